This design comes from an exercise in tuning for small area, a short achievable clock period and few clock cycles on the open sky130 flow, not from production work.
At most, simulation tests tie the RTL to the original design; equivalence was not proved.
Runs are listed by start time; runs that overlapped did not see each other's results, and the first one shown may already differ from the original design.
The series may have gaps, and a smaller design here may also do less where the tests do not look.
For runs 2 to 8, 15 to 20, 37, 38, 40 and 41, only the layout was checked, not whether the RTL still works.
Power figures rest on the tool's default switching activity, not on a simulated workload.

--- flow/design.v ---
package mac_pkg;
  localparam int unsigned MaxW = 128;
  typedef struct packed {
    logic round;
    logic sat;
  } mac_mode_t;
  typedef struct packed {
    logic            ovf;
    logic [MaxW-1:0] val;
  } mac_scaled_t;
  function automatic mac_scaled_t mac_scale(input logic signed [MaxW-1:0] s,
                                            input logic                   round,
                                            input logic                   sat,
                                            input int unsigned            scale,
                                            input int unsigned            out_w);
    logic signed [MaxW-1:0] t;
    logic signed [MaxW-1:0] r;
    logic signed [MaxW-1:0] hi;
    logic signed [MaxW-1:0] lo;
    mac_scaled_t            res;
    t = s;
    if (round && (scale != 0)) begin
      t = t + (MaxW'(1) << (scale - 1));
    end
    r  = t >>> scale;
    hi = (MaxW'(1) << (out_w - 1)) - MaxW'(1);
    lo = ~hi;
    res.ovf = (r > hi) || (r < lo);
    if (sat && (r > hi)) begin
      res.val = hi;
    end else if (sat && (r < lo)) begin
      res.val = lo;
    end else begin
      res.val = r;
    end
    mac_scale = res;
  endfunction
endpackage
module mac_lane
#(
  parameter int unsigned A_WIDTH   = 16,
  parameter int unsigned B_WIDTH   = 16,
  parameter int unsigned ACC_WIDTH = 48,
  parameter int unsigned OUT_WIDTH = 16,
  parameter int unsigned OUT_SCALE = 16,
  parameter int unsigned PIPE      = 2
) (
  input  logic                        clk_i,
  input  logic                        rst_ni,
  input  logic                        en_i,
  input  logic signed [A_WIDTH-1:0]   a_i,
  input  logic signed [B_WIDTH-1:0]   b_i,
  input  logic                        acc_en_i,
  input  logic                        last_i,
  input  mac_pkg::mac_mode_t                   mode_i,
  output logic        [OUT_WIDTH-1:0] res_o,
  output logic                        ovf_o
);
  localparam int unsigned PW = A_WIDTH + B_WIDTH;
  logic signed [A_WIDTH-1:0]   a_q;
  logic signed [B_WIDTH-1:0]   b_q;
  logic signed [PW-1:0]        prod_d [PIPE];
  logic signed [PW-1:0]        prod_q [PIPE];
  logic signed [ACC_WIDTH-1:0] acc_d, acc_q;
  logic signed [ACC_WIDTH-1:0] sum;
  logic        [OUT_WIDTH-1:0] res_d, res_q;
  logic                        ovf_d, ovf_q;
  mac_pkg::mac_scaled_t                 scaled;
  logic                        unused_hi;
  always_comb begin
    prod_d[0] = PW'(a_q) * PW'(b_q);
    for (int i = 1; i < PIPE; i++) begin
      prod_d[i] = prod_q[i-1];
    end
  end
  always_comb begin
    sum    = acc_q + ACC_WIDTH'(prod_q[PIPE-1]);
    scaled = mac_pkg::mac_scale(mac_pkg::MaxW'(sum), mode_i.round, mode_i.sat, OUT_SCALE, OUT_WIDTH);
    acc_d  = acc_q;
    res_d  = res_q;
    ovf_d  = ovf_q;
    if (acc_en_i) begin
      if (last_i) begin
        acc_d = '0;
        res_d = scaled.val[OUT_WIDTH-1:0];
        ovf_d = scaled.ovf;
      end else begin
        acc_d = sum;
      end
    end
  end
  assign unused_hi = ^scaled.val[mac_pkg::MaxW-1:OUT_WIDTH];
  always_ff @(posedge clk_i or negedge rst_ni) begin
    if (!rst_ni) begin
      a_q <= '0;
      b_q <= '0;
      for (int i = 0; i < PIPE; i++) begin
        prod_q[i] <= '0;
      end
    end else if (en_i) begin
      a_q    <= a_i;
      b_q    <= b_i;
      for (int i = 0; i < PIPE; i++) begin
        prod_q[i] <= prod_d[i];
      end
    end
  end
  always_ff @(posedge clk_i or negedge rst_ni) begin
    if (!rst_ni) begin
      acc_q <= '0;
      res_q <= '0;
      ovf_q <= 1'b0;
    end else begin
      acc_q <= acc_d;
      res_q <= res_d;
      ovf_q <= ovf_d;
    end
  end
  assign res_o = res_q;
  assign ovf_o = ovf_q;
endmodule
module mac_array
#(
  parameter int unsigned A_WIDTH   = 16,
  parameter int unsigned B_WIDTH   = 16,
  parameter int unsigned ACC_WIDTH = 48,
  parameter int unsigned OUT_WIDTH = 16,
  parameter int unsigned OUT_SCALE = 16,
  parameter int unsigned LANES     = 4,
  parameter int unsigned PIPE      = 2
) (
  input  logic                       clk,
  input  logic                       arst_n_in,
  input  logic                       in_valid,
  output logic                       in_ready,
  input  logic [LANES*A_WIDTH-1:0]   a_in,
  input  logic [LANES*B_WIDTH-1:0]   b_in,
  input  logic                       in_last,
  input  logic                       round_in,
  input  logic                       sat_in,
  output logic                       out_valid,
  input  logic                       out_ready,
  output logic [LANES*OUT_WIDTH-1:0] out,
  output logic [LANES-1:0]           out_ovf
);
  logic                  stall, en, fire, res_load;
  logic                  v0_d, v0_q;
  logic                  last0_d, last0_q;
  mac_pkg::mac_mode_t             mode0_d, mode0_q;
  logic      [PIPE-1:0]  vld_d, vld_q;
  logic      [PIPE-1:0]  last_d, last_q;
  logic [PIPE-1:0][1:0]  mode_d, mode_q;
  logic                  out_valid_d, out_valid_q;
  always_comb begin
    stall    = out_valid_q & ~out_ready;
    en       = ~stall;
    in_ready = en;
    fire     = vld_q[PIPE-1] & en;
    res_load = fire & last_q[PIPE-1];
  end
  always_comb begin
    v0_d         = in_valid;
    last0_d      = in_last;
    mode0_d.round = round_in;
    mode0_d.sat   = sat_in;
    vld_d[0]     = v0_q;
    last_d[0]    = last0_q;
    mode_d[0]    = mode0_q;
    for (int i = 1; i < PIPE; i++) begin
      vld_d[i]  = vld_q[i-1];
      last_d[i] = last_q[i-1];
      mode_d[i] = mode_q[i-1];
    end
    if (res_load) begin
      out_valid_d = 1'b1;
    end else if (out_ready) begin
      out_valid_d = 1'b0;
    end else begin
      out_valid_d = out_valid_q;
    end
  end
  always_ff @(posedge clk or negedge arst_n_in) begin
    if (!arst_n_in) begin
      v0_q        <= 1'b0;
      last0_q     <= 1'b0;
      mode0_q     <= '0;
      vld_q       <= '0;
      last_q      <= '0;
      mode_q      <= '0;
      out_valid_q <= 1'b0;
    end else begin
      if (en) begin
        v0_q    <= v0_d;
        last0_q <= last0_d;
        mode0_q <= mode0_d;
        vld_q   <= vld_d;
        last_q  <= last_d;
        mode_q  <= mode_d;
      end
      out_valid_q <= out_valid_d;
    end
  end
  assign out_valid = out_valid_q;
  for (genvar gi = 0; gi < LANES; gi++) begin : g_lane
    mac_lane #(
      .A_WIDTH  (A_WIDTH),
      .B_WIDTH  (B_WIDTH),
      .ACC_WIDTH(ACC_WIDTH),
      .OUT_WIDTH(OUT_WIDTH),
      .OUT_SCALE(OUT_SCALE),
      .PIPE     (PIPE)
    ) u_lane (
      .clk_i   (clk),
      .rst_ni  (arst_n_in),
      .en_i    (en),
      .a_i     (a_in[gi*A_WIDTH +: A_WIDTH]),
      .b_i     (b_in[gi*B_WIDTH +: B_WIDTH]),
      .acc_en_i(fire),
      .last_i  (last_q[PIPE-1]),
      .mode_i  (mode_q[PIPE-1]),
      .res_o   (out[gi*OUT_WIDTH +: OUT_WIDTH]),
      .ovf_o   (out_ovf[gi])
    );
  end
endmodule
--- flow/run.sh ---
#!/bin/bash
# synth_recipe.tcl (not shown) runs the flow's synth.tcl, then flattens the netlist and writes it again
# the make line also repeats each setting of config.mk as NAME=value (left out here)
make -C /OpenROAD-flow-scripts/flow DESIGN_CONFIG=/design/flow/config.mk WORK_HOME=/design/flow/orfs CLKGATE_MAP_FILE= SYNTH_SCRIPT=/design/flow/synth_recipe.tcl finish
--- flow/config.mk ---
export PLATFORM = sky130hd
export DESIGN_NAME = mac_array
export DESIGN_NICKNAME = mac_array
export VERILOG_FILES = /design/flow/design.v
export SDC_FILE = /design/flow/constraint.sdc
export NUM_CORES = 4
export LEC_CHECK = 0
export CAP_MARGIN = 20
export CORE_MARGIN = 2
export CORE_UTILIZATION = 40
export SLEW_MARGIN = 20
--- flow/constraint.sdc ---
create_clock -name core_clock -period 7.0 [get_ports {clk}]
set_input_delay 1.4000 -clock core_clock [delete_from_list [all_inputs] [get_ports {clk}]]
set_output_delay 1.4000 -clock core_clock [all_outputs]
set_load 0.01 [all_outputs]
==> flow_metrics.py, run 1 <==
metrics = {
    "timing": {
        "setup_violations": 0,
        "worst_pin_slew_ps": 1244,
        "slew_violations": 0,
        "whs_ps": 458.2,
        "fin_skew_ps": 46.98,
        "setup_ws_ps": 189.7,
        "slew_headroom_pct": 17.08,
        "finalHoldViolations": 0,
        "period_share_pct": 97.29,
        "min_period_ps": 6810,
        "max_freq_ghz": 0.1468,
    },
    "run": {
        "cap_viol_max_count": 0,
    },
    "cells_and_area": {
        "regArea_um2": 16490,
        "final_util_pct": 45.28,
        "fin_nets": 10850,
        "layout-drive-gt1-share_pct": 7.338,
        "syn_to_final_growth_pct": 12.35,
        "fillers": 19150,
        "multi_input_area_um2": 56360,
    },
    "grt": {
        "track_usage_pct": 21.24,
        "antenna_found_initial": 0,
        "busiest_layer": "met2",
        "grt-ovfl-total": 0,
        "grt_pass1_vias": 64880,
        "grtUsageMet2_pct": 36.00,
        "grt_max_degree": 221,
        "use_met3_pct": 2.289,
        "use_met1_pct": 28.54,
        "grt_pass1_wl_um": 344400,
    },
    "clocking": {
        "cts_buffers": 82,
        "htreeDepth": 3,
        "cts_tree": "built",
        "hold_buffers": 0,
        "clock_latency_ps": 730,
        "clk_pin_slew_ps": 70,
        "clockRootBuffer": "clkbuf_16",
        "cts.sinks": 657,
        "cts_buffer_depth": 3,
    },
    "route": {
        "drt_iter0_markers": 4009,
        "final_antenna_net_count": 0,
        "num_vias": 61900,
        "drc": 0,
        "via_per_inst": 5.229,
        "drt-pass1-iter-count": 5,
        "wire_per_inst_um": 17.51,
        "routed_wl_um": 207300,
    },
    "placement": {
        "dp_hpwl_um": 163200,
        "portBuffers": 204,
        "place_congestion": 0.9245,
        "pre_cts_ws_ps": -65.09,
    },
    "die": {
        "die_width_um": 447.2,
        "initial_utilization_pct": 40.30,
        "coreArea_um2": 195000,
        "die_h_um": 447.2,
        "std_cell_rows": 162,
        "io_pins": 205,
        "dieArea_um2": 200000,
    },
    "synthesis": {
        "syn-cell-area_um2": 78580,
        "synth_area_per_cell_um2": 8.783,
        "yosysWarnings": 4,
        "ys_ff_latch": 657,
        "synth.distinct_cells": 116,
        "netlist.area_leader.share_pct": 26.80,
        "mappedNetlistNets": 10650,
        "synth_edf_count": 0,
        "synthCells": 8947,
        "async_reset_ff_share_pct": 100.0,
        "synthTopCellsByCount": "nand2_1 (1782), inv_1 (1234), fa_1 (1052)",
        "synth.area.top_cells": "fa_1 (27%), dfrtp_1 (21%), nand2_1 (8.5%)",
        "synth.most_common_cell": "nand2_1",
        "yosysTopAreaCell": "fa_1",
        "yosysSeqAreaShare_pct": 20.92,
        "ys.flop_type": "dfrtp_1",
    },
    "critical_path": {
        "critPathArrivalTime_ps": 7330,
        "max_stage_delay_ps": 530,
        "cpMostUsedCell": "fa_1",
        "cp_slowest_cell": "fa_1",
        "startpoint_type": "flip-flop",
        "crit_fanout": 9,
        "critPathTopFamily": "adder cells",
        "worst-path-buf-inv": 8,
        "cp.required_ps": 7520,
        "critPathCaptureType": "flip-flop",
        "worst-setup-path-type": "reg -> reg",
    },
    "min_path": {
        "hp-class": "reg -> reg",
    },
    "status": {
        "status": "no timing/DRC/antenna violations",
    },
}
state kept, by name (all words and copies together) (netlist names), 2 cells and up:
signal and flops:
vld_q 2, g_lane.u_lane.res_q 64, g_lane.u_lane.a_q 64, g_lane.u_lane.prod_q 256, mode0_q 2, mode_q 4
g_lane.u_lane.b_q 64, g_lane.u_lane.acc_q 192, last_q 2, g_lane.u_lane.ovf_q 4
final timing paths:
kind,startpoint,to,slack (ps),cells past startpoint
max reg2reg,g_lane[1].u_lane.b_q[5],g_lane[1].u_lane.prod_q[0][30],190,27
max,g_lane[1].u_lane.b_q[5],g_lane[1].u_lane.prod_q[0][30],190,27
min in group asynchronous,arst_n_in,g_lane[0].u_lane.acc_q[0],700,1
max in group asynchronous,arst_n_in,g_lane[3].u_lane.a_q[5],4650,2
min,g_lane[2].u_lane.prod_q[0][15],g_lane[2].u_lane.prod_q[1][15],460,2
min reg2reg,g_lane[2].u_lane.prod_q[0][15],g_lane[2].u_lane.prod_q[1][15],460,2
cell usage in the layout, fill, tap and decap left out, drive strengths merged, types with 17 or more instances in the layout:
cell / count
nor4: 43
or2: 30
o21ai: 308
fa: 1052
nand3: 130
ha: 520
a31oi: 46
o21bai: 54
a2111oi: 17
o21a: 40
o211ai: 48
a211oi: 60
clkdlybuf4s50: 203
or3: 38
a211o: 20
a311oi: 19
a21oi: 329
clkbuf: 105
and4: 18
clkinv: 19
xnor2: 228
dfrtp: 657
nor2b: 30
nand2b: 88
and3: 65
a21o: 185
o31ai: 36
a221o: 20
buf: 304
xor2: 119
inv: 1243
nand4: 55
nand2: 1785
a22o: 84
and2: 462
nor2: 362
nor3: 108
per-layer routing:
| metal | up-vias | wire length, µm |
|---|---|---|
| li1 | 29290 | - |
| met1 | 31140 | 92570 |
| met2 | 1202 | 99710 |
| met3 | 269 | 8570 |
| met4 | 0 | 6456 |
| met5 | - | 0 |
metrics by stage:
| stage | setup TNS (ps) | cell area [µm²] | cells |
|---|---|---|---|
| 2_1_floorplan | 0 | 78590 | 8947 |
| 3_3_place_gp | 0 | 84590 | 11650 |
| 3_5_place_dp | -83.62 | 84600 | 11650 |
| 4_1_cts | -74.23 | 87520 | 11800 |
| 5_1_grt | -47.96 | 88280 | 11840 |
| 6_report | 0 | 88280 | 11840 |
cells by family after synthesis:
family / Yosys count / share of synthesized area, %
buffers and inverters: 1628 / 7.864
DFF: 657 / 20.92
adders and majority gates: 1572 / 35.08
xor gates and xnor gates: 347 / 3.920
and+or+nand+nor: 3276 / 19.33
AOI/OAI and AO/OA: 1446 / 12.61
muxes: 21 / 0.2755
timing repair:
item | in CTS | in global routing
cloned | 0 | 0
resized for setup | 5 | 133
setup buffers | 0 | 32
pin swaps | 0 | 48
endpoints found under the setup margin | 2 | 23
layout make-up:
type	instances	share of cell area, %
Multi-Input combinational cell	6662	63.84
Clock inverter	46	0.7228
Inverter	1235	5.259
Timing Repair Buffer	507	5.201
Sequential cell	657	18.68
Clock buffer	105	2.581
Tap cell	2624	3.719
Antenna cell	1	0.002835
worst register-to-register path, stage by stage (launching register included):
cell     delay [ps]
dfrtp_2         420
buf_6           160
nand2_1          90
fa_1            510
inv_1            60
fa_1            530
inv_1            50
fa_1            510
inv_1            60
fa_1            470
inv_1            50
fa_1            530
inv_1            50
fa_1            480
ha_4            190
buf_4           150
or2_4           270
o31ai_4          80
o31ai_4         110
o41ai_2         340
buf_4           190
o21ai_4          70
o41ai_4         410
nor3_2           80
or3_4           390
a21oi_2         130
xor2_1          170
o21ai_1          70
Testbench counts, summed over its fixed seeds: cycles 20,652.
Power of run 1 is not shown: default switching activity piles up to over one toggle a cycle in this logic, so the estimate is an artifact.
==> inputs of run 2 (changes only) <==
==> flow/design.v (replaced) <==
package mac_pkg;
  function automatic logic [2:0] booth_enc(input logic b2, input logic b1, input logic b0);
    logic one, two;
    one = b1 ^ b0;
    two = (b2 & ~b1 & ~b0) | (~b2 & b1 & b0);
    booth_enc = {b2, two, one};
  endfunction
endpackage
module mac_lane #(
  parameter int unsigned NV = 85
) (
  input  logic        clk_i,
  input  logic        rst_ni,
  input  logic        take_i,     
  input  logic [15:0] a_i,
  input  logic [15:0] b_i,
  input  logic        v1_i,       
  input  logic        l1_i,       
  input  logic        rnd_i,      
  input  logic        sat_i,
  output logic [15:0] res_o,      
  output logic        ovf_o
);
  logic [15:0]   a_q;
  logic [7:0]    one_d, two_d, neg_d, one_q, two_q, neg_q;
  logic [NV-1:0] pv, pv_q;
  logic [47:0]   acc_q, acc_g, rs, rc;
  logic          first_q;
  always_comb begin
    for (int i = 0; i < 8; i++) begin
      {neg_d[i], two_d[i], one_d[i]} =
        mac_pkg::booth_enc(b_i[2*i+1], b_i[2*i], (i == 0) ? 1'b0 : b_i[2*i-1]);
    end
  end
  always_ff @(posedge clk_i) begin
    a_q   <= take_i ? a_i : 16'h0;
    one_q <= one_d;
    two_q <= two_d;
    neg_q <= neg_d;
  end
  mac_pp_tree u_pp (.a(a_q), .one(one_q), .two(two_q), .neg(neg_q), .v(pv));
  always_ff @(posedge clk_i) begin
    pv_q <= pv;
  end
  always_ff @(posedge clk_i or negedge rst_ni) begin
    if (!rst_ni) begin
      first_q <= 1'b1;
    end else if (v1_i) begin
      first_q <= l1_i;
    end
  end
  assign acc_g = first_q ? 48'h0 : acc_q;
  mac_acc_tree u_acc (.v(pv_q), .acc(acc_g), .s(rs), .c(rc));
  always_ff @(posedge clk_i) begin
    acc_q <= rs + rc;
  end
  logic        c16, c31, all1, all0;
  logic [15:0] lo;
  always_comb begin
    c16   = rnd_i & acc_q[15];
    c31   = c16 & (&acc_q[30:16]);
    all1  = &acc_q[47:31];
    all0  = ~|acc_q[47:31];
    lo    = acc_q[31:16] + {15'h0, c16};
    ovf_o = c31 ? ~(&acc_q[47:32]) : ~(all1 | all0);
    res_o = (sat_i & ovf_o) ? (acc_q[47] ? 16'h8000 : 16'h7fff) : lo;
  end
endmodule
module mac_pp_tree (
  input  logic [15:0] a,
  input  logic [7:0]  one,
  input  logic [7:0]  two,
  input  logic [7:0]  neg,
  output logic [84:0] v
);
  logic [16:0] pp0;
  logic [16:0] pp1;
  logic [16:0] pp2;
  logic [16:0] pp3;
  logic [16:0] pp4;
  logic [16:0] pp5;
  logic [16:0] pp6;
  logic [16:0] pp7;
  logic t1, t2;
  logic t3, t4;
  logic t5, t6;
  logic t7, t8;
  logic t9, t10;
  logic t11, t12;
  logic t13, t14;
  logic t15, t16;
  logic t17, t18;
  logic t19, t20;
  logic t21, t22;
  logic t23, t24;
  logic t25, t26;
  logic t27, t28;
  logic t29, t30;
  logic t31, t32;
  logic t33, t34;
  logic t35, t36;
  logic t37, t38;
  logic t39, t40;
  logic t41, t42;
  logic t43, t44;
  logic t45, t46;
  logic t47, t48;
  logic t49, t50;
  logic t51, t52;
  logic t53, t54;
  logic t55, t56;
  logic t57, t58;
  logic t59, t60;
  logic t61, t62;
  logic t63, t64;
  logic t65, t66;
  logic t67, t68;
  logic t69, t70;
  logic t71, t72;
  logic t73, t74;
  logic t75, t76;
  logic t77, t78;
  logic t79, t80;
  logic t81, t82;
  logic t83, t84;
  logic t85, t86;
  logic t87, t88;
  logic t89, t90;
  logic t91, t92;
  logic t93, t94;
  logic t95, t96;
  logic t97, t98;
  logic t99, t100;
  logic t101, t102;
  logic t103, t104;
  logic t105, t106;
  logic t107, t108;
  logic t109, t110;
  logic t111, t112;
  logic t113, t114;
  logic t115, t116;
  logic t117, t118;
  logic t119, t120;
  logic t121, t122;
  logic t123, t124;
  logic t125, t126;
  logic t127, t128;
  logic t129, t130;
  logic t131, t132;
  logic t133, t134;
  logic t135, t136;
  logic t137, t138;
  logic t139, t140;
  logic t141, t142;
  logic t143, t144;
  logic t145, t146;
  logic t147, t148;
  logic t149, t150;
  logic t151, t152;
  logic t153, t154;
  logic t155, t156;
  logic t157, t158;
  logic t159, t160;
  logic t161, t162;
  logic t163, t164;
  logic t165, t166;
  logic t167, t168;
  assign pp0[0] = ((one[0] & a[0]) | (two[0] & 1'b0)) ^ neg[0];
  assign pp0[1] = ((one[0] & a[1]) | (two[0] & a[0])) ^ neg[0];
  assign pp0[2] = ((one[0] & a[2]) | (two[0] & a[1])) ^ neg[0];
  assign pp0[3] = ((one[0] & a[3]) | (two[0] & a[2])) ^ neg[0];
  assign pp0[4] = ((one[0] & a[4]) | (two[0] & a[3])) ^ neg[0];
  assign pp0[5] = ((one[0] & a[5]) | (two[0] & a[4])) ^ neg[0];
  assign pp0[6] = ((one[0] & a[6]) | (two[0] & a[5])) ^ neg[0];
  assign pp0[7] = ((one[0] & a[7]) | (two[0] & a[6])) ^ neg[0];
  assign pp0[8] = ((one[0] & a[8]) | (two[0] & a[7])) ^ neg[0];
  assign pp0[9] = ((one[0] & a[9]) | (two[0] & a[8])) ^ neg[0];
  assign pp0[10] = ((one[0] & a[10]) | (two[0] & a[9])) ^ neg[0];
  assign pp0[11] = ((one[0] & a[11]) | (two[0] & a[10])) ^ neg[0];
  assign pp0[12] = ((one[0] & a[12]) | (two[0] & a[11])) ^ neg[0];
  assign pp0[13] = ((one[0] & a[13]) | (two[0] & a[12])) ^ neg[0];
  assign pp0[14] = ((one[0] & a[14]) | (two[0] & a[13])) ^ neg[0];
  assign pp0[15] = ((one[0] & a[15]) | (two[0] & a[14])) ^ neg[0];
  assign pp0[16] = ((one[0] & a[15]) | (two[0] & a[15])) ^ neg[0];
  assign pp1[0] = ((one[1] & a[0]) | (two[1] & 1'b0)) ^ neg[1];
  assign pp1[1] = ((one[1] & a[1]) | (two[1] & a[0])) ^ neg[1];
  assign pp1[2] = ((one[1] & a[2]) | (two[1] & a[1])) ^ neg[1];
  assign pp1[3] = ((one[1] & a[3]) | (two[1] & a[2])) ^ neg[1];
  assign pp1[4] = ((one[1] & a[4]) | (two[1] & a[3])) ^ neg[1];
  assign pp1[5] = ((one[1] & a[5]) | (two[1] & a[4])) ^ neg[1];
  assign pp1[6] = ((one[1] & a[6]) | (two[1] & a[5])) ^ neg[1];
  assign pp1[7] = ((one[1] & a[7]) | (two[1] & a[6])) ^ neg[1];
  assign pp1[8] = ((one[1] & a[8]) | (two[1] & a[7])) ^ neg[1];
  assign pp1[9] = ((one[1] & a[9]) | (two[1] & a[8])) ^ neg[1];
  assign pp1[10] = ((one[1] & a[10]) | (two[1] & a[9])) ^ neg[1];
  assign pp1[11] = ((one[1] & a[11]) | (two[1] & a[10])) ^ neg[1];
  assign pp1[12] = ((one[1] & a[12]) | (two[1] & a[11])) ^ neg[1];
  assign pp1[13] = ((one[1] & a[13]) | (two[1] & a[12])) ^ neg[1];
  assign pp1[14] = ((one[1] & a[14]) | (two[1] & a[13])) ^ neg[1];
  assign pp1[15] = ((one[1] & a[15]) | (two[1] & a[14])) ^ neg[1];
  assign pp1[16] = ((one[1] & a[15]) | (two[1] & a[15])) ^ neg[1];
  assign pp2[0] = ((one[2] & a[0]) | (two[2] & 1'b0)) ^ neg[2];
  assign pp2[1] = ((one[2] & a[1]) | (two[2] & a[0])) ^ neg[2];
  assign pp2[2] = ((one[2] & a[2]) | (two[2] & a[1])) ^ neg[2];
  assign pp2[3] = ((one[2] & a[3]) | (two[2] & a[2])) ^ neg[2];
  assign pp2[4] = ((one[2] & a[4]) | (two[2] & a[3])) ^ neg[2];
  assign pp2[5] = ((one[2] & a[5]) | (two[2] & a[4])) ^ neg[2];
  assign pp2[6] = ((one[2] & a[6]) | (two[2] & a[5])) ^ neg[2];
  assign pp2[7] = ((one[2] & a[7]) | (two[2] & a[6])) ^ neg[2];
  assign pp2[8] = ((one[2] & a[8]) | (two[2] & a[7])) ^ neg[2];
  assign pp2[9] = ((one[2] & a[9]) | (two[2] & a[8])) ^ neg[2];
  assign pp2[10] = ((one[2] & a[10]) | (two[2] & a[9])) ^ neg[2];
  assign pp2[11] = ((one[2] & a[11]) | (two[2] & a[10])) ^ neg[2];
  assign pp2[12] = ((one[2] & a[12]) | (two[2] & a[11])) ^ neg[2];
  assign pp2[13] = ((one[2] & a[13]) | (two[2] & a[12])) ^ neg[2];
  assign pp2[14] = ((one[2] & a[14]) | (two[2] & a[13])) ^ neg[2];
  assign pp2[15] = ((one[2] & a[15]) | (two[2] & a[14])) ^ neg[2];
  assign pp2[16] = ((one[2] & a[15]) | (two[2] & a[15])) ^ neg[2];
  assign pp3[0] = ((one[3] & a[0]) | (two[3] & 1'b0)) ^ neg[3];
  assign pp3[1] = ((one[3] & a[1]) | (two[3] & a[0])) ^ neg[3];
  assign pp3[2] = ((one[3] & a[2]) | (two[3] & a[1])) ^ neg[3];
  assign pp3[3] = ((one[3] & a[3]) | (two[3] & a[2])) ^ neg[3];
  assign pp3[4] = ((one[3] & a[4]) | (two[3] & a[3])) ^ neg[3];
  assign pp3[5] = ((one[3] & a[5]) | (two[3] & a[4])) ^ neg[3];
  assign pp3[6] = ((one[3] & a[6]) | (two[3] & a[5])) ^ neg[3];
  assign pp3[7] = ((one[3] & a[7]) | (two[3] & a[6])) ^ neg[3];
  assign pp3[8] = ((one[3] & a[8]) | (two[3] & a[7])) ^ neg[3];
  assign pp3[9] = ((one[3] & a[9]) | (two[3] & a[8])) ^ neg[3];
  assign pp3[10] = ((one[3] & a[10]) | (two[3] & a[9])) ^ neg[3];
  assign pp3[11] = ((one[3] & a[11]) | (two[3] & a[10])) ^ neg[3];
  assign pp3[12] = ((one[3] & a[12]) | (two[3] & a[11])) ^ neg[3];
  assign pp3[13] = ((one[3] & a[13]) | (two[3] & a[12])) ^ neg[3];
  assign pp3[14] = ((one[3] & a[14]) | (two[3] & a[13])) ^ neg[3];
  assign pp3[15] = ((one[3] & a[15]) | (two[3] & a[14])) ^ neg[3];
  assign pp3[16] = ((one[3] & a[15]) | (two[3] & a[15])) ^ neg[3];
  assign pp4[0] = ((one[4] & a[0]) | (two[4] & 1'b0)) ^ neg[4];
  assign pp4[1] = ((one[4] & a[1]) | (two[4] & a[0])) ^ neg[4];
  assign pp4[2] = ((one[4] & a[2]) | (two[4] & a[1])) ^ neg[4];
  assign pp4[3] = ((one[4] & a[3]) | (two[4] & a[2])) ^ neg[4];
  assign pp4[4] = ((one[4] & a[4]) | (two[4] & a[3])) ^ neg[4];
  assign pp4[5] = ((one[4] & a[5]) | (two[4] & a[4])) ^ neg[4];
  assign pp4[6] = ((one[4] & a[6]) | (two[4] & a[5])) ^ neg[4];
  assign pp4[7] = ((one[4] & a[7]) | (two[4] & a[6])) ^ neg[4];
  assign pp4[8] = ((one[4] & a[8]) | (two[4] & a[7])) ^ neg[4];
  assign pp4[9] = ((one[4] & a[9]) | (two[4] & a[8])) ^ neg[4];
  assign pp4[10] = ((one[4] & a[10]) | (two[4] & a[9])) ^ neg[4];
  assign pp4[11] = ((one[4] & a[11]) | (two[4] & a[10])) ^ neg[4];
  assign pp4[12] = ((one[4] & a[12]) | (two[4] & a[11])) ^ neg[4];
  assign pp4[13] = ((one[4] & a[13]) | (two[4] & a[12])) ^ neg[4];
  assign pp4[14] = ((one[4] & a[14]) | (two[4] & a[13])) ^ neg[4];
  assign pp4[15] = ((one[4] & a[15]) | (two[4] & a[14])) ^ neg[4];
  assign pp4[16] = ((one[4] & a[15]) | (two[4] & a[15])) ^ neg[4];
  assign pp5[0] = ((one[5] & a[0]) | (two[5] & 1'b0)) ^ neg[5];
  assign pp5[1] = ((one[5] & a[1]) | (two[5] & a[0])) ^ neg[5];
  assign pp5[2] = ((one[5] & a[2]) | (two[5] & a[1])) ^ neg[5];
  assign pp5[3] = ((one[5] & a[3]) | (two[5] & a[2])) ^ neg[5];
  assign pp5[4] = ((one[5] & a[4]) | (two[5] & a[3])) ^ neg[5];
  assign pp5[5] = ((one[5] & a[5]) | (two[5] & a[4])) ^ neg[5];
  assign pp5[6] = ((one[5] & a[6]) | (two[5] & a[5])) ^ neg[5];
  assign pp5[7] = ((one[5] & a[7]) | (two[5] & a[6])) ^ neg[5];
  assign pp5[8] = ((one[5] & a[8]) | (two[5] & a[7])) ^ neg[5];
  assign pp5[9] = ((one[5] & a[9]) | (two[5] & a[8])) ^ neg[5];
  assign pp5[10] = ((one[5] & a[10]) | (two[5] & a[9])) ^ neg[5];
  assign pp5[11] = ((one[5] & a[11]) | (two[5] & a[10])) ^ neg[5];
  assign pp5[12] = ((one[5] & a[12]) | (two[5] & a[11])) ^ neg[5];
  assign pp5[13] = ((one[5] & a[13]) | (two[5] & a[12])) ^ neg[5];
  assign pp5[14] = ((one[5] & a[14]) | (two[5] & a[13])) ^ neg[5];
  assign pp5[15] = ((one[5] & a[15]) | (two[5] & a[14])) ^ neg[5];
  assign pp5[16] = ((one[5] & a[15]) | (two[5] & a[15])) ^ neg[5];
  assign pp6[0] = ((one[6] & a[0]) | (two[6] & 1'b0)) ^ neg[6];
  assign pp6[1] = ((one[6] & a[1]) | (two[6] & a[0])) ^ neg[6];
  assign pp6[2] = ((one[6] & a[2]) | (two[6] & a[1])) ^ neg[6];
  assign pp6[3] = ((one[6] & a[3]) | (two[6] & a[2])) ^ neg[6];
  assign pp6[4] = ((one[6] & a[4]) | (two[6] & a[3])) ^ neg[6];
  assign pp6[5] = ((one[6] & a[5]) | (two[6] & a[4])) ^ neg[6];
  assign pp6[6] = ((one[6] & a[6]) | (two[6] & a[5])) ^ neg[6];
  assign pp6[7] = ((one[6] & a[7]) | (two[6] & a[6])) ^ neg[6];
  assign pp6[8] = ((one[6] & a[8]) | (two[6] & a[7])) ^ neg[6];
  assign pp6[9] = ((one[6] & a[9]) | (two[6] & a[8])) ^ neg[6];
  assign pp6[10] = ((one[6] & a[10]) | (two[6] & a[9])) ^ neg[6];
  assign pp6[11] = ((one[6] & a[11]) | (two[6] & a[10])) ^ neg[6];
  assign pp6[12] = ((one[6] & a[12]) | (two[6] & a[11])) ^ neg[6];
  assign pp6[13] = ((one[6] & a[13]) | (two[6] & a[12])) ^ neg[6];
  assign pp6[14] = ((one[6] & a[14]) | (two[6] & a[13])) ^ neg[6];
  assign pp6[15] = ((one[6] & a[15]) | (two[6] & a[14])) ^ neg[6];
  assign pp6[16] = ((one[6] & a[15]) | (two[6] & a[15])) ^ neg[6];
  assign pp7[0] = ((one[7] & a[0]) | (two[7] & 1'b0)) ^ neg[7];
  assign pp7[1] = ((one[7] & a[1]) | (two[7] & a[0])) ^ neg[7];
  assign pp7[2] = ((one[7] & a[2]) | (two[7] & a[1])) ^ neg[7];
  assign pp7[3] = ((one[7] & a[3]) | (two[7] & a[2])) ^ neg[7];
  assign pp7[4] = ((one[7] & a[4]) | (two[7] & a[3])) ^ neg[7];
  assign pp7[5] = ((one[7] & a[5]) | (two[7] & a[4])) ^ neg[7];
  assign pp7[6] = ((one[7] & a[6]) | (two[7] & a[5])) ^ neg[7];
  assign pp7[7] = ((one[7] & a[7]) | (two[7] & a[6])) ^ neg[7];
  assign pp7[8] = ((one[7] & a[8]) | (two[7] & a[7])) ^ neg[7];
  assign pp7[9] = ((one[7] & a[9]) | (two[7] & a[8])) ^ neg[7];
  assign pp7[10] = ((one[7] & a[10]) | (two[7] & a[9])) ^ neg[7];
  assign pp7[11] = ((one[7] & a[11]) | (two[7] & a[10])) ^ neg[7];
  assign pp7[12] = ((one[7] & a[12]) | (two[7] & a[11])) ^ neg[7];
  assign pp7[13] = ((one[7] & a[13]) | (two[7] & a[12])) ^ neg[7];
  assign pp7[14] = ((one[7] & a[14]) | (two[7] & a[13])) ^ neg[7];
  assign pp7[15] = ((one[7] & a[15]) | (two[7] & a[14])) ^ neg[7];
  assign pp7[16] = ((one[7] & a[15]) | (two[7] & a[15])) ^ neg[7];
  assign t1 = pp0[10] ^ pp1[8];
  assign t2 = pp0[10] & pp1[8];
  assign t3 = pp0[11] ^ pp1[9];
  assign t4 = pp0[11] & pp1[9];
  assign t5 = pp0[12] ^ pp1[10] ^ pp2[8];
  assign t6 = (pp0[12] & pp1[10]) | (pp0[12] & pp2[8]) | (pp1[10] & pp2[8]);
  assign t7 = pp3[6] ^ pp4[4];
  assign t8 = pp3[6] & pp4[4];
  assign t9 = pp0[13] ^ pp1[11] ^ pp2[9];
  assign t10 = (pp0[13] & pp1[11]) | (pp0[13] & pp2[9]) | (pp1[11] & pp2[9]);
  assign t11 = pp3[7] ^ pp4[5];
  assign t12 = pp3[7] & pp4[5];
  assign t13 = pp0[14] ^ pp1[12] ^ pp2[10];
  assign t14 = (pp0[14] & pp1[12]) | (pp0[14] & pp2[10]) | (pp1[12] & pp2[10]);
  assign t15 = pp3[8] ^ pp4[6] ^ pp5[4];
  assign t16 = (pp3[8] & pp4[6]) | (pp3[8] & pp5[4]) | (pp4[6] & pp5[4]);
  assign t17 = pp6[2] ^ pp7[0];
  assign t18 = pp6[2] & pp7[0];
  assign t19 = pp0[15] ^ pp1[13] ^ pp2[11];
  assign t20 = (pp0[15] & pp1[13]) | (pp0[15] & pp2[11]) | (pp1[13] & pp2[11]);
  assign t21 = pp3[9] ^ pp4[7] ^ pp5[5];
  assign t22 = (pp3[9] & pp4[7]) | (pp3[9] & pp5[5]) | (pp4[7] & pp5[5]);
  assign t23 = pp6[3] ^ pp7[1];
  assign t24 = pp6[3] & pp7[1];
  assign t25 = ~(~pp0[16] ^ pp1[14]);
  assign t26 = ~pp0[16] | pp1[14];
  assign t27 = pp2[12] ^ pp3[10] ^ pp4[8];
  assign t28 = (pp2[12] & pp3[10]) | (pp2[12] & pp4[8]) | (pp3[10] & pp4[8]);
  assign t29 = pp5[6] ^ pp6[4] ^ pp7[2];
  assign t30 = (pp5[6] & pp6[4]) | (pp5[6] & pp7[2]) | (pp6[4] & pp7[2]);
  assign t31 = ~(pp1[15] ^ pp2[13]);
  assign t32 = pp1[15] | pp2[13];
  assign t33 = pp3[11] ^ pp4[9] ^ pp5[7];
  assign t34 = (pp3[11] & pp4[9]) | (pp3[11] & pp5[7]) | (pp4[9] & pp5[7]);
  assign t35 = pp6[5] ^ pp7[3];
  assign t36 = pp6[5] & pp7[3];
  assign t37 = ~pp1[16] ^ pp2[14] ^ pp3[12];
  assign t38 = (~pp1[16] & pp2[14]) | (~pp1[16] & pp3[12]) | (pp2[14] & pp3[12]);
  assign t39 = pp4[10] ^ pp5[8] ^ pp6[6];
  assign t40 = (pp4[10] & pp5[8]) | (pp4[10] & pp6[6]) | (pp5[8] & pp6[6]);
  assign t41 = ~(pp2[15] ^ pp3[13]);
  assign t42 = pp2[15] | pp3[13];
  assign t43 = pp4[11] ^ pp5[9];
  assign t44 = pp4[11] & pp5[9];
  assign t45 = ~pp2[16] ^ pp3[14] ^ pp4[12];
  assign t46 = (~pp2[16] & pp3[14]) | (~pp2[16] & pp4[12]) | (pp3[14] & pp4[12]);
  assign t47 = ~pp3[15];
  assign t48 = pp3[15];
  assign t49 = pp0[6] ^ pp1[4];
  assign t50 = pp0[6] & pp1[4];
  assign t51 = pp0[7] ^ pp1[5];
  assign t52 = pp0[7] & pp1[5];
  assign t53 = pp0[8] ^ pp1[6] ^ pp2[4];
  assign t54 = (pp0[8] & pp1[6]) | (pp0[8] & pp2[4]) | (pp1[6] & pp2[4]);
  assign t55 = pp3[2] ^ pp4[0];
  assign t56 = pp3[2] & pp4[0];
  assign t57 = pp0[9] ^ pp1[7] ^ pp2[5];
  assign t58 = (pp0[9] & pp1[7]) | (pp0[9] & pp2[5]) | (pp1[7] & pp2[5]);
  assign t59 = pp3[3] ^ pp4[1];
  assign t60 = pp3[3] & pp4[1];
  assign t61 = t1 ^ pp2[6] ^ pp3[4];
  assign t62 = (t1 & pp2[6]) | (t1 & pp3[4]) | (pp2[6] & pp3[4]);
  assign t63 = pp4[2] ^ pp5[0] ^ neg[5];
  assign t64 = (pp4[2] & pp5[0]) | (pp4[2] & neg[5]) | (pp5[0] & neg[5]);
  assign t65 = t3 ^ pp2[7] ^ pp3[5];
  assign t66 = (t3 & pp2[7]) | (t3 & pp3[5]) | (pp2[7] & pp3[5]);
  assign t67 = pp4[3] ^ pp5[1] ^ t2;
  assign t68 = (pp4[3] & pp5[1]) | (pp4[3] & t2) | (pp5[1] & t2);
  assign t69 = t5 ^ t7 ^ pp5[2];
  assign t70 = (t5 & t7) | (t5 & pp5[2]) | (t7 & pp5[2]);
  assign t71 = pp6[0] ^ neg[6] ^ t4;
  assign t72 = (pp6[0] & neg[6]) | (pp6[0] & t4) | (neg[6] & t4);
  assign t73 = t9 ^ t11 ^ pp5[3];
  assign t74 = (t9 & t11) | (t9 & pp5[3]) | (t11 & pp5[3]);
  assign t75 = pp6[1] ^ t6 ^ t8;
  assign t76 = (pp6[1] & t6) | (pp6[1] & t8) | (t6 & t8);
  assign t77 = t13 ^ t15 ^ t17;
  assign t78 = (t13 & t15) | (t13 & t17) | (t15 & t17);
  assign t79 = neg[7] ^ t10 ^ t12;
  assign t80 = (neg[7] & t10) | (neg[7] & t12) | (t10 & t12);
  assign t81 = t19 ^ t21 ^ t23;
  assign t82 = (t19 & t21) | (t19 & t23) | (t21 & t23);
  assign t83 = t14 ^ t16 ^ t18;
  assign t84 = (t14 & t16) | (t14 & t18) | (t16 & t18);
  assign t85 = t25 ^ t27 ^ t29;
  assign t86 = (t25 & t27) | (t25 & t29) | (t27 & t29);
  assign t87 = t20 ^ t22 ^ t24;
  assign t88 = (t20 & t22) | (t20 & t24) | (t22 & t24);
  assign t89 = t31 ^ t33 ^ t35;
  assign t90 = (t31 & t33) | (t31 & t35) | (t33 & t35);
  assign t91 = t26 ^ t28 ^ t30;
  assign t92 = (t26 & t28) | (t26 & t30) | (t28 & t30);
  assign t93 = t37 ^ t39 ^ pp7[4];
  assign t94 = (t37 & t39) | (t37 & pp7[4]) | (t39 & pp7[4]);
  assign t95 = t32 ^ t34 ^ t36;
  assign t96 = (t32 & t34) | (t32 & t36) | (t34 & t36);
  assign t97 = t41 ^ t43 ^ pp6[7];
  assign t98 = (t41 & t43) | (t41 & pp6[7]) | (t43 & pp6[7]);
  assign t99 = pp7[5] ^ t38 ^ t40;
  assign t100 = (pp7[5] & t38) | (pp7[5] & t40) | (t38 & t40);
  assign t101 = t45 ^ pp5[10] ^ pp6[8];
  assign t102 = (t45 & pp5[10]) | (t45 & pp6[8]) | (pp5[10] & pp6[8]);
  assign t103 = pp7[6] ^ t42 ^ t44;
  assign t104 = (pp7[6] & t42) | (pp7[6] & t44) | (t42 & t44);
  assign t105 = t47 ^ pp4[13] ^ pp5[11];
  assign t106 = (t47 & pp4[13]) | (t47 & pp5[11]) | (pp4[13] & pp5[11]);
  assign t107 = pp6[9] ^ pp7[7] ^ t46;
  assign t108 = (pp6[9] & pp7[7]) | (pp6[9] & t46) | (pp7[7] & t46);
  assign t109 = ~pp3[16] ^ pp4[14] ^ pp5[12];
  assign t110 = (~pp3[16] & pp4[14]) | (~pp3[16] & pp5[12]) | (pp4[14] & pp5[12]);
  assign t111 = pp6[10] ^ pp7[8] ^ t48;
  assign t112 = (pp6[10] & pp7[8]) | (pp6[10] & t48) | (pp7[8] & t48);
  assign t113 = ~(pp4[15] ^ pp5[13]);
  assign t114 = pp4[15] | pp5[13];
  assign t115 = pp6[11] ^ pp7[9];
  assign t116 = pp6[11] & pp7[9];
  assign t117 = ~pp4[16] ^ pp5[14] ^ pp6[12];
  assign t118 = (~pp4[16] & pp5[14]) | (~pp4[16] & pp6[12]) | (pp5[14] & pp6[12]);
  assign t119 = ~pp5[15];
  assign t120 = pp5[15];
  assign t121 = pp0[4] ^ pp1[2];
  assign t122 = pp0[4] & pp1[2];
  assign t123 = pp0[5] ^ pp1[3];
  assign t124 = pp0[5] & pp1[3];
  assign t125 = t49 ^ pp2[2] ^ pp3[0];
  assign t126 = (t49 & pp2[2]) | (t49 & pp3[0]) | (pp2[2] & pp3[0]);
  assign t127 = t51 ^ pp2[3] ^ pp3[1];
  assign t128 = (t51 & pp2[3]) | (t51 & pp3[1]) | (pp2[3] & pp3[1]);
  assign t129 = t53 ^ t55 ^ neg[4];
  assign t130 = (t53 & t55) | (t53 & neg[4]) | (t55 & neg[4]);
  assign t131 = t57 ^ t59 ^ t54;
  assign t132 = (t57 & t59) | (t57 & t54) | (t59 & t54);
  assign t133 = t61 ^ t63 ^ t58;
  assign t134 = (t61 & t63) | (t61 & t58) | (t63 & t58);
  assign t135 = t65 ^ t67 ^ t62;
  assign t136 = (t65 & t67) | (t65 & t62) | (t67 & t62);
  assign t137 = t69 ^ t71 ^ t66;
  assign t138 = (t69 & t71) | (t69 & t66) | (t71 & t66);
  assign t139 = t73 ^ t75 ^ t70;
  assign t140 = (t73 & t75) | (t73 & t70) | (t75 & t70);
  assign t141 = t77 ^ t79 ^ t74;
  assign t142 = (t77 & t79) | (t77 & t74) | (t79 & t74);
  assign t143 = t81 ^ t83 ^ t78;
  assign t144 = (t81 & t83) | (t81 & t78) | (t83 & t78);
  assign t145 = t85 ^ t87 ^ t82;
  assign t146 = (t85 & t87) | (t85 & t82) | (t87 & t82);
  assign t147 = t89 ^ t91 ^ t86;
  assign t148 = (t89 & t91) | (t89 & t86) | (t91 & t86);
  assign t149 = t93 ^ t95 ^ t90;
  assign t150 = (t93 & t95) | (t93 & t90) | (t95 & t90);
  assign t151 = t97 ^ t99 ^ t94;
  assign t152 = (t97 & t99) | (t97 & t94) | (t99 & t94);
  assign t153 = t101 ^ t103 ^ t98;
  assign t154 = (t101 & t103) | (t101 & t98) | (t103 & t98);
  assign t155 = t105 ^ t107 ^ t102;
  assign t156 = (t105 & t107) | (t105 & t102) | (t107 & t102);
  assign t157 = t109 ^ t111 ^ t106;
  assign t158 = (t109 & t111) | (t109 & t106) | (t111 & t106);
  assign t159 = t113 ^ t115 ^ t110;
  assign t160 = (t113 & t115) | (t113 & t110) | (t115 & t110);
  assign t161 = t117 ^ pp7[10] ^ t114;
  assign t162 = (t117 & pp7[10]) | (t117 & t114) | (pp7[10] & t114);
  assign t163 = t119 ^ pp6[13] ^ pp7[11];
  assign t164 = (t119 & pp6[13]) | (t119 & pp7[11]) | (pp6[13] & pp7[11]);
  assign t165 = ~pp5[16] ^ pp6[14] ^ pp7[12];
  assign t166 = (~pp5[16] & pp6[14]) | (~pp5[16] & pp7[12]) | (pp6[14] & pp7[12]);
  assign t167 = ~pp6[15];
  assign t168 = pp6[15];
  assign v[0] = pp0[0];
  assign v[1] = neg[0];
  assign v[2] = pp0[1];
  assign v[3] = pp0[2];
  assign v[4] = pp1[0];
  assign v[5] = neg[1];
  assign v[6] = pp0[3];
  assign v[7] = pp1[1];
  assign v[8] = t121;
  assign v[9] = pp2[0];
  assign v[10] = neg[2];
  assign v[11] = t123;
  assign v[12] = pp2[1];
  assign v[13] = t122;
  assign v[14] = t125;
  assign v[15] = neg[3];
  assign v[16] = t124;
  assign v[17] = t127;
  assign v[18] = t50;
  assign v[19] = t126;
  assign v[20] = t129;
  assign v[21] = t52;
  assign v[22] = t128;
  assign v[23] = t131;
  assign v[24] = t56;
  assign v[25] = t130;
  assign v[26] = t133;
  assign v[27] = t60;
  assign v[28] = t132;
  assign v[29] = t135;
  assign v[30] = t64;
  assign v[31] = t134;
  assign v[32] = t137;
  assign v[33] = t68;
  assign v[34] = t136;
  assign v[35] = t139;
  assign v[36] = t72;
  assign v[37] = t138;
  assign v[38] = t141;
  assign v[39] = t76;
  assign v[40] = t140;
  assign v[41] = t143;
  assign v[42] = t80;
  assign v[43] = t142;
  assign v[44] = t145;
  assign v[45] = t84;
  assign v[46] = t144;
  assign v[47] = t147;
  assign v[48] = t88;
  assign v[49] = t146;
  assign v[50] = t149;
  assign v[51] = t92;
  assign v[52] = t148;
  assign v[53] = t151;
  assign v[54] = t96;
  assign v[55] = t150;
  assign v[56] = t153;
  assign v[57] = t100;
  assign v[58] = t152;
  assign v[59] = t155;
  assign v[60] = t104;
  assign v[61] = t154;
  assign v[62] = t157;
  assign v[63] = t108;
  assign v[64] = t156;
  assign v[65] = t159;
  assign v[66] = t112;
  assign v[67] = t158;
  assign v[68] = t161;
  assign v[69] = t116;
  assign v[70] = t160;
  assign v[71] = t163;
  assign v[72] = t118;
  assign v[73] = t162;
  assign v[74] = t165;
  assign v[75] = t120;
  assign v[76] = t164;
  assign v[77] = t167;
  assign v[78] = pp7[13];
  assign v[79] = t166;
  assign v[80] = ~pp6[16];
  assign v[81] = pp7[14];
  assign v[82] = t168;
  assign v[83] = pp7[15];
  assign v[84] = ~pp7[16];
endmodule
module mac_acc_tree (
  input  logic [84:0] v,
  input  logic [47:0] acc,
  output logic [47:0] s,
  output logic [47:0] c
);
  logic t1, t2;
  logic t3, t4;
  logic t5, t6;
  logic t7, t8;
  logic t9, t10;
  logic t11, t12;
  logic t13, t14;
  logic t15, t16;
  logic t17, t18;
  logic t19, t20;
  logic t21, t22;
  logic t23, t24;
  logic t25, t26;
  logic t27, t28;
  logic t29, t30;
  logic t31, t32;
  logic t33, t34;
  logic t35, t36;
  logic t37, t38;
  logic t39, t40;
  logic t41, t42;
  logic t43, t44;
  logic t45, t46;
  logic t47, t48;
  logic t49, t50;
  logic t51, t52;
  logic t53, t54;
  logic t55, t56;
  logic t57, t58;
  logic t59, t60;
  logic t61, t62;
  logic t63, t64;
  logic t65, t66;
  logic t67, t68;
  logic t69, t70;
  logic t71, t72;
  logic t73, t74;
  logic t75, t76;
  logic t77, t78;
  logic t79, t80;
  logic t81, t82;
  logic t83, t84;
  logic t85, t86;
  logic t87, t88;
  logic t89, t90;
  logic t91, t92;
  logic t93, t94;
  logic t95, t96;
  logic t97, t98;
  logic t99, t100;
  logic t101, t102;
  logic t103, t104;
  logic t105, t106;
  logic t107, t108;
  logic t109, t110;
  logic t111, t112;
  logic t113, t114;
  logic t115, t116;
  logic t117, t118;
  logic t119, t120;
  logic t121, t122;
  logic t123, t124;
  logic t125, t126;
  logic t127, t128;
  logic t129, t130;
  logic t131, t132;
  logic t133, t134;
  logic t135, t136;
  logic t137, t138;
  logic t139, t140;
  logic t141, t142;
  logic t143, t144;
  logic t145, t146;
  logic t147, t148;
  logic t149, t150;
  logic t151, t152;
  assign t1 = v[3] ^ v[4];
  assign t2 = v[3] & v[4];
  assign t3 = v[6] ^ v[7];
  assign t4 = v[6] & v[7];
  assign t5 = v[8] ^ v[9] ^ v[10];
  assign t6 = (v[8] & v[9]) | (v[8] & v[10]) | (v[9] & v[10]);
  assign t7 = v[11] ^ v[12] ^ v[13];
  assign t8 = (v[11] & v[12]) | (v[11] & v[13]) | (v[12] & v[13]);
  assign t9 = v[14] ^ v[15] ^ v[16];
  assign t10 = (v[14] & v[15]) | (v[14] & v[16]) | (v[15] & v[16]);
  assign t11 = v[17] ^ v[18] ^ v[19];
  assign t12 = (v[17] & v[18]) | (v[17] & v[19]) | (v[18] & v[19]);
  assign t13 = v[20] ^ v[21] ^ v[22];
  assign t14 = (v[20] & v[21]) | (v[20] & v[22]) | (v[21] & v[22]);
  assign t15 = v[23] ^ v[24] ^ v[25];
  assign t16 = (v[23] & v[24]) | (v[23] & v[25]) | (v[24] & v[25]);
  assign t17 = v[26] ^ v[27] ^ v[28];
  assign t18 = (v[26] & v[27]) | (v[26] & v[28]) | (v[27] & v[28]);
  assign t19 = v[29] ^ v[30] ^ v[31];
  assign t20 = (v[29] & v[30]) | (v[29] & v[31]) | (v[30] & v[31]);
  assign t21 = v[32] ^ v[33] ^ v[34];
  assign t22 = (v[32] & v[33]) | (v[32] & v[34]) | (v[33] & v[34]);
  assign t23 = v[35] ^ v[36] ^ v[37];
  assign t24 = (v[35] & v[36]) | (v[35] & v[37]) | (v[36] & v[37]);
  assign t25 = v[38] ^ v[39] ^ v[40];
  assign t26 = (v[38] & v[39]) | (v[38] & v[40]) | (v[39] & v[40]);
  assign t27 = v[41] ^ v[42] ^ v[43];
  assign t28 = (v[41] & v[42]) | (v[41] & v[43]) | (v[42] & v[43]);
  assign t29 = v[44] ^ v[45] ^ v[46];
  assign t30 = (v[44] & v[45]) | (v[44] & v[46]) | (v[45] & v[46]);
  assign t31 = v[47] ^ v[48] ^ v[49];
  assign t32 = (v[47] & v[48]) | (v[47] & v[49]) | (v[48] & v[49]);
  assign t33 = v[50] ^ v[51] ^ v[52];
  assign t34 = (v[50] & v[51]) | (v[50] & v[52]) | (v[51] & v[52]);
  assign t35 = v[53] ^ v[54] ^ v[55];
  assign t36 = (v[53] & v[54]) | (v[53] & v[55]) | (v[54] & v[55]);
  assign t37 = v[56] ^ v[57] ^ v[58];
  assign t38 = (v[56] & v[57]) | (v[56] & v[58]) | (v[57] & v[58]);
  assign t39 = v[59] ^ v[60] ^ v[61];
  assign t40 = (v[59] & v[60]) | (v[59] & v[61]) | (v[60] & v[61]);
  assign t41 = v[62] ^ v[63] ^ v[64];
  assign t42 = (v[62] & v[63]) | (v[62] & v[64]) | (v[63] & v[64]);
  assign t43 = v[65] ^ v[66] ^ v[67];
  assign t44 = (v[65] & v[66]) | (v[65] & v[67]) | (v[66] & v[67]);
  assign t45 = v[68] ^ v[69] ^ v[70];
  assign t46 = (v[68] & v[69]) | (v[68] & v[70]) | (v[69] & v[70]);
  assign t47 = v[71] ^ v[72] ^ v[73];
  assign t48 = (v[71] & v[72]) | (v[71] & v[73]) | (v[72] & v[73]);
  assign t49 = v[74] ^ v[75] ^ v[76];
  assign t50 = (v[74] & v[75]) | (v[74] & v[76]) | (v[75] & v[76]);
  assign t51 = v[77] ^ v[78] ^ v[79];
  assign t52 = (v[77] & v[78]) | (v[77] & v[79]) | (v[78] & v[79]);
  assign t53 = v[80] ^ v[81] ^ v[82];
  assign t54 = (v[80] & v[81]) | (v[80] & v[82]) | (v[81] & v[82]);
  assign t55 = ~v[83];
  assign t56 = v[83];
  assign t57 = v[0] ^ v[1];
  assign t58 = v[0] & v[1];
  assign t59 = v[2] ^ acc[1];
  assign t60 = v[2] & acc[1];
  assign t61 = t1 ^ v[5] ^ acc[2];
  assign t62 = (t1 & v[5]) | (t1 & acc[2]) | (v[5] & acc[2]);
  assign t63 = t3 ^ acc[3] ^ t2;
  assign t64 = (t3 & acc[3]) | (t3 & t2) | (acc[3] & t2);
  assign t65 = t5 ^ acc[4] ^ t4;
  assign t66 = (t5 & acc[4]) | (t5 & t4) | (acc[4] & t4);
  assign t67 = t7 ^ acc[5] ^ t6;
  assign t68 = (t7 & acc[5]) | (t7 & t6) | (acc[5] & t6);
  assign t69 = t9 ^ acc[6] ^ t8;
  assign t70 = (t9 & acc[6]) | (t9 & t8) | (acc[6] & t8);
  assign t71 = t11 ^ acc[7] ^ t10;
  assign t72 = (t11 & acc[7]) | (t11 & t10) | (acc[7] & t10);
  assign t73 = t13 ^ acc[8] ^ t12;
  assign t74 = (t13 & acc[8]) | (t13 & t12) | (acc[8] & t12);
  assign t75 = t15 ^ acc[9] ^ t14;
  assign t76 = (t15 & acc[9]) | (t15 & t14) | (acc[9] & t14);
  assign t77 = t17 ^ acc[10] ^ t16;
  assign t78 = (t17 & acc[10]) | (t17 & t16) | (acc[10] & t16);
  assign t79 = t19 ^ acc[11] ^ t18;
  assign t80 = (t19 & acc[11]) | (t19 & t18) | (acc[11] & t18);
  assign t81 = t21 ^ acc[12] ^ t20;
  assign t82 = (t21 & acc[12]) | (t21 & t20) | (acc[12] & t20);
  assign t83 = t23 ^ acc[13] ^ t22;
  assign t84 = (t23 & acc[13]) | (t23 & t22) | (acc[13] & t22);
  assign t85 = t25 ^ acc[14] ^ t24;
  assign t86 = (t25 & acc[14]) | (t25 & t24) | (acc[14] & t24);
  assign t87 = t27 ^ acc[15] ^ t26;
  assign t88 = (t27 & acc[15]) | (t27 & t26) | (acc[15] & t26);
  assign t89 = t29 ^ acc[16] ^ t28;
  assign t90 = (t29 & acc[16]) | (t29 & t28) | (acc[16] & t28);
  assign t91 = t31 ^ acc[17] ^ t30;
  assign t92 = (t31 & acc[17]) | (t31 & t30) | (acc[17] & t30);
  assign t93 = t33 ^ acc[18] ^ t32;
  assign t94 = (t33 & acc[18]) | (t33 & t32) | (acc[18] & t32);
  assign t95 = t35 ^ acc[19] ^ t34;
  assign t96 = (t35 & acc[19]) | (t35 & t34) | (acc[19] & t34);
  assign t97 = t37 ^ acc[20] ^ t36;
  assign t98 = (t37 & acc[20]) | (t37 & t36) | (acc[20] & t36);
  assign t99 = t39 ^ acc[21] ^ t38;
  assign t100 = (t39 & acc[21]) | (t39 & t38) | (acc[21] & t38);
  assign t101 = t41 ^ acc[22] ^ t40;
  assign t102 = (t41 & acc[22]) | (t41 & t40) | (acc[22] & t40);
  assign t103 = t43 ^ acc[23] ^ t42;
  assign t104 = (t43 & acc[23]) | (t43 & t42) | (acc[23] & t42);
  assign t105 = t45 ^ acc[24] ^ t44;
  assign t106 = (t45 & acc[24]) | (t45 & t44) | (acc[24] & t44);
  assign t107 = t47 ^ acc[25] ^ t46;
  assign t108 = (t47 & acc[25]) | (t47 & t46) | (acc[25] & t46);
  assign t109 = t49 ^ acc[26] ^ t48;
  assign t110 = (t49 & acc[26]) | (t49 & t48) | (acc[26] & t48);
  assign t111 = t51 ^ acc[27] ^ t50;
  assign t112 = (t51 & acc[27]) | (t51 & t50) | (acc[27] & t50);
  assign t113 = t53 ^ acc[28] ^ t52;
  assign t114 = (t53 & acc[28]) | (t53 & t52) | (acc[28] & t52);
  assign t115 = t55 ^ acc[29] ^ t54;
  assign t116 = (t55 & acc[29]) | (t55 & t54) | (acc[29] & t54);
  assign t117 = v[84] ^ acc[30] ^ t56;
  assign t118 = (v[84] & acc[30]) | (v[84] & t56) | (acc[30] & t56);
  assign t119 = ~acc[31];
  assign t120 = acc[31];
  assign t121 = ~acc[32];
  assign t122 = acc[32];
  assign t123 = ~acc[33];
  assign t124 = acc[33];
  assign t125 = ~acc[34];
  assign t126 = acc[34];
  assign t127 = ~acc[35];
  assign t128 = acc[35];
  assign t129 = ~acc[36];
  assign t130 = acc[36];
  assign t131 = ~acc[37];
  assign t132 = acc[37];
  assign t133 = ~acc[38];
  assign t134 = acc[38];
  assign t135 = ~acc[39];
  assign t136 = acc[39];
  assign t137 = ~acc[40];
  assign t138 = acc[40];
  assign t139 = ~acc[41];
  assign t140 = acc[41];
  assign t141 = ~acc[42];
  assign t142 = acc[42];
  assign t143 = ~acc[43];
  assign t144 = acc[43];
  assign t145 = ~acc[44];
  assign t146 = acc[44];
  assign t147 = ~acc[45];
  assign t148 = acc[45];
  assign t149 = ~acc[46];
  assign t150 = acc[46];
  assign t151 = ~acc[47];
  assign t152 = acc[47];
  assign s[0] = t57;
  assign c[0] = acc[0];
  assign s[1] = t59;
  assign c[1] = t58;
  assign s[2] = t61;
  assign c[2] = t60;
  assign s[3] = t63;
  assign c[3] = t62;
  assign s[4] = t65;
  assign c[4] = t64;
  assign s[5] = t67;
  assign c[5] = t66;
  assign s[6] = t69;
  assign c[6] = t68;
  assign s[7] = t71;
  assign c[7] = t70;
  assign s[8] = t73;
  assign c[8] = t72;
  assign s[9] = t75;
  assign c[9] = t74;
  assign s[10] = t77;
  assign c[10] = t76;
  assign s[11] = t79;
  assign c[11] = t78;
  assign s[12] = t81;
  assign c[12] = t80;
  assign s[13] = t83;
  assign c[13] = t82;
  assign s[14] = t85;
  assign c[14] = t84;
  assign s[15] = t87;
  assign c[15] = t86;
  assign s[16] = t89;
  assign c[16] = t88;
  assign s[17] = t91;
  assign c[17] = t90;
  assign s[18] = t93;
  assign c[18] = t92;
  assign s[19] = t95;
  assign c[19] = t94;
  assign s[20] = t97;
  assign c[20] = t96;
  assign s[21] = t99;
  assign c[21] = t98;
  assign s[22] = t101;
  assign c[22] = t100;
  assign s[23] = t103;
  assign c[23] = t102;
  assign s[24] = t105;
  assign c[24] = t104;
  assign s[25] = t107;
  assign c[25] = t106;
  assign s[26] = t109;
  assign c[26] = t108;
  assign s[27] = t111;
  assign c[27] = t110;
  assign s[28] = t113;
  assign c[28] = t112;
  assign s[29] = t115;
  assign c[29] = t114;
  assign s[30] = t117;
  assign c[30] = t116;
  assign s[31] = t119;
  assign c[31] = t118;
  assign s[32] = t121;
  assign c[32] = t120;
  assign s[33] = t123;
  assign c[33] = t122;
  assign s[34] = t125;
  assign c[34] = t124;
  assign s[35] = t127;
  assign c[35] = t126;
  assign s[36] = t129;
  assign c[36] = t128;
  assign s[37] = t131;
  assign c[37] = t130;
  assign s[38] = t133;
  assign c[38] = t132;
  assign s[39] = t135;
  assign c[39] = t134;
  assign s[40] = t137;
  assign c[40] = t136;
  assign s[41] = t139;
  assign c[41] = t138;
  assign s[42] = t141;
  assign c[42] = t140;
  assign s[43] = t143;
  assign c[43] = t142;
  assign s[44] = t145;
  assign c[44] = t144;
  assign s[45] = t147;
  assign c[45] = t146;
  assign s[46] = t149;
  assign c[46] = t148;
  assign s[47] = t151;
  assign c[47] = t150;
endmodule
module mac_array (
  input  logic        clk,
  input  logic        arst_n_in,
  input  logic        in_valid,
  output logic        in_ready,
  input  logic [63:0] a_in,
  input  logic [63:0] b_in,
  input  logic        in_last,
  input  logic        round_in,
  input  logic        sat_in,
  output logic        out_valid,
  input  logic        out_ready,
  output logic [63:0] out,
  output logic [3:0]  out_ovf
);
  localparam int unsigned RW = 68;   
  logic          rdy_q, take, pop, o_free;
  logic          v0_q, l0_q, v1_q, l1_q, done_q;
  logic          r0_q, s0_q, r1_q, s1_q, r2_q, s2_q;
  logic [1:0]    cnt_q, cnt_d;
  logic [RW-1:0] res, o_q;
  logic          ov_q;
  logic [RW-1:0] sk_q [2];
  logic [1:0]    sc_q;
  logic          rp_q, wp_q;
  assign take     = in_valid & rdy_q;
  assign in_ready = rdy_q;
  assign pop      = ov_q & out_ready;
  assign o_free   = ~ov_q | out_ready;
  assign cnt_d = cnt_q + {1'b0, take & in_last} - {1'b0, pop};
  always_ff @(posedge clk or negedge arst_n_in) begin
    if (!arst_n_in) begin
      rdy_q   <= 1'b1;
      cnt_q   <= 2'd0;
      v0_q    <= 1'b0;
      l0_q    <= 1'b0;
      v1_q    <= 1'b0;
      l1_q    <= 1'b0;
      done_q  <= 1'b0;
    end else begin
      rdy_q   <= (cnt_d != 2'd3);
      cnt_q   <= cnt_d;
      v0_q    <= take;
      l0_q    <= take & in_last;
      v1_q    <= v0_q;
      l1_q    <= l0_q;
      done_q  <= l1_q;
    end
  end
  always_ff @(posedge clk) begin
    r0_q <= round_in;
    s0_q <= sat_in;
    r1_q <= r0_q;
    s1_q <= s0_q;
    r2_q <= r1_q;
    s2_q <= s1_q;
  end
  for (genvar gi = 0; gi < 4; gi++) begin : g_lane
    mac_lane u_lane (
      .clk_i  (clk),
      .take_i (take),
      .a_i    (a_in[gi*16 +: 16]),
      .b_i    (b_in[gi*16 +: 16]),
      .rst_ni (arst_n_in),
      .v1_i   (v1_q),
      .l1_i   (l1_q),
      .rnd_i  (r2_q),
      .sat_i  (s2_q),
      .res_o  (res[gi*16 +: 16]),
      .ovf_o  (res[64 + gi])
    );
  end
  always_ff @(posedge clk) begin
    if (done_q) sk_q[wp_q] <= res;
    if (o_free) o_q <= (sc_q != 2'd0) ? sk_q[rp_q] : res;
  end
  always_ff @(posedge clk or negedge arst_n_in) begin
    if (!arst_n_in) begin
      ov_q <= 1'b0;
      sc_q <= 2'd0;
      rp_q <= 1'b0;
      wp_q <= 1'b0;
    end else begin
      if (o_free) ov_q <= (sc_q != 2'd0) | done_q;
      if (o_free && sc_q != 2'd0) rp_q <= ~rp_q;
      if (done_q && !(o_free && sc_q == 2'd0)) wp_q <= ~wp_q;
      sc_q <= sc_q + {1'b0, done_q && !(o_free && sc_q == 2'd0)}
                   - {1'b0, o_free && sc_q != 2'd0};
    end
  end
  assign out_valid = ov_q;
  assign out       = o_q[63:0];
  assign out_ovf   = o_q[67:64];
endmodule
--- a/flow/config.mk
+++ b/flow/config.mk
@@ -5,7 +5,9 @@
 export SDC_FILE = /design/flow/constraint.sdc
 export NUM_CORES = 4
 export LEC_CHECK = 0
+export ABC_AREA = 1
 export CAP_MARGIN = 20
 export CORE_MARGIN = 2
 export CORE_UTILIZATION = 40
+export SETUP_SLACK_MARGIN = 4.0
 export SLEW_MARGIN = 20
==> run 2 against run 1 <==
Count of clock-buffer cells in the layout increased by 21. Global-route usage up 2.8 points. Still clean. Critical path type unchanged. Highest routed layer unchanged. Critical endpoint is now g_lane[1].u_lane.acc_q[38]. Non-clock buffer count up 89. Clock skew fell by 3.8 ps.
==> flow_metrics.py, run 2 <==
metrics = {
    "grt": {
        "track_usage_pct": 24.06,
        "grt_pass1_wl_um": 298900,
        "grt-ovfl-total": 0,
        "grt_max_degree": 76,
        "antenna_found_initial": 4,
        "grt_pass1_vias": 52150,
    },
    "cells_and_area": {
        "diodes": 0,
        "final_common_cell": "inv_1",
        "fin_nets": 8930,
        "largest_reg_flops": 340,
        "top_register": "g_lane.u_lane.pv_q",
        "regArea_um2": 20490,
        "layout-drive-gt1-share_pct": 27.90,
        "multi_input_area_um2": 44490,
        "top_regs": "g_lane.u_lane.pv_q: 340 flops, g_lane.u_lane.acc_q: 192 flops, sk_q: 136 flops",
        "layout_common_cells": "inv_1 (1109), nand2_1 (1031), xor2_1 (675)",
        "fillers": 13950,
        "design_area_um2": 82370,
        "syn_to_final_growth_pct": 31.64,
    },
    "critical_path": {
        "worst_r2r_path_depth": 17,
        "timing.rr.end": "g_lane[1].u_lane.acc_q[38]",
        "startpoint_type": "flip-flop",
        "critPathArrivalTime_ps": 3970,
        "worst-path-buf-inv": 6,
        "rrSetupSlack_ps": 3650,
        "critPathTopFamily": "simple AND/OR/NAND/NOR gates",
        "cp.required_ps": 7620,
        "crit_path_cell_trace": "buf_6, buf_12, buf_12, buf_16, buf_12, nor2_4, fa_1, ha_4, nand2_4, nor2_4, inv_2, nor3_4, nand3b_1, nand3b_1, nand2_2, nand3_1, nand2_1",
        "r2r_start": "g_lane[2].u_lane.first_q",
        "cpMostUsedCell": "buf_12",
        "crit_fanout": 6,
        "cp_slowest_cell": "dfstp_4",
        "critPathCaptureType": "flip-flop",
        "worst-setup-path-type": "reg -> reg",
        "max_stage_delay_ps": 640,
    },
    "die": {
        "die_h_um": 399.5,
        "dieArea_um2": 159600,
        "std_cell_rows": 145,
        "die_width_um": 399.5,
        "initial_utilization_pct": 40.15,
        "coreArea_um2": 155800,
        "io_pins": 205,
    },
    "timing": {
        "slew_headroom_pct": 38.66,
        "setup_violations": 0,
        "slew_violations": 0,
        "period_share_pct": 47.87,
        "worst_pin_slew_ps": 910.5,
        "fin_skew_ps": 43.22,
        "min_period_ps": 3351,
        "whs_ps": 324.9,
        "rsz0062_at_grt": "yes",
        "setup_ws_ps": 3649,
        "max_freq_ghz": 0.2984,
        "setup_tns_ps": 0,
        "finalHoldViolations": 0,
    },
    "min_path": {
        "hold-path-cell-count": 0,
        "min_to": "s2_q",
        "hp-class": "reg -> reg",
        "hp-start": "s1_q",
    },
    "placement": {
        "portBuffers": 204,
        "dp_hpwl_um": 141100,
        "place_area_um2": 66340,
        "place_congestion": 0.9312,
        "pre_cts_ws_ps": 2389,
    },
    "route": {
        "via_per_inst": 5.204,
        "drt-pass1-iter-count": 7,
        "final_antenna_net_count": 0,
        "num_vias": 53020,
        "drt_iter0_markers": 3783,
        "drc": 0,
        "routed_wl_um": 201800,
        "wire_per_inst_um": 19.81,
    },
    "synthesis": {
        "yosysSeqAreaShare_pct": 32.69,
        "synthCells": 7568,
        "yosysWarnings": 2,
        "synth_area_per_cell_um2": 8.268,
        "async_reset_ff_share_pct": 1.528,
        "synthTopCellsByCount": "nand2_1 (1549), inv_1 (1275), dfxtp_1 (698)",
        "synth.distinct_cells": 50,
        "mappedNetlistNets": 8455,
        "synth.most_common_cell": "nand2_1",
        "ys_ff_latch": 916,
        "netlist.area_leader.share_pct": 22.33,
        "synth_edf_count": 204,
        "syn-cell-area_um2": 62570,
        "yosysTopAreaCell": "dfxtp_1",
        "ys.flop_type": "dfxtp_1",
        "synth.area.top_cells": "dfxtp_1 (22%), fa_1 (15%), edfxtp_1 (9.8%)",
    },
    "clocking": {
        "cts.sinks": 916,
        "clockRootBuffer": "clkbuf_16",
        "clock_latency_ps": 750,
        "cts_buffer_depth": 3,
        "clk_pin_slew_ps": 60,
        "htreeDepth": 3,
        "cts_tree": "built",
        "cts_buffers": 103,
    },
    "status": {
        "status": "no timing/DRC/antenna violations",
    },
    "run": {
        "cap_viol_max_count": 0,
    },
}
run 2: how the worst max path moves through the flow:
| stage | to | from | cells past startpoint | slack (ps) |
|---|---|---|---|---|
| floorplan | g_lane[0].u_lane.acc_q[44] | g_lane[2].u_lane.first_q | 15 | 4030 |
| global placement | g_lane[3].u_lane.acc_q[38] | g_lane[2].u_lane.first_q | 13 | 2400 |
| detailed placement | g_lane[3].u_lane.acc_q[38] | g_lane[2].u_lane.first_q | 13 | 2390 |
| CTS | o_q[19] | out_ready | 4 | 3700 |
| global route | o_q[26] | out_ready | 4 | 3490 |
| finish | g_lane[1].u_lane.acc_q[38] | g_lane[2].u_lane.first_q | 17 | 3650 |
run 2: final cells by class:
cell class	instances	area share (%)
clock buffers	126	3.473
multi-input cells	5118	54.01
repair buffers	596	7.364
flip-flops and latches	916	24.88
well taps	2058	3.126
inverters	1308	6.164
clock inverters	66	0.9767
run 2: repair_timing:
| item | CTS | global route |
|---|---|---|
| hold buffers | 0 | 0 |
| hold endpoints to repair | 0 | 0 |
| gates resized for setup | 1362 | 946 |
| cloned | 12 | 1 |
| setup endpoints to repair | 344 | 258 |
| setup buffers | 172 | 195 |
| pin swaps | 375 | 567 |
run 2: kinds of logic (layout without fill, tap and decap cells):
kind of cell	Yosys count	after routing	share of synthesized area, %
AO/OA/AOI/OAI	964	964	9.174
adder cells (fa/ha/maj)	752	752	20.56
flip-flops	916	916	32.69
multiplexers	35	35	0.6239
buffers and inverters	1534	2096	9.420
XOR/XNOR	710	710	9.938
AND/OR/NAND/NOR	2657	2657	17.60
run 2: per-layer routing:
layer  vias to the layer above  share of wire (%)  GRT usage [%]
met1                     25810                 43          32.92
met4                         0                3.6          7.807
met5                         -                  0              0
met3                       425                7.1          3.824
met2                      1895                 46          38.81
li1                      24890                  -              -
run 2: through the flow:
| stage | util (%) | instances |
|---|---|---|
| 2_1_floorplan | - | 7568 |
| 3_3_place_gp | 42.57 | 9616 |
| 3_5_place_dp | 42.57 | 9616 |
| 4_1_cts | 49.40 | 9992 |
| 5_1_grt | 52.85 | 10190 |
| 6_report | 52.85 | 10190 |
Power of run 2 is left out for the same reason.
==> inputs of run 3 (changes only) <==
--- a/flow/config.mk
+++ b/flow/config.mk
@@ -9,5 +9,5 @@
 export CAP_MARGIN = 20
 export CORE_MARGIN = 2
 export CORE_UTILIZATION = 40
-export SETUP_SLACK_MARGIN = 4.0
+export SETUP_SLACK_MARGIN = 3.0
 export SLEW_MARGIN = 20
==> run 3 against run 2 <==
Die area unchanged. Critical endpoint is now g_lane[0].u_lane.acc_q[28]. Sequential share of layout area increased by 4.3 points. Register-to-register slack got worse by 420 ps. Maximum frequency decreased by 11%. Routed wire length decreased by 9.5%. Global-route usage decreased by 1.3 points. Critical path type unchanged. Worst hold slack improved by 1.5 ps. Largest cell class unchanged. Setup slack got worse by 420 ps. Final cell count decreased by 3.6%.
==> flow_metrics.py, run 3 <==
metrics = {
    "critical_path": {
        "cp_slowest_cell": "dfstp_4",
        "crit_fanout": 64,
        "critPathCaptureType": "flip-flop",
        "startpoint_type": "flip-flop",
        "max_stage_delay_ps": 800,
        "rrSetupSlack_ps": 3230,
        "cp.required_ps": 7640,
        "r2r_start": "g_lane[2].u_lane.first_q",
        "worst_r2r_path_depth": 13,
        "timing.rr.end": "g_lane[0].u_lane.acc_q[28]",
        "critPathArrivalTime_ps": 4410,
        "crit_path_cell_trace": "buf_12, nor2_1, fa_1, ha_1, nand2_1, nor2_1, inv_1, nor3_1, nand2_1, nand2_1, inv_1, nand2_1, xor2_1",
        "cpMostUsedCell": "nand2_1",
        "worst-setup-path-type": "reg -> reg",
    },
    "synthesis": {
        "synth.most_common_cell": "nand2_1",
        "ys.flop_type": "dfxtp_1",
        "synth.distinct_cells": 50,
        "synthTopCellsByCount": "nand2_1 (1549), inv_1 (1275), dfxtp_1 (698)",
        "synthCells": 7568,
        "syn-cell-area_um2": 62570,
        "yosysSeqAreaShare_pct": 32.69,
        "synth_edf_count": 204,
        "yosysTopAreaCell": "dfxtp_1",
        "async_reset_ff_share_pct": 1.528,
        "synth.area.top_cells": "dfxtp_1 (22%), fa_1 (15%), edfxtp_1 (9.8%)",
        "netlist.area_leader.share_pct": 22.33,
        "synth_area_per_cell_um2": 8.268,
        "mappedNetlistNets": 8455,
        "ys_ff_latch": 916,
        "yosysWarnings": 2,
    },
    "run": {
        "cap_viol_max_count": 0,
    },
    "clocking": {
        "cts_tree": "built",
        "htreeDepth": 3,
        "clk_pin_slew_ps": 60,
        "cts_buffers": 105,
        "cts_buffer_depth": 3,
        "clock_latency_ps": 750,
        "clockRootBuffer": "clkbuf_16",
        "cts.sinks": 916,
    },
    "placement": {
        "portBuffers": 204,
        "place_area_um2": 66360,
        "dp.cells": 9621,
        "place_congestion": 0.9588,
        "dp_hpwl_um": 141300,
    },
    "route": {
        "route.met3.wl_um": 11980,
        "final_antenna_net_count": 0,
        "highest_layer": "met5",
        "drt_iter0_markers": 4377,
        "drc": 0,
        "wl_met1_um": 84720,
        "routed_wl_um": 182600,
        "drt-pass1-iter-count": 6,
        "wire_per_inst_um": 18.59,
        "num_vias": 49830,
        "dr_wl_met2_um": 81340,
        "via_per_inst": 5.074,
    },
    "die": {
        "io_pins": 205,
        "die_width_um": 399.5,
        "dieArea_um2": 159600,
        "coreArea_um2": 155800,
        "initial_utilization_pct": 40.15,
        "std_cell_rows": 145,
        "die_h_um": 399.5,
    },
    "grt": {
        "antenna_found_initial": 6,
        "grt_pass1_wl_um": 282600,
        "grt-ovfl-total": 0,
        "grt_max_degree": 75,
        "track_usage_pct": 22.72,
        "grt_pass1_vias": 49050,
    },
    "min_path": {
        "hold-path-cell-count": 0,
        "min_to": "r1_q",
        "hp-start": "r0_q",
        "hp-class": "reg -> reg",
    },
    "timing": {
        "max_freq_ghz": 0.2649,
        "rsz0062_at_grt": "no",
        "min_period_ps": 3775,
        "worst_pin_slew_ps": 1001,
        "slew_headroom_pct": 33.25,
        "finalHoldViolations": 0,
        "period_share_pct": 53.93,
        "setup_tns_ps": 0,
        "slew_violations": 0,
        "setup_violations": 0,
        "fin_skew_ps": 45.68,
    },
    "cells_and_area": {
        "syn_to_final_growth_pct": 12.02,
        "top_register": "g_lane.u_lane.pv_q",
        "layout_common_cells": "nand2_1 (1548), inv_1 (1271), dfxtp_1 (698)",
        "final_common_cell": "nand2_1",
        "fillers": 15310,
        "design_area_um2": 70090,
        "layout-drive-gt1-share_pct": 5.012,
        "fin_nets": 8558,
        "top_regs": "g_lane.u_lane.pv_q: 340 flops, g_lane.u_lane.acc_q: 192 flops, sk_q: 136 flops",
        "largest_reg_flops": 340,
        "finalNonFillerCells": 9820,
    },
    "status": {
        "status": "no timing/DRC/antenna violations",
    },
}
## run 3: kinds of logic (layout without fill, tap and decap cells)
kind of cell               count (synthesis)  in the layout  synth area share (%)
and+or+nand+nor                         2657           2657                 17.60
adders and majority gates                752            752                 20.56
AOI/OAI and AO/OA                        964            964                 9.174
muxes                                     35             35                0.6239
xor gates and xnor gates                 710            710                 9.938
DFF                                      916            916                 32.69
buffers and inverters                   1534           1727                 9.420
other                                      0              1                     0
## run 3: area by class of cell
| cell class | instances | area [µm²] | share of cell area, % |
|---|---|---|---|
| diodes | 1 | 2.502 | 0.003570 |
| clock buffers | 142 | 3074 | 4.386 |
| clock inverters | 55 | 606.8 | 0.8658 |
| inverters | 1308 | 4915 | 7.012 |
| multi-input cells | 5118 | 36250 | 51.71 |
| flip-flops and latches | 916 | 20460 | 29.19 |
| well taps | 2058 | 2575 | 3.674 |
| repair buffers | 222 | 2215 | 3.160 |
## run 3: worst max path at each step
stage	start	to	slack [ps]	cells after the start
2_1_floorplan	wp_q	sk_q[0][0]	3250	1
3_3_place_gp	g_lane[2].u_lane.first_q	g_lane[3].u_lane.acc_q[38]	2840	13
3_5_place_dp	g_lane[2].u_lane.first_q	g_lane[3].u_lane.acc_q[28]	2840	13
4_1_cts	g_lane[2].u_lane.first_q	g_lane[0].u_lane.acc_q[28]	3020	13
5_1_grt	g_lane[2].u_lane.first_q	g_lane[2].u_lane.acc_q[39]	3020	14
6_report	g_lane[2].u_lane.first_q	g_lane[0].u_lane.acc_q[28]	3230	13
## run 3: repair_timing
item,4_1_cts,5_1_grt
setup buffers,0,1
hold buffers,0,0
setup endpoints to repair,24,52
resized for setup,2,7
gates cloned,0,0
## run 3: routing by layer
metal | track usage, % | vias to the layer above
li1 | - | 24130
met1 | 32.58 | 23860
met2 | 35.52 | 1601
met3 | 3.376 | 246
met4 | 6.277 | 2
met5 | 0 | -
## run 3: per-stage QoR
step	hold slack (ps)	util, %	setup WS (ps)
after global routing	333.0	44.97	3015
after global placement	317.6	42.58	2838
after floorplan	309.6	-	3251
after detailed placement	314.7	42.58	2841
after CTS	329.2	44.95	3021
final	326.4	44.98	3225
## run 3: critical path: cells and delay by family (launching register included)
| family | cells | cell delay [ps] |
|---|---|---|
| xor+xnor | 1 | 190 |
| fa+ha+maj | 2 | 850 |
| buf+inv | 3 | 500 |
| flops | 1 | 800 |
| simple gates | 7 | 1290 |
Power of run 3 is left out for the same reason.
==> inputs of run 4 (changes only) <==
--- a/flow/design.v
+++ b/flow/design.v
@@ -24,7 +24,8 @@
   logic [15:0]   a_q;
   logic [7:0]    one_d, two_d, neg_d, one_q, two_q, neg_q;
   logic [NV-1:0] pv, pv_q;
-  logic [47:0]   acc_q, acc_g, rs, rc;
+  logic [47:0]   acc_q, rs, rc;
+  logic [47:15]  fin_q;
   logic          first_q;
   always_comb begin
     for (int i = 0; i < 8; i++) begin
@@ -42,6 +43,8 @@
   always_ff @(posedge clk_i) begin
     pv_q <= pv;
   end
+  logic        clr;
+  logic [47:0] acc_n;
   always_ff @(posedge clk_i or negedge rst_ni) begin
     if (!rst_ni) begin
       first_q <= 1'b1;
@@ -49,21 +52,23 @@
       first_q <= l1_i;
     end
   end
-  assign acc_g = first_q ? 48'h0 : acc_q;
-  mac_acc_tree u_acc (.v(pv_q), .acc(acc_g), .s(rs), .c(rc));
+  assign clr = v1_i ? l1_i : first_q;
+  mac_acc_tree u_acc (.v(pv_q), .acc(acc_q), .s(rs), .c(rc));
+  mac_add48 u_add (.a(rs), .b(rc), .y(acc_n));
   always_ff @(posedge clk_i) begin
-    acc_q <= rs + rc;
+    acc_q <= clr ? 48'h0 : acc_n;
+    fin_q <= acc_n[47:15];
   end
   logic        c16, c31, all1, all0;
   logic [15:0] lo;
   always_comb begin
-    c16   = rnd_i & acc_q[15];
-    c31   = c16 & (&acc_q[30:16]);
-    all1  = &acc_q[47:31];
-    all0  = ~|acc_q[47:31];
-    lo    = acc_q[31:16] + {15'h0, c16};
-    ovf_o = c31 ? ~(&acc_q[47:32]) : ~(all1 | all0);
-    res_o = (sat_i & ovf_o) ? (acc_q[47] ? 16'h8000 : 16'h7fff) : lo;
+    c16   = rnd_i & fin_q[15];
+    c31   = c16 & (&fin_q[30:16]);
+    all1  = &fin_q[47:31];
+    all0  = ~|fin_q[47:31];
+    lo    = fin_q[31:16] + {15'h0, c16};
+    ovf_o = c31 ? ~(&fin_q[47:32]) : ~(all1 | all0);
+    res_o = (sat_i & ovf_o) ? (fin_q[47] ? 16'h8000 : 16'h7fff) : lo;
   end
 endmodule
 module mac_pp_tree (
@@ -886,6 +891,472 @@
   assign s[47] = t151;
   assign c[47] = t150;
 endmodule
+module mac_add48 (
+  input  logic [47:0] a,
+  input  logic [47:0] b,
+  output logic [47:0] y
+);
+  logic [47:0] g, p, cy;
+  assign g = a & b;
+  assign p = a ^ b;
+  logic gg1, pp1;
+  logic gg2, pp2;
+  logic gg3, pp3;
+  logic gg4, pp4;
+  logic gg5, pp5;
+  logic gg6, pp6;
+  logic gg7, pp7;
+  logic gg8, pp8;
+  logic gg9, pp9;
+  logic gg10, pp10;
+  logic gg11, pp11;
+  logic gg12, pp12;
+  logic gg13, pp13;
+  logic gg14, pp14;
+  logic gg15, pp15;
+  logic gg16, pp16;
+  logic gg17, pp17;
+  logic gg18, pp18;
+  logic gg19, pp19;
+  logic gg20, pp20;
+  logic gg21, pp21;
+  logic gg22, pp22;
+  logic gg23, pp23;
+  logic gg24, pp24;
+  logic gg25, pp25;
+  logic gg26, pp26;
+  logic gg27, pp27;
+  logic gg28, pp28;
+  logic gg29, pp29;
+  logic gg30, pp30;
+  logic gg31, pp31;
+  logic gg32, pp32;
+  logic gg33, pp33;
+  logic gg34, pp34;
+  logic gg35, pp35;
+  logic gg36, pp36;
+  logic gg37, pp37;
+  logic gg38, pp38;
+  logic gg39, pp39;
+  logic gg40, pp40;
+  logic gg41, pp41;
+  logic gg42, pp42;
+  logic gg43, pp43;
+  logic gg44, pp44;
+  logic gg45, pp45;
+  logic gg46, pp46;
+  logic gg47, pp47;
+  logic gg48, pp48;
+  logic gg49, pp49;
+  logic gg50, pp50;
+  logic gg51, pp51;
+  logic gg52, pp52;
+  logic gg53, pp53;
+  logic gg54, pp54;
+  logic gg55, pp55;
+  logic gg56, pp56;
+  logic gg57, pp57;
+  logic gg58, pp58;
+  logic gg59, pp59;
+  logic gg60, pp60;
+  logic gg61, pp61;
+  logic gg62, pp62;
+  logic gg63, pp63;
+  logic gg64, pp64;
+  logic gg65, pp65;
+  logic gg66, pp66;
+  logic gg67, pp67;
+  logic gg68, pp68;
+  logic gg69, pp69;
+  logic gg70, pp70;
+  logic gg71, pp71;
+  logic gg72, pp72;
+  logic gg73, pp73;
+  logic gg74, pp74;
+  logic gg75, pp75;
+  logic gg76, pp76;
+  logic gg77, pp77;
+  logic gg78, pp78;
+  logic gg79, pp79;
+  logic gg80, pp80;
+  logic gg81, pp81;
+  logic gg82, pp82;
+  logic gg83, pp83;
+  logic gg84, pp84;
+  logic gg85, pp85;
+  logic gg86, pp86;
+  logic gg87, pp87;
+  logic gg88, pp88;
+  logic gg89, pp89;
+  logic gg90, pp90;
+  logic gg91, pp91;
+  logic gg92, pp92;
+  logic gg93, pp93;
+  logic gg94, pp94;
+  logic gg95, pp95;
+  logic gg96, pp96;
+  logic gg97, pp97;
+  logic gg98, pp98;
+  logic gg99, pp99;
+  logic gg100, pp100;
+  logic gg101, pp101;
+  logic gg102, pp102;
+  logic gg103, pp103;
+  logic gg104, pp104;
+  logic gg105, pp105;
+  logic gg106, pp106;
+  logic gg107, pp107;
+  logic gg108, pp108;
+  logic gg109, pp109;
+  logic gg110, pp110;
+  logic gg111, pp111;
+  logic gg112, pp112;
+  logic gg113, pp113;
+  logic gg114, pp114;
+  logic gg115, pp115;
+  logic gg116, pp116;
+  logic gg117, pp117;
+  logic gg118, pp118;
+  logic gg119, pp119;
+  logic gg120, pp120;
+  logic gg121, pp121;
+  logic gg122, pp122;
+  logic gg123, pp123;
+  logic gg124, pp124;
+  logic gg125, pp125;
+  logic gg126, pp126;
+  logic gg127, pp127;
+  logic gg128, pp128;
+  logic gg129, pp129;
+  logic gg130, pp130;
+  logic gg131, pp131;
+  logic gg132, pp132;
+  logic gg133, pp133;
+  logic gg134, pp134;
+  logic gg135, pp135;
+  logic gg136, pp136;
+  assign gg1 = g[1] | (p[1] & g[0]);
+  assign pp1 = 1'b0;
+  assign gg2 = g[3] | (p[3] & g[2]);
+  assign pp2 = p[3] & p[2];
+  assign gg3 = g[5] | (p[5] & g[4]);
+  assign pp3 = p[5] & p[4];
+  assign gg4 = g[7] | (p[7] & g[6]);
+  assign pp4 = p[7] & p[6];
+  assign gg5 = g[9] | (p[9] & g[8]);
+  assign pp5 = p[9] & p[8];
+  assign gg6 = g[11] | (p[11] & g[10]);
+  assign pp6 = p[11] & p[10];
+  assign gg7 = g[13] | (p[13] & g[12]);
+  assign pp7 = p[13] & p[12];
+  assign gg8 = g[15] | (p[15] & g[14]);
+  assign pp8 = p[15] & p[14];
+  assign gg9 = g[17] | (p[17] & g[16]);
+  assign pp9 = p[17] & p[16];
+  assign gg10 = g[19] | (p[19] & g[18]);
+  assign pp10 = p[19] & p[18];
+  assign gg11 = g[21] | (p[21] & g[20]);
+  assign pp11 = p[21] & p[20];
+  assign gg12 = g[23] | (p[23] & g[22]);
+  assign pp12 = p[23] & p[22];
+  assign gg13 = g[25] | (p[25] & g[24]);
+  assign pp13 = p[25] & p[24];
+  assign gg14 = g[27] | (p[27] & g[26]);
+  assign pp14 = p[27] & p[26];
+  assign gg15 = g[29] | (p[29] & g[28]);
+  assign pp15 = p[29] & p[28];
+  assign gg16 = g[31] | (p[31] & g[30]);
+  assign pp16 = p[31] & p[30];
+  assign gg17 = g[33] | (p[33] & g[32]);
+  assign pp17 = p[33] & p[32];
+  assign gg18 = g[35] | (p[35] & g[34]);
+  assign pp18 = p[35] & p[34];
+  assign gg19 = g[37] | (p[37] & g[36]);
+  assign pp19 = p[37] & p[36];
+  assign gg20 = g[39] | (p[39] & g[38]);
+  assign pp20 = p[39] & p[38];
+  assign gg21 = g[41] | (p[41] & g[40]);
+  assign pp21 = p[41] & p[40];
+  assign gg22 = g[43] | (p[43] & g[42]);
+  assign pp22 = p[43] & p[42];
+  assign gg23 = g[45] | (p[45] & g[44]);
+  assign pp23 = p[45] & p[44];
+  assign gg24 = g[47] | (p[47] & g[46]);
+  assign pp24 = p[47] & p[46];
+  assign gg25 = gg2 | (pp2 & gg1);
+  assign pp25 = 1'b0;
+  assign gg26 = gg3 | (pp3 & gg2);
+  assign pp26 = pp3 & pp2;
+  assign gg27 = gg4 | (pp4 & gg3);
+  assign pp27 = pp4 & pp3;
+  assign gg28 = gg5 | (pp5 & gg4);
+  assign pp28 = pp5 & pp4;
+  assign gg29 = gg6 | (pp6 & gg5);
+  assign pp29 = pp6 & pp5;
+  assign gg30 = gg7 | (pp7 & gg6);
+  assign pp30 = pp7 & pp6;
+  assign gg31 = gg8 | (pp8 & gg7);
+  assign pp31 = pp8 & pp7;
+  assign gg32 = gg9 | (pp9 & gg8);
+  assign pp32 = pp9 & pp8;
+  assign gg33 = gg10 | (pp10 & gg9);
+  assign pp33 = pp10 & pp9;
+  assign gg34 = gg11 | (pp11 & gg10);
+  assign pp34 = pp11 & pp10;
+  assign gg35 = gg12 | (pp12 & gg11);
+  assign pp35 = pp12 & pp11;
+  assign gg36 = gg13 | (pp13 & gg12);
+  assign pp36 = pp13 & pp12;
+  assign gg37 = gg14 | (pp14 & gg13);
+  assign pp37 = pp14 & pp13;
+  assign gg38 = gg15 | (pp15 & gg14);
+  assign pp38 = pp15 & pp14;
+  assign gg39 = gg16 | (pp16 & gg15);
+  assign pp39 = pp16 & pp15;
+  assign gg40 = gg17 | (pp17 & gg16);
+  assign pp40 = pp17 & pp16;
+  assign gg41 = gg18 | (pp18 & gg17);
+  assign pp41 = pp18 & pp17;
+  assign gg42 = gg19 | (pp19 & gg18);
+  assign pp42 = pp19 & pp18;
+  assign gg43 = gg20 | (pp20 & gg19);
+  assign pp43 = pp20 & pp19;
+  assign gg44 = gg21 | (pp21 & gg20);
+  assign pp44 = pp21 & pp20;
+  assign gg45 = gg22 | (pp22 & gg21);
+  assign pp45 = pp22 & pp21;
+  assign gg46 = gg23 | (pp23 & gg22);
+  assign pp46 = pp23 & pp22;
+  assign gg47 = gg24 | (pp24 & gg23);
+  assign pp47 = pp24 & pp23;
+  assign gg48 = gg26 | (pp26 & gg1);
+  assign pp48 = 1'b0;
+  assign gg49 = gg27 | (pp27 & gg25);
+  assign pp49 = 1'b0;
+  assign gg50 = gg28 | (pp28 & gg26);
+  assign pp50 = pp28 & pp26;
+  assign gg51 = gg29 | (pp29 & gg27);
+  assign pp51 = pp29 & pp27;
+  assign gg52 = gg30 | (pp30 & gg28);
+  assign pp52 = pp30 & pp28;
+  assign gg53 = gg31 | (pp31 & gg29);
+  assign pp53 = pp31 & pp29;
+  assign gg54 = gg32 | (pp32 & gg30);
+  assign pp54 = pp32 & pp30;
+  assign gg55 = gg33 | (pp33 & gg31);
+  assign pp55 = pp33 & pp31;
+  assign gg56 = gg34 | (pp34 & gg32);
+  assign pp56 = pp34 & pp32;
+  assign gg57 = gg35 | (pp35 & gg33);
+  assign pp57 = pp35 & pp33;
+  assign gg58 = gg36 | (pp36 & gg34);
+  assign pp58 = pp36 & pp34;
+  assign gg59 = gg37 | (pp37 & gg35);
+  assign pp59 = pp37 & pp35;
+  assign gg60 = gg38 | (pp38 & gg36);
+  assign pp60 = pp38 & pp36;
+  assign gg61 = gg39 | (pp39 & gg37);
+  assign pp61 = pp39 & pp37;
+  assign gg62 = gg40 | (pp40 & gg38);
+  assign pp62 = pp40 & pp38;
+  assign gg63 = gg41 | (pp41 & gg39);
+  assign pp63 = pp41 & pp39;
+  assign gg64 = gg42 | (pp42 & gg40);
+  assign pp64 = pp42 & pp40;
+  assign gg65 = gg43 | (pp43 & gg41);
+  assign pp65 = pp43 & pp41;
+  assign gg66 = gg44 | (pp44 & gg42);
+  assign pp66 = pp44 & pp42;
+  assign gg67 = gg45 | (pp45 & gg43);
+  assign pp67 = pp45 & pp43;
+  assign gg68 = gg46 | (pp46 & gg44);
+  assign pp68 = pp46 & pp44;
+  assign gg69 = gg47 | (pp47 & gg45);
+  assign pp69 = pp47 & pp45;
+  assign gg70 = gg50 | (pp50 & gg1);
+  assign pp70 = 1'b0;
+  assign gg71 = gg51 | (pp51 & gg25);
+  assign pp71 = 1'b0;
+  assign gg72 = gg52 | (pp52 & gg48);
+  assign pp72 = 1'b0;
+  assign gg73 = gg53 | (pp53 & gg49);
+  assign pp73 = 1'b0;
+  assign gg74 = gg54 | (pp54 & gg50);
+  assign pp74 = pp54 & pp50;
+  assign gg75 = gg55 | (pp55 & gg51);
+  assign pp75 = pp55 & pp51;
+  assign gg76 = gg56 | (pp56 & gg52);
+  assign pp76 = pp56 & pp52;
+  assign gg77 = gg57 | (pp57 & gg53);
+  assign pp77 = pp57 & pp53;
+  assign gg78 = gg58 | (pp58 & gg54);
+  assign pp78 = pp58 & pp54;
+  assign gg79 = gg59 | (pp59 & gg55);
+  assign pp79 = pp59 & pp55;
+  assign gg80 = gg60 | (pp60 & gg56);
+  assign pp80 = pp60 & pp56;
+  assign gg81 = gg61 | (pp61 & gg57);
+  assign pp81 = pp61 & pp57;
+  assign gg82 = gg62 | (pp62 & gg58);
+  assign pp82 = pp62 & pp58;
+  assign gg83 = gg63 | (pp63 & gg59);
+  assign pp83 = pp63 & pp59;
+  assign gg84 = gg64 | (pp64 & gg60);
+  assign pp84 = pp64 & pp60;
+  assign gg85 = gg65 | (pp65 & gg61);
+  assign pp85 = pp65 & pp61;
+  assign gg86 = gg66 | (pp66 & gg62);
+  assign pp86 = pp66 & pp62;
+  assign gg87 = gg67 | (pp67 & gg63);
+  assign pp87 = pp67 & pp63;
+  assign gg88 = gg68 | (pp68 & gg64);
+  assign pp88 = pp68 & pp64;
+  assign gg89 = gg69 | (pp69 & gg65);
+  assign pp89 = pp69 & pp65;
+  assign gg90 = gg74 | (pp74 & gg1);
+  assign pp90 = 1'b0;
+  assign gg91 = gg75 | (pp75 & gg25);
+  assign pp91 = 1'b0;
+  assign gg92 = gg76 | (pp76 & gg48);
+  assign pp92 = 1'b0;
+  assign gg93 = gg77 | (pp77 & gg49);
+  assign pp93 = 1'b0;
+  assign gg94 = gg78 | (pp78 & gg70);
+  assign pp94 = 1'b0;
+  assign gg95 = gg79 | (pp79 & gg71);
+  assign pp95 = 1'b0;
+  assign gg96 = gg80 | (pp80 & gg72);
+  assign pp96 = 1'b0;
+  assign gg97 = gg81 | (pp81 & gg73);
+  assign pp97 = 1'b0;
+  assign gg98 = gg82 | (pp82 & gg74);
+  assign pp98 = pp82 & pp74;
+  assign gg99 = gg83 | (pp83 & gg75);
+  assign pp99 = pp83 & pp75;
+  assign gg100 = gg84 | (pp84 & gg76);
+  assign pp100 = pp84 & pp76;
+  assign gg101 = gg85 | (pp85 & gg77);
+  assign pp101 = pp85 & pp77;
+  assign gg102 = gg86 | (pp86 & gg78);
+  assign pp102 = pp86 & pp78;
+  assign gg103 = gg87 | (pp87 & gg79);
+  assign pp103 = pp87 & pp79;
+  assign gg104 = gg88 | (pp88 & gg80);
+  assign pp104 = pp88 & pp80;
+  assign gg105 = gg89 | (pp89 & gg81);
+  assign pp105 = pp89 & pp81;
+  assign gg106 = gg98 | (pp98 & gg1);
+  assign pp106 = 1'b0;
+  assign gg107 = gg99 | (pp99 & gg25);
+  assign pp107 = 1'b0;
+  assign gg108 = gg100 | (pp100 & gg48);
+  assign pp108 = 1'b0;
+  assign gg109 = gg101 | (pp101 & gg49);
+  assign pp109 = 1'b0;
+  assign gg110 = gg102 | (pp102 & gg70);
+  assign pp110 = 1'b0;
+  assign gg111 = gg103 | (pp103 & gg71);
+  assign pp111 = 1'b0;
+  assign gg112 = gg104 | (pp104 & gg72);
+  assign pp112 = 1'b0;
+  assign gg113 = gg105 | (pp105 & gg73);
+  assign pp113 = 1'b0;
+  assign gg114 = g[2] | (p[2] & gg1);
+  assign pp114 = 1'b0;
+  assign gg115 = g[4] | (p[4] & gg25);
+  assign pp115 = 1'b0;
+  assign gg116 = g[6] | (p[6] & gg48);
+  assign pp116 = 1'b0;
+  assign gg117 = g[8] | (p[8] & gg49);
+  assign pp117 = 1'b0;
+  assign gg118 = g[10] | (p[10] & gg70);
+  assign pp118 = 1'b0;
+  assign gg119 = g[12] | (p[12] & gg71);
+  assign pp119 = 1'b0;
+  assign gg120 = g[14] | (p[14] & gg72);
+  assign pp120 = 1'b0;
+  assign gg121 = g[16] | (p[16] & gg73);
+  assign pp121 = 1'b0;
+  assign gg122 = g[18] | (p[18] & gg90);
+  assign pp122 = 1'b0;
+  assign gg123 = g[20] | (p[20] & gg91);
+  assign pp123 = 1'b0;
+  assign gg124 = g[22] | (p[22] & gg92);
+  assign pp124 = 1'b0;
+  assign gg125 = g[24] | (p[24] & gg93);
+  assign pp125 = 1'b0;
+  assign gg126 = g[26] | (p[26] & gg94);
+  assign pp126 = 1'b0;
+  assign gg127 = g[28] | (p[28] & gg95);
+  assign pp127 = 1'b0;
+  assign gg128 = g[30] | (p[30] & gg96);
+  assign pp128 = 1'b0;
+  assign gg129 = g[32] | (p[32] & gg97);
+  assign pp129 = 1'b0;
+  assign gg130 = g[34] | (p[34] & gg106);
+  assign pp130 = 1'b0;
+  assign gg131 = g[36] | (p[36] & gg107);
+  assign pp131 = 1'b0;
+  assign gg132 = g[38] | (p[38] & gg108);
+  assign pp132 = 1'b0;
+  assign gg133 = g[40] | (p[40] & gg109);
+  assign pp133 = 1'b0;
+  assign gg134 = g[42] | (p[42] & gg110);
+  assign pp134 = 1'b0;
+  assign gg135 = g[44] | (p[44] & gg111);
+  assign pp135 = 1'b0;
+  assign gg136 = g[46] | (p[46] & gg112);
+  assign pp136 = 1'b0;
+  assign cy[0] = 1'b0;
+  assign cy[1] = g[0];
+  assign cy[2] = gg1;
+  assign cy[3] = gg114;
+  assign cy[4] = gg25;
+  assign cy[5] = gg115;
+  assign cy[6] = gg48;
+  assign cy[7] = gg116;
+  assign cy[8] = gg49;
+  assign cy[9] = gg117;
+  assign cy[10] = gg70;
+  assign cy[11] = gg118;
+  assign cy[12] = gg71;
+  assign cy[13] = gg119;
+  assign cy[14] = gg72;
+  assign cy[15] = gg120;
+  assign cy[16] = gg73;
+  assign cy[17] = gg121;
+  assign cy[18] = gg90;
+  assign cy[19] = gg122;
+  assign cy[20] = gg91;
+  assign cy[21] = gg123;
+  assign cy[22] = gg92;
+  assign cy[23] = gg124;
+  assign cy[24] = gg93;
+  assign cy[25] = gg125;
+  assign cy[26] = gg94;
+  assign cy[27] = gg126;
+  assign cy[28] = gg95;
+  assign cy[29] = gg127;
+  assign cy[30] = gg96;
+  assign cy[31] = gg128;
+  assign cy[32] = gg97;
+  assign cy[33] = gg129;
+  assign cy[34] = gg106;
+  assign cy[35] = gg130;
+  assign cy[36] = gg107;
+  assign cy[37] = gg131;
+  assign cy[38] = gg108;
+  assign cy[39] = gg132;
+  assign cy[40] = gg109;
+  assign cy[41] = gg133;
+  assign cy[42] = gg110;
+  assign cy[43] = gg134;
+  assign cy[44] = gg111;
+  assign cy[45] = gg135;
+  assign cy[46] = gg112;
+  assign cy[47] = gg136;
+  assign y = p ^ cy;
+endmodule
 module mac_array (
   input  logic        clk,
   input  logic        arst_n_in,
@@ -902,7 +1373,7 @@
   output logic [3:0]  out_ovf
 );
   localparam int unsigned RW = 68;   
-  logic          rdy_q, take, pop, o_free;
+  logic          busy_q, take, pop, o_free;
   logic          v0_q, l0_q, v1_q, l1_q, done_q;
   logic          r0_q, s0_q, r1_q, s1_q, r2_q, s2_q;
   logic [1:0]    cnt_q, cnt_d;
@@ -911,14 +1382,14 @@
   logic [RW-1:0] sk_q [2];
   logic [1:0]    sc_q;
   logic          rp_q, wp_q;
-  assign take     = in_valid & rdy_q;
-  assign in_ready = rdy_q;
+  assign take     = in_valid & ~busy_q;
+  assign in_ready = ~busy_q;
   assign pop      = ov_q & out_ready;
   assign o_free   = ~ov_q | out_ready;
   assign cnt_d = cnt_q + {1'b0, take & in_last} - {1'b0, pop};
   always_ff @(posedge clk or negedge arst_n_in) begin
     if (!arst_n_in) begin
-      rdy_q   <= 1'b1;
+      busy_q  <= 1'b0;
       cnt_q   <= 2'd0;
       v0_q    <= 1'b0;
       l0_q    <= 1'b0;
@@ -926,7 +1397,7 @@
       l1_q    <= 1'b0;
       done_q  <= 1'b0;
     end else begin
-      rdy_q   <= (cnt_d != 2'd3);
+      busy_q  <= (cnt_d == 2'd3);
       cnt_q   <= cnt_d;
       v0_q    <= take;
       l0_q    <= take & in_last;
--- a/flow/config.mk
+++ b/flow/config.mk
@@ -9,5 +9,5 @@
 export CAP_MARGIN = 20
 export CORE_MARGIN = 2
 export CORE_UTILIZATION = 40
-export SETUP_SLACK_MARGIN = 3.0
+export SETUP_SLACK_MARGIN = 4.2
 export SLEW_MARGIN = 20
==> run 4 against run 3 <==
Via count shrank 7.9%. Area after synthesis shrank 2.8%. Register-to-register slack gained 340 ps. Die area shrank 2.8%. Critical endpoint is now g_lane[2].u_lane.acc_q[39]. Non-clock buffer count grew 571. Routed wire length shrank 6.8%. Sequential cell count grew 135. Core utilization grew 7.9 points.
==> flow_metrics.py, run 4 <==
metrics = {
    "status": {
        "status": "no timing/DRC/antenna violations",
    },
    "grt": {
        "grt-ovfl-total": 0,
        "grt_pass1_vias": 46570,
        "track_usage_pct": 20.93,
        "busiest_layer": "met2",
        "grt_pass1_wl_um": 258900,
        "grt_max_degree": 76,
        "antenna_found_initial": 7,
        "use_met3_pct": 3.005,
        "grtUsageMet2_pct": 33.99,
        "use_met1_pct": 28.28,
    },
    "timing": {
        "min_period_ps": 3434,
        "worst_pin_slew_ps": 1004,
        "max_freq_ghz": 0.2912,
        "slew_headroom_pct": 33.06,
        "period_share_pct": 49.06,
        "setup_violations": 0,
        "rsz0062_at_grt": "yes",
        "fin_skew_ps": 29.14,
        "setup_tns_ps": 0,
        "finalHoldViolations": 0,
        "slew_violations": 0,
    },
    "critical_path": {
        "cp.required_ps": 7650,
        "startpoint_type": "flip-flop",
        "crit_fanout": 3,
        "critPathCaptureType": "flip-flop",
        "worst-setup-path-type": "reg -> reg",
        "critPathArrivalTime_ps": 4080,
    },
    "synthesis": {
        "synth.most_common_cell": "inv_1",
        "synthCells": 6288,
        "synth_edf_count": 204,
        "ys.flop_type": "dfxtp_1",
        "syn-cell-area_um2": 60800,
        "synthTopCellsByCount": "inv_1 (882), dfxtp_1 (830), nand2_1 (763)",
        "mappedNetlistNets": 7259,
        "synth.area.top_cells": "dfxtp_1 (27%), fa_1 (18%), edfxtp_1 (10%)",
        "netlist.area_leader.share_pct": 27.33,
        "yosysTopAreaCell": "dfxtp_1",
        "yosysSeqAreaShare_pct": 38.11,
        "async_reset_ff_share_pct": 1.618,
        "ys_ff_latch": 1051,
        "yosysWarnings": 2,
        "synth_area_per_cell_um2": 9.669,
        "synth.distinct_cells": 53,
    },
    "placement": {
        "portBuffers": 204,
        "place_congestion": 0.9030,
        "dp.cells": 8317,
        "dp_hpwl_um": 115000,
    },
    "route": {
        "via_per_inst": 5.030,
        "routed_wl_um": 170300,
        "drt_iter0_markers": 3295,
        "num_vias": 45900,
        "wire_per_inst_um": 18.66,
        "drt-pass1-iter-count": 6,
        "final_antenna_net_count": 0,
        "drc": 0,
    },
    "die": {
        "die_width_um": 393.9,
        "die_h_um": 393.9,
        "std_cell_rows": 143,
        "initial_utilization_pct": 40.17,
        "coreArea_um2": 151400,
        "dieArea_um2": 155100,
        "io_pins": 205,
    },
    "clocking": {
        "cts_buffers": 116,
        "cts_tree": "built",
        "clockRootBuffer": "clkbuf_16",
        "hold_buffers": 0,
        "htreeDepth": 3,
        "cts_buffer_depth": 3,
        "clk_pin_slew_ps": 60,
        "cts.sinks": 1051,
        "clock_latency_ps": 740,
    },
    "cells_and_area": {
        "final_common_cell": "dfxtp_1",
        "layout_common_cells": "dfxtp_1 (712), inv_1 (626), nand2_1 (586)",
        "layout-drive-gt1-share_pct": 33.47,
        "fin_nets": 7963,
        "top_regs": "g_lane.u_lane.pv_q: 340 flops, g_lane.u_lane.acc_q: 192 flops, sk_q: 136 flops",
        "syn_to_final_growth_pct": 31.67,
        "finalNonFillerCells": 9126,
        "largest_reg_flops": 340,
        "fillers": 13250,
        "top_register": "g_lane.u_lane.pv_q",
    },
    "run": {
        "cap_viol_max_count": 0,
    },
    "min_path": {
        "hp-class": "reg -> reg",
    },
}
## run 4: cell types whose count changed in the layout (fill, tap and decap cells not counted), moves of 109 or more
cell	previous run	this run
nor2_1	650	393
buf_4	15	494
nand2_1	1548	586
xor2_1	697	580
nor2_4	2	118
inv_2	30	139
clkinvlp_4	5	130
inv_1	1271	626
a21oi_1	224	63
nand3_1	185	51
nand2_2	34	150
## run 4: layout make-up
cell class                 count  area [µm²]  share of cell area (%)
multi-input combinational   4102       39310                   49.10
sequential                  1051       23370                   29.20
timing repair buffer         793        6699                   8.368
inverter                     913        3948                   4.931
clock buffer                 160        3354                   4.190
tap                         2030        2540                   3.173
clock inverter                61       750.7                  0.9377
timing repair inverter        15       80.08                  0.1000
antenna                        1       2.502                0.003126
## run 4: worst paths after layout
kind | slack, ps | depth (start not counted) | startpoint | to
max | 3570 | 15 | g_lane[2].u_lane.pv_q[31] | g_lane[2].u_lane.acc_q[39]
min | 340 | 0 | r0_q | r1_q
max reg2reg | 3570 | 15 | g_lane[2].u_lane.pv_q[31] | g_lane[2].u_lane.acc_q[39]
min reg2reg | 340 | 0 | r0_q | r1_q
max in group asynchronous | 5170 | 1 | arst_n_in | busy_q
min in group asynchronous | 1190 | 1 | arst_n_in | v1_q
## run 4: cell families (layout without fill, tap and decap cells)
logic type | Yosys count | count (layout) | synth area share (%)
simple gates | 1636 | 1638 | 11.49
buf+inv | 1137 | 1942 | 7.227
flops | 1051 | 1051 | 38.11
compound gates | 960 | 960 | 9.394
fa+ha+maj | 836 | 836 | 24.02
xor+xnor | 633 | 633 | 9.118
mux | 35 | 35 | 0.6421
other cells | 0 | 1 | 0
## run 4: what timing repair did
item / in CTS / in global routing
gates resized for setup: 920 / 572
endpoints found under the setup margin: 449 / 407
gates cloned: 2 / 15
pin swaps: 275 / 284
setup buffers: 300 / 270
## run 4: metrics by stage
stage | worst slack, ps | instance area [µm²] | util (%) | hold slack [ps]
after floorplan | 3821 | 63180 | - | 309.6
final | 3566 | 80060 | 52.89 | 335.1
after detailed placement | 3202 | 67000 | 44.27 | 315.0
after global placement | 3102 | 67000 | 44.27 | 313.6
after CTS | 3602 | 75650 | 49.98 | 334.3
after global routing | 3402 | 80060 | 52.89 | 336.3
## run 4: critical path: stages (launching register included)
cell,delay [ps]
dfxtp_2,320
fa_1,560
fa_1,460
ha_4,320
nand2_4,70
nor2_4,150
inv_1,80
o21bai_1,230
buf_4,160
buf_6,100
nand2_4,40
nand3_4,90
a21oi_4,70
fa_2,370
or2_4,240
a21oi_2,110
## run 4: metal layers
layer,up-vias,wire (µm)
li1,21610,-
met1,22410,74340
met2,1500,80050
met3,380,9402
met4,4,6441
met5,-,25
Power of run 4 is left out for the same reason.
==> inputs of run 5 (changes only) <==
--- a/flow/config.mk
+++ b/flow/config.mk
@@ -9,5 +9,7 @@
 export CAP_MARGIN = 20
 export CORE_MARGIN = 2
 export CORE_UTILIZATION = 40
+export CTS_CLUSTER_DIAMETER = 150
+export CTS_CLUSTER_SIZE = 30
 export SETUP_SLACK_MARGIN = 4.2
 export SLEW_MARGIN = 20
==> run 5 against run 4 <==
Final cell count fell by 1.7%. Global-route usage is 0.43 points lower. Non-clock buffer count is 3 lower. Critical path type unchanged. Highest routed layer unchanged. Setup slack better by 16 ps. Sequential share of layout area rose by 1.1 points. Synthesized cell count is the same. Register-to-register slack improved by 20 ps.
==> flow_metrics.py, run 5 <==
metrics = {
    "status": {
        "status": "no timing/DRC/antenna violations",
    },
    "synthesis": {
        "yosysTopAreaCell": "dfxtp_1",
        "syn-cell-area_um2": 60800,
        "ys.flop_type": "dfxtp_1",
        "synth_edf_count": 204,
        "synth.distinct_cells": 53,
        "synthTopCellsByCount": "inv_1 (882), dfxtp_1 (830), nand2_1 (763)",
        "async_reset_ff_share_pct": 1.618,
        "synth.most_common_cell": "inv_1",
        "synth_area_per_cell_um2": 9.669,
        "netlist.area_leader.share_pct": 27.33,
        "yosysWarnings": 2,
        "synthCells": 6288,
        "mappedNetlistNets": 7259,
        "yosysSeqAreaShare_pct": 38.11,
        "synth.area.top_cells": "dfxtp_1 (27%), fa_1 (18%), edfxtp_1 (10%)",
        "ys_ff_latch": 1051,
    },
    "cells_and_area": {
        "fin_nets": 7887,
        "layout-drive-gt1-share_pct": 32.08,
        "final_common_cell": "dfxtp_1",
        "top_regs": "g_lane.u_lane.pv_q: 340 flops, g_lane.u_lane.acc_q: 192 flops, sk_q: 136 flops",
        "largest_reg_flops": 340,
        "layout_common_cells": "dfxtp_1 (683), inv_1 (632), nand2_1 (592)",
        "top_register": "g_lane.u_lane.pv_q",
        "syn_to_final_growth_pct": 27.04,
    },
    "grt": {
        "track_usage_pct": 20.49,
        "grt_pass1_vias": 45720,
        "grt_max_degree": 76,
        "grt-ovfl-total": 0,
        "antenna_found_initial": 5,
        "grt_pass1_wl_um": 254600,
    },
    "timing": {
        "fin_skew_ps": 21.57,
        "rsz0062_at_grt": "yes",
        "slew_headroom_pct": 32.75,
        "min_period_ps": 3418,
        "finalHoldViolations": 0,
        "period_share_pct": 48.83,
        "setup_violations": 0,
        "worst_pin_slew_ps": 1009,
        "max_freq_ghz": 0.2926,
        "setup_tns_ps": 0,
        "slew_violations": 0,
    },
    "clocking": {
        "cts_tree": "built",
        "cts.sinks": 1051,
        "clockRootBuffer": "clkbuf_16",
        "cts_buffers": 42,
        "clock_latency_ps": 670,
        "cts_buffer_depth": 3,
        "hold_buffers": 0,
        "clk_pin_slew_ps": 120,
        "htreeDepth": 2,
    },
    "die": {
        "die_width_um": 393.9,
        "std_cell_rows": 143,
        "dieArea_um2": 155100,
        "initial_utilization_pct": 40.17,
        "io_pins": 205,
        "die_h_um": 393.9,
        "coreArea_um2": 151400,
    },
    "route": {
        "drt-pass1-iter-count": 6,
        "drc": 0,
        "final_antenna_net_count": 0,
        "num_vias": 45470,
        "wire_per_inst_um": 18.73,
        "drt_iter0_markers": 3465,
        "via_per_inst": 5.069,
        "routed_wl_um": 168000,
    },
    "run": {
        "cap_viol_max_count": 0,
    },
    "critical_path": {
        "cp.required_ps": 7610,
        "rrSetupSlack_ps": 3580,
        "startpoint_type": "flip-flop",
        "crit_fanout": 3,
        "critPathCaptureType": "flip-flop",
        "worst-setup-path-type": "reg -> reg",
        "critPathArrivalTime_ps": 4030,
    },
    "placement": {
        "portBuffers": 204,
        "dp_hpwl_um": 115000,
        "place_congestion": 0.9030,
    },
    "min_path": {
        "hp-class": "reg -> reg",
    },
}
==> run 5: metrics by stage <==
stage	cells	hold slack (ps)	instance area (µm²)	worst slack [ps]	utilization, %
after CTS	8697	342.1	72800	3598	48.09
final	8970	339.2	77240	3582	51.03
after detailed placement	8317	315.0	67000	3202	44.27
after floorplan	6288	309.6	63180	3821	-
after global routing	8969	345.3	77240	3434	51.03
after global placement	8317	313.6	67000	3102	44.27
==> run 5: layout make-up <==
class | count | area [µm²]
antenna | 1 | 2.502
clock buffer | 59 | 1146
clock inverter | 8 | 103.9
fill | 13490 | 74120
inverter | 913 | 3964
multi-input combinational | 4102 | 39300
sequential | 1051 | 23420
tap | 2030 | 2540
timing repair buffer | 790 | 6674
timing repair inverter | 16 | 95.09
==> run 5: cell families after synthesis <==
family | after synthesis | synth area share (%)
xor+xnor | 633 | 9.118
buf+inv | 1137 | 7.227
fa+ha+maj | 836 | 24.02
simple gates | 1636 | 11.49
flops | 1051 | 38.11
compound gates | 960 | 9.394
mux | 35 | 0.6421
==> run 5: repair_timing <==
action / in CTS / in global routing
setup endpoints to repair: 450 / 410
pin swaps: 256 / 270
setup buffers: 311 / 256
gates cloned: 2 / 16
gates resized for setup: 840 / 624
==> run 5: layer usage <==
metal / global-route usage, % / wire length (µm)
met1: 28.08 / 74380
met2: 33.76 / 78900
met3: 2.451 / 8536
met4: 6.609 / 6185
met5: 0 / 11
==> run 5: critical path, stage by stage (launching register included) <==
cell     delay, ps
dfxtp_2        340
fa_1           570
fa_1           470
ha_4           310
nand2_4         80
nor2_4         100
inv_4           60
nor3_4         190
nand2_1        110
nand2_2        130
inv_4           60
nor2_4         100
nor2_4          50
fa_2           330
xor2_1         160
xor2_1         190
inv_1           50
nor2_1          70
==> run 5: worst paths after layout <==
kind                                                 from                          to  cells after the start
worst max-delay path            g_lane[1].u_lane.pv_q[32]  g_lane[1].u_lane.acc_q[47]                     17
worst min-delay path                                 r0_q                        r1_q                      0
worst max register to register  g_lane[1].u_lane.pv_q[32]  g_lane[1].u_lane.acc_q[47]                     17
worst min register to register                       r0_q                        r1_q                      0
max in group asynchronous                       arst_n_in                        rp_q                      1
min in group asynchronous                       arst_n_in                     sc_q[1]                      1
Power of run 5 is left out for the same reason.
--- run 6: outline of the changes from run 5 ---
flow/design.v: 1453 -> 1605 lines; modules unchanged: 2
  mac_lane: edited, 65 -> 68 lines, not shown
  mac_acc_tree: edited, 331 -> 476 lines, shown in part
  mac_array: edited, 94 -> 98 lines, not shown
==> module mac_acc_tree, changes in run 6, first 38 of 545 lines <==
@@ -1,6 +1,7 @@
 module mac_acc_tree (
   input  logic [84:0] v,
-  input  logic [47:0] acc,
+  input  logic [47:0] acc_s,
+  input  logic [47:0] acc_c,
   output logic [47:0] s,
   output logic [47:0] c
 );
@@ -80,6 +81,54 @@
   logic t147, t148;
   logic t149, t150;
   logic t151, t152;
+  logic t153, t154;
+  logic t155, t156;
+  logic t157, t158;
+  logic t159, t160;
+  logic t161, t162;
+  logic t163, t164;
+  logic t165, t166;
+  logic t167, t168;
+  logic t169, t170;
+  logic t171, t172;
+  logic t173, t174;
+  logic t175, t176;
+  logic t177, t178;
+  logic t179, t180;
+  logic t181, t182;
+  logic t183, t184;
+  logic t185, t186;
+  logic t187, t188;
+  logic t189, t190;
+  logic t191, t192;
+  logic t193, t194;
+  logic t195, t196;
+  logic t197, t198;
+  logic t199, t200;
+  logic t201, t202;
--- a/flow/config.mk
+++ b/flow/config.mk
@@ -9,7 +9,5 @@
 export CAP_MARGIN = 20
 export CORE_MARGIN = 2
 export CORE_UTILIZATION = 40
-export CTS_CLUSTER_DIAMETER = 150
-export CTS_CLUSTER_SIZE = 30
-export SETUP_SLACK_MARGIN = 4.2
+export SETUP_SLACK_MARGIN = 4.3
 export SLEW_MARGIN = 20
==> run 6 against run 5 <==
Synthesized cell count increased by 12%. Sequential share of layout area increased by 1.9 points. Final cell count increased by 12%. Core utilization decreased by 1.9 points. Sequential cell count increased by 188.
==> flow_metrics.py, run 6 <==
metrics = {
    "timing": {
        "slew_headroom_pct": 32.31,
        "setup_tns_ps": 0,
        "finalHoldViolations": 0,
        "min_period_ps": 2891,
        "slew_violations": 0,
        "fin_skew_ps": 30.94,
        "setup_violations": 0,
        "setup_ws_ps": 4109,
        "period_share_pct": 41.30,
        "rsz0062_at_grt": "yes",
        "worst_pin_slew_ps": 1015,
        "max_freq_ghz": 0.3459,
    },
    "clocking": {
        "cts_tree": "built",
        "clock_latency_ps": 790,
        "clk_pin_slew_ps": 60,
        "clockRootBuffer": "clkbuf_16",
        "cts_buffer_depth": 3,
        "htreeDepth": 4,
        "cts_buffers": 142,
        "hold_buffers": 0,
        "cts.sinks": 1239,
    },
    "grt": {
        "track_usage_pct": 19.83,
        "antenna_found_initial": 3,
        "busiest_layer": "met2",
        "use_met1_pct": 25.25,
        "grt_pass1_wl_um": 274100,
        "grt-ovfl-total": 0,
        "grt_max_degree": 83,
        "grt_pass1_vias": 50100,
        "use_met3_pct": 3.622,
        "grtUsageMet2_pct": 32.52,
    },
    "critical_path": {
        "crit_fanout": 1,
        "cp.required_ps": 5600,
        "critPathTopFamily": "flip-flops",
        "cp_slowest_cell": "edfxtp_1",
        "worst-setup-path-type": "reg -> out",
        "critPathCaptureType": "output pin",
        "worst-path-buf-inv": 1,
        "startpoint_type": "flip-flop",
        "crit_path_cell_trace": "buf_2",
        "max_stage_delay_ps": 520,
        "critPathArrivalTime_ps": 1490,
    },
    "route": {
        "routed_wl_um": 178100,
        "via_per_inst": 4.867,
        "drt_iter0_markers": 3451,
        "num_vias": 49010,
        "wire_per_inst_um": 17.69,
        "final_antenna_net_count": 0,
        "drt-pass1-iter-count": 5,
        "drc": 0,
    },
    "cells_and_area": {
        "largest_reg_flops": 340,
        "fin_nets": 8772,
        "diodes": 0,
        "design_area_um2": 84440,
        "syn_to_final_growth_pct": 22.01,
        "finalNonFillerCells": 10070,
        "layout_common_cells": "inv_1 (1062), nand2_1 (985), dfxtp_1 (903)",
        "final_common_cell": "inv_1",
        "layout-drive-gt1-share_pct": 19.55,
        "top_regs": "g_lane.u_lane.pv_q: 340 flops, g_lane.u_lane.acc_s: 192 flops, g_lane.u_lane.acc_c: 188 flops",
        "top_register": "g_lane.u_lane.pv_q",
    },
    "status": {
        "status": "no timing/DRC/antenna violations",
    },
    "die": {
        "std_cell_rows": 152,
        "die_h_um": 419.9,
        "coreArea_um2": 171700,
        "dieArea_um2": 176300,
        "io_pins": 205,
        "die_width_um": 419.9,
        "initial_utilization_pct": 40.30,
    },
    "synthesis": {
        "mappedNetlistNets": 8154,
        "yosysTopAreaCell": "dfxtp_1",
        "synth.area.top_cells": "dfxtp_1 (30%), fa_1 (20%), edfxtp_1 (8.9%)",
        "synth_edf_count": 204,
        "synth.most_common_cell": "inv_1",
        "synth_area_per_cell_um2": 9.842,
        "synthTopCellsByCount": "inv_1 (1229), dfxtp_1 (1020), nand2_1 (987)",
        "ys.flop_type": "dfxtp_1",
        "synth.distinct_cells": 46,
        "synthCells": 7031,
        "yosysSeqAreaShare_pct": 38.90,
        "ys_ff_latch": 1239,
        "async_reset_ff_share_pct": 1.211,
        "netlist.area_leader.share_pct": 29.51,
        "syn-cell-area_um2": 69200,
        "yosysWarnings": 2,
    },
    "placement": {
        "pre_cts_ws_ps": 3433,
        "dp.cells": 9306,
        "dp_hpwl_um": 122300,
        "place_congestion": 0.9037,
        "portBuffers": 204,
        "place_area_um2": 73240,
    },
    "power_and_ir_drop": {
        "p_total_mw": 41.77,
        "vdd_ir_drop_max_mv": 0.2517,
        "total_leakage_power_nw": 38.91,
        "power.density_nw_per_um2": 494.7,
    },
    "run": {
        "cap_viol_max_count": 0,
    },
    "min_path": {
        "hp-class": "reg -> reg",
    },
}
==> run 6: cell families after synthesis <==
logic type / Yosys count / share of synthesized area (%)
fa+ha+maj: 988 / 25.50
simple gates: 1649 / 10.01
xor+xnor: 676 / 8.556
mux: 31 / 0.4972
compound gates: 929 / 8.131
buf+inv: 1519 / 8.407
flops: 1239 / 38.90
==> run 6: path summary, 6_finish.rpt <==
check | startpoint | endpoint | slack (ps) | cells after the start
max in group asynchronous | arst_n_in | g_lane[2].u_lane.part_q | 5480 | 1
min in group asynchronous | arst_n_in | v0_q | 1010 | 1
worst min register to register | s2_q | s3_q | 320 | 0
worst min-delay path | s2_q | s3_q | 320 | 0
worst max register to register | g_lane[1].u_lane.a_q[6] | g_lane[1].u_lane.pv_q[44] | 4120 | 9
worst max-delay path | o_q[48] | out[48] | 4110 | 1
==> run 6: area by class of cell <==
| type | instances | area (µm²) |
|---|---|---|
| Fill cell | 15510 | 87300 |
| Multi-Input combinational cell | 4273 | 38130 |
| Sequential cell | 1239 | 27200 |
| Timing Repair Buffer | 707 | 6108 |
| Inverter | 1262 | 5223 |
| Clock buffer | 201 | 4110 |
| Tap cell | 2310 | 2890 |
| Clock inverter | 54 | 598.1 |
| Timing Repair inverter | 24 | 177.7 |
==> run 6: through the flow <==
step / hold slack (ps) / utilization, %
finish: 324.8 / 49.17
global route: 340.8 / 49.17
CTS: 327.0 / 47.15
detailed placement: 313.8 / 42.65
global placement: 315.4 / 42.65
floorplan: 309.6 / -
==> run 6: report_power, final <==
group	internal (mW)	switching [mW]	total, mW
clock network	4.38	3.05	7.43
registers	10.8	1.94	12.8
logic	8.93	12.6	21.6
total	24.2	17.6	41.8
==> run 6: timing repair <==
action / in CTS / in global routing
cloned: 21 / 4
endpoints found under the hold margin: 0 / 0
setup buffers: 283 / 201
resized for setup: 605 / 380
pin swaps: 38 / 190
setup endpoints to repair: 394 / 193
==> run 6: per-layer routing <==
| layer | part of all wire (%) | wire length (µm) |
|---|---|---|
| met3 | 6.0 | 10720 |
| met2 | 47 | 83310 |
| met4 | 5.0 | 8903 |
| met5 | 0.0073 | 13 |
| met1 | 42 | 75190 |
==> inputs of run 7 (changes only) <==
--- a/flow/config.mk
+++ b/flow/config.mk
@@ -8,6 +8,6 @@
 export ABC_AREA = 1
 export CAP_MARGIN = 20
 export CORE_MARGIN = 2
-export CORE_UTILIZATION = 40
+export CORE_UTILIZATION = 60
 export SETUP_SLACK_MARGIN = 4.3
 export SLEW_MARGIN = 20
==> run 7 against run 6 <==
Worst hold slack about the same. Sequential cell count stayed put. Routed wire length rose by 1.3%. Maximum frequency is 1.3% lower. Synthesized cell count did not move. Highest routed layer unchanged. Sequential share of layout area increased by 0.58 points. Global-route usage increased by 9.4 points. First-iteration DRC count up 33%. Die area down 33%. Critical path depth rose by 9. Count of clock-buffer cells in the layout down 11. Core utilization up 23 points.
==> flow_metrics.py, run 7 <==
metrics = {
    "clocking": {
        "cts_tree": "built",
        "hold_buffers": 0,
        "htreeDepth": 4,
        "clock_latency_ps": 750,
        "cts.sinks": 1239,
        "cts_buffers": 138,
        "cts_buffer_depth": 3,
        "clk_pin_slew_ps": 60,
        "clockRootBuffer": "clkbuf_16",
    },
    "synthesis": {
        "mappedNetlistNets": 8154,
        "synth.most_common_cell": "inv_1",
        "synth.distinct_cells": 46,
        "yosysWarnings": 2,
        "ys_ff_latch": 1239,
        "yosysSeqAreaShare_pct": 38.90,
        "synth_edf_count": 204,
        "syn-cell-area_um2": 69200,
        "async_reset_ff_share_pct": 1.211,
        "netlist.area_leader.share_pct": 29.51,
        "synthTopCellsByCount": "inv_1 (1229), dfxtp_1 (1020), nand2_1 (987)",
        "synth_area_per_cell_um2": 9.842,
        "synthCells": 7031,
        "synth.area.top_cells": "dfxtp_1 (30%), fa_1 (20%), edfxtp_1 (8.9%)",
        "yosysTopAreaCell": "dfxtp_1",
        "ys.flop_type": "dfxtp_1",
    },
    "critical_path": {
        "critPathArrivalTime_ps": 3540,
        "timing.rr.end": "g_lane[3].u_lane.pv_q[41]",
        "rrSetupSlack_ps": 4070,
        "r2r_start": "g_lane[3].u_lane.one_q[2]",
        "worst_r2r_path_depth": 10,
        "critPathTopFamily": "adder cells",
        "startpoint_type": "flip-flop",
        "cp.required_ps": 7610,
        "max_stage_delay_ps": 470,
        "crit_fanout": 4,
        "crit_path_cell_trace": "clkinvlp_4, buf_6, buf_6, o22ai_4, xor2_2, fa_1, inv_2, fa_1, inv_1, fa_2",
        "worst-setup-path-type": "reg -> reg",
        "critPathCaptureType": "flip-flop",
        "worst-path-buf-inv": 5,
        "cp_slowest_cell": "fa_1",
    },
    "timing": {
        "setup_tns_ps": 0,
        "period_share_pct": 41.85,
        "min_period_ps": 2929,
        "slew_headroom_pct": 32.46,
        "slew_violations": 0,
        "fin_skew_ps": 17.84,
        "setup_violations": 0,
        "finalHoldViolations": 0,
        "worst_pin_slew_ps": 1013,
        "max_freq_ghz": 0.3414,
        "rsz0062_at_grt": "yes",
    },
    "die": {
        "die_h_um": 343.6,
        "die_width_um": 343.6,
        "dieArea_um2": 118100,
        "coreArea_um2": 114300,
        "io_pins": 205,
        "std_cell_rows": 124,
        "initial_utilization_pct": 60.52,
    },
    "cells_and_area": {
        "top_regs": "g_lane.u_lane.pv_q: 340 flops, g_lane.u_lane.acc_s: 192 flops, g_lane.u_lane.acc_c: 188 flops",
        "diodes": 0,
        "largest_reg_flops": 340,
        "layout-drive-gt1-share_pct": 19.16,
        "final_util_pct": 72.63,
        "final_common_cell": "inv_1",
        "fillers": 8113,
        "top_register": "g_lane.u_lane.pv_q",
        "syn_to_final_growth_pct": 20.00,
        "fin_nets": 8751,
        "layout_common_cells": "inv_1 (1071), nand2_1 (985), dfxtp_1 (898)",
    },
    "route": {
        "routed_wl_um": 180400,
        "num_vias": 50580,
        "drc": 0,
        "wire_per_inst_um": 19.51,
        "via_per_inst": 5.470,
        "drt-pass1-iter-count": 7,
        "drt_iter0_markers": 4575,
        "final_antenna_net_count": 0,
    },
    "grt": {
        "grt_max_degree": 208,
        "antenna_found_initial": 6,
        "grt-ovfl-total": 0,
        "grt_pass1_wl_um": 269000,
        "grt_pass1_vias": 49730,
        "track_usage_pct": 29.24,
    },
    "placement": {
        "dp_hpwl_um": 120200,
        "place_congestion": 0.9378,
        "portBuffers": 204,
    },
    "min_path": {
        "min_to": "s3_q",
        "hp-start": "s2_q",
        "hold-path-cell-count": 0,
        "hp-class": "reg -> reg",
    },
    "run": {
        "cap_viol_max_count": 0,
    },
    "status": {
        "status": "no timing/DRC/antenna violations",
    },
}
## run 7: cell counts after synthesis
Identical to the previous run, type by type.
## run 7: logic make-up after synthesis
family / Yosys count / share of synthesized area (%)
simple gates: 1649 / 10.01
buf+inv: 1519 / 8.407
flops: 1239 / 38.90
fa+ha+maj: 988 / 25.50
compound gates: 929 / 8.131
xor+xnor: 676 / 8.556
mux: 31 / 0.4972
## run 7: final cells by class
| cell class | instances | area (µm²) | area share (%) |
|---|---|---|---|
| inverter | 1262 | 5228 | 6.295 |
| multi-input combinational | 4273 | 38070 | 45.84 |
| timing repair inverter | 33 | 237.7 | 0.2863 |
| clock inverter | 56 | 564.3 | 0.6795 |
| sequential | 1239 | 27230 | 32.79 |
| timing repair buffer | 681 | 5869 | 7.068 |
| clock buffer | 190 | 3956 | 4.764 |
| tap | 1512 | 1892 | 2.278 |
## run 7: repair_timing
item                       in CTS  in global routing
setup buffers                 270                192
gates resized for setup       675                373
pin swaps                      33                188
gates cloned                   23                 11
setup endpoints to repair     269                222
## run 7: worst max path at each step
stage / from / to / slack (ps) / cells past startpoint
5_1_grt: g_lane[3].u_lane.one_q[2] / g_lane[3].u_lane.pv_q[41] / 4020 / 10
4_1_cts: o_q[4] / out[4] / 4090 / 1
6_report: g_lane[3].u_lane.one_q[2] / g_lane[3].u_lane.pv_q[41] / 4070 / 10
3_3_place_gp: in_valid / busy_q / 3710 / 10
3_5_place_dp: in_valid / cnt_q[1] / 3730 / 10
2_1_floorplan: out_ready / o_q[0] / 4110 / 2
## run 7: worst register-to-register path, cell delays in order (launching register included)
cell and delay (ps):
dfxtp_2 370, clkinvlp_4 230, buf_6 190, buf_6 130, o22ai_4 200, xor2_2 220
fa_1 470, inv_2 100, fa_1 410, inv_1 80, fa_2 420
## run 7: per-layer routing
metal | share of wire, % | track usage (%)
met3 | 9.1 | 6.233
met5 | 0.035 | 0
met4 | 4.1 | 9.452
met1 | 42 | 41.60
met2 | 44 | 44.84
## run 7: metrics by stage
| stage | setup slack (ps) | std cells | hold slack (ps) | cell area (µm²) |
|---|---|---|---|---|
| after CTS | 4094 | 9043 | 324.5 | 79750 |
| after global routing | 4018 | 9246 | 339.1 | 83040 |
| after global placement | 3707 | 8504 | 310.7 | 72210 |
| final | 4071 | 9246 | 325.2 | 83040 |
| after detailed placement | 3725 | 8504 | 312.8 | 72210 |
| after floorplan | 4106 | 7031 | 309.6 | 69260 |
Power of run 7 is not shown: the default activity estimate is doubtful for this run.
## Run 8: large edit since run 7, in outline
flow/design.v: 1605 -> 1521 lines; modules unchanged: 2
  mac_lane: edited, 68 -> 76 lines, not shown
  mac_acc_tree: edited, 476 -> 331 lines, shown in part
  mac_add8c: new, 57 lines, not shown
  mac_array: edited, 98 -> 94 lines, not shown
==> module mac_acc_tree as of run 8, first 46 of 331 lines <==
module mac_acc_tree (
  input  logic [84:0] v,
  input  logic [47:0] acc,
  output logic [47:0] s,
  output logic [47:0] c
);
  logic t1, t2;
  logic t3, t4;
  logic t5, t6;
  logic t7, t8;
  logic t9, t10;
  logic t11, t12;
  logic t13, t14;
  logic t15, t16;
  logic t17, t18;
  logic t19, t20;
  logic t21, t22;
  logic t23, t24;
  logic t25, t26;
  logic t27, t28;
  logic t29, t30;
  logic t31, t32;
  logic t33, t34;
  logic t35, t36;
  logic t37, t38;
  logic t39, t40;
  logic t41, t42;
  logic t43, t44;
  logic t45, t46;
  logic t47, t48;
  logic t49, t50;
  logic t51, t52;
  logic t53, t54;
  logic t55, t56;
  logic t57, t58;
  logic t59, t60;
  logic t61, t62;
  logic t63, t64;
  logic t65, t66;
  logic t67, t68;
  logic t69, t70;
  logic t71, t72;
  logic t73, t74;
  logic t75, t76;
  logic t77, t78;
  logic t79, t80;
--- a/flow/config.mk
+++ b/flow/config.mk
@@ -8,6 +8,6 @@
 export ABC_AREA = 1
 export CAP_MARGIN = 20
 export CORE_MARGIN = 2
-export CORE_UTILIZATION = 60
+export CORE_UTILIZATION = 40
 export SETUP_SLACK_MARGIN = 4.3
 export SLEW_MARGIN = 20
==> run 8 against run 7 <==
Critical endpoint is now o_q[43]. Cell area decreased by 10%. Setup slack worse by 570 ps. Via count shrank 14%. Global-route usage down 8.7 points. Sequential cell count decreased by 303. Critical path type unchanged. Register-to-register slack worse by 570 ps. Non-clock buffer count grew 135. Maximum frequency decreased by 16%. Clock skew increased by 7.6 ps. Worst hold slack improved by 1.8 ps. Highest routed layer is now met4. First-iteration DRC count fell by 22%.
==> flow_metrics.py, run 8 <==
metrics = {
    "die": {
        "initial_utilization_pct": 40.38,
        "dieArea_um2": 146100,
        "io_pins": 205,
        "die_h_um": 382.3,
        "coreArea_um2": 141800,
        "std_cell_rows": 138,
        "die_width_um": 382.3,
    },
    "grt": {
        "grt_pass1_wl_um": 238900,
        "grt-ovfl-total": 0,
        "grt_pass1_vias": 43470,
        "antenna_found_initial": 3,
        "track_usage_pct": 20.56,
        "grt_max_degree": 71,
    },
    "synthesis": {
        "yosysSeqAreaShare_pct": 36.42,
        "synthCells": 5867,
        "syn-cell-area_um2": 57240,
        "yosysWarnings": 2,
        "yosysTopAreaCell": "dfxtp_1",
        "ys_ff_latch": 936,
        "synth-xor-area-share_pct": 10.34,
        "synth.area.top_cells": "dfxtp_1 (25%), fa_1 (20%), edfxtp_1 (11%)",
        "synth-simple-area-share_pct": 10.21,
        "synth_edf_count": 204,
        "netlist.area_leader.share_pct": 25.11,
        "synth_area_per_cell_um2": 9.757,
        "synth_compound_gate_area_share_pct": 7.956,
        "synth_fa_ha_area_share_pct": 26.46,
        "async_reset_ff_share_pct": 1.496,
        "synthTopCellsByCount": "inv_1 (943), nand2_1 (899), dfxtp_1 (718)",
        "synth.distinct_cells": 49,
        "synthMuxAreaShare_pct": 0.5508,
        "ys.flop_type": "dfxtp_1",
        "synth_comb_area_leader": "adder cells",
        "mappedNetlistNets": 6874,
        "synth.most_common_cell": "inv_1",
    },
    "cells_and_area": {
        "syn_to_final_growth_pct": 30.43,
        "top_regs": "g_lane.u_lane.pv_q: 340 flops, g_lane.u_lane.acc_q: 192 flops, sk_q: 136 flops",
        "top_register": "g_lane.u_lane.pv_q",
        "layout-drive-gt1-share_pct": 30.00,
        "layout_common_cells": "nand2_1 (712), inv_1 (710), xor2_1 (603)",
        "final_common_cell": "nand2_1",
        "largest_reg_flops": 340,
        "fin_nets": 7616,
    },
    "route": {
        "wire_per_inst_um": 18.80,
        "highest_layer": "met4",
        "drt_iter0_markers": 3567,
        "num_vias": 43680,
        "drt-pass1-iter-count": 6,
        "drc": 0,
        "via_per_inst": 5.085,
        "route.met3.wl_um": 11830,
        "dr_wl_met2_um": 75310,
        "final_antenna_net_count": 0,
        "routed_wl_um": 161500,
        "wl_met1_um": 68860,
    },
    "critical_path": {
        "worst-setup-path-type": "reg -> reg",
        "cp.required_ps": 7470,
        "critPathCaptureType": "flip-flop",
        "crit_fanout": 8,
        "startpoint_type": "flip-flop",
        "critPathArrivalTime_ps": 3970,
    },
    "clocking": {
        "cts_buffer_depth": 3,
        "htreeDepth": 3,
        "clk_pin_slew_ps": 60,
        "hold_buffers": 0,
        "cts_tree": "built",
        "clock_latency_ps": 720,
        "cts_buffers": 106,
        "cts.sinks": 936,
        "clockRootBuffer": "clkbuf_16",
    },
    "timing": {
        "setup_violations": 0,
        "whs_ps": 327.0,
        "min_period_ps": 3503,
        "max_freq_ghz": 0.2855,
        "period_share_pct": 50.04,
        "fin_skew_ps": 25.40,
        "setup_tns_ps": 0,
        "slew_violations": 0,
        "worst_pin_slew_ps": 1018,
        "slew_headroom_pct": 32.15,
        "finalHoldViolations": 0,
        "rsz0062_at_grt": "yes",
    },
    "min_path": {
        "hp-class": "reg -> reg",
    },
    "placement": {
        "dp_hpwl_um": 99170,
        "place_congestion": 0.8769,
        "portBuffers": 204,
    },
    "status": {
        "status": "no timing/DRC/antenna violations",
    },
    "run": {
        "cap_viol_max_count": 0,
    },
}
-- run 8: logic make-up (layout without fill, tap and decap cells) --
logic type	after synthesis	after routing
AO/OA/AOI/OAI	732	732
multiplexers	28	28
buffers and inverters	1205	2025
XOR/XNOR	676	676
adder cells (fa/ha/maj)	872	872
flip-flops	936	936
other	0	1
AND/OR/NAND/NOR	1418	1430
-- run 8: final cells by class --
| cell class | instances | area, µm² |
|---|---|---|
| antenna | 1 | 2.502 |
| multi-input combinational | 3738 | 35750 |
| tap | 1890 | 2365 |
| clock buffer | 157 | 3089 |
| sequential | 936 | 21140 |
| fill | 12130 | 67100 |
| timing repair inverter | 33 | 217.7 |
| clock inverter | 41 | 500.5 |
| timing repair buffer | 816 | 7421 |
| inverter | 978 | 4175 |
-- run 8: through the flow --
step | utilization [%] | instance area (µm²) | instances | setup slack, ps
finish | 52.67 | 74660 | 8590 | 3498
global route | 52.67 | 74660 | 8589 | 3320
CTS | 49.32 | 69920 | 8302 | 3505
detailed placement | 43.25 | 61310 | 7748 | 3069
global placement | 43.25 | 61310 | 7748 | 3130
floorplan | - | 57830 | 5867 | 3793
-- run 8: final timing paths --
check | start | to | slack (ps) | cells past startpoint
max in group asynchronous | arst_n_in | g_lane[2].u_lane.part_q | 5440 | 1
hold reg to reg | r0_q | r1_q | 330 | 0
setup reg to reg | r2_q | o_q[43] | 3500 | 18
hold / removal | r0_q | r1_q | 330 | 0
min in group asynchronous | arst_n_in | wp_q | 1080 | 1
setup / recovery | r2_q | o_q[43] | 3500 | 18
-- run 8: what timing repair did --
| action | CTS | global route |
|---|---|---|
| gates resized for setup | 921 | 605 |
| endpoints found under the setup margin | 569 | 495 |
| pin swaps | 211 | 328 |
| gates cloned | 35 | 24 |
| setup buffers | 321 | 263 |
| endpoints found under the hold margin | 0 | 0 |
-- run 8: routing by layer --
metal,GRT usage (%),up-vias
met4,5.913,0
met1,28.30,21290
met2,33.54,1816
li1,-,20140
met3,3.095,425
met5,0,-
-- run 8: critical path, cell delays in order (launching register included) --
cell and delay (ps):
dfxtp_4 390, buf_12 150, ha_4 270, nand3_4 70, o21ai_4 150, inv_2 70
o21ai_4 130, nand4_1 170, a21oi_2 200, fa_1 460, or2_4 250, nor2_2 80
nand4_1 220, nand3_4 230, inv_8 80, nand2_8 140, nand2_4 70, nand2_1 60
nand2_1 60
Power of run 8 is not shown: the default activity estimate is doubtful for this run.
==> inputs of run 9 (changes only) <==
--- a/flow/design.v
+++ b/flow/design.v
@@ -17,7 +17,8 @@
   input  logic        v1_i,       
   input  logic        l1_i,       
   input  logic        rnd_i,      
-  input  logic        sat_i,
+  input  logic        rnd_f_i,    
+  input  logic        sat_f_i,
   output logic [15:0] res_o,      
   output logic        ovf_o
 );
@@ -25,6 +26,7 @@
   logic [7:0]    one_d, two_d, neg_d, one_q, two_q, neg_q;
   logic [NV-1:0] pv, pv_q;
   logic [47:0]   rs, rc;
+  logic [47:15]  fin_q;
   always_comb begin
     for (int i = 0; i < 8; i++) begin
       {neg_d[i], two_d[i], one_d[i]} =
@@ -74,12 +76,15 @@
     pend[15] = rnd_i;
   end
   mac_add48 u_fin (.a(acc_q), .b(pend), .y(t));
+  always_ff @(posedge clk_i) begin
+    fin_q <= t[47:15];
+  end
   logic wrap, sgn;
   always_comb begin
-    wrap  = rnd_i & t[47] & ~|t[46:15];
-    sgn   = t[47] & ~wrap;
-    ovf_o = ~(&t[47:31] | ~|t[47:31]);
-    res_o = (sat_i & ovf_o) ? (sgn ? 16'h8000 : 16'h7fff) : t[31:16];
+    wrap  = rnd_f_i & fin_q[47] & ~|fin_q[46:15];
+    sgn   = fin_q[47] & ~wrap;
+    ovf_o = ~(&fin_q[47:31] | ~|fin_q[47:31]);
+    res_o = (sat_f_i & ovf_o) ? (sgn ? 16'h8000 : 16'h7fff) : fin_q[31:16];
   end
 endmodule
 module mac_pp_tree (
@@ -715,62 +720,62 @@
   assign t60 = v[2] & acc[1];
   assign t61 = t1 ^ v[5] ^ acc[2];
   assign t62 = (t1 & v[5]) | (t1 & acc[2]) | (v[5] & acc[2]);
-  assign t63 = t3 ^ acc[3] ^ t2;
-  assign t64 = (t3 & acc[3]) | (t3 & t2) | (acc[3] & t2);
-  assign t65 = t5 ^ acc[4] ^ t4;
-  assign t66 = (t5 & acc[4]) | (t5 & t4) | (acc[4] & t4);
-  assign t67 = t7 ^ acc[5] ^ t6;
-  assign t68 = (t7 & acc[5]) | (t7 & t6) | (acc[5] & t6);
-  assign t69 = t9 ^ acc[6] ^ t8;
-  assign t70 = (t9 & acc[6]) | (t9 & t8) | (acc[6] & t8);
-  assign t71 = t11 ^ acc[7] ^ t10;
-  assign t72 = (t11 & acc[7]) | (t11 & t10) | (acc[7] & t10);
-  assign t73 = t13 ^ acc[8] ^ t12;
-  assign t74 = (t13 & acc[8]) | (t13 & t12) | (acc[8] & t12);
-  assign t75 = t15 ^ acc[9] ^ t14;
-  assign t76 = (t15 & acc[9]) | (t15 & t14) | (acc[9] & t14);
-  assign t77 = t17 ^ acc[10] ^ t16;
-  assign t78 = (t17 & acc[10]) | (t17 & t16) | (acc[10] & t16);
-  assign t79 = t19 ^ acc[11] ^ t18;
-  assign t80 = (t19 & acc[11]) | (t19 & t18) | (acc[11] & t18);
-  assign t81 = t21 ^ acc[12] ^ t20;
-  assign t82 = (t21 & acc[12]) | (t21 & t20) | (acc[12] & t20);
-  assign t83 = t23 ^ acc[13] ^ t22;
-  assign t84 = (t23 & acc[13]) | (t23 & t22) | (acc[13] & t22);
-  assign t85 = t25 ^ acc[14] ^ t24;
-  assign t86 = (t25 & acc[14]) | (t25 & t24) | (acc[14] & t24);
-  assign t87 = t27 ^ acc[15] ^ t26;
-  assign t88 = (t27 & acc[15]) | (t27 & t26) | (acc[15] & t26);
-  assign t89 = t29 ^ acc[16] ^ t28;
-  assign t90 = (t29 & acc[16]) | (t29 & t28) | (acc[16] & t28);
-  assign t91 = t31 ^ acc[17] ^ t30;
-  assign t92 = (t31 & acc[17]) | (t31 & t30) | (acc[17] & t30);
-  assign t93 = t33 ^ acc[18] ^ t32;
-  assign t94 = (t33 & acc[18]) | (t33 & t32) | (acc[18] & t32);
-  assign t95 = t35 ^ acc[19] ^ t34;
-  assign t96 = (t35 & acc[19]) | (t35 & t34) | (acc[19] & t34);
-  assign t97 = t37 ^ acc[20] ^ t36;
-  assign t98 = (t37 & acc[20]) | (t37 & t36) | (acc[20] & t36);
-  assign t99 = t39 ^ acc[21] ^ t38;
-  assign t100 = (t39 & acc[21]) | (t39 & t38) | (acc[21] & t38);
-  assign t101 = t41 ^ acc[22] ^ t40;
-  assign t102 = (t41 & acc[22]) | (t41 & t40) | (acc[22] & t40);
-  assign t103 = t43 ^ acc[23] ^ t42;
-  assign t104 = (t43 & acc[23]) | (t43 & t42) | (acc[23] & t42);
-  assign t105 = t45 ^ acc[24] ^ t44;
-  assign t106 = (t45 & acc[24]) | (t45 & t44) | (acc[24] & t44);
-  assign t107 = t47 ^ acc[25] ^ t46;
-  assign t108 = (t47 & acc[25]) | (t47 & t46) | (acc[25] & t46);
-  assign t109 = t49 ^ acc[26] ^ t48;
-  assign t110 = (t49 & acc[26]) | (t49 & t48) | (acc[26] & t48);
-  assign t111 = t51 ^ acc[27] ^ t50;
-  assign t112 = (t51 & acc[27]) | (t51 & t50) | (acc[27] & t50);
-  assign t113 = t53 ^ acc[28] ^ t52;
-  assign t114 = (t53 & acc[28]) | (t53 & t52) | (acc[28] & t52);
-  assign t115 = t55 ^ acc[29] ^ t54;
-  assign t116 = (t55 & acc[29]) | (t55 & t54) | (acc[29] & t54);
-  assign t117 = v[84] ^ acc[30] ^ t56;
-  assign t118 = (v[84] & acc[30]) | (v[84] & t56) | (acc[30] & t56);
+  assign t63 = t3 ^ t2 ^ acc[3];
+  assign t64 = (t3 & t2) | (t3 & acc[3]) | (t2 & acc[3]);
+  assign t65 = t5 ^ t4 ^ acc[4];
+  assign t66 = (t5 & t4) | (t5 & acc[4]) | (t4 & acc[4]);
+  assign t67 = t7 ^ t6 ^ acc[5];
+  assign t68 = (t7 & t6) | (t7 & acc[5]) | (t6 & acc[5]);
+  assign t69 = t9 ^ t8 ^ acc[6];
+  assign t70 = (t9 & t8) | (t9 & acc[6]) | (t8 & acc[6]);
+  assign t71 = t11 ^ t10 ^ acc[7];
+  assign t72 = (t11 & t10) | (t11 & acc[7]) | (t10 & acc[7]);
+  assign t73 = t13 ^ t12 ^ acc[8];
+  assign t74 = (t13 & t12) | (t13 & acc[8]) | (t12 & acc[8]);
+  assign t75 = t15 ^ t14 ^ acc[9];
+  assign t76 = (t15 & t14) | (t15 & acc[9]) | (t14 & acc[9]);
+  assign t77 = t17 ^ t16 ^ acc[10];
+  assign t78 = (t17 & t16) | (t17 & acc[10]) | (t16 & acc[10]);
+  assign t79 = t19 ^ t18 ^ acc[11];
+  assign t80 = (t19 & t18) | (t19 & acc[11]) | (t18 & acc[11]);
+  assign t81 = t21 ^ t20 ^ acc[12];
+  assign t82 = (t21 & t20) | (t21 & acc[12]) | (t20 & acc[12]);
+  assign t83 = t23 ^ t22 ^ acc[13];
+  assign t84 = (t23 & t22) | (t23 & acc[13]) | (t22 & acc[13]);
+  assign t85 = t25 ^ t24 ^ acc[14];
+  assign t86 = (t25 & t24) | (t25 & acc[14]) | (t24 & acc[14]);
+  assign t87 = t27 ^ t26 ^ acc[15];
+  assign t88 = (t27 & t26) | (t27 & acc[15]) | (t26 & acc[15]);
+  assign t89 = t29 ^ t28 ^ acc[16];
+  assign t90 = (t29 & t28) | (t29 & acc[16]) | (t28 & acc[16]);
+  assign t91 = t31 ^ t30 ^ acc[17];
+  assign t92 = (t31 & t30) | (t31 & acc[17]) | (t30 & acc[17]);
+  assign t93 = t33 ^ t32 ^ acc[18];
+  assign t94 = (t33 & t32) | (t33 & acc[18]) | (t32 & acc[18]);
+  assign t95 = t35 ^ t34 ^ acc[19];
+  assign t96 = (t35 & t34) | (t35 & acc[19]) | (t34 & acc[19]);
+  assign t97 = t37 ^ t36 ^ acc[20];
+  assign t98 = (t37 & t36) | (t37 & acc[20]) | (t36 & acc[20]);
+  assign t99 = t39 ^ t38 ^ acc[21];
+  assign t100 = (t39 & t38) | (t39 & acc[21]) | (t38 & acc[21]);
+  assign t101 = t41 ^ t40 ^ acc[22];
+  assign t102 = (t41 & t40) | (t41 & acc[22]) | (t40 & acc[22]);
+  assign t103 = t43 ^ t42 ^ acc[23];
+  assign t104 = (t43 & t42) | (t43 & acc[23]) | (t42 & acc[23]);
+  assign t105 = t45 ^ t44 ^ acc[24];
+  assign t106 = (t45 & t44) | (t45 & acc[24]) | (t44 & acc[24]);
+  assign t107 = t47 ^ t46 ^ acc[25];
+  assign t108 = (t47 & t46) | (t47 & acc[25]) | (t46 & acc[25]);
+  assign t109 = t49 ^ t48 ^ acc[26];
+  assign t110 = (t49 & t48) | (t49 & acc[26]) | (t48 & acc[26]);
+  assign t111 = t51 ^ t50 ^ acc[27];
+  assign t112 = (t51 & t50) | (t51 & acc[27]) | (t50 & acc[27]);
+  assign t113 = t53 ^ t52 ^ acc[28];
+  assign t114 = (t53 & t52) | (t53 & acc[28]) | (t52 & acc[28]);
+  assign t115 = t55 ^ t54 ^ acc[29];
+  assign t116 = (t55 & t54) | (t55 & acc[29]) | (t54 & acc[29]);
+  assign t117 = v[84] ^ t56 ^ acc[30];
+  assign t118 = (v[84] & t56) | (v[84] & acc[30]) | (t56 & acc[30]);
   assign t119 = ~acc[31];
   assign t120 = acc[31];
   assign t121 = ~acc[32];
@@ -1442,8 +1447,8 @@
 );
   localparam int unsigned RW = 68;   
   logic          busy_q, take, pop, o_free;
-  logic          v0_q, l0_q, v1_q, l1_q, done_q;
-  logic          r0_q, s0_q, r1_q, s1_q, r2_q, s2_q;
+  logic          v0_q, l0_q, v1_q, l1_q, l2_q, done_q;
+  logic          r0_q, s0_q, r1_q, s1_q, r2_q, s2_q, r3_q, s3_q;
   logic [1:0]    cnt_q, cnt_d;
   logic [RW-1:0] res, o_q;
   logic          ov_q;
@@ -1463,6 +1468,7 @@
       l0_q    <= 1'b0;
       v1_q    <= 1'b0;
       l1_q    <= 1'b0;
+      l2_q    <= 1'b0;
       done_q  <= 1'b0;
     end else begin
       busy_q  <= (cnt_d == 2'd3);
@@ -1471,7 +1477,8 @@
       l0_q    <= take & in_last;
       v1_q    <= v0_q;
       l1_q    <= l0_q;
-      done_q  <= l1_q;
+      l2_q    <= l1_q;
+      done_q  <= l2_q;
     end
   end
   always_ff @(posedge clk) begin
@@ -1481,6 +1488,8 @@
     s1_q <= s0_q;
     r2_q <= r1_q;
     s2_q <= s1_q;
+    r3_q <= r2_q;
+    s3_q <= s2_q;
   end
   for (genvar gi = 0; gi < 4; gi++) begin : g_lane
     mac_lane u_lane (
@@ -1492,7 +1501,8 @@
       .v1_i   (v1_q),
       .l1_i   (l1_q),
       .rnd_i  (r2_q),
-      .sat_i  (s2_q),
+      .rnd_f_i(r3_q),
+      .sat_f_i(s3_q),
       .res_o  (res[gi*16 +: 16]),
       .ovf_o  (res[64 + gi])
     );
--- a/flow/config.mk
+++ b/flow/config.mk
@@ -9,5 +9,5 @@
 export CAP_MARGIN = 20
 export CORE_MARGIN = 2
 export CORE_UTILIZATION = 40
-export SETUP_SLACK_MARGIN = 4.3
+export SETUP_SLACK_MARGIN = 4.2
 export SLEW_MARGIN = 20
==> run 9 against run 8 <==
Global-route usage is 1.1 points lower. Routed wire length decreased by 1.6%. Via count shrank 2.2%. Synthesized cell count is 3.4% higher. Maximum frequency increased by 19%. Non-clock buffer count fell by 203. Setup slack better by 560 ps. Core utilization decreased by 3.5 points. Still clean. Die area grew 6.0%. Cell area is 0.95% lower.
==> flow_metrics.py, run 9 <==
metrics = {
    "status": {
        "status": "no timing/DRC/antenna violations",
    },
    "cells_and_area": {
        "layout-drive-gt1-share_pct": 20.61,
        "syn_to_final_growth_pct": 21.84,
        "largest_reg_flops": 340,
        "fin_nets": 7610,
        "layout_common_cells": "inv_1 (886), dfxtp_1 (761), nand2_1 (696)",
        "top_regs": "g_lane.u_lane.pv_q: 340 flops, g_lane.u_lane.acc_q: 192 flops, sk_q: 136 flops",
        "final_common_cell": "inv_1",
        "top_register": "g_lane.u_lane.pv_q",
    },
    "synthesis": {
        "synth.area.top_cells": "dfxtp_1 (28%), fa_1 (19%), edfxtp_1 (10%)",
        "synth_area_per_cell_um2": 10.00,
        "ys.flop_type": "dfxtp_1",
        "yosysSeqAreaShare_pct": 38.81,
        "synth_edf_count": 204,
        "synthTopCellsByCount": "inv_1 (1063), dfxtp_1 (852), nand2_1 (763)",
        "yosysWarnings": 2,
        "synth.most_common_cell": "inv_1",
        "synth.distinct_cells": 52,
        "mappedNetlistNets": 7074,
        "async_reset_ff_share_pct": 1.401,
        "yosysTopAreaCell": "dfxtp_1",
        "synthCells": 6067,
        "syn-cell-area_um2": 60700,
        "ys_ff_latch": 1071,
        "netlist.area_leader.share_pct": 28.10,
    },
    "critical_path": {
        "rrSetupSlack_ps": 4060,
        "timing.rr.end": "g_lane[1].u_lane.acc_q[29]",
        "critPathArrivalTime_ps": 3550,
        "crit_fanout": 2,
        "worst_r2r_path_depth": 10,
        "critPathCaptureType": "flip-flop",
        "r2r_start": "g_lane[1].u_lane.pv_q[68]",
        "cp.required_ps": 7610,
        "startpoint_type": "flip-flop",
        "worst-setup-path-type": "reg -> reg",
    },
    "grt": {
        "grt-ovfl-total": 0,
        "track_usage_pct": 19.45,
        "grt_max_degree": 70,
        "grt_pass1_wl_um": 239500,
        "antenna_found_initial": 4,
        "grt_pass1_vias": 42240,
    },
    "min_path": {
        "hp-class": "reg -> reg",
        "hp-start": "r0_q",
        "hold-path-cell-count": 0,
        "min_to": "r1_q",
    },
    "timing": {
        "finalHoldViolations": 0,
        "slew_violations": 0,
        "min_period_ps": 2938,
        "slew_headroom_pct": 29.38,
        "worst_pin_slew_ps": 1059,
        "rsz0062_at_grt": "yes",
        "max_freq_ghz": 0.3404,
        "setup_tns_ps": 0,
        "whs_ps": 325.3,
        "setup_violations": 0,
        "period_share_pct": 41.97,
        "fin_skew_ps": 26.21,
    },
    "placement": {
        "dp_hpwl_um": 103600,
        "place_congestion": 0.8822,
        "portBuffers": 204,
    },
    "clocking": {
        "hold_buffers": 0,
        "cts_tree": "built",
        "clockRootBuffer": "clkbuf_16",
        "cts.sinks": 1071,
        "htreeDepth": 3,
        "clk_pin_slew_ps": 60,
        "cts_buffers": 117,
        "cts_buffer_depth": 3,
        "clock_latency_ps": 740,
    },
    "route": {
        "num_vias": 42710,
        "routed_wl_um": 158900,
        "drt_iter0_markers": 3376,
        "via_per_inst": 4.898,
        "wire_per_inst_um": 18.22,
        "drc": 0,
        "drt-pass1-iter-count": 7,
        "final_antenna_net_count": 0,
    },
    "die": {
        "initial_utilization_pct": 40.38,
        "coreArea_um2": 150300,
        "die_h_um": 393.5,
        "dieArea_um2": 154900,
        "io_pins": 205,
        "die_width_um": 393.5,
        "std_cell_rows": 142,
    },
    "run": {
        "cap_viol_max_count": 0,
    },
}
## run 9: worst max-delay path: stages, from the launching register on
cell     delay [ps]
dfxtp_2         320
fa_1            570
inv_2            60
fa_1            550
fa_2            190
inv_2            40
fa_2            370
nand3_2          90
nand2_2          80
fa_2            390
xor2_1          150
## run 9: layout make-up
| class | count | area, µm² |
|---|---|---|
| Fill cell | 13720 | 76350 |
| Multi-Input combinational cell | 3674 | 33250 |
| Sequential cell | 1071 | 23720 |
| Timing Repair Buffer | 613 | 5678 |
| Inverter | 1095 | 4567 |
| Clock buffer | 154 | 3304 |
| Tap cell | 2016 | 2522 |
| Clock inverter | 66 | 724.4 |
| Timing Repair inverter | 31 | 185.2 |
| Antenna cell | 1 | 2.502 |
## run 9: routing by layer
layer,GRT usage [%],wire (µm)
met3,2.947,10480
met5,0,0
met1,27.44,72210
met2,30.58,70870
met4,6.370,5322
## run 9: repair_timing
item,4_1_cts,5_1_grt
pin swaps,52,115
gates resized for setup,444,395
gates cloned,14,34
setup buffers,155,222
endpoints found under the setup margin,273,225
## run 9: cell families (layout without fill, tap and decap cells)
kind of cell | Yosys count | count (layout) | synth area share, %
adders and majority gates | 872 | 872 | 24.95
muxes | 29 | 29 | 0.5380
AOI/OAI and AO/OA | 728 | 728 | 7.555
buffers and inverters | 1322 | 1959 | 8.419
xor gates and xnor gates | 720 | 720 | 10.39
DFF | 1071 | 1071 | 38.81
other | 0 | 1 | 0
and+or+nand+nor | 1325 | 1325 | 9.338
## run 9: how the worst max path moves through the flow
stage | startpoint | to | slack, ps
CTS | o_q[24] | out[24] | 4060
global route | g_lane[1].u_lane.pv_q[68] | g_lane[1].u_lane.acc_q[29] | 3970
detailed placement | out_ready | o_q[8] | 3540
floorplan | out_ready | o_q[0] | 4100
finish | g_lane[1].u_lane.pv_q[68] | g_lane[1].u_lane.acc_q[29] | 4060
global placement | in_valid | cnt_q[1] | 3550
## run 9: through the flow
stage	area [µm²]	utilization, %	worst slack, ps	instances
6_report	73950	49.20	4062	8721
3_3_place_gp	64430	42.86	3555	8075
2_1_floorplan	60740	-	4102	6067
3_5_place_dp	64430	42.86	3542	8075
5_1_grt	73950	49.20	3971	8720
4_1_cts	70690	47.03	4059	8464
Testbench counts for the RTL of run 9, summed over its fixed seeds: cycles 20,723.
Power of run 9 is not shown: the default activity estimate is doubtful for this run.
==> inputs of run 10 (changes only) <==
--- a/flow/config.mk
+++ b/flow/config.mk
@@ -9,5 +9,5 @@
 export CAP_MARGIN = 20
 export CORE_MARGIN = 2
 export CORE_UTILIZATION = 40
-export SETUP_SLACK_MARGIN = 4.2
+export SETUP_SLACK_MARGIN = 3.6
 export SLEW_MARGIN = 20
==> run 10 against run 9 <==
Cell area is 7.2% lower. Critical path depth is 8 lower. Maximum frequency decreased by 11%. Count of clock-buffer cells in the layout increased by 6. Register-to-register slack lost 240 ps. Die area unchanged. Area after synthesis unchanged. Critical path type is now reg -> out. Largest cell class unchanged. Highest routed layer is now met5.
==> flow_metrics.py, run 10 <==
metrics = {
    "status": {
        "status": "no timing/DRC/antenna violations",
    },
    "critical_path": {
        "cp_slowest_cell": "clkdlybuf4s50_1",
        "crit_path_cell_trace": "inv_1, clkdlybuf4s50_1",
        "cp.required_ps": 5600,
        "worst_r2r_path_depth": 6,
        "startpoint_type": "flip-flop",
        "crit_fanout": 2,
        "critPathTopFamily": "buffers and inverters",
        "critPathCaptureType": "output pin",
        "max_stage_delay_ps": 590,
        "worst-path-buf-inv": 2,
        "worst-setup-path-type": "reg -> out",
        "critPathArrivalTime_ps": 1890,
        "worst-path-stages": 2,
    },
    "grt": {
        "grt_pass1_wl_um": 228700,
        "track_usage_pct": 18.31,
        "antenna_found_initial": 3,
        "grt_pass1_vias": 41540,
        "grt-ovfl-total": 0,
        "grt_max_degree": 107,
    },
    "route": {
        "via_per_inst": 4.838,
        "routed_wl_um": 142900,
        "drc": 0,
        "final_antenna_net_count": 0,
        "drt_iter0_markers": 2744,
        "drt-pass1-iter-count": 6,
        "wire_per_inst_um": 17.21,
        "num_vias": 40180,
    },
    "clocking": {
        "cts_buffer_depth": 3,
        "hold_buffers": 0,
        "cts_tree": "built",
        "cts.sinks": 1071,
        "htreeDepth": 3,
        "clockRootBuffer": "clkbuf_16",
        "clk_pin_slew_ps": 60,
        "clock_latency_ps": 740,
        "cts_buffers": 117,
    },
    "synthesis": {
        "synth.area.top_cells": "dfxtp_1 (28%), fa_1 (19%), edfxtp_1 (10%)",
        "synth.most_common_cell": "inv_1",
        "syn-cell-area_um2": 60700,
        "synth.distinct_cells": 52,
        "mappedNetlistNets": 7074,
        "yosysWarnings": 2,
        "yosysTopAreaCell": "dfxtp_1",
        "netlist.area_leader.share_pct": 28.10,
        "synthCells": 6067,
        "synthTopCellsByCount": "inv_1 (1063), dfxtp_1 (852), nand2_1 (763)",
        "synth_area_per_cell_um2": 10.00,
        "async_reset_ff_share_pct": 1.401,
        "ys.flop_type": "dfxtp_1",
        "synth_edf_count": 204,
        "ys_ff_latch": 1071,
        "yosysSeqAreaShare_pct": 38.81,
    },
    "die": {
        "std_cell_rows": 142,
        "initial_utilization_pct": 40.38,
        "die_width_um": 393.5,
        "die_h_um": 393.5,
        "dieArea_um2": 154900,
        "io_pins": 205,
        "coreArea_um2": 150300,
    },
    "timing": {
        "setup_tns_ps": 0,
        "period_share_pct": 47.00,
        "min_period_ps": 3290,
        "slew_violations": 0,
        "slew_headroom_pct": 30.76,
        "fin_skew_ps": 35.83,
        "worst_pin_slew_ps": 1039,
        "rsz0062_at_grt": "no",
        "finalHoldViolations": 0,
        "setup_violations": 0,
        "max_freq_ghz": 0.3039,
    },
    "cells_and_area": {
        "fin_nets": 7190,
        "syn_to_final_growth_pct": 13.09,
        "final_common_cell": "inv_1",
        "largest_reg_flops": 340,
        "top_register": "g_lane.u_lane.pv_q",
        "layout_common_cells": "inv_1 (1061), dfxtp_1 (852), nand2_1 (762)",
        "top_regs": "g_lane.u_lane.pv_q: 340 flops, g_lane.u_lane.acc_q: 192 flops, sk_q: 136 flops",
        "layout-drive-gt1-share_pct": 6.395,
    },
    "placement": {
        "dp_hpwl_um": 104700,
        "place_congestion": 0.9014,
        "portBuffers": 204,
    },
    "min_path": {
        "hold-path-cell-count": 0,
        "hp-class": "reg -> reg",
    },
    "run": {
        "cap_viol_max_count": 0,
    },
}
-- run 10: changes by cell type in the layout (fill, tap and decap cells not counted), sizes merged, moves of 34 or more --
cell and delta:
buf -418, clkdlybuf4s15 -34, clkdlybuf4s50 +70, clkinvlp -148, inv +115
-- run 10: kinds of logic after synthesis --
family | count (synthesis) | synth area share, %
xor+xnor | 720 | 10.39
buf+inv | 1322 | 8.419
fa+ha+maj | 872 | 24.95
simple gates | 1325 | 9.338
mux | 29 | 0.5380
compound gates | 728 | 7.555
flops | 1071 | 38.81
-- run 10: cell type report --
| cell class | count | area (µm²) |
|---|---|---|
| diodes | 2 | 5.005 |
| inverters | 1095 | 4111 |
| clock buffers | 160 | 3374 |
| repair buffers | 224 | 2270 |
| multi-input cells | 3674 | 32050 |
| fillers | 14190 | 81670 |
| flip-flops and latches | 1071 | 23560 |
| well taps | 2016 | 2522 |
| clock inverters | 62 | 742.0 |
-- run 10: repair_timing --
action | in CTS | in global routing
setup buffers | 1 | 1
setup endpoints to repair | 40 | 40
resized for setup | 1 | 4
cloned | 0 | 1
-- run 10: worst register-to-register path, cell delays in order (launching register included) --
cell	delay, ps
dfxtp_1	770
clkinv_1	480
xor2_1	320
fa_1	460
fa_1	500
inv_1	60
fa_1	470
-- run 10: worst paths after layout --
kind                                      startpoint                        end  slack [ps]
max                                           busy_q                   in_ready        3710
min                                             r0_q                       r1_q         330
max reg2reg                g_lane[2].u_lane.neg_q[6]  g_lane[2].u_lane.pv_q[44]        3820
min reg2reg                                     r0_q                       r1_q         330
max in group asynchronous                  arst_n_in    g_lane[2].u_lane.part_q        5130
min in group asynchronous                  arst_n_in                       ov_q        1160
-- run 10: metrics by stage --
| step | cells | utilization, % | hold WS (ps) | area, µm² | setup WS (ps) |
|---|---|---|---|---|---|
| 4_1_cts | 8300 | 45.63 | 327.8 | 68580 | 3608 |
| 5_1_grt | 8302 | 45.66 | 333.4 | 68640 | 3613 |
| 3_5_place_dp | 8077 | 42.87 | 315.0 | 64430 | 3299 |
| 6_report | 8304 | 45.67 | 326.6 | 68640 | 3710 |
| 3_3_place_gp | 8077 | 42.87 | 313.5 | 64430 | 3392 |
| 2_1_floorplan | 6067 | - | 309.6 | 60700 | 3790 |
-- run 10: metal layers --
layer	routed length, µm	global-route usage, %
met2	63530	28.59
met4	3971	5.925
met3	9035	3.278
met1	66340	25.71
met5	7	0
Power of run 10 is not shown: the default activity estimate is doubtful for this run.
==> inputs of run 11 (changes only) <==
--- a/flow/config.mk
+++ b/flow/config.mk
@@ -9,5 +9,5 @@
 export CAP_MARGIN = 20
 export CORE_MARGIN = 2
 export CORE_UTILIZATION = 40
-export SETUP_SLACK_MARGIN = 3.6
+export SETUP_SLACK_MARGIN = 3.3
 export SLEW_MARGIN = 20
==> run 11 against run 10 <==
Setup slack got worse by 34 ps. Clock skew increased by 0.99 ps. Area after synthesis unchanged. Non-clock buffer count decreased by 2. Register-to-register slack got worse by 140 ps. Core utilization about the same. First-iteration DRC count decreased by 1.5%. Maximum frequency decreased by 1.0%. Final cell count about the same. Critical path depth increased by 8. Die area unchanged. Synthesized cell count unchanged. Largest cell class unchanged.
==> flow_metrics.py, run 11 <==
metrics = {
    "run": {
        "cap_viol_max_count": 0,
    },
    "timing": {
        "finalHoldViolations": 0,
        "slew_headroom_pct": 29.48,
        "rsz0062_at_grt": "no",
        "setup_violations": 0,
        "period_share_pct": 47.48,
        "fin_skew_ps": 36.81,
        "slew_violations": 0,
        "worst_pin_slew_ps": 1058,
        "whs_ps": 327.4,
        "max_freq_ghz": 0.3009,
        "min_period_ps": 3324,
        "setup_tns_ps": 0,
    },
    "grt": {
        "track_usage_pct": 18.27,
        "antenna_found_initial": 3,
        "grt-ovfl-total": 0,
        "grt_pass1_vias": 41490,
        "grt_max_degree": 107,
        "grt_pass1_wl_um": 228300,
    },
    "synthesis": {
        "synth_comb_area_leader": "adder cells",
        "synth-simple-area-share_pct": 9.338,
        "yosysSeqAreaShare_pct": 38.81,
        "synth.most_common_cell": "inv_1",
        "syn-cell-area_um2": 60700,
        "synth_area_per_cell_um2": 10.00,
        "synth.area.top_cells": "dfxtp_1 (28%), fa_1 (19%), edfxtp_1 (10%)",
        "synth_compound_gate_area_share_pct": 7.555,
        "ys_ff_latch": 1071,
        "synthTopCellsByCount": "inv_1 (1063), dfxtp_1 (852), nand2_1 (763)",
        "synth_edf_count": 204,
        "ys.flop_type": "dfxtp_1",
        "synthCells": 6067,
        "netlist.area_leader.share_pct": 28.10,
        "synth.distinct_cells": 52,
        "yosysWarnings": 2,
        "synth_fa_ha_area_share_pct": 24.95,
        "async_reset_ff_share_pct": 1.401,
        "synthMuxAreaShare_pct": 0.5380,
        "synth-xor-area-share_pct": 10.39,
        "mappedNetlistNets": 7074,
        "yosysTopAreaCell": "dfxtp_1",
    },
    "placement": {
        "dp_hpwl_um": 104700,
        "portBuffers": 204,
        "place_congestion": 0.9014,
    },
    "clocking": {
        "cts_buffer_depth": 3,
        "clk_pin_slew_ps": 60,
        "clockRootBuffer": "clkbuf_16",
        "htreeDepth": 3,
        "cts.sinks": 1071,
        "cts_buffers": 117,
        "cts_tree": "built",
        "clock_latency_ps": 740,
        "hold_buffers": 0,
    },
    "route": {
        "drt_iter0_markers": 2702,
        "drc": 0,
        "routed_wl_um": 141600,
        "final_antenna_net_count": 0,
        "drt-pass1-iter-count": 6,
        "wire_per_inst_um": 17.06,
        "num_vias": 40080,
        "via_per_inst": 4.828,
    },
    "cells_and_area": {
        "fin_nets": 7188,
        "final_common_cell": "inv_1",
        "largest_reg_flops": 340,
        "top_register": "g_lane.u_lane.pv_q",
        "layout_common_cells": "inv_1 (1061), dfxtp_1 (852), nand2_1 (762)",
        "layout-drive-gt1-share_pct": 6.365,
        "syn_to_final_growth_pct": 12.98,
        "top_regs": "g_lane.u_lane.pv_q: 340 flops, g_lane.u_lane.acc_q: 192 flops, sk_q: 136 flops",
    },
    "die": {
        "initial_utilization_pct": 40.38,
        "coreArea_um2": 150300,
        "die_h_um": 393.5,
        "dieArea_um2": 154900,
        "std_cell_rows": 142,
        "die_width_um": 393.5,
        "io_pins": 205,
    },
    "critical_path": {
        "worst-setup-path-type": "reg -> reg",
        "worst_r2r_path_depth": 10,
        "critPathCaptureType": "flip-flop",
        "timing.rr.end": "g_lane[0].u_lane.acc_q[21]",
        "rrSetupSlack_ps": 3680,
        "cp.required_ps": 7610,
        "crit_fanout": 62,
        "startpoint_type": "flip-flop",
        "r2r_start": "g_lane[2].u_lane.part_q",
        "critPathArrivalTime_ps": 3930,
    },
    "min_path": {
        "hp-start": "r0_q",
        "hp-class": "reg -> reg",
        "min_to": "r1_q",
        "hold-path-cell-count": 0,
    },
    "status": {
        "status": "no timing/DRC/antenna violations",
    },
}
-- run 11: cell counts after synthesis --
Identical to the previous run, type by type.
-- run 11: layout make-up --
| type | count | area [µm²] |
|---|---|---|
| well taps | 2016 | 2522 |
| fillers | 14200 | 81730 |
| diodes | 1 | 2.502 |
| flip-flops and latches | 1071 | 23560 |
| multi-input cells | 3674 | 32050 |
| inverters | 1095 | 4111 |
| clock buffers | 160 | 3374 |
| repair buffers | 222 | 2206 |
| clock inverters | 62 | 742.0 |
-- run 11: kinds of logic after synthesis --
kind of cell / count (synthesis)
xor gates and xnor gates: 720
AOI/OAI and AO/OA: 728
DFF: 1071
muxes: 29
adders and majority gates: 872
buffers and inverters: 1322
and+or+nand+nor: 1325
-- run 11: metal layers --
layer,vias to the layer above,wire (µm),GRT usage [%]
li1,19380,-,-
met1,19320,66140,25.66
met2,1129,62680,28.51
met3,248,8708,3.278
met4,2,4083,5.925
met5,-,7,0
-- run 11: worst max-delay path: stages (launching register included) --
cell,delay [ps]
dfrtp_4,650
buf_6,450
nand2_1,150
fa_1,540
fa_1,180
inv_1,50
fa_1,400
nand3_1,100
nand2_1,80
fa_1,380
xor2_1,150
-- run 11: how the worst max path moves through the flow --
stage	startpoint	end	depth (start not counted)
2_1_floorplan	out_ready	o_q[0]	2
3_3_place_gp	g_lane[2].u_lane.part_q	g_lane[0].u_lane.acc_q[29]	10
3_5_place_dp	g_lane[2].u_lane.part_q	g_lane[0].u_lane.acc_q[21]	10
4_1_cts	g_lane[2].u_lane.part_q	g_lane[0].u_lane.acc_q[21]	10
5_1_grt	g_lane[2].u_lane.part_q	g_lane[0].u_lane.acc_q[23]	12
6_report	g_lane[2].u_lane.part_q	g_lane[0].u_lane.acc_q[21]	10
-- run 11: metrics by stage --
| step | utilization (%) | cells | cell area, µm² | setup WS (ps) |
|---|---|---|---|---|
| floorplan | - | 6067 | 60700 | 3790 |
| global placement | 42.87 | 8077 | 64430 | 3392 |
| detailed placement | 42.87 | 8077 | 64430 | 3299 |
| CTS | 45.60 | 8299 | 68550 | 3305 |
| global route | 45.62 | 8300 | 68570 | 3420 |
| finish | 45.62 | 8301 | 68570 | 3676 |
-- run 11: what timing repair did --
action,CTS,global route
setup buffers,0,1
endpoints found under the setup margin,0,19
resized for setup,0,1
Power of run 11 is not shown: the default activity estimate is doubtful for this run.
==> inputs of run 12 (changes only) <==
--- a/flow/config.mk
+++ b/flow/config.mk
@@ -9,5 +9,5 @@
 export CAP_MARGIN = 20
 export CORE_MARGIN = 2
 export CORE_UTILIZATION = 40
-export SETUP_SLACK_MARGIN = 3.3
+export SETUP_SLACK_MARGIN = 3.9
 export SLEW_MARGIN = 20
==> run 12 against run 11 <==
Cell area hardly changed. Final cell count hardly changed. Routed wire length increased by 1.4%. Critical path depth down 9. Highest routed layer is now met4.
==> flow_metrics.py, run 12 <==
metrics = {
    "status": {
        "status": "no timing/DRC/antenna violations",
    },
    "synthesis": {
        "ys.flop_type": "dfxtp_1",
        "synth_area_per_cell_um2": 10.00,
        "netlist.area_leader.share_pct": 28.10,
        "synth-simple-area-share_pct": 9.338,
        "yosysSeqAreaShare_pct": 38.81,
        "async_reset_ff_share_pct": 1.401,
        "synth.area.top_cells": "dfxtp_1 (28%), fa_1 (19%), edfxtp_1 (10%)",
        "synth_edf_count": 204,
        "syn-cell-area_um2": 60700,
        "ys_ff_latch": 1071,
        "synth-xor-area-share_pct": 10.39,
        "synthMuxAreaShare_pct": 0.5380,
        "synth_compound_gate_area_share_pct": 7.555,
        "synth.distinct_cells": 52,
        "mappedNetlistNets": 7074,
        "yosysTopAreaCell": "dfxtp_1",
        "synth_fa_ha_area_share_pct": 24.95,
        "synth_comb_area_leader": "adder cells",
        "synthTopCellsByCount": "inv_1 (1063), dfxtp_1 (852), nand2_1 (763)",
        "yosysWarnings": 2,
        "synth.most_common_cell": "inv_1",
        "synthCells": 6067,
    },
    "cells_and_area": {
        "fillers": 14250,
        "syn_to_final_growth_pct": 13.09,
        "largest_reg_flops": 340,
        "top_regs": "g_lane.u_lane.pv_q: 340 flops, g_lane.u_lane.acc_q: 192 flops, sk_q: 136 flops",
        "layout_common_cells": "inv_1 (1060), dfxtp_1 (836), nand2_1 (761)",
        "top_register": "g_lane.u_lane.pv_q",
        "regArea_um2": 23580,
        "layout-drive-gt1-share_pct": 6.665,
        "multi_input_area_um2": 32080,
        "final_common_cell": "inv_1",
        "fin_nets": 7192,
    },
    "route": {
        "dr_wl_met2_um": 64020,
        "wl_met1_um": 67060,
        "via_per_inst": 4.850,
        "drc": 0,
        "num_vias": 40280,
        "wire_per_inst_um": 17.29,
        "route.met3.wl_um": 8474,
        "drt-pass1-iter-count": 6,
        "highest_layer": "met4",
        "final_antenna_net_count": 0,
        "routed_wl_um": 143600,
        "drt_iter0_markers": 2859,
    },
    "critical_path": {
        "worst-path-buf-inv": 1,
        "max_stage_delay_ps": 570,
        "endpoint": "out[13]",
        "crit_path_cell_trace": "clkdlybuf4s50_1",
        "cp_slowest_cell": "clkdlybuf4s50_1",
        "critPathArrivalTime_ps": 1630,
        "worst_r2r_path_depth": 6,
        "critPathCaptureType": "output pin",
        "r2r_start": "g_lane[2].u_lane.neg_q[5]",
        "timing.rr.end": "g_lane[2].u_lane.pv_q[47]",
        "critPathTopFamily": "buffers and inverters",
        "startpoint_type": "flip-flop",
        "crit_fanout": 1,
        "crit_start": "o_q[13]",
        "worst-setup-path-type": "reg -> out",
        "cp.required_ps": 5600,
        "rrSetupSlack_ps": 3970,
        "worst-path-stages": 1,
    },
    "grt": {
        "antenna_found_initial": 3,
        "grt_pass1_vias": 41870,
        "grt-ovfl-total": 0,
        "grt_max_degree": 71,
        "grt_pass1_wl_um": 231000,
        "track_usage_pct": 18.51,
    },
    "clocking": {
        "cts.sinks": 1071,
        "htreeDepth": 3,
        "cts_tree": "built",
        "clock_latency_ps": 740,
        "clk_pin_slew_ps": 60,
        "clockRootBuffer": "clkbuf_16",
        "hold_buffers": 0,
        "cts_buffers": 115,
        "cts_buffer_depth": 3,
    },
    "placement": {
        "place_congestion": 0.8930,
        "dp_hpwl_um": 103700,
        "portBuffers": 204,
    },
    "timing": {
        "worst_pin_slew_ps": 1068,
        "slew_violations": 0,
        "setup_violations": 0,
        "whs_ps": 325.0,
        "finalHoldViolations": 0,
        "min_period_ps": 3032,
        "period_share_pct": 43.32,
        "fin_skew_ps": 39.73,
        "rsz0062_at_grt": "yes",
        "max_freq_ghz": 0.3298,
        "setup_tns_ps": 0,
        "slew_headroom_pct": 28.78,
    },
    "die": {
        "io_pins": 205,
        "die_width_um": 393.5,
        "coreArea_um2": 150300,
        "dieArea_um2": 154900,
        "die_h_um": 393.5,
        "initial_utilization_pct": 40.38,
        "std_cell_rows": 142,
    },
    "min_path": {
        "hp-class": "reg -> reg",
    },
    "run": {
        "cap_viol_max_count": 0,
    },
}
## run 12: cell counts after synthesis
Identical to the previous run, type by type.
## run 12: routing by layer
| metal | vias to the layer above | track usage [%] |
|---|---|---|
| met4 | 0 | 5.822 |
| met2 | 1172 | 29.16 |
| li1 | 19400 | - |
| met3 | 218 | 2.712 |
| met5 | - | 0 |
| met1 | 19490 | 26.21 |
## run 12: cells by family after synthesis
group	after synthesis
xor+xnor	720
compound gates	728
simple gates	1325
buf+inv	1322
mux	29
flops	1071
fa+ha+maj	872
## run 12: metrics by stage
step / util, % / std cells / setup WS [ps] / instance area (µm²)
finish: 45.67 / 8305 / 3968 / 68640
floorplan: - / 6067 / 3917 / 60700
global placement: 42.86 / 8076 / 2938 / 64430
global route: 45.66 / 8303 / 3881 / 68640
detailed placement: 42.86 / 8076 / 2983 / 64430
CTS: 45.61 / 8300 / 3902 / 68560
## run 12: worst min-delay path by stage
stage | startpoint | cells past startpoint | to
final | r0_q | 0 | r1_q
after global routing | r0_q | 0 | r1_q
after CTS | r0_q | 0 | r1_q
after detailed placement | r0_q | 0 | r1_q
after global placement | r1_q | 0 | r2_q
after floorplan | r0_q | 0 | r1_q
## run 12: cell type report
type / count / area share [%]
Inverter: 1095 / 5.999
Antenna cell: 2 / 0.007291
Tap cell: 2016 / 3.675
Clock inverter: 58 / 1.074
Clock buffer: 161 / 4.814
Timing Repair Buffer: 228 / 3.345
Sequential cell: 1071 / 34.36
Multi-Input combinational cell: 3674 / 46.73
## run 12: what timing repair did
action,in CTS,in global routing
endpoints found under the setup margin,181,44
cloned,1,1
pin swaps,0,2
setup buffers,4,2
resized for setup,43,15
Power of run 12 is not shown: the default activity estimate is doubtful for this run.
==> inputs of run 13 (changes only) <==
--- a/flow/design.v
+++ b/flow/design.v
@@ -1459,7 +1459,16 @@
   assign in_ready = ~busy_q;
   assign pop      = ov_q & out_ready;
   assign o_free   = ~ov_q | out_ready;
-  assign cnt_d = cnt_q + {1'b0, take & in_last} - {1'b0, pop};
+  logic inc, dec;
+  assign inc = take & in_last;
+  assign dec = pop;
+  always_comb begin
+    case ({inc, dec})
+      2'b10:   cnt_d = cnt_q + 2'd1;
+      2'b01:   cnt_d = cnt_q - 2'd1;
+      default: cnt_d = cnt_q;
+    endcase
+  end
   always_ff @(posedge clk or negedge arst_n_in) begin
     if (!arst_n_in) begin
       busy_q  <= 1'b0;
@@ -1471,7 +1480,7 @@
       l2_q    <= 1'b0;
       done_q  <= 1'b0;
     end else begin
-      busy_q  <= (cnt_d == 2'd3);
+      busy_q  <= ~dec & (busy_q | ((cnt_q == 2'd2) & in_valid & in_last));
       cnt_q   <= cnt_d;
       v0_q    <= take;
       l0_q    <= take & in_last;
==> run 13 against run 12 <==
Still clean. Register-to-register slack about the same. Non-clock buffer count up 2. Core utilization down 0.29 points. Die area up 0.43%. Final cell count up 0.82%. Area after synthesis up 0.43%. Synthesized cell count up 1.0%. Count of clock-buffer cells in the layout down 7. Sequential cell count unchanged. Sequential share of layout area down 0.11 points. Critical endpoint is now g_lane[2].u_lane.pv_q[41].
==> flow_metrics.py, run 13 <==
metrics = {
    "timing": {
        "fin_skew_ps": 22.83,
        "max_freq_ghz": 0.3300,
        "whs_ps": 327.7,
        "setup_ws_ps": 3969,
        "rsz0062_at_grt": "yes",
        "min_period_ps": 3031,
        "period_share_pct": 43.30,
        "setup_tns_ps": 0,
        "slew_headroom_pct": 28.40,
        "slew_violations": 0,
        "worst_pin_slew_ps": 1074,
        "finalHoldViolations": 0,
        "setup_violations": 0,
    },
    "synthesis": {
        "yosysTopAreaCell": "dfxtp_1",
        "ys_ff_latch": 1071,
        "synth_edf_count": 204,
        "synth-simple-area-share_pct": 9.480,
        "synth-xor-area-share_pct": 10.33,
        "synthCells": 6130,
        "mappedNetlistNets": 7136,
        "synthTopCellsByCount": "inv_1 (1071), dfxtp_1 (852), nand2_1 (793)",
        "yosysSeqAreaShare_pct": 38.64,
        "synth.area.top_cells": "dfxtp_1 (28%), fa_1 (19%), edfxtp_1 (10%)",
        "yosysWarnings": 2,
        "netlist.area_leader.share_pct": 27.98,
        "synth_area_per_cell_um2": 9.945,
        "ys.flop_type": "dfxtp_1",
        "synth_fa_ha_area_share_pct": 24.82,
        "synth_comb_area_leader": "adder cells",
        "async_reset_ff_share_pct": 1.401,
        "synth_compound_gate_area_share_pct": 7.719,
        "syn-cell-area_um2": 60960,
        "synth.most_common_cell": "inv_1",
        "synthMuxAreaShare_pct": 0.5542,
        "synth.distinct_cells": 49,
    },
    "cells_and_area": {
        "fin_nets": 7254,
        "layout_common_cells": "inv_1 (1069), dfxtp_1 (839), nand2_1 (792)",
        "final_util_pct": 45.37,
        "final_common_cell": "inv_1",
        "largest_reg_flops": 340,
        "finalNonFillerCells": 8373,
        "top_regs": "g_lane.u_lane.pv_q: 340 flops, g_lane.u_lane.acc_q: 192 flops, sk_q: 136 flops",
        "top_register": "g_lane.u_lane.pv_q",
        "syn_to_final_growth_pct": 12.92,
        "layout-drive-gt1-share_pct": 6.339,
    },
    "placement": {
        "pre_cts_ws_ps": 3209,
        "place_congestion": 0.8987,
        "dp_hpwl_um": 104900,
        "dp.cells": 8154,
        "portBuffers": 204,
    },
    "grt": {
        "antenna_found_initial": 3,
        "grt-ovfl-total": 0,
        "grt_pass1_vias": 41850,
        "grt_max_degree": 81,
        "grt_pass1_wl_um": 230500,
        "track_usage_pct": 18.50,
    },
    "route": {
        "via_per_inst": 4.878,
        "routed_wl_um": 146700,
        "route.met3.wl_um": 8077,
        "drt-pass1-iter-count": 6,
        "wl_met1_um": 67280,
        "num_vias": 40840,
        "final_antenna_net_count": 0,
        "drc": 0,
        "highest_layer": "met5",
        "dr_wl_met2_um": 67000,
        "drt_iter0_markers": 2921,
        "wire_per_inst_um": 17.51,
    },
    "critical_path": {
        "cp.required_ps": 7590,
        "startpoint_type": "flip-flop",
        "crit_fanout": 11,
        "worst-setup-path-type": "reg -> reg",
        "critPathArrivalTime_ps": 3620,
        "critPathCaptureType": "flip-flop",
    },
    "die": {
        "io_pins": 205,
        "coreArea_um2": 151700,
        "die_h_um": 394.4,
        "std_cell_rows": 143,
        "die_width_um": 394.4,
        "initial_utilization_pct": 40.18,
        "dieArea_um2": 155500,
    },
    "clocking": {
        "cts.sinks": 1071,
        "clk_pin_slew_ps": 60,
        "cts_buffers": 113,
        "clock_latency_ps": 730,
        "cts_buffer_depth": 3,
        "cts_tree": "built",
        "htreeDepth": 3,
        "clockRootBuffer": "clkbuf_16",
        "hold_buffers": 0,
    },
    "power_and_ir_drop": {
        "power.density_nw_per_um2": 519.5,
        "vdd_ir_drop_max_mv": 0.2339,
        "total_leakage_power_nw": 32.38,
    },
    "status": {
        "status": "no timing/DRC/antenna violations",
    },
    "run": {
        "cap_viol_max_count": 0,
    },
    "min_path": {
        "hp-class": "reg -> reg",
    },
}
==> run 13: cell types whose count changed after synthesis, moves of 7 or more <==
cell | before | now
nand2_1 | 763 | 793
a21oi_1 | 58 | 71
nor2_1 | 298 | 311
clkbuf_1 | 118 | 106
o21ai_0 | 49 | 61
nor3_1 | 30 | 21
buf_1 | 44 | 52
inv_1 | 1063 | 1071
nand2_2 | 8 | 1
==> run 13: metrics by stage <==
stage	total power, mW	area [µm²]
floorplan	24.52	60970
global placement	28.88	64690
detailed placement	29.72	64690
CTS	36.27	68740
global route	39.68	68840
finish	35.76	68840
==> run 13: worst paths after layout <==
path | start | end | slack, ps | cells after the start
worst max-delay path | g_lane[2].u_lane.neg_q[1] | g_lane[2].u_lane.pv_q[41] | 3970 | 6
worst min-delay path | s1_q | s2_q | 330 | 0
worst max register to register | g_lane[2].u_lane.neg_q[1] | g_lane[2].u_lane.pv_q[41] | 3970 | 6
worst min register to register | s1_q | s2_q | 330 | 0
max in group asynchronous | arst_n_in | g_lane[2].u_lane.part_q | 5400 | 1
min in group asynchronous | arst_n_in | busy_q | 1090 | 1
==> run 13: repair_timing <==
| item | CTS | global route |
|---|---|---|
| cloned | 1 | 3 |
| gates resized for setup | 37 | 13 |
| setup buffers | 4 | 1 |
| pin swaps | 0 | 1 |
| setup endpoints to repair | 177 | 60 |
==> run 13: kinds of logic (layout without fill, tap and decap cells) <==
logic type,Yosys count,in the layout
multiplexers,30,30
buffers and inverters,1328,1540
other,0,1
AND/OR/NAND/NOR,1358,1358
adder cells (fa/ha/maj),871,871
XOR/XNOR,719,719
AO/OA/AOI/OAI,753,753
flip-flops,1071,1071
==> run 13: area by class of cell <==
cell class | count | area, µm²
sequential | 1071 | 23580
antenna | 1 | 2.502
inverter | 1101 | 4138
tap | 2030 | 2540
clock inverter | 55 | 764.5
timing repair buffer | 230 | 2331
fill | 14500 | 82880
multi-input combinational | 3731 | 32280
clock buffer | 154 | 3209
==> run 13: worst max-delay path, stage by stage, from the launching register on <==
cell and delay (ps):
dfxtp_1 780, inv_2 270, xor2_1 240, fa_1 560, inv_1 70, fa_1 510
fa_1 470
==> run 13: per-layer routing <==
| layer | track usage (%) | vias to the layer above |
|---|---|---|
| li1 | - | 19580 |
| met1 | 25.65 | 19850 |
| met2 | 29.59 | 1173 |
| met3 | 2.733 | 244 |
| met4 | 6.250 | 2 |
| met5 | 0 | - |
==> run 13: report_power, final <==
group | switching (mW) | leakage [nW] | total, mW | internal (mW)
clock | 2.56 | 1.95 | 6.36 | 3.80
sequential | 1.52 | 9.27 | 10.7 | 9.22
combinational | 10.5 | 21.2 | 18.7 | 8.15
Testbench counts for the RTL of run 13, summed over its fixed seeds: cycles 20,723.
==> inputs of run 14 (changes only) <==
--- a/flow/config.mk
+++ b/flow/config.mk
@@ -9,5 +9,5 @@
 export CAP_MARGIN = 20
 export CORE_MARGIN = 2
 export CORE_UTILIZATION = 40
-export SETUP_SLACK_MARGIN = 3.9
+export SETUP_SLACK_MARGIN = 4.05
 export SLEW_MARGIN = 20
==> run 14 against run 13 <==
Still clean. Sequential cell count unchanged. Core utilization grew 1.2 points. Cell area grew 2.6%. Critical path type unchanged. Highest routed layer is now met4.
==> flow_metrics.py, run 14 <==
metrics = {
    "status": {
        "status": "no timing/DRC/antenna violations",
    },
    "grt": {
        "grt-ovfl-total": 0,
        "use_met1_pct": 25.98,
        "grt_pass1_wl_um": 233300,
        "grt_max_degree": 71,
        "antenna_found_initial": 4,
        "use_met3_pct": 2.931,
        "grt_pass1_vias": 42130,
        "track_usage_pct": 18.75,
        "busiest_layer": "met2",
        "grtUsageMet2_pct": 30.08,
    },
    "placement": {
        "portBuffers": 204,
        "place_congestion": 0.9141,
        "dp.cells": 8154,
        "dp_hpwl_um": 106000,
    },
    "cells_and_area": {
        "final_common_cell": "inv_1",
        "syn_to_final_growth_pct": 15.84,
        "top_register": "g_lane.u_lane.pv_q",
        "largest_reg_flops": 340,
        "layout_common_cells": "inv_1 (1003), dfxtp_1 (820), nand2_1 (773)",
        "fin_nets": 7385,
        "finalNonFillerCells": 8512,
        "layout-drive-gt1-share_pct": 11.03,
        "top_regs": "g_lane.u_lane.pv_q: 340 flops, g_lane.u_lane.acc_q: 192 flops, sk_q: 136 flops",
        "multi_input_area_um2": 32510,
        "regArea_um2": 23600,
        "fillers": 14350,
    },
    "route": {
        "drt_iter0_markers": 2831,
        "final_antenna_net_count": 0,
        "num_vias": 41320,
        "drt-pass1-iter-count": 6,
        "via_per_inst": 4.855,
        "routed_wl_um": 148100,
        "drc": 0,
        "wire_per_inst_um": 17.40,
    },
    "synthesis": {
        "synth.most_common_cell": "inv_1",
        "yosysTopAreaCell": "dfxtp_1",
        "syn-cell-area_um2": 60960,
        "ys.flop_type": "dfxtp_1",
        "ys_ff_latch": 1071,
        "synth_area_per_cell_um2": 9.945,
        "synthTopCellsByCount": "inv_1 (1071), dfxtp_1 (852), nand2_1 (793)",
        "mappedNetlistNets": 7136,
        "synth.distinct_cells": 49,
        "synth.area.top_cells": "dfxtp_1 (28%), fa_1 (19%), edfxtp_1 (10%)",
        "synth_edf_count": 204,
        "netlist.area_leader.share_pct": 27.98,
        "synthCells": 6130,
        "async_reset_ff_share_pct": 1.401,
        "yosysWarnings": 2,
        "yosysSeqAreaShare_pct": 38.64,
    },
    "timing": {
        "finalHoldViolations": 0,
        "min_period_ps": 2903,
        "whs_ps": 325.3,
        "slew_violations": 0,
        "fin_skew_ps": 27.83,
        "worst_pin_slew_ps": 1125,
        "max_freq_ghz": 0.3445,
        "setup_tns_ps": 0,
        "slew_headroom_pct": 24.99,
        "rsz0062_at_grt": "yes",
        "setup_violations": 0,
        "period_share_pct": 41.47,
    },
    "clocking": {
        "cts_buffers": 117,
        "cts_buffer_depth": 3,
        "hold_buffers": 0,
        "clk_pin_slew_ps": 60,
        "clock_latency_ps": 740,
        "htreeDepth": 3,
        "clockRootBuffer": "clkbuf_16",
        "cts.sinks": 1071,
        "cts_tree": "built",
    },
    "die": {
        "io_pins": 205,
        "coreArea_um2": 151700,
        "die_h_um": 394.4,
        "dieArea_um2": 155500,
        "std_cell_rows": 143,
        "initial_utilization_pct": 40.18,
        "die_width_um": 394.4,
    },
    "critical_path": {
        "critPathCaptureType": "flip-flop",
        "critPathArrivalTime_ps": 3510,
        "startpoint_type": "flip-flop",
        "worst-setup-path-type": "reg -> reg",
        "crit_fanout": 15,
        "cp.required_ps": 7610,
        "worst_r2r_path_depth": 7,
    },
    "min_path": {
        "hp-class": "reg -> reg",
        "hold-path-cell-count": 0,
    },
    "run": {
        "cap_viol_max_count": 0,
    },
}
## run 14: critical path: stages, from the launching register on
cell and delay, ps:
dfxtp_1 320, inv_1 470, o22ai_1 180, xor2_1 200
fa_1 530, inv_1 70, fa_1 520, fa_1 490
## run 14: routing by layer
metal,vias to the layer above,wire [µm]
li1,19870,-
met1,20000,67060
met2,1222,68080
met3,239,9035
met4,0,3919
met5,-,0
## run 14: stage by stage
stage                     cell area [µm²]  utilization, %  setup slack [ps]
after floorplan                     60980               -              4086
after global placement              64700           42.64              3281
after detailed placement            64700           42.64              3230
after CTS                           68990           45.47              4050
after global routing                70610           46.54              4012
final                               70620           46.54              4097
## run 14: cell families (layout without fill, tap and decap cells)
| family | count (synthesis) | after routing | synth area share (%) |
|---|---|---|---|
| multiplexers | 30 | 30 | 0.5541 |
| other | 0 | 1 | 0 |
| buffers and inverters | 1328 | 1679 | 8.452 |
| flip-flops | 1071 | 1071 | 38.64 |
| adder cells (fa/ha/maj) | 871 | 871 | 24.82 |
| AND/OR/NAND/NOR | 1358 | 1358 | 9.480 |
| XOR/XNOR | 719 | 719 | 10.33 |
| AO/OA/AOI/OAI | 753 | 753 | 7.719 |
## run 14: final timing paths
check                                          start                   endpoint  slack (ps)
max                        g_lane[0].u_lane.two_q[4]  g_lane[0].u_lane.pv_q[38]        4100
max reg2reg                g_lane[0].u_lane.two_q[4]  g_lane[0].u_lane.pv_q[38]        4100
min                                             r1_q                       r2_q         330
min reg2reg                                     r1_q                       r2_q         330
min in group asynchronous                  arst_n_in                   cnt_q[1]        1090
max in group asynchronous                  arst_n_in    g_lane[2].u_lane.part_q        5390
## run 14: area by class of cell
type | count | share of cell area [%]
inverter | 1101 | 6.194
timing repair buffer | 356 | 4.846
tap | 2030 | 3.597
multi-input combinational | 3731 | 46.04
clock inverter | 54 | 0.9958
clock buffer | 167 | 4.897
antenna | 1 | 0.003544
timing repair inverter | 1 | 0.007087
sequential | 1071 | 33.42
## run 14: what timing repair did
action,in CTS,in global routing
gates cloned,3,4
resized for setup,180,134
setup buffers,8,121
pin swaps,2,36
setup endpoints to repair,273,114
Power of run 14 is not shown: the default activity estimate is doubtful for this run.
## Run 15: large edit since run 14, in outline
flow/design.v: 1540 -> 1532 lines; modules unchanged: 2
  mac_lane: edited, 81 -> 81 lines, not shown
  mac_pp_tree: edited, 489 -> 437 lines, not shown
  mac_acc_tree: edited, 331 -> 403 lines, shown in part
  mac_add4c: new, 29 lines, not shown
  removed: mac_add8c
==> module mac_acc_tree as of run 15, first 15 of 403 lines <==
module mac_acc_tree (
  input  logic [104:0] v,
  input  logic [47:0] acc,
  output logic [47:0] s,
  output logic [47:0] c
);
  logic t1, t2;
  logic t3, t4;
  logic t5, t6;
  logic t7, t8;
  logic t9, t10;
  logic t11, t12;
  logic t13, t14;
  logic t15, t16;
  logic t17, t18;
removed: flow/run.sh
==> flow/flow/run.sh (new file) <==
#!/bin/bash
# Standard layout flow, with the port buffers made from a regular buffer
# cell (the default pick is a delay cell). All tool output is in
# orfs/logs/ (per step) and in standard.log here.
set -euo pipefail
export BUFFER_PORTS_ARGS="-buffer_cell sky130_fd_sc_hd__buf_4"
bash standard.sh > standard.log 2>&1
==> flow/standard.sh (new file) <==
#!/bin/bash
# synth_recipe.tcl (not shown) runs the flow's synth.tcl, then flattens the netlist and writes it again
# the make line also repeats each setting of config.mk as NAME=value (left out here)
make -C /OpenROAD-flow-scripts/flow DESIGN_CONFIG=/design/flow/config.mk WORK_HOME=/design/flow/orfs CLKGATE_MAP_FILE= SYNTH_SCRIPT=/design/flow/synth_recipe.tcl "${@:-finish}"
--- a/flow/config.mk
+++ b/flow/config.mk
@@ -9,5 +9,5 @@
 export CAP_MARGIN = 20
 export CORE_MARGIN = 2
 export CORE_UTILIZATION = 40
-export SETUP_SLACK_MARGIN = 4.05
+export SETUP_SLACK_MARGIN = 4.1
 export SLEW_MARGIN = 20
==> run 15 against run 14 <==
Still clean. Maximum frequency decreased by 11%. Setup slack got worse by 380 ps. Non-clock buffer count decreased by 115. Area after synthesis increased by 5.7%. Sequential cell count increased by 104. Critical path depth increased by 3. Critical endpoint is now g_lane[0].u_lane.acc_q[26].
==> flow_metrics.py, run 15 <==
metrics = {
    "route": {
        "routed_wl_um": 151400,
        "wire_per_inst_um": 16.89,
        "drc": 0,
        "drt-pass1-iter-count": 6,
        "via_per_inst": 4.760,
        "num_vias": 42660,
        "final_antenna_net_count": 0,
        "drt_iter0_markers": 2625,
    },
    "clocking": {
        "cts_tree": "built",
        "cts_buffers": 134,
        "cts.sinks": 1175,
        "hold_buffers": 0,
        "cts_buffer_depth": 3,
        "clock_latency_ps": 770,
        "clk_pin_slew_ps": 60,
        "htreeDepth": 4,
        "clockRootBuffer": "clkbuf_16",
    },
    "min_path": {
        "hp-start": "s2_q",
        "hp-class": "reg -> reg",
        "min_to": "s3_q",
        "hold-path-cell-count": 0,
    },
    "timing": {
        "fin_skew_ps": 32.06,
        "period_share_pct": 46.86,
        "slew_headroom_pct": 29.75,
        "finalHoldViolations": 0,
        "min_period_ps": 3280,
        "max_freq_ghz": 0.3049,
        "setup_tns_ps": 0,
        "setup_violations": 0,
        "whs_ps": 331.3,
        "setup_ws_ps": 3720,
        "rsz0062_at_grt": "yes",
        "worst_pin_slew_ps": 1052,
        "slew_violations": 0,
    },
    "critical_path": {
        "worst-path-buf-inv": 4,
        "timing.rr.end": "g_lane[0].u_lane.acc_q[26]",
        "crit_fanout": 2,
        "worst-setup-path-type": "reg -> reg",
        "cp.required_ps": 7650,
        "crit_path_cell_trace": "inv_2, fa_1, inv_1, fa_1, fa_1, inv_2, fa_2, fa_2, fa_2, inv_1",
        "max_stage_delay_ps": 540,
        "worst_r2r_path_depth": 10,
        "rrSetupSlack_ps": 3720,
        "critPathTopFamily": "adder cells",
        "critPathCaptureType": "flip-flop",
        "worst-path-stages": 10,
        "cp_slowest_cell": "fa_2",
        "startpoint_type": "flip-flop",
        "r2r_start": "g_lane[0].u_lane.pv_q[87]",
        "critPathArrivalTime_ps": 3930,
    },
    "grt": {
        "antenna_found_initial": 3,
        "grt_pass1_wl_um": 243400,
        "grt-ovfl-total": 0,
        "grt_pass1_vias": 44470,
        "grt_max_degree": 70,
        "track_usage_pct": 18.73,
    },
    "cells_and_area": {
        "largest_reg_flops": 420,
        "syn_to_final_growth_pct": 13.11,
        "final_common_cell": "inv_1",
        "layout-drive-gt1-share_pct": 12.69,
        "layout_common_cells": "inv_1 (1164), dfxtp_1 (917), nand2_1 (881)",
        "fin_nets": 7717,
        "top_regs": "g_lane.u_lane.pv_q: 420 flops, g_lane.u_lane.acc_q: 192 flops, sk_q: 136 flops",
        "top_register": "g_lane.u_lane.pv_q",
    },
    "placement": {
        "pre_cts_ws_ps": 3644,
        "place_congestion": 0.9002,
        "portBuffers": 204,
        "dp_hpwl_um": 112800,
    },
    "synthesis": {
        "netlist.area_leader.share_pct": 29.70,
        "synth.distinct_cells": 49,
        "ys.flop_type": "dfxtp_1",
        "async_reset_ff_share_pct": 1.277,
        "synthTopCellsByCount": "inv_1 (1266), dfxtp_1 (956), nand2_1 (882)",
        "mappedNetlistNets": 7581,
        "synth.area.top_cells": "dfxtp_1 (30%), fa_1 (20%), edfxtp_1 (9.5%)",
        "yosysWarnings": 2,
        "ys_ff_latch": 1175,
        "yosysSeqAreaShare_pct": 39.79,
        "synth_edf_count": 204,
        "syn-cell-area_um2": 64440,
        "synth_area_per_cell_um2": 9.831,
        "synth.most_common_cell": "inv_1",
        "synthCells": 6555,
        "yosysTopAreaCell": "dfxtp_1",
    },
    "die": {
        "die_h_um": 405.4,
        "dieArea_um2": 164300,
        "die_width_um": 405.4,
        "std_cell_rows": 147,
        "coreArea_um2": 160200,
        "initial_utilization_pct": 40.23,
        "io_pins": 205,
    },
    "run": {
        "cap_viol_max_count": 0,
    },
    "status": {
        "status": "no timing/DRC/antenna violations",
    },
}
run 15: layout make-up:
| class | count | area [µm²] |
|---|---|---|
| multi-input cells | 3853 | 33330 |
| clock inverters | 50 | 462.9 |
| flip-flops and latches | 1175 | 25700 |
| fillers | 15100 | 87310 |
| inverters | 1286 | 4832 |
| clock buffers | 196 | 3958 |
| repair buffers | 241 | 1909 |
| well taps | 2160 | 2703 |
| diodes | 1 | 2.502 |
run 15: through the flow:
step | instance area, µm² | instances | util, %
6_report | 72890 | 8962 | 45.50
3_5_place_dp | 68010 | 8695 | 42.45
2_1_floorplan | 64660 | 6555 | -
3_3_place_gp | 68010 | 8695 | 42.45
4_1_cts | 72670 | 8955 | 45.36
5_1_grt | 72890 | 8961 | 45.50
run 15: worst max path at each step:
stage,startpoint,endpoint
floorplan,g_lane[0].u_lane.pv_q[71],g_lane[0].u_lane.acc_q[22]
global placement,g_lane[0].u_lane.pv_q[87],g_lane[0].u_lane.acc_q[26]
detailed placement,g_lane[2].u_lane.part_q,g_lane[3].u_lane.acc_q[7]
CTS,g_lane[0].u_lane.pv_q[71],g_lane[0].u_lane.acc_q[22]
global route,g_lane[0].u_lane.pv_q[87],g_lane[0].u_lane.acc_q[26]
finish,g_lane[0].u_lane.pv_q[87],g_lane[0].u_lane.acc_q[26]
run 15: cell families after synthesis:
kind of cell	share of synthesized area (%)
buffers and inverters	9.100
and+or+nand+nor	9.529
DFF	39.79
adders and majority gates	24.62
AOI/OAI and AO/OA	7.456
xor gates and xnor gates	9.147
muxes	0.3670
run 15: timing repair:
action	4_1_cts	5_1_grt
setup buffers	14	6
gates cloned	0	0
pin swaps	78	55
gates resized for setup	105	81
setup endpoints to repair	130	107
run 15: metal layers:
| layer | global-route usage, % | share of wire [%] | up-vias |
|---|---|---|---|
| met1 | 25.73 | 46 | 20700 |
| met4 | 5.826 | 2.5 | 0 |
| met2 | 30.26 | 46 | 1037 |
| met5 | 0 | 0 | - |
| li1 | - | - | 20700 |
| met3 | 3.025 | 5.0 | 224 |
Power of run 15 is not shown: the default activity estimate is doubtful for this run.
==> inputs of run 16 (changes only) <==
==> flow/run.sh (new file) <==
#!/bin/bash
# synth_recipe.tcl (not shown) runs the flow's synth.tcl, then flattens the netlist and writes it again
# the make line also repeats each setting of config.mk as NAME=value (left out here)
make -C /OpenROAD-flow-scripts/flow DESIGN_CONFIG=/design/flow/config.mk WORK_HOME=/design/flow/orfs CLKGATE_MAP_FILE= SYNTH_SCRIPT=/design/flow/synth_recipe.tcl finish
removed: flow/flow/run.sh
removed: flow/standard.sh
==> run 16 against run 15 <==
Clock skew increased by 2.5 ps. Register-to-register slack got worse by 30 ps. Non-clock buffer count increased by 3. Sequential cell count unchanged.
==> flow_metrics.py, run 16 <==
metrics = {
    "timing": {
        "fin_skew_ps": 34.58,
        "rsz0062_at_grt": "yes",
        "setup_violations": 0,
        "min_period_ps": 3314,
        "slew_violations": 0,
        "max_freq_ghz": 0.3018,
        "setup_tns_ps": 0,
        "whs_ps": 321.6,
        "worst_pin_slew_ps": 1067,
        "period_share_pct": 47.34,
        "finalHoldViolations": 0,
        "slew_headroom_pct": 28.84,
    },
    "route": {
        "drt-pass1-iter-count": 6,
        "num_vias": 42770,
        "drc": 0,
        "drt_iter0_markers": 2605,
        "routed_wl_um": 153600,
        "final_antenna_net_count": 0,
        "via_per_inst": 4.770,
        "wire_per_inst_um": 17.13,
    },
    "clocking": {
        "clk_pin_slew_ps": 60,
        "clock_latency_ps": 770,
        "cts_buffer_depth": 3,
        "cts.sinks": 1175,
        "htreeDepth": 4,
        "cts_tree": "built",
        "clockRootBuffer": "clkbuf_16",
        "cts_buffers": 135,
    },
    "synthesis": {
        "synth_edf_count": 204,
        "synth-simple-area-share_pct": 9.529,
        "syn-cell-area_um2": 64440,
        "synth-xor-area-share_pct": 9.147,
        "yosysSeqAreaShare_pct": 39.79,
        "async_reset_ff_share_pct": 1.277,
        "synth_fa_ha_area_share_pct": 24.62,
        "synthTopCellsByCount": "inv_1 (1266), dfxtp_1 (956), nand2_1 (882)",
        "synth_comb_area_leader": "adder cells",
        "ys.flop_type": "dfxtp_1",
        "yosysWarnings": 2,
        "synth.area.top_cells": "dfxtp_1 (30%), fa_1 (20%), edfxtp_1 (9.5%)",
        "netlist.area_leader.share_pct": 29.70,
        "ys_ff_latch": 1175,
        "synth.most_common_cell": "inv_1",
        "synth_compound_gate_area_share_pct": 7.456,
        "synth_area_per_cell_um2": 9.831,
        "synthCells": 6555,
        "yosysTopAreaCell": "dfxtp_1",
        "mappedNetlistNets": 7581,
        "synthMuxAreaShare_pct": 0.3670,
        "synth.distinct_cells": 49,
    },
    "placement": {
        "dp_hpwl_um": 110900,
        "place_congestion": 0.8886,
        "place_area_um2": 68510,
        "portBuffers": 204,
    },
    "cells_and_area": {
        "largest_reg_flops": 420,
        "syn_to_final_growth_pct": 14.11,
        "design_area_um2": 73540,
        "final_common_cell": "inv_1",
        "top_regs": "g_lane.u_lane.pv_q: 420 flops, g_lane.u_lane.acc_q: 192 flops, sk_q: 136 flops",
        "layout-drive-gt1-share_pct": 10.26,
        "layout_common_cells": "inv_1 (1161), dfxtp_1 (910), nand2_1 (879)",
        "fillers": 15100,
        "final_util_pct": 45.90,
        "top_register": "g_lane.u_lane.pv_q",
        "fin_nets": 7721,
    },
    "die": {
        "initial_utilization_pct": 40.23,
        "std_cell_rows": 147,
        "io_pins": 205,
        "die_h_um": 405.4,
        "dieArea_um2": 164300,
        "coreArea_um2": 160200,
        "die_width_um": 405.4,
    },
    "grt": {
        "grt_pass1_wl_um": 243600,
        "track_usage_pct": 18.80,
        "grt-ovfl-total": 0,
        "grt_max_degree": 71,
        "grt_pass1_vias": 44260,
        "antenna_found_initial": 2,
    },
    "status": {
        "status": "no timing/DRC/antenna violations",
    },
    "critical_path": {
        "critPathArrivalTime_ps": 3960,
        "r2r_start": "g_lane[0].u_lane.pv_q[71]",
        "startpoint_type": "flip-flop",
        "crit_fanout": 2,
        "endpoint": "g_lane[0].u_lane.acc_q[22]",
        "timing.rr.end": "g_lane[0].u_lane.acc_q[22]",
        "rrSetupSlack_ps": 3690,
        "crit_start": "g_lane[0].u_lane.pv_q[71]",
        "cp.required_ps": 7650,
        "critPathCaptureType": "flip-flop",
        "worst_r2r_path_depth": 10,
        "worst-setup-path-type": "reg -> reg",
    },
    "run": {
        "cap_viol_max_count": 0,
    },
    "min_path": {
        "hp-class": "reg -> reg",
    },
}
## run 16: cell counts after synthesis
No cell type changed its count.
## run 16: critical path, cell delays in order (launching register included)
cell and delay [ps]:
dfxtp_2 320, inv_2 30, fa_1 550, inv_2 40
fa_1 460, fa_1 510, inv_2 40, fa_2 330
fa_2 370, fa_2 540, inv_1 30
## run 16: kinds of logic (layout without fill, tap and decap cells)
family,after synthesis,after routing
buffers and inverters,1527,1776
AND/OR/NAND/NOR,1481,1481
flip-flops,1175,1175
adder cells (fa/ha/maj),891,891
AO/OA/AOI/OAI,787,787
XOR/XNOR,673,673
multiplexers,21,21
other,0,1
## run 16: per-stage QoR
step	instances	worst slack, ps
after floorplan	6555	3760
after global placement	8693	3440
after detailed placement	8693	3437
after CTS	8955	3680
after global routing	8964	3590
final	8965	3686
## run 16: layout make-up
type | count | area [µm²] | share of cell area, %
Sequential cell | 1175 | 25710 | 34.96
Clock buffer | 190 | 3954 | 5.377
Antenna cell | 1 | 2.502 | 0.003403
Clock inverter | 56 | 600.6 | 0.8167
Multi-Input combinational cell | 3853 | 33340 | 45.34
Inverter | 1286 | 4831 | 6.569
Timing Repair Buffer | 244 | 2399 | 3.262
Tap cell | 2160 | 2703 | 3.675
## run 16: how the worst min path moves through the flow
stage                     start   end  slack, ps  cells past startpoint
after floorplan            r0_q  r1_q        310                      0
after global placement     s2_q  s3_q        310                      0
after detailed placement   s2_q  s3_q        310                      0
after CTS                  r1_q  r2_q        320                      0
after global routing       r1_q  r2_q        330                      0
final                      r1_q  r2_q        320                      0
## run 16: what timing repair did
action	CTS	global route
pin swaps	84	66
hold buffers	0	0
hold endpoints to repair	0	0
gates cloned	3	2
resized for setup	217	104
setup buffers	13	7
setup endpoints to repair	175	117
## run 16: per-layer routing
metal	part of all wire, %	track usage [%]	vias to the layer above
met2	46	30.62	1050
met1	46	25.76	20770
met4	2.4	5.427	2
li1	-	-	20710
met5	0.0052	0	-
met3	5.2	3.052	227
Power of run 16 is not shown: the default activity estimate is doubtful for this run.
## Run 17: large edit since run 16, in outline
flow/design.v: 1532 -> 1512 lines; modules unchanged: 3
  mac_lane: edited, 81 -> 81 lines
  mac_pp_tree: edited, 437 -> 489 lines, not shown
  mac_acc_tree: edited, 403 -> 331 lines, not shown
==> module mac_lane, changes in run 17 <==
@@ -1,5 +1,5 @@
 module mac_lane #(
-  parameter int unsigned NV = 105
+  parameter int unsigned NV = 85
 ) (
   input  logic        clk_i,
   input  logic        rst_ni,
removed: flow/run.sh
==> flow/flow/run.sh (new file) <==
#!/bin/bash
# Standard layout flow, with the port buffers made from a regular buffer
# cell (the default pick is a delay cell). All tool output is in
# orfs/logs/ (per step) and in standard.log here.
set -euo pipefail
export BUFFER_PORTS_ARGS="-buffer_cell sky130_fd_sc_hd__buf_4"
bash standard.sh > standard.log 2>&1
==> flow/standard.sh (new file) <==
#!/bin/bash
# synth_recipe.tcl (not shown) runs the flow's synth.tcl, then flattens the netlist and writes it again
# the make line also repeats each setting of config.mk as NAME=value (left out here)
make -C /OpenROAD-flow-scripts/flow DESIGN_CONFIG=/design/flow/config.mk WORK_HOME=/design/flow/orfs CLKGATE_MAP_FILE= SYNTH_SCRIPT=/design/flow/synth_recipe.tcl "${@:-finish}"
--- a/flow/config.mk
+++ b/flow/config.mk
@@ -9,5 +9,5 @@
 export CAP_MARGIN = 20
 export CORE_MARGIN = 2
 export CORE_UTILIZATION = 40
-export SETUP_SLACK_MARGIN = 4.1
+export SETUP_SLACK_MARGIN = 4.2
 export SLEW_MARGIN = 20
==> run 17 against run 16 <==
Critical path depth down 2. Global-route usage up 0.61 points. Still clean. Worst hold slack better by 5.6 ps. Die area down 2.0%. Routed wire length up 6.3%. Clock skew down 5.5 ps. Non-clock buffer count up 360. Core utilization up 2.5 points.
==> flow_metrics.py, run 17 <==
metrics = {
    "status": {
        "status": "no timing/DRC/antenna violations",
    },
    "synthesis": {
        "synth.most_common_cell": "inv_1",
        "yosysWarnings": 2,
        "yosysSeqAreaShare_pct": 38.08,
        "synth_area_per_cell_um2": 9.694,
        "synthTopCellsByCount": "inv_1 (1328), dfxtp_1 (876), nand2_1 (866)",
        "mappedNetlistNets": 7537,
        "synth.distinct_cells": 47,
        "netlist.area_leader.share_pct": 27.78,
        "ys.flop_type": "dfxtp_1",
        "async_reset_ff_share_pct": 1.370,
        "synthCells": 6511,
        "synth.area.top_cells": "dfxtp_1 (28%), fa_1 (20%), edfxtp_1 (9.7%)",
        "synth_edf_count": 204,
        "syn-cell-area_um2": 63120,
        "yosysTopAreaCell": "dfxtp_1",
        "ys_ff_latch": 1095,
    },
    "route": {
        "drt_iter0_markers": 3213,
        "num_vias": 44940,
        "final_antenna_net_count": 0,
        "routed_wl_um": 163300,
        "via_per_inst": 4.884,
        "drc": 0,
        "wire_per_inst_um": 17.75,
        "drt-pass1-iter-count": 6,
    },
    "die": {
        "coreArea_um2": 156400,
        "die_width_um": 401.2,
        "io_pins": 205,
        "die_h_um": 401.2,
        "dieArea_um2": 161000,
        "std_cell_rows": 145,
        "initial_utilization_pct": 40.36,
    },
    "clocking": {
        "htreeDepth": 3,
        "cts_buffers": 119,
        "clk_pin_slew_ps": 60,
        "cts_tree": "built",
        "cts.sinks": 1095,
        "clock_latency_ps": 750,
        "cts_buffer_depth": 3,
        "clockRootBuffer": "clkbuf_16",
    },
    "cells_and_area": {
        "multi_input_area_um2": 33790,
        "syn_to_final_growth_pct": 20.01,
        "fin_nets": 8062,
        "final_util_pct": 48.44,
        "finalNonFillerCells": 9202,
        "top_regs": "g_lane.u_lane.pv_q: 340 flops, g_lane.u_lane.acc_q: 192 flops, sk_q: 136 flops",
        "final_common_cell": "inv_1",
        "largest_reg_flops": 340,
        "design_area_um2": 75750,
        "top_register": "g_lane.u_lane.pv_q",
        "layout_common_cells": "inv_1 (1179), nand2_1 (852), dfxtp_1 (772)",
        "regArea_um2": 24230,
        "layout-drive-gt1-share_pct": 19.93,
        "fillers": 14490,
    },
    "timing": {
        "fin_skew_ps": 29.07,
        "slew_violations": 0,
        "period_share_pct": 41.27,
        "min_period_ps": 2889,
        "worst_pin_slew_ps": 1001,
        "slew_headroom_pct": 33.29,
        "rsz0062_at_grt": "yes",
        "setup_ws_ps": 4111,
        "whs_ps": 327.3,
        "setup_tns_ps": 0,
        "finalHoldViolations": 0,
        "max_freq_ghz": 0.3462,
        "setup_violations": 0,
    },
    "critical_path": {
        "critPathArrivalTime_ps": 3510,
        "r2r_start": "g_lane[0].u_lane.one_q[2]",
        "crit_start": "g_lane[0].u_lane.one_q[2]",
        "cpMostUsedCell": "fa_1",
        "startpoint_type": "flip-flop",
        "crit_fanout": 7,
        "max_stage_delay_ps": 550,
        "worst-setup-path-type": "reg -> reg",
        "cp.required_ps": 7620,
        "critPathCaptureType": "flip-flop",
        "crit_path_cell_trace": "clkinvlp_4, buf_4, o22ai_1, xor2_1, fa_1, fa_1, inv_1, fa_1",
        "cp_slowest_cell": "fa_1",
    },
    "run": {
        "cap_viol_max_count": 0,
    },
    "grt": {
        "grt_pass1_wl_um": 249200,
        "antenna_found_initial": 4,
        "grt_max_degree": 78,
        "track_usage_pct": 19.41,
        "grt_pass1_vias": 45480,
        "grt-ovfl-total": 0,
    },
    "power_and_ir_drop": {
        "vdd_ir_drop_max_mv": 0.2589,
        "p_total_mw": 36.65,
        "total_leakage_power_nw": 35.92,
        "power.density_nw_per_um2": 483.8,
    },
    "placement": {
        "dp.cells": 8543,
        "pre_cts_ws_ps": 3562,
        "place_congestion": 0.9049,
        "dp_hpwl_um": 109600,
        "place_area_um2": 66320,
        "portBuffers": 204,
    },
    "min_path": {
        "hp-class": "reg -> reg",
        "hp-start": "s0_q",
    },
}
## run 17: path summary, 6_finish.rpt
kind / endpoint / slack (ps) / cells past startpoint
setup / recovery: g_lane[0].u_lane.pv_q[44] / 4110 / 8
hold / removal: s1_q / 330 / 0
setup reg to reg: g_lane[0].u_lane.pv_q[44] / 4110 / 8
hold reg to reg: s1_q / 330 / 0
max in group asynchronous: g_lane[2].u_lane.part_q / 6210 / 1
min in group asynchronous: l1_q / 530 / 1
## run 17: kinds of logic after synthesis
| family | after synthesis | share of synthesized area, % |
|---|---|---|
| compound gates | 771 | 7.445 |
| mux | 25 | 0.4460 |
| buf+inv | 1587 | 9.650 |
| simple gates | 1469 | 9.905 |
| xor+xnor | 673 | 9.339 |
| fa+ha+maj | 891 | 25.13 |
| flops | 1095 | 38.08 |
## run 17: cell type report
type	instances	share of cell area (%)
antenna	4	0.01321
inverter	1346	7.299
clock buffer	155	4.531
tap	2058	3.399
sequential	1095	31.99
timing repair inverter	41	0.3469
multi-input combinational	3829	44.62
timing repair buffer	604	6.559
clock inverter	70	1.245
## run 17: critical path, delay by kind of cell, from the launching register on
| family | cells | cell delay [ps] |
|---|---|---|
| fa+ha+maj | 3 | 1480 |
| xor+xnor | 1 | 260 |
| buf+inv | 3 | 430 |
| flops | 1 | 370 |
| compound gates | 1 | 200 |
## run 17: report_power, final
part	leakage [nW]	internal (mW)	switching [mW]
Combinational	24.3	8.00	10.8
Clock	2.13	4.16	2.71
Sequential	9.49	9.42	1.56
## run 17: per-layer routing
metal | up-vias | wire length [µm] | share of wire, % | global-route usage (%)
met5 | - | 0 | 0 | 0
met3 | 409 | 11500 | 7.0 | 3.103
met2 | 1625 | 73820 | 45 | 31.18
li1 | 21290 | - | - | -
met1 | 21620 | 71960 | 44 | 26.51
met4 | 0 | 6061 | 3.7 | 6.925
## run 17: what timing repair did
action / in CTS / in global routing
setup buffers: 242 / 138
gates cloned: 9 / 41
pin swaps: 19 / 93
endpoints found under the setup margin: 240 / 139
hold buffers: 0 / 0
gates resized for setup: 217 / 282
endpoints found under the hold margin: 0 / 0
==> inputs of run 18 (changes only) <==
--- a/flow/config.mk
+++ b/flow/config.mk
@@ -9,5 +9,5 @@
 export CAP_MARGIN = 20
 export CORE_MARGIN = 2
 export CORE_UTILIZATION = 40
-export SETUP_SLACK_MARGIN = 4.2
+export SETUP_SLACK_MARGIN = 4.05
 export SLEW_MARGIN = 20
==> run 18 against run 17 <==
Routed wire length shrank 4.9%. Maximum frequency shrank 1.5%. Sequential cell count is the same. Sequential share of layout area grew 0.77 points. Critical path depth shrank 1. Sequential power is essentially flat. Synthesized cell count is the same. Area after synthesis is the same. First-iteration DRC count shrank 14%. Final cell count shrank 1.4%.
==> flow_metrics.py, run 18 <==
metrics = {
    "grt": {
        "antenna_found_initial": 1,
        "grt_pass1_vias": 44520,
        "track_usage_pct": 18.90,
        "grt_max_degree": 74,
        "grt_pass1_wl_um": 244400,
        "grt-ovfl-total": 0,
    },
    "power_and_ir_drop": {
        "vdd_ir_drop_max_mv": 0.2551,
        "power.density_nw_per_um2": 484.9,
        "total_leakage_power_nw": 35.28,
    },
    "placement": {
        "dp_hpwl_um": 110000,
        "place_congestion": 0.9033,
        "portBuffers": 204,
        "place_area_um2": 66330,
    },
    "min_path": {
        "hp-class": "reg -> reg",
    },
    "route": {
        "num_vias": 43900,
        "wire_per_inst_um": 17.13,
        "drt-pass1-iter-count": 8,
        "routed_wl_um": 155400,
        "drc": 0,
        "via_per_inst": 4.838,
        "drt_iter0_markers": 2770,
        "final_antenna_net_count": 0,
    },
    "die": {
        "coreArea_um2": 156400,
        "dieArea_um2": 161000,
        "initial_utilization_pct": 40.36,
        "die_width_um": 401.2,
        "die_h_um": 401.2,
        "io_pins": 205,
        "std_cell_rows": 145,
    },
    "clocking": {
        "clk_pin_slew_ps": 60,
        "clockRootBuffer": "clkbuf_16",
        "cts_tree": "built",
        "htreeDepth": 3,
        "hold_buffers": 0,
        "cts_buffer_depth": 3,
        "clock_latency_ps": 740,
        "cts_buffers": 118,
        "cts.sinks": 1095,
    },
    "synthesis": {
        "async_reset_ff_share_pct": 1.370,
        "synthCells": 6511,
        "syn-cell-area_um2": 63120,
        "yosysWarnings": 2,
        "synth_edf_count": 204,
        "synthTopCellsByCount": "inv_1 (1328), dfxtp_1 (876), nand2_1 (866)",
        "synth_area_per_cell_um2": 9.694,
        "synth.area.top_cells": "dfxtp_1 (28%), fa_1 (20%), edfxtp_1 (9.7%)",
        "yosysTopAreaCell": "dfxtp_1",
        "mappedNetlistNets": 7537,
        "synth.distinct_cells": 47,
        "ys_ff_latch": 1095,
        "synth.most_common_cell": "inv_1",
        "netlist.area_leader.share_pct": 27.78,
        "ys.flop_type": "dfxtp_1",
        "yosysSeqAreaShare_pct": 38.08,
    },
    "cells_and_area": {
        "final_common_cell": "inv_1",
        "design_area_um2": 73540,
        "layout_common_cells": "inv_1 (1213), nand2_1 (865), dfxtp_1 (837)",
        "largest_reg_flops": 340,
        "fillers": 14710,
        "top_register": "g_lane.u_lane.pv_q",
        "fin_nets": 7935,
        "final_util_pct": 47.02,
        "multi_input_area_um2": 33060,
        "top_regs": "g_lane.u_lane.pv_q: 340 flops, g_lane.u_lane.acc_q: 192 flops, sk_q: 136 flops",
        "regArea_um2": 24090,
        "layout-drive-gt1-share_pct": 14.86,
        "syn_to_final_growth_pct": 16.50,
    },
    "timing": {
        "min_period_ps": 2934,
        "whs_ps": 333.0,
        "slew_headroom_pct": 29.84,
        "fin_skew_ps": 46.77,
        "setup_tns_ps": 0,
        "worst_pin_slew_ps": 1052,
        "max_freq_ghz": 0.3409,
        "period_share_pct": 41.91,
        "setup_violations": 0,
        "rsz0062_at_grt": "yes",
        "finalHoldViolations": 0,
        "slew_violations": 0,
    },
    "critical_path": {
        "crit_fanout": 7,
        "critPathCaptureType": "flip-flop",
        "worst-setup-path-type": "reg -> reg",
        "critPathArrivalTime_ps": 3510,
        "cp.required_ps": 7570,
        "startpoint_type": "flip-flop",
    },
    "status": {
        "status": "no timing/DRC/antenna violations",
    },
    "run": {
        "cap_viol_max_count": 0,
    },
}
## run 18: cell counts after synthesis
Identical to the previous run, type by type.
## run 18: through the flow
| stage | total power [mW] | setup WS (ps) | instances |
|---|---|---|---|
| 2_1_floorplan | 23.82 | 4081 | 6511 |
| 3_3_place_gp | 28.15 | 3440 | 8544 |
| 3_5_place_dp | 29.17 | 3323 | 8544 |
| 4_1_cts | 35.93 | 4047 | 8820 |
| 5_1_grt | 39.51 | 3969 | 9070 |
| 6_report | 35.66 | 4066 | 9073 |
## run 18: worst paths after layout
kind,startpoint,end,slack [ps],depth (start not counted)
max in group asynchronous,arst_n_in,g_lane[2].u_lane.part_q,6200,1
max,g_lane[3].u_lane.neg_q[5],g_lane[3].u_lane.pv_q[38],4070,7
min,s2_q,s3_q,330,0
min in group asynchronous,arst_n_in,rp_q,530,1
min reg2reg,s2_q,s3_q,330,0
max reg2reg,g_lane[3].u_lane.neg_q[5],g_lane[3].u_lane.pv_q[38],4070,7
## run 18: cells by family after synthesis
group	synth area share, %
simple gates	9.905
buf+inv	9.650
xor+xnor	9.339
flops	38.08
mux	0.4460
fa+ha+maj	25.13
compound gates	7.445
## run 18: critical path, cell delays in order, from the launching register on
cell,delay [ps]
dfxtp_1,670
clkinvlp_4,160
buf_4,190
xor2_1,240
fa_1,500
fa_1,520
inv_1,60
fa_1,460
## run 18: area by class of cell
class | instances | share of cell area (%)
Antenna cell | 3 | 0.01021
Tap cell | 2058 | 3.502
Timing Repair inverter | 9 | 0.06125
Clock inverter | 63 | 0.9937
Multi-Input combinational cell | 3829 | 44.95
Inverter | 1346 | 7.437
Sequential cell | 1095 | 32.76
Timing Repair Buffer | 510 | 5.739
Clock buffer | 160 | 4.541
## run 18: routing by layer
layer,track usage (%),vias to the layer above,share of wire [%]
li1,-,21010,-
met1,26.22,21170,46
met2,30.09,1417,45
met3,2.999,298,6.2
met4,6.283,0,3.1
met5,0,-,0
## run 18: what timing repair did
action,4_1_cts,5_1_grt
gates cloned,2,10
pin swaps,0,6
resized for setup,72,97
endpoints found under the hold margin,0,0
setup endpoints to repair,193,84
setup buffers,51,240
## run 18: power breakdown
part           switching (mW)  total [mW]  internal (mW)
logic                    10.6        18.3           7.68
registers                1.51        10.9           9.41
clock network            2.68        6.47           3.79
==> inputs of run 19 (changes only) <==
--- a/flow/design.v
+++ b/flow/design.v
@@ -44,8 +44,8 @@
     pv_q <= pv;
   end
   logic [47:0] acc_q, acc_g, acc_n, pend, t;
-  logic [11:1] cc_q, cc_g;
-  logic [11:0] co;
+  logic [5:1]  cc_q, cc_g;
+  logic [5:0]  co;
   logic        part_q;
   always_ff @(posedge clk_i or negedge rst_ni) begin
     if (!rst_ni) begin
@@ -55,24 +55,24 @@
     end
   end
   assign acc_g = part_q ? acc_q : 48'h0;
-  assign cc_g  = part_q ? cc_q : 11'h0;
+  assign cc_g  = part_q ? cc_q : 5'h0;
   mac_acc_tree u_acc (.v(pv_q), .acc(acc_g), .s(rs), .c(rc));
-  for (genvar gj = 0; gj < 12; gj++) begin : g_blk
-    mac_add4c u_blk (
-      .a (rs[4*gj +: 4]),
-      .b (rc[4*gj +: 4]),
+  for (genvar gj = 0; gj < 6; gj++) begin : g_blk
+    mac_add8c u_blk (
+      .a (rs[8*gj +: 8]),
+      .b (rc[8*gj +: 8]),
       .ci((gj == 0) ? 1'b0 : cc_g[gj]),
       .co(co[gj]),
-      .y (acc_n[4*gj +: 4])
+      .y (acc_n[8*gj +: 8])
     );
   end
   always_ff @(posedge clk_i) begin
     acc_q <= acc_n;
-    cc_q  <= co[10:0];
+    cc_q  <= co[4:0];
   end
   always_comb begin
     pend = 48'h0;
-    for (int j = 1; j < 12; j++) pend[4*j] = cc_q[j];
+    for (int j = 1; j < 6; j++) pend[8*j] = cc_q[j];
     pend[15] = rnd_i;
   end
   mac_add48 u_fin (.a(acc_q), .b(pend), .y(t));
@@ -907,34 +907,55 @@
   assign s[47] = t151;
   assign c[47] = t150;
 endmodule
-module mac_add4c (
-  input  logic [3:0] a,
-  input  logic [3:0] b,
+module mac_add8c (
+  input  logic [7:0] a,
+  input  logic [7:0] b,
   input  logic        ci,
   output logic        co,
-  output logic [3:0] y
+  output logic [7:0] y
 );
-  logic [3:0] g, p, cy;
-  assign g = {a[3:1] & b[3:1], (a[0] & b[0]) | ((a[0] ^ b[0]) & ci)};
-  assign p = a ^ b;
-  logic gg1, pp1;
-  logic gg2, pp2;
-  logic gg3, pp3;
-  logic gg4, pp4;
-  assign gg1 = g[1] | (p[1] & g[0]);
-  assign pp1 = 1'b0;
-  assign gg2 = g[3] | (p[3] & g[2]);
-  assign pp2 = p[3] & p[2];
-  assign gg3 = g[2] | (p[2] & gg1);
-  assign pp3 = 1'b0;
-  assign gg4 = gg2 | (pp2 & gg1);
-  assign pp4 = 1'b0;
-  assign cy[0] = ci;
-  assign cy[1] = g[0];
-  assign cy[2] = gg1;
-  assign cy[3] = gg3;
-  assign y = p ^ cy;
-  assign co = gg4;
+  logic [7:0] g, p, x;
+  logic [8:0]   c;
+  logic [1:0] gg, gp;
+  assign g = a & b;
+  assign p = a | b;
+  assign x = a ^ b;
+  assign c[0] = ci;
+  assign gg[0] = (g[3])
+      | (g[2] & p[3])
+      | (g[1] & p[2] & p[3])
+      | (g[0] & p[1] & p[2] & p[3]);
+  assign gp[0] = p[0] & p[1] & p[2] & p[3];
+  assign gg[1] = (g[7])
+      | (g[6] & p[7])
+      | (g[5] & p[6] & p[7])
+      | (g[4] & p[5] & p[6] & p[7]);
+  assign gp[1] = p[4] & p[5] & p[6] & p[7];
+  assign c[4] = (gg[0])
+      | (ci & gp[0]);
+  assign c[8] = (gg[1])
+      | (gg[0] & gp[1])
+      | (ci & gp[0] & gp[1]);
+  assign c[1] = (g[0])
+      | (c[0] & p[0]);
+  assign c[2] = (g[1])
+      | (g[0] & p[1])
+      | (c[0] & p[0] & p[1]);
+  assign c[3] = (g[2])
+      | (g[1] & p[2])
+      | (g[0] & p[1] & p[2])
+      | (c[0] & p[0] & p[1] & p[2]);
+  assign c[5] = (g[4])
+      | (c[4] & p[4]);
+  assign c[6] = (g[5])
+      | (g[4] & p[5])
+      | (c[4] & p[4] & p[5]);
+  assign c[7] = (g[6])
+      | (g[5] & p[6])
+      | (g[4] & p[5] & p[6])
+      | (c[4] & p[4] & p[5] & p[6]);
+  assign y = x ^ c[7:0];
+  assign co = c[8];
 endmodule
 module mac_add48 (
   input  logic [47:0] a,
==> flow/run.sh (new file) <==
#!/bin/bash
# synth_recipe.tcl (not shown) runs the flow's synth.tcl, then flattens the netlist and writes it again
# the make line also repeats each setting of config.mk as NAME=value (left out here)
make -C /OpenROAD-flow-scripts/flow DESIGN_CONFIG=/design/flow/config.mk WORK_HOME=/design/flow/orfs CLKGATE_MAP_FILE= SYNTH_SCRIPT=/design/flow/synth_recipe.tcl finish
removed: flow/flow/run.sh
removed: flow/standard.sh
==> run 19 against run 18 <==
Still clean on timing, DRC and antenna. Clock skew is 12 ps higher. First-iteration DRC count is 3.1% higher. Routed wire length is 3.5% lower. Via count is 4.1% higher. Count of clock-buffer cells in the layout is 4 higher. Final cell count is 6.4% higher. Setup slack better by 44 ps. Critical path depth is 5 lower. Core utilization is 1.3 points lower. Highest routed layer is now met5.
==> flow_metrics.py, run 19 <==
metrics = {
    "die": {
        "std_cell_rows": 149,
        "die_h_um": 411.9,
        "dieArea_um2": 169700,
        "coreArea_um2": 165200,
        "initial_utilization_pct": 40.30,
        "die_width_um": 411.9,
        "io_pins": 205,
    },
    "route": {
        "num_vias": 45700,
        "wire_per_inst_um": 15.54,
        "drc": 0,
        "routed_wl_um": 150000,
        "via_per_inst": 4.735,
        "drt-pass1-iter-count": 5,
        "final_antenna_net_count": 0,
        "drt_iter0_markers": 2855,
    },
    "cells_and_area": {
        "final_common_cell": "inv_1",
        "regArea_um2": 23610,
        "top_register": "g_lane.u_lane.pv_q",
        "finalNonFillerCells": 9651,
        "fin_nets": 8561,
        "fillers": 15740,
        "multi_input_area_um2": 36220,
        "layout-drive-gt1-share_pct": 7.787,
        "layout_common_cells": "inv_1 (1491), nand2_1 (982), dfxtp_1 (818)",
        "syn_to_final_growth_pct": 13.55,
        "top_regs": "g_lane.u_lane.pv_q: 340 flops, g_lane.u_lane.acc_q: 192 flops, sk_q: 136 flops",
        "largest_reg_flops": 340,
        "final_util_pct": 45.75,
    },
    "critical_path": {
        "startpoint_type": "flip-flop",
        "critPathTopFamily": "flip-flops",
        "crit_path_cell_trace": "inv_2, clkdlybuf4s15_2",
        "cp_slowest_cell": "dfrtp_1",
        "critPathCaptureType": "output pin",
        "worst-setup-path-type": "reg -> out",
        "crit_fanout": 3,
        "max_stage_delay_ps": 370,
        "critPathArrivalTime_ps": 1490,
        "worst-path-buf-inv": 2,
        "cp.required_ps": 5600,
    },
    "placement": {
        "place_congestion": 0.8932,
        "portBuffers": 204,
        "dp_hpwl_um": 110800,
        "dp.cells": 9352,
    },
    "timing": {
        "setup_violations": 0,
        "slew_headroom_pct": 32.07,
        "slew_violations": 0,
        "whs_ps": 330.9,
        "min_period_ps": 2889,
        "fin_skew_ps": 59.19,
        "finalHoldViolations": 0,
        "max_freq_ghz": 0.3461,
        "period_share_pct": 41.28,
        "setup_tns_ps": 0,
        "worst_pin_slew_ps": 1019,
        "rsz0062_at_grt": "yes",
    },
    "grt": {
        "grt-ovfl-total": 0,
        "antenna_found_initial": 2,
        "grt_max_degree": 77,
        "grt_pass1_wl_um": 243100,
        "grt_pass1_vias": 46510,
        "track_usage_pct": 17.57,
    },
    "synthesis": {
        "synth_edf_count": 204,
        "synth_area_per_cell_um2": 9.276,
        "synth.most_common_cell": "inv_1",
        "synth-xor-area-share_pct": 9.488,
        "yosysWarnings": 2,
        "synth.area.top_cells": "dfxtp_1 (26%), fa_1 (16%), ha_1 (10%)",
        "synth-simple-area-share_pct": 11.15,
        "yosysSeqAreaShare_pct": 35.39,
        "netlist.area_leader.share_pct": 25.63,
        "async_reset_ff_share_pct": 1.401,
        "mappedNetlistNets": 8377,
        "synth.distinct_cells": 48,
        "synth_compound_gate_area_share_pct": 7.230,
        "synthCells": 7175,
        "yosysTopAreaCell": "dfxtp_1",
        "synth_fa_ha_area_share_pct": 25.92,
        "synthTopCellsByCount": "inv_1 (1523), nand2_1 (983), dfxtp_1 (852)",
        "syn-cell-area_um2": 66560,
        "synthMuxAreaShare_pct": 0.5076,
        "ys.flop_type": "dfxtp_1",
        "ys_ff_latch": 1071,
        "synth_comb_area_leader": "adder cells",
    },
    "clocking": {
        "clk_pin_slew_ps": 60,
        "clock_latency_ps": 770,
        "cts_tree": "built",
        "htreeDepth": 3,
        "cts_buffers": 117,
        "clockRootBuffer": "clkbuf_16",
        "cts_buffer_depth": 3,
        "cts.sinks": 1071,
    },
    "run": {
        "cap_viol_max_count": 0,
    },
    "min_path": {
        "hp-class": "reg -> reg",
    },
    "status": {
        "status": "no timing/DRC/antenna violations",
    },
}
run 19: cell types whose count changed in the layout (fill, tap and decap cells not counted), sizes merged, moves of 93 or more:
cell | previous run | this run
buf | 507 | 96
clkdlybuf4s50 | 0 | 134
clkinvlp | 132 | 39
fa | 628 | 520
ha | 263 | 547
inv | 1237 | 1535
nand2 | 903 | 1019
run 19: stage by stage:
stage	worst slack, ps	instance area, µm²
2_1_floorplan	4086	66570
3_3_place_gp	3285	70480
3_5_place_dp	3295	70480
4_1_cts	4050	74770
5_1_grt	3941	75570
6_report	4111	75580
run 19: final cells by class:
| type | instances | area share (%) |
|---|---|---|
| Tap cell | 2189 | 3.624 |
| Multi-Input combinational cell | 4316 | 47.92 |
| Antenna cell | 1 | 0.003311 |
| Clock inverter | 57 | 1.033 |
| Clock buffer | 164 | 4.617 |
| Sequential cell | 1071 | 31.23 |
| Timing Repair Buffer | 290 | 3.651 |
| Inverter | 1562 | 7.910 |
| Timing Repair inverter | 1 | 0.006622 |
run 19: final timing paths:
kind	startpoint	endpoint	slack, ps	cells after the start
worst min-delay path	r1_q	r2_q	330	0
min in group asynchronous	arst_n_in	wp_q	1070	1
worst min register to register	r1_q	r2_q	330	0
max in group asynchronous	arst_n_in	g_lane[2].u_lane.part_q	5380	1
worst max-delay path	busy_q	in_ready	4110	2
worst max register to register	g_lane[0].u_lane.a_q[10]	g_lane[0].u_lane.pv_q[32]	4130	7
run 19: routing by layer:
metal	track usage (%)	vias to the layer above	wire, µm
met5	0	-	13
met4	4.549	2	3403
met3	2.376	227	7166
met2	28.69	1012	68160
met1	24.48	21850	71240
li1	-	22610	-
run 19: what timing repair did:
item,CTS,global route
resized for setup,163,59
setup buffers,6,68
cloned,0,3
hold endpoints to repair,0,0
hold buffers,0,0
setup endpoints to repair,212,78
pin swaps,0,8
run 19: logic make-up after synthesis:
group / after synthesis
AOI/OAI and AO/OA: 770
xor gates and xnor gates: 721
adders and majority gates: 1067
buffers and inverters: 1788
DFF: 1071
muxes: 30
and+or+nand+nor: 1728
Power of run 19 is not shown: the default activity estimate is doubtful for this run.
==> inputs of run 20 (changes only) <==
--- a/flow/design.v
+++ b/flow/design.v
@@ -44,8 +44,8 @@
     pv_q <= pv;
   end
   logic [47:0] acc_q, acc_g, acc_n, pend, t;
-  logic [5:1]  cc_q, cc_g;
-  logic [5:0]  co;
+  logic [11:1] cc_q, cc_g;
+  logic [11:0] co;
   logic        part_q;
   always_ff @(posedge clk_i or negedge rst_ni) begin
     if (!rst_ni) begin
@@ -55,24 +55,24 @@
     end
   end
   assign acc_g = part_q ? acc_q : 48'h0;
-  assign cc_g  = part_q ? cc_q : 5'h0;
+  assign cc_g  = part_q ? cc_q : 11'h0;
   mac_acc_tree u_acc (.v(pv_q), .acc(acc_g), .s(rs), .c(rc));
-  for (genvar gj = 0; gj < 6; gj++) begin : g_blk
-    mac_add8c u_blk (
-      .a (rs[8*gj +: 8]),
-      .b (rc[8*gj +: 8]),
+  for (genvar gj = 0; gj < 12; gj++) begin : g_blk
+    mac_add4c u_blk (
+      .a (rs[4*gj +: 4]),
+      .b (rc[4*gj +: 4]),
       .ci((gj == 0) ? 1'b0 : cc_g[gj]),
       .co(co[gj]),
-      .y (acc_n[8*gj +: 8])
+      .y (acc_n[4*gj +: 4])
     );
   end
   always_ff @(posedge clk_i) begin
     acc_q <= acc_n;
-    cc_q  <= co[4:0];
+    cc_q  <= co[10:0];
   end
   always_comb begin
     pend = 48'h0;
-    for (int j = 1; j < 6; j++) pend[8*j] = cc_q[j];
+    for (int j = 1; j < 12; j++) pend[4*j] = cc_q[j];
     pend[15] = rnd_i;
   end
   mac_add48 u_fin (.a(acc_q), .b(pend), .y(t));
@@ -907,16 +907,16 @@
   assign s[47] = t151;
   assign c[47] = t150;
 endmodule
-module mac_add8c (
-  input  logic [7:0] a,
-  input  logic [7:0] b,
+module mac_add4c (
+  input  logic [3:0] a,
+  input  logic [3:0] b,
   input  logic        ci,
   output logic        co,
-  output logic [7:0] y
+  output logic [3:0] y
 );
-  logic [7:0] g, p, x;
-  logic [8:0]   c;
-  logic [1:0] gg, gp;
+  logic [3:0] g, p, x;
+  logic [4:0]   c;
+  logic [0:0] gg, gp;
   assign g = a & b;
   assign p = a | b;
   assign x = a ^ b;
@@ -926,16 +926,8 @@
       | (g[1] & p[2] & p[3])
       | (g[0] & p[1] & p[2] & p[3]);
   assign gp[0] = p[0] & p[1] & p[2] & p[3];
-  assign gg[1] = (g[7])
-      | (g[6] & p[7])
-      | (g[5] & p[6] & p[7])
-      | (g[4] & p[5] & p[6] & p[7]);
-  assign gp[1] = p[4] & p[5] & p[6] & p[7];
   assign c[4] = (gg[0])
       | (ci & gp[0]);
-  assign c[8] = (gg[1])
-      | (gg[0] & gp[1])
-      | (ci & gp[0] & gp[1]);
   assign c[1] = (g[0])
       | (c[0] & p[0]);
   assign c[2] = (g[1])
@@ -945,17 +937,8 @@
       | (g[1] & p[2])
       | (g[0] & p[1] & p[2])
       | (c[0] & p[0] & p[1] & p[2]);
-  assign c[5] = (g[4])
-      | (c[4] & p[4]);
-  assign c[6] = (g[5])
-      | (g[4] & p[5])
-      | (c[4] & p[4] & p[5]);
-  assign c[7] = (g[6])
-      | (g[5] & p[6])
-      | (g[4] & p[5] & p[6])
-      | (c[4] & p[4] & p[5] & p[6]);
-  assign y = x ^ c[7:0];
-  assign co = c[8];
+  assign y = x ^ c[3:0];
+  assign co = c[4];
 endmodule
 module mac_add48 (
   input  logic [47:0] a,
==> run 20 against run 19 <==
Still clean on timing, DRC and antenna. Non-clock buffer count grew 145. Worst hold slack lost 8.7 ps. Core utilization grew 0.61 points. Setup slack lost 56 ps. Synthesized cell count shrank 1.6%. Sequential cell count grew 24. Largest cell class unchanged.
==> flow_metrics.py, run 20 <==
metrics = {
    "synthesis": {
        "yosysWarnings": 2,
        "synth-xor-area-share_pct": 10.07,
        "async_reset_ff_share_pct": 1.370,
        "synth.area.top_cells": "dfxtp_1 (26%), fa_1 (16%), ha_1 (10%)",
        "synth.distinct_cells": 48,
        "syn-cell-area_um2": 66860,
        "synthCells": 7059,
        "synth.most_common_cell": "inv_1",
        "ys.flop_type": "dfxtp_1",
        "yosysSeqAreaShare_pct": 35.95,
        "ys_ff_latch": 1095,
        "synthMuxAreaShare_pct": 0.4211,
        "synth_fa_ha_area_share_pct": 26.21,
        "synth_compound_gate_area_share_pct": 8.176,
        "netlist.area_leader.share_pct": 26.23,
        "synth_comb_area_leader": "adder cells",
        "synth-simple-area-share_pct": 9.241,
        "synth_area_per_cell_um2": 9.471,
        "mappedNetlistNets": 8273,
        "yosysTopAreaCell": "dfxtp_1",
        "synth_edf_count": 204,
        "synthTopCellsByCount": "inv_1 (1468), dfxtp_1 (876), nand2_1 (852)",
    },
    "critical_path": {
        "crit_path_cell_trace": "buf_2",
        "max_stage_delay_ps": 560,
        "critPathCaptureType": "output pin",
        "startpoint_type": "flip-flop",
        "crit_fanout": 1,
        "worst-path-buf-inv": 1,
        "cp.required_ps": 5600,
        "critPathArrivalTime_ps": 1550,
        "worst-setup-path-type": "reg -> out",
        "cp_slowest_cell": "edfxtp_1",
        "critPathTopFamily": "flip-flops",
    },
    "cells_and_area": {
        "fin_nets": 8602,
        "syn_to_final_growth_pct": 15.57,
        "fillers": 15950,
        "layout-drive-gt1-share_pct": 10.04,
        "diodes": 0,
        "layout_common_cells": "inv_1 (1367), nand2_1 (851), dfxtp_1 (843)",
        "final_common_cell": "inv_1",
        "top_register": "g_lane.u_lane.pv_q",
        "largest_reg_flops": 340,
        "finalNonFillerCells": 9696,
        "top_regs": "g_lane.u_lane.pv_q: 340 flops, g_lane.u_lane.acc_q: 192 flops, sk_q: 136 flops",
    },
    "die": {
        "initial_utilization_pct": 40.12,
        "die_h_um": 412.8,
        "io_pins": 205,
        "dieArea_um2": 170400,
        "coreArea_um2": 166700,
        "std_cell_rows": 150,
        "die_width_um": 412.8,
    },
    "grt": {
        "track_usage_pct": 18.76,
        "grt_pass1_vias": 47080,
        "grt-ovfl-total": 0,
        "grt_max_degree": 77,
        "grt_pass1_wl_um": 254000,
        "antenna_found_initial": 4,
    },
    "route": {
        "wire_per_inst_um": 16.62,
        "drc": 0,
        "final_antenna_net_count": 0,
        "dr_wl_met2_um": 73980,
        "drt-pass1-iter-count": 8,
        "via_per_inst": 4.776,
        "routed_wl_um": 161100,
        "wl_met1_um": 73590,
        "drt_iter0_markers": 3206,
        "highest_layer": "met5",
        "num_vias": 46310,
        "route.met3.wl_um": 9158,
    },
    "run": {
        "cap_viol_max_count": 0,
    },
    "clocking": {
        "htreeDepth": 4,
        "clk_pin_slew_ps": 60,
        "cts_buffers": 130,
        "clock_latency_ps": 800,
        "cts_tree": "built",
        "cts_buffer_depth": 3,
        "clockRootBuffer": "clkbuf_16",
        "cts.sinks": 1095,
    },
    "placement": {
        "place_congestion": 0.9067,
        "portBuffers": 204,
        "dp_hpwl_um": 116300,
        "dp.cells": 9236,
    },
    "timing": {
        "finalHoldViolations": 0,
        "period_share_pct": 42.08,
        "worst_pin_slew_ps": 1091,
        "rsz0062_at_grt": "yes",
        "max_freq_ghz": 0.3395,
        "fin_skew_ps": 33.27,
        "min_period_ps": 2946,
        "slew_violations": 0,
        "setup_violations": 0,
        "slew_headroom_pct": 27.30,
        "setup_tns_ps": 0,
    },
    "min_path": {
        "hp-class": "reg -> reg",
    },
    "status": {
        "status": "no timing/DRC/antenna violations",
    },
}
==> run 20: changes by cell type in the layout (fill, tap and decap cells not counted), sizes merged, moves of 24 or more <==
cell      previous run  this run
nand4               79        20
buf                 96       243
o21bai               4        90
clkinvlp            39       114
a211oi              28         1
nand3              122        85
nand2             1019       865
xor2               679       725
nor2               390       433
inv               1535      1398
a21oi               79        52
dfxtp              852       876
a21o                 6        48
==> run 20: layout make-up <==
cell class,count,area [µm²],area share (%)
timing repair buffer,435,3892,5.038
multi-input combinational,4236,36220,46.88
clock buffer,164,3522,4.558
tap,2204,2758,3.569
timing repair inverter,4,20.02,0.02591
clock inverter,72,817.0,1.057
sequential,1095,24090,31.18
inverter,1486,5946,7.695
==> run 20: per-layer routing <==
layer,GRT usage (%),vias up
met2,30.52,1226
met5,0,-
li1,-,22530
met4,5.862,2
met3,3.288,269
met1,25.36,22290
==> run 20: final timing paths <==
check                      slack, ps  depth (start not counted)                   endpoint                       from
max                             4050                          1                    out[51]                    o_q[51]
min                              320                          0                       r1_q                       r0_q
max reg2reg                     4110                          9  g_lane[3].u_lane.pv_q[53]  g_lane[3].u_lane.one_q[4]
min reg2reg                      320                          0                       r1_q                       r0_q
max in group asynchronous       5330                          1    g_lane[2].u_lane.part_q                  arst_n_in
min in group asynchronous       1090                          1                   cnt_q[1]                  arst_n_in
==> run 20: timing repair <==
action	in CTS	in global routing
gates resized for setup	184	97
hold buffers	0	0
setup buffers	18	200
endpoints found under the setup margin	191	112
gates cloned	1	5
==> run 20: metrics by stage <==
step / setup WS, ps / cell area [µm²] / hold WS, ps / utilization (%)
global route: 4005 / 77270 / 338.0 / 46.36
global placement: 3727 / 70740 / 316.0 / 42.44
CTS: 3846 / 75290 / 323.8 / 45.17
floorplan: 4089 / 66870 / 309.6 / -
finish: 4054 / 77270 / 322.2 / 46.36
detailed placement: 3742 / 70740 / 312.1 / 42.44
==> run 20: logic make-up after synthesis <==
family	count (synthesis)
AO/OA/AOI/OAI	842
XOR/XNOR	769
adder cells (fa/ha/maj)	1079
buffers and inverters	1728
flip-flops	1095
multiplexers	25
AND/OR/NAND/NOR	1521
Power of run 20 is not shown: the default activity estimate is doubtful for this run.
==> inputs of run 21 (changes only) <==
==> flow/design.v: back to that of run 13 <==
--- a/flow/config.mk
+++ b/flow/config.mk
@@ -8,6 +8,6 @@
 export ABC_AREA = 1
 export CAP_MARGIN = 20
 export CORE_MARGIN = 2
-export CORE_UTILIZATION = 40
+export CORE_UTILIZATION = 55
 export SETUP_SLACK_MARGIN = 4.05
 export SLEW_MARGIN = 20
==> run 21 against run 20 <==
Sequential share of layout area is 2.6 points higher. First-iteration DRC count is 8.6% lower. Non-clock buffer count decreased by 61. Cell area decreased by 9.6%. Still clean on timing, DRC and antenna. Global-route usage up 6.9 points. Critical path type unchanged.
==> flow_metrics.py, run 21 <==
metrics = {
    "placement": {
        "dp_hpwl_um": 104000,
        "portBuffers": 204,
        "place_congestion": 0.9115,
    },
    "clocking": {
        "cts.sinks": 1071,
        "cts_buffers": 116,
        "clockRootBuffer": "clkbuf_16",
        "hold_buffers": 0,
        "cts_tree": "built",
        "cts_buffer_depth": 3,
        "clk_pin_slew_ps": 60,
        "clock_latency_ps": 700,
        "htreeDepth": 3,
    },
    "grt": {
        "antenna_found_initial": 4,
        "use_met1_pct": 35.91,
        "track_usage_pct": 25.69,
        "grtUsageMet2_pct": 41.47,
        "grt_max_degree": 71,
        "grt_pass1_vias": 41390,
        "use_met3_pct": 3.641,
        "busiest_layer": "met2",
        "grt_pass1_wl_um": 228900,
        "grt-ovfl-total": 0,
    },
    "status": {
        "status": "no timing/DRC/antenna violations",
    },
    "die": {
        "dieArea_um2": 113500,
        "die_h_um": 336.9,
        "io_pins": 205,
        "initial_utilization_pct": 55.24,
        "coreArea_um2": 110400,
        "std_cell_rows": 122,
        "die_width_um": 336.9,
    },
    "synthesis": {
        "ys.flop_type": "dfxtp_1",
        "yosysSeqAreaShare_pct": 38.64,
        "yosysWarnings": 2,
        "synth.most_common_cell": "inv_1",
        "synthTopCellsByCount": "inv_1 (1071), dfxtp_1 (852), nand2_1 (793)",
        "synth.area.top_cells": "dfxtp_1 (28%), fa_1 (19%), edfxtp_1 (10%)",
        "yosysTopAreaCell": "dfxtp_1",
        "synth.distinct_cells": 49,
        "ys_ff_latch": 1071,
        "synth_edf_count": 204,
        "syn-cell-area_um2": 60960,
        "async_reset_ff_share_pct": 1.401,
        "mappedNetlistNets": 7136,
        "synthCells": 6130,
        "netlist.area_leader.share_pct": 27.98,
        "synth_area_per_cell_um2": 9.945,
    },
    "cells_and_area": {
        "largest_reg_flops": 340,
        "final_util_pct": 63.26,
        "regArea_um2": 23600,
        "final_common_cell": "inv_1",
        "layout_common_cells": "inv_1 (1010), dfxtp_1 (820), nand2_1 (761)",
        "fillers": 9311,
        "top_register": "g_lane.u_lane.pv_q",
        "layout-drive-gt1-share_pct": 11.05,
        "syn_to_final_growth_pct": 14.52,
        "multi_input_area_um2": 32570,
        "top_regs": "g_lane.u_lane.pv_q: 340 flops, g_lane.u_lane.acc_q: 192 flops, sk_q: 136 flops",
        "fin_nets": 7405,
    },
    "min_path": {
        "hold-path-cell-count": 0,
        "hp-start": "s2_q",
        "min_to": "s3_q",
        "hp-class": "reg -> reg",
    },
    "timing": {
        "period_share_pct": 41.45,
        "min_period_ps": 2902,
        "slew_headroom_pct": 29.05,
        "setup_violations": 0,
        "setup_tns_ps": 0,
        "max_freq_ghz": 0.3446,
        "worst_pin_slew_ps": 1064,
        "slew_violations": 0,
        "fin_skew_ps": 22.02,
        "rsz0062_at_grt": "yes",
        "finalHoldViolations": 0,
    },
    "route": {
        "drt_iter0_markers": 2929,
        "final_antenna_net_count": 0,
        "drc": 0,
        "num_vias": 41450,
        "routed_wl_um": 145500,
        "via_per_inst": 5.191,
        "wire_per_inst_um": 18.22,
        "drt-pass1-iter-count": 6,
    },
    "critical_path": {
        "startpoint_type": "flip-flop",
        "worst_r2r_path_depth": 7,
        "critPathArrivalTime_ps": 1500,
        "rrSetupSlack_ps": 4110,
        "cp.required_ps": 5600,
        "worst-setup-path-type": "reg -> out",
        "max_stage_delay_ps": 520,
        "crit_start": "o_q[12]",
        "r2r_start": "g_lane[1].u_lane.a_q[6]",
        "cp_slowest_cell": "edfxtp_1",
        "timing.rr.end": "g_lane[1].u_lane.pv_q[44]",
        "worst-path-buf-inv": 1,
        "crit_fanout": 1,
        "critPathCaptureType": "output pin",
        "crit_path_cell_trace": "clkdlybuf4s15_2",
        "critPathTopFamily": "flip-flops",
    },
    "run": {
        "cap_viol_max_count": 0,
    },
}
[run 21: cell count changes after synthesis, moves of 59 or more]
cell / previous run / this run
o21bai_1: 74 / 14
nand2_1: 852 / 793
xor2_1: 725 / 665
inv_1: 1468 / 1071
nor2_1: 433 / 311
ha_1: 543 / 307
[run 21: kinds of logic after synthesis]
logic type / Yosys count / synth area share (%)
simple gates: 1358 / 9.480
buf+inv: 1328 / 8.452
flops: 1071 / 38.64
fa+ha+maj: 871 / 24.82
compound gates: 753 / 7.719
xor+xnor: 719 / 10.33
mux: 30 / 0.5541
[run 21: routing by layer]
| metal | vias to the layer above | routed length [µm] |
|---|---|---|
| li1 | 19930 | - |
| met1 | 19970 | 65040 |
| met2 | 1299 | 67590 |
| met3 | 251 | 9005 |
| met4 | 0 | 3851 |
| met5 | - | 0 |
[run 21: how the worst max path moves through the flow]
stage | end | slack, ps | depth (start not counted)
2_1_floorplan | o_q[0] | 4090 | 2
3_3_place_gp | cnt_q[1] | 3250 | 9
3_5_place_dp | cnt_q[1] | 3260 | 9
4_1_cts | g_lane[0].u_lane.acc_q[21] | 4040 | 11
5_1_grt | g_lane[3].u_lane.acc_q[37] | 4000 | 12
6_report | out[12] | 4100 | 1
[run 21: cell type report]
class	instances	share of cell area (%)
multi-input cells	3731	46.66
flip-flops and latches	1071	33.81
inverters	1101	6.237
repair buffers	374	5.036
clock buffers	160	4.660
well taps	1488	2.667
clock inverters	55	0.9015
repair inverters	4	0.02868
diodes	1	0.003584
[run 21: per-stage QoR]
stage          hold WS [ps]  std cells  setup slack (ps)  instance area (µm²)
4_1_cts               325.4       7843              4042                68130
3_5_place_dp          312.1       7617              3260                64060
2_1_floorplan         309.6       6130              4086                60980
6_report              325.7       7985              4098                69810
3_3_place_gp          310.1       7617              3251                64060
5_1_grt               333.1       7984              4001                69810
[run 21: timing repair]
item	in CTS	in global routing
gates cloned	3	6
setup buffers	8	135
endpoints found under the setup margin	269	125
resized for setup	124	157
pin swaps	1	37
Testbench counts for the RTL of run 21, summed over its fixed seeds: cycles 20,723.
Power of run 21 is not shown: the default activity estimate is doubtful for this run.
==> inputs of run 22 (changes only) <==
==> flow/flow/run.sh (new file) <==
#!/bin/bash
# Standard layout flow, with the port buffers made from a regular buffer
# cell (the default pick is a delay cell). All tool output is in
# orfs/logs/ (per step) and in standard.log here.
set -euo pipefail
export BUFFER_PORTS_ARGS="-buffer_cell sky130_fd_sc_hd__buf_4"
bash standard.sh > standard.log 2>&1
==> flow/standard.sh (new file) <==
#!/bin/bash
# synth_recipe.tcl (not shown) runs the flow's synth.tcl, then flattens the netlist and writes it again
# the make line also repeats each setting of config.mk as NAME=value (left out here)
make -C /OpenROAD-flow-scripts/flow DESIGN_CONFIG=/design/flow/config.mk WORK_HOME=/design/flow/orfs CLKGATE_MAP_FILE= SYNTH_SCRIPT=/design/flow/synth_recipe.tcl "${@:-finish}"
--- a/flow/config.mk
+++ b/flow/config.mk
@@ -8,6 +8,6 @@
 export ABC_AREA = 1
 export CAP_MARGIN = 20
 export CORE_MARGIN = 2
-export CORE_UTILIZATION = 55
+export CORE_UTILIZATION = 40
 export SETUP_SLACK_MARGIN = 4.05
 export SLEW_MARGIN = 20
removed: flow/run.sh
==> run 22 against run 21 <==
Global-route usage decreased by 7.2 points. Non-clock buffer count fell by 28. Core utilization decreased by 17 points. Via count barely moved. Worst hold slack improved by 4.6 ps. Register-to-register slack barely moved. Sequential cell count is the same. Cell area is essentially flat. Largest cell class unchanged. Area after synthesis stayed put. Highest routed layer unchanged.
==> flow_metrics.py, run 22 <==
metrics = {
    "status": {
        "status": "no timing/DRC/antenna violations",
    },
    "placement": {
        "pre_cts_ws_ps": 3297,
        "place_congestion": 0.9009,
        "dp.cells": 8154,
        "portBuffers": 204,
        "dp_hpwl_um": 105800,
    },
    "synthesis": {
        "synth_area_per_cell_um2": 9.945,
        "syn-cell-area_um2": 60960,
        "ys.flop_type": "dfxtp_1",
        "netlist.area_leader.share_pct": 27.98,
        "yosysWarnings": 2,
        "ys_ff_latch": 1071,
        "async_reset_ff_share_pct": 1.401,
        "mappedNetlistNets": 7136,
        "synthTopCellsByCount": "inv_1 (1071), dfxtp_1 (852), nand2_1 (793)",
        "synth.distinct_cells": 49,
        "yosysTopAreaCell": "dfxtp_1",
        "synthCells": 6130,
        "yosysSeqAreaShare_pct": 38.64,
        "synth_edf_count": 204,
        "synth.area.top_cells": "dfxtp_1 (28%), fa_1 (19%), edfxtp_1 (10%)",
        "synth.most_common_cell": "inv_1",
    },
    "clocking": {
        "cts_tree": "built",
        "cts_buffer_depth": 3,
        "clock_latency_ps": 740,
        "cts.sinks": 1071,
        "clockRootBuffer": "clkbuf_16",
        "htreeDepth": 3,
        "clk_pin_slew_ps": 60,
        "cts_buffers": 114,
        "hold_buffers": 0,
    },
    "die": {
        "initial_utilization_pct": 40.18,
        "io_pins": 205,
        "coreArea_um2": 151700,
        "die_h_um": 394.4,
        "die_width_um": 394.4,
        "std_cell_rows": 143,
        "dieArea_um2": 155500,
    },
    "critical_path": {
        "cp_slowest_cell": "edfxtp_1",
        "startpoint_type": "flip-flop",
        "crit_fanout": 1,
        "crit_path_cell_trace": "buf_4",
        "critPathArrivalTime_ps": 1490,
        "critPathTopFamily": "flip-flops",
        "worst-path-buf-inv": 1,
        "cp.required_ps": 5600,
        "max_stage_delay_ps": 540,
        "critPathCaptureType": "output pin",
        "worst-setup-path-type": "reg -> out",
    },
    "cells_and_area": {
        "largest_reg_flops": 340,
        "finalNonFillerCells": 8497,
        "top_register": "g_lane.u_lane.pv_q",
        "layout-drive-gt1-share_pct": 12.92,
        "fin_nets": 7372,
        "final_common_cell": "inv_1",
        "layout_common_cells": "inv_1 (1017), dfxtp_1 (821), nand2_1 (781)",
        "top_regs": "g_lane.u_lane.pv_q: 340 flops, g_lane.u_lane.acc_q: 192 flops, sk_q: 136 flops",
        "syn_to_final_growth_pct": 14.54,
    },
    "route": {
        "routed_wl_um": 146600,
        "drt-pass1-iter-count": 6,
        "final_antenna_net_count": 0,
        "drt_iter0_markers": 2850,
        "drc": 0,
        "wire_per_inst_um": 17.25,
        "num_vias": 41470,
        "via_per_inst": 4.880,
    },
    "timing": {
        "min_period_ps": 2890,
        "setup_violations": 0,
        "slew_violations": 0,
        "slew_headroom_pct": 27.49,
        "whs_ps": 330.2,
        "period_share_pct": 41.29,
        "worst_pin_slew_ps": 1088,
        "setup_tns_ps": 0,
        "fin_skew_ps": 23.40,
        "setup_ws_ps": 4110,
        "max_freq_ghz": 0.3460,
        "finalHoldViolations": 0,
        "rsz0062_at_grt": "yes",
    },
    "min_path": {
        "hp-class": "reg -> reg",
    },
    "grt": {
        "grt_max_degree": 71,
        "grt_pass1_vias": 42300,
        "track_usage_pct": 18.46,
        "grt_pass1_wl_um": 230800,
        "grt-ovfl-total": 0,
        "antenna_found_initial": 5,
    },
    "run": {
        "cap_viol_max_count": 0,
    },
}
run 22: final timing paths:
| path | start | to | slack [ps] | cells past startpoint |
|---|---|---|---|---|
| min in group asynchronous | arst_n_in | ov_q | 510 | 1 |
| worst min-delay path | s0_q | s1_q | 330 | 0 |
| worst max-delay path | o_q[0] | out[0] | 4110 | 1 |
| worst min register to register | s0_q | s1_q | 330 | 0 |
| max in group asynchronous | arst_n_in | g_lane[2].u_lane.part_q | 6280 | 1 |
| worst max register to register | g_lane[0].u_lane.pv_q[70] | g_lane[0].u_lane.acc_q[29] | 4120 | 10 |
run 22: logic make-up (layout without fill, tap and decap cells):
kind of cell / Yosys count / count (layout) / share of synthesized area, %
flops: 1071 / 1071 / 38.64
mux: 30 / 30 / 0.5541
other cells: 0 / 2 / 0
buf+inv: 1328 / 1663 / 8.452
xor+xnor: 719 / 719 / 10.33
fa+ha+maj: 871 / 871 / 24.82
simple gates: 1358 / 1358 / 9.480
compound gates: 753 / 753 / 7.719
run 22: cell type report:
type	count	area (µm²)
repair buffers	346	2902
diodes	2	5.005
well taps	2030	2540
inverters	1101	4329
clock inverters	67	849.6
fillers	14270	81900
repair inverters	1	5.005
flip-flops and latches	1071	23600
clock buffers	148	3218
multi-input cells	3731	32370
run 22: timing repair:
| item | 4_1_cts | 5_1_grt |
|---|---|---|
| cloned | 1 | 5 |
| gates resized for setup | 35 | 94 |
| setup buffers | 4 | 116 |
| pin swaps | 0 | 19 |
| setup endpoints to repair | 192 | 108 |
run 22: per-layer routing:
layer / vias up / track usage (%) / share of wire, %
met5: - / 0 / 0
met4: 0 / 6.073 / 3.0
met3: 258 / 2.535 / 5.5
met2: 1220 / 29.72 / 46
met1: 20140 / 25.63 / 45
li1: 19860 / - / -
run 22: stage by stage:
step / instance area [µm²] / utilization (%)
after floorplan: 60980 / -
after global placement: 64190 / 42.31
after detailed placement: 64190 / 42.31
after CTS: 68410 / 45.09
after global routing: 69820 / 46.02
final: 69820 / 46.02
Power of run 22 is not shown: the default activity estimate is doubtful for this run.
==> inputs of run 23 (changes only) <==
--- a/flow/config.mk
+++ b/flow/config.mk
@@ -9,5 +9,6 @@
 export CAP_MARGIN = 20
 export CORE_MARGIN = 2
 export CORE_UTILIZATION = 40
+export PLACE_DENSITY = 0.75
 export SETUP_SLACK_MARGIN = 4.05
 export SLEW_MARGIN = 20
==> run 23 against run 22 <==
First-iteration DRC count grew 13%. Cell area grew 0.82%. Sequential share of layout area shrank 0.26 points. Setup slack lost 70 ps. Clock skew grew 15 ps. Synthesized cell count is the same. Critical path type is now reg -> reg. Non-clock buffer count grew 31.
==> flow_metrics.py, run 23 <==
metrics = {
    "cells_and_area": {
        "top_register": "g_lane.u_lane.pv_q",
        "layout-drive-gt1-share_pct": 14.45,
        "syn_to_final_growth_pct": 15.47,
        "layout_common_cells": "inv_1 (1000), dfxtp_1 (814), nand2_1 (765)",
        "fin_nets": 7402,
        "top_regs": "g_lane.u_lane.pv_q: 340 flops, g_lane.u_lane.acc_q: 192 flops, sk_q: 136 flops",
        "final_common_cell": "inv_1",
        "largest_reg_flops": 340,
    },
    "route": {
        "drt_iter0_markers": 3210,
        "num_vias": 42110,
        "via_per_inst": 4.939,
        "drc": 0,
        "wire_per_inst_um": 17.77,
        "drt-pass1-iter-count": 8,
        "routed_wl_um": 151500,
        "final_antenna_net_count": 0,
    },
    "synthesis": {
        "yosysTopAreaCell": "dfxtp_1",
        "synth_edf_count": 204,
        "netlist.area_leader.share_pct": 27.98,
        "synth_area_per_cell_um2": 9.945,
        "syn-cell-area_um2": 60960,
        "synth.area.top_cells": "dfxtp_1 (28%), fa_1 (19%), edfxtp_1 (10%)",
        "ys.flop_type": "dfxtp_1",
        "ys_ff_latch": 1071,
        "async_reset_ff_share_pct": 1.401,
        "synth.distinct_cells": 49,
        "synthTopCellsByCount": "inv_1 (1071), dfxtp_1 (852), nand2_1 (793)",
        "yosysSeqAreaShare_pct": 38.64,
        "synthCells": 6130,
        "yosysWarnings": 2,
        "synth.most_common_cell": "inv_1",
        "mappedNetlistNets": 7136,
    },
    "grt": {
        "grt_pass1_vias": 43050,
        "grt_max_degree": 75,
        "grt_pass1_wl_um": 233800,
        "antenna_found_initial": 2,
        "grt-ovfl-total": 0,
        "track_usage_pct": 18.74,
    },
    "timing": {
        "fin_skew_ps": 38.85,
        "period_share_pct": 42.28,
        "setup_violations": 0,
        "slew_violations": 0,
        "min_period_ps": 2960,
        "max_freq_ghz": 0.3379,
        "finalHoldViolations": 0,
        "setup_tns_ps": 0,
        "worst_pin_slew_ps": 1064,
        "slew_headroom_pct": 29.06,
        "rsz0062_at_grt": "yes",
        "whs_ps": 326.7,
    },
    "critical_path": {
        "cp_slowest_cell": "fa_1",
        "crit_path_cell_trace": "inv_1, o22ai_1, xor2_1, fa_1, inv_1, fa_1, fa_1",
        "crit_fanout": 16,
        "worst-setup-path-type": "reg -> reg",
        "max_stage_delay_ps": 540,
        "cp.required_ps": 7630,
        "cpMostUsedCell": "fa_1",
        "startpoint_type": "flip-flop",
        "critPathTopFamily": "adder cells",
        "worst-path-buf-inv": 2,
        "critPathCaptureType": "flip-flop",
        "critPathArrivalTime_ps": 3590,
    },
    "clocking": {
        "cts_buffers": 114,
        "cts.sinks": 1071,
        "cts_tree": "built",
        "clock_latency_ps": 760,
        "hold_buffers": 0,
        "clk_pin_slew_ps": 60,
        "cts_buffer_depth": 3,
        "htreeDepth": 3,
        "clockRootBuffer": "clkbuf_16",
    },
    "die": {
        "dieArea_um2": 155500,
        "initial_utilization_pct": 40.18,
        "die_h_um": 394.4,
        "std_cell_rows": 143,
        "coreArea_um2": 151700,
        "io_pins": 205,
        "die_width_um": 394.4,
    },
    "status": {
        "status": "no timing/DRC/antenna violations",
    },
    "placement": {
        "dp_hpwl_um": 105200,
        "portBuffers": 204,
        "place_congestion": 0.9358,
    },
    "run": {
        "cap_viol_max_count": 0,
    },
    "min_path": {
        "hp-class": "reg -> reg",
    },
}
[run 23: cell type report]
cell class | instances | area (µm²)
multi-input combinational | 3731 | 32590
tap | 2030 | 2540
timing repair buffer | 377 | 3236
sequential | 1071 | 23610
fill | 13900 | 81330
clock inverter | 57 | 835.8
inverter | 1101 | 4369
clock buffer | 156 | 3208
antenna | 2 | 5.005
[run 23: routing by layer]
layer / GRT usage [%] / share of wire [%] / vias up
li1: - / - / 19900
met1: 24.92 / 43 / 20520
met2: 30.48 / 47 / 1391
met3: 3.117 / 6.3 / 289
met4: 7.375 / 3.6 / 2
met5: 0 / 0.0073 / -
[run 23: cell families after synthesis]
| group | synth area share (%) |
|---|---|
| adder cells (fa/ha/maj) | 24.82 |
| AO/OA/AOI/OAI | 7.719 |
| AND/OR/NAND/NOR | 9.480 |
| XOR/XNOR | 10.33 |
| multiplexers | 0.5541 |
| flip-flops | 38.64 |
| buffers and inverters | 8.452 |
[run 23: final timing paths]
check                      cells past startpoint                   endpoint                    start  slack, ps
setup / recovery                               7  g_lane[2].u_lane.pv_q[38]  g_lane[2].u_lane.a_q[3]       4040
hold / removal                                 0                       r1_q                     r0_q        330
setup reg to reg                               7  g_lane[2].u_lane.pv_q[38]  g_lane[2].u_lane.a_q[3]       4040
hold reg to reg                                0                       r1_q                     r0_q        330
max in group asynchronous                      1    g_lane[2].u_lane.part_q                arst_n_in       6300
min in group asynchronous                      1                   cnt_q[0]                arst_n_in        490
[run 23: metrics by stage]
stage	setup WS, ps	util, %	std cells	area (µm²)
CTS	4018	45.17	8380	68530
finish	4040	46.40	8525	70390
detailed placement	3197	42.28	8149	64150
global placement	3326	42.28	8149	64150
floorplan	4086	-	6130	60980
global route	3992	46.39	8523	70390
[run 23: what timing repair did]
action	4_1_cts	5_1_grt
cloned	3	7
endpoints found under the setup margin	212	147
pin swaps	4	57
gates resized for setup	37	174
setup buffers	15	136
Power of run 23 is not shown: the default activity estimate is doubtful for this run.
==> inputs of run 24 (changes only) <==
--- a/flow/config.mk
+++ b/flow/config.mk
@@ -9,6 +9,6 @@
 export CAP_MARGIN = 20
 export CORE_MARGIN = 2
 export CORE_UTILIZATION = 40
-export PLACE_DENSITY = 0.75
+export CTS_BUF_LIST = sky130_fd_sc_hd__clkbuf_4 sky130_fd_sc_hd__clkbuf_8
 export SETUP_SLACK_MARGIN = 4.05
 export SLEW_MARGIN = 20
==> run 24 against run 23 <==
Non-clock buffer count down 18. Area after synthesis is the same. Routed wire length shrank 2.2%. Synthesized cell count is the same. Critical path depth decreased by 6. Sequential share of layout area shrank 0.17 points. Clock skew grew 8.9 ps. Critical endpoint is now out[6].
==> flow_metrics.py, run 24 <==
metrics = {
    "status": {
        "status": "no timing/DRC/antenna violations",
    },
    "cells_and_area": {
        "top_register": "g_lane.u_lane.pv_q",
        "layout-drive-gt1-share_pct": 15.73,
        "largest_reg_flops": 340,
        "final_common_cell": "inv_1",
        "syn_to_final_growth_pct": 16.02,
        "regArea_um2": 23600,
        "multi_input_area_um2": 32490,
        "layout_common_cells": "inv_1 (1008), dfxtp_1 (820), nand2_1 (774)",
        "fillers": 14240,
        "design_area_um2": 70730,
        "top_regs": "g_lane.u_lane.pv_q: 340 flops, g_lane.u_lane.acc_q: 192 flops, sk_q: 136 flops",
        "fin_nets": 7459,
    },
    "synthesis": {
        "ys_ff_latch": 1071,
        "yosysSeqAreaShare_pct": 38.64,
        "async_reset_ff_share_pct": 1.401,
        "synthTopCellsByCount": "inv_1 (1071), dfxtp_1 (852), nand2_1 (793)",
        "synth_area_per_cell_um2": 9.945,
        "ys.flop_type": "dfxtp_1",
        "synth.most_common_cell": "inv_1",
        "yosysWarnings": 2,
        "syn-cell-area_um2": 60960,
        "netlist.area_leader.share_pct": 27.98,
        "synth.area.top_cells": "dfxtp_1 (28%), fa_1 (19%), edfxtp_1 (10%)",
        "yosysTopAreaCell": "dfxtp_1",
        "synth_edf_count": 204,
        "synth.distinct_cells": 49,
        "synthCells": 6130,
        "mappedNetlistNets": 7136,
    },
    "critical_path": {
        "rrSetupSlack_ps": 4070,
        "startpoint_type": "flip-flop",
        "critPathTopFamily": "flip-flops",
        "cp_slowest_cell": "edfxtp_1",
        "critPathArrivalTime_ps": 1660,
        "crit_fanout": 1,
        "max_stage_delay_ps": 550,
        "cp.required_ps": 5600,
        "worst-setup-path-type": "reg -> out",
        "worst-path-buf-inv": 1,
        "crit_path_cell_trace": "buf_6",
        "critPathCaptureType": "output pin",
    },
    "route": {
        "num_vias": 42060,
        "drt-pass1-iter-count": 6,
        "drc": 0,
        "drt_iter0_markers": 2840,
        "wire_per_inst_um": 17.12,
        "via_per_inst": 4.863,
        "routed_wl_um": 148100,
        "final_antenna_net_count": 0,
    },
    "placement": {
        "dp_hpwl_um": 105800,
        "place_area_um2": 64190,
        "place_congestion": 0.9009,
        "portBuffers": 204,
    },
    "grt": {
        "track_usage_pct": 18.71,
        "grt_pass1_wl_um": 233400,
        "use_met1_pct": 25.59,
        "antenna_found_initial": 3,
        "busiest_layer": "met2",
        "grt_pass1_vias": 43160,
        "grt_max_degree": 71,
        "grtUsageMet2_pct": 29.91,
        "use_met3_pct": 3.220,
        "grt-ovfl-total": 0,
    },
    "clocking": {
        "clock_latency_ps": 920,
        "cts_buffers": 188,
        "clk_pin_slew_ps": 70,
        "htreeDepth": 4,
        "hold_buffers": 0,
        "cts_tree": "built",
        "cts.sinks": 1071,
        "cts_buffer_depth": 3,
        "clockRootBuffer": "clkbuf_8",
    },
    "run": {
        "cap_viol_max_count": 0,
    },
    "die": {
        "initial_utilization_pct": 40.18,
        "die_width_um": 394.4,
        "dieArea_um2": 155500,
        "coreArea_um2": 151700,
        "die_h_um": 394.4,
        "io_pins": 205,
        "std_cell_rows": 143,
    },
    "min_path": {
        "hp-class": "reg -> reg",
    },
    "timing": {
        "period_share_pct": 43.71,
        "fin_skew_ps": 47.76,
        "finalHoldViolations": 0,
        "slew_headroom_pct": 25.40,
        "setup_violations": 0,
        "slew_violations": 0,
        "max_freq_ghz": 0.3269,
        "min_period_ps": 3059,
        "setup_tns_ps": 0,
        "worst_pin_slew_ps": 1119,
        "rsz0062_at_grt": "yes",
    },
}
[run 24: cell count changes in the layout (fill, tap and decap cells not counted), moves of 8 or more]
cell	before	now
clkbuf_1	23	0
nand3_1	70	83
fa_2	38	26
fa_1	526	538
nand2_1	765	774
clkinv_2	15	27
clkbuf_4	1	50
buf_4	349	301
inv_1	1000	1008
nand3_2	25	12
bufinv_16	14	23
clkbuf_16	123	4
clkbuf_8	15	229
buf_6	2	39
[run 24: final timing paths]
| check | start | endpoint | depth (start not counted) |
|---|---|---|---|
| worst max register to register | g_lane[2].u_lane.part_q | g_lane[0].u_lane.acc_q[21] | 11 |
| worst min register to register | s0_q | s1_q | 0 |
| min in group asynchronous | arst_n_in | g_lane[2].u_lane.part_q | 1 |
| worst min-delay path | s0_q | s1_q | 0 |
| max in group asynchronous | arst_n_in | g_lane[2].u_lane.part_q | 1 |
| worst max-delay path | o_q[6] | out[6] | 1 |
[run 24: kinds of logic (layout without fill, tap and decap cells)]
group                    count (synthesis)  after routing  share of synthesized area (%)
XOR/XNOR                               719            719                          10.33
flip-flops                            1071           1071                          38.64
AO/OA/AOI/OAI                          753            753                          7.719
other                                    0              2                              0
multiplexers                            30             30                         0.5541
adder cells (fa/ha/maj)                871            871                          24.82
buffers and inverters                 1328           1815                          8.452
AND/OR/NAND/NOR                       1358           1358                          9.480
[run 24: final cells by class]
cell class | instances | area share, %
repair inverters | 1 | 0.007076
repair buffers | 359 | 4.400
clock inverters | 75 | 1.564
well taps | 2030 | 3.591
flip-flops and latches | 1071 | 33.37
diodes | 2 | 0.007076
multi-input cells | 3731 | 45.93
inverters | 1101 | 6.142
clock buffers | 279 | 4.987
[run 24: what timing repair did]
| item | in CTS | in global routing |
|---|---|---|
| endpoints found under the setup margin | 237 | 127 |
| pin swaps | 0 | 31 |
| cloned | 1 | 5 |
| setup buffers | 6 | 127 |
| gates resized for setup | 76 | 129 |
[run 24: per-layer routing]
layer | wire [µm] | part of all wire (%)
met5 | 0 | 0
met4 | 4311 | 2.9
met3 | 8670 | 5.9
met2 | 68010 | 46
met1 | 67110 | 45
[run 24: stage by stage]
| stage | hold WS (ps) | util [%] | std cells | setup WS [ps] |
|---|---|---|---|---|
| final | 326.7 | 46.62 | 8649 | 3941 |
| after global routing | 275.4 | 46.61 | 8648 | 3843 |
| after CTS | 234.2 | 45.57 | 8515 | 3828 |
| after detailed placement | 317.9 | 42.31 | 8154 | 3297 |
| after global placement | 311.1 | 42.31 | 8154 | 3364 |
| after floorplan | 309.6 | - | 6130 | 4086 |
Power of run 24 is not shown: the default activity estimate is doubtful for this run.
==> inputs of run 25 (changes only) <==
==> flow/flow/run.sh (replaced) <==
#!/bin/bash
# Standard layout flow, with the port buffers made from a regular buffer
# cell (the default pick is a delay cell), and timing repair free to pick
# cells of any footprint. All tool output is in orfs/logs/ (per step) and
# in standard.log here.
set -euo pipefail
export BUFFER_PORTS_ARGS="-buffer_cell sky130_fd_sc_hd__buf_4"
bash standard.sh MATCH_CELL_FOOTPRINT=0 finish > standard.log 2>&1
--- a/flow/config.mk
+++ b/flow/config.mk
@@ -9,6 +9,5 @@
 export CAP_MARGIN = 20
 export CORE_MARGIN = 2
 export CORE_UTILIZATION = 40
-export CTS_BUF_LIST = sky130_fd_sc_hd__clkbuf_4 sky130_fd_sc_hd__clkbuf_8
 export SETUP_SLACK_MARGIN = 4.05
 export SLEW_MARGIN = 20
==> run 25 against run 24 <==
Cell area is 1.3% lower. Highest routed layer unchanged. Register-to-register slack improved by 50 ps. Still clean on timing, DRC and antenna. Largest cell class unchanged. Critical path type unchanged. Final cell count is 1.8% lower.
==> flow_metrics.py, run 25 <==
metrics = {
    "critical_path": {
        "worst-setup-path-type": "reg -> out",
        "startpoint_type": "flip-flop",
        "critPathCaptureType": "output pin",
        "rrSetupSlack_ps": 4120,
        "worst-path-buf-inv": 1,
        "cp_slowest_cell": "edfxtp_1",
        "critPathArrivalTime_ps": 1490,
        "max_stage_delay_ps": 540,
        "crit_fanout": 1,
        "critPathTopFamily": "flip-flops",
        "cp.required_ps": 5600,
        "crit_path_cell_trace": "buf_4",
    },
    "die": {
        "die_width_um": 394.4,
        "initial_utilization_pct": 40.18,
        "coreArea_um2": 151700,
        "dieArea_um2": 155500,
        "io_pins": 205,
        "die_h_um": 394.4,
        "std_cell_rows": 143,
    },
    "grt": {
        "grt_pass1_vias": 42300,
        "track_usage_pct": 18.46,
        "grt_pass1_wl_um": 230800,
        "grt_max_degree": 71,
        "antenna_found_initial": 5,
        "grt-ovfl-total": 0,
    },
    "route": {
        "drt-pass1-iter-count": 6,
        "drt_iter0_markers": 2933,
        "num_vias": 41460,
        "final_antenna_net_count": 0,
        "via_per_inst": 4.879,
        "drc": 0,
        "routed_wl_um": 146400,
        "wire_per_inst_um": 17.23,
    },
    "synthesis": {
        "yosysWarnings": 2,
        "synthCells": 6130,
        "ys.flop_type": "dfxtp_1",
        "synth-simple-area-share_pct": 9.480,
        "synth-xor-area-share_pct": 10.33,
        "async_reset_ff_share_pct": 1.401,
        "synth.most_common_cell": "inv_1",
        "synth_comb_area_leader": "adder cells",
        "yosysTopAreaCell": "dfxtp_1",
        "syn-cell-area_um2": 60960,
        "yosysSeqAreaShare_pct": 38.64,
        "synth_edf_count": 204,
        "ys_ff_latch": 1071,
        "synth.distinct_cells": 49,
        "synth_compound_gate_area_share_pct": 7.719,
        "synthTopCellsByCount": "inv_1 (1071), dfxtp_1 (852), nand2_1 (793)",
        "synthMuxAreaShare_pct": 0.5542,
        "mappedNetlistNets": 7136,
        "synth_area_per_cell_um2": 9.945,
        "synth_fa_ha_area_share_pct": 24.82,
        "netlist.area_leader.share_pct": 27.98,
        "synth.area.top_cells": "dfxtp_1 (28%), fa_1 (19%), edfxtp_1 (10%)",
    },
    "min_path": {
        "hp-class": "reg -> reg",
    },
    "clocking": {
        "htreeDepth": 3,
        "clock_latency_ps": 740,
        "clockRootBuffer": "clkbuf_16",
        "cts_buffers": 114,
        "cts.sinks": 1071,
        "cts_buffer_depth": 3,
        "cts_tree": "built",
        "clk_pin_slew_ps": 60,
    },
    "cells_and_area": {
        "layout_common_cells": "inv_1 (1017), dfxtp_1 (821), nand2_1 (781)",
        "top_register": "g_lane.u_lane.pv_q",
        "layout-drive-gt1-share_pct": 12.92,
        "fin_nets": 7372,
        "largest_reg_flops": 340,
        "final_common_cell": "inv_1",
        "multi_input_area_um2": 32370,
        "finalNonFillerCells": 8497,
        "regArea_um2": 23600,
        "fillers": 14270,
        "syn_to_final_growth_pct": 14.53,
        "top_regs": "g_lane.u_lane.pv_q: 340 flops, g_lane.u_lane.acc_q: 192 flops, sk_q: 136 flops",
    },
    "run": {
        "cap_viol_max_count": 0,
    },
    "placement": {
        "place_congestion": 0.9009,
        "portBuffers": 204,
        "dp.cells": 8154,
        "dp_hpwl_um": 105800,
        "pre_cts_ws_ps": 3297,
    },
    "timing": {
        "min_period_ps": 2890,
        "slew_headroom_pct": 26.68,
        "slew_violations": 0,
        "max_freq_ghz": 0.3460,
        "setup_violations": 0,
        "setup_ws_ps": 4110,
        "worst_pin_slew_ps": 1100,
        "rsz0062_at_grt": "yes",
        "finalHoldViolations": 0,
        "period_share_pct": 41.29,
        "fin_skew_ps": 22.76,
        "setup_tns_ps": 0,
    },
    "status": {
        "status": "no timing/DRC/antenna violations",
    },
}
-- run 25: cell counts after synthesis --
Identical to the previous run, type by type.
-- run 25: stage by stage --
step           cell area, µm²  hold slack, ps  utilization [%]
5_1_grt                 69810           345.2            46.01
3_5_place_dp            64190           317.9            42.31
4_1_cts                 68410           331.4            45.09
2_1_floorplan           60980           309.6                -
3_3_place_gp            64190           311.1            42.31
6_report                69820           330.2            46.02
-- run 25: worst paths after layout --
path / startpoint / to / cells past startpoint
min reg2reg: s0_q / s1_q / 0
max in group asynchronous: arst_n_in / g_lane[2].u_lane.part_q / 1
min: s0_q / s1_q / 0
max: o_q[0] / out[0] / 1
min in group asynchronous: arst_n_in / ov_q / 1
max reg2reg: g_lane[0].u_lane.pv_q[70] / g_lane[0].u_lane.acc_q[29] / 10
-- run 25: logic make-up (layout without fill, tap and decap cells) --
kind of cell | count (synthesis) | count (layout)
xor gates and xnor gates | 719 | 719
AOI/OAI and AO/OA | 753 | 753
adders and majority gates | 871 | 871
and+or+nand+nor | 1358 | 1358
DFF | 1071 | 1071
muxes | 30 | 30
buffers and inverters | 1328 | 1663
other | 0 | 2
-- run 25: area by class of cell --
class                           instances  area share, %
Timing Repair Buffer                  346          4.145
Sequential cell                      1071          33.80
Timing Repair inverter                  1       0.007168
Antenna cell                            2       0.007168
Tap cell                             2030          3.638
Multi-Input combinational cell       3731          46.37
Clock inverter                         67          1.217
Inverter                             1101          6.201
Clock buffer                          148          4.609
-- run 25: what timing repair did --
item	CTS	global route
setup buffers	4	116
cloned	1	5
pin swaps	0	19
gates resized for setup	36	94
setup endpoints to repair	192	108
hold buffers	0	0
-- run 25: metal layers --
metal  vias to the layer above  GRT usage [%]  share of wire, %
met3                       245          2.535               5.6
met1                     20100          25.63                45
li1                      19860              -                 -
met2                      1256          29.72                46
met5                         -              0                 0
met4                         0          6.073               3.0
Power of run 25 is not shown: the default activity estimate is doubtful for this run.
==> inputs of run 26 (changes only) <==
==> flow/flow/run.sh (replaced) <==
#!/bin/bash
# Standard layout flow, with the port buffers made from a regular buffer
# cell (the default pick is a delay cell). All tool output is in
# orfs/logs/ (per step) and in standard.log here.
set -euo pipefail
export BUFFER_PORTS_ARGS="-buffer_cell sky130_fd_sc_hd__buf_4"
bash standard.sh > standard.log 2>&1
--- a/flow/config.mk
+++ b/flow/config.mk
@@ -9,5 +9,5 @@
 export CAP_MARGIN = 20
 export CORE_MARGIN = 2
 export CORE_UTILIZATION = 40
-export SETUP_SLACK_MARGIN = 4.05
+export SETUP_SLACK_MARGIN = 4.15
 export SLEW_MARGIN = 20
==> run 26 against run 25 <==
Still clean on timing, DRC and antenna. Die area unchanged. Register-to-register slack about the same. Via count up 2.7%. Setup slack worse by 3.3 ps. Highest routed layer unchanged.
==> flow_metrics.py, run 26 <==
metrics = {
    "critical_path": {
        "worst_r2r_path_depth": 10,
        "worst-setup-path-type": "reg -> out",
        "worst-path-buf-inv": 1,
        "worst-path-stages": 1,
        "max_stage_delay_ps": 550,
        "cp.required_ps": 5600,
        "crit_fanout": 1,
        "critPathTopFamily": "flip-flops",
        "critPathArrivalTime_ps": 1490,
        "startpoint_type": "flip-flop",
        "critPathCaptureType": "output pin",
        "cp_slowest_cell": "edfxtp_1",
        "crit_path_cell_trace": "buf_6",
    },
    "min_path": {
        "hp-class": "reg -> reg",
        "hold-path-cell-count": 0,
    },
    "timing": {
        "period_share_pct": 41.33,
        "setup_tns_ps": 0,
        "min_period_ps": 2893,
        "fin_skew_ps": 29.03,
        "rsz0062_at_grt": "yes",
        "worst_pin_slew_ps": 916.9,
        "finalHoldViolations": 0,
        "slew_violations": 0,
        "setup_ws_ps": 4107,
        "slew_headroom_pct": 38.87,
        "max_freq_ghz": 0.3456,
        "setup_violations": 0,
    },
    "clocking": {
        "clockRootBuffer": "clkbuf_16",
        "cts.sinks": 1071,
        "htreeDepth": 3,
        "clk_pin_slew_ps": 60,
        "clock_latency_ps": 750,
        "hold_buffers": 0,
        "cts_buffers": 117,
        "cts_tree": "built",
        "cts_buffer_depth": 3,
    },
    "synthesis": {
        "synth.area.top_cells": "dfxtp_1 (28%), fa_1 (19%), edfxtp_1 (10%)",
        "netlist.area_leader.share_pct": 27.98,
        "synth_edf_count": 204,
        "mappedNetlistNets": 7136,
        "synth_comb_area_leader": "adder cells",
        "ys.flop_type": "dfxtp_1",
        "synth-xor-area-share_pct": 10.33,
        "synthTopCellsByCount": "inv_1 (1071), dfxtp_1 (852), nand2_1 (793)",
        "yosysWarnings": 2,
        "async_reset_ff_share_pct": 1.401,
        "synthCells": 6130,
        "synth_fa_ha_area_share_pct": 24.82,
        "synth_area_per_cell_um2": 9.945,
        "synth.distinct_cells": 49,
        "ys_ff_latch": 1071,
        "synth.most_common_cell": "inv_1",
        "yosysTopAreaCell": "dfxtp_1",
        "yosysSeqAreaShare_pct": 38.64,
        "syn-cell-area_um2": 60960,
        "synth-simple-area-share_pct": 9.480,
        "synth_compound_gate_area_share_pct": 7.719,
        "synthMuxAreaShare_pct": 0.5542,
    },
    "cells_and_area": {
        "finalNonFillerCells": 8703,
        "layout_common_cells": "inv_1 (944), dfxtp_1 (789), nand2_1 (756)",
        "fin_nets": 7577,
        "final_util_pct": 47.79,
        "largest_reg_flops": 340,
        "syn_to_final_growth_pct": 18.94,
        "layout-drive-gt1-share_pct": 18.55,
        "top_regs": "g_lane.u_lane.pv_q: 340 flops, g_lane.u_lane.acc_q: 192 flops, sk_q: 136 flops",
        "top_register": "g_lane.u_lane.pv_q",
        "final_common_cell": "inv_1",
        "diodes": 0,
    },
    "placement": {
        "pre_cts_ws_ps": 3331,
        "portBuffers": 204,
        "dp_hpwl_um": 106100,
        "place_congestion": 0.9121,
        "dp.cells": 8154,
    },
    "die": {
        "io_pins": 205,
        "dieArea_um2": 155500,
        "die_h_um": 394.4,
        "coreArea_um2": 151700,
        "initial_utilization_pct": 40.18,
        "std_cell_rows": 143,
        "die_width_um": 394.4,
    },
    "grt": {
        "grt-ovfl-total": 0,
        "antenna_found_initial": 3,
        "grt_pass1_vias": 42890,
        "grt_pass1_wl_um": 235500,
        "track_usage_pct": 18.85,
        "grt_max_degree": 70,
    },
    "route": {
        "drt_iter0_markers": 3178,
        "drc": 0,
        "wire_per_inst_um": 17.46,
        "routed_wl_um": 152000,
        "drt-pass1-iter-count": 6,
        "via_per_inst": 4.893,
        "final_antenna_net_count": 0,
        "num_vias": 42590,
    },
    "status": {
        "status": "no timing/DRC/antenna violations",
    },
    "run": {
        "cap_viol_max_count": 0,
    },
}
-- run 26: kinds of logic (layout without fill, tap and decap cells) --
logic type	count (synthesis)	count (layout)
AO/OA/AOI/OAI	753	753
XOR/XNOR	719	719
adder cells (fa/ha/maj)	871	871
buffers and inverters	1328	1871
flip-flops	1071	1071
multiplexers	30	30
AND/OR/NAND/NOR	1358	1358
-- run 26: cell type report --
| cell class | count | area [µm²] |
|---|---|---|
| fill | 13990 | 79220 |
| clock inverter | 49 | 738.2 |
| timing repair buffer | 541 | 4674 |
| clock buffer | 172 | 3572 |
| timing repair inverter | 8 | 40.04 |
| multi-input combinational | 3731 | 32740 |
| sequential | 1071 | 23660 |
| tap | 2030 | 2540 |
| inverter | 1101 | 4547 |
-- run 26: final timing paths --
path / from / end / slack (ps)
min in group asynchronous: arst_n_in / g_lane[2].u_lane.part_q / 520
worst max register to register: g_lane[0].u_lane.pv_q[69] / g_lane[0].u_lane.acc_q[29] / 4120
worst min-delay path: r1_q / r2_q / 330
max in group asynchronous: arst_n_in / rp_q / 6260
worst max-delay path: o_q[6] / out[6] / 4110
worst min register to register: r1_q / r2_q / 330
-- run 26: what timing repair did --
item	in CTS	in global routing
resized for setup	132	232
pin swaps	21	71
endpoints found under the setup margin	241	183
setup buffers	77	234
cloned	4	13
-- run 26: metrics by stage --
step	instance area, µm²	hold slack (ps)
after floorplan	60990	309.6
after global placement	64190	316.5
after detailed placement	64190	312.1
after CTS	69670	326.5
after global routing	72510	327.9
final	72510	326.5
-- run 26: layer usage --
layer	vias to the layer above	routed length [µm]	global-route usage [%]	part of all wire [%]
met1	20470	66350	25.41	44
met3	337	10460	3.530	6.9
met5	-	0	0	0
met2	1552	69670	30.38	46
li1	20230	-	-	-
met4	0	5515	6.482	3.6
Power of run 26 is not shown: the default activity estimate is doubtful for this run.
==> inputs of run 27 (changes only) <==
--- a/flow/config.mk
+++ b/flow/config.mk
@@ -9,5 +9,5 @@
 export CAP_MARGIN = 20
 export CORE_MARGIN = 2
 export CORE_UTILIZATION = 40
-export SETUP_SLACK_MARGIN = 4.15
+export SETUP_SLACK_MARGIN = 4.0
 export SLEW_MARGIN = 20
==> run 27 against run 26 <==
Die area is the same. Clock skew grew 30 ps. Area after synthesis is the same. Worst hold slack lost 16 ps. Critical path type is now reg -> reg. Critical endpoint is now g_lane[0].u_lane.pv_q[44]. Highest routed layer unchanged.
==> flow_metrics.py, run 27 <==
metrics = {
    "status": {
        "status": "no timing/DRC/antenna violations",
    },
    "placement": {
        "portBuffers": 204,
        "dp_hpwl_um": 106200,
        "place_area_um2": 64190,
        "place_congestion": 0.8945,
    },
    "route": {
        "drc": 0,
        "drt-pass1-iter-count": 5,
        "wire_per_inst_um": 17.35,
        "drt_iter0_markers": 3108,
        "num_vias": 40960,
        "final_antenna_net_count": 0,
        "routed_wl_um": 145800,
        "via_per_inst": 4.871,
    },
    "synthesis": {
        "async_reset_ff_share_pct": 1.401,
        "synth_edf_count": 204,
        "synth_compound_gate_area_share_pct": 7.719,
        "syn-cell-area_um2": 60960,
        "yosysWarnings": 2,
        "netlist.area_leader.share_pct": 27.98,
        "synthMuxAreaShare_pct": 0.5542,
        "synth-xor-area-share_pct": 10.33,
        "mappedNetlistNets": 7136,
        "synth.area.top_cells": "dfxtp_1 (28%), fa_1 (19%), edfxtp_1 (10%)",
        "synth_area_per_cell_um2": 9.945,
        "ys_ff_latch": 1071,
        "synth-simple-area-share_pct": 9.480,
        "synth.most_common_cell": "inv_1",
        "yosysSeqAreaShare_pct": 38.64,
        "ys.flop_type": "dfxtp_1",
        "synth_fa_ha_area_share_pct": 24.82,
        "synthCells": 6130,
        "synth_comb_area_leader": "adder cells",
        "synth.distinct_cells": 49,
        "yosysTopAreaCell": "dfxtp_1",
        "synthTopCellsByCount": "inv_1 (1071), dfxtp_1 (852), nand2_1 (793)",
    },
    "cells_and_area": {
        "design_area_um2": 69100,
        "syn_to_final_growth_pct": 13.35,
        "layout_common_cells": "inv_1 (1061), dfxtp_1 (826), nand2_1 (784)",
        "top_regs": "g_lane.u_lane.pv_q: 340 flops, g_lane.u_lane.acc_q: 192 flops, sk_q: 136 flops",
        "fillers": 14400,
        "top_register": "g_lane.u_lane.pv_q",
        "fin_nets": 7279,
        "layout-drive-gt1-share_pct": 10.85,
        "final_common_cell": "inv_1",
        "final_util_pct": 45.54,
        "largest_reg_flops": 340,
    },
    "timing": {
        "worst_pin_slew_ps": 984.6,
        "slew_violations": 0,
        "min_period_ps": 2968,
        "setup_tns_ps": 0,
        "max_freq_ghz": 0.3369,
        "finalHoldViolations": 0,
        "setup_violations": 0,
        "slew_headroom_pct": 34.36,
        "fin_skew_ps": 58.83,
        "period_share_pct": 42.40,
        "rsz0062_at_grt": "yes",
    },
    "critical_path": {
        "crit_start": "g_lane[0].u_lane.a_q[3]",
        "critPathArrivalTime_ps": 3590,
        "worst-setup-path-type": "reg -> reg",
        "startpoint_type": "flip-flop",
        "r2r_start": "g_lane[0].u_lane.a_q[3]",
        "cp.required_ps": 7620,
        "critPathCaptureType": "flip-flop",
        "crit_fanout": 16,
        "worst_r2r_path_depth": 7,
        "endpoint": "g_lane[0].u_lane.pv_q[44]",
        "rrSetupSlack_ps": 4030,
        "timing.rr.end": "g_lane[0].u_lane.pv_q[44]",
    },
    "grt": {
        "grt-ovfl-total": 0,
        "grt_max_degree": 71,
        "grt_pass1_vias": 42230,
        "antenna_found_initial": 2,
        "grt_pass1_wl_um": 231900,
        "track_usage_pct": 18.61,
    },
    "run": {
        "cap_viol_max_count": 0,
    },
    "die": {
        "die_h_um": 394.4,
        "die_width_um": 394.4,
        "io_pins": 205,
        "coreArea_um2": 151700,
        "dieArea_um2": 155500,
        "initial_utilization_pct": 40.18,
        "std_cell_rows": 143,
    },
    "clocking": {
        "clockRootBuffer": "clkbuf_16",
        "cts_buffers": 117,
        "cts.sinks": 1071,
        "cts_tree": "built",
        "clock_latency_ps": 760,
        "clk_pin_slew_ps": 60,
        "cts_buffer_depth": 3,
        "htreeDepth": 3,
    },
    "min_path": {
        "hp-class": "reg -> reg",
        "hold-path-cell-count": 0,
    },
}
run 27: cell counts after synthesis:
Identical to the previous run, type by type.
run 27: metal layers:
metal,wire [µm],track usage (%)
met5,0,0
met4,4418,6.475
met3,7716,2.490
met2,66710,29.95
met1,66990,25.74
run 27: repair_timing:
| item | 4_1_cts | 5_1_grt |
|---|---|---|
| hold buffers | 0 | 0 |
| cloned | 2 | 4 |
| resized for setup | 14 | 55 |
| pin swaps | 2 | 12 |
| setup buffers | 4 | 19 |
| setup endpoints to repair | 138 | 80 |
run 27: worst max-delay path, stage by stage (launching register included):
cell and delay, ps:
dfxtp_1 290, inv_1 510, o22ai_1 220, xor2_1 270, fa_1 470, fa_1 530, inv_1 70, fa_1 460
run 27: layout make-up:
cell class / count / area [µm²] / share of cell area, %
clock buffers: 164 / 3432 / 4.967
inverters: 1101 / 4172 / 6.037
diodes: 2 / 5.005 / 0.007243
well taps: 2030 / 2540 / 3.676
flip-flops and latches: 1071 / 23600 / 34.15
multi-input cells: 3731 / 32360 / 46.83
repair buffers: 251 / 2108 / 3.051
clock inverters: 58 / 887.1 / 1.284
run 27: how the worst min path moves through the flow:
stage	startpoint	slack, ps	to
final	r1_q	310	r2_q
after global placement	r1_q	310	r2_q
after floorplan	r0_q	310	r1_q
after global routing	r1_q	320	r2_q
after CTS	r1_q	310	r2_q
after detailed placement	r1_q	320	r2_q
run 27: kinds of logic after synthesis:
family / count (synthesis)
buf+inv: 1328
mux: 30
fa+ha+maj: 871
simple gates: 1358
xor+xnor: 719
flops: 1071
compound gates: 753
run 27: through the flow:
step / cells / setup WS, ps / hold slack (ps)
floorplan: 6130 / 4013 / 309.6
global placement: 8155 / 3539 / 313.8
detailed placement: 8155 / 3485 / 315.1
CTS: 8383 / 3971 / 312.1
global route: 8406 / 3946 / 324.9
finish: 8408 / 4032 / 310.2
Power of run 27 is not shown: the default activity estimate is doubtful for this run.
==> inputs of run 28 (changes only) <==
--- a/flow/config.mk
+++ b/flow/config.mk
@@ -9,5 +9,7 @@
 export CAP_MARGIN = 20
 export CORE_MARGIN = 2
 export CORE_UTILIZATION = 40
-export SETUP_SLACK_MARGIN = 4.0
+export CTS_CLUSTER_DIAMETER = 120
+export CTS_CLUSTER_SIZE = 22
+export SETUP_SLACK_MARGIN = 4.05
 export SLEW_MARGIN = 20
==> run 28 against run 27 <==
Critical path depth down 1. Global-route usage down 0.41 points. Register-to-register slack better by 60 ps. Die area unchanged. Final cell count down 0.29%. Non-clock buffer count up 114. Cell area down 2.2%. Setup slack better by 59 ps.
==> flow_metrics.py, run 28 <==
metrics = {
    "grt": {
        "use_met1_pct": 25.60,
        "antenna_found_initial": 4,
        "grtUsageMet2_pct": 29.67,
        "grt-ovfl-total": 0,
        "use_met3_pct": 2.287,
        "track_usage_pct": 18.20,
        "busiest_layer": "met2",
        "grt_max_degree": 71,
        "grt_pass1_vias": 41540,
        "grt_pass1_wl_um": 228400,
    },
    "clocking": {
        "clock_latency_ps": 700,
        "hold_buffers": 0,
        "clockRootBuffer": "clkbuf_16",
        "cts_buffers": 55,
        "htreeDepth": 2,
        "cts_tree": "built",
        "clk_pin_slew_ps": 90,
        "cts.sinks": 1071,
        "cts_buffer_depth": 3,
    },
    "cells_and_area": {
        "fin_nets": 7332,
        "layout_common_cells": "inv_1 (1007), dfxtp_1 (820), nand2_1 (777)",
        "multi_input_area_um2": 32410,
        "layout-drive-gt1-share_pct": 11.74,
        "regArea_um2": 23600,
        "top_regs": "g_lane.u_lane.pv_q: 340 flops, g_lane.u_lane.acc_q: 192 flops, sk_q: 136 flops",
        "finalNonFillerCells": 8384,
        "syn_to_final_growth_pct": 10.82,
        "top_register": "g_lane.u_lane.pv_q",
        "largest_reg_flops": 340,
        "fillers": 14500,
        "final_common_cell": "inv_1",
    },
    "synthesis": {
        "mappedNetlistNets": 7136,
        "yosysWarnings": 2,
        "synthCells": 6130,
        "ys.flop_type": "dfxtp_1",
        "yosysTopAreaCell": "dfxtp_1",
        "synthTopCellsByCount": "inv_1 (1071), dfxtp_1 (852), nand2_1 (793)",
        "async_reset_ff_share_pct": 1.401,
        "netlist.area_leader.share_pct": 27.98,
        "synth_edf_count": 204,
        "synth_area_per_cell_um2": 9.945,
        "synth.area.top_cells": "dfxtp_1 (28%), fa_1 (19%), edfxtp_1 (10%)",
        "synth.distinct_cells": 49,
        "syn-cell-area_um2": 60960,
        "synth.most_common_cell": "inv_1",
        "yosysSeqAreaShare_pct": 38.64,
        "ys_ff_latch": 1071,
    },
    "timing": {
        "fin_skew_ps": 50.13,
        "setup_ws_ps": 4091,
        "period_share_pct": 41.56,
        "min_period_ps": 2909,
        "max_freq_ghz": 0.3437,
        "setup_tns_ps": 0,
        "finalHoldViolations": 0,
        "slew_violations": 0,
        "worst_pin_slew_ps": 1103,
        "slew_headroom_pct": 26.50,
        "setup_violations": 0,
        "rsz0062_at_grt": "yes",
    },
    "die": {
        "initial_utilization_pct": 40.18,
        "std_cell_rows": 143,
        "io_pins": 205,
        "dieArea_um2": 155500,
        "coreArea_um2": 151700,
        "die_width_um": 394.4,
        "die_h_um": 394.4,
    },
    "placement": {
        "dp.cells": 8154,
        "dp_hpwl_um": 105800,
        "portBuffers": 204,
        "pre_cts_ws_ps": 3297,
        "place_congestion": 0.9009,
    },
    "route": {
        "drt_iter0_markers": 2986,
        "num_vias": 40970,
        "routed_wl_um": 145400,
        "final_antenna_net_count": 0,
        "wire_per_inst_um": 17.34,
        "drt-pass1-iter-count": 6,
        "drc": 0,
        "via_per_inst": 4.887,
    },
    "critical_path": {
        "critPathCaptureType": "flip-flop",
        "cp.required_ps": 7650,
        "critPathArrivalTime_ps": 3560,
        "startpoint_type": "flip-flop",
        "worst-setup-path-type": "reg -> reg",
        "crit_fanout": 10,
    },
    "min_path": {
        "hp-class": "reg -> reg",
    },
    "status": {
        "status": "no timing/DRC/antenna violations",
    },
    "run": {
        "cap_viol_max_count": 0,
    },
}
-- run 28: cell counts after synthesis --
No cell type changed its count.
-- run 28: metrics by stage --
step	instance area (µm²)	hold slack, ps	util [%]
detailed placement	64190	317.9	42.31
floorplan	60980	309.6	-
global route	67560	352.1	44.53
finish	67560	338.5	44.53
CTS	65940	338.8	43.46
global placement	64190	311.1	42.31
-- run 28: critical path: stages (launching register included) --
cell and delay, ps:
dfxtp_1 680, inv_2 300, xor2_1 250, fa_1 510, fa_1 530, inv_1 70
fa_1 520
-- run 28: final timing paths --
check                                     startpoint                         to  slack (ps)  cells past startpoint
min                                             s0_q                       s1_q         340                      0
max                        g_lane[0].u_lane.neg_q[5]  g_lane[0].u_lane.pv_q[44]        4090                      6
min reg2reg                                     s0_q                       s1_q         340                      0
min in group asynchronous                  arst_n_in                       ov_q         550                      1
max reg2reg                g_lane[0].u_lane.neg_q[5]  g_lane[0].u_lane.pv_q[44]        4090                      6
max in group asynchronous                  arst_n_in    g_lane[2].u_lane.part_q        6220                      1
-- run 28: logic make-up after synthesis --
kind of cell	count (synthesis)	synth area share, %
XOR/XNOR	719	10.33
AND/OR/NAND/NOR	1358	9.480
adder cells (fa/ha/maj)	871	24.82
buffers and inverters	1328	8.452
AO/OA/AOI/OAI	753	7.719
flip-flops	1071	38.64
multiplexers	30	0.5541
-- run 28: final cells by class --
class / instances / area share (%)
well taps: 2030 / 3.759
flip-flops and latches: 1071 / 34.94
repair buffers: 365 / 4.504
inverters: 1101 / 6.452
repair inverters: 1 / 0.01111
clock buffers: 78 / 2.202
multi-input cells: 3731 / 47.97
clock inverters: 6 / 0.1593
diodes: 1 / 0.003704
-- run 28: routing by layer --
metal	vias up	wire length (µm)
met4	0	3659
met5	-	0
met1	19970	66990
met3	185	7436
met2	1159	67290
li1	19660	-
-- run 28: timing repair --
| action | 4_1_cts | 5_1_grt |
|---|---|---|
| cloned | 1 | 6 |
| setup buffers | 4 | 134 |
| setup endpoints to repair | 184 | 102 |
| pin swaps | 0 | 28 |
| resized for setup | 34 | 120 |
Power of run 28 is not shown: the default activity estimate is doubtful for this run.
==> inputs of run 29 (changes only) <==
--- a/flow/design.v
+++ b/flow/design.v
@@ -33,12 +33,17 @@
         mac_pkg::booth_enc(b_i[2*i+1], b_i[2*i], (i == 0) ? 1'b0 : b_i[2*i-1]);
     end
   end
+  logic [15:0] a_n_q;
+  logic [7:0]  one_n_q, two_n_q;
   always_ff @(posedge clk_i) begin
-    a_q   <= take_i ? a_i : 16'h0;
-    one_q <= one_d;
-    two_q <= two_d;
-    neg_q <= neg_d;
+    a_n_q   <= take_i ? ~a_i : 16'hffff;
+    one_n_q <= ~one_d;
+    two_n_q <= ~two_d;
+    neg_q   <= neg_d;
   end
+  assign a_q   = ~a_n_q;
+  assign one_q = ~one_n_q;
+  assign two_q = ~two_n_q;
   mac_pp_tree u_pp (.a(a_q), .one(one_q), .two(two_q), .neg(neg_q), .v(pv));
   always_ff @(posedge clk_i) begin
     pv_q <= pv;
--- a/flow/config.mk
+++ b/flow/config.mk
@@ -9,7 +9,7 @@
 export CAP_MARGIN = 20
 export CORE_MARGIN = 2
 export CORE_UTILIZATION = 40
-export CTS_CLUSTER_DIAMETER = 120
-export CTS_CLUSTER_SIZE = 22
+export CTS_CLUSTER_DIAMETER = 140
+export CTS_CLUSTER_SIZE = 26
 export SETUP_SLACK_MARGIN = 4.05
 export SLEW_MARGIN = 20
==> run 29 against run 28 <==
Still clean on timing, DRC and antenna. Worst hold slack gained 0.84 ps. Non-clock buffer count shrank 107. Register-to-register slack gained 20 ps. Area after synthesis shrank 0.73%. Critical endpoint is now g_lane[1].u_lane.acc_q[29]. Final cell count shrank 4.4%. Die area shrank 0.72%. Core utilization shrank 0.72 points.
==> flow_metrics.py, run 29 <==
metrics = {
    "critical_path": {
        "max_stage_delay_ps": 560,
        "cp_slowest_cell": "dfrtp_4",
        "critPathTopFamily": "adder cells",
        "cp.required_ps": 7550,
        "crit_path_cell_trace": "buf_4, buf_12, clkbuf_16, nand2_1, inv_1, fa_1, ha_1, a21oi_2, nand2_2, fa_2, xor2_1",
        "rrSetupSlack_ps": 4110,
        "critPathArrivalTime_ps": 3440,
        "startpoint_type": "flip-flop",
        "worst-path-buf-inv": 4,
        "crit_fanout": 5,
        "critPathCaptureType": "flip-flop",
        "worst-setup-path-type": "reg -> reg",
    },
    "route": {
        "drt_iter0_markers": 2552,
        "final_antenna_net_count": 0,
        "via_per_inst": 4.918,
        "num_vias": 39400,
        "wire_per_inst_um": 17.45,
        "drc": 0,
        "drt-pass1-iter-count": 5,
        "routed_wl_um": 139800,
    },
    "synthesis": {
        "synth.most_common_cell": "dfxtp_1",
        "syn-cell-area_um2": 60520,
        "synth.area.top_cells": "dfxtp_1 (28%), fa_1 (19%), edfxtp_1 (10%)",
        "ys.flop_type": "dfxtp_1",
        "synthCells": 6033,
        "mappedNetlistNets": 7039,
        "async_reset_ff_share_pct": 1.401,
        "ys_ff_latch": 1071,
        "synth_area_per_cell_um2": 10.03,
        "synth.distinct_cells": 48,
        "yosysWarnings": 2,
        "synthTopCellsByCount": "dfxtp_1 (852), nand2_1 (831), inv_1 (814)",
        "synth_edf_count": 204,
        "yosysTopAreaCell": "dfxtp_1",
        "yosysSeqAreaShare_pct": 38.93,
        "netlist.area_leader.share_pct": 28.18,
    },
    "die": {
        "initial_utilization_pct": 40.36,
        "io_pins": 205,
        "dieArea_um2": 154400,
        "std_cell_rows": 142,
        "die_h_um": 393.0,
        "coreArea_um2": 150000,
        "die_width_um": 393.0,
    },
    "status": {
        "status": "no timing/DRC/antenna violations",
    },
    "timing": {
        "finalHoldViolations": 0,
        "slew_headroom_pct": 41.64,
        "max_freq_ghz": 0.3458,
        "rsz0062_at_grt": "yes",
        "setup_violations": 0,
        "worst_pin_slew_ps": 875.4,
        "slew_violations": 0,
        "fin_skew_ps": 31.01,
        "period_share_pct": 41.31,
        "min_period_ps": 2892,
        "whs_ps": 339.4,
        "setup_tns_ps": 0,
    },
    "cells_and_area": {
        "fin_nets": 6979,
        "final_common_cell": "nand2_1",
        "top_register": "g_lane.u_lane.pv_q",
        "syn_to_final_growth_pct": 8.545,
        "largest_reg_flops": 340,
        "top_regs": "g_lane.u_lane.pv_q: 340 flops, g_lane.u_lane.acc_q: 192 flops, sk_q: 136 flops",
        "layout_common_cells": "nand2_1 (802), inv_1 (797), dfxtp_1 (729)",
        "finalNonFillerCells": 8013,
        "layout-drive-gt1-share_pct": 11.73,
        "final_util_pct": 43.81,
    },
    "min_path": {
        "hp-class": "reg -> reg",
    },
    "clocking": {
        "hold_buffers": 0,
        "clk_pin_slew_ps": 110,
        "cts_tree": "built",
        "htreeDepth": 2,
        "cts_buffer_depth": 3,
        "clock_latency_ps": 690,
        "clockRootBuffer": "clkbuf_16",
        "cts.sinks": 1071,
        "cts_buffers": 47,
    },
    "placement": {
        "portBuffers": 204,
        "place_congestion": 0.8808,
        "dp.cells": 7898,
        "dp_hpwl_um": 98790,
    },
    "run": {
        "cap_viol_max_count": 0,
    },
    "grt": {
        "grt_pass1_wl_um": 220900,
        "antenna_found_initial": 2,
        "grt_max_degree": 79,
        "grt_pass1_vias": 40600,
        "track_usage_pct": 17.78,
        "grt-ovfl-total": 0,
    },
}
run 29: cell count changes after synthesis, moves of 7 or more:
cell / before / now
xnor2_1: 54 / 84
clkbuf_1: 106 / 299
nand4_1: 22 / 15
mux2_2: 30 / 0
nand2_1: 793 / 831
inv_1: 1071 / 814
a21oi_1: 71 / 116
nor2_1: 311 / 287
buf_1: 52 / 5
o21ai_0: 61 / 35
clkinv_1: 4 / 12
nand2_4: 27 / 35
run 29: layout make-up:
class                           instances  area [µm²]
Fill cell                           14330       84270
Tap cell                             2016        2522
Inverter                              850        3224
Clock inverter                          5       51.30
Multi-Input combinational cell       3745       32630
Timing Repair Buffer                  258        2258
Sequential cell                      1071       23740
Clock buffer                           66        1257
Antenna cell                            2       5.005
run 29: per-layer routing:
layer	vias up	wire, µm	global-route usage [%]
met5	-	0	0
met4	0	3515	4.215
met3	203	7605	2.367
met2	1089	64620	29.46
met1	19190	64110	24.64
li1	18920	-	-
run 29: path summary, 6_finish.rpt:
path / from / end / cells after the start
worst max-delay path: g_lane[2].u_lane.part_q / g_lane[1].u_lane.acc_q[29] / 11
worst min-delay path: r1_q / r2_q / 0
worst max register to register: g_lane[2].u_lane.part_q / g_lane[1].u_lane.acc_q[29] / 11
worst min register to register: r1_q / r2_q / 0
max in group asynchronous: arst_n_in / g_lane[2].u_lane.part_q / 1
min in group asynchronous: arst_n_in / g_lane[2].u_lane.part_q / 1
run 29: cells by family after synthesis:
| logic type | share of synthesized area, % |
|---|---|
| and+or+nand+nor | 9.620 |
| buffers and inverters | 7.799 |
| DFF | 38.93 |
| adders and majority gates | 25.00 |
| AOI/OAI and AO/OA | 7.852 |
| xor gates and xnor gates | 10.80 |
run 29: per-stage QoR:
stage | setup WS [ps] | instance area (µm²)
final | 4108 | 65690
after global routing | 4003 | 65680
after CTS | 4014 | 64890
after detailed placement | 3237 | 63180
after global placement | 3339 | 63180
after floorplan | 4086 | 60530
run 29: timing repair:
item                       4_1_cts  5_1_grt
resized for setup               40      224
setup buffers                   19       11
setup endpoints to repair      220      148
cloned                           5        7
pin swaps                        5       51
Testbench counts for the RTL of run 29, summed over its fixed seeds: cycles 20,723.
Power of run 29 is not shown: the default activity estimate is doubtful for this run.
==> inputs of run 30 (changes only) <==
--- a/flow/config.mk
+++ b/flow/config.mk
@@ -9,7 +9,7 @@
 export CAP_MARGIN = 20
 export CORE_MARGIN = 2
 export CORE_UTILIZATION = 40
-export CTS_CLUSTER_DIAMETER = 140
-export CTS_CLUSTER_SIZE = 26
+export CTS_CLUSTER_DIAMETER = 120
+export CTS_CLUSTER_SIZE = 22
 export SETUP_SLACK_MARGIN = 4.05
 export SLEW_MARGIN = 20
==> run 30 against run 29 <==
Still clean. Largest cell class unchanged. Final cell count barely moved. Sequential share of layout area barely moved. Cell area barely moved. Area after synthesis did not move. Clock skew rose by 11 ps. First-iteration DRC count fell by 1.7%. Highest routed layer unchanged.
==> flow_metrics.py, run 30 <==
metrics = {
    "clocking": {
        "cts_tree": "built",
        "clock_latency_ps": 710,
        "clockRootBuffer": "clkbuf_16",
        "cts_buffers": 55,
        "clk_pin_slew_ps": 100,
        "cts_buffer_depth": 3,
        "cts.sinks": 1071,
        "htreeDepth": 2,
    },
    "route": {
        "num_vias": 39320,
        "final_antenna_net_count": 0,
        "routed_wl_um": 138700,
        "via_per_inst": 4.906,
        "drt_iter0_markers": 2508,
        "drt-pass1-iter-count": 5,
        "wire_per_inst_um": 17.31,
        "drc": 0,
    },
    "grt": {
        "antenna_found_initial": 3,
        "grt_pass1_wl_um": 221400,
        "track_usage_pct": 17.83,
        "grt-ovfl-total": 0,
        "grt_pass1_vias": 40680,
        "grt_max_degree": 79,
    },
    "timing": {
        "finalHoldViolations": 0,
        "period_share_pct": 41.30,
        "whs_ps": 337.8,
        "setup_tns_ps": 0,
        "max_freq_ghz": 0.3459,
        "slew_violations": 0,
        "slew_headroom_pct": 41.29,
        "setup_violations": 0,
        "worst_pin_slew_ps": 880.6,
        "min_period_ps": 2891,
        "rsz0062_at_grt": "yes",
        "fin_skew_ps": 42.51,
    },
    "cells_and_area": {
        "design_area_um2": 65690,
        "layout_common_cells": "nand2_1 (803), inv_1 (801), dfxtp_1 (734)",
        "top_register": "g_lane.u_lane.pv_q",
        "fin_nets": 6979,
        "layout-drive-gt1-share_pct": 11.29,
        "syn_to_final_growth_pct": 8.547,
        "largest_reg_flops": 340,
        "final_common_cell": "nand2_1",
        "top_regs": "g_lane.u_lane.pv_q: 340 flops, g_lane.u_lane.acc_q: 192 flops, sk_q: 136 flops",
        "diodes": 0,
    },
    "synthesis": {
        "ys_ff_latch": 1071,
        "synth.most_common_cell": "dfxtp_1",
        "yosysTopAreaCell": "dfxtp_1",
        "yosysSeqAreaShare_pct": 38.93,
        "yosysWarnings": 2,
        "synth_area_per_cell_um2": 10.03,
        "netlist.area_leader.share_pct": 28.18,
        "synth.distinct_cells": 48,
        "synth_edf_count": 204,
        "synthTopCellsByCount": "dfxtp_1 (852), nand2_1 (831), inv_1 (814)",
        "synth.area.top_cells": "dfxtp_1 (28%), fa_1 (19%), edfxtp_1 (10%)",
        "synthCells": 6033,
        "async_reset_ff_share_pct": 1.401,
        "ys.flop_type": "dfxtp_1",
        "mappedNetlistNets": 7039,
        "syn-cell-area_um2": 60520,
    },
    "placement": {
        "place_congestion": 0.8808,
        "place_area_um2": 63180,
        "portBuffers": 204,
        "dp_hpwl_um": 98790,
    },
    "critical_path": {
        "worst_r2r_path_depth": 6,
        "timing.rr.end": "g_lane[3].u_lane.pv_q[44]",
        "cp_slowest_cell": "dfxtp_1",
        "worst-path-buf-inv": 1,
        "startpoint_type": "flip-flop",
        "rrSetupSlack_ps": 4110,
        "crit_fanout": 16,
        "cpMostUsedCell": "fa_1",
        "max_stage_delay_ps": 860,
        "crit_path_cell_trace": "o22ai_1, xor2_1, fa_1, fa_1, inv_1, fa_1",
        "critPathTopFamily": "adder cells",
        "worst-setup-path-type": "reg -> reg",
        "r2r_start": "g_lane[3].u_lane.two_n_q[5]",
        "critPathArrivalTime_ps": 3530,
        "critPathCaptureType": "flip-flop",
        "cp.required_ps": 7640,
    },
    "run": {
        "cap_viol_max_count": 0,
    },
    "min_path": {
        "hold-path-cell-count": 0,
        "hp-start": "r1_q",
        "min_to": "r2_q",
        "hp-class": "reg -> reg",
    },
    "die": {
        "die_h_um": 393.0,
        "std_cell_rows": 142,
        "initial_utilization_pct": 40.36,
        "die_width_um": 393.0,
        "dieArea_um2": 154400,
        "coreArea_um2": 150000,
        "io_pins": 205,
    },
    "status": {
        "status": "no timing/DRC/antenna violations",
    },
}
-- run 30: cell families (layout without fill, tap and decap cells) --
logic type               Yosys count  after routing  share of synthesized area (%)
AO/OA/AOI/OAI                    765            765                          7.852
XOR/XNOR                         746            746                          10.80
adder cells (fa/ha/maj)          871            871                          25.00
buffers and inverters           1217           1182                          7.799
flip-flops                      1071           1071                          38.93
AND/OR/NAND/NOR                 1363           1363                          9.620
-- run 30: worst max-delay path by stage --
stage	from	slack, ps	endpoint	depth (start not counted)
3_5_place_dp	g_lane[2].u_lane.part_q	3240	g_lane[1].u_lane.acc_q[29]	10
3_3_place_gp	g_lane[2].u_lane.part_q	3340	g_lane[2].u_lane.acc_q[21]	10
2_1_floorplan	out_ready	4090	o_q[0]	2
5_1_grt	g_lane[2].u_lane.part_q	3990	g_lane[0].u_lane.acc_q[15]	14
4_1_cts	g_lane[3].u_lane.pv_q[68]	4050	g_lane[3].u_lane.acc_q[29]	10
6_report	g_lane[3].u_lane.two_n_q[5]	4110	g_lane[3].u_lane.pv_q[44]	6
-- run 30: layer usage --
| layer | vias to the layer above | global-route usage [%] | wire (µm) |
|---|---|---|---|
| met5 | - | 0 | 0 |
| met4 | 0 | 4.375 | 3236 |
| met1 | 19180 | 24.65 | 64140 |
| met3 | 206 | 2.455 | 7003 |
| met2 | 1000 | 29.48 | 64350 |
| li1 | 18930 | - | - |
-- run 30: final cells by class --
cell class	count	area (µm²)
Fill cell	14340	84260
Timing Repair Buffer	250	2132
Tap cell	2016	2522
Clock buffer	76	1476
Clock inverter	6	65.06
Sequential cell	1071	23730
Inverter	850	3224
Multi-Input combinational cell	3745	32540
-- run 30: repair_timing --
action,in CTS,in global routing
gates cloned,5,3
setup endpoints to repair,221,136
gates resized for setup,32,201
hold buffers,0,0
setup buffers,20,6
pin swaps,4,45
-- run 30: stage by stage --
stage	worst slack, ps	utilization (%)	instances
after floorplan	4086	-	6033
after global placement	3339	42.13	7898
after detailed placement	3237	42.13	7898
after CTS	4050	43.43	8005
after global routing	3993	43.81	8014
final	4109	43.81	8014
Power of run 30 is not shown: the default activity estimate is doubtful for this run.
==> inputs of run 31 (changes only) <==
==> flow/flow/run.sh (replaced) <==
#!/bin/bash
# Standard layout flow, with the port buffers made from a regular buffer
# cell (the default pick is a delay cell). All tool output is in
# orfs/logs/ (per step) and in standard.log here.
set -euo pipefail
export BUFFER_PORTS_ARGS="-buffer_cell sky130_fd_sc_hd__buf_2"
bash standard.sh > standard.log 2>&1
==> run 31 against run 30 <==
Critical path depth is 4 higher. First-iteration DRC count is 8.0% higher. Register-to-register slack worse by 30 ps. Setup slack worse by 30 ps. Sequential cell count stayed put. Sequential share of layout area is 0.25 points higher. Cell area is 0.75% lower. Count of clock-buffer cells in the layout is 3 lower. Global-route usage is 0.30 points higher. Core utilization is 0.33 points lower. Maximum frequency is 1.0% lower. Routed wire length hardly changed. Largest cell class unchanged.
==> flow_metrics.py, run 31 <==
metrics = {
    "synthesis": {
        "synth.area.top_cells": "dfxtp_1 (28%), fa_1 (19%), edfxtp_1 (10%)",
        "synthTopCellsByCount": "dfxtp_1 (852), nand2_1 (831), inv_1 (814)",
        "yosysSeqAreaShare_pct": 38.93,
        "mappedNetlistNets": 7039,
        "synthMuxAreaShare_pct": 0,
        "ys.flop_type": "dfxtp_1",
        "synth_comb_area_leader": "adder cells",
        "synth-xor-area-share_pct": 10.80,
        "syn-cell-area_um2": 60520,
        "synth_area_per_cell_um2": 10.03,
        "ys_ff_latch": 1071,
        "synth.most_common_cell": "dfxtp_1",
        "synthCells": 6033,
        "synth.distinct_cells": 48,
        "synth-simple-area-share_pct": 9.620,
        "netlist.area_leader.share_pct": 28.18,
        "synth_fa_ha_area_share_pct": 25.00,
        "yosysTopAreaCell": "dfxtp_1",
        "synth_compound_gate_area_share_pct": 7.852,
        "async_reset_ff_share_pct": 1.401,
        "synth_edf_count": 204,
        "yosysWarnings": 2,
    },
    "timing": {
        "finalHoldViolations": 0,
        "rsz0062_at_grt": "yes",
        "period_share_pct": 41.74,
        "slew_headroom_pct": 33.39,
        "min_period_ps": 2922,
        "slew_violations": 0,
        "setup_violations": 0,
        "fin_skew_ps": 34.50,
        "whs_ps": 335.0,
        "max_freq_ghz": 0.3423,
        "setup_tns_ps": 0,
        "worst_pin_slew_ps": 996.7,
    },
    "grt": {
        "grt_pass1_wl_um": 223800,
        "track_usage_pct": 18.13,
        "grt_max_degree": 76,
        "antenna_found_initial": 3,
        "grt_pass1_vias": 40600,
        "grt-ovfl-total": 0,
    },
    "critical_path": {
        "crit_path_cell_trace": "fa_1, inv_2, fa_1, fa_2, inv_2, fa_2, nand3_2, nand2_2, fa_2, xor2_1",
        "critPathCaptureType": "flip-flop",
        "cpMostUsedCell": "fa_2",
        "critPathTopFamily": "adder cells",
        "r2r_start": "g_lane[2].u_lane.pv_q[69]",
        "worst-setup-path-type": "reg -> reg",
        "crit_start": "g_lane[2].u_lane.pv_q[69]",
        "max_stage_delay_ps": 620,
        "critPathArrivalTime_ps": 3510,
        "cp_slowest_cell": "fa_1",
        "cp.required_ps": 7590,
        "startpoint_type": "flip-flop",
        "crit_fanout": 2,
        "worst-path-buf-inv": 2,
    },
    "route": {
        "drc": 0,
        "routed_wl_um": 138800,
        "num_vias": 39200,
        "drt_iter0_markers": 2708,
        "final_antenna_net_count": 0,
        "via_per_inst": 4.890,
        "drt-pass1-iter-count": 5,
        "wire_per_inst_um": 17.31,
    },
    "min_path": {
        "hp-class": "reg -> reg",
        "hp-start": "r1_q",
    },
    "clocking": {
        "cts_buffers": 55,
        "cts_tree": "built",
        "htreeDepth": 2,
        "cts_buffer_depth": 3,
        "hold_buffers": 0,
        "cts.sinks": 1071,
        "clock_latency_ps": 710,
        "clockRootBuffer": "clkbuf_16",
        "clk_pin_slew_ps": 90,
    },
    "cells_and_area": {
        "top_register": "g_lane.u_lane.pv_q",
        "fin_nets": 6985,
        "diodes": 0,
        "fillers": 14430,
        "layout_common_cells": "nand2_1 (805), inv_1 (797), dfxtp_1 (737)",
        "syn_to_final_growth_pct": 7.730,
        "multi_input_area_um2": 32550,
        "regArea_um2": 23720,
        "largest_reg_flops": 340,
        "layout-drive-gt1-share_pct": 11.43,
        "final_common_cell": "nand2_1",
        "top_regs": "g_lane.u_lane.pv_q: 340 flops, g_lane.u_lane.acc_q: 192 flops, sk_q: 136 flops",
    },
    "die": {
        "std_cell_rows": 142,
        "coreArea_um2": 150000,
        "die_width_um": 393.0,
        "io_pins": 205,
        "dieArea_um2": 154400,
        "initial_utilization_pct": 40.36,
        "die_h_um": 393.0,
    },
    "placement": {
        "dp_hpwl_um": 98570,
        "place_congestion": 0.9056,
        "portBuffers": 204,
    },
    "run": {
        "cap_viol_max_count": 0,
    },
    "status": {
        "status": "no timing/DRC/antenna violations",
    },
}
-- run 31: cell counts after synthesis --
No cell type changed its count.
-- run 31: logic make-up (layout without fill, tap and decap cells) --
family | after synthesis | after routing
simple gates | 1363 | 1363
buf+inv | 1217 | 1184
flops | 1071 | 1071
fa+ha+maj | 871 | 871
compound gates | 765 | 765
xor+xnor | 746 | 746
-- run 31: repair_timing --
item | CTS | global route
pin swaps | 8 | 53
setup buffers | 25 | 6
resized for setup | 51 | 191
gates cloned | 5 | 2
endpoints found under the hold margin | 0 | 0
setup endpoints to repair | 190 | 161
-- run 31: final cells by class --
class                   instances  area share, %
well taps                    2016          3.869
clock inverters                 5        0.08828
multi-input cells            3745          49.92
clock buffers                  73          2.247
flip-flops and latches       1071          36.38
repair buffers                256          2.533
inverters                     850          4.957
-- run 31: final timing paths --
kind,end,slack (ps),cells after the start
min,r2_q,330,0
min in group asynchronous,busy_q,590,1
min reg2reg,r2_q,330,0
max in group asynchronous,g_lane[2].u_lane.part_q,6110,1
max,g_lane[2].u_lane.acc_q[29],4080,10
max reg2reg,g_lane[2].u_lane.acc_q[29],4080,10
-- run 31: stage by stage --
step           setup WS, ps  instances  instance area (µm²)  utilization, %
6_report               4078       8016                65200           43.48
3_5_place_dp           3626       7900                62680           41.80
3_3_place_gp           3729       7900                62680           41.80
2_1_floorplan          4086       6033                60530               -
5_1_grt                3982       8016                65200           43.48
4_1_cts                3981       8008                64720           43.16
-- run 31: routing by layer --
metal | up-vias | global-route usage [%] | wire (µm) | part of all wire (%)
li1 | 18940 | - | - | -
met1 | 18970 | 25.60 | 64860 | 47
met2 | 1091 | 29.04 | 62320 | 45
met3 | 197 | 2.434 | 7740 | 5.6
met4 | 2 | 5.253 | 3840 | 2.8
met5 | - | 0 | 13 | 0.0094
Power of run 31 is not shown: the default activity estimate is doubtful for this run.
==> inputs of run 32 (changes only) <==
--- a/flow/config.mk
+++ b/flow/config.mk
@@ -11,5 +11,6 @@
 export CORE_UTILIZATION = 40
 export CTS_CLUSTER_DIAMETER = 120
 export CTS_CLUSTER_SIZE = 22
+export GPL_TIMING_DRIVEN = 0
 export SETUP_SLACK_MARGIN = 4.05
 export SLEW_MARGIN = 20
==> run 32 against run 31 <==
Still clean. Count of clock-buffer cells in the layout increased by 4. Area after synthesis did not move. Worst hold slack got worse by 3.1 ps. Core utilization grew 1.6 points. Cell area rose by 3.7%. Routed wire length increased by 15%. Maximum frequency is 1.3% lower. Synthesized cell count did not move. Setup slack worse by 38 ps. Clock skew down 1.4 ps. Global-route usage up 2.6 points. Register-to-register slack lost 40 ps. Critical path type unchanged.
==> flow_metrics.py, run 32 <==
metrics = {
    "route": {
        "wire_per_inst_um": 19.03,
        "drt-pass1-iter-count": 6,
        "final_antenna_net_count": 0,
        "drc": 0,
        "drt_iter0_markers": 2660,
        "num_vias": 41150,
        "via_per_inst": 4.909,
        "routed_wl_um": 159500,
    },
    "critical_path": {
        "startpoint_type": "flip-flop",
        "cpMostUsedCell": "fa_2",
        "critPathArrivalTime_ps": 3540,
        "critPathTopFamily": "adder cells",
        "r2r_start": "g_lane[2].u_lane.part_q",
        "cp_slowest_cell": "fa_2",
        "max_stage_delay_ps": 420,
        "worst-setup-path-type": "reg -> reg",
        "cp.required_ps": 7580,
        "critPathCaptureType": "flip-flop",
        "timing.rr.end": "g_lane[2].u_lane.acc_q[12]",
        "worst_r2r_path_depth": 14,
        "crit_path_cell_trace": "buf_8, buf_8, buf_12, buf_16, buf_12, buf_6, nand2_2, fa_2, fa_2, inv_2, fa_2, nand3_2, nand2_2, fa_2",
        "crit_fanout": 6,
        "rrSetupSlack_ps": 4040,
        "worst-path-buf-inv": 7,
        "worst-path-stages": 14,
    },
    "timing": {
        "finalHoldViolations": 0,
        "slew_headroom_pct": 44.53,
        "period_share_pct": 42.28,
        "whs_ps": 331.9,
        "setup_tns_ps": 0,
        "worst_pin_slew_ps": 831.0,
        "slew_violations": 0,
        "rsz0062_at_grt": "yes",
        "max_freq_ghz": 0.3379,
        "setup_violations": 0,
        "fin_skew_ps": 33.12,
        "min_period_ps": 2960,
    },
    "cells_and_area": {
        "regArea_um2": 23560,
        "largest_reg_flops": 340,
        "final_util_pct": 45.07,
        "top_regs": "g_lane.u_lane.pv_q: 340 flops, g_lane.u_lane.acc_q: 192 flops, sk_q: 136 flops",
        "fillers": 14410,
        "fin_nets": 7342,
        "layout_common_cells": "dfxtp_1 (848), inv_1 (792), nand2_1 (785)",
        "top_register": "g_lane.u_lane.pv_q",
        "multi_input_area_um2": 32770,
        "final_common_cell": "dfxtp_1",
        "syn_to_final_growth_pct": 11.68,
        "layout-drive-gt1-share_pct": 15.04,
    },
    "synthesis": {
        "syn-cell-area_um2": 60520,
        "mappedNetlistNets": 7039,
        "synthTopCellsByCount": "dfxtp_1 (852), nand2_1 (831), inv_1 (814)",
        "synth_area_per_cell_um2": 10.03,
        "yosysWarnings": 2,
        "async_reset_ff_share_pct": 1.401,
        "synthCells": 6033,
        "yosysSeqAreaShare_pct": 38.93,
        "synth.distinct_cells": 48,
        "yosysTopAreaCell": "dfxtp_1",
        "ys.flop_type": "dfxtp_1",
        "synth_edf_count": 204,
        "netlist.area_leader.share_pct": 28.18,
        "synth.area.top_cells": "dfxtp_1 (28%), fa_1 (19%), edfxtp_1 (10%)",
        "synth.most_common_cell": "dfxtp_1",
        "ys_ff_latch": 1071,
    },
    "die": {
        "initial_utilization_pct": 40.36,
        "die_h_um": 393.0,
        "die_width_um": 393.0,
        "coreArea_um2": 150000,
        "std_cell_rows": 142,
        "io_pins": 205,
        "dieArea_um2": 154400,
    },
    "clocking": {
        "cts.sinks": 1071,
        "cts_buffer_depth": 3,
        "clockRootBuffer": "clkbuf_16",
        "htreeDepth": 2,
        "clk_pin_slew_ps": 90,
        "cts_buffers": 57,
        "cts_tree": "built",
        "clock_latency_ps": 710,
        "hold_buffers": 0,
    },
    "grt": {
        "antenna_found_initial": 3,
        "track_usage_pct": 20.70,
        "grt_max_degree": 37,
        "grt_pass1_vias": 42200,
        "grt-ovfl-total": 0,
        "grt_pass1_wl_um": 247900,
    },
    "placement": {
        "dp_hpwl_um": 124100,
        "place_congestion": 0.9674,
        "portBuffers": 204,
    },
    "min_path": {
        "min_to": "s1_q",
        "hp-class": "reg -> reg",
        "hold-path-cell-count": 0,
        "hp-start": "s0_q",
    },
    "run": {
        "cap_viol_max_count": 0,
    },
    "status": {
        "status": "no timing/DRC/antenna violations",
    },
}
## run 32: timing repair
action | CTS | global route
pin swaps | 46 | 72
setup buffers | 22 | 12
gates resized for setup | 388 | 344
hold endpoints to repair | 0 | 0
setup endpoints to repair | 286 | 160
## run 32: metal layers
metal / vias up / part of all wire (%) / global-route usage [%]
met4: 2 / 2.5 / 4.904
met5: - / 0.0069 / 0
met3: 211 / 5.3 / 2.430
met2: 1158 / 45 / 33.44
met1: 20070 / 47 / 29.60
li1: 19710 / - / -
## run 32: cells by family (layout without fill, tap and decap cells)
| family | count (synthesis) | in the layout | share of synthesized area, % |
|---|---|---|---|
| xor+xnor | 746 | 746 | 10.80 |
| compound gates | 765 | 765 | 7.852 |
| buf+inv | 1217 | 1548 | 7.799 |
| flops | 1071 | 1071 | 38.93 |
| fa+ha+maj | 871 | 871 | 25.00 |
| simple gates | 1363 | 1363 | 9.620 |
| other cells | 0 | 3 | 0 |
## run 32: through the flow
stage                     cells  worst slack [ps]  instance area [µm²]
final                      8383              4040                67580
after global routing       8380              3940                67580
after CTS                  8368              3989                66860
after detailed placement   8259              2697                64220
after global placement     8253              2714                64080
after floorplan            6033              4086                60530
## run 32: worst max-delay path by stage
stage                                  from                          to  slack (ps)
floorplan                         out_ready                      o_q[0]        4090
global placement                   in_valid   g_lane[0].u_lane.a_n_q[5]        2710
detailed placement                 in_valid   g_lane[0].u_lane.a_n_q[5]        2700
CTS                 g_lane[2].u_lane.part_q  g_lane[3].u_lane.acc_q[21]        3990
global route        g_lane[2].u_lane.part_q  g_lane[2].u_lane.acc_q[15]        3940
finish              g_lane[2].u_lane.part_q  g_lane[2].u_lane.acc_q[12]        4040
## run 32: final cells by class
class                   count  share of cell area [%]
multi-input cells        3745                   48.48
flip-flops and latches   1071                   34.86
inverters                 850                   4.762
well taps                2016                   3.732
plain buffers             367                   3.421
repair buffers            244                   2.299
clock buffers              77                   2.236
clock inverters            10                  0.1907
diodes                      3                 0.01111
Power of run 32 is not shown: the default activity estimate is doubtful for this run.
==> inputs of run 33 (changes only) <==
==> flow/flow/run.sh (replaced) <==
#!/bin/bash
# Standard layout flow, with the port buffers made from a regular buffer
# cell (the default pick is a delay cell). All tool output is in
# orfs/logs/ (per step) and in standard.log here.
set -euo pipefail
export BUFFER_PORTS_ARGS="-buffer_cell sky130_fd_sc_hd__buf_1"
bash standard.sh > standard.log 2>&1
--- a/flow/config.mk
+++ b/flow/config.mk
@@ -11,6 +11,5 @@
 export CORE_UTILIZATION = 40
 export CTS_CLUSTER_DIAMETER = 120
 export CTS_CLUSTER_SIZE = 22
-export GPL_TIMING_DRIVEN = 0
-export SETUP_SLACK_MARGIN = 4.05
+export SETUP_SLACK_MARGIN = 4.1
 export SLEW_MARGIN = 20
==> run 33 against run 32 <==
Still clean on timing, DRC and antenna. Routed wire length shrank 13%. Worst hold slack lost 1.3 ps. Critical path depth is 4 lower. Setup slack improved by 80 ps. Sequential cell count stayed put. Largest cell class unchanged.
==> flow_metrics.py, run 33 <==
metrics = {
    "clocking": {
        "clock_latency_ps": 690,
        "cts_buffers": 55,
        "cts_buffer_depth": 3,
        "clockRootBuffer": "clkbuf_16",
        "cts_tree": "built",
        "htreeDepth": 2,
        "hold_buffers": 0,
        "clk_pin_slew_ps": 90,
        "cts.sinks": 1071,
    },
    "grt": {
        "grt_pass1_wl_um": 223200,
        "track_usage_pct": 18.05,
        "grt_max_degree": 76,
        "grt-ovfl-total": 0,
        "grt_pass1_vias": 40380,
        "antenna_found_initial": 1,
    },
    "route": {
        "drt-pass1-iter-count": 5,
        "drt_iter0_markers": 2616,
        "final_antenna_net_count": 0,
        "routed_wl_um": 139400,
        "wire_per_inst_um": 17.36,
        "via_per_inst": 4.894,
        "drc": 0,
        "num_vias": 39290,
    },
    "placement": {
        "dp_hpwl_um": 98850,
        "portBuffers": 204,
        "pre_cts_ws_ps": 3470,
        "place_congestion": 0.9013,
        "place_area_um2": 62420,
    },
    "timing": {
        "setup_tns_ps": 0,
        "slew_violations": 0,
        "max_freq_ghz": 0.3473,
        "min_period_ps": 2879,
        "rsz0062_at_grt": "yes",
        "setup_ws_ps": 4121,
        "slew_headroom_pct": 28.87,
        "worst_pin_slew_ps": 1067,
        "setup_violations": 0,
        "finalHoldViolations": 0,
        "period_share_pct": 41.13,
        "fin_skew_ps": 23.24,
    },
    "die": {
        "std_cell_rows": 142,
        "initial_utilization_pct": 40.36,
        "coreArea_um2": 150000,
        "die_width_um": 393.0,
        "dieArea_um2": 154400,
        "die_h_um": 393.0,
        "io_pins": 205,
    },
    "critical_path": {
        "crit_path_cell_trace": "fa_1, inv_2, fa_1, fa_2, inv_2, fa_2, nand3_2, nand2_2, fa_2, xor2_1",
        "worst-setup-path-type": "reg -> reg",
        "critPathCaptureType": "flip-flop",
        "cp.required_ps": 7570,
        "crit_fanout": 2,
        "rrSetupSlack_ps": 4120,
        "timing.rr.end": "g_lane[2].u_lane.acc_q[29]",
        "max_stage_delay_ps": 610,
        "r2r_start": "g_lane[2].u_lane.pv_q[68]",
        "startpoint_type": "flip-flop",
        "critPathArrivalTime_ps": 3450,
        "cpMostUsedCell": "fa_2",
        "worst_r2r_path_depth": 10,
        "cp_slowest_cell": "fa_1",
    },
    "synthesis": {
        "async_reset_ff_share_pct": 1.401,
        "ys_ff_latch": 1071,
        "synthTopCellsByCount": "dfxtp_1 (852), nand2_1 (831), inv_1 (814)",
        "ys.flop_type": "dfxtp_1",
        "synth_area_per_cell_um2": 10.03,
        "synth_edf_count": 204,
        "yosysWarnings": 2,
        "mappedNetlistNets": 7039,
        "yosysTopAreaCell": "dfxtp_1",
        "synth.distinct_cells": 48,
        "syn-cell-area_um2": 60520,
        "yosysSeqAreaShare_pct": 38.93,
        "synth.area.top_cells": "dfxtp_1 (28%), fa_1 (19%), edfxtp_1 (10%)",
        "synthCells": 6033,
        "synth.most_common_cell": "dfxtp_1",
        "netlist.area_leader.share_pct": 28.18,
    },
    "cells_and_area": {
        "fin_nets": 6994,
        "final_util_pct": 43.50,
        "top_regs": "g_lane.u_lane.pv_q: 340 flops, g_lane.u_lane.acc_q: 192 flops, sk_q: 136 flops",
        "fillers": 14390,
        "design_area_um2": 65230,
        "syn_to_final_growth_pct": 7.784,
        "final_common_cell": "nand2_1",
        "layout-drive-gt1-share_pct": 9.180,
        "largest_reg_flops": 340,
        "diodes": 0,
        "top_register": "g_lane.u_lane.pv_q",
        "layout_common_cells": "nand2_1 (799), inv_1 (793), dfxtp_1 (701)",
    },
    "run": {
        "cap_viol_max_count": 0,
    },
    "min_path": {
        "hp-class": "reg -> reg",
        "hold-path-cell-count": 0,
        "min_to": "r2_q",
        "hp-start": "r1_q",
    },
    "status": {
        "status": "no timing/DRC/antenna violations",
    },
}
[run 33: worst max-delay path by stage]
stage                                          from                          to  slack [ps]
final                     g_lane[2].u_lane.pv_q[68]  g_lane[2].u_lane.acc_q[29]        4120
after detailed placement    g_lane[2].u_lane.part_q  g_lane[3].u_lane.acc_q[13]        3470
after CTS                   g_lane[2].u_lane.part_q  g_lane[3].u_lane.acc_q[13]        4060
after floorplan                           out_ready                      o_q[0]        4100
after global routing      g_lane[2].u_lane.pv_q[68]    g_lane[2].u_lane.cc_q[4]        4040
after global placement      g_lane[2].u_lane.part_q  g_lane[0].u_lane.acc_q[29]        3530
[run 33: through the flow]
step                      instances  hold slack (ps)
final                          8029            330.5
after global routing           8029            332.2
after CTS                      8015            333.7
after detailed placement       7900            312.1
after global placement         7900            312.5
after floorplan                6033            309.6
[run 33: cells by family after synthesis]
| kind of cell | Yosys count | synth area share (%) |
|---|---|---|
| simple gates | 1363 | 9.620 |
| buf+inv | 1217 | 7.799 |
| flops | 1071 | 38.93 |
| fa+ha+maj | 871 | 25.00 |
| compound gates | 765 | 7.852 |
| xor+xnor | 746 | 10.80 |
[run 33: layout make-up]
| cell class | count | area [µm²] | area share, % |
|---|---|---|---|
| multi-input cells | 3745 | 32640 | 50.04 |
| repair buffers | 265 | 1529 | 2.344 |
| clock inverters | 6 | 40.04 | 0.06138 |
| clock buffers | 76 | 1498 | 2.296 |
| inverters | 850 | 3221 | 4.937 |
| flip-flops and latches | 1071 | 23780 | 36.45 |
| well taps | 2016 | 2522 | 3.867 |
[run 33: routing by layer]
layer | up-vias | GRT usage [%] | share of wire, %
li1 | 18940 | - | -
met1 | 19130 | 25.77 | 47
met2 | 1081 | 28.85 | 45
met3 | 144 | 2.746 | 5.9
met4 | 0 | 4.061 | 2.0
met5 | - | 0 | 0
[run 33: timing repair]
item / in CTS / in global routing
gates resized for setup: 87 / 220
gates cloned: 6 / 3
pin swaps: 8 / 70
setup buffers: 27 / 11
hold endpoints to repair: 0 / 0
setup endpoints to repair: 200 / 146
[run 33: worst max-delay path: cells and delay by family, from the launching register on]
kind / cells / cell delay [ps]
buf+inv: 2 / 100
simple gates: 2 / 170
flops: 1 / 330
fa+ha+maj: 5 / 2030
xor+xnor: 1 / 140
Power of run 33 is not shown: the default activity estimate is doubtful for this run.
==> inputs of run 34 (changes only) <==
--- a/flow/config.mk
+++ b/flow/config.mk
@@ -11,5 +11,5 @@
 export CORE_UTILIZATION = 40
 export CTS_CLUSTER_DIAMETER = 120
 export CTS_CLUSTER_SIZE = 22
-export SETUP_SLACK_MARGIN = 4.1
+export SETUP_SLACK_MARGIN = 4.05
 export SLEW_MARGIN = 20
==> run 34 against run 33 <==
Sequential share of layout area increased by 0.12 points. Register-to-register slack about the same. Highest routed layer unchanged. Setup slack better by 2.3 ps. Critical path type unchanged. First-iteration DRC count down 11%. Clock skew up 22 ps. Via count is 0.78% lower.
==> flow_metrics.py, run 34 <==
metrics = {
    "synthesis": {
        "synth.distinct_cells": 48,
        "async_reset_ff_share_pct": 1.401,
        "synthCells": 6033,
        "synth_area_per_cell_um2": 10.03,
        "synthTopCellsByCount": "dfxtp_1 (852), nand2_1 (831), inv_1 (814)",
        "synth.most_common_cell": "dfxtp_1",
        "yosysSeqAreaShare_pct": 38.93,
        "ys.flop_type": "dfxtp_1",
        "yosysWarnings": 2,
        "netlist.area_leader.share_pct": 28.18,
        "yosysTopAreaCell": "dfxtp_1",
        "syn-cell-area_um2": 60520,
        "mappedNetlistNets": 7039,
        "synth_edf_count": 204,
        "ys_ff_latch": 1071,
        "synth.area.top_cells": "dfxtp_1 (28%), fa_1 (19%), edfxtp_1 (10%)",
    },
    "timing": {
        "setup_violations": 0,
        "finalHoldViolations": 0,
        "min_period_ps": 2877,
        "worst_pin_slew_ps": 1039,
        "setup_tns_ps": 0,
        "period_share_pct": 41.10,
        "max_freq_ghz": 0.3476,
        "rsz0062_at_grt": "yes",
        "slew_headroom_pct": 30.70,
        "fin_skew_ps": 45.04,
        "slew_violations": 0,
    },
    "critical_path": {
        "startpoint_type": "flip-flop",
        "cp_slowest_cell": "dfrtp_4",
        "cp.required_ps": 7570,
        "critPathArrivalTime_ps": 3450,
        "worst_r2r_path_depth": 11,
        "cpMostUsedCell": "fa_2",
        "max_stage_delay_ps": 500,
        "crit_fanout": 6,
        "crit_start": "g_lane[2].u_lane.part_q",
        "r2r_start": "g_lane[2].u_lane.part_q",
        "crit_path_cell_trace": "buf_4, buf_8, buf_16, nand2_1, fa_1, fa_2, inv_1, fa_2, nand3_1, nand2_2, fa_2",
        "timing.rr.end": "g_lane[3].u_lane.acc_q[28]",
        "endpoint": "g_lane[3].u_lane.acc_q[28]",
        "rrSetupSlack_ps": 4120,
        "critPathCaptureType": "flip-flop",
        "worst-setup-path-type": "reg -> reg",
    },
    "clocking": {
        "cts_tree": "built",
        "cts_buffer_depth": 3,
        "cts.sinks": 1071,
        "htreeDepth": 2,
        "clk_pin_slew_ps": 90,
        "clockRootBuffer": "clkbuf_16",
        "hold_buffers": 0,
        "cts_buffers": 57,
        "clock_latency_ps": 710,
    },
    "cells_and_area": {
        "largest_reg_flops": 340,
        "layout_common_cells": "nand2_1 (812), inv_1 (805), dfxtp_1 (739)",
        "fillers": 14350,
        "top_register": "g_lane.u_lane.pv_q",
        "multi_input_area_um2": 32390,
        "top_regs": "g_lane.u_lane.pv_q: 340 flops, g_lane.u_lane.acc_q: 192 flops, sk_q: 136 flops",
        "syn_to_final_growth_pct": 7.201,
        "layout-drive-gt1-share_pct": 7.248,
        "final_common_cell": "nand2_1",
        "regArea_um2": 23730,
        "fin_nets": 6982,
        "diodes": 0,
    },
    "route": {
        "final_antenna_net_count": 0,
        "wire_per_inst_um": 16.94,
        "drt-pass1-iter-count": 7,
        "drt_iter0_markers": 2340,
        "num_vias": 38990,
        "drc": 0,
        "via_per_inst": 4.863,
        "routed_wl_um": 135800,
    },
    "run": {
        "cap_viol_max_count": 0,
    },
    "die": {
        "die_width_um": 393.0,
        "dieArea_um2": 154400,
        "initial_utilization_pct": 40.36,
        "coreArea_um2": 150000,
        "std_cell_rows": 142,
        "die_h_um": 393.0,
        "io_pins": 205,
    },
    "grt": {
        "antenna_found_initial": 3,
        "grt-ovfl-total": 0,
        "grt_pass1_wl_um": 217800,
        "grt_pass1_vias": 39490,
        "grt_max_degree": 70,
        "track_usage_pct": 17.61,
    },
    "min_path": {
        "hp-class": "reg -> reg",
        "hold-path-cell-count": 0,
    },
    "placement": {
        "place_congestion": 0.9038,
        "dp_hpwl_um": 97970,
        "portBuffers": 204,
    },
    "status": {
        "status": "no timing/DRC/antenna violations",
    },
}
run 34: cell count changes in the layout (fill, tap and decap cells not counted), sizes merged:
cell      before  now
clkinvlp       8   12
clkinv        14   10
buf          257  245
inv          834  836
bufbuf         5    4
run 34: cell families (layout without fill, tap and decap cells):
family | Yosys count | in the layout | share of synthesized area, %
adder cells (fa/ha/maj) | 871 | 871 | 25.00
AND/OR/NAND/NOR | 1363 | 1363 | 9.620
XOR/XNOR | 746 | 746 | 10.80
flip-flops | 1071 | 1071 | 38.93
AO/OA/AOI/OAI | 765 | 765 | 7.852
buffers and inverters | 1217 | 1186 | 7.799
run 34: how the worst min path moves through the flow:
stage | startpoint | end | slack [ps]
after floorplan | r0_q | r1_q | 310
after global placement | s2_q | s3_q | 310
after detailed placement | r1_q | r2_q | 310
after CTS | r1_q | r2_q | 330
after global routing | s0_q | s1_q | 350
final | r1_q | r2_q | 330
run 34: area by class of cell:
class | instances | area share (%)
sequential | 1071 | 36.57
clock inverter | 8 | 0.1639
multi-input combinational | 3745 | 49.93
clock buffer | 77 | 2.378
inverter | 850 | 4.976
timing repair buffer | 251 | 2.093
tap | 2016 | 3.888
run 34: routing by layer:
layer	global-route usage, %	wire length, µm	up-vias
met5	0	0	-
met4	4.319	3067	0
met3	2.682	7543	168
met2	28.23	61980	1000
met1	24.92	63250	18870
li1	-	-	18950
run 34: metrics by stage:
step / std cells / instance area, µm² / utilization (%) / setup slack, ps / hold WS (ps)
detailed placement: 7899 / 62420 / 41.62 / 3221 / 312.1
finish: 8018 / 64870 / 43.26 / 4123 / 329.8
floorplan: 6033 / 60530 / - / 4086 / 309.6
global route: 8018 / 64870 / 43.26 / 3980 / 348.6
global placement: 7899 / 62420 / 41.62 / 3270 / 314.7
CTS: 8007 / 64460 / 42.98 / 4047 / 333.8
run 34: repair_timing:
item                       4_1_cts  5_1_grt
setup buffers                   19        9
cloned                           4        2
setup endpoints to repair      217      112
resized for setup               36      157
pin swaps                        1       28
run 34: worst max-delay path: cells and delay by family (launching register included):
kind,cells,cell delay (ps)
fa+ha+maj,4,1460
buf+inv,4,510
flops,1,500
simple gates,3,280
Power of run 34 is not shown: the default activity estimate is doubtful for this run.
==> inputs of run 35 (changes only) <==
--- a/flow/config.mk
+++ b/flow/config.mk
@@ -6,10 +6,10 @@
 export NUM_CORES = 4
 export LEC_CHECK = 0
 export ABC_AREA = 1
-export CAP_MARGIN = 20
+export CAP_MARGIN = 5
 export CORE_MARGIN = 2
 export CORE_UTILIZATION = 40
 export CTS_CLUSTER_DIAMETER = 120
 export CTS_CLUSTER_SIZE = 22
 export SETUP_SLACK_MARGIN = 4.05
-export SLEW_MARGIN = 20
+export SLEW_MARGIN = 5
==> run 35 against run 34 <==
Still clean. First-iteration DRC count stayed put. Clock skew stayed put. Final cell count unchanged.
==> flow_metrics.py, run 35 <==
metrics = {
    "route": {
        "final_antenna_net_count": 0,
        "drt_iter0_markers": 2340,
        "num_vias": 38990,
        "wire_per_inst_um": 16.94,
        "drc": 0,
        "via_per_inst": 4.863,
        "drt-pass1-iter-count": 7,
        "routed_wl_um": 135800,
    },
    "critical_path": {
        "cp.required_ps": 7570,
        "crit_path_cell_trace": "buf_4, buf_8, buf_16, nand2_1, fa_1, fa_2, inv_1, fa_2, nand3_1, nand2_2, fa_2",
        "crit_fanout": 6,
        "startpoint_type": "flip-flop",
        "cp_slowest_cell": "dfrtp_4",
        "worst-setup-path-type": "reg -> reg",
        "critPathArrivalTime_ps": 3450,
        "cpMostUsedCell": "fa_2",
        "max_stage_delay_ps": 500,
        "critPathCaptureType": "flip-flop",
    },
    "synthesis": {
        "syn-cell-area_um2": 60520,
        "async_reset_ff_share_pct": 1.401,
        "synth_edf_count": 204,
        "netlist.area_leader.share_pct": 28.18,
        "yosysSeqAreaShare_pct": 38.93,
        "mappedNetlistNets": 7039,
        "synth.most_common_cell": "dfxtp_1",
        "synth.area.top_cells": "dfxtp_1 (28%), fa_1 (19%), edfxtp_1 (10%)",
        "ys_ff_latch": 1071,
        "yosysWarnings": 2,
        "synthCells": 6033,
        "yosysTopAreaCell": "dfxtp_1",
        "ys.flop_type": "dfxtp_1",
        "synth_area_per_cell_um2": 10.03,
        "synthTopCellsByCount": "dfxtp_1 (852), nand2_1 (831), inv_1 (814)",
        "synth.distinct_cells": 48,
    },
    "run": {
        "cap_viol_max_count": 0,
    },
    "grt": {
        "track_usage_pct": 17.61,
        "antenna_found_initial": 3,
        "grt-ovfl-total": 0,
        "grt_pass1_vias": 39490,
        "grt_pass1_wl_um": 217800,
        "grt_max_degree": 70,
    },
    "die": {
        "die_h_um": 393.0,
        "std_cell_rows": 142,
        "io_pins": 205,
        "initial_utilization_pct": 40.36,
        "die_width_um": 393.0,
        "dieArea_um2": 154400,
        "coreArea_um2": 150000,
    },
    "clocking": {
        "clock_latency_ps": 710,
        "cts.sinks": 1071,
        "clk_pin_slew_ps": 90,
        "cts_buffer_depth": 3,
        "hold_buffers": 0,
        "clockRootBuffer": "clkbuf_16",
        "cts_tree": "built",
        "htreeDepth": 2,
        "cts_buffers": 57,
    },
    "min_path": {
        "hp-class": "reg -> reg",
    },
    "timing": {
        "worst_pin_slew_ps": 1039,
        "setup_tns_ps": 0,
        "period_share_pct": 41.10,
        "rsz0062_at_grt": "yes",
        "whs_ps": 329.8,
        "finalHoldViolations": 0,
        "setup_violations": 0,
        "max_freq_ghz": 0.3476,
        "slew_violations": 0,
        "min_period_ps": 2877,
        "fin_skew_ps": 45.04,
        "slew_headroom_pct": 30.70,
    },
    "cells_and_area": {
        "final_common_cell": "nand2_1",
        "layout-drive-gt1-share_pct": 7.248,
        "final_util_pct": 43.26,
        "layout_common_cells": "nand2_1 (812), inv_1 (805), dfxtp_1 (739)",
        "syn_to_final_growth_pct": 7.201,
        "fin_nets": 6982,
        "largest_reg_flops": 340,
        "diodes": 0,
        "top_regs": "g_lane.u_lane.pv_q: 340 flops, g_lane.u_lane.acc_q: 192 flops, sk_q: 136 flops",
        "top_register": "g_lane.u_lane.pv_q",
    },
    "placement": {
        "portBuffers": 204,
        "place_congestion": 0.9038,
        "dp_hpwl_um": 97970,
    },
    "status": {
        "status": "no timing/DRC/antenna violations",
    },
}
run 35: cell counts after synthesis:
Identical to the previous run, type by type.
run 35: routing by layer:
layer	global-route usage (%)	wire [µm]
met4	4.319	3067
met3	2.682	7543
met2	28.23	61980
met1	24.92	63250
met5	0	0
run 35: metrics by stage:
step                setup WS (ps)  std cells  cell area, µm²
floorplan                    4086       6033           60530
global placement             3270       7899           62420
detailed placement           3221       7899           62420
CTS                          4047       8007           64460
global route                 3980       8018           64870
finish                       4123       8018           64870
run 35: final timing paths:
check	from	endpoint	slack [ps]	cells past startpoint
max	g_lane[2].u_lane.part_q	g_lane[3].u_lane.acc_q[28]	4120	11
min	r1_q	r2_q	330	0
max reg2reg	g_lane[2].u_lane.part_q	g_lane[3].u_lane.acc_q[28]	4120	11
min reg2reg	r1_q	r2_q	330	0
max in group asynchronous	arst_n_in	g_lane[2].u_lane.part_q	5640	1
min in group asynchronous	arst_n_in	cnt_q[1]	760	1
run 35: area by class of cell:
| type | count | area (µm²) |
|---|---|---|
| fillers | 14350 | 85080 |
| multi-input cells | 3745 | 32390 |
| flip-flops and latches | 1071 | 23730 |
| inverters | 850 | 3228 |
| well taps | 2016 | 2522 |
| clock buffers | 77 | 1543 |
| repair buffers | 251 | 1358 |
| clock inverters | 8 | 106.4 |
run 35: worst max-delay path, delay by kind of cell (launching register included):
| kind | cells | cell delay [ps] |
|---|---|---|
| fa+ha+maj | 4 | 1460 |
| buf+inv | 4 | 510 |
| flops | 1 | 500 |
| simple gates | 3 | 280 |
run 35: timing repair:
| item | CTS | global route |
|---|---|---|
| setup buffers | 19 | 9 |
| endpoints found under the setup margin | 217 | 112 |
| gates cloned | 4 | 2 |
| pin swaps | 1 | 28 |
| gates resized for setup | 36 | 157 |
| hold endpoints to repair | 0 | 0 |
run 35: cell families after synthesis:
group,synth area share (%)
DFF,38.93
xor gates and xnor gates,10.80
AOI/OAI and AO/OA,7.852
adders and majority gates,25.00
and+or+nand+nor,9.620
buffers and inverters,7.799
Power of run 35 is not shown: the default activity estimate is doubtful for this run.
==> inputs of run 36 (changes only) <==
--- a/flow/config.mk
+++ b/flow/config.mk
@@ -6,10 +6,10 @@
 export NUM_CORES = 4
 export LEC_CHECK = 0
 export ABC_AREA = 1
-export CAP_MARGIN = 5
+export CAP_MARGIN = 20
 export CORE_MARGIN = 2
 export CORE_UTILIZATION = 40
-export CTS_CLUSTER_DIAMETER = 120
-export CTS_CLUSTER_SIZE = 22
+export CTS_CLUSTER_DIAMETER = 110
+export CTS_CLUSTER_SIZE = 18
 export SETUP_SLACK_MARGIN = 4.05
-export SLEW_MARGIN = 5
+export SLEW_MARGIN = 20
==> run 36 against run 35 <==
Still clean on timing, DRC and antenna. Via count rose by 0.87%. Cell area rose by 0.64%. Synthesized cell count did not move. Final cell count rose by 0.26%. Area after synthesis did not move. Worst hold slack got worse by 1.6 ps. Routed wire length rose by 0.40%. Clock skew fell by 6.2 ps. Non-clock buffer count rose by 1. Global-route usage rose by 0.18 points. Sequential cell count did not move. Critical path type unchanged.
==> flow_metrics.py, run 36 <==
metrics = {
    "status": {
        "status": "no timing/DRC/antenna violations",
    },
    "placement": {
        "portBuffers": 204,
        "place_congestion": 0.9038,
        "pre_cts_ws_ps": 3221,
        "dp_hpwl_um": 97970,
    },
    "clocking": {
        "cts_buffers": 71,
        "clockRootBuffer": "clkbuf_16",
        "hold_buffers": 0,
        "cts.sinks": 1071,
        "cts_buffer_depth": 3,
        "clk_pin_slew_ps": 80,
        "htreeDepth": 3,
        "clock_latency_ps": 680,
        "cts_tree": "built",
    },
    "critical_path": {
        "rrSetupSlack_ps": 4120,
        "max_stage_delay_ps": 820,
        "critPathArrivalTime_ps": 3430,
        "critPathTopFamily": "adder cells",
        "critPathCaptureType": "flip-flop",
        "cpMostUsedCell": "fa_1",
        "cp.required_ps": 7540,
        "timing.rr.end": "g_lane[2].u_lane.pv_q[44]",
        "worst-path-buf-inv": 1,
        "worst_r2r_path_depth": 6,
        "cp_slowest_cell": "dfxtp_1",
        "startpoint_type": "flip-flop",
        "crit_fanout": 17,
        "r2r_start": "g_lane[2].u_lane.one_n_q[7]",
        "crit_path_cell_trace": "o22ai_1, xor2_1, fa_1, fa_1, inv_1, fa_1",
        "worst-setup-path-type": "reg -> reg",
    },
    "cells_and_area": {
        "final_common_cell": "nand2_1",
        "syn_to_final_growth_pct": 7.883,
        "fillers": 14300,
        "layout_common_cells": "nand2_1 (810), inv_1 (804), dfxtp_1 (737)",
        "diodes": 0,
        "multi_input_area_um2": 32430,
        "top_regs": "g_lane.u_lane.pv_q: 340 flops, g_lane.u_lane.acc_q: 192 flops, sk_q: 136 flops",
        "regArea_um2": 23730,
        "largest_reg_flops": 340,
        "top_register": "g_lane.u_lane.pv_q",
        "fin_nets": 6997,
        "layout-drive-gt1-share_pct": 7.720,
    },
    "min_path": {
        "hp-start": "r1_q",
        "hp-class": "reg -> reg",
        "min_to": "r2_q",
        "hold-path-cell-count": 0,
    },
    "die": {
        "io_pins": 205,
        "coreArea_um2": 150000,
        "initial_utilization_pct": 40.36,
        "die_width_um": 393.0,
        "die_h_um": 393.0,
        "std_cell_rows": 142,
        "dieArea_um2": 154400,
    },
    "timing": {
        "setup_ws_ps": 4116,
        "worst_pin_slew_ps": 1028,
        "period_share_pct": 41.19,
        "setup_tns_ps": 0,
        "fin_skew_ps": 38.81,
        "slew_headroom_pct": 31.44,
        "min_period_ps": 2884,
        "setup_violations": 0,
        "max_freq_ghz": 0.3468,
        "slew_violations": 0,
        "finalHoldViolations": 0,
        "rsz0062_at_grt": "yes",
    },
    "synthesis": {
        "yosysTopAreaCell": "dfxtp_1",
        "syn-cell-area_um2": 60520,
        "synthCells": 6033,
        "synthTopCellsByCount": "dfxtp_1 (852), nand2_1 (831), inv_1 (814)",
        "synth.area.top_cells": "dfxtp_1 (28%), fa_1 (19%), edfxtp_1 (10%)",
        "ys_ff_latch": 1071,
        "yosysSeqAreaShare_pct": 38.93,
        "synth.distinct_cells": 48,
        "synth.most_common_cell": "dfxtp_1",
        "yosysWarnings": 2,
        "netlist.area_leader.share_pct": 28.18,
        "synth_edf_count": 204,
        "ys.flop_type": "dfxtp_1",
        "async_reset_ff_share_pct": 1.401,
        "mappedNetlistNets": 7039,
        "synth_area_per_cell_um2": 10.03,
    },
    "grt": {
        "antenna_found_initial": 3,
        "grt-ovfl-total": 0,
        "grt_max_degree": 70,
        "track_usage_pct": 17.79,
        "grt_pass1_vias": 39680,
        "grt_pass1_wl_um": 218900,
    },
    "route": {
        "drc": 0,
        "num_vias": 39330,
        "final_antenna_net_count": 0,
        "via_per_inst": 4.892,
        "drt-pass1-iter-count": 6,
        "drt_iter0_markers": 2298,
        "routed_wl_um": 136400,
        "wire_per_inst_um": 16.96,
    },
    "run": {
        "cap_viol_max_count": 0,
    },
}
[run 36: per-layer routing]
layer	GRT usage, %	share of wire (%)
met1	24.95	46
met2	28.37	46
met3	2.796	5.9
met4	5.134	2.3
met5	0	0
[run 36: worst max-delay path by stage]
stage / from / to / slack, ps / depth (start not counted)
CTS: g_lane[1].u_lane.neg_q[5] / g_lane[1].u_lane.pv_q[38] / 4050 / 6
floorplan: out_ready / o_q[0] / 4090 / 2
detailed placement: g_lane[2].u_lane.part_q / g_lane[3].u_lane.acc_q[13] / 3220 / 10
finish: g_lane[2].u_lane.one_n_q[7] / g_lane[2].u_lane.pv_q[44] / 4120 / 6
global placement: g_lane[2].u_lane.part_q / g_lane[3].u_lane.acc_q[13] / 3270 / 10
global route: g_lane[3].u_lane.pv_q[44] / g_lane[3].u_lane.acc_q[23] / 3990 / 12
[run 36: layout make-up]
cell class,count,area share (%)
clock buffers,94,2.902
clock inverters,11,0.1859
inverters,850,4.944
multi-input cells,3745,49.67
flip-flops and latches,1071,36.34
well taps,2016,3.864
repair buffers,252,2.091
[run 36: cell families after synthesis]
family                   after synthesis  synth area share [%]
AO/OA/AOI/OAI                        765                 7.852
buffers and inverters               1217                 7.799
AND/OR/NAND/NOR                     1363                 9.620
XOR/XNOR                             746                 10.80
flip-flops                          1071                 38.93
adder cells (fa/ha/maj)              871                 25.00
[run 36: repair_timing]
action                                  in CTS  in global routing
setup buffers                               18                 11
endpoints found under the setup margin     216                128
gates cloned                                 4                  2
resized for setup                           36                167
pin swaps                                    0                 29
[run 36: metrics by stage]
stage	utilization (%)	hold WS [ps]	instances	area (µm²)
final	43.54	328.2	8039	65290
after global placement	41.62	314.7	7899	62420
after floorplan	-	309.6	6033	60530
after global routing	43.54	345.7	8039	65290
after CTS	43.23	331.4	8026	64830
after detailed placement	41.62	312.1	7899	62420
Power of run 36 is not shown: the default activity estimate is doubtful for this run.
==> inputs of run 37 (changes only) <==
--- a/flow/design.v
+++ b/flow/design.v
@@ -7,11 +7,13 @@
   endfunction
 endpackage
 module mac_lane #(
-  parameter int unsigned NV = 85
+  parameter int unsigned NV = 85,
+  parameter bit          INV_PART = 1'b0
 ) (
   input  logic        clk_i,
   input  logic        rst_ni,
   input  logic        take_i,     
+  input  logic        take2_i,    
   input  logic [15:0] a_i,
   input  logic [15:0] b_i,
   input  logic        v1_i,       
@@ -33,18 +35,20 @@
         mac_pkg::booth_enc(b_i[2*i+1], b_i[2*i], (i == 0) ? 1'b0 : b_i[2*i-1]);
     end
   end
-  logic [15:0] a_n_q;
+  logic [15:0] a_n_q, a_m_q, a_m;
   logic [7:0]  one_n_q, two_n_q;
   always_ff @(posedge clk_i) begin
     a_n_q   <= take_i ? ~a_i : 16'hffff;
+    a_m_q   <= take2_i ? ~a_i : 16'hffff;
     one_n_q <= ~one_d;
     two_n_q <= ~two_d;
     neg_q   <= neg_d;
   end
   assign a_q   = ~a_n_q;
+  assign a_m   = ~a_m_q;
   assign one_q = ~one_n_q;
   assign two_q = ~two_n_q;
-  mac_pp_tree u_pp (.a(a_q), .one(one_q), .two(two_q), .neg(neg_q), .v(pv));
+  mac_pp_tree u_pp (.a(a_q), .a2(a_m), .one(one_q), .two(two_q), .neg(neg_q), .v(pv));
   always_ff @(posedge clk_i) begin
     pv_q <= pv;
   end
@@ -52,11 +56,23 @@
   logic [5:1]  cc_q, cc_g;
   logic [5:0]  co;
   logic        part_q;
-  always_ff @(posedge clk_i or negedge rst_ni) begin
-    if (!rst_ni) begin
-      part_q <= 1'b0;
-    end else if (v1_i) begin
-      part_q <= ~l1_i;
+  if (INV_PART) begin : g_first
+    logic first_q;
+    always_ff @(posedge clk_i or negedge rst_ni) begin
+      if (!rst_ni) begin
+        first_q <= 1'b1;
+      end else if (v1_i) begin
+        first_q <= l1_i;
+      end
+    end
+    assign part_q = ~first_q;
+  end else begin : g_part
+    always_ff @(posedge clk_i or negedge rst_ni) begin
+      if (!rst_ni) begin
+        part_q <= 1'b0;
+      end else if (v1_i) begin
+        part_q <= ~l1_i;
+      end
     end
   end
   assign acc_g = part_q ? acc_q : 48'h0;
@@ -94,6 +110,7 @@
 endmodule
 module mac_pp_tree (
   input  logic [15:0] a,
+  input  logic [15:0] a2,      
   input  logic [7:0]  one,
   input  logic [7:0]  two,
   input  logic [7:0]  neg,
@@ -259,74 +276,74 @@
   assign pp3[14] = ((one[3] & a[14]) | (two[3] & a[13])) ^ neg[3];
   assign pp3[15] = ((one[3] & a[15]) | (two[3] & a[14])) ^ neg[3];
   assign pp3[16] = ((one[3] & a[15]) | (two[3] & a[15])) ^ neg[3];
-  assign pp4[0] = ((one[4] & a[0]) | (two[4] & 1'b0)) ^ neg[4];
-  assign pp4[1] = ((one[4] & a[1]) | (two[4] & a[0])) ^ neg[4];
-  assign pp4[2] = ((one[4] & a[2]) | (two[4] & a[1])) ^ neg[4];
-  assign pp4[3] = ((one[4] & a[3]) | (two[4] & a[2])) ^ neg[4];
-  assign pp4[4] = ((one[4] & a[4]) | (two[4] & a[3])) ^ neg[4];
-  assign pp4[5] = ((one[4] & a[5]) | (two[4] & a[4])) ^ neg[4];
-  assign pp4[6] = ((one[4] & a[6]) | (two[4] & a[5])) ^ neg[4];
-  assign pp4[7] = ((one[4] & a[7]) | (two[4] & a[6])) ^ neg[4];
-  assign pp4[8] = ((one[4] & a[8]) | (two[4] & a[7])) ^ neg[4];
-  assign pp4[9] = ((one[4] & a[9]) | (two[4] & a[8])) ^ neg[4];
-  assign pp4[10] = ((one[4] & a[10]) | (two[4] & a[9])) ^ neg[4];
-  assign pp4[11] = ((one[4] & a[11]) | (two[4] & a[10])) ^ neg[4];
-  assign pp4[12] = ((one[4] & a[12]) | (two[4] & a[11])) ^ neg[4];
-  assign pp4[13] = ((one[4] & a[13]) | (two[4] & a[12])) ^ neg[4];
-  assign pp4[14] = ((one[4] & a[14]) | (two[4] & a[13])) ^ neg[4];
-  assign pp4[15] = ((one[4] & a[15]) | (two[4] & a[14])) ^ neg[4];
-  assign pp4[16] = ((one[4] & a[15]) | (two[4] & a[15])) ^ neg[4];
-  assign pp5[0] = ((one[5] & a[0]) | (two[5] & 1'b0)) ^ neg[5];
-  assign pp5[1] = ((one[5] & a[1]) | (two[5] & a[0])) ^ neg[5];
-  assign pp5[2] = ((one[5] & a[2]) | (two[5] & a[1])) ^ neg[5];
-  assign pp5[3] = ((one[5] & a[3]) | (two[5] & a[2])) ^ neg[5];
-  assign pp5[4] = ((one[5] & a[4]) | (two[5] & a[3])) ^ neg[5];
-  assign pp5[5] = ((one[5] & a[5]) | (two[5] & a[4])) ^ neg[5];
-  assign pp5[6] = ((one[5] & a[6]) | (two[5] & a[5])) ^ neg[5];
-  assign pp5[7] = ((one[5] & a[7]) | (two[5] & a[6])) ^ neg[5];
-  assign pp5[8] = ((one[5] & a[8]) | (two[5] & a[7])) ^ neg[5];
-  assign pp5[9] = ((one[5] & a[9]) | (two[5] & a[8])) ^ neg[5];
-  assign pp5[10] = ((one[5] & a[10]) | (two[5] & a[9])) ^ neg[5];
-  assign pp5[11] = ((one[5] & a[11]) | (two[5] & a[10])) ^ neg[5];
-  assign pp5[12] = ((one[5] & a[12]) | (two[5] & a[11])) ^ neg[5];
-  assign pp5[13] = ((one[5] & a[13]) | (two[5] & a[12])) ^ neg[5];
-  assign pp5[14] = ((one[5] & a[14]) | (two[5] & a[13])) ^ neg[5];
-  assign pp5[15] = ((one[5] & a[15]) | (two[5] & a[14])) ^ neg[5];
-  assign pp5[16] = ((one[5] & a[15]) | (two[5] & a[15])) ^ neg[5];
-  assign pp6[0] = ((one[6] & a[0]) | (two[6] & 1'b0)) ^ neg[6];
-  assign pp6[1] = ((one[6] & a[1]) | (two[6] & a[0])) ^ neg[6];
-  assign pp6[2] = ((one[6] & a[2]) | (two[6] & a[1])) ^ neg[6];
-  assign pp6[3] = ((one[6] & a[3]) | (two[6] & a[2])) ^ neg[6];
-  assign pp6[4] = ((one[6] & a[4]) | (two[6] & a[3])) ^ neg[6];
-  assign pp6[5] = ((one[6] & a[5]) | (two[6] & a[4])) ^ neg[6];
-  assign pp6[6] = ((one[6] & a[6]) | (two[6] & a[5])) ^ neg[6];
-  assign pp6[7] = ((one[6] & a[7]) | (two[6] & a[6])) ^ neg[6];
-  assign pp6[8] = ((one[6] & a[8]) | (two[6] & a[7])) ^ neg[6];
-  assign pp6[9] = ((one[6] & a[9]) | (two[6] & a[8])) ^ neg[6];
-  assign pp6[10] = ((one[6] & a[10]) | (two[6] & a[9])) ^ neg[6];
-  assign pp6[11] = ((one[6] & a[11]) | (two[6] & a[10])) ^ neg[6];
-  assign pp6[12] = ((one[6] & a[12]) | (two[6] & a[11])) ^ neg[6];
-  assign pp6[13] = ((one[6] & a[13]) | (two[6] & a[12])) ^ neg[6];
-  assign pp6[14] = ((one[6] & a[14]) | (two[6] & a[13])) ^ neg[6];
-  assign pp6[15] = ((one[6] & a[15]) | (two[6] & a[14])) ^ neg[6];
-  assign pp6[16] = ((one[6] & a[15]) | (two[6] & a[15])) ^ neg[6];
-  assign pp7[0] = ((one[7] & a[0]) | (two[7] & 1'b0)) ^ neg[7];
-  assign pp7[1] = ((one[7] & a[1]) | (two[7] & a[0])) ^ neg[7];
-  assign pp7[2] = ((one[7] & a[2]) | (two[7] & a[1])) ^ neg[7];
-  assign pp7[3] = ((one[7] & a[3]) | (two[7] & a[2])) ^ neg[7];
-  assign pp7[4] = ((one[7] & a[4]) | (two[7] & a[3])) ^ neg[7];
-  assign pp7[5] = ((one[7] & a[5]) | (two[7] & a[4])) ^ neg[7];
-  assign pp7[6] = ((one[7] & a[6]) | (two[7] & a[5])) ^ neg[7];
-  assign pp7[7] = ((one[7] & a[7]) | (two[7] & a[6])) ^ neg[7];
-  assign pp7[8] = ((one[7] & a[8]) | (two[7] & a[7])) ^ neg[7];
-  assign pp7[9] = ((one[7] & a[9]) | (two[7] & a[8])) ^ neg[7];
-  assign pp7[10] = ((one[7] & a[10]) | (two[7] & a[9])) ^ neg[7];
-  assign pp7[11] = ((one[7] & a[11]) | (two[7] & a[10])) ^ neg[7];
-  assign pp7[12] = ((one[7] & a[12]) | (two[7] & a[11])) ^ neg[7];
-  assign pp7[13] = ((one[7] & a[13]) | (two[7] & a[12])) ^ neg[7];
-  assign pp7[14] = ((one[7] & a[14]) | (two[7] & a[13])) ^ neg[7];
-  assign pp7[15] = ((one[7] & a[15]) | (two[7] & a[14])) ^ neg[7];
-  assign pp7[16] = ((one[7] & a[15]) | (two[7] & a[15])) ^ neg[7];
+  assign pp4[0] = ((one[4] & a2[0]) | (two[4] & 1'b0)) ^ neg[4];
+  assign pp4[1] = ((one[4] & a2[1]) | (two[4] & a2[0])) ^ neg[4];
+  assign pp4[2] = ((one[4] & a2[2]) | (two[4] & a2[1])) ^ neg[4];
+  assign pp4[3] = ((one[4] & a2[3]) | (two[4] & a2[2])) ^ neg[4];
+  assign pp4[4] = ((one[4] & a2[4]) | (two[4] & a2[3])) ^ neg[4];
+  assign pp4[5] = ((one[4] & a2[5]) | (two[4] & a2[4])) ^ neg[4];
+  assign pp4[6] = ((one[4] & a2[6]) | (two[4] & a2[5])) ^ neg[4];
+  assign pp4[7] = ((one[4] & a2[7]) | (two[4] & a2[6])) ^ neg[4];
+  assign pp4[8] = ((one[4] & a2[8]) | (two[4] & a2[7])) ^ neg[4];
+  assign pp4[9] = ((one[4] & a2[9]) | (two[4] & a2[8])) ^ neg[4];
+  assign pp4[10] = ((one[4] & a2[10]) | (two[4] & a2[9])) ^ neg[4];
+  assign pp4[11] = ((one[4] & a2[11]) | (two[4] & a2[10])) ^ neg[4];
+  assign pp4[12] = ((one[4] & a2[12]) | (two[4] & a2[11])) ^ neg[4];
+  assign pp4[13] = ((one[4] & a2[13]) | (two[4] & a2[12])) ^ neg[4];
+  assign pp4[14] = ((one[4] & a2[14]) | (two[4] & a2[13])) ^ neg[4];
+  assign pp4[15] = ((one[4] & a2[15]) | (two[4] & a2[14])) ^ neg[4];
+  assign pp4[16] = ((one[4] & a2[15]) | (two[4] & a2[15])) ^ neg[4];
+  assign pp5[0] = ((one[5] & a2[0]) | (two[5] & 1'b0)) ^ neg[5];
+  assign pp5[1] = ((one[5] & a2[1]) | (two[5] & a2[0])) ^ neg[5];
+  assign pp5[2] = ((one[5] & a2[2]) | (two[5] & a2[1])) ^ neg[5];
+  assign pp5[3] = ((one[5] & a2[3]) | (two[5] & a2[2])) ^ neg[5];
+  assign pp5[4] = ((one[5] & a2[4]) | (two[5] & a2[3])) ^ neg[5];
+  assign pp5[5] = ((one[5] & a2[5]) | (two[5] & a2[4])) ^ neg[5];
+  assign pp5[6] = ((one[5] & a2[6]) | (two[5] & a2[5])) ^ neg[5];
+  assign pp5[7] = ((one[5] & a2[7]) | (two[5] & a2[6])) ^ neg[5];
+  assign pp5[8] = ((one[5] & a2[8]) | (two[5] & a2[7])) ^ neg[5];
+  assign pp5[9] = ((one[5] & a2[9]) | (two[5] & a2[8])) ^ neg[5];
+  assign pp5[10] = ((one[5] & a2[10]) | (two[5] & a2[9])) ^ neg[5];
+  assign pp5[11] = ((one[5] & a2[11]) | (two[5] & a2[10])) ^ neg[5];
+  assign pp5[12] = ((one[5] & a2[12]) | (two[5] & a2[11])) ^ neg[5];
+  assign pp5[13] = ((one[5] & a2[13]) | (two[5] & a2[12])) ^ neg[5];
+  assign pp5[14] = ((one[5] & a2[14]) | (two[5] & a2[13])) ^ neg[5];
+  assign pp5[15] = ((one[5] & a2[15]) | (two[5] & a2[14])) ^ neg[5];
+  assign pp5[16] = ((one[5] & a2[15]) | (two[5] & a2[15])) ^ neg[5];
+  assign pp6[0] = ((one[6] & a2[0]) | (two[6] & 1'b0)) ^ neg[6];
+  assign pp6[1] = ((one[6] & a2[1]) | (two[6] & a2[0])) ^ neg[6];
+  assign pp6[2] = ((one[6] & a2[2]) | (two[6] & a2[1])) ^ neg[6];
+  assign pp6[3] = ((one[6] & a2[3]) | (two[6] & a2[2])) ^ neg[6];
+  assign pp6[4] = ((one[6] & a2[4]) | (two[6] & a2[3])) ^ neg[6];
+  assign pp6[5] = ((one[6] & a2[5]) | (two[6] & a2[4])) ^ neg[6];
+  assign pp6[6] = ((one[6] & a2[6]) | (two[6] & a2[5])) ^ neg[6];
+  assign pp6[7] = ((one[6] & a2[7]) | (two[6] & a2[6])) ^ neg[6];
+  assign pp6[8] = ((one[6] & a2[8]) | (two[6] & a2[7])) ^ neg[6];
+  assign pp6[9] = ((one[6] & a2[9]) | (two[6] & a2[8])) ^ neg[6];
+  assign pp6[10] = ((one[6] & a2[10]) | (two[6] & a2[9])) ^ neg[6];
+  assign pp6[11] = ((one[6] & a2[11]) | (two[6] & a2[10])) ^ neg[6];
+  assign pp6[12] = ((one[6] & a2[12]) | (two[6] & a2[11])) ^ neg[6];
+  assign pp6[13] = ((one[6] & a2[13]) | (two[6] & a2[12])) ^ neg[6];
+  assign pp6[14] = ((one[6] & a2[14]) | (two[6] & a2[13])) ^ neg[6];
+  assign pp6[15] = ((one[6] & a2[15]) | (two[6] & a2[14])) ^ neg[6];
+  assign pp6[16] = ((one[6] & a2[15]) | (two[6] & a2[15])) ^ neg[6];
+  assign pp7[0] = ((one[7] & a2[0]) | (two[7] & 1'b0)) ^ neg[7];
+  assign pp7[1] = ((one[7] & a2[1]) | (two[7] & a2[0])) ^ neg[7];
+  assign pp7[2] = ((one[7] & a2[2]) | (two[7] & a2[1])) ^ neg[7];
+  assign pp7[3] = ((one[7] & a2[3]) | (two[7] & a2[2])) ^ neg[7];
+  assign pp7[4] = ((one[7] & a2[4]) | (two[7] & a2[3])) ^ neg[7];
+  assign pp7[5] = ((one[7] & a2[5]) | (two[7] & a2[4])) ^ neg[7];
+  assign pp7[6] = ((one[7] & a2[6]) | (two[7] & a2[5])) ^ neg[7];
+  assign pp7[7] = ((one[7] & a2[7]) | (two[7] & a2[6])) ^ neg[7];
+  assign pp7[8] = ((one[7] & a2[8]) | (two[7] & a2[7])) ^ neg[7];
+  assign pp7[9] = ((one[7] & a2[9]) | (two[7] & a2[8])) ^ neg[7];
+  assign pp7[10] = ((one[7] & a2[10]) | (two[7] & a2[9])) ^ neg[7];
+  assign pp7[11] = ((one[7] & a2[11]) | (two[7] & a2[10])) ^ neg[7];
+  assign pp7[12] = ((one[7] & a2[12]) | (two[7] & a2[11])) ^ neg[7];
+  assign pp7[13] = ((one[7] & a2[13]) | (two[7] & a2[12])) ^ neg[7];
+  assign pp7[14] = ((one[7] & a2[14]) | (two[7] & a2[13])) ^ neg[7];
+  assign pp7[15] = ((one[7] & a2[15]) | (two[7] & a2[14])) ^ neg[7];
+  assign pp7[16] = ((one[7] & a2[15]) | (two[7] & a2[15])) ^ neg[7];
   assign t1 = pp0[10] ^ pp1[8];
   assign t2 = pp0[10] & pp1[8];
   assign t3 = pp0[11] ^ pp1[9];
@@ -1451,7 +1468,7 @@
   output logic [3:0]  out_ovf
 );
   localparam int unsigned RW = 68;   
-  logic          busy_q, take, pop, o_free;
+  logic          busy_q, rdy2_q, take, take2, pop, o_free;
   logic          v0_q, l0_q, v1_q, l1_q, l2_q, done_q;
   logic          r0_q, s0_q, r1_q, s1_q, r2_q, s2_q, r3_q, s3_q;
   logic [1:0]    cnt_q, cnt_d;
@@ -1461,6 +1478,7 @@
   logic [1:0]    sc_q;
   logic          rp_q, wp_q;
   assign take     = in_valid & ~busy_q;
+  assign take2    = in_valid & rdy2_q;    
   assign in_ready = ~busy_q;
   assign pop      = ov_q & out_ready;
   assign o_free   = ~ov_q | out_ready;
@@ -1477,6 +1495,7 @@
   always_ff @(posedge clk or negedge arst_n_in) begin
     if (!arst_n_in) begin
       busy_q  <= 1'b0;
+      rdy2_q  <= 1'b1;
       cnt_q   <= 2'd0;
       v0_q    <= 1'b0;
       l0_q    <= 1'b0;
@@ -1486,6 +1505,7 @@
       done_q  <= 1'b0;
     end else begin
       busy_q  <= ~dec & (busy_q | ((cnt_q == 2'd2) & in_valid & in_last));
+      rdy2_q  <= dec | (rdy2_q & ~((cnt_q == 2'd2) & in_valid & in_last));
       cnt_q   <= cnt_d;
       v0_q    <= take;
       l0_q    <= take & in_last;
@@ -1506,9 +1526,10 @@
     s3_q <= s2_q;
   end
   for (genvar gi = 0; gi < 4; gi++) begin : g_lane
-    mac_lane u_lane (
+    mac_lane #(.INV_PART(gi >= 2)) u_lane (
       .clk_i  (clk),
       .take_i (take),
+      .take2_i(take2),
       .a_i    (a_in[gi*16 +: 16]),
       .b_i    (b_in[gi*16 +: 16]),
       .rst_ni (arst_n_in),
--- a/flow/config.mk
+++ b/flow/config.mk
@@ -9,7 +9,7 @@
 export CAP_MARGIN = 20
 export CORE_MARGIN = 2
 export CORE_UTILIZATION = 40
-export CTS_CLUSTER_DIAMETER = 110
-export CTS_CLUSTER_SIZE = 18
-export SETUP_SLACK_MARGIN = 4.05
+export CTS_CLUSTER_DIAMETER = 120
+export CTS_CLUSTER_SIZE = 22
+export SETUP_SLACK_MARGIN = 4.2
 export SLEW_MARGIN = 20
==> run 37 against run 36 <==
Maximum frequency increased by 1.1%. Die area increased by 2.4%. Still clean. Routed wire length increased by 2.2%. Clock skew decreased by 7.3 ps. Via count increased by 1.0%. Cell area increased by 2.0%. Area after synthesis increased by 2.4%.
==> flow_metrics.py, run 37 <==
metrics = {
    "critical_path": {
        "startpoint_type": "flip-flop",
        "worst-path-stages": 10,
        "cp_slowest_cell": "fa_1",
        "rrSetupSlack_ps": 4150,
        "critPathTopFamily": "adder cells",
        "max_stage_delay_ps": 540,
        "cp.required_ps": 7580,
        "r2r_start": "g_lane[1].u_lane.pv_q[20]",
        "critPathArrivalTime_ps": 3440,
        "timing.rr.end": "g_lane[1].u_lane.acc_q[13]",
        "worst-setup-path-type": "reg -> reg",
        "crit_fanout": 2,
        "worst-path-buf-inv": 2,
        "endpoint": "g_lane[1].u_lane.acc_q[13]",
        "crit_path_cell_trace": "fa_1, inv_2, fa_1, fa_2, inv_2, fa_2, nand3_2, nand2_2, fa_2, xor2_1",
        "crit_start": "g_lane[1].u_lane.pv_q[20]",
        "critPathCaptureType": "flip-flop",
        "worst_r2r_path_depth": 10,
        "cpMostUsedCell": "fa_2",
    },
    "cells_and_area": {
        "regArea_um2": 25070,
        "diodes": 0,
        "top_regs": "g_lane.u_lane.pv_q: 340 flops, g_lane.u_lane.acc_q: 192 flops, sk_q: 136 flops",
        "layout_common_cells": "dfxtp_1 (806), nand2_1 (798), inv_1 (795)",
        "fillers": 14820,
        "multi_input_area_um2": 32710,
        "design_area_um2": 66630,
        "fin_nets": 7093,
        "layout-drive-gt1-share_pct": 8.819,
        "largest_reg_flops": 340,
        "top_register": "g_lane.u_lane.pv_q",
        "final_common_cell": "dfxtp_1",
        "syn_to_final_growth_pct": 7.537,
    },
    "clocking": {
        "clk_pin_slew_ps": 90,
        "hold_buffers": 0,
        "clock_latency_ps": 700,
        "cts_tree": "built",
        "htreeDepth": 2,
        "cts_buffers": 58,
        "cts.sinks": 1137,
        "cts_buffer_depth": 3,
        "clockRootBuffer": "clkbuf_16",
    },
    "synthesis": {
        "async_reset_ff_share_pct": 1.495,
        "synthTopCellsByCount": "dfxtp_1 (916), nand2_1 (826), inv_1 (823)",
        "ys.flop_type": "dfxtp_1",
        "syn-cell-area_um2": 61960,
        "yosysTopAreaCell": "dfxtp_1",
        "yosysWarnings": 3,
        "synth.area.top_cells": "dfxtp_1 (30%), fa_1 (18%), edfxtp_1 (9.9%)",
        "synthCells": 6139,
        "ys_ff_latch": 1137,
        "netlist.area_leader.share_pct": 29.60,
        "synth.distinct_cells": 50,
        "synth_area_per_cell_um2": 10.09,
        "synth.most_common_cell": "dfxtp_1",
        "synth_edf_count": 204,
        "mappedNetlistNets": 7145,
        "yosysSeqAreaShare_pct": 40.18,
    },
    "timing": {
        "finalHoldViolations": 0,
        "setup_violations": 0,
        "period_share_pct": 40.75,
        "worst_pin_slew_ps": 917.9,
        "slew_violations": 0,
        "rsz0062_at_grt": "yes",
        "whs_ps": 334.1,
        "slew_headroom_pct": 38.80,
        "fin_skew_ps": 31.49,
        "min_period_ps": 2853,
        "setup_ws_ps": 4147,
        "setup_tns_ps": 0,
        "max_freq_ghz": 0.3505,
    },
    "route": {
        "drc": 0,
        "drt_iter0_markers": 2367,
        "num_vias": 39730,
        "routed_wl_um": 139400,
        "final_antenna_net_count": 0,
        "via_per_inst": 4.871,
        "wire_per_inst_um": 17.09,
        "drt-pass1-iter-count": 5,
    },
    "grt": {
        "grt-ovfl-total": 0,
        "grt_pass1_wl_um": 222400,
        "antenna_found_initial": 3,
        "grt_pass1_vias": 40670,
        "track_usage_pct": 17.49,
        "grt_max_degree": 68,
    },
    "placement": {
        "dp_hpwl_um": 104200,
        "place_area_um2": 63850,
        "place_congestion": 0.8906,
        "portBuffers": 204,
        "pre_cts_ws_ps": 3380,
    },
    "die": {
        "dieArea_um2": 158100,
        "io_pins": 205,
        "initial_utilization_pct": 40.27,
        "std_cell_rows": 144,
        "die_h_um": 397.6,
        "die_width_um": 397.6,
        "coreArea_um2": 153900,
    },
    "run": {
        "cap_viol_max_count": 0,
    },
    "min_path": {
        "hp-class": "reg -> reg",
    },
    "status": {
        "status": "no timing/DRC/antenna violations",
    },
}
run 37: cell count changes in the layout (fill, tap and decap cells not counted), sizes merged, moves of 7 or more:
cell	change
nand3	-8
o211ai	+9
nand4	+7
or2	+13
nor2	+28
dfxtp	+64
o21ai	-8
clkbuf	-10
run 37: how the worst min path moves through the flow:
stage	from	end	slack, ps	cells after the start
2_1_floorplan	r0_q	r1_q	310	0
3_3_place_gp	r0_q	r1_q	310	0
3_5_place_dp	s2_q	s3_q	310	0
4_1_cts	s2_q	s3_q	340	0
5_1_grt	s2_q	s3_q	340	0
6_report	r0_q	r1_q	330	0
run 37: layout make-up:
| type | count | share of cell area [%] |
|---|---|---|
| well taps | 2044 | 3.839 |
| repair buffers | 260 | 2.122 |
| clock buffers | 81 | 2.387 |
| multi-input cells | 3776 | 49.09 |
| flip-flops and latches | 1137 | 37.63 |
| clock inverters | 4 | 0.05446 |
| inverters | 854 | 4.875 |
run 37: timing repair:
| action | 4_1_cts | 5_1_grt |
|---|---|---|
| gates cloned | 2 | 3 |
| setup buffers | 26 | 8 |
| pin swaps | 55 | 45 |
| setup endpoints to repair | 224 | 150 |
| resized for setup | 208 | 96 |
run 37: logic make-up (layout without fill, tap and decap cells):
logic type	count (synthesis)	after routing	share of synthesized area (%)
compound gates	757	757	7.610
xor+xnor	744	744	10.52
fa+ha+maj	871	871	24.42
buf+inv	1226	1199	7.753
flops	1137	1137	40.18
mux	2	2	0.03635
simple gates	1402	1402	9.484
run 37: worst register-to-register path: stages, from the launching register on:
cell and delay [ps]:
dfxtp_2 330, fa_1 540, inv_2 40, fa_1 520
fa_2 200, inv_2 40, fa_2 370, nand3_2 90
nand2_2 80, fa_2 340, xor2_1 170
run 37: per-layer routing:
| metal | GRT usage [%] | up-vias | part of all wire [%] |
|---|---|---|---|
| met1 | 24.21 | 19360 | 46 |
| met4 | 3.477 | 0 | 1.7 |
| met3 | 2.023 | 154 | 4.5 |
| met5 | 0 | - | 0 |
| met2 | 29.56 | 940 | 48 |
| li1 | - | 19280 | - |
run 37: stage by stage:
stage	instances	utilization, %
floorplan	6139	-
global placement	8032	41.50
detailed placement	8032	41.50
CTS	8145	43.03
global route	8156	43.30
finish	8156	43.30
Power of run 37 is not shown: the default activity estimate is doubtful for this run.
==> inputs of run 38 (changes only) <==
--- a/flow/config.mk
+++ b/flow/config.mk
@@ -11,5 +11,5 @@
 export CORE_UTILIZATION = 40
 export CTS_CLUSTER_DIAMETER = 120
 export CTS_CLUSTER_SIZE = 22
-export SETUP_SLACK_MARGIN = 4.2
+export SETUP_SLACK_MARGIN = 4.05
 export SLEW_MARGIN = 20
==> run 38 against run 37 <==
Still clean on timing, DRC and antenna. Area after synthesis unchanged. Register-to-register slack got worse by 40 ps. Routed wire length increased by 1.1%. Synthesized cell count unchanged. Non-clock buffer count decreased by 11. First-iteration DRC count increased by 12%. Highest routed layer unchanged.
==> flow_metrics.py, run 38 <==
metrics = {
    "synthesis": {
        "synth.area.top_cells": "dfxtp_1 (30%), fa_1 (18%), edfxtp_1 (9.9%)",
        "synthTopCellsByCount": "dfxtp_1 (916), nand2_1 (826), inv_1 (823)",
        "synth.distinct_cells": 50,
        "synth.most_common_cell": "dfxtp_1",
        "synthCells": 6139,
        "synth_edf_count": 204,
        "yosysTopAreaCell": "dfxtp_1",
        "synth_area_per_cell_um2": 10.09,
        "async_reset_ff_share_pct": 1.495,
        "yosysSeqAreaShare_pct": 40.18,
        "ys_ff_latch": 1137,
        "ys.flop_type": "dfxtp_1",
        "yosysWarnings": 3,
        "netlist.area_leader.share_pct": 29.60,
        "syn-cell-area_um2": 61960,
        "mappedNetlistNets": 7145,
    },
    "status": {
        "status": "no timing/DRC/antenna violations",
    },
    "critical_path": {
        "worst-path-buf-inv": 1,
        "worst-setup-path-type": "reg -> out",
        "r2r_start": "g_lane[0].u_lane.two_n_q[5]",
        "startpoint_type": "flip-flop",
        "critPathTopFamily": "flip-flops",
        "rrSetupSlack_ps": 4110,
        "cp.required_ps": 5600,
        "critPathCaptureType": "output pin",
        "crit_fanout": 1,
        "timing.rr.end": "g_lane[0].u_lane.pv_q[50]",
        "critPathArrivalTime_ps": 1510,
        "max_stage_delay_ps": 610,
        "worst_r2r_path_depth": 6,
        "crit_path_cell_trace": "buf_1",
        "cp_slowest_cell": "edfxtp_1",
    },
    "placement": {
        "dp_hpwl_um": 103500,
        "portBuffers": 204,
        "place_congestion": 0.8652,
        "place_area_um2": 63830,
        "dp.cells": 8029,
    },
    "cells_and_area": {
        "largest_reg_flops": 340,
        "diodes": 0,
        "layout_common_cells": "dfxtp_1 (836), inv_1 (807), nand2_1 (804)",
        "regArea_um2": 25010,
        "design_area_um2": 66260,
        "finalNonFillerCells": 8146,
        "top_regs": "g_lane.u_lane.pv_q: 340 flops, g_lane.u_lane.acc_q: 192 flops, sk_q: 136 flops",
        "multi_input_area_um2": 32490,
        "top_register": "g_lane.u_lane.pv_q",
        "final_common_cell": "dfxtp_1",
        "fillers": 14850,
        "syn_to_final_growth_pct": 6.955,
        "fin_nets": 7082,
        "layout-drive-gt1-share_pct": 7.030,
    },
    "route": {
        "num_vias": 39750,
        "routed_wl_um": 140900,
        "wire_per_inst_um": 17.30,
        "via_per_inst": 4.880,
        "drc": 0,
        "drt-pass1-iter-count": 7,
        "drt_iter0_markers": 2642,
        "final_antenna_net_count": 0,
    },
    "timing": {
        "period_share_pct": 41.60,
        "worst_pin_slew_ps": 995.9,
        "rsz0062_at_grt": "yes",
        "whs_ps": 330.1,
        "fin_skew_ps": 33.90,
        "slew_violations": 0,
        "max_freq_ghz": 0.3434,
        "setup_violations": 0,
        "setup_tns_ps": 0,
        "finalHoldViolations": 0,
        "slew_headroom_pct": 33.61,
        "min_period_ps": 2912,
    },
    "min_path": {
        "hold-path-cell-count": 0,
        "hp-class": "reg -> reg",
        "min_to": "r2_q",
        "hp-start": "r1_q",
    },
    "grt": {
        "antenna_found_initial": 4,
        "track_usage_pct": 17.73,
        "grt_pass1_wl_um": 224400,
        "grt-ovfl-total": 0,
        "grt_pass1_vias": 40460,
        "grt_max_degree": 73,
    },
    "die": {
        "coreArea_um2": 153900,
        "die_width_um": 397.6,
        "std_cell_rows": 144,
        "initial_utilization_pct": 40.27,
        "io_pins": 205,
        "die_h_um": 397.6,
        "dieArea_um2": 158100,
    },
    "clocking": {
        "hold_buffers": 0,
        "cts_buffer_depth": 3,
        "htreeDepth": 2,
        "cts_tree": "built",
        "clk_pin_slew_ps": 90,
        "clock_latency_ps": 710,
        "cts_buffers": 58,
        "cts.sinks": 1137,
        "clockRootBuffer": "clkbuf_16",
    },
    "run": {
        "cap_viol_max_count": 0,
    },
}
[run 38: cell counts after synthesis]
Identical to the previous run, type by type.
[run 38: per-layer routing]
layer	vias up	share of wire (%)	track usage, %	wire [µm]
met5	-	0	0	0
met4	0	1.8	3.443	2539
met3	145	5.5	2.613	7701
met2	985	45	28.60	63890
met1	19390	47	25.37	66760
li1	19230	-	-	-
[run 38: cell families (layout without fill, tap and decap cells)]
group	Yosys count	count (layout)	synth area share [%]
multiplexers	2	2	0.03635
flip-flops	1137	1137	40.18
AO/OA/AOI/OAI	757	757	7.610
AND/OR/NAND/NOR	1402	1402	9.484
adder cells (fa/ha/maj)	871	871	24.42
buffers and inverters	1226	1189	7.753
XOR/XNOR	744	744	10.52
[run 38: through the flow]
| stage | worst slack [ps] | util, % |
|---|---|---|
| 6_report | 4088 | 43.07 |
| 3_3_place_gp | 3279 | 41.48 |
| 5_1_grt | 4011 | 43.07 |
| 2_1_floorplan | 4086 | - |
| 4_1_cts | 4055 | 42.86 |
| 3_5_place_dp | 3181 | 41.48 |
[run 38: repair_timing]
action	CTS	global route
resized for setup	51	137
setup buffers	23	3
endpoints found under the setup margin	224	109
pin swaps	5	43
gates cloned	5	0
[run 38: final cells by class]
| class | instances | share of cell area [%] |
|---|---|---|
| flip-flops and latches | 1137 | 37.75 |
| multi-input cells | 3776 | 49.03 |
| clock inverters | 4 | 0.05476 |
| well taps | 2044 | 3.859 |
| clock buffers | 82 | 2.423 |
| inverters | 854 | 4.900 |
| repair buffers | 249 | 1.984 |
[run 38: worst max-delay path by stage]
stage                                     startpoint                          to  slack [ps]  cells after the start
global route                                 o_q[44]                     out[44]        4010                      1
detailed placement  g_lane[2].u_lane.g_first.first_q  g_lane[2].u_lane.acc_q[31]        3180                     14
finish                                       o_q[44]                     out[44]        4090                      1
CTS                        g_lane[1].u_lane.pv_q[44]  g_lane[1].u_lane.acc_q[21]        4060                     10
global placement    g_lane[2].u_lane.g_first.first_q  g_lane[2].u_lane.acc_q[20]        3280                     11
floorplan                                  out_ready                      o_q[0]        4090                      2
Power of run 38 is not shown: the default activity estimate is doubtful for this run.
==> inputs of run 39 (changes only) <==
==> flow/design.v: back to that of run 29 <==
==> flow/run.sh (new file) <==
#!/bin/bash
# synth_recipe.tcl (not shown) runs the flow's synth.tcl, then flattens the netlist and writes it again
# the make line also repeats each setting of config.mk as NAME=value (left out here)
make -C /OpenROAD-flow-scripts/flow DESIGN_CONFIG=/design/flow/config.mk WORK_HOME=/design/flow/orfs CLKGATE_MAP_FILE= SYNTH_SCRIPT=/design/flow/synth_recipe.tcl finish
removed: flow/flow/run.sh
removed: flow/standard.sh
==> run 39 against run 38 <==
First-iteration DRC count down 1.3%. Clock skew up 14 ps. Sequential cell count shrank 66. Maximum frequency is 0.36% higher. Via count decreased by 1.2%. Setup slack better by 11 ps. Synthesized cell count decreased by 1.7%. Register-to-register slack about the same. Worst hold slack improved by 4.4 ps. Critical path type is now reg -> reg. Highest routed layer unchanged.
==> flow_metrics.py, run 39 <==
metrics = {
    "route": {
        "final_antenna_net_count": 0,
        "drt_iter0_markers": 2607,
        "drc": 0,
        "drt-pass1-iter-count": 6,
        "num_vias": 39260,
        "wire_per_inst_um": 17.21,
        "routed_wl_um": 137900,
        "via_per_inst": 4.901,
    },
    "grt": {
        "grt-ovfl-total": 0,
        "grt_pass1_wl_um": 217300,
        "grt_pass1_vias": 39910,
        "grt_max_degree": 81,
        "track_usage_pct": 17.47,
        "antenna_found_initial": 3,
    },
    "synthesis": {
        "synth-simple-area-share_pct": 9.620,
        "yosysSeqAreaShare_pct": 38.93,
        "synth_comb_area_leader": "adder cells",
        "netlist.area_leader.share_pct": 28.18,
        "synth.area.top_cells": "dfxtp_1 (28%), fa_1 (19%), edfxtp_1 (10%)",
        "ys_ff_latch": 1071,
        "synthMuxAreaShare_pct": 0,
        "async_reset_ff_share_pct": 1.401,
        "synth_edf_count": 204,
        "synth-xor-area-share_pct": 10.80,
        "mappedNetlistNets": 7039,
        "yosysTopAreaCell": "dfxtp_1",
        "yosysWarnings": 2,
        "synth.most_common_cell": "dfxtp_1",
        "synthCells": 6033,
        "ys.flop_type": "dfxtp_1",
        "synthTopCellsByCount": "dfxtp_1 (852), nand2_1 (831), inv_1 (814)",
        "synth_compound_gate_area_share_pct": 7.852,
        "synth_area_per_cell_um2": 10.03,
        "synth_fa_ha_area_share_pct": 25.00,
        "synth.distinct_cells": 48,
        "syn-cell-area_um2": 60520,
    },
    "critical_path": {
        "worst-setup-path-type": "reg -> reg",
        "r2r_start": "g_lane[3].u_lane.two_n_q[5]",
        "crit_start": "g_lane[3].u_lane.two_n_q[5]",
        "startpoint_type": "flip-flop",
        "crit_fanout": 16,
        "cp.required_ps": 7580,
        "rrSetupSlack_ps": 4100,
        "critPathArrivalTime_ps": 3480,
        "critPathCaptureType": "flip-flop",
    },
    "timing": {
        "finalHoldViolations": 0,
        "slew_violations": 0,
        "rsz0062_at_grt": "yes",
        "worst_pin_slew_ps": 1074,
        "period_share_pct": 41.45,
        "max_freq_ghz": 0.3447,
        "setup_violations": 0,
        "min_period_ps": 2901,
        "fin_skew_ps": 47.70,
        "slew_headroom_pct": 28.37,
        "setup_tns_ps": 0,
    },
    "die": {
        "die_h_um": 393.0,
        "coreArea_um2": 150000,
        "die_width_um": 393.0,
        "io_pins": 205,
        "initial_utilization_pct": 40.36,
        "std_cell_rows": 142,
        "dieArea_um2": 154400,
    },
    "cells_and_area": {
        "final_common_cell": "nand2_1",
        "top_register": "g_lane.u_lane.pv_q",
        "layout_common_cells": "nand2_1 (810), inv_1 (805), dfxtp_1 (746)",
        "top_regs": "g_lane.u_lane.pv_q: 340 flops, g_lane.u_lane.acc_q: 192 flops, sk_q: 136 flops",
        "largest_reg_flops": 340,
        "finalNonFillerCells": 8012,
        "syn_to_final_growth_pct": 9.056,
        "fillers": 14400,
        "fin_nets": 6973,
        "layout-drive-gt1-share_pct": 7.224,
    },
    "clocking": {
        "clockRootBuffer": "clkbuf_16",
        "htreeDepth": 2,
        "cts_buffers": 56,
        "clk_pin_slew_ps": 90,
        "cts.sinks": 1071,
        "cts_tree": "built",
        "cts_buffer_depth": 3,
        "clock_latency_ps": 700,
    },
    "placement": {
        "dp.cells": 7898,
        "dp_hpwl_um": 97580,
        "place_congestion": 0.8708,
        "portBuffers": 204,
    },
    "status": {
        "status": "no timing/DRC/antenna violations",
    },
    "min_path": {
        "hp-start": "r1_q",
        "hp-class": "reg -> reg",
    },
    "run": {
        "cap_viol_max_count": 0,
    },
}
==> run 39: changes by cell type in the layout (fill, tap and decap cells not counted), moves of 10 or more <==
cell | previous run | this run
buf_1 | 203 | 0
dfxtp_1 | 836 | 746
dfxtp_2 | 73 | 99
nand3_1 | 63 | 74
nor2_1 | 315 | 284
dlygate4sd2_1 | 0 | 64
buf_4 | 34 | 24
clkdlybuf4s50_1 | 0 | 134
nand2_4 | 12 | 35
or2_2 | 66 | 55
nand2_2 | 48 | 23
==> run 39: area by class of cell <==
type / count / area (µm²) / area share [%]
Timing Repair Buffer: 243 / 2444 / 3.703
Antenna cell: 2 / 5.005 / 0.007583
Clock inverter: 7 / 103.9 / 0.1574
Multi-Input combinational cell: 3745 / 32450 / 49.16
Tap cell: 2016 / 2522 / 3.822
Clock buffer: 78 / 1526 / 2.313
Inverter: 850 / 3236 / 4.903
Sequential cell: 1071 / 23710 / 35.93
==> run 39: cells by family after synthesis <==
family	count (synthesis)
compound gates	765
flops	1071
fa+ha+maj	871
buf+inv	1217
simple gates	1363
xor+xnor	746
==> run 39: layer usage <==
metal / GRT usage (%) / vias to the layer above / share of wire [%]
met4: 4.444 / 0 / 2.1
met1: 24.46 / 19080 / 46
met3: 2.262 / 168 / 5.6
met5: 0 / - / 0
li1: - / 18930 / -
met2: 28.56 / 1092 / 46
==> run 39: worst paths after layout <==
kind                                        endpoint  cells past startpoint
min                                             r2_q                      0
min in group asynchronous                       wp_q                      1
min reg2reg                                     r2_q                      0
max in group asynchronous    g_lane[2].u_lane.part_q                      1
max                        g_lane[3].u_lane.pv_q[50]                      6
max reg2reg                g_lane[3].u_lane.pv_q[50]                      6
==> run 39: through the flow <==
stage | worst slack (ps) | hold WS [ps] | cell area (µm²) | util (%)
finish | 4099 | 334.6 | 66000 | 44.01
floorplan | 4086 | 309.6 | 60530 | -
global placement | 3233 | 315.3 | 63690 | 42.47
CTS | 4033 | 339.3 | 65510 | 43.69
detailed placement | 3230 | 316.4 | 63690 | 42.47
global route | 4028 | 344.2 | 65990 | 44.01
==> run 39: what timing repair did <==
action / CTS / global route
hold buffers: 0 / 0
setup buffers: 18 / 2
gates resized for setup: 105 / 169
pin swaps: 3 / 26
endpoints found under the setup margin: 280 / 134
gates cloned: 2 / 5
==> run 39: worst max-delay path: stages, from the launching register on <==
cell and delay, ps:
dfxtp_1 860, o22ai_1 190, xor2_1 200, fa_1 510, inv_1 50, fa_1 490, fa_1 480
Testbench counts for the RTL of run 39, summed over its fixed seeds: cycles 20,723.
Power of run 39 is not shown: the default activity estimate is doubtful for this run.
==> inputs of run 40 (changes only) <==
--- a/flow/design.v
+++ b/flow/design.v
@@ -7,11 +7,13 @@
   endfunction
 endpackage
 module mac_lane #(
-  parameter int unsigned NV = 85
+  parameter int unsigned NV = 85,
+  parameter bit          INV_PART = 1'b0
 ) (
   input  logic        clk_i,
   input  logic        rst_ni,
   input  logic        take_i,     
+  input  logic        take2_i,    
   input  logic [15:0] a_i,
   input  logic [15:0] b_i,
   input  logic        v1_i,       
@@ -33,51 +35,65 @@
         mac_pkg::booth_enc(b_i[2*i+1], b_i[2*i], (i == 0) ? 1'b0 : b_i[2*i-1]);
     end
   end
-  logic [15:0] a_n_q;
+  logic [15:0] a_n_q, a_m_q, a_m;
   logic [7:0]  one_n_q, two_n_q;
   always_ff @(posedge clk_i) begin
     a_n_q   <= take_i ? ~a_i : 16'hffff;
+    a_m_q   <= take2_i ? ~a_i : 16'hffff;
     one_n_q <= ~one_d;
     two_n_q <= ~two_d;
     neg_q   <= neg_d;
   end
   assign a_q   = ~a_n_q;
+  assign a_m   = ~a_m_q;
   assign one_q = ~one_n_q;
   assign two_q = ~two_n_q;
-  mac_pp_tree u_pp (.a(a_q), .one(one_q), .two(two_q), .neg(neg_q), .v(pv));
+  mac_pp_tree u_pp (.a(a_q), .a2(a_m), .one(one_q), .two(two_q), .neg(neg_q), .v(pv));
   always_ff @(posedge clk_i) begin
     pv_q <= pv;
   end
   logic [47:0] acc_q, acc_g, acc_n, pend, t;
-  logic [5:1]  cc_q, cc_g;
-  logic [5:0]  co;
+  logic [7:1]  cc_q, cc_g;
+  logic [7:0]  co;
   logic        part_q;
-  always_ff @(posedge clk_i or negedge rst_ni) begin
-    if (!rst_ni) begin
-      part_q <= 1'b0;
-    end else if (v1_i) begin
-      part_q <= ~l1_i;
+  if (INV_PART) begin : g_first
+    logic first_q;
+    always_ff @(posedge clk_i or negedge rst_ni) begin
+      if (!rst_ni) begin
+        first_q <= 1'b1;
+      end else if (v1_i) begin
+        first_q <= l1_i;
+      end
+    end
+    assign part_q = ~first_q;
+  end else begin : g_part
+    always_ff @(posedge clk_i or negedge rst_ni) begin
+      if (!rst_ni) begin
+        part_q <= 1'b0;
+      end else if (v1_i) begin
+        part_q <= ~l1_i;
+      end
     end
   end
   assign acc_g = part_q ? acc_q : 48'h0;
-  assign cc_g  = part_q ? cc_q : 5'h0;
+  assign cc_g  = part_q ? cc_q : 7'h0;
   mac_acc_tree u_acc (.v(pv_q), .acc(acc_g), .s(rs), .c(rc));
-  for (genvar gj = 0; gj < 6; gj++) begin : g_blk
-    mac_add8c u_blk (
-      .a (rs[8*gj +: 8]),
-      .b (rc[8*gj +: 8]),
+  for (genvar gj = 0; gj < 8; gj++) begin : g_blk
+    mac_add6c u_blk (
+      .a (rs[6*gj +: 6]),
+      .b (rc[6*gj +: 6]),
       .ci((gj == 0) ? 1'b0 : cc_g[gj]),
       .co(co[gj]),
-      .y (acc_n[8*gj +: 8])
+      .y (acc_n[6*gj +: 6])
     );
   end
   always_ff @(posedge clk_i) begin
     acc_q <= acc_n;
-    cc_q  <= co[4:0];
+    cc_q  <= co[6:0];
   end
   always_comb begin
     pend = 48'h0;
-    for (int j = 1; j < 6; j++) pend[8*j] = cc_q[j];
+    for (int j = 1; j < 8; j++) pend[6*j] = cc_q[j];
     pend[15] = rnd_i;
   end
   mac_add48 u_fin (.a(acc_q), .b(pend), .y(t));
@@ -94,6 +110,7 @@
 endmodule
 module mac_pp_tree (
   input  logic [15:0] a,
+  input  logic [15:0] a2,      
   input  logic [7:0]  one,
   input  logic [7:0]  two,
   input  logic [7:0]  neg,
@@ -259,74 +276,74 @@
   assign pp3[14] = ((one[3] & a[14]) | (two[3] & a[13])) ^ neg[3];
   assign pp3[15] = ((one[3] & a[15]) | (two[3] & a[14])) ^ neg[3];
   assign pp3[16] = ((one[3] & a[15]) | (two[3] & a[15])) ^ neg[3];
-  assign pp4[0] = ((one[4] & a[0]) | (two[4] & 1'b0)) ^ neg[4];
-  assign pp4[1] = ((one[4] & a[1]) | (two[4] & a[0])) ^ neg[4];
-  assign pp4[2] = ((one[4] & a[2]) | (two[4] & a[1])) ^ neg[4];
-  assign pp4[3] = ((one[4] & a[3]) | (two[4] & a[2])) ^ neg[4];
-  assign pp4[4] = ((one[4] & a[4]) | (two[4] & a[3])) ^ neg[4];
-  assign pp4[5] = ((one[4] & a[5]) | (two[4] & a[4])) ^ neg[4];
-  assign pp4[6] = ((one[4] & a[6]) | (two[4] & a[5])) ^ neg[4];
-  assign pp4[7] = ((one[4] & a[7]) | (two[4] & a[6])) ^ neg[4];
-  assign pp4[8] = ((one[4] & a[8]) | (two[4] & a[7])) ^ neg[4];
-  assign pp4[9] = ((one[4] & a[9]) | (two[4] & a[8])) ^ neg[4];
-  assign pp4[10] = ((one[4] & a[10]) | (two[4] & a[9])) ^ neg[4];
-  assign pp4[11] = ((one[4] & a[11]) | (two[4] & a[10])) ^ neg[4];
-  assign pp4[12] = ((one[4] & a[12]) | (two[4] & a[11])) ^ neg[4];
-  assign pp4[13] = ((one[4] & a[13]) | (two[4] & a[12])) ^ neg[4];
-  assign pp4[14] = ((one[4] & a[14]) | (two[4] & a[13])) ^ neg[4];
-  assign pp4[15] = ((one[4] & a[15]) | (two[4] & a[14])) ^ neg[4];
-  assign pp4[16] = ((one[4] & a[15]) | (two[4] & a[15])) ^ neg[4];
-  assign pp5[0] = ((one[5] & a[0]) | (two[5] & 1'b0)) ^ neg[5];
-  assign pp5[1] = ((one[5] & a[1]) | (two[5] & a[0])) ^ neg[5];
-  assign pp5[2] = ((one[5] & a[2]) | (two[5] & a[1])) ^ neg[5];
-  assign pp5[3] = ((one[5] & a[3]) | (two[5] & a[2])) ^ neg[5];
-  assign pp5[4] = ((one[5] & a[4]) | (two[5] & a[3])) ^ neg[5];
-  assign pp5[5] = ((one[5] & a[5]) | (two[5] & a[4])) ^ neg[5];
-  assign pp5[6] = ((one[5] & a[6]) | (two[5] & a[5])) ^ neg[5];
-  assign pp5[7] = ((one[5] & a[7]) | (two[5] & a[6])) ^ neg[5];
-  assign pp5[8] = ((one[5] & a[8]) | (two[5] & a[7])) ^ neg[5];
-  assign pp5[9] = ((one[5] & a[9]) | (two[5] & a[8])) ^ neg[5];
-  assign pp5[10] = ((one[5] & a[10]) | (two[5] & a[9])) ^ neg[5];
-  assign pp5[11] = ((one[5] & a[11]) | (two[5] & a[10])) ^ neg[5];
-  assign pp5[12] = ((one[5] & a[12]) | (two[5] & a[11])) ^ neg[5];
-  assign pp5[13] = ((one[5] & a[13]) | (two[5] & a[12])) ^ neg[5];
-  assign pp5[14] = ((one[5] & a[14]) | (two[5] & a[13])) ^ neg[5];
-  assign pp5[15] = ((one[5] & a[15]) | (two[5] & a[14])) ^ neg[5];
-  assign pp5[16] = ((one[5] & a[15]) | (two[5] & a[15])) ^ neg[5];
-  assign pp6[0] = ((one[6] & a[0]) | (two[6] & 1'b0)) ^ neg[6];
-  assign pp6[1] = ((one[6] & a[1]) | (two[6] & a[0])) ^ neg[6];
-  assign pp6[2] = ((one[6] & a[2]) | (two[6] & a[1])) ^ neg[6];
-  assign pp6[3] = ((one[6] & a[3]) | (two[6] & a[2])) ^ neg[6];
-  assign pp6[4] = ((one[6] & a[4]) | (two[6] & a[3])) ^ neg[6];
-  assign pp6[5] = ((one[6] & a[5]) | (two[6] & a[4])) ^ neg[6];
-  assign pp6[6] = ((one[6] & a[6]) | (two[6] & a[5])) ^ neg[6];
-  assign pp6[7] = ((one[6] & a[7]) | (two[6] & a[6])) ^ neg[6];
-  assign pp6[8] = ((one[6] & a[8]) | (two[6] & a[7])) ^ neg[6];
-  assign pp6[9] = ((one[6] & a[9]) | (two[6] & a[8])) ^ neg[6];
-  assign pp6[10] = ((one[6] & a[10]) | (two[6] & a[9])) ^ neg[6];
-  assign pp6[11] = ((one[6] & a[11]) | (two[6] & a[10])) ^ neg[6];
-  assign pp6[12] = ((one[6] & a[12]) | (two[6] & a[11])) ^ neg[6];
-  assign pp6[13] = ((one[6] & a[13]) | (two[6] & a[12])) ^ neg[6];
-  assign pp6[14] = ((one[6] & a[14]) | (two[6] & a[13])) ^ neg[6];
-  assign pp6[15] = ((one[6] & a[15]) | (two[6] & a[14])) ^ neg[6];
-  assign pp6[16] = ((one[6] & a[15]) | (two[6] & a[15])) ^ neg[6];
-  assign pp7[0] = ((one[7] & a[0]) | (two[7] & 1'b0)) ^ neg[7];
-  assign pp7[1] = ((one[7] & a[1]) | (two[7] & a[0])) ^ neg[7];
-  assign pp7[2] = ((one[7] & a[2]) | (two[7] & a[1])) ^ neg[7];
-  assign pp7[3] = ((one[7] & a[3]) | (two[7] & a[2])) ^ neg[7];
-  assign pp7[4] = ((one[7] & a[4]) | (two[7] & a[3])) ^ neg[7];
-  assign pp7[5] = ((one[7] & a[5]) | (two[7] & a[4])) ^ neg[7];
-  assign pp7[6] = ((one[7] & a[6]) | (two[7] & a[5])) ^ neg[7];
-  assign pp7[7] = ((one[7] & a[7]) | (two[7] & a[6])) ^ neg[7];
-  assign pp7[8] = ((one[7] & a[8]) | (two[7] & a[7])) ^ neg[7];
-  assign pp7[9] = ((one[7] & a[9]) | (two[7] & a[8])) ^ neg[7];
-  assign pp7[10] = ((one[7] & a[10]) | (two[7] & a[9])) ^ neg[7];
-  assign pp7[11] = ((one[7] & a[11]) | (two[7] & a[10])) ^ neg[7];
-  assign pp7[12] = ((one[7] & a[12]) | (two[7] & a[11])) ^ neg[7];
-  assign pp7[13] = ((one[7] & a[13]) | (two[7] & a[12])) ^ neg[7];
-  assign pp7[14] = ((one[7] & a[14]) | (two[7] & a[13])) ^ neg[7];
-  assign pp7[15] = ((one[7] & a[15]) | (two[7] & a[14])) ^ neg[7];
-  assign pp7[16] = ((one[7] & a[15]) | (two[7] & a[15])) ^ neg[7];
+  assign pp4[0] = ((one[4] & a2[0]) | (two[4] & 1'b0)) ^ neg[4];
+  assign pp4[1] = ((one[4] & a2[1]) | (two[4] & a2[0])) ^ neg[4];
+  assign pp4[2] = ((one[4] & a2[2]) | (two[4] & a2[1])) ^ neg[4];
+  assign pp4[3] = ((one[4] & a2[3]) | (two[4] & a2[2])) ^ neg[4];
+  assign pp4[4] = ((one[4] & a2[4]) | (two[4] & a2[3])) ^ neg[4];
+  assign pp4[5] = ((one[4] & a2[5]) | (two[4] & a2[4])) ^ neg[4];
+  assign pp4[6] = ((one[4] & a2[6]) | (two[4] & a2[5])) ^ neg[4];
+  assign pp4[7] = ((one[4] & a2[7]) | (two[4] & a2[6])) ^ neg[4];
+  assign pp4[8] = ((one[4] & a2[8]) | (two[4] & a2[7])) ^ neg[4];
+  assign pp4[9] = ((one[4] & a2[9]) | (two[4] & a2[8])) ^ neg[4];
+  assign pp4[10] = ((one[4] & a2[10]) | (two[4] & a2[9])) ^ neg[4];
+  assign pp4[11] = ((one[4] & a2[11]) | (two[4] & a2[10])) ^ neg[4];
+  assign pp4[12] = ((one[4] & a2[12]) | (two[4] & a2[11])) ^ neg[4];
+  assign pp4[13] = ((one[4] & a2[13]) | (two[4] & a2[12])) ^ neg[4];
+  assign pp4[14] = ((one[4] & a2[14]) | (two[4] & a2[13])) ^ neg[4];
+  assign pp4[15] = ((one[4] & a2[15]) | (two[4] & a2[14])) ^ neg[4];
+  assign pp4[16] = ((one[4] & a2[15]) | (two[4] & a2[15])) ^ neg[4];
+  assign pp5[0] = ((one[5] & a2[0]) | (two[5] & 1'b0)) ^ neg[5];
+  assign pp5[1] = ((one[5] & a2[1]) | (two[5] & a2[0])) ^ neg[5];
+  assign pp5[2] = ((one[5] & a2[2]) | (two[5] & a2[1])) ^ neg[5];
+  assign pp5[3] = ((one[5] & a2[3]) | (two[5] & a2[2])) ^ neg[5];
+  assign pp5[4] = ((one[5] & a2[4]) | (two[5] & a2[3])) ^ neg[5];
+  assign pp5[5] = ((one[5] & a2[5]) | (two[5] & a2[4])) ^ neg[5];
+  assign pp5[6] = ((one[5] & a2[6]) | (two[5] & a2[5])) ^ neg[5];
+  assign pp5[7] = ((one[5] & a2[7]) | (two[5] & a2[6])) ^ neg[5];
+  assign pp5[8] = ((one[5] & a2[8]) | (two[5] & a2[7])) ^ neg[5];
+  assign pp5[9] = ((one[5] & a2[9]) | (two[5] & a2[8])) ^ neg[5];
+  assign pp5[10] = ((one[5] & a2[10]) | (two[5] & a2[9])) ^ neg[5];
+  assign pp5[11] = ((one[5] & a2[11]) | (two[5] & a2[10])) ^ neg[5];
+  assign pp5[12] = ((one[5] & a2[12]) | (two[5] & a2[11])) ^ neg[5];
+  assign pp5[13] = ((one[5] & a2[13]) | (two[5] & a2[12])) ^ neg[5];
+  assign pp5[14] = ((one[5] & a2[14]) | (two[5] & a2[13])) ^ neg[5];
+  assign pp5[15] = ((one[5] & a2[15]) | (two[5] & a2[14])) ^ neg[5];
+  assign pp5[16] = ((one[5] & a2[15]) | (two[5] & a2[15])) ^ neg[5];
+  assign pp6[0] = ((one[6] & a2[0]) | (two[6] & 1'b0)) ^ neg[6];
+  assign pp6[1] = ((one[6] & a2[1]) | (two[6] & a2[0])) ^ neg[6];
+  assign pp6[2] = ((one[6] & a2[2]) | (two[6] & a2[1])) ^ neg[6];
+  assign pp6[3] = ((one[6] & a2[3]) | (two[6] & a2[2])) ^ neg[6];
+  assign pp6[4] = ((one[6] & a2[4]) | (two[6] & a2[3])) ^ neg[6];
+  assign pp6[5] = ((one[6] & a2[5]) | (two[6] & a2[4])) ^ neg[6];
+  assign pp6[6] = ((one[6] & a2[6]) | (two[6] & a2[5])) ^ neg[6];
+  assign pp6[7] = ((one[6] & a2[7]) | (two[6] & a2[6])) ^ neg[6];
+  assign pp6[8] = ((one[6] & a2[8]) | (two[6] & a2[7])) ^ neg[6];
+  assign pp6[9] = ((one[6] & a2[9]) | (two[6] & a2[8])) ^ neg[6];
+  assign pp6[10] = ((one[6] & a2[10]) | (two[6] & a2[9])) ^ neg[6];
+  assign pp6[11] = ((one[6] & a2[11]) | (two[6] & a2[10])) ^ neg[6];
+  assign pp6[12] = ((one[6] & a2[12]) | (two[6] & a2[11])) ^ neg[6];
+  assign pp6[13] = ((one[6] & a2[13]) | (two[6] & a2[12])) ^ neg[6];
+  assign pp6[14] = ((one[6] & a2[14]) | (two[6] & a2[13])) ^ neg[6];
+  assign pp6[15] = ((one[6] & a2[15]) | (two[6] & a2[14])) ^ neg[6];
+  assign pp6[16] = ((one[6] & a2[15]) | (two[6] & a2[15])) ^ neg[6];
+  assign pp7[0] = ((one[7] & a2[0]) | (two[7] & 1'b0)) ^ neg[7];
+  assign pp7[1] = ((one[7] & a2[1]) | (two[7] & a2[0])) ^ neg[7];
+  assign pp7[2] = ((one[7] & a2[2]) | (two[7] & a2[1])) ^ neg[7];
+  assign pp7[3] = ((one[7] & a2[3]) | (two[7] & a2[2])) ^ neg[7];
+  assign pp7[4] = ((one[7] & a2[4]) | (two[7] & a2[3])) ^ neg[7];
+  assign pp7[5] = ((one[7] & a2[5]) | (two[7] & a2[4])) ^ neg[7];
+  assign pp7[6] = ((one[7] & a2[6]) | (two[7] & a2[5])) ^ neg[7];
+  assign pp7[7] = ((one[7] & a2[7]) | (two[7] & a2[6])) ^ neg[7];
+  assign pp7[8] = ((one[7] & a2[8]) | (two[7] & a2[7])) ^ neg[7];
+  assign pp7[9] = ((one[7] & a2[9]) | (two[7] & a2[8])) ^ neg[7];
+  assign pp7[10] = ((one[7] & a2[10]) | (two[7] & a2[9])) ^ neg[7];
+  assign pp7[11] = ((one[7] & a2[11]) | (two[7] & a2[10])) ^ neg[7];
+  assign pp7[12] = ((one[7] & a2[12]) | (two[7] & a2[11])) ^ neg[7];
+  assign pp7[13] = ((one[7] & a2[13]) | (two[7] & a2[12])) ^ neg[7];
+  assign pp7[14] = ((one[7] & a2[14]) | (two[7] & a2[13])) ^ neg[7];
+  assign pp7[15] = ((one[7] & a2[15]) | (two[7] & a2[14])) ^ neg[7];
+  assign pp7[16] = ((one[7] & a2[15]) | (two[7] & a2[15])) ^ neg[7];
   assign t1 = pp0[10] ^ pp1[8];
   assign t2 = pp0[10] & pp1[8];
   assign t3 = pp0[11] ^ pp1[9];
@@ -912,15 +929,15 @@
   assign s[47] = t151;
   assign c[47] = t150;
 endmodule
-module mac_add8c (
-  input  logic [7:0] a,
-  input  logic [7:0] b,
+module mac_add6c (
+  input  logic [5:0] a,
+  input  logic [5:0] b,
   input  logic        ci,
   output logic        co,
-  output logic [7:0] y
+  output logic [5:0] y
 );
-  logic [7:0] g, p, cy;
-  assign g = {a[7:1] & b[7:1], (a[0] & b[0]) | ((a[0] ^ b[0]) & ci)};
+  logic [5:0] g, p, cy;
+  assign g = {a[5:1] & b[5:1], (a[0] & b[0]) | ((a[0] ^ b[0]) & ci)};
   assign p = a ^ b;
   logic gg1, pp1;
   logic gg2, pp2;
@@ -929,45 +946,28 @@
   logic gg5, pp5;
   logic gg6, pp6;
   logic gg7, pp7;
-  logic gg8, pp8;
-  logic gg9, pp9;
-  logic gg10, pp10;
-  logic gg11, pp11;
-  logic gg12, pp12;
   assign gg1 = g[1] | (p[1] & g[0]);
   assign pp1 = 1'b0;
   assign gg2 = g[3] | (p[3] & g[2]);
   assign pp2 = p[3] & p[2];
   assign gg3 = g[5] | (p[5] & g[4]);
   assign pp3 = p[5] & p[4];
-  assign gg4 = g[7] | (p[7] & g[6]);
-  assign pp4 = p[7] & p[6];
-  assign gg5 = g[2] | (p[2] & gg1);
+  assign gg4 = g[2] | (p[2] & gg1);
+  assign pp4 = 1'b0;
+  assign gg5 = gg2 | (pp2 & gg1);
   assign pp5 = 1'b0;
-  assign gg6 = gg2 | (pp2 & gg1);
+  assign gg6 = g[4] | (p[4] & gg5);
   assign pp6 = 1'b0;
-  assign gg7 = g[6] | (p[6] & gg3);
-  assign pp7 = p[6] & pp3;
-  assign gg8 = gg4 | (pp4 & gg3);
-  assign pp8 = pp4 & pp3;
-  assign gg9 = g[4] | (p[4] & gg6);
-  assign pp9 = 1'b0;
-  assign gg10 = gg3 | (pp3 & gg6);
-  assign pp10 = 1'b0;
-  assign gg11 = gg7 | (pp7 & gg6);
-  assign pp11 = 1'b0;
-  assign gg12 = gg8 | (pp8 & gg6);
-  assign pp12 = 1'b0;
+  assign gg7 = gg3 | (pp3 & gg5);
+  assign pp7 = 1'b0;
   assign cy[0] = ci;
   assign cy[1] = g[0];
   assign cy[2] = gg1;
-  assign cy[3] = gg5;
-  assign cy[4] = gg6;
-  assign cy[5] = gg9;
-  assign cy[6] = gg10;
-  assign cy[7] = gg11;
+  assign cy[3] = gg4;
+  assign cy[4] = gg5;
+  assign cy[5] = gg6;
   assign y = p ^ cy;
-  assign co = gg12;
+  assign co = gg7;
 endmodule
 module mac_add48 (
   input  logic [47:0] a,
@@ -1451,7 +1451,7 @@
   output logic [3:0]  out_ovf
 );
   localparam int unsigned RW = 68;   
-  logic          busy_q, take, pop, o_free;
+  logic          busy_q, rdy2_q, take, take2, pop, o_free;
   logic          v0_q, l0_q, v1_q, l1_q, l2_q, done_q;
   logic          r0_q, s0_q, r1_q, s1_q, r2_q, s2_q, r3_q, s3_q;
   logic [1:0]    cnt_q, cnt_d;
@@ -1461,6 +1461,7 @@
   logic [1:0]    sc_q;
   logic          rp_q, wp_q;
   assign take     = in_valid & ~busy_q;
+  assign take2    = in_valid & rdy2_q;    
   assign in_ready = ~busy_q;
   assign pop      = ov_q & out_ready;
   assign o_free   = ~ov_q | out_ready;
@@ -1477,6 +1478,7 @@
   always_ff @(posedge clk or negedge arst_n_in) begin
     if (!arst_n_in) begin
       busy_q  <= 1'b0;
+      rdy2_q  <= 1'b1;
       cnt_q   <= 2'd0;
       v0_q    <= 1'b0;
       l0_q    <= 1'b0;
@@ -1486,6 +1488,7 @@
       done_q  <= 1'b0;
     end else begin
       busy_q  <= ~dec & (busy_q | ((cnt_q == 2'd2) & in_valid & in_last));
+      rdy2_q  <= dec | (rdy2_q & ~((cnt_q == 2'd2) & in_valid & in_last));
       cnt_q   <= cnt_d;
       v0_q    <= take;
       l0_q    <= take & in_last;
@@ -1506,9 +1509,10 @@
     s3_q <= s2_q;
   end
   for (genvar gi = 0; gi < 4; gi++) begin : g_lane
-    mac_lane u_lane (
+    mac_lane #(.INV_PART(gi >= 2)) u_lane (
       .clk_i  (clk),
       .take_i (take),
+      .take2_i(take2),
       .a_i    (a_in[gi*16 +: 16]),
       .b_i    (b_in[gi*16 +: 16]),
       .rst_ni (arst_n_in),
==> flow/flow/run.sh (new file) <==
#!/bin/bash
# Standard layout flow, with the port buffers made from a regular buffer
# cell (the default pick is a delay cell). All tool output is in
# orfs/logs/ (per step) and in standard.log here.
set -euo pipefail
export BUFFER_PORTS_ARGS="-buffer_cell sky130_fd_sc_hd__buf_1"
bash standard.sh > standard.log 2>&1
==> flow/standard.sh (new file) <==
#!/bin/bash
# synth_recipe.tcl (not shown) runs the flow's synth.tcl, then flattens the netlist and writes it again
# the make line also repeats each setting of config.mk as NAME=value (left out here)
make -C /OpenROAD-flow-scripts/flow DESIGN_CONFIG=/design/flow/config.mk WORK_HOME=/design/flow/orfs CLKGATE_MAP_FILE= SYNTH_SCRIPT=/design/flow/synth_recipe.tcl "${@:-finish}"
--- a/flow/config.mk
+++ b/flow/config.mk
@@ -11,5 +11,5 @@
 export CORE_UTILIZATION = 40
 export CTS_CLUSTER_DIAMETER = 120
 export CTS_CLUSTER_SIZE = 22
-export SETUP_SLACK_MARGIN = 4.05
+export SETUP_SLACK_MARGIN = 4.1
 export SLEW_MARGIN = 20
removed: flow/run.sh
==> run 40 against run 39 <==
Critical path type unchanged. Core utilization shrank 0.74 points. Non-clock buffer count rose by 28. Still clean. Count of clock-buffer cells in the layout decreased by 2. Critical endpoint is now g_lane[3].u_lane.acc_q[34].
==> flow_metrics.py, run 40 <==
metrics = {
    "status": {
        "status": "no timing/DRC/antenna violations",
    },
    "clocking": {
        "hold_buffers": 0,
        "clk_pin_slew_ps": 90,
        "clock_latency_ps": 700,
        "cts_tree": "built",
        "clockRootBuffer": "clkbuf_16",
        "htreeDepth": 2,
        "cts.sinks": 1145,
        "cts_buffers": 59,
        "cts_buffer_depth": 3,
    },
    "grt": {
        "antenna_found_initial": 8,
        "grt_max_degree": 71,
        "grt_pass1_wl_um": 230100,
        "grt-ovfl-total": 0,
        "track_usage_pct": 17.70,
        "grt_pass1_vias": 41580,
    },
    "critical_path": {
        "worst-path-stages": 13,
        "critPathTopFamily": "adder cells",
        "max_stage_delay_ps": 510,
        "worst-setup-path-type": "reg -> reg",
        "worst-path-buf-inv": 6,
        "critPathCaptureType": "flip-flop",
        "crit_path_cell_trace": "buf_12, inv_16, buf_12, nand2_1, fa_1, fa_2, inv_2, fa_1, inv_2, nor2_2, a211oi_2, fa_2, inv_1",
        "critPathArrivalTime_ps": 3530,
        "startpoint_type": "flip-flop",
        "cp_slowest_cell": "fa_1",
        "crit_fanout": 8,
        "cp.required_ps": 7650,
        "worst_r2r_path_depth": 13,
    },
    "die": {
        "std_cell_rows": 145,
        "io_pins": 205,
        "initial_utilization_pct": 40.23,
        "die_h_um": 400.4,
        "die_width_um": 400.4,
        "coreArea_um2": 156200,
        "dieArea_um2": 160300,
    },
    "timing": {
        "rsz0062_at_grt": "yes",
        "min_period_ps": 2887,
        "slew_violations": 0,
        "fin_skew_ps": 36.79,
        "max_freq_ghz": 0.3463,
        "finalHoldViolations": 0,
        "setup_tns_ps": 0,
        "setup_ws_ps": 4113,
        "slew_headroom_pct": 30.73,
        "period_share_pct": 41.25,
        "setup_violations": 0,
        "worst_pin_slew_ps": 1039,
    },
    "placement": {
        "place_congestion": 0.8725,
        "dp.cells": 8172,
        "pre_cts_ws_ps": 3218,
        "portBuffers": 204,
        "dp_hpwl_um": 106900,
    },
    "cells_and_area": {
        "regArea_um2": 25190,
        "fillers": 14850,
        "multi_input_area_um2": 33280,
        "layout_common_cells": "nand2_1 (891), dfxtp_1 (829), inv_1 (816)",
        "top_regs": "g_lane.u_lane.pv_q: 340 flops, g_lane.u_lane.acc_q: 192 flops, sk_q: 136 flops",
        "syn_to_final_growth_pct": 7.552,
        "layout-drive-gt1-share_pct": 8.327,
        "largest_reg_flops": 340,
        "final_common_cell": "nand2_1",
        "finalNonFillerCells": 8303,
        "diodes": 0,
        "fin_nets": 7249,
        "top_register": "g_lane.u_lane.pv_q",
    },
    "route": {
        "via_per_inst": 4.892,
        "drt-pass1-iter-count": 5,
        "drc": 0,
        "routed_wl_um": 142800,
        "drt_iter0_markers": 2366,
        "num_vias": 40620,
        "final_antenna_net_count": 0,
        "wire_per_inst_um": 17.20,
    },
    "synthesis": {
        "yosysWarnings": 3,
        "synth_area_per_cell_um2": 10.03,
        "syn-cell-area_um2": 62840,
        "yosysSeqAreaShare_pct": 39.86,
        "mappedNetlistNets": 7289,
        "synth.distinct_cells": 51,
        "yosysTopAreaCell": "dfxtp_1",
        "ys_ff_latch": 1145,
        "synthTopCellsByCount": "dfxtp_1 (924), nand2_1 (913), inv_1 (848)",
        "netlist.area_leader.share_pct": 29.43,
        "ys.flop_type": "dfxtp_1",
        "async_reset_ff_share_pct": 1.485,
        "synth.area.top_cells": "dfxtp_1 (29%), fa_1 (19%), edfxtp_1 (9.7%)",
        "synth_edf_count": 204,
        "synth.most_common_cell": "dfxtp_1",
        "synthCells": 6263,
    },
    "run": {
        "cap_viol_max_count": 0,
    },
    "min_path": {
        "hp-class": "reg -> reg",
        "hold-path-cell-count": 0,
    },
}
-- run 40: layout make-up --
| cell class | count | area share (%) |
|---|---|---|
| Multi-Input combinational cell | 3865 | 49.23 |
| Sequential cell | 1145 | 37.27 |
| Inverter | 880 | 4.965 |
| Tap cell | 2058 | 3.810 |
| Clock buffer | 76 | 2.310 |
| Timing Repair Buffer | 271 | 2.277 |
| Clock inverter | 7 | 0.1166 |
| Timing Repair inverter | 1 | 0.01296 |
-- run 40: path summary, 6_finish.rpt --
kind / start / end / slack [ps]
worst max-delay path: g_lane[2].u_lane.g_first.first_q / g_lane[3].u_lane.acc_q[34] / 4110
worst min-delay path: r0_q / r1_q / 330
worst max register to register: g_lane[2].u_lane.g_first.first_q / g_lane[3].u_lane.acc_q[34] / 4110
worst min register to register: r0_q / r1_q / 330
max in group asynchronous: arst_n_in / rdy2_q / 6070
min in group asynchronous: arst_n_in / cnt_q[1] / 650
-- run 40: worst register-to-register path, cell delays in order (launching register included) --
cell and delay, ps:
dfstp_2 390, buf_12 150, inv_16 110, buf_12 140, nand2_1 60, fa_1 510, fa_2 200, inv_2 40
fa_1 370, inv_2 80, nor2_2 40, a211oi_2 200, fa_2 480, inv_1 70
-- run 40: what timing repair did --
action,4_1_cts,5_1_grt
setup buffers,27,14
pin swaps,17,70
cloned,4,3
setup endpoints to repair,219,128
gates resized for setup,107,163
-- run 40: per-layer routing --
layer,up-vias,track usage [%],routed length [µm]
li1,19620,-,-
met1,19890,25.05,67450
met2,927,29.03,65800
met3,175,2.353,6764
met4,8,3.635,2755
met5,-,0,47
-- run 40: kinds of logic (layout without fill, tap and decap cells) --
kind of cell               Yosys count  count (layout)  share of synthesized area (%)
and+or+nand+nor                   1502            1502                          10.08
buffers and inverters             1253            1235                          7.785
DFF                               1145            1145                          39.86
adders and majority gates          891             891                          24.91
AOI/OAI and AO/OA                  763             763                          7.480
xor gates and xnor gates           708             708                          9.867
muxes                                1               1                        0.01792
-- run 40: stage by stage --
step / util (%) / instance area [µm²] / hold WS, ps
after global routing: 43.27 / 67590 / 342.1
after global placement: 41.47 / 64780 / 313.7
after floorplan: - / 62860 / 309.6
after CTS: 42.92 / 67050 / 333.1
final: 43.27 / 67590 / 330.9
after detailed placement: 41.47 / 64780 / 313.8
Power of run 40 is not shown: the default activity estimate is doubtful for this run.
==> inputs of run 41 (changes only) <==
--- a/flow/config.mk
+++ b/flow/config.mk
@@ -11,5 +11,5 @@
 export CORE_UTILIZATION = 40
 export CTS_CLUSTER_DIAMETER = 120
 export CTS_CLUSTER_SIZE = 22
-export SETUP_SLACK_MARGIN = 4.1
+export SETUP_SLACK_MARGIN = 4.2
 export SLEW_MARGIN = 20
==> run 41 against run 40 <==
Critical path type unchanged. Clock skew increased by 7.1 ps. First-iteration DRC count increased by 15%. Setup slack worse by 18 ps. Critical path depth unchanged.
==> flow_metrics.py, run 41 <==
metrics = {
    "cells_and_area": {
        "largest_reg_flops": 340,
        "final_util_pct": 43.56,
        "fin_nets": 7263,
        "top_register": "g_lane.u_lane.pv_q",
        "final_common_cell": "nand2_1",
        "layout-drive-gt1-share_pct": 10.00,
        "top_regs": "g_lane.u_lane.pv_q: 340 flops, g_lane.u_lane.acc_q: 192 flops, sk_q: 136 flops",
        "syn_to_final_growth_pct": 8.273,
        "fillers": 14920,
        "layout_common_cells": "nand2_1 (877), dfxtp_1 (808), inv_1 (801)",
    },
    "route": {
        "drt-pass1-iter-count": 6,
        "drt_iter0_markers": 2729,
        "final_antenna_net_count": 0,
        "routed_wl_um": 144800,
        "wire_per_inst_um": 17.40,
        "via_per_inst": 4.900,
        "drc": 0,
        "num_vias": 40770,
    },
    "critical_path": {
        "cpMostUsedCell": "fa_2",
        "crit_path_cell_trace": "buf_12, inv_16, buf_16, nand2_4, fa_1, fa_2, inv_2, fa_2, inv_2, nor2_2, a211oi_2, fa_2, inv_1",
        "startpoint_type": "flip-flop",
        "cp.required_ps": 7580,
        "worst-setup-path-type": "reg -> reg",
        "critPathTopFamily": "adder cells",
        "critPathArrivalTime_ps": 3490,
        "worst-path-buf-inv": 6,
        "max_stage_delay_ps": 570,
        "crit_fanout": 7,
        "critPathCaptureType": "flip-flop",
        "cp_slowest_cell": "dfstp_2",
    },
    "synthesis": {
        "yosysTopAreaCell": "dfxtp_1",
        "synth.distinct_cells": 51,
        "synthTopCellsByCount": "dfxtp_1 (924), nand2_1 (913), inv_1 (848)",
        "async_reset_ff_share_pct": 1.485,
        "ys_ff_latch": 1145,
        "mappedNetlistNets": 7289,
        "synth_area_per_cell_um2": 10.03,
        "ys.flop_type": "dfxtp_1",
        "synth.most_common_cell": "dfxtp_1",
        "synth.area.top_cells": "dfxtp_1 (29%), fa_1 (19%), edfxtp_1 (9.7%)",
        "synth_edf_count": 204,
        "netlist.area_leader.share_pct": 29.43,
        "synthCells": 6263,
        "yosysWarnings": 3,
        "yosysSeqAreaShare_pct": 39.86,
        "syn-cell-area_um2": 62840,
    },
    "timing": {
        "finalHoldViolations": 0,
        "worst_pin_slew_ps": 1044,
        "max_freq_ghz": 0.3441,
        "rsz0062_at_grt": "yes",
        "setup_violations": 0,
        "slew_violations": 0,
        "slew_headroom_pct": 30.39,
        "fin_skew_ps": 43.91,
        "min_period_ps": 2906,
        "setup_ws_ps": 4094,
        "period_share_pct": 41.51,
        "setup_tns_ps": 0,
        "whs_ps": 324.6,
    },
    "placement": {
        "dp_hpwl_um": 107300,
        "place_congestion": 0.8719,
        "pre_cts_ws_ps": 3222,
        "portBuffers": 204,
    },
    "die": {
        "dieArea_um2": 160300,
        "die_h_um": 400.4,
        "io_pins": 205,
        "initial_utilization_pct": 40.23,
        "die_width_um": 400.4,
        "std_cell_rows": 145,
        "coreArea_um2": 156200,
    },
    "clocking": {
        "htreeDepth": 2,
        "cts_tree": "built",
        "cts_buffers": 60,
        "clock_latency_ps": 710,
        "clockRootBuffer": "clkbuf_16",
        "hold_buffers": 0,
        "clk_pin_slew_ps": 100,
        "cts_buffer_depth": 3,
        "cts.sinks": 1145,
    },
    "status": {
        "status": "no timing/DRC/antenna violations",
    },
    "grt": {
        "grt-ovfl-total": 0,
        "grt_max_degree": 71,
        "grt_pass1_vias": 42400,
        "antenna_found_initial": 10,
        "track_usage_pct": 17.99,
        "grt_pass1_wl_um": 233100,
    },
    "min_path": {
        "hp-class": "reg -> reg",
    },
    "run": {
        "cap_viol_max_count": 0,
    },
}
-- run 41: routing by layer --
layer / share of wire (%) / wire length [µm] / vias up / GRT usage [%]
met5: 0.035 / 51 / - / 0
met4: 2.1 / 3005 / 8 / 4.027
li1: - / - / 19660 / -
met2: 47 / 67970 / 880 / 30.08
met3: 4.6 / 6725 / 186 / 2.588
met1: 46 / 67000 / 20030 / 24.70
-- run 41: final cells by class --
class,count,area [µm²],area share [%]
antenna,2,5.005,0.007356
clock buffer,75,1579,2.321
clock inverter,9,98.84,0.1453
inverter,880,3359,4.937
multi-input combinational,3865,33490,49.22
sequential,1145,25240,37.09
tap,2058,2575,3.784
timing repair buffer,285,1694,2.490
-- run 41: worst paths after layout --
path / from / slack (ps) / end / cells past startpoint
min in group asynchronous: arst_n_in / 660 / busy_q / 2
max in group asynchronous: arst_n_in / 6040 / g_lane[2].u_lane.g_first.first_q / 2
setup / recovery: g_lane[2].u_lane.g_first.first_q / 4090 / g_lane[2].u_lane.acc_q[34] / 13
hold / removal: s2_q / 320 / s3_q / 0
setup reg to reg: g_lane[2].u_lane.g_first.first_q / 4090 / g_lane[2].u_lane.acc_q[34] / 13
hold reg to reg: s2_q / 320 / s3_q / 0
-- run 41: through the flow --
| stage | instance area [µm²] | instances |
|---|---|---|
| final | 68040 | 8319 |
| after global routing | 68040 | 8318 |
| after CTS | 67520 | 8295 |
| after detailed placement | 64770 | 8168 |
| after global placement | 64770 | 8168 |
| after floorplan | 62900 | 6263 |
-- run 41: cell families (layout without fill, tap and decap cells) --
| family | Yosys count | count (layout) | synth area share (%) |
|---|---|---|---|
| mux | 1 | 1 | 0.01792 |
| flops | 1145 | 1145 | 39.86 |
| fa+ha+maj | 891 | 891 | 24.91 |
| simple gates | 1502 | 1502 | 10.08 |
| compound gates | 763 | 763 | 7.480 |
| xor+xnor | 708 | 708 | 9.867 |
| buf+inv | 1253 | 1249 | 7.785 |
| other cells | 0 | 2 | 0 |
-- run 41: timing repair --
action / CTS / global route
gates cloned: 6 / 2
gates resized for setup: 254 / 124
setup endpoints to repair: 247 / 136
pin swaps: 57 / 92
hold endpoints to repair: 0 / 0
setup buffers: 37 / 20
Power of run 41 is not shown: the default activity estimate is doubtful for this run.

[what the ideal ports hide]
No port has a modelled driver above. Below, the same layouts with a new extraction and two added sets of constraints. Step 1, drivers: a clkbuf_16 drives clk and a buf_2 each remaining input, both assumed. Step 2 moves the port delays by t, midway between the first and last clock arrival at a register: inputs arrive t later, outputs are due t later. That takes back most of the time a late clock gives input paths. Slacks: ideal ports / drivers / drivers and shift; pairs: ideal ports / drivers.
| run | t, ns | setup WS [ns] | hold WS [ns] |
|---|---|---|---|
| run 1 | 0.790 | 0.190 / 0.190 / 0.190 | 0.458 / 0.458 / 0.458 |
| run 2 | 0.806 | 3.649 / 3.649 / 2.979 | 0.325 / 0.325 / 0.325 |
| run 3 | 0.802 | 3.225 / 3.225 / 3.104 | 0.326 / 0.326 / 0.326 |
| run 4 | 0.807 | 3.566 / 3.566 / 3.503 | 0.335 / 0.335 / 0.335 |
| run 5 | 0.742 | 3.582 / 3.582 / 3.582 | 0.339 / 0.339 / 0.339 |
| run 6 | 0.849 | 4.109 / 4.031 / 3.542 | 0.325 / 0.325 / 0.325 |
| run 7 | 0.809 | 4.071 / 4.070 / 3.747 | 0.325 / 0.325 / 0.325 |
| run 8 | 0.780 | 3.498 / 3.498 / 3.498 | 0.327 / 0.327 / 0.327 |
| run 9 | 0.799 | 4.062 / 4.060 / 3.597 | 0.325 / 0.325 / 0.325 |
| run 10 | 0.804 | 3.710 / 3.631 / 3.624 | 0.327 / 0.327 / 0.327 |
| run 11 | 0.804 | 3.676 / 3.644 / 3.633 | 0.327 / 0.327 / 0.327 |
| run 12 | 0.796 | 3.968 / 3.896 / 3.248 | 0.325 / 0.325 / 0.325 |
| run 13 | 0.794 | 3.969 / 3.900 / 3.361 | 0.328 / 0.328 / 0.328 |
| run 14 | 0.803 | 4.097 / 4.024 / 3.682 | 0.325 / 0.325 / 0.325 |
| run 15 | 0.829 | 3.720 / 3.720 / 3.720 | 0.331 / 0.331 / 0.331 |
| run 16 | 0.827 | 3.686 / 3.686 / 3.630 | 0.322 / 0.322 / 0.322 |
| run 17 | 0.818 | 4.111 / 4.085 / 3.900 | 0.327 / 0.327 / 0.327 |
| run 18 | 0.797 | 4.066 / 4.066 / 3.922 | 0.333 / 0.333 / 0.333 |
| run 19 | 0.820 | 4.111 / 4.032 / 3.579 | 0.331 / 0.331 / 0.331 |
| run 20 | 0.855 | 4.054 / 3.973 / 3.725 | 0.322 / 0.322 / 0.322 |
| run 21 | 0.769 | 4.098 / 4.025 / 3.514 | 0.326 / 0.326 / 0.326 |
| run 22 | 0.799 | 4.110 / 4.037 / 4.098 | 0.330 / 0.330 / 0.330 |
| run 23 | 0.806 | 4.040 / 4.040 / 3.725 | 0.327 / 0.327 / 0.327 |
| run 24 | 0.965 | 3.941 / 3.871 / 4.071 | 0.327 / 0.296 / 0.327 |
| run 25 | 0.798 | 4.110 / 4.037 / 4.097 | 0.330 / 0.330 / 0.330 |
| run 26 | 0.808 | 4.107 / 4.028 / 3.778 | 0.326 / 0.326 / 0.326 |
| run 27 | 0.808 | 4.032 / 4.004 / 3.654 | 0.310 / 0.310 / 0.310 |
| run 28 | 0.751 | 4.091 / 4.048 / 4.091 | 0.339 / 0.339 / 0.339 |
| run 29 | 0.746 | 4.108 / 4.108 / 3.700 | 0.339 / 0.339 / 0.339 |
| run 30 | 0.761 | 4.109 / 4.089 / 3.703 | 0.338 / 0.338 / 0.338 |
| run 31 | 0.764 | 4.078 / 4.078 / 3.990 | 0.335 / 0.335 / 0.335 |
| run 32 | 0.776 | 4.040 / 4.040 / 3.668 | 0.332 / 0.332 / 0.332 |
| run 33 | 0.749 | 4.121 / 4.121 / 3.870 | 0.331 / 0.331 / 0.331 |
| run 34 | 0.748 | 4.123 / 4.100 / 4.012 | 0.330 / 0.330 / 0.330 |
| run 35 | 0.748 | 4.123 / 4.100 / 4.012 | 0.330 / 0.330 / 0.330 |
| run 36 | 0.732 | 4.116 / 4.109 / 3.988 | 0.328 / 0.328 / 0.328 |
| run 37 | 0.767 | 4.147 / 4.108 / 3.787 | 0.334 / 0.334 / 0.334 |
| run 38 | 0.768 | 4.088 / 4.014 / 3.566 | 0.330 / 0.330 / 0.330 |
| run 39 | 0.751 | 4.099 / 4.039 / 3.564 | 0.335 / 0.335 / 0.335 |
| run 40 | 0.766 | 4.113 / 4.113 / 3.615 | 0.331 / 0.331 / 0.331 |
| run 41 | 0.772 | 4.094 / 4.094 / 3.750 | 0.325 / 0.325 / 0.325 |
After both steps setup and hold are still met in every run listed. For run 12, which loses most, drivers alone change the setup slack by -0.072 ns; drivers and shift together by -0.720 ns.
